This is an optimization exercise on Yosys and OpenROAD, whose aim is small area and a short achievable clock period, not a production implementation.
Where RTL was checked, it was by simulation tests only, not by an equivalence proof against the original.
Runs are listed by start time; runs that overlapped did not see each other's results, and the first one shown may already differ from the original design.
Not every run is shown, and edits may drop behaviour that the tests do not exercise.
No functional check of the RTL was part of runs 3 to 9, 11, 13 and 17.

[run.sh]
#!/bin/bash
# synth_recipe.tcl (not shown) runs the flow's synth.tcl, then flattens the netlist and writes it again
# the make line also repeats each setting of config.mk as NAME=value (left out here)
make -C /OpenROAD-flow-scripts/flow DESIGN_CONFIG=/design/flow/config.mk WORK_HOME=/design/flow/orfs CLKGATE_MAP_FILE= SYNTH_SCRIPT=/design/flow/synth_recipe.tcl finish
[config.mk]
export PLATFORM = sky130hd
export DESIGN_NAME = fpu_top
export DESIGN_NICKNAME = fpu_top
export VERILOG_FILES = /design/flow/design.v
export SDC_FILE = /design/flow/constraint.sdc
export NUM_CORES = 4
export LEC_CHECK = 0
export CAP_MARGIN = 20
export CORE_MARGIN = 2
export CORE_UTILIZATION = 50
export SLEW_MARGIN = 20
export SYNTH_HIERARCHICAL = 1
[constraint.sdc]
create_clock -name core_clock -period 18.0 [get_ports {Clk_CI}]
set_input_delay 3.6000 -clock core_clock [delete_from_list [all_inputs] [get_ports {Clk_CI}]]
set_output_delay 3.6000 -clock core_clock [all_outputs]
set_load 0.01 [all_outputs]
[design.v]
package fpu_pkg;
   typedef enum logic [1:0]
   {
      OP_ADD = 2'd0,
      OP_SUB = 2'd1,
      OP_MUL = 2'd2
   } fpu_op_e;
   typedef enum logic [1:0]
   {
      CLASS_ZERO   = 2'd0,
      CLASS_NORMAL = 2'd1,
      CLASS_INF    = 2'd2,
      CLASS_NAN    = 2'd3
   } fpu_class_e;
   typedef enum logic [1:0]
   {
      SPECIAL_NONE = 2'd0,
      SPECIAL_ZERO = 2'd1,
      SPECIAL_INF  = 2'd2,
      SPECIAL_QNAN = 2'd3
   } fpu_special_e;
   typedef struct packed
   {
      logic of;
      logic uf;
      logic zero;
      logic ix;
      logic iv;
      logic inf;
   } fpu_flags_t;
endpackage
module fpu_add_path
(
   input  logic [22:0] mant_big,     
   input  logic [23:0] mant_small,   
   input  logic [4:0]  shamt,        
   input  logic        sub,          
   input  logic [9:0]  exp_big,      
   output logic [25:0] t,            
   output logic        stk,          
   output logic [9:0]  exp           
);
   logic [26:0] small_al;
   logic [23:0] lost_mask;
   logic        lost;
   logic [26:0] addend;
   logic [27:0] sum;
   logic [4:0]  lz;
   logic [26:0] norm;
   assign small_al = {mant_small, 3'b000} >> shamt;
   always_comb
      for (int i = 0; i < 24; i++)
         lost_mask[i] = (5'(i) + 5'd3) < shamt;
   assign lost = |(mant_small & lost_mask);
   assign addend = {small_al[26:1], small_al[0] | lost};
   assign sum = sub ? {1'b0, 1'b1, mant_big, 3'b000} - {1'b0, addend}
                    : {1'b0, 1'b1, mant_big, 3'b000} + {1'b0, addend};
   always_comb
   begin
      lz = 5'd26;
      for (int i = 0; i < 27; i++)
         if (sum[i])
            lz = 5'(26 - i);
   end
   assign norm = sum[26:0] << lz;
   always_comb
   begin
      if (sum[27])
      begin
         t   = sum[27:2];
         stk = |sum[1:0];
         exp = exp_big;
      end
      else
      begin
         t   = {1'b0, norm[26:2]};
         stk = |norm[1:0];
         exp = exp_big - {5'd0, lz};
      end
   end
endmodule
module fpu_fa (input logic a, input logic b, input logic c, output logic s, output logic co);
   assign s  = a ^ b ^ c;
   assign co = (a & b) | (a & c) | (b & c);
endmodule
module fpu_mult_path (input logic [22:0] a, input logic [22:0] b, output logic [47:0] p);
   logic pp1, pp2, pp3, pp4, pp5, pp6, pp7, pp8, pp9, pp10, pp11, pp12, pp13, pp14, pp15, pp16;
   logic pp17, pp18, pp19, pp20, pp21, pp22, pp23, pp24, pp25, pp26, pp27, pp28, pp29, pp30, pp31, pp32;
   logic pp33, pp34, pp35, pp36, pp37, pp38, pp39, pp40, pp41, pp42, pp43, pp44, pp45, pp46, pp47, pp48;
   logic pp49, pp50, pp51, pp52, pp53, pp54, pp55, pp56, pp57, pp58, pp59, pp60, pp61, pp62, pp63, pp64;
   logic pp65, pp66, pp67, pp68, pp69, pp70, pp71, pp72, pp73, pp74, pp75, pp76, pp77, pp78, pp79, pp80;
   logic pp81, pp82, pp83, pp84, pp85, pp86, pp87, pp88, pp89, pp90, pp91, pp92, pp93, pp94, pp95, pp96;
   logic pp97, pp98, pp99, pp100, pp101, pp102, pp103, pp104, pp105, pp106, pp107, pp108, pp109, pp110, pp111, pp112;
   logic pp113, pp114, pp115, pp116, pp117, pp118, pp119, pp120, pp121, pp122, pp123, pp124, pp125, pp126, pp127, pp128;
   logic pp129, pp130, pp131, pp132, pp133, pp134, pp135, pp136, pp137, pp138, pp139, pp140, pp141, pp142, pp143, pp144;
   logic pp145, pp146, pp147, pp148, pp149, pp150, pp151, pp152, pp153, pp154, pp155, pp156, pp157, pp158, pp159, pp160;
   logic pp161, pp162, pp163, pp164, pp165, pp166, pp167, pp168, pp169, pp170, pp171, pp172, pp173, pp174, pp175, pp176;
   logic pp177, pp178, pp179, pp180, pp181, pp182, pp183, pp184, pp185, pp186, pp187, pp188, pp189, pp190, pp191, pp192;
   logic pp193, pp194, pp195, pp196, pp197, pp198, pp199, pp200, pp201, pp202, pp203, pp204, pp205, pp206, pp207, pp208;
   logic pp209, pp210, pp211, pp212, pp213, pp214, pp215, pp216, pp217, pp218, pp219, pp220, pp221, pp222, pp223, pp224;
   logic pp225, pp226, pp227, pp228, pp229, pp230, pp231, pp232, pp233, pp234, pp235, pp236, pp237, pp238, pp239, pp240;
   logic pp241, pp242, pp243, pp244, pp245, pp246, pp247, pp248, pp249, pp250, pp251, pp252, pp253, pp254, pp255, pp256;
   logic pp257, pp258, pp259, pp260, pp261, pp262, pp263, pp264, pp265, pp266, pp267, pp268, pp269, pp270, pp271, pp272;
   logic pp273, pp274, pp275, pp276, pp277, pp278, pp279, pp280, pp281, pp282, pp283, pp284, pp285, pp286, pp287, pp288;
   logic pp289, pp290, pp291, pp292, pp293, pp294, pp295, pp296, pp297, pp298, pp299, pp300, pp301, pp302, pp303, pp304;
   logic pp305, pp306, pp307, pp308, pp309, pp310, pp311, pp312, pp313, pp314, pp315, pp316, pp317, pp318, pp319, pp320;
   logic pp321, pp322, pp323, pp324, pp325, pp326, pp327, pp328, pp329, pp330, pp331, pp332, pp333, pp334, pp335, pp336;
   logic pp337, pp338, pp339, pp340, pp341, pp342, pp343, pp344, pp345, pp346, pp347, pp348, pp349, pp350, pp351, pp352;
   logic pp353, pp354, pp355, pp356, pp357, pp358, pp359, pp360, pp361, pp362, pp363, pp364, pp365, pp366, pp367, pp368;
   logic pp369, pp370, pp371, pp372, pp373, pp374, pp375, pp376, pp377, pp378, pp379, pp380, pp381, pp382, pp383, pp384;
   logic pp385, pp386, pp387, pp388, pp389, pp390, pp391, pp392, pp393, pp394, pp395, pp396, pp397, pp398, pp399, pp400;
   logic pp401, pp402, pp403, pp404, pp405, pp406, pp407, pp408, pp409, pp410, pp411, pp412, pp413, pp414, pp415, pp416;
   logic pp417, pp418, pp419, pp420, pp421, pp422, pp423, pp424, pp425, pp426, pp427, pp428, pp429, pp430, pp431, pp432;
   logic pp433, pp434, pp435, pp436, pp437, pp438, pp439, pp440, pp441, pp442, pp443, pp444, pp445, pp446, pp447, pp448;
   logic pp449, pp450, pp451, pp452, pp453, pp454, pp455, pp456, pp457, pp458, pp459, pp460, pp461, pp462, pp463, pp464;
   logic pp465, pp466, pp467, pp468, pp469, pp470, pp471, pp472, pp473, pp474, pp475, pp476, pp477, pp478, pp479, pp480;
   logic pp481, pp482, pp483, pp484, pp485, pp486, pp487, pp488, pp489, pp490, pp491, pp492, pp493, pp494, pp495, pp496;
   logic pp497, pp498, pp499, pp500, pp501, pp502, pp503, pp504, pp505, pp506, pp507, pp508, pp509, pp510, pp511, pp512;
   logic pp513, pp514, pp515, pp516, pp517, pp518, pp519, pp520, pp521, pp522, pp523, pp524, pp525, pp526, pp527, pp528;
   logic pp529, pp530, pp531, pp532, pp533, pp534, pp535, pp536, pp537, pp538, pp539, pp540, pp541, pp542, pp543, pp544;
   logic pp545, pp546, pp547, pp548, pp549, pp550, pp551, pp552, pp553, pp554, pp555, pp556, pp557, pp558, pp559, pp560;
   logic pp561, pp562, pp563, pp564, pp565, pp566, pp567, pp568, pp569, pp570, pp571, pp572, pp573, pp574, pp575, pp576;
   logic s577, c578, s579, c580, s581, c582, s583, c584, s585, c586, s587, c588, s589, c590, s591, c592;
   logic s593, c594, s595, c596, s597, c598, s599, c600, s601, c602, s603, c604, s605, c606, s607, c608;
   logic s609, c610, s611, c612, s613, c614, s615, c616, s617, c618, s619, c620, s621, c622, s623, c624;
   logic s625, c626, s627, c628, s629, c630, s631, c632, s633, c634, s635, c636, s637, c638, s639, c640;
   logic s641, c642, s643, c644, s645, c646, s647, c648, s649, c650, s651, c652, s653, c654, s655, c656;
   logic s657, c658, s659, c660, s661, c662, s663, c664, s665, c666, s667, c668, s669, c670, s671, c672;
   logic s673, c674, s675, c676, s677, c678, s679, c680, s681, c682, s683, c684, s685, c686, s687, c688;
   logic s689, c690, s691, c692, s693, c694, s695, c696, s697, c698, s699, c700, s701, c702, s703, c704;
   logic s705, c706, s707, c708, s709, c710, s711, c712, s713, c714, s715, c716, s717, c718, s719, c720;
   logic s721, c722, s723, c724, s725, c726, s727, c728, s729, c730, s731, c732, s733, c734, s735, c736;
   logic s737, c738, s739, c740, s741, c742, s743, c744, s745, c746, s747, c748, s749, c750, s751, c752;
   logic s753, c754, s755, c756, s757, c758, s759, c760, s761, c762, s763, c764, s765, c766, s767, c768;
   logic s769, c770, s771, c772, s773, c774, s775, c776, s777, c778, s779, c780, s781, c782, s783, c784;
   logic s785, c786, s787, c788, s789, c790, s791, c792, s793, c794, s795, c796, s797, c798, s799, c800;
   logic s801, c802, s803, c804, s805, c806, s807, c808, s809, c810, s811, c812, s813, c814, s815, c816;
   logic s817, c818, s819, c820, s821, c822, s823, c824, s825, c826, s827, c828, s829, c830, s831, c832;
   logic s833, c834, s835, c836, s837, c838, s839, c840, s841, c842, s843, c844, s845, c846, s847, c848;
   logic s849, c850, s851, c852, s853, c854, s855, c856, s857, c858, s859, c860, s861, c862, s863, c864;
   logic s865, c866, s867, c868, s869, c870, s871, c872, s873, c874, s875, c876, s877, c878, s879, c880;
   logic s881, c882, s883, c884, s885, c886, s887, c888, s889, c890, s891, c892, s893, c894, s895, c896;
   logic s897, c898, s899, c900, s901, c902, s903, c904, s905, c906, s907, c908, s909, c910, s911, c912;
   logic s913, c914, s915, c916, s917, c918, s919, c920, s921, c922, s923, c924, s925, c926, s927, c928;
   logic s929, c930, s931, c932, s933, c934, s935, c936, s937, c938, s939, c940, s941, c942, s943, c944;
   logic s945, c946, s947, c948, s949, c950, s951, c952, s953, c954, s955, c956, s957, c958, s959, c960;
   logic s961, c962, s963, c964, s965, c966, s967, c968, s969, c970, s971, c972, s973, c974, s975, c976;
   logic s977, c978, s979, c980, s981, c982, s983, c984, s985, c986, s987, c988, s989, c990, s991, c992;
   logic s993, c994, s995, c996, s997, c998, s999, c1000, s1001, c1002, s1003, c1004, s1005, c1006, s1007, c1008;
   logic s1009, c1010, s1011, c1012, s1013, c1014, s1015, c1016, s1017, c1018, s1019, c1020, s1021, c1022, s1023, c1024;
   logic s1025, c1026, s1027, c1028, s1029, c1030, s1031, c1032, s1033, c1034, s1035, c1036, s1037, c1038, s1039, c1040;
   logic s1041, c1042, s1043, c1044, s1045, c1046, s1047, c1048, s1049, c1050, s1051, c1052, s1053, c1054, s1055, c1056;
   logic s1057, c1058, s1059, c1060, s1061, c1062, s1063, c1064, s1065, c1066, s1067, c1068, s1069, c1070, s1071, c1072;
   logic s1073, c1074, s1075, c1076, s1077, c1078, s1079, c1080, s1081, c1082, s1083, c1084, s1085, c1086, s1087, c1088;
   logic s1089, c1090, s1091, c1092, s1093, c1094, s1095, c1096, s1097, c1098, s1099, c1100, s1101, c1102, s1103, c1104;
   logic s1105, c1106, s1107, c1108, s1109, c1110, s1111, c1112, s1113, c1114, s1115, c1116, s1117, c1118, s1119, c1120;
   logic s1121, c1122, s1123, c1124, s1125, c1126, s1127, c1128, s1129, c1130, s1131, c1132, s1133, c1134, s1135, c1136;
   logic s1137, c1138, s1139, c1140, s1141, c1142, s1143, c1144, s1145, c1146, s1147, c1148, s1149, c1150, s1151, c1152;
   logic s1153, c1154, s1155, c1156, s1157, c1158, s1159, c1160, s1161, c1162, s1163, c1164, s1165, c1166, s1167, c1168;
   logic s1169, c1170, s1171, c1172, s1173, c1174, s1175, c1176, s1177, c1178, s1179, c1180, s1181, c1182, s1183, c1184;
   logic s1185, c1186, s1187, c1188, s1189, c1190, s1191, c1192, s1193, c1194, s1195, c1196, s1197, c1198, s1199, c1200;
   logic s1201, c1202, s1203, c1204, s1205, c1206, s1207, c1208, s1209, c1210, s1211, c1212, s1213, c1214, s1215, c1216;
   logic s1217, c1218, s1219, c1220, s1221, c1222, s1223, c1224, s1225, c1226, s1227, c1228, s1229, c1230, s1231, c1232;
   logic s1233, c1234, s1235, c1236, s1237, c1238, s1239, c1240, s1241, c1242, s1243, c1244, s1245, c1246, s1247, c1248;
   logic s1249, c1250, s1251, c1252, s1253, c1254, s1255, c1256, s1257, c1258, s1259, c1260, s1261, c1262, s1263, c1264;
   logic s1265, c1266, s1267, c1268, s1269, c1270, s1271, c1272, s1273, c1274, s1275, c1276, s1277, c1278, s1279, c1280;
   logic s1281, c1282, s1283, c1284, s1285, c1286, s1287, c1288, s1289, c1290, s1291, c1292, s1293, c1294, s1295, c1296;
   logic s1297, c1298, s1299, c1300, s1301, c1302, s1303, c1304, s1305, c1306, s1307, c1308, s1309, c1310, s1311, c1312;
   logic s1313, c1314, s1315, c1316, s1317, c1318, s1319, c1320, s1321, c1322, s1323, c1324, s1325, c1326, s1327, c1328;
   logic s1329, c1330, s1331, c1332, s1333, c1334, s1335, c1336, s1337, c1338, s1339, c1340, s1341, c1342, s1343, c1344;
   logic s1345, c1346, s1347, c1348, s1349, c1350, s1351, c1352, s1353, c1354, s1355, c1356, s1357, c1358, s1359, c1360;
   logic s1361, c1362, s1363, c1364, s1365, c1366, s1367, c1368, s1369, c1370, s1371, c1372, s1373, c1374, s1375, c1376;
   logic s1377, c1378, s1379, c1380, s1381, c1382, s1383, c1384, s1385, c1386, s1387, c1388, s1389, c1390, s1391, c1392;
   logic s1393, c1394, s1395, c1396, s1397, c1398, s1399, c1400, s1401, c1402, s1403, c1404, s1405, c1406, s1407, c1408;
   logic s1409, c1410, s1411, c1412, s1413, c1414, s1415, c1416, s1417, c1418, s1419, c1420, s1421, c1422, s1423, c1424;
   logic s1425, c1426, s1427, c1428, s1429, c1430, s1431, c1432, s1433, c1434, s1435, c1436, s1437, c1438, s1439, c1440;
   logic s1441, c1442, s1443, c1444, s1445, c1446, s1447, c1448, s1449, c1450, s1451, c1452, s1453, c1454, s1455, c1456;
   logic s1457, c1458, s1459, c1460, s1461, c1462, s1463, c1464, s1465, c1466, s1467, c1468, s1469, c1470, s1471, c1472;
   logic s1473, c1474, s1475, c1476, s1477, c1478, s1479, c1480, s1481, c1482, s1483, c1484, s1485, c1486, s1487, c1488;
   logic s1489, c1490, s1491, c1492, s1493, c1494, s1495, c1496, s1497, c1498, s1499, c1500, s1501, c1502, s1503, c1504;
   logic s1505, c1506, s1507, c1508, s1509, c1510, s1511, c1512, s1513, c1514, s1515, c1516, s1517, c1518, s1519, c1520;
   logic s1521, c1522, s1523, c1524, s1525, c1526, s1527, c1528, s1529, c1530, s1531, c1532, s1533, c1534, s1535, c1536;
   logic s1537, c1538, s1539, c1540, s1541, c1542, s1543, c1544, s1545, c1546, s1547, c1548, s1549, c1550, s1551, c1552;
   logic s1553, c1554, s1555, c1556, s1557, c1558, s1559, c1560, s1561, c1562, s1563, c1564, s1565, c1566, s1567, c1568;
   logic s1569, c1570, s1571, c1572, s1573, c1574, s1575, c1576, s1577, c1578, s1579, c1580, s1581, c1582, s1583, c1584;
   logic s1585, c1586, s1587, c1588;
   logic [47:0] xn, yn;
   assign pp1 = ~(a[0] & b[0]);
   assign pp2 = ~(a[0] & b[1]);
   assign pp3 = ~(a[0] & b[2]);
   assign pp4 = ~(a[0] & b[3]);
   assign pp5 = ~(a[0] & b[4]);
   assign pp6 = ~(a[0] & b[5]);
   assign pp7 = ~(a[0] & b[6]);
   assign pp8 = ~(a[0] & b[7]);
   assign pp9 = ~(a[0] & b[8]);
   assign pp10 = ~(a[0] & b[9]);
   assign pp11 = ~(a[0] & b[10]);
   assign pp12 = ~(a[0] & b[11]);
   assign pp13 = ~(a[0] & b[12]);
   assign pp14 = ~(a[0] & b[13]);
   assign pp15 = ~(a[0] & b[14]);
   assign pp16 = ~(a[0] & b[15]);
   assign pp17 = ~(a[0] & b[16]);
   assign pp18 = ~(a[0] & b[17]);
   assign pp19 = ~(a[0] & b[18]);
   assign pp20 = ~(a[0] & b[19]);
   assign pp21 = ~(a[0] & b[20]);
   assign pp22 = ~(a[0] & b[21]);
   assign pp23 = ~(a[0] & b[22]);
   assign pp24 = ~a[0];
   assign pp25 = ~(a[1] & b[0]);
   assign pp26 = ~(a[1] & b[1]);
   assign pp27 = ~(a[1] & b[2]);
   assign pp28 = ~(a[1] & b[3]);
   assign pp29 = ~(a[1] & b[4]);
   assign pp30 = ~(a[1] & b[5]);
   assign pp31 = ~(a[1] & b[6]);
   assign pp32 = ~(a[1] & b[7]);
   assign pp33 = ~(a[1] & b[8]);
   assign pp34 = ~(a[1] & b[9]);
   assign pp35 = ~(a[1] & b[10]);
   assign pp36 = ~(a[1] & b[11]);
   assign pp37 = ~(a[1] & b[12]);
   assign pp38 = ~(a[1] & b[13]);
   assign pp39 = ~(a[1] & b[14]);
   assign pp40 = ~(a[1] & b[15]);
   assign pp41 = ~(a[1] & b[16]);
   assign pp42 = ~(a[1] & b[17]);
   assign pp43 = ~(a[1] & b[18]);
   assign pp44 = ~(a[1] & b[19]);
   assign pp45 = ~(a[1] & b[20]);
   assign pp46 = ~(a[1] & b[21]);
   assign pp47 = ~(a[1] & b[22]);
   assign pp48 = ~a[1];
   assign pp49 = ~(a[2] & b[0]);
   assign pp50 = ~(a[2] & b[1]);
   assign pp51 = ~(a[2] & b[2]);
   assign pp52 = ~(a[2] & b[3]);
   assign pp53 = ~(a[2] & b[4]);
   assign pp54 = ~(a[2] & b[5]);
   assign pp55 = ~(a[2] & b[6]);
   assign pp56 = ~(a[2] & b[7]);
   assign pp57 = ~(a[2] & b[8]);
   assign pp58 = ~(a[2] & b[9]);
   assign pp59 = ~(a[2] & b[10]);
   assign pp60 = ~(a[2] & b[11]);
   assign pp61 = ~(a[2] & b[12]);
   assign pp62 = ~(a[2] & b[13]);
   assign pp63 = ~(a[2] & b[14]);
   assign pp64 = ~(a[2] & b[15]);
   assign pp65 = ~(a[2] & b[16]);
   assign pp66 = ~(a[2] & b[17]);
   assign pp67 = ~(a[2] & b[18]);
   assign pp68 = ~(a[2] & b[19]);
   assign pp69 = ~(a[2] & b[20]);
   assign pp70 = ~(a[2] & b[21]);
   assign pp71 = ~(a[2] & b[22]);
   assign pp72 = ~a[2];
   assign pp73 = ~(a[3] & b[0]);
   assign pp74 = ~(a[3] & b[1]);
   assign pp75 = ~(a[3] & b[2]);
   assign pp76 = ~(a[3] & b[3]);
   assign pp77 = ~(a[3] & b[4]);
   assign pp78 = ~(a[3] & b[5]);
   assign pp79 = ~(a[3] & b[6]);
   assign pp80 = ~(a[3] & b[7]);
   assign pp81 = ~(a[3] & b[8]);
   assign pp82 = ~(a[3] & b[9]);
   assign pp83 = ~(a[3] & b[10]);
   assign pp84 = ~(a[3] & b[11]);
   assign pp85 = ~(a[3] & b[12]);
   assign pp86 = ~(a[3] & b[13]);
   assign pp87 = ~(a[3] & b[14]);
   assign pp88 = ~(a[3] & b[15]);
   assign pp89 = ~(a[3] & b[16]);
   assign pp90 = ~(a[3] & b[17]);
   assign pp91 = ~(a[3] & b[18]);
   assign pp92 = ~(a[3] & b[19]);
   assign pp93 = ~(a[3] & b[20]);
   assign pp94 = ~(a[3] & b[21]);
   assign pp95 = ~(a[3] & b[22]);
   assign pp96 = ~a[3];
   assign pp97 = ~(a[4] & b[0]);
   assign pp98 = ~(a[4] & b[1]);
   assign pp99 = ~(a[4] & b[2]);
   assign pp100 = ~(a[4] & b[3]);
   assign pp101 = ~(a[4] & b[4]);
   assign pp102 = ~(a[4] & b[5]);
   assign pp103 = ~(a[4] & b[6]);
   assign pp104 = ~(a[4] & b[7]);
   assign pp105 = ~(a[4] & b[8]);
   assign pp106 = ~(a[4] & b[9]);
   assign pp107 = ~(a[4] & b[10]);
   assign pp108 = ~(a[4] & b[11]);
   assign pp109 = ~(a[4] & b[12]);
   assign pp110 = ~(a[4] & b[13]);
   assign pp111 = ~(a[4] & b[14]);
   assign pp112 = ~(a[4] & b[15]);
   assign pp113 = ~(a[4] & b[16]);
   assign pp114 = ~(a[4] & b[17]);
   assign pp115 = ~(a[4] & b[18]);
   assign pp116 = ~(a[4] & b[19]);
   assign pp117 = ~(a[4] & b[20]);
   assign pp118 = ~(a[4] & b[21]);
   assign pp119 = ~(a[4] & b[22]);
   assign pp120 = ~a[4];
   assign pp121 = ~(a[5] & b[0]);
   assign pp122 = ~(a[5] & b[1]);
   assign pp123 = ~(a[5] & b[2]);
   assign pp124 = ~(a[5] & b[3]);
   assign pp125 = ~(a[5] & b[4]);
   assign pp126 = ~(a[5] & b[5]);
   assign pp127 = ~(a[5] & b[6]);
   assign pp128 = ~(a[5] & b[7]);
   assign pp129 = ~(a[5] & b[8]);
   assign pp130 = ~(a[5] & b[9]);
   assign pp131 = ~(a[5] & b[10]);
   assign pp132 = ~(a[5] & b[11]);
   assign pp133 = ~(a[5] & b[12]);
   assign pp134 = ~(a[5] & b[13]);
   assign pp135 = ~(a[5] & b[14]);
   assign pp136 = ~(a[5] & b[15]);
   assign pp137 = ~(a[5] & b[16]);
   assign pp138 = ~(a[5] & b[17]);
   assign pp139 = ~(a[5] & b[18]);
   assign pp140 = ~(a[5] & b[19]);
   assign pp141 = ~(a[5] & b[20]);
   assign pp142 = ~(a[5] & b[21]);
   assign pp143 = ~(a[5] & b[22]);
   assign pp144 = ~a[5];
   assign pp145 = ~(a[6] & b[0]);
   assign pp146 = ~(a[6] & b[1]);
   assign pp147 = ~(a[6] & b[2]);
   assign pp148 = ~(a[6] & b[3]);
   assign pp149 = ~(a[6] & b[4]);
   assign pp150 = ~(a[6] & b[5]);
   assign pp151 = ~(a[6] & b[6]);
   assign pp152 = ~(a[6] & b[7]);
   assign pp153 = ~(a[6] & b[8]);
   assign pp154 = ~(a[6] & b[9]);
   assign pp155 = ~(a[6] & b[10]);
   assign pp156 = ~(a[6] & b[11]);
   assign pp157 = ~(a[6] & b[12]);
   assign pp158 = ~(a[6] & b[13]);
   assign pp159 = ~(a[6] & b[14]);
   assign pp160 = ~(a[6] & b[15]);
   assign pp161 = ~(a[6] & b[16]);
   assign pp162 = ~(a[6] & b[17]);
   assign pp163 = ~(a[6] & b[18]);
   assign pp164 = ~(a[6] & b[19]);
   assign pp165 = ~(a[6] & b[20]);
   assign pp166 = ~(a[6] & b[21]);
   assign pp167 = ~(a[6] & b[22]);
   assign pp168 = ~a[6];
   assign pp169 = ~(a[7] & b[0]);
   assign pp170 = ~(a[7] & b[1]);
   assign pp171 = ~(a[7] & b[2]);
   assign pp172 = ~(a[7] & b[3]);
   assign pp173 = ~(a[7] & b[4]);
   assign pp174 = ~(a[7] & b[5]);
   assign pp175 = ~(a[7] & b[6]);
   assign pp176 = ~(a[7] & b[7]);
   assign pp177 = ~(a[7] & b[8]);
   assign pp178 = ~(a[7] & b[9]);
   assign pp179 = ~(a[7] & b[10]);
   assign pp180 = ~(a[7] & b[11]);
   assign pp181 = ~(a[7] & b[12]);
   assign pp182 = ~(a[7] & b[13]);
   assign pp183 = ~(a[7] & b[14]);
   assign pp184 = ~(a[7] & b[15]);
   assign pp185 = ~(a[7] & b[16]);
   assign pp186 = ~(a[7] & b[17]);
   assign pp187 = ~(a[7] & b[18]);
   assign pp188 = ~(a[7] & b[19]);
   assign pp189 = ~(a[7] & b[20]);
   assign pp190 = ~(a[7] & b[21]);
   assign pp191 = ~(a[7] & b[22]);
   assign pp192 = ~a[7];
   assign pp193 = ~(a[8] & b[0]);
   assign pp194 = ~(a[8] & b[1]);
   assign pp195 = ~(a[8] & b[2]);
   assign pp196 = ~(a[8] & b[3]);
   assign pp197 = ~(a[8] & b[4]);
   assign pp198 = ~(a[8] & b[5]);
   assign pp199 = ~(a[8] & b[6]);
   assign pp200 = ~(a[8] & b[7]);
   assign pp201 = ~(a[8] & b[8]);
   assign pp202 = ~(a[8] & b[9]);
   assign pp203 = ~(a[8] & b[10]);
   assign pp204 = ~(a[8] & b[11]);
   assign pp205 = ~(a[8] & b[12]);
   assign pp206 = ~(a[8] & b[13]);
   assign pp207 = ~(a[8] & b[14]);
   assign pp208 = ~(a[8] & b[15]);
   assign pp209 = ~(a[8] & b[16]);
   assign pp210 = ~(a[8] & b[17]);
   assign pp211 = ~(a[8] & b[18]);
   assign pp212 = ~(a[8] & b[19]);
   assign pp213 = ~(a[8] & b[20]);
   assign pp214 = ~(a[8] & b[21]);
   assign pp215 = ~(a[8] & b[22]);
   assign pp216 = ~a[8];
   assign pp217 = ~(a[9] & b[0]);
   assign pp218 = ~(a[9] & b[1]);
   assign pp219 = ~(a[9] & b[2]);
   assign pp220 = ~(a[9] & b[3]);
   assign pp221 = ~(a[9] & b[4]);
   assign pp222 = ~(a[9] & b[5]);
   assign pp223 = ~(a[9] & b[6]);
   assign pp224 = ~(a[9] & b[7]);
   assign pp225 = ~(a[9] & b[8]);
   assign pp226 = ~(a[9] & b[9]);
   assign pp227 = ~(a[9] & b[10]);
   assign pp228 = ~(a[9] & b[11]);
   assign pp229 = ~(a[9] & b[12]);
   assign pp230 = ~(a[9] & b[13]);
   assign pp231 = ~(a[9] & b[14]);
   assign pp232 = ~(a[9] & b[15]);
   assign pp233 = ~(a[9] & b[16]);
   assign pp234 = ~(a[9] & b[17]);
   assign pp235 = ~(a[9] & b[18]);
   assign pp236 = ~(a[9] & b[19]);
   assign pp237 = ~(a[9] & b[20]);
   assign pp238 = ~(a[9] & b[21]);
   assign pp239 = ~(a[9] & b[22]);
   assign pp240 = ~a[9];
   assign pp241 = ~(a[10] & b[0]);
   assign pp242 = ~(a[10] & b[1]);
   assign pp243 = ~(a[10] & b[2]);
   assign pp244 = ~(a[10] & b[3]);
   assign pp245 = ~(a[10] & b[4]);
   assign pp246 = ~(a[10] & b[5]);
   assign pp247 = ~(a[10] & b[6]);
   assign pp248 = ~(a[10] & b[7]);
   assign pp249 = ~(a[10] & b[8]);
   assign pp250 = ~(a[10] & b[9]);
   assign pp251 = ~(a[10] & b[10]);
   assign pp252 = ~(a[10] & b[11]);
   assign pp253 = ~(a[10] & b[12]);
   assign pp254 = ~(a[10] & b[13]);
   assign pp255 = ~(a[10] & b[14]);
   assign pp256 = ~(a[10] & b[15]);
   assign pp257 = ~(a[10] & b[16]);
   assign pp258 = ~(a[10] & b[17]);
   assign pp259 = ~(a[10] & b[18]);
   assign pp260 = ~(a[10] & b[19]);
   assign pp261 = ~(a[10] & b[20]);
   assign pp262 = ~(a[10] & b[21]);
   assign pp263 = ~(a[10] & b[22]);
   assign pp264 = ~a[10];
   assign pp265 = ~(a[11] & b[0]);
   assign pp266 = ~(a[11] & b[1]);
   assign pp267 = ~(a[11] & b[2]);
   assign pp268 = ~(a[11] & b[3]);
   assign pp269 = ~(a[11] & b[4]);
   assign pp270 = ~(a[11] & b[5]);
   assign pp271 = ~(a[11] & b[6]);
   assign pp272 = ~(a[11] & b[7]);
   assign pp273 = ~(a[11] & b[8]);
   assign pp274 = ~(a[11] & b[9]);
   assign pp275 = ~(a[11] & b[10]);
   assign pp276 = ~(a[11] & b[11]);
   assign pp277 = ~(a[11] & b[12]);
   assign pp278 = ~(a[11] & b[13]);
   assign pp279 = ~(a[11] & b[14]);
   assign pp280 = ~(a[11] & b[15]);
   assign pp281 = ~(a[11] & b[16]);
   assign pp282 = ~(a[11] & b[17]);
   assign pp283 = ~(a[11] & b[18]);
   assign pp284 = ~(a[11] & b[19]);
   assign pp285 = ~(a[11] & b[20]);
   assign pp286 = ~(a[11] & b[21]);
   assign pp287 = ~(a[11] & b[22]);
   assign pp288 = ~a[11];
   assign pp289 = ~(a[12] & b[0]);
   assign pp290 = ~(a[12] & b[1]);
   assign pp291 = ~(a[12] & b[2]);
   assign pp292 = ~(a[12] & b[3]);
   assign pp293 = ~(a[12] & b[4]);
   assign pp294 = ~(a[12] & b[5]);
   assign pp295 = ~(a[12] & b[6]);
   assign pp296 = ~(a[12] & b[7]);
   assign pp297 = ~(a[12] & b[8]);
   assign pp298 = ~(a[12] & b[9]);
   assign pp299 = ~(a[12] & b[10]);
   assign pp300 = ~(a[12] & b[11]);
   assign pp301 = ~(a[12] & b[12]);
   assign pp302 = ~(a[12] & b[13]);
   assign pp303 = ~(a[12] & b[14]);
   assign pp304 = ~(a[12] & b[15]);
   assign pp305 = ~(a[12] & b[16]);
   assign pp306 = ~(a[12] & b[17]);
   assign pp307 = ~(a[12] & b[18]);
   assign pp308 = ~(a[12] & b[19]);
   assign pp309 = ~(a[12] & b[20]);
   assign pp310 = ~(a[12] & b[21]);
   assign pp311 = ~(a[12] & b[22]);
   assign pp312 = ~a[12];
   assign pp313 = ~(a[13] & b[0]);
   assign pp314 = ~(a[13] & b[1]);
   assign pp315 = ~(a[13] & b[2]);
   assign pp316 = ~(a[13] & b[3]);
   assign pp317 = ~(a[13] & b[4]);
   assign pp318 = ~(a[13] & b[5]);
   assign pp319 = ~(a[13] & b[6]);
   assign pp320 = ~(a[13] & b[7]);
   assign pp321 = ~(a[13] & b[8]);
   assign pp322 = ~(a[13] & b[9]);
   assign pp323 = ~(a[13] & b[10]);
   assign pp324 = ~(a[13] & b[11]);
   assign pp325 = ~(a[13] & b[12]);
   assign pp326 = ~(a[13] & b[13]);
   assign pp327 = ~(a[13] & b[14]);
   assign pp328 = ~(a[13] & b[15]);
   assign pp329 = ~(a[13] & b[16]);
   assign pp330 = ~(a[13] & b[17]);
   assign pp331 = ~(a[13] & b[18]);
   assign pp332 = ~(a[13] & b[19]);
   assign pp333 = ~(a[13] & b[20]);
   assign pp334 = ~(a[13] & b[21]);
   assign pp335 = ~(a[13] & b[22]);
   assign pp336 = ~a[13];
   assign pp337 = ~(a[14] & b[0]);
   assign pp338 = ~(a[14] & b[1]);
   assign pp339 = ~(a[14] & b[2]);
   assign pp340 = ~(a[14] & b[3]);
   assign pp341 = ~(a[14] & b[4]);
   assign pp342 = ~(a[14] & b[5]);
   assign pp343 = ~(a[14] & b[6]);
   assign pp344 = ~(a[14] & b[7]);
   assign pp345 = ~(a[14] & b[8]);
   assign pp346 = ~(a[14] & b[9]);
   assign pp347 = ~(a[14] & b[10]);
   assign pp348 = ~(a[14] & b[11]);
   assign pp349 = ~(a[14] & b[12]);
   assign pp350 = ~(a[14] & b[13]);
   assign pp351 = ~(a[14] & b[14]);
   assign pp352 = ~(a[14] & b[15]);
   assign pp353 = ~(a[14] & b[16]);
   assign pp354 = ~(a[14] & b[17]);
   assign pp355 = ~(a[14] & b[18]);
   assign pp356 = ~(a[14] & b[19]);
   assign pp357 = ~(a[14] & b[20]);
   assign pp358 = ~(a[14] & b[21]);
   assign pp359 = ~(a[14] & b[22]);
   assign pp360 = ~a[14];
   assign pp361 = ~(a[15] & b[0]);
   assign pp362 = ~(a[15] & b[1]);
   assign pp363 = ~(a[15] & b[2]);
   assign pp364 = ~(a[15] & b[3]);
   assign pp365 = ~(a[15] & b[4]);
   assign pp366 = ~(a[15] & b[5]);
   assign pp367 = ~(a[15] & b[6]);
   assign pp368 = ~(a[15] & b[7]);
   assign pp369 = ~(a[15] & b[8]);
   assign pp370 = ~(a[15] & b[9]);
   assign pp371 = ~(a[15] & b[10]);
   assign pp372 = ~(a[15] & b[11]);
   assign pp373 = ~(a[15] & b[12]);
   assign pp374 = ~(a[15] & b[13]);
   assign pp375 = ~(a[15] & b[14]);
   assign pp376 = ~(a[15] & b[15]);
   assign pp377 = ~(a[15] & b[16]);
   assign pp378 = ~(a[15] & b[17]);
   assign pp379 = ~(a[15] & b[18]);
   assign pp380 = ~(a[15] & b[19]);
   assign pp381 = ~(a[15] & b[20]);
   assign pp382 = ~(a[15] & b[21]);
   assign pp383 = ~(a[15] & b[22]);
   assign pp384 = ~a[15];
   assign pp385 = ~(a[16] & b[0]);
   assign pp386 = ~(a[16] & b[1]);
   assign pp387 = ~(a[16] & b[2]);
   assign pp388 = ~(a[16] & b[3]);
   assign pp389 = ~(a[16] & b[4]);
   assign pp390 = ~(a[16] & b[5]);
   assign pp391 = ~(a[16] & b[6]);
   assign pp392 = ~(a[16] & b[7]);
   assign pp393 = ~(a[16] & b[8]);
   assign pp394 = ~(a[16] & b[9]);
   assign pp395 = ~(a[16] & b[10]);
   assign pp396 = ~(a[16] & b[11]);
   assign pp397 = ~(a[16] & b[12]);
   assign pp398 = ~(a[16] & b[13]);
   assign pp399 = ~(a[16] & b[14]);
   assign pp400 = ~(a[16] & b[15]);
   assign pp401 = ~(a[16] & b[16]);
   assign pp402 = ~(a[16] & b[17]);
   assign pp403 = ~(a[16] & b[18]);
   assign pp404 = ~(a[16] & b[19]);
   assign pp405 = ~(a[16] & b[20]);
   assign pp406 = ~(a[16] & b[21]);
   assign pp407 = ~(a[16] & b[22]);
   assign pp408 = ~a[16];
   assign pp409 = ~(a[17] & b[0]);
   assign pp410 = ~(a[17] & b[1]);
   assign pp411 = ~(a[17] & b[2]);
   assign pp412 = ~(a[17] & b[3]);
   assign pp413 = ~(a[17] & b[4]);
   assign pp414 = ~(a[17] & b[5]);
   assign pp415 = ~(a[17] & b[6]);
   assign pp416 = ~(a[17] & b[7]);
   assign pp417 = ~(a[17] & b[8]);
   assign pp418 = ~(a[17] & b[9]);
   assign pp419 = ~(a[17] & b[10]);
   assign pp420 = ~(a[17] & b[11]);
   assign pp421 = ~(a[17] & b[12]);
   assign pp422 = ~(a[17] & b[13]);
   assign pp423 = ~(a[17] & b[14]);
   assign pp424 = ~(a[17] & b[15]);
   assign pp425 = ~(a[17] & b[16]);
   assign pp426 = ~(a[17] & b[17]);
   assign pp427 = ~(a[17] & b[18]);
   assign pp428 = ~(a[17] & b[19]);
   assign pp429 = ~(a[17] & b[20]);
   assign pp430 = ~(a[17] & b[21]);
   assign pp431 = ~(a[17] & b[22]);
   assign pp432 = ~a[17];
   assign pp433 = ~(a[18] & b[0]);
   assign pp434 = ~(a[18] & b[1]);
   assign pp435 = ~(a[18] & b[2]);
   assign pp436 = ~(a[18] & b[3]);
   assign pp437 = ~(a[18] & b[4]);
   assign pp438 = ~(a[18] & b[5]);
   assign pp439 = ~(a[18] & b[6]);
   assign pp440 = ~(a[18] & b[7]);
   assign pp441 = ~(a[18] & b[8]);
   assign pp442 = ~(a[18] & b[9]);
   assign pp443 = ~(a[18] & b[10]);
   assign pp444 = ~(a[18] & b[11]);
   assign pp445 = ~(a[18] & b[12]);
   assign pp446 = ~(a[18] & b[13]);
   assign pp447 = ~(a[18] & b[14]);
   assign pp448 = ~(a[18] & b[15]);
   assign pp449 = ~(a[18] & b[16]);
   assign pp450 = ~(a[18] & b[17]);
   assign pp451 = ~(a[18] & b[18]);
   assign pp452 = ~(a[18] & b[19]);
   assign pp453 = ~(a[18] & b[20]);
   assign pp454 = ~(a[18] & b[21]);
   assign pp455 = ~(a[18] & b[22]);
   assign pp456 = ~a[18];
   assign pp457 = ~(a[19] & b[0]);
   assign pp458 = ~(a[19] & b[1]);
   assign pp459 = ~(a[19] & b[2]);
   assign pp460 = ~(a[19] & b[3]);
   assign pp461 = ~(a[19] & b[4]);
   assign pp462 = ~(a[19] & b[5]);
   assign pp463 = ~(a[19] & b[6]);
   assign pp464 = ~(a[19] & b[7]);
   assign pp465 = ~(a[19] & b[8]);
   assign pp466 = ~(a[19] & b[9]);
   assign pp467 = ~(a[19] & b[10]);
   assign pp468 = ~(a[19] & b[11]);
   assign pp469 = ~(a[19] & b[12]);
   assign pp470 = ~(a[19] & b[13]);
   assign pp471 = ~(a[19] & b[14]);
   assign pp472 = ~(a[19] & b[15]);
   assign pp473 = ~(a[19] & b[16]);
   assign pp474 = ~(a[19] & b[17]);
   assign pp475 = ~(a[19] & b[18]);
   assign pp476 = ~(a[19] & b[19]);
   assign pp477 = ~(a[19] & b[20]);
   assign pp478 = ~(a[19] & b[21]);
   assign pp479 = ~(a[19] & b[22]);
   assign pp480 = ~a[19];
   assign pp481 = ~(a[20] & b[0]);
   assign pp482 = ~(a[20] & b[1]);
   assign pp483 = ~(a[20] & b[2]);
   assign pp484 = ~(a[20] & b[3]);
   assign pp485 = ~(a[20] & b[4]);
   assign pp486 = ~(a[20] & b[5]);
   assign pp487 = ~(a[20] & b[6]);
   assign pp488 = ~(a[20] & b[7]);
   assign pp489 = ~(a[20] & b[8]);
   assign pp490 = ~(a[20] & b[9]);
   assign pp491 = ~(a[20] & b[10]);
   assign pp492 = ~(a[20] & b[11]);
   assign pp493 = ~(a[20] & b[12]);
   assign pp494 = ~(a[20] & b[13]);
   assign pp495 = ~(a[20] & b[14]);
   assign pp496 = ~(a[20] & b[15]);
   assign pp497 = ~(a[20] & b[16]);
   assign pp498 = ~(a[20] & b[17]);
   assign pp499 = ~(a[20] & b[18]);
   assign pp500 = ~(a[20] & b[19]);
   assign pp501 = ~(a[20] & b[20]);
   assign pp502 = ~(a[20] & b[21]);
   assign pp503 = ~(a[20] & b[22]);
   assign pp504 = ~a[20];
   assign pp505 = ~(a[21] & b[0]);
   assign pp506 = ~(a[21] & b[1]);
   assign pp507 = ~(a[21] & b[2]);
   assign pp508 = ~(a[21] & b[3]);
   assign pp509 = ~(a[21] & b[4]);
   assign pp510 = ~(a[21] & b[5]);
   assign pp511 = ~(a[21] & b[6]);
   assign pp512 = ~(a[21] & b[7]);
   assign pp513 = ~(a[21] & b[8]);
   assign pp514 = ~(a[21] & b[9]);
   assign pp515 = ~(a[21] & b[10]);
   assign pp516 = ~(a[21] & b[11]);
   assign pp517 = ~(a[21] & b[12]);
   assign pp518 = ~(a[21] & b[13]);
   assign pp519 = ~(a[21] & b[14]);
   assign pp520 = ~(a[21] & b[15]);
   assign pp521 = ~(a[21] & b[16]);
   assign pp522 = ~(a[21] & b[17]);
   assign pp523 = ~(a[21] & b[18]);
   assign pp524 = ~(a[21] & b[19]);
   assign pp525 = ~(a[21] & b[20]);
   assign pp526 = ~(a[21] & b[21]);
   assign pp527 = ~(a[21] & b[22]);
   assign pp528 = ~a[21];
   assign pp529 = ~(a[22] & b[0]);
   assign pp530 = ~(a[22] & b[1]);
   assign pp531 = ~(a[22] & b[2]);
   assign pp532 = ~(a[22] & b[3]);
   assign pp533 = ~(a[22] & b[4]);
   assign pp534 = ~(a[22] & b[5]);
   assign pp535 = ~(a[22] & b[6]);
   assign pp536 = ~(a[22] & b[7]);
   assign pp537 = ~(a[22] & b[8]);
   assign pp538 = ~(a[22] & b[9]);
   assign pp539 = ~(a[22] & b[10]);
   assign pp540 = ~(a[22] & b[11]);
   assign pp541 = ~(a[22] & b[12]);
   assign pp542 = ~(a[22] & b[13]);
   assign pp543 = ~(a[22] & b[14]);
   assign pp544 = ~(a[22] & b[15]);
   assign pp545 = ~(a[22] & b[16]);
   assign pp546 = ~(a[22] & b[17]);
   assign pp547 = ~(a[22] & b[18]);
   assign pp548 = ~(a[22] & b[19]);
   assign pp549 = ~(a[22] & b[20]);
   assign pp550 = ~(a[22] & b[21]);
   assign pp551 = ~(a[22] & b[22]);
   assign pp552 = ~a[22];
   assign pp553 = ~b[0];
   assign pp554 = ~b[1];
   assign pp555 = ~b[2];
   assign pp556 = ~b[3];
   assign pp557 = ~b[4];
   assign pp558 = ~b[5];
   assign pp559 = ~b[6];
   assign pp560 = ~b[7];
   assign pp561 = ~b[8];
   assign pp562 = ~b[9];
   assign pp563 = ~b[10];
   assign pp564 = ~b[11];
   assign pp565 = ~b[12];
   assign pp566 = ~b[13];
   assign pp567 = ~b[14];
   assign pp568 = ~b[15];
   assign pp569 = ~b[16];
   assign pp570 = ~b[17];
   assign pp571 = ~b[18];
   assign pp572 = ~b[19];
   assign pp573 = ~b[20];
   assign pp574 = ~b[21];
   assign pp575 = ~b[22];
   assign pp576 = 1'b0;
   assign s577 = ~(pp20 ^ pp43);
   assign c578 = pp20 | pp43;
   fpu_fa fa0 (.a(pp21), .b(pp44), .c(pp67), .s(s579), .co(c580));
   assign s581 = ~(pp90 ^ pp113);
   assign c582 = pp90 | pp113;
   fpu_fa fa1 (.a(pp22), .b(pp45), .c(pp68), .s(s583), .co(c584));
   fpu_fa fa2 (.a(pp91), .b(pp114), .c(pp137), .s(s585), .co(c586));
   assign s587 = ~(pp160 ^ pp183);
   assign c588 = pp160 | pp183;
   fpu_fa fa3 (.a(pp23), .b(pp46), .c(pp69), .s(s589), .co(c590));
   fpu_fa fa4 (.a(pp92), .b(pp115), .c(pp138), .s(s591), .co(c592));
   fpu_fa fa5 (.a(pp161), .b(pp184), .c(pp207), .s(s593), .co(c594));
   assign s595 = ~(pp230 ^ pp253);
   assign c596 = pp230 | pp253;
   fpu_fa fa6 (.a(pp24), .b(pp47), .c(pp70), .s(s597), .co(c598));
   fpu_fa fa7 (.a(pp93), .b(pp116), .c(pp139), .s(s599), .co(c600));
   fpu_fa fa8 (.a(pp162), .b(pp185), .c(pp208), .s(s601), .co(c602));
   fpu_fa fa9 (.a(pp231), .b(pp254), .c(pp277), .s(s603), .co(c604));
   assign s605 = ~(pp300 ^ pp323);
   assign c606 = pp300 | pp323;
   fpu_fa fa10 (.a(pp48), .b(pp71), .c(pp94), .s(s607), .co(c608));
   fpu_fa fa11 (.a(pp117), .b(pp140), .c(pp163), .s(s609), .co(c610));
   fpu_fa fa12 (.a(pp186), .b(pp209), .c(pp232), .s(s611), .co(c612));
   fpu_fa fa13 (.a(pp255), .b(pp278), .c(pp301), .s(s613), .co(c614));
   assign s615 = ~(pp324 ^ pp347);
   assign c616 = pp324 | pp347;
   fpu_fa fa14 (.a(pp72), .b(pp95), .c(pp118), .s(s617), .co(c618));
   fpu_fa fa15 (.a(pp141), .b(pp164), .c(pp187), .s(s619), .co(c620));
   fpu_fa fa16 (.a(pp210), .b(pp233), .c(pp256), .s(s621), .co(c622));
   fpu_fa fa17 (.a(pp279), .b(pp302), .c(pp325), .s(s623), .co(c624));
   fpu_fa fa18 (.a(pp96), .b(pp119), .c(pp142), .s(s625), .co(c626));
   fpu_fa fa19 (.a(pp165), .b(pp188), .c(pp211), .s(s627), .co(c628));
   fpu_fa fa20 (.a(pp234), .b(pp257), .c(pp280), .s(s629), .co(c630));
   fpu_fa fa21 (.a(pp120), .b(pp143), .c(pp166), .s(s631), .co(c632));
   fpu_fa fa22 (.a(pp189), .b(pp212), .c(pp235), .s(s633), .co(c634));
   fpu_fa fa23 (.a(pp144), .b(pp167), .c(pp190), .s(s635), .co(c636));
   assign s637 = ~(pp14 ^ pp37);
   assign c638 = pp14 | pp37;
   fpu_fa fa24 (.a(pp15), .b(pp38), .c(pp61), .s(s639), .co(c640));
   assign s641 = ~(pp84 ^ pp107);
   assign c642 = pp84 | pp107;
   fpu_fa fa25 (.a(pp16), .b(pp39), .c(pp62), .s(s643), .co(c644));
   fpu_fa fa26 (.a(pp85), .b(pp108), .c(pp131), .s(s645), .co(c646));
   assign s647 = ~(pp154 ^ pp177);
   assign c648 = pp154 | pp177;
   fpu_fa fa27 (.a(pp17), .b(pp40), .c(pp63), .s(s649), .co(c650));
   fpu_fa fa28 (.a(pp86), .b(pp109), .c(pp132), .s(s651), .co(c652));
   fpu_fa fa29 (.a(pp155), .b(pp178), .c(pp201), .s(s653), .co(c654));
   assign s655 = ~(pp224 ^ pp247);
   assign c656 = pp224 | pp247;
   fpu_fa fa30 (.a(pp18), .b(pp41), .c(pp64), .s(s657), .co(c658));
   fpu_fa fa31 (.a(pp87), .b(pp110), .c(pp133), .s(s659), .co(c660));
   fpu_fa fa32 (.a(pp156), .b(pp179), .c(pp202), .s(s661), .co(c662));
   fpu_fa fa33 (.a(pp225), .b(pp248), .c(pp271), .s(s663), .co(c664));
   assign s665 = ~(pp294 ^ pp317);
   assign c666 = pp294 | pp317;
   fpu_fa fa34 (.a(pp19), .b(pp42), .c(pp65), .s(s667), .co(c668));
   fpu_fa fa35 (.a(pp88), .b(pp111), .c(pp134), .s(s669), .co(c670));
   fpu_fa fa36 (.a(pp157), .b(pp180), .c(pp203), .s(s671), .co(c672));
   fpu_fa fa37 (.a(pp226), .b(pp249), .c(pp272), .s(s673), .co(c674));
   fpu_fa fa38 (.a(pp295), .b(pp318), .c(pp341), .s(s675), .co(c676));
   assign s677 = ~(pp364 ^ pp387);
   assign c678 = pp364 | pp387;
   fpu_fa fa39 (.a(s577), .b(pp66), .c(pp89), .s(s679), .co(c680));
   fpu_fa fa40 (.a(pp112), .b(pp135), .c(pp158), .s(s681), .co(c682));
   fpu_fa fa41 (.a(pp181), .b(pp204), .c(pp227), .s(s683), .co(c684));
   fpu_fa fa42 (.a(pp250), .b(pp273), .c(pp296), .s(s685), .co(c686));
   fpu_fa fa43 (.a(pp319), .b(pp342), .c(pp365), .s(s687), .co(c688));
   fpu_fa fa44 (.a(pp388), .b(pp411), .c(pp434), .s(s689), .co(c690));
   fpu_fa fa45 (.a(s579), .b(s581), .c(pp136), .s(s691), .co(c692));
   fpu_fa fa46 (.a(pp159), .b(pp182), .c(pp205), .s(s693), .co(c694));
   fpu_fa fa47 (.a(pp228), .b(pp251), .c(pp274), .s(s695), .co(c696));
   fpu_fa fa48 (.a(pp297), .b(pp320), .c(pp343), .s(s697), .co(c698));
   fpu_fa fa49 (.a(pp366), .b(pp389), .c(pp412), .s(s699), .co(c700));
   fpu_fa fa50 (.a(pp435), .b(pp458), .c(pp481), .s(s701), .co(c702));
   fpu_fa fa51 (.a(s583), .b(s585), .c(s587), .s(s703), .co(c704));
   fpu_fa fa52 (.a(pp206), .b(pp229), .c(pp252), .s(s705), .co(c706));
   fpu_fa fa53 (.a(pp275), .b(pp298), .c(pp321), .s(s707), .co(c708));
   fpu_fa fa54 (.a(pp344), .b(pp367), .c(pp390), .s(s709), .co(c710));
   fpu_fa fa55 (.a(pp413), .b(pp436), .c(pp459), .s(s711), .co(c712));
   fpu_fa fa56 (.a(pp482), .b(pp505), .c(c580), .s(s713), .co(c714));
   fpu_fa fa57 (.a(s589), .b(s591), .c(s593), .s(s715), .co(c716));
   fpu_fa fa58 (.a(s595), .b(pp276), .c(pp299), .s(s717), .co(c718));
   fpu_fa fa59 (.a(pp322), .b(pp345), .c(pp368), .s(s719), .co(c720));
   fpu_fa fa60 (.a(pp391), .b(pp414), .c(pp437), .s(s721), .co(c722));
   fpu_fa fa61 (.a(pp460), .b(pp483), .c(pp506), .s(s723), .co(c724));
   fpu_fa fa62 (.a(pp529), .b(c584), .c(c586), .s(s725), .co(c726));
   fpu_fa fa63 (.a(s597), .b(s599), .c(s601), .s(s727), .co(c728));
   fpu_fa fa64 (.a(s603), .b(s605), .c(pp346), .s(s729), .co(c730));
   fpu_fa fa65 (.a(pp369), .b(pp392), .c(pp415), .s(s731), .co(c732));
   fpu_fa fa66 (.a(pp438), .b(pp461), .c(pp484), .s(s733), .co(c734));
   fpu_fa fa67 (.a(pp507), .b(pp530), .c(pp553), .s(s735), .co(c736));
   fpu_fa fa68 (.a(c590), .b(c592), .c(c594), .s(s737), .co(c738));
   fpu_fa fa69 (.a(s607), .b(s609), .c(s611), .s(s739), .co(c740));
   fpu_fa fa70 (.a(s613), .b(s615), .c(pp370), .s(s741), .co(c742));
   fpu_fa fa71 (.a(pp393), .b(pp416), .c(pp439), .s(s743), .co(c744));
   fpu_fa fa72 (.a(pp462), .b(pp485), .c(pp508), .s(s745), .co(c746));
   fpu_fa fa73 (.a(pp531), .b(pp554), .c(c598), .s(s747), .co(c748));
   fpu_fa fa74 (.a(c600), .b(c602), .c(c604), .s(s749), .co(c750));
   fpu_fa fa75 (.a(s617), .b(s619), .c(s621), .s(s751), .co(c752));
   fpu_fa fa76 (.a(s623), .b(pp348), .c(pp371), .s(s753), .co(c754));
   fpu_fa fa77 (.a(pp394), .b(pp417), .c(pp440), .s(s755), .co(c756));
   fpu_fa fa78 (.a(pp463), .b(pp486), .c(pp509), .s(s757), .co(c758));
   fpu_fa fa79 (.a(pp532), .b(pp555), .c(c608), .s(s759), .co(c760));
   fpu_fa fa80 (.a(c610), .b(c612), .c(c614), .s(s761), .co(c762));
   fpu_fa fa81 (.a(s625), .b(s627), .c(s629), .s(s763), .co(c764));
   fpu_fa fa82 (.a(pp303), .b(pp326), .c(pp349), .s(s765), .co(c766));
   fpu_fa fa83 (.a(pp372), .b(pp395), .c(pp418), .s(s767), .co(c768));
   fpu_fa fa84 (.a(pp441), .b(pp464), .c(pp487), .s(s769), .co(c770));
   fpu_fa fa85 (.a(pp510), .b(pp533), .c(pp556), .s(s771), .co(c772));
   fpu_fa fa86 (.a(c618), .b(c620), .c(c622), .s(s773), .co(c774));
   fpu_fa fa87 (.a(s631), .b(s633), .c(pp258), .s(s775), .co(c776));
   fpu_fa fa88 (.a(pp281), .b(pp304), .c(pp327), .s(s777), .co(c778));
   fpu_fa fa89 (.a(pp350), .b(pp373), .c(pp396), .s(s779), .co(c780));
   fpu_fa fa90 (.a(pp419), .b(pp442), .c(pp465), .s(s781), .co(c782));
   fpu_fa fa91 (.a(pp488), .b(pp511), .c(pp534), .s(s783), .co(c784));
   fpu_fa fa92 (.a(pp557), .b(c626), .c(c628), .s(s785), .co(c786));
   fpu_fa fa93 (.a(s635), .b(pp213), .c(pp236), .s(s787), .co(c788));
   fpu_fa fa94 (.a(pp259), .b(pp282), .c(pp305), .s(s789), .co(c790));
   fpu_fa fa95 (.a(pp328), .b(pp351), .c(pp374), .s(s791), .co(c792));
   fpu_fa fa96 (.a(pp397), .b(pp420), .c(pp443), .s(s793), .co(c794));
   fpu_fa fa97 (.a(pp466), .b(pp489), .c(pp512), .s(s795), .co(c796));
   fpu_fa fa98 (.a(pp535), .b(pp558), .c(c632), .s(s797), .co(c798));
   fpu_fa fa99 (.a(pp168), .b(pp191), .c(pp214), .s(s799), .co(c800));
   fpu_fa fa100 (.a(pp237), .b(pp260), .c(pp283), .s(s801), .co(c802));
   fpu_fa fa101 (.a(pp306), .b(pp329), .c(pp352), .s(s803), .co(c804));
   fpu_fa fa102 (.a(pp375), .b(pp398), .c(pp421), .s(s805), .co(c806));
   fpu_fa fa103 (.a(pp444), .b(pp467), .c(pp490), .s(s807), .co(c808));
   fpu_fa fa104 (.a(pp513), .b(pp536), .c(pp559), .s(s809), .co(c810));
   fpu_fa fa105 (.a(pp192), .b(pp215), .c(pp238), .s(s811), .co(c812));
   fpu_fa fa106 (.a(pp261), .b(pp284), .c(pp307), .s(s813), .co(c814));
   fpu_fa fa107 (.a(pp330), .b(pp353), .c(pp376), .s(s815), .co(c816));
   fpu_fa fa108 (.a(pp399), .b(pp422), .c(pp445), .s(s817), .co(c818));
   fpu_fa fa109 (.a(pp468), .b(pp491), .c(pp514), .s(s819), .co(c820));
   fpu_fa fa110 (.a(pp216), .b(pp239), .c(pp262), .s(s821), .co(c822));
   fpu_fa fa111 (.a(pp285), .b(pp308), .c(pp331), .s(s823), .co(c824));
   fpu_fa fa112 (.a(pp354), .b(pp377), .c(pp400), .s(s825), .co(c826));
   fpu_fa fa113 (.a(pp423), .b(pp446), .c(pp469), .s(s827), .co(c828));
   fpu_fa fa114 (.a(pp240), .b(pp263), .c(pp286), .s(s829), .co(c830));
   fpu_fa fa115 (.a(pp309), .b(pp332), .c(pp355), .s(s831), .co(c832));
   fpu_fa fa116 (.a(pp378), .b(pp401), .c(pp424), .s(s833), .co(c834));
   fpu_fa fa117 (.a(pp264), .b(pp287), .c(pp310), .s(s835), .co(c836));
   fpu_fa fa118 (.a(pp333), .b(pp356), .c(pp379), .s(s837), .co(c838));
   fpu_fa fa119 (.a(pp288), .b(pp311), .c(pp334), .s(s839), .co(c840));
   assign s841 = ~(pp10 ^ pp33);
   assign c842 = pp10 | pp33;
   fpu_fa fa120 (.a(pp11), .b(pp34), .c(pp57), .s(s843), .co(c844));
   assign s845 = ~(pp80 ^ pp103);
   assign c846 = pp80 | pp103;
   fpu_fa fa121 (.a(pp12), .b(pp35), .c(pp58), .s(s847), .co(c848));
   fpu_fa fa122 (.a(pp81), .b(pp104), .c(pp127), .s(s849), .co(c850));
   assign s851 = ~(pp150 ^ pp173);
   assign c852 = pp150 | pp173;
   fpu_fa fa123 (.a(pp13), .b(pp36), .c(pp59), .s(s853), .co(c854));
   fpu_fa fa124 (.a(pp82), .b(pp105), .c(pp128), .s(s855), .co(c856));
   fpu_fa fa125 (.a(pp151), .b(pp174), .c(pp197), .s(s857), .co(c858));
   assign s859 = ~(pp220 ^ pp243);
   assign c860 = pp220 | pp243;
   fpu_fa fa126 (.a(s637), .b(pp60), .c(pp83), .s(s861), .co(c862));
   fpu_fa fa127 (.a(pp106), .b(pp129), .c(pp152), .s(s863), .co(c864));
   fpu_fa fa128 (.a(pp175), .b(pp198), .c(pp221), .s(s865), .co(c866));
   fpu_fa fa129 (.a(pp244), .b(pp267), .c(pp290), .s(s867), .co(c868));
   fpu_fa fa130 (.a(s639), .b(s641), .c(pp130), .s(s869), .co(c870));
   fpu_fa fa131 (.a(pp153), .b(pp176), .c(pp199), .s(s871), .co(c872));
   fpu_fa fa132 (.a(pp222), .b(pp245), .c(pp268), .s(s873), .co(c874));
   fpu_fa fa133 (.a(pp291), .b(pp314), .c(pp337), .s(s875), .co(c876));
   fpu_fa fa134 (.a(s643), .b(s645), .c(s647), .s(s877), .co(c878));
   fpu_fa fa135 (.a(pp200), .b(pp223), .c(pp246), .s(s879), .co(c880));
   fpu_fa fa136 (.a(pp269), .b(pp292), .c(pp315), .s(s881), .co(c882));
   fpu_fa fa137 (.a(pp338), .b(pp361), .c(c640), .s(s883), .co(c884));
   fpu_fa fa138 (.a(s649), .b(s651), .c(s653), .s(s885), .co(c886));
   fpu_fa fa139 (.a(s655), .b(pp270), .c(pp293), .s(s887), .co(c888));
   fpu_fa fa140 (.a(pp316), .b(pp339), .c(pp362), .s(s889), .co(c890));
   fpu_fa fa141 (.a(pp385), .b(c644), .c(c646), .s(s891), .co(c892));
   fpu_fa fa142 (.a(s657), .b(s659), .c(s661), .s(s893), .co(c894));
   fpu_fa fa143 (.a(s663), .b(s665), .c(pp340), .s(s895), .co(c896));
   fpu_fa fa144 (.a(pp363), .b(pp386), .c(pp409), .s(s897), .co(c898));
   fpu_fa fa145 (.a(c650), .b(c652), .c(c654), .s(s899), .co(c900));
   fpu_fa fa146 (.a(s667), .b(s669), .c(s671), .s(s901), .co(c902));
   fpu_fa fa147 (.a(s673), .b(s675), .c(s677), .s(s903), .co(c904));
   fpu_fa fa148 (.a(pp410), .b(pp433), .c(c658), .s(s905), .co(c906));
   fpu_fa fa149 (.a(c660), .b(c662), .c(c664), .s(s907), .co(c908));
   fpu_fa fa150 (.a(s679), .b(s681), .c(s683), .s(s909), .co(c910));
   fpu_fa fa151 (.a(s685), .b(s687), .c(s689), .s(s911), .co(c912));
   fpu_fa fa152 (.a(pp457), .b(c668), .c(c670), .s(s913), .co(c914));
   fpu_fa fa153 (.a(c672), .b(c674), .c(c676), .s(s915), .co(c916));
   fpu_fa fa154 (.a(s691), .b(s693), .c(s695), .s(s917), .co(c918));
   fpu_fa fa155 (.a(s697), .b(s699), .c(s701), .s(s919), .co(c920));
   fpu_fa fa156 (.a(c578), .b(c680), .c(c682), .s(s921), .co(c922));
   fpu_fa fa157 (.a(c684), .b(c686), .c(c688), .s(s923), .co(c924));
   fpu_fa fa158 (.a(s703), .b(s705), .c(s707), .s(s925), .co(c926));
   fpu_fa fa159 (.a(s709), .b(s711), .c(s713), .s(s927), .co(c928));
   fpu_fa fa160 (.a(c582), .b(c692), .c(c694), .s(s929), .co(c930));
   fpu_fa fa161 (.a(c696), .b(c698), .c(c700), .s(s931), .co(c932));
   fpu_fa fa162 (.a(s715), .b(s717), .c(s719), .s(s933), .co(c934));
   fpu_fa fa163 (.a(s721), .b(s723), .c(s725), .s(s935), .co(c936));
   fpu_fa fa164 (.a(c588), .b(c704), .c(c706), .s(s937), .co(c938));
   fpu_fa fa165 (.a(c708), .b(c710), .c(c712), .s(s939), .co(c940));
   fpu_fa fa166 (.a(s727), .b(s729), .c(s731), .s(s941), .co(c942));
   fpu_fa fa167 (.a(s733), .b(s735), .c(s737), .s(s943), .co(c944));
   fpu_fa fa168 (.a(c596), .b(c716), .c(c718), .s(s945), .co(c946));
   fpu_fa fa169 (.a(c720), .b(c722), .c(c724), .s(s947), .co(c948));
   fpu_fa fa170 (.a(s739), .b(s741), .c(s743), .s(s949), .co(c950));
   fpu_fa fa171 (.a(s745), .b(s747), .c(s749), .s(s951), .co(c952));
   fpu_fa fa172 (.a(c606), .b(c728), .c(c730), .s(s953), .co(c954));
   fpu_fa fa173 (.a(c732), .b(c734), .c(c736), .s(s955), .co(c956));
   fpu_fa fa174 (.a(s751), .b(s753), .c(s755), .s(s957), .co(c958));
   fpu_fa fa175 (.a(s757), .b(s759), .c(s761), .s(s959), .co(c960));
   fpu_fa fa176 (.a(c616), .b(c740), .c(c742), .s(s961), .co(c962));
   fpu_fa fa177 (.a(c744), .b(c746), .c(c748), .s(s963), .co(c964));
   fpu_fa fa178 (.a(s763), .b(s765), .c(s767), .s(s965), .co(c966));
   fpu_fa fa179 (.a(s769), .b(s771), .c(s773), .s(s967), .co(c968));
   fpu_fa fa180 (.a(c624), .b(c752), .c(c754), .s(s969), .co(c970));
   fpu_fa fa181 (.a(c756), .b(c758), .c(c760), .s(s971), .co(c972));
   fpu_fa fa182 (.a(s775), .b(s777), .c(s779), .s(s973), .co(c974));
   fpu_fa fa183 (.a(s781), .b(s783), .c(s785), .s(s975), .co(c976));
   fpu_fa fa184 (.a(c630), .b(c764), .c(c766), .s(s977), .co(c978));
   fpu_fa fa185 (.a(c768), .b(c770), .c(c772), .s(s979), .co(c980));
   fpu_fa fa186 (.a(s787), .b(s789), .c(s791), .s(s981), .co(c982));
   fpu_fa fa187 (.a(s793), .b(s795), .c(s797), .s(s983), .co(c984));
   fpu_fa fa188 (.a(c634), .b(c776), .c(c778), .s(s985), .co(c986));
   fpu_fa fa189 (.a(c780), .b(c782), .c(c784), .s(s987), .co(c988));
   fpu_fa fa190 (.a(s799), .b(s801), .c(s803), .s(s989), .co(c990));
   fpu_fa fa191 (.a(s805), .b(s807), .c(s809), .s(s991), .co(c992));
   fpu_fa fa192 (.a(c636), .b(c788), .c(c790), .s(s993), .co(c994));
   fpu_fa fa193 (.a(c792), .b(c794), .c(c796), .s(s995), .co(c996));
   fpu_fa fa194 (.a(s811), .b(s813), .c(s815), .s(s997), .co(c998));
   fpu_fa fa195 (.a(s817), .b(s819), .c(pp537), .s(s999), .co(c1000));
   fpu_fa fa196 (.a(pp560), .b(c800), .c(c802), .s(s1001), .co(c1002));
   fpu_fa fa197 (.a(c804), .b(c806), .c(c808), .s(s1003), .co(c1004));
   fpu_fa fa198 (.a(s821), .b(s823), .c(s825), .s(s1005), .co(c1006));
   fpu_fa fa199 (.a(s827), .b(pp492), .c(pp515), .s(s1007), .co(c1008));
   fpu_fa fa200 (.a(pp538), .b(pp561), .c(c812), .s(s1009), .co(c1010));
   fpu_fa fa201 (.a(c814), .b(c816), .c(c818), .s(s1011), .co(c1012));
   fpu_fa fa202 (.a(s829), .b(s831), .c(s833), .s(s1013), .co(c1014));
   fpu_fa fa203 (.a(pp447), .b(pp470), .c(pp493), .s(s1015), .co(c1016));
   fpu_fa fa204 (.a(pp516), .b(pp539), .c(pp562), .s(s1017), .co(c1018));
   fpu_fa fa205 (.a(c822), .b(c824), .c(c826), .s(s1019), .co(c1020));
   fpu_fa fa206 (.a(s835), .b(s837), .c(pp402), .s(s1021), .co(c1022));
   fpu_fa fa207 (.a(pp425), .b(pp448), .c(pp471), .s(s1023), .co(c1024));
   fpu_fa fa208 (.a(pp494), .b(pp517), .c(pp540), .s(s1025), .co(c1026));
   fpu_fa fa209 (.a(pp563), .b(c830), .c(c832), .s(s1027), .co(c1028));
   fpu_fa fa210 (.a(s839), .b(pp357), .c(pp380), .s(s1029), .co(c1030));
   fpu_fa fa211 (.a(pp403), .b(pp426), .c(pp449), .s(s1031), .co(c1032));
   fpu_fa fa212 (.a(pp472), .b(pp495), .c(pp518), .s(s1033), .co(c1034));
   fpu_fa fa213 (.a(pp541), .b(pp564), .c(c836), .s(s1035), .co(c1036));
   fpu_fa fa214 (.a(pp312), .b(pp335), .c(pp358), .s(s1037), .co(c1038));
   fpu_fa fa215 (.a(pp381), .b(pp404), .c(pp427), .s(s1039), .co(c1040));
   fpu_fa fa216 (.a(pp450), .b(pp473), .c(pp496), .s(s1041), .co(c1042));
   fpu_fa fa217 (.a(pp519), .b(pp542), .c(pp565), .s(s1043), .co(c1044));
   fpu_fa fa218 (.a(pp336), .b(pp359), .c(pp382), .s(s1045), .co(c1046));
   fpu_fa fa219 (.a(pp405), .b(pp428), .c(pp451), .s(s1047), .co(c1048));
   fpu_fa fa220 (.a(pp474), .b(pp497), .c(pp520), .s(s1049), .co(c1050));
   fpu_fa fa221 (.a(pp360), .b(pp383), .c(pp406), .s(s1051), .co(c1052));
   fpu_fa fa222 (.a(pp429), .b(pp452), .c(pp475), .s(s1053), .co(c1054));
   fpu_fa fa223 (.a(pp384), .b(pp407), .c(pp430), .s(s1055), .co(c1056));
   assign s1057 = ~(pp7 ^ pp30);
   assign c1058 = pp7 | pp30;
   fpu_fa fa224 (.a(pp8), .b(pp31), .c(pp54), .s(s1059), .co(c1060));
   assign s1061 = ~(pp77 ^ pp100);
   assign c1062 = pp77 | pp100;
   fpu_fa fa225 (.a(pp9), .b(pp32), .c(pp55), .s(s1063), .co(c1064));
   fpu_fa fa226 (.a(pp78), .b(pp101), .c(pp124), .s(s1065), .co(c1066));
   assign s1067 = ~(pp147 ^ pp170);
   assign c1068 = pp147 | pp170;
   fpu_fa fa227 (.a(s841), .b(pp56), .c(pp79), .s(s1069), .co(c1070));
   fpu_fa fa228 (.a(pp102), .b(pp125), .c(pp148), .s(s1071), .co(c1072));
   fpu_fa fa229 (.a(pp171), .b(pp194), .c(pp217), .s(s1073), .co(c1074));
   fpu_fa fa230 (.a(s843), .b(s845), .c(pp126), .s(s1075), .co(c1076));
   fpu_fa fa231 (.a(pp149), .b(pp172), .c(pp195), .s(s1077), .co(c1078));
   fpu_fa fa232 (.a(pp218), .b(pp241), .c(c842), .s(s1079), .co(c1080));
   fpu_fa fa233 (.a(s847), .b(s849), .c(s851), .s(s1081), .co(c1082));
   fpu_fa fa234 (.a(pp196), .b(pp219), .c(pp242), .s(s1083), .co(c1084));
   fpu_fa fa235 (.a(pp265), .b(c844), .c(c846), .s(s1085), .co(c1086));
   fpu_fa fa236 (.a(s853), .b(s855), .c(s857), .s(s1087), .co(c1088));
   fpu_fa fa237 (.a(s859), .b(pp266), .c(pp289), .s(s1089), .co(c1090));
   fpu_fa fa238 (.a(c848), .b(c850), .c(c852), .s(s1091), .co(c1092));
   fpu_fa fa239 (.a(s861), .b(s863), .c(s865), .s(s1093), .co(c1094));
   fpu_fa fa240 (.a(s867), .b(pp313), .c(c854), .s(s1095), .co(c1096));
   fpu_fa fa241 (.a(c856), .b(c858), .c(c860), .s(s1097), .co(c1098));
   fpu_fa fa242 (.a(s869), .b(s871), .c(s873), .s(s1099), .co(c1100));
   fpu_fa fa243 (.a(s875), .b(c638), .c(c862), .s(s1101), .co(c1102));
   fpu_fa fa244 (.a(c864), .b(c866), .c(c868), .s(s1103), .co(c1104));
   fpu_fa fa245 (.a(s877), .b(s879), .c(s881), .s(s1105), .co(c1106));
   fpu_fa fa246 (.a(s883), .b(c642), .c(c870), .s(s1107), .co(c1108));
   fpu_fa fa247 (.a(c872), .b(c874), .c(c876), .s(s1109), .co(c1110));
   fpu_fa fa248 (.a(s885), .b(s887), .c(s889), .s(s1111), .co(c1112));
   fpu_fa fa249 (.a(s891), .b(c648), .c(c878), .s(s1113), .co(c1114));
   fpu_fa fa250 (.a(c880), .b(c882), .c(c884), .s(s1115), .co(c1116));
   fpu_fa fa251 (.a(s893), .b(s895), .c(s897), .s(s1117), .co(c1118));
   fpu_fa fa252 (.a(s899), .b(c656), .c(c886), .s(s1119), .co(c1120));
   fpu_fa fa253 (.a(c888), .b(c890), .c(c892), .s(s1121), .co(c1122));
   fpu_fa fa254 (.a(s901), .b(s903), .c(s905), .s(s1123), .co(c1124));
   fpu_fa fa255 (.a(s907), .b(c666), .c(c894), .s(s1125), .co(c1126));
   fpu_fa fa256 (.a(c896), .b(c898), .c(c900), .s(s1127), .co(c1128));
   fpu_fa fa257 (.a(s909), .b(s911), .c(s913), .s(s1129), .co(c1130));
   fpu_fa fa258 (.a(s915), .b(c678), .c(c902), .s(s1131), .co(c1132));
   fpu_fa fa259 (.a(c904), .b(c906), .c(c908), .s(s1133), .co(c1134));
   fpu_fa fa260 (.a(s917), .b(s919), .c(s921), .s(s1135), .co(c1136));
   fpu_fa fa261 (.a(s923), .b(c690), .c(c910), .s(s1137), .co(c1138));
   fpu_fa fa262 (.a(c912), .b(c914), .c(c916), .s(s1139), .co(c1140));
   fpu_fa fa263 (.a(s925), .b(s927), .c(s929), .s(s1141), .co(c1142));
   fpu_fa fa264 (.a(s931), .b(c702), .c(c918), .s(s1143), .co(c1144));
   fpu_fa fa265 (.a(c920), .b(c922), .c(c924), .s(s1145), .co(c1146));
   fpu_fa fa266 (.a(s933), .b(s935), .c(s937), .s(s1147), .co(c1148));
   fpu_fa fa267 (.a(s939), .b(c714), .c(c926), .s(s1149), .co(c1150));
   fpu_fa fa268 (.a(c928), .b(c930), .c(c932), .s(s1151), .co(c1152));
   fpu_fa fa269 (.a(s941), .b(s943), .c(s945), .s(s1153), .co(c1154));
   fpu_fa fa270 (.a(s947), .b(c726), .c(c934), .s(s1155), .co(c1156));
   fpu_fa fa271 (.a(c936), .b(c938), .c(c940), .s(s1157), .co(c1158));
   fpu_fa fa272 (.a(s949), .b(s951), .c(s953), .s(s1159), .co(c1160));
   fpu_fa fa273 (.a(s955), .b(c738), .c(c942), .s(s1161), .co(c1162));
   fpu_fa fa274 (.a(c944), .b(c946), .c(c948), .s(s1163), .co(c1164));
   fpu_fa fa275 (.a(s957), .b(s959), .c(s961), .s(s1165), .co(c1166));
   fpu_fa fa276 (.a(s963), .b(c750), .c(c950), .s(s1167), .co(c1168));
   fpu_fa fa277 (.a(c952), .b(c954), .c(c956), .s(s1169), .co(c1170));
   fpu_fa fa278 (.a(s965), .b(s967), .c(s969), .s(s1171), .co(c1172));
   fpu_fa fa279 (.a(s971), .b(c762), .c(c958), .s(s1173), .co(c1174));
   fpu_fa fa280 (.a(c960), .b(c962), .c(c964), .s(s1175), .co(c1176));
   fpu_fa fa281 (.a(s973), .b(s975), .c(s977), .s(s1177), .co(c1178));
   fpu_fa fa282 (.a(s979), .b(c774), .c(c966), .s(s1179), .co(c1180));
   fpu_fa fa283 (.a(c968), .b(c970), .c(c972), .s(s1181), .co(c1182));
   fpu_fa fa284 (.a(s981), .b(s983), .c(s985), .s(s1183), .co(c1184));
   fpu_fa fa285 (.a(s987), .b(c786), .c(c974), .s(s1185), .co(c1186));
   fpu_fa fa286 (.a(c976), .b(c978), .c(c980), .s(s1187), .co(c1188));
   fpu_fa fa287 (.a(s989), .b(s991), .c(s993), .s(s1189), .co(c1190));
   fpu_fa fa288 (.a(s995), .b(c798), .c(c982), .s(s1191), .co(c1192));
   fpu_fa fa289 (.a(c984), .b(c986), .c(c988), .s(s1193), .co(c1194));
   fpu_fa fa290 (.a(s997), .b(s999), .c(s1001), .s(s1195), .co(c1196));
   fpu_fa fa291 (.a(s1003), .b(c810), .c(c990), .s(s1197), .co(c1198));
   fpu_fa fa292 (.a(c992), .b(c994), .c(c996), .s(s1199), .co(c1200));
   fpu_fa fa293 (.a(s1005), .b(s1007), .c(s1009), .s(s1201), .co(c1202));
   fpu_fa fa294 (.a(s1011), .b(c820), .c(c998), .s(s1203), .co(c1204));
   fpu_fa fa295 (.a(c1000), .b(c1002), .c(c1004), .s(s1205), .co(c1206));
   fpu_fa fa296 (.a(s1013), .b(s1015), .c(s1017), .s(s1207), .co(c1208));
   fpu_fa fa297 (.a(s1019), .b(c828), .c(c1006), .s(s1209), .co(c1210));
   fpu_fa fa298 (.a(c1008), .b(c1010), .c(c1012), .s(s1211), .co(c1212));
   fpu_fa fa299 (.a(s1021), .b(s1023), .c(s1025), .s(s1213), .co(c1214));
   fpu_fa fa300 (.a(s1027), .b(c834), .c(c1014), .s(s1215), .co(c1216));
   fpu_fa fa301 (.a(c1016), .b(c1018), .c(c1020), .s(s1217), .co(c1218));
   fpu_fa fa302 (.a(s1029), .b(s1031), .c(s1033), .s(s1219), .co(c1220));
   fpu_fa fa303 (.a(s1035), .b(c838), .c(c1022), .s(s1221), .co(c1222));
   fpu_fa fa304 (.a(c1024), .b(c1026), .c(c1028), .s(s1223), .co(c1224));
   fpu_fa fa305 (.a(s1037), .b(s1039), .c(s1041), .s(s1225), .co(c1226));
   fpu_fa fa306 (.a(s1043), .b(c840), .c(c1030), .s(s1227), .co(c1228));
   fpu_fa fa307 (.a(c1032), .b(c1034), .c(c1036), .s(s1229), .co(c1230));
   fpu_fa fa308 (.a(s1045), .b(s1047), .c(s1049), .s(s1231), .co(c1232));
   fpu_fa fa309 (.a(pp543), .b(pp566), .c(c1038), .s(s1233), .co(c1234));
   fpu_fa fa310 (.a(c1040), .b(c1042), .c(c1044), .s(s1235), .co(c1236));
   fpu_fa fa311 (.a(s1051), .b(s1053), .c(pp498), .s(s1237), .co(c1238));
   fpu_fa fa312 (.a(pp521), .b(pp544), .c(pp567), .s(s1239), .co(c1240));
   fpu_fa fa313 (.a(c1046), .b(c1048), .c(c1050), .s(s1241), .co(c1242));
   fpu_fa fa314 (.a(s1055), .b(pp453), .c(pp476), .s(s1243), .co(c1244));
   fpu_fa fa315 (.a(pp499), .b(pp522), .c(pp545), .s(s1245), .co(c1246));
   fpu_fa fa316 (.a(pp568), .b(c1052), .c(c1054), .s(s1247), .co(c1248));
   fpu_fa fa317 (.a(pp408), .b(pp431), .c(pp454), .s(s1249), .co(c1250));
   fpu_fa fa318 (.a(pp477), .b(pp500), .c(pp523), .s(s1251), .co(c1252));
   fpu_fa fa319 (.a(pp546), .b(pp569), .c(c1056), .s(s1253), .co(c1254));
   fpu_fa fa320 (.a(pp432), .b(pp455), .c(pp478), .s(s1255), .co(c1256));
   fpu_fa fa321 (.a(pp501), .b(pp524), .c(pp547), .s(s1257), .co(c1258));
   fpu_fa fa322 (.a(pp456), .b(pp479), .c(pp502), .s(s1259), .co(c1260));
   assign s1261 = ~(pp5 ^ pp28);
   assign c1262 = pp5 | pp28;
   fpu_fa fa323 (.a(pp6), .b(pp29), .c(pp52), .s(s1263), .co(c1264));
   assign s1265 = ~(pp75 ^ pp98);
   assign c1266 = pp75 | pp98;
   fpu_fa fa324 (.a(s1057), .b(pp53), .c(pp76), .s(s1267), .co(c1268));
   fpu_fa fa325 (.a(pp99), .b(pp122), .c(pp145), .s(s1269), .co(c1270));
   fpu_fa fa326 (.a(s1059), .b(s1061), .c(pp123), .s(s1271), .co(c1272));
   fpu_fa fa327 (.a(pp146), .b(pp169), .c(c1058), .s(s1273), .co(c1274));
   fpu_fa fa328 (.a(s1063), .b(s1065), .c(s1067), .s(s1275), .co(c1276));
   fpu_fa fa329 (.a(pp193), .b(c1060), .c(c1062), .s(s1277), .co(c1278));
   fpu_fa fa330 (.a(s1069), .b(s1071), .c(s1073), .s(s1279), .co(c1280));
   fpu_fa fa331 (.a(c1064), .b(c1066), .c(c1068), .s(s1281), .co(c1282));
   fpu_fa fa332 (.a(s1075), .b(s1077), .c(s1079), .s(s1283), .co(c1284));
   fpu_fa fa333 (.a(c1070), .b(c1072), .c(c1074), .s(s1285), .co(c1286));
   fpu_fa fa334 (.a(s1081), .b(s1083), .c(s1085), .s(s1287), .co(c1288));
   fpu_fa fa335 (.a(c1076), .b(c1078), .c(c1080), .s(s1289), .co(c1290));
   fpu_fa fa336 (.a(s1087), .b(s1089), .c(s1091), .s(s1291), .co(c1292));
   fpu_fa fa337 (.a(c1082), .b(c1084), .c(c1086), .s(s1293), .co(c1294));
   fpu_fa fa338 (.a(s1093), .b(s1095), .c(s1097), .s(s1295), .co(c1296));
   fpu_fa fa339 (.a(c1088), .b(c1090), .c(c1092), .s(s1297), .co(c1298));
   fpu_fa fa340 (.a(s1099), .b(s1101), .c(s1103), .s(s1299), .co(c1300));
   fpu_fa fa341 (.a(c1094), .b(c1096), .c(c1098), .s(s1301), .co(c1302));
   fpu_fa fa342 (.a(s1105), .b(s1107), .c(s1109), .s(s1303), .co(c1304));
   fpu_fa fa343 (.a(c1100), .b(c1102), .c(c1104), .s(s1305), .co(c1306));
   fpu_fa fa344 (.a(s1111), .b(s1113), .c(s1115), .s(s1307), .co(c1308));
   fpu_fa fa345 (.a(c1106), .b(c1108), .c(c1110), .s(s1309), .co(c1310));
   fpu_fa fa346 (.a(s1117), .b(s1119), .c(s1121), .s(s1311), .co(c1312));
   fpu_fa fa347 (.a(c1112), .b(c1114), .c(c1116), .s(s1313), .co(c1314));
   fpu_fa fa348 (.a(s1123), .b(s1125), .c(s1127), .s(s1315), .co(c1316));
   fpu_fa fa349 (.a(c1118), .b(c1120), .c(c1122), .s(s1317), .co(c1318));
   fpu_fa fa350 (.a(s1129), .b(s1131), .c(s1133), .s(s1319), .co(c1320));
   fpu_fa fa351 (.a(c1124), .b(c1126), .c(c1128), .s(s1321), .co(c1322));
   fpu_fa fa352 (.a(s1135), .b(s1137), .c(s1139), .s(s1323), .co(c1324));
   fpu_fa fa353 (.a(c1130), .b(c1132), .c(c1134), .s(s1325), .co(c1326));
   fpu_fa fa354 (.a(s1141), .b(s1143), .c(s1145), .s(s1327), .co(c1328));
   fpu_fa fa355 (.a(c1136), .b(c1138), .c(c1140), .s(s1329), .co(c1330));
   fpu_fa fa356 (.a(s1147), .b(s1149), .c(s1151), .s(s1331), .co(c1332));
   fpu_fa fa357 (.a(c1142), .b(c1144), .c(c1146), .s(s1333), .co(c1334));
   fpu_fa fa358 (.a(s1153), .b(s1155), .c(s1157), .s(s1335), .co(c1336));
   fpu_fa fa359 (.a(c1148), .b(c1150), .c(c1152), .s(s1337), .co(c1338));
   fpu_fa fa360 (.a(s1159), .b(s1161), .c(s1163), .s(s1339), .co(c1340));
   fpu_fa fa361 (.a(c1154), .b(c1156), .c(c1158), .s(s1341), .co(c1342));
   fpu_fa fa362 (.a(s1165), .b(s1167), .c(s1169), .s(s1343), .co(c1344));
   fpu_fa fa363 (.a(c1160), .b(c1162), .c(c1164), .s(s1345), .co(c1346));
   fpu_fa fa364 (.a(s1171), .b(s1173), .c(s1175), .s(s1347), .co(c1348));
   fpu_fa fa365 (.a(c1166), .b(c1168), .c(c1170), .s(s1349), .co(c1350));
   fpu_fa fa366 (.a(s1177), .b(s1179), .c(s1181), .s(s1351), .co(c1352));
   fpu_fa fa367 (.a(c1172), .b(c1174), .c(c1176), .s(s1353), .co(c1354));
   fpu_fa fa368 (.a(s1183), .b(s1185), .c(s1187), .s(s1355), .co(c1356));
   fpu_fa fa369 (.a(c1178), .b(c1180), .c(c1182), .s(s1357), .co(c1358));
   fpu_fa fa370 (.a(s1189), .b(s1191), .c(s1193), .s(s1359), .co(c1360));
   fpu_fa fa371 (.a(c1184), .b(c1186), .c(c1188), .s(s1361), .co(c1362));
   fpu_fa fa372 (.a(s1195), .b(s1197), .c(s1199), .s(s1363), .co(c1364));
   fpu_fa fa373 (.a(c1190), .b(c1192), .c(c1194), .s(s1365), .co(c1366));
   fpu_fa fa374 (.a(s1201), .b(s1203), .c(s1205), .s(s1367), .co(c1368));
   fpu_fa fa375 (.a(c1196), .b(c1198), .c(c1200), .s(s1369), .co(c1370));
   fpu_fa fa376 (.a(s1207), .b(s1209), .c(s1211), .s(s1371), .co(c1372));
   fpu_fa fa377 (.a(c1202), .b(c1204), .c(c1206), .s(s1373), .co(c1374));
   fpu_fa fa378 (.a(s1213), .b(s1215), .c(s1217), .s(s1375), .co(c1376));
   fpu_fa fa379 (.a(c1208), .b(c1210), .c(c1212), .s(s1377), .co(c1378));
   fpu_fa fa380 (.a(s1219), .b(s1221), .c(s1223), .s(s1379), .co(c1380));
   fpu_fa fa381 (.a(c1214), .b(c1216), .c(c1218), .s(s1381), .co(c1382));
   fpu_fa fa382 (.a(s1225), .b(s1227), .c(s1229), .s(s1383), .co(c1384));
   fpu_fa fa383 (.a(c1220), .b(c1222), .c(c1224), .s(s1385), .co(c1386));
   fpu_fa fa384 (.a(s1231), .b(s1233), .c(s1235), .s(s1387), .co(c1388));
   fpu_fa fa385 (.a(c1226), .b(c1228), .c(c1230), .s(s1389), .co(c1390));
   fpu_fa fa386 (.a(s1237), .b(s1239), .c(s1241), .s(s1391), .co(c1392));
   fpu_fa fa387 (.a(c1232), .b(c1234), .c(c1236), .s(s1393), .co(c1394));
   fpu_fa fa388 (.a(s1243), .b(s1245), .c(s1247), .s(s1395), .co(c1396));
   fpu_fa fa389 (.a(c1238), .b(c1240), .c(c1242), .s(s1397), .co(c1398));
   fpu_fa fa390 (.a(s1249), .b(s1251), .c(s1253), .s(s1399), .co(c1400));
   fpu_fa fa391 (.a(c1244), .b(c1246), .c(c1248), .s(s1401), .co(c1402));
   fpu_fa fa392 (.a(s1255), .b(s1257), .c(pp570), .s(s1403), .co(c1404));
   fpu_fa fa393 (.a(c1250), .b(c1252), .c(c1254), .s(s1405), .co(c1406));
   fpu_fa fa394 (.a(s1259), .b(pp525), .c(pp548), .s(s1407), .co(c1408));
   fpu_fa fa395 (.a(pp571), .b(c1256), .c(c1258), .s(s1409), .co(c1410));
   fpu_fa fa396 (.a(pp480), .b(pp503), .c(pp526), .s(s1411), .co(c1412));
   fpu_fa fa397 (.a(pp549), .b(pp572), .c(c1260), .s(s1413), .co(c1414));
   fpu_fa fa398 (.a(pp504), .b(pp527), .c(pp550), .s(s1415), .co(c1416));
   assign s1417 = ~(pp4 ^ pp27);
   assign c1418 = pp4 | pp27;
   fpu_fa fa399 (.a(s1261), .b(pp51), .c(pp74), .s(s1419), .co(c1420));
   fpu_fa fa400 (.a(s1263), .b(s1265), .c(pp121), .s(s1421), .co(c1422));
   fpu_fa fa401 (.a(s1267), .b(s1269), .c(c1264), .s(s1423), .co(c1424));
   fpu_fa fa402 (.a(s1271), .b(s1273), .c(c1268), .s(s1425), .co(c1426));
   fpu_fa fa403 (.a(s1275), .b(s1277), .c(c1272), .s(s1427), .co(c1428));
   fpu_fa fa404 (.a(s1279), .b(s1281), .c(c1276), .s(s1429), .co(c1430));
   fpu_fa fa405 (.a(s1283), .b(s1285), .c(c1280), .s(s1431), .co(c1432));
   fpu_fa fa406 (.a(s1287), .b(s1289), .c(c1284), .s(s1433), .co(c1434));
   fpu_fa fa407 (.a(s1291), .b(s1293), .c(c1288), .s(s1435), .co(c1436));
   fpu_fa fa408 (.a(s1295), .b(s1297), .c(c1292), .s(s1437), .co(c1438));
   fpu_fa fa409 (.a(s1299), .b(s1301), .c(c1296), .s(s1439), .co(c1440));
   fpu_fa fa410 (.a(s1303), .b(s1305), .c(c1300), .s(s1441), .co(c1442));
   fpu_fa fa411 (.a(s1307), .b(s1309), .c(c1304), .s(s1443), .co(c1444));
   fpu_fa fa412 (.a(s1311), .b(s1313), .c(c1308), .s(s1445), .co(c1446));
   fpu_fa fa413 (.a(s1315), .b(s1317), .c(c1312), .s(s1447), .co(c1448));
   fpu_fa fa414 (.a(s1319), .b(s1321), .c(c1316), .s(s1449), .co(c1450));
   fpu_fa fa415 (.a(s1323), .b(s1325), .c(c1320), .s(s1451), .co(c1452));
   fpu_fa fa416 (.a(s1327), .b(s1329), .c(c1324), .s(s1453), .co(c1454));
   fpu_fa fa417 (.a(s1331), .b(s1333), .c(c1328), .s(s1455), .co(c1456));
   fpu_fa fa418 (.a(s1335), .b(s1337), .c(c1332), .s(s1457), .co(c1458));
   fpu_fa fa419 (.a(s1339), .b(s1341), .c(c1336), .s(s1459), .co(c1460));
   fpu_fa fa420 (.a(s1343), .b(s1345), .c(c1340), .s(s1461), .co(c1462));
   fpu_fa fa421 (.a(s1347), .b(s1349), .c(c1344), .s(s1463), .co(c1464));
   fpu_fa fa422 (.a(s1351), .b(s1353), .c(c1348), .s(s1465), .co(c1466));
   fpu_fa fa423 (.a(s1355), .b(s1357), .c(c1352), .s(s1467), .co(c1468));
   fpu_fa fa424 (.a(s1359), .b(s1361), .c(c1356), .s(s1469), .co(c1470));
   fpu_fa fa425 (.a(s1363), .b(s1365), .c(c1360), .s(s1471), .co(c1472));
   fpu_fa fa426 (.a(s1367), .b(s1369), .c(c1364), .s(s1473), .co(c1474));
   fpu_fa fa427 (.a(s1371), .b(s1373), .c(c1368), .s(s1475), .co(c1476));
   fpu_fa fa428 (.a(s1375), .b(s1377), .c(c1372), .s(s1477), .co(c1478));
   fpu_fa fa429 (.a(s1379), .b(s1381), .c(c1376), .s(s1479), .co(c1480));
   fpu_fa fa430 (.a(s1383), .b(s1385), .c(c1380), .s(s1481), .co(c1482));
   fpu_fa fa431 (.a(s1387), .b(s1389), .c(c1384), .s(s1483), .co(c1484));
   fpu_fa fa432 (.a(s1391), .b(s1393), .c(c1388), .s(s1485), .co(c1486));
   fpu_fa fa433 (.a(s1395), .b(s1397), .c(c1392), .s(s1487), .co(c1488));
   fpu_fa fa434 (.a(s1399), .b(s1401), .c(c1396), .s(s1489), .co(c1490));
   fpu_fa fa435 (.a(s1403), .b(s1405), .c(c1400), .s(s1491), .co(c1492));
   fpu_fa fa436 (.a(s1407), .b(s1409), .c(c1404), .s(s1493), .co(c1494));
   fpu_fa fa437 (.a(s1411), .b(s1413), .c(c1408), .s(s1495), .co(c1496));
   fpu_fa fa438 (.a(s1415), .b(pp573), .c(c1412), .s(s1497), .co(c1498));
   fpu_fa fa439 (.a(pp528), .b(pp551), .c(pp574), .s(s1499), .co(c1500));
   assign s1501 = ~(pp3 ^ pp26);
   assign c1502 = pp3 | pp26;
   fpu_fa fa440 (.a(s1417), .b(pp50), .c(pp73), .s(s1503), .co(c1504));
   fpu_fa fa441 (.a(s1419), .b(pp97), .c(c1418), .s(s1505), .co(c1506));
   fpu_fa fa442 (.a(s1421), .b(c1262), .c(c1420), .s(s1507), .co(c1508));
   fpu_fa fa443 (.a(s1423), .b(c1266), .c(c1422), .s(s1509), .co(c1510));
   fpu_fa fa444 (.a(s1425), .b(c1270), .c(c1424), .s(s1511), .co(c1512));
   fpu_fa fa445 (.a(s1427), .b(c1274), .c(c1426), .s(s1513), .co(c1514));
   fpu_fa fa446 (.a(s1429), .b(c1278), .c(c1428), .s(s1515), .co(c1516));
   fpu_fa fa447 (.a(s1431), .b(c1282), .c(c1430), .s(s1517), .co(c1518));
   fpu_fa fa448 (.a(s1433), .b(c1286), .c(c1432), .s(s1519), .co(c1520));
   fpu_fa fa449 (.a(s1435), .b(c1290), .c(c1434), .s(s1521), .co(c1522));
   fpu_fa fa450 (.a(s1437), .b(c1294), .c(c1436), .s(s1523), .co(c1524));
   fpu_fa fa451 (.a(s1439), .b(c1298), .c(c1438), .s(s1525), .co(c1526));
   fpu_fa fa452 (.a(s1441), .b(c1302), .c(c1440), .s(s1527), .co(c1528));
   fpu_fa fa453 (.a(s1443), .b(c1306), .c(c1442), .s(s1529), .co(c1530));
   fpu_fa fa454 (.a(s1445), .b(c1310), .c(c1444), .s(s1531), .co(c1532));
   fpu_fa fa455 (.a(s1447), .b(c1314), .c(c1446), .s(s1533), .co(c1534));
   fpu_fa fa456 (.a(s1449), .b(c1318), .c(c1448), .s(s1535), .co(c1536));
   fpu_fa fa457 (.a(s1451), .b(c1322), .c(c1450), .s(s1537), .co(c1538));
   fpu_fa fa458 (.a(s1453), .b(c1326), .c(c1452), .s(s1539), .co(c1540));
   fpu_fa fa459 (.a(s1455), .b(c1330), .c(c1454), .s(s1541), .co(c1542));
   fpu_fa fa460 (.a(s1457), .b(c1334), .c(c1456), .s(s1543), .co(c1544));
   fpu_fa fa461 (.a(s1459), .b(c1338), .c(c1458), .s(s1545), .co(c1546));
   fpu_fa fa462 (.a(s1461), .b(c1342), .c(c1460), .s(s1547), .co(c1548));
   fpu_fa fa463 (.a(s1463), .b(c1346), .c(c1462), .s(s1549), .co(c1550));
   fpu_fa fa464 (.a(s1465), .b(c1350), .c(c1464), .s(s1551), .co(c1552));
   fpu_fa fa465 (.a(s1467), .b(c1354), .c(c1466), .s(s1553), .co(c1554));
   fpu_fa fa466 (.a(s1469), .b(c1358), .c(c1468), .s(s1555), .co(c1556));
   fpu_fa fa467 (.a(s1471), .b(c1362), .c(c1470), .s(s1557), .co(c1558));
   fpu_fa fa468 (.a(s1473), .b(c1366), .c(c1472), .s(s1559), .co(c1560));
   fpu_fa fa469 (.a(s1475), .b(c1370), .c(c1474), .s(s1561), .co(c1562));
   fpu_fa fa470 (.a(s1477), .b(c1374), .c(c1476), .s(s1563), .co(c1564));
   fpu_fa fa471 (.a(s1479), .b(c1378), .c(c1478), .s(s1565), .co(c1566));
   fpu_fa fa472 (.a(s1481), .b(c1382), .c(c1480), .s(s1567), .co(c1568));
   fpu_fa fa473 (.a(s1483), .b(c1386), .c(c1482), .s(s1569), .co(c1570));
   fpu_fa fa474 (.a(s1485), .b(c1390), .c(c1484), .s(s1571), .co(c1572));
   fpu_fa fa475 (.a(s1487), .b(c1394), .c(c1486), .s(s1573), .co(c1574));
   fpu_fa fa476 (.a(s1489), .b(c1398), .c(c1488), .s(s1575), .co(c1576));
   fpu_fa fa477 (.a(s1491), .b(c1402), .c(c1490), .s(s1577), .co(c1578));
   fpu_fa fa478 (.a(s1493), .b(c1406), .c(c1492), .s(s1579), .co(c1580));
   fpu_fa fa479 (.a(s1495), .b(c1410), .c(c1494), .s(s1581), .co(c1582));
   fpu_fa fa480 (.a(s1497), .b(c1414), .c(c1496), .s(s1583), .co(c1584));
   fpu_fa fa481 (.a(s1499), .b(c1416), .c(c1498), .s(s1585), .co(c1586));
   fpu_fa fa482 (.a(pp552), .b(pp575), .c(c1500), .s(s1587), .co(c1588));
   assign xn = {1'b1, pp576, s1587, s1585, s1583, s1581, s1579, s1577, s1575, s1573, s1571, s1569, s1567, s1565, s1563, s1561, s1559, s1557, s1555, s1553, s1551, s1549, s1547, s1545, s1543, s1541, s1539, s1537, s1535, s1533, s1531, s1529, s1527, s1525, s1523, s1521, s1519, s1517, s1515, s1513, s1511, s1509, s1507, s1505, s1503, s1501, pp2, pp1};
   assign yn = {1'b1, c1588, c1586, c1584, c1582, c1580, c1578, c1576, c1574, c1572, c1570, c1568, c1566, c1564, c1562, c1560, c1558, c1556, c1554, c1552, c1550, c1548, c1546, c1544, c1542, c1540, c1538, c1536, c1534, c1532, c1530, c1528, c1526, c1524, c1522, c1520, c1518, c1516, c1514, c1512, c1510, c1508, c1506, c1504, c1502, pp49, pp25, 1'b1};
   assign p = ~xn + ~yn;
endmodule
module fpu_top
(
   input  logic        Clk_CI,
   input  logic        Rst_RBI,
   input  logic        enable,
   input  logic [31:0] operand_a,
   input  logic [31:0] operand_b,
   input  logic [1:0]  op,
   output logic [31:0] result,
   output logic        valid,
   output logic        of,
   output logic        uf,
   output logic        zero,
   output logic        ix,
   output logic        iv,
   output logic        inf
);
   localparam logic [1:0] SP_NONE = 2'd0;
   localparam logic [1:0] SP_ZERO = 2'd1;
   localparam logic [1:0] SP_INF  = 2'd2;
   localparam logic [1:0] SP_NAN  = 2'd3;
   logic        sa, sb, is_mul, is_sub, sbe;
   logic [7:0]  ea, eb;
   logic [22:0] fa, fb;
   logic        za, zb, maxa, maxb, nana, nanb, infa, infb;
   logic        a_big, eq_mag;
   logic [8:0]  dab, dba;
   logic [7:0]  dexp;
   logic [4:0]  shamt_d;
   logic [1:0]  sp_d;
   logic        sign_d;
   logic [9:0]  exp_d;
   logic [22:0] mb_d, ms_d;
   logic        hs_d;
   assign sa = operand_a[31];
   assign sb = operand_b[31];
   assign ea = operand_a[30:23];
   assign eb = operand_b[30:23];
   assign fa = operand_a[22:0];
   assign fb = operand_b[22:0];
   assign is_mul = op == 2'd2;
   assign is_sub = op == 2'd1;
   assign sbe    = sb ^ is_sub;
   assign za   = ea == 8'd0;
   assign zb   = eb == 8'd0;
   assign maxa = &ea;
   assign maxb = &eb;
   assign nana = maxa & (|fa);
   assign nanb = maxb & (|fb);
   assign infa = maxa & ~(|fa);
   assign infb = maxb & ~(|fb);
   assign a_big  = {ea, fa} >= {eb, fb};
   assign eq_mag = {ea, fa} == {eb, fb};
   assign dab    = {1'b0, ea} - {1'b0, eb};
   assign dba    = {1'b0, eb} - {1'b0, ea};
   assign dexp   = dab[8] ? dba[7:0] : dab[7:0];
   assign shamt_d = (|dexp[7:5]) ? 5'd31 : dexp[4:0];
   always_comb
   begin
      sp_d   = SP_NONE;
      sign_d = is_mul ? (sa ^ sb) : (a_big ? sa : sbe);
      if (nana | nanb | (is_mul ? ((infa & zb) | (za & infb)) : (infa & infb & (sa ^ sbe))))
         sp_d = SP_NAN;
      else if (infa | infb)
      begin
         sp_d = SP_INF;
         if (!is_mul)
            sign_d = infa ? sa : sbe;
      end
      else if (is_mul ? (za | zb) : ((za & zb) | ((sa ^ sbe) & eq_mag)))
      begin
         sp_d = SP_ZERO;
         if (!is_mul)
            sign_d = 1'b0;
      end
   end
   assign exp_d = is_mul ? ({2'b00, ea} + {2'b00, eb} - 10'd127) : {2'b00, (a_big ? ea : eb)};
   assign mb_d  = a_big ? fa : fb;
   assign ms_d  = a_big ? (zb ? 23'd0 : fb) : (za ? 23'd0 : fa);
   assign hs_d  = a_big ? ~zb : ~za;
   logic        v1;
   logic        mul1, sub1, sign1, hs1;
   logic [1:0]  sp1;
   logic [9:0]  exp1;
   logic [4:0]  shamt1;
   logic [22:0] mb1, ms1;
   always_ff @(posedge Clk_CI, negedge Rst_RBI)
   begin
      if (~Rst_RBI)
         v1 <= 1'b0;
      else
         v1 <= enable;
   end
   always_ff @(posedge Clk_CI)
   begin
      mul1   <= is_mul;
      sub1   <= sa ^ sbe;
      sign1  <= sign_d;
      sp1    <= sp_d;
      exp1   <= exp_d;
      shamt1 <= shamt_d;
      mb1    <= mb_d;
      ms1    <= ms_d;
      hs1    <= hs_d;
   end
   logic [47:0] prod;
   logic [25:0] add_t;
   logic        add_stk;
   logic [9:0]  add_exp;
   logic [25:0] t_d;
   logic        stk_d;
   fpu_mult_path mult_path0
   (
      .a (mb1),
      .b (ms1),
      .p (prod)
   );
   fpu_add_path add_path0
   (
      .mant_big   (mb1),
      .mant_small ({hs1, ms1}),
      .shamt      (shamt1),
      .sub        (sub1),
      .exp_big    (exp1),
      .t          (add_t),
      .stk        (add_stk),
      .exp        (add_exp)
   );
   assign t_d   = mul1 ? prod[47:22] : add_t;
   assign stk_d = mul1 ? (|prod[21:0]) : add_stk;
   logic        v2;
   logic        sign2, stk2;
   logic [1:0]  sp2;
   logic [9:0]  exp2;
   logic [25:0] t2;
   always_ff @(posedge Clk_CI, negedge Rst_RBI)
   begin
      if (~Rst_RBI)
         v2 <= 1'b0;
      else
         v2 <= v1;
   end
   always_ff @(posedge Clk_CI)
   begin
      sign2 <= sign1;
      sp2   <= sp1;
      exp2  <= mul1 ? exp1 : add_exp;
      t2    <= t_d;
      stk2  <= stk_d;
   end
   logic        hi, g, st, rnd;
   logic [23:0] m;
   logic [24:0] mr;
   logic [9:0]  e;
   logic        ovf, unf, inexact;
   assign hi  = t2[25];
   assign m   = hi ? t2[25:2] : t2[24:1];
   assign g   = hi ? t2[1] : t2[0];
   assign st  = stk2 | (hi & t2[0]);
   assign rnd = g & (st | m[0]);
   assign mr  = {1'b0, m} + {24'd0, rnd};
   assign e   = exp2 + {9'd0, hi} + {9'd0, mr[24]};
   assign ovf = ($signed(e) >= $signed(10'd255));
   assign unf = ($signed(e) <= $signed(10'd0));
   assign inexact = g | st;
   always_comb
   begin
      {of, uf, zero, ix, iv, inf} = 6'b000000;
      result = {sign2, e[7:0], mr[22:0]};
      case (sp2)
         SP_NAN:
         begin
            result = 32'h7fc00000;
            iv     = 1'b1;
         end
         SP_INF:
         begin
            result = {sign2, 8'hff, 23'd0};
            inf    = 1'b1;
         end
         SP_ZERO:
         begin
            result = {sign2, 31'd0};
            zero   = 1'b1;
         end
         default:
         begin
            ix = inexact;
            if (ovf)
            begin
               result = {sign2, 8'hff, 23'd0};
               of  = 1'b1;
               ix  = 1'b1;
               inf = 1'b1;
            end
            else if (unf)
            begin
               result = {sign2, 31'd0};
               uf   = 1'b1;
               ix   = 1'b1;
               zero = 1'b1;
            end
         end
      endcase
   end
   assign valid = v2;
endmodule
==> flow_summary_export.csv, run 1 <==
group,metric,value,unit
setup_path,endpoint_kind,"output pin",
timing,fin_crit,9.773,ns
timing,max_freq,0.1023,GHz
cells_and_area,syn_to_final_growth,6.295,%
yosys,async_reset_ff_share,1.835,%
floorplan,rows,89,
timing,finClkSkew,0.01099,ns
floorplan,core-area,59130,um^2
clocking,clk_path_buf_depth,2,
grt,use_met3,10.78,%
drt,vias_per_cell,6.422,
drt,ant_nets,0,
placed_design,gp_congestion,0.9717,
timing,drv_slew,0,
setup_path,worstPathRequired,14.40,ns
yosys,syn_inst,3553,
grt,grt_first_pass_wirelength,169200,um
outcome,outcome,"timing/DRC/antenna clean",
cells_and_area,final_common_cell,"nand2_1",
grt,grt_util_all_layers,35.51,%
yosys,syn-cell-area,29970,um^2
run,drv_cap,0,
floorplan,die_y,248.8,um
setup_path,startpoint_type,"register",
yosys,yosysWarnings,8,
cells_and_area,drive_gt1_share,6.735,%
timing,rsz0062_at_grt,"false",
timing,setup_viol,0,
placed_design,port_buffers,107,
grt,use_met2,55.29,%
clocking,htreeDepth,3,
floorplan,die_x,248.8,um
setup_path,cp_max_fo,50,
clocking,cts_buffers,9,
clocking,cts_hold_buf,0,
clocking,clock_latency,0.40,ns
yosys,syn_nets,4288,
timing,min_period_over_period,54.29,%
timing,report.final.hold_viol_count,0,
drt,num_vias,27570,
floorplan,initial_core_util,50.69,%
clocking,cts-root-buf,"clkbuf_16",
grt,grt_pass1_vias,28680,
grt,grt_max_degree,57,
setup_path,crit_type,"reg2out",
timing,slew_headroom,26.55,%
grt,gr-total-overflow,0,
drt,wl,110300,um
drt,drc,0,
drt,wl_per_cell,25.69,um
hold_path,hp-class,"reg2reg",
grt,antenna_found_initial,3,
clocking,cts_resized,0,
cells_and_area,final_cell_mix,"nand2_1 (658), fa_1 (490), inv_1 (307)",
clocking,cts_sinks,109,
setup_path,cp.arrival,6.17,ns
clocking,clk_transition_reported_paths,0.08,ns
drt,drt-pass1-iter-count,8,
yosys,ys_seq_area_share,7.313,%
cells_and_area,nets,4249,
yosys,synth_edf_count,0,
timing,worst_slew_pin_slew,1.094,ns
grt,busiest_layer,"met2",
placed_design,hpwlAfterDp,83030,um
yosys,yosysUniqueCellTypes,122,
clocking,cts_tree,"built",
timing,tns,0,ns
yosys,ys.flop_type,"dfxtp_1",
clocking,post_cts_buffers,0,
floorplan,die-area,61920,um^2
drt,drt_iter0_drc,2534,
yosys,synth-seq-cells,109,
grt,grtUsageMet1,46.05,%
yosys,avgSynthCellArea,8.436,um^2
floorplan,io_pins,108,
-- modules after synthesis, one instance, submodules excluded --
module,cells,cell area (um^2)
fpu_add_path,1084,7271
fpu_top,754,6985
fpu_mult_path,1232,6048
fpu_fa,1,20.02
-- flip-flops by register name, summed over array words and instances, names as in the netlist, 2 cells and up --
name and cells:
shamt1 5, sp2 2, exp2 10, ms1 23, mb1 23, t2 26
sp1 2, exp1 10
-- metal layers --
layer,vias to the layer above,share of wire [%]
li1,11980,-
met1,13650,40
met2,1619,44
met3,320,12
met4,4,4.5
met5,-,0.024
-- final timing paths --
| check | slack (ns) | end | startpoint | cells past startpoint |
|---|---|---|---|---|
| min in group asynchronous | 3.35 | v1 | Rst_RBI | 1 |
| hold reg to reg | 0.34 | sp2[1] | sp1[1] | 0 |
| hold / removal | 0.34 | sp2[1] | sp1[1] | 0 |
| setup reg to reg | 9.01 | exp2[8] | shamt1[1] | 25 |
| max in group asynchronous | 14.53 | v2 | Rst_RBI | 1 |
| setup / recovery | 8.23 | result[12] | t2[25] | 19 |
-- cells in the mapped netlist, types with 28 or more instances --
cell	instances	share of area [%]
nand2_1	658	8.2
fa_1	490	33
inv_1	307	3.8
nor2_1	206	2.6
ha_1	176	7.3
clkbuf_1	156	2.0
a21oi_1	153	2.6
o21ai_0	126	2.1
dfxtp_1	107	7.1
mux2i_1	82	2.7
xnor2_1	73	2.1
a21o_1	61	1.5
mux2_2	61	2.3
nand3_1	55	0.92
nor3_1	53	0.88
a211oi_1	49	1.2
nand4_1	43	0.90
xor2_1	41	1.2
o211ai_1	32	0.80
nor2b_1	29	0.61
o21ai_1	29	0.48
a22o_1	28	0.82
-- area by class of cell --
type	count	area (um^2)
Antenna cell	1	2.502
Clock buffer	9	225.2
Clock inverter	7	106.4
Fill cell	5558	27270
Inverter	319	1201
Multi-Input combinational cell	2914	25670
Sequential cell	109	2208
Tap cell	773	967.2
Timing Repair Buffer	161	1476
-- logic make-up (layout without fill, tap and decap cells) --
family	count (synthesis)	after routing	share of synthesized area (%)
AOI/OAI and AO/OA	729	729	16.75
adders and majority gates	667	667	40.11
xor gates and xnor gates	114	114	3.331
other	0	1	0
and+or+nand+nor	1231	1231	18.75
buffers and inverters	530	496	7.063
DFF	109	109	7.313
muxes	173	173	6.691
-- critical path: stages, from the launching register on --
cell and delay (ns):
dfxtp_2 0.32, buf_4 0.47, nand2_1 0.09, a21boi_0 0.22
ha_1 0.21, nand2_1 0.12, nor4b_4 0.51, nand4_4 0.23
nor2_1 0.18, nand2_1 0.10, nor3_1 0.27, fa_1 0.36
and3_1 0.29, and3_1 0.24, and3_1 0.19, xor2_1 0.28
a211o_2 0.21, nand3_2 0.47, a211oi_1 0.39, clkdlybuf4s50_1 0.59
-- stage by stage --
step | hold slack, ns | worst slack [ns] | cell area, um^2 | util [%] | cells
after global placement | 0.3133 | 8.786 | 31530 | 53.32 | 4276
after detailed placement | 0.3154 | 8.647 | 31530 | 53.32 | 4276
after CTS | 0.3409 | 8.211 | 31860 | 53.88 | 4292
final | 0.3366 | 8.227 | 31860 | 53.88 | 4293
after global routing | 0.3518 | 7.619 | 31860 | 53.88 | 4292
after floorplan | 0.3096 | 9.378 | 29970 | - | 3553
Power of run 1 is left out: the tool's default activity adds up to more than one toggle a clock period on the data nets, which glitch-free logic cannot reach.
==> run 2: too many edits to list; what changed since run 1 <==
design.v: 1503 -> 1967 lines; modules unchanged: 1
  fpu_add_path: edited, 50 -> 90 lines
  fpu_mult_path: edited, 1211 -> 1599 lines, shown in part
  fpu_top: edited, 207 -> 243 lines
==> module fpu_add_path as of run 2 <==
module fpu_add_path
(
   input  logic [22:0] mant_big,     
   input  logic [23:0] mant_small,   
   input  logic [4:0]  shamt,        
   input  logic        sub,          
   input  logic [7:0]  exp_big,      
   output logic [25:0] t,            
   output logic        stk,          
   output logic [7:0]  e0,           
   output logic        ovf0,         
   output logic        ovf1,         
   output logic        unf0,         
   output logic        unf1          
);
   logic [26:0] small_al;
   logic [23:0] lost_mask;
   logic        lost;
   logic [26:0] addend;
   logic [27:0] sum;
   logic [4:0]  lz;
   logic [26:0] norm;
   logic [7:0]  exp_big1;
   assign small_al = {mant_small, 3'b000} >> shamt;
   always_comb
      for (int i = 0; i < 24; i++)
         lost_mask[i] = (5'(i) + 5'd3) < shamt;
   assign lost = |(mant_small & lost_mask);
   assign addend = {small_al[26:1], small_al[0] | lost};
   assign sum = {1'b0, 1'b1, mant_big, 3'b000} + ({1'b0, addend} ^ {28{sub}}) + {27'd0, sub};
   logic [31:0] lzin;
   logic [15:0] v1;
   logic [15:0] c1;
   logic [7:0]  v2;
   logic [1:0]  c2 [8];
   logic [3:0]  v3;
   logic [2:0]  c3 [4];
   logic [1:0]  v4;
   logic [3:0]  c4 [2];
   assign lzin = {sum[26:0], 5'b00000};
   always_comb
   begin
      for (int i = 0; i < 16; i++)
      begin
         v1[i] = lzin[2*i+1] | lzin[2*i];
         c1[i] = ~lzin[2*i+1];
      end
      for (int i = 0; i < 8; i++)
      begin
         v2[i] = v1[2*i+1] | v1[2*i];
         c2[i] = v1[2*i+1] ? {1'b0, c1[2*i+1]} : {1'b1, c1[2*i]};
      end
      for (int i = 0; i < 4; i++)
      begin
         v3[i] = v2[2*i+1] | v2[2*i];
         c3[i] = v2[2*i+1] ? {1'b0, c2[2*i+1]} : {1'b1, c2[2*i]};
      end
      for (int i = 0; i < 2; i++)
      begin
         v4[i] = v3[2*i+1] | v3[2*i];
         c4[i] = v3[2*i+1] ? {1'b0, c3[2*i+1]} : {1'b1, c3[2*i]};
      end
      lz = v4[1] ? {1'b0, c4[1]} : {1'b1, c4[0]};
   end
   assign norm = sum[26:0] << lz;
   assign exp_big1 = exp_big + 8'd1;
   always_comb
   begin
      if (sum[27])
      begin
         t    = sum[27:2];
         stk  = |sum[1:0];
         e0   = exp_big1;
         ovf0 = exp_big >= 8'd254;
         ovf1 = exp_big >= 8'd253;
         unf0 = 1'b0;
         unf1 = 1'b0;
      end
      else
      begin
         t    = {1'b0, norm[26:2]};
         stk  = |norm[1:0];
         e0   = exp_big - {3'd0, lz};
         ovf0 = 1'b0;
         ovf1 = (exp_big == 8'd254) && (lz == 5'd0);
         unf0 = {3'd0, lz} >= exp_big;
         unf1 = {3'd0, lz} > exp_big;
      end
   end
endmodule
==> module fpu_mult_path as of run 2, first 16 of 1599 lines <==
module fpu_mult_path (input logic [22:0] a, input logic [22:0] b, output logic [47:0] p);
   logic pp1, pp2, pp3, pp4, pp5, pp6, pp7, pp8, pp9, pp10, pp11, pp12, pp13, pp14, pp15, pp16;
   logic pp17, pp18, pp19, pp20, pp21, pp22, pp23, pp24, pp25, pp26, pp27, pp28, pp29, pp30, pp31, pp32;
   logic pp33, pp34, pp35, pp36, pp37, pp38, pp39, pp40, pp41, pp42, pp43, pp44, pp45, pp46, pp47, pp48;
   logic pp49, pp50, pp51, pp52, pp53, pp54, pp55, pp56, pp57, pp58, pp59, pp60, pp61, pp62, pp63, pp64;
   logic pp65, pp66, pp67, pp68, pp69, pp70, pp71, pp72, pp73, pp74, pp75, pp76, pp77, pp78, pp79, pp80;
   logic pp81, pp82, pp83, pp84, pp85, pp86, pp87, pp88, pp89, pp90, pp91, pp92, pp93, pp94, pp95, pp96;
   logic pp97, pp98, pp99, pp100, pp101, pp102, pp103, pp104, pp105, pp106, pp107, pp108, pp109, pp110, pp111, pp112;
   logic pp113, pp114, pp115, pp116, pp117, pp118, pp119, pp120, pp121, pp122, pp123, pp124, pp125, pp126, pp127, pp128;
   logic pp129, pp130, pp131, pp132, pp133, pp134, pp135, pp136, pp137, pp138, pp139, pp140, pp141, pp142, pp143, pp144;
   logic pp145, pp146, pp147, pp148, pp149, pp150, pp151, pp152, pp153, pp154, pp155, pp156, pp157, pp158, pp159, pp160;
   logic pp161, pp162, pp163, pp164, pp165, pp166, pp167, pp168, pp169, pp170, pp171, pp172, pp173, pp174, pp175, pp176;
   logic pp177, pp178, pp179, pp180, pp181, pp182, pp183, pp184, pp185, pp186, pp187, pp188, pp189, pp190, pp191, pp192;
   logic pp193, pp194, pp195, pp196, pp197, pp198, pp199, pp200, pp201, pp202, pp203, pp204, pp205, pp206, pp207, pp208;
   logic pp209, pp210, pp211, pp212, pp213, pp214, pp215, pp216, pp217, pp218, pp219, pp220, pp221, pp222, pp223, pp224;
   logic pp225, pp226, pp227, pp228, pp229, pp230, pp231, pp232, pp233, pp234, pp235, pp236, pp237, pp238, pp239, pp240;
==> module fpu_top, changes in run 2 <==
@@ -115,24 +115,60 @@
       .b (ms1),
       .p (prod)
    );
+   logic [7:0]  add_e0;
+   logic        add_ovf0, add_ovf1, add_unf0, add_unf1;
    fpu_add_path add_path0
    (
       .mant_big   (mb1),
       .mant_small ({hs1, ms1}),
       .shamt      (shamt1),
       .sub        (sub1),
-      .exp_big    (exp1),
+      .exp_big    (exp1[7:0]),
       .t          (add_t),
       .stk        (add_stk),
-      .exp        (add_exp)
+      .e0         (add_e0),
+      .ovf0       (add_ovf0),
+      .ovf1       (add_ovf1),
+      .unf0       (add_unf0),
+      .unf1       (add_unf1)
    );
    assign t_d   = mul1 ? prod[47:22] : add_t;
    assign stk_d = mul1 ? (|prod[21:0]) : add_stk;
+   logic        hi;
+   logic [23:0] m;
+   logic        rnd_d, inx_d, ones_d, ones_mid;
+   logic        rnd_h, rnd_l, inx_h, inx_l;
+   assign hi       = t_d[25];
+   assign m        = hi ? t_d[25:2] : t_d[24:1];
+   assign rnd_h    = t_d[1] & (stk_d | t_d[0] | t_d[2]);
+   assign rnd_l    = t_d[0] & (stk_d | t_d[1]);
+   assign inx_h    = stk_d | t_d[0] | t_d[1];
+   assign inx_l    = stk_d | t_d[0];
+   assign ones_mid = &t_d[23:2];
+   assign rnd_d    = hi ? rnd_h : rnd_l;
+   assign inx_d    = hi ? inx_h : inx_l;
+   assign ones_d   = ones_mid & (hi ? t_d[24] : t_d[1]);
+   logic [9:0]  ex1;
+   logic        ge253, ge254, ge255, le0, lem1, lem2;
+   logic [7:0]  e0;
+   logic        ovf0_d, ovf1_d, unf0_d, unf1_d;
+   assign ex1    = exp1 + 10'd1;
+   assign ge253  = $signed(exp1) >= $signed(10'd253);
+   assign ge254  = $signed(exp1) >= $signed(10'd254);
+   assign ge255  = $signed(exp1) >= $signed(10'd255);
+   assign le0    = $signed(exp1) <= $signed(10'd0);
+   assign lem1   = $signed(exp1) <= $signed(-10'sd1);
+   assign lem2   = $signed(exp1) <= $signed(-10'sd2);
+   assign e0     = mul1 ? (hi ? ex1[7:0] : exp1[7:0]) : add_e0;
+   assign ovf0_d = mul1 ? (hi ? ge254 : ge255) : add_ovf0;
+   assign ovf1_d = mul1 ? (hi ? ge253 : ge254) : add_ovf1;
+   assign unf0_d = mul1 ? (hi ? lem1 : le0) : add_unf0;
+   assign unf1_d = mul1 ? (hi ? lem2 : lem1) : add_unf1;
    logic        v2;
-   logic        sign2, stk2;
+   logic        sign2, rnd2, inx2, ones2, ovf02, ovf12, unf02, unf12;
    logic [1:0]  sp2;
-   logic [9:0]  exp2;
-   logic [25:0] t2;
+   logic [7:0]  e2;
+   logic [22:0] m2;
    always_ff @(posedge Clk_CI, negedge Rst_RBI)
    begin
       if (~Rst_RBI)
@@ -144,29 +180,29 @@
    begin
       sign2 <= sign1;
       sp2   <= sp1;
-      exp2  <= mul1 ? exp1 : add_exp;
-      t2    <= t_d;
-      stk2  <= stk_d;
-   end
-   logic        hi, g, st, rnd;
-   logic [23:0] m;
-   logic [24:0] mr;
-   logic [9:0]  e;
-   logic        ovf, unf, inexact;
-   assign hi  = t2[25];
-   assign m   = hi ? t2[25:2] : t2[24:1];
-   assign g   = hi ? t2[1] : t2[0];
-   assign st  = stk2 | (hi & t2[0]);
-   assign rnd = g & (st | m[0]);
-   assign mr  = {1'b0, m} + {24'd0, rnd};
-   assign e   = exp2 + {9'd0, hi} + {9'd0, mr[24]};
-   assign ovf = ($signed(e) >= $signed(10'd255));
-   assign unf = ($signed(e) <= $signed(10'd0));
-   assign inexact = g | st;
+      e2    <= e0;
+      m2    <= m[22:0];
+      rnd2  <= rnd_d;
+      inx2  <= inx_d;
+      ones2 <= ones_d;
+      ovf02 <= ovf0_d;
+      ovf12 <= ovf1_d;
+      unf02 <= unf0_d;
+      unf12 <= unf1_d;
+   end
+   logic        c;
+   logic [22:0] mr;
+   logic [7:0]  ef;
+   logic        ovf, unf;
+   assign c   = rnd2 & ones2;
+   assign mr  = m2 + {22'd0, rnd2};
+   assign ef  = c ? e2 + 8'd1 : e2;
+   assign ovf = c ? ovf12 : ovf02;
+   assign unf = c ? unf12 : unf02;
    always_comb
    begin
       {of, uf, zero, ix, iv, inf} = 6'b000000;
-      result = {sign2, e[7:0], mr[22:0]};
+      result = {sign2, ef, mr};
       case (sp2)
          SP_NAN:
          begin
@@ -185,7 +221,7 @@
          end
          default:
          begin
-            ix = inexact;
+            ix = inx2;
             if (ovf)
             begin
                result = {sign2, 8'hff, 23'd0};
==> run 2 against run 1 <==
Effect of this change: utilization hardly changed; global-route usage up 2.0 points; sequential cell count rose by 1; area after synthesis shrank 5.0%; critical path type is now reg2reg; critical endpoint is now ones2.
==> flow_summary_export.csv, run 2 <==
group,metric,value,unit
placed_design,gp_congestion,0.9562,
grt,grt_first_pass_wirelength,167100,um
drt,wl,108600,um
timing,max_freq,0.1036,GHz
clocking,cts_hold_buf,0,
yosys,avgSynthCellArea,8.773,um^2
yosys,ys_seq_area_share,7.768,%
grt,gr-total-overflow,0,
timing,finClkSkew,0.008967,ns
placed_design,hpwlAfterDp,81320,um
outcome,outcome,"timing/DRC/antenna clean",
setup_path,startpoint_type,"register",
cells_and_area,final_common_cell,"nand2_1",
floorplan,die_y,242.7,um
timing,tns,0,ns
cells_and_area,fin_util,53.89,%
cells_and_area,nets,3958,
yosys,yosysWarnings,11,
yosys,synth_comb_area_leader,"adder cells",
drt,ant_nets,0,
setup_path,cp_max_fo,44,
drt,drt_iter0_drc,2339,
yosys,yosys.area_share.simple,17.86,%
clocking,htreeDepth,3,
yosys,yosysTopAreaCellShare,34.59,%
clocking,clk_path_buf_depth,2,
yosys,async_reset_ff_share,1.818,%
clocking,cts_tree,"built",
setup_path,crit_type,"reg2reg",
setup_path,endpoint_kind,"register",
yosys,synth_edf_count,0,
timing,min_period_over_period,53.64,%
grt,grt_max_degree,45,
floorplan,die_x,242.7,um
clocking,post_cts_buffers,0,
cells_and_area,drive_gt1_share,6.543,%
floorplan,rows,87,
cells_and_area,final_cell_mix,"nand2_1 (620), fa_1 (492), inv_1 (272)",
drt,drt-pass1-iter-count,6,
floorplan,initial_core_util,50.50,%
clocking,cts_sinks,110,
cells_and_area,nFillCells,5332,
drt,drc,0,
timing,worst_slew_pin_slew,1.209,ns
clocking,cts_buffers,9,
timing,setup_viol,0,
setup_path,cp.arrival,9.94,ns
timing,fin_crit,9.655,ns
cells_and_area,reg_top3,"m2 (23), mb1 (23), ms1 (23)",
grt,grt_pass1_vias,27250,
yosys,yosys-top-cells-count,"nand2_1 (620), fa_1 (492), inv_1 (272), nor2_1 (216), ha_1 (162)",
drt,num_vias,25600,
grt,grt_util_all_layers,37.52,%
yosys,synth_compound_area_share,13.64,%
clocking,clk_transition_reported_paths,0.08,ns
yosys,synth_xor_area_share,4.293,%
yosys,syn-cell-area,28480,um^2
drt,vias_per_cell,6.404,
yosys,synth.most_common_cell,"nand2_1",
yosys,yosys-top-cells-area,"fa_1 (35%), nand2_1 (8.2%), dfxtp_1 (7.6%)",
yosys,syn_inst,3246,
floorplan,core-area,56390,um^2
floorplan,io_pins,108,
setup_path,worstPathRequired,18.28,ns
yosys,ys.flop_type,"dfxtp_1",
yosys,synth-seq-cells,110,
yosys,synth_top_area_cell,"fa_1",
timing,report.final.hold_viol_count,0,
hold_path,hp-class,"reg2reg",
placed_design,port_buffers,107,
clocking,cts-root-buf,"clkbuf_16",
drt,wl_per_cell,27.17,um
cells_and_area,syn_to_final_growth,6.709,%
timing,drv_slew,0,
grt,antenna_found_initial,2,
clocking,clock_latency,0.40,ns
yosys,syn_nets,3969,
yosys,yosysUniqueCellTypes,120,
yosys,muxShareOfSynthArea,7.799,%
floorplan,die-area,58880,um^2
run,drv_cap,0,
yosys,synth-adder-area-share,41.85,%
timing,slew_headroom,18.83,%
timing,rsz0062_at_grt,"false",
clocking,cts_resized,0,
-- run 2: cell count changes in the layout (fill, tap and decap cells not counted), sizes merged, moves of 15 or more --
cell / delta
a21o: -23
mux2: -26
xor2: +15
nand2: -37
mux4: +16
nand2b: -17
a211oi: -24
o21ai: -46
nor2b: -18
inv: -37
-- run 2: cell families after synthesis --
kind of cell,Yosys count
XOR/XNOR,138
AND/OR/NAND/NOR,1132
buffers and inverters,470
flip-flops,110
multiplexers,172
adder cells (fa/ha/maj),658
AO/OA/AOI/OAI,566
-- run 2: worst max-delay path: stages, from the launching register on --
cell       delay (ns)
dfxtp_2          1.02
mux2i_1          0.43
mux2i_1          0.21
mux4_2           0.51
o2bb2ai_1        0.16
xor2_1           0.17
ha_1             0.46
a21o_1           0.33
a21o_1           0.23
a21o_1           0.24
a21o_1           0.22
a31o_2           0.26
xor2_1           0.58
a311oi_1         0.17
or3b_2           0.52
a311oi_1         0.35
o21a_1           0.15
buf_4            0.38
inv_1            0.53
o21ai_0          0.54
a21oi_1          0.13
o31ai_1          0.44
nand4_1          0.24
nor4_1           0.54
nand4_1          0.15
nor2_1           0.11
a31oi_1          0.05
a2111oi_0        0.37
-- run 2: stage by stage --
stage / area [um^2] / hold slack (ns) / std cells / worst slack [ns]
after floorplan: 28480 / 0.3096 / 3246 / 10.64
after global placement: 30070 / 0.3126 / 3978 / 8.134
after detailed placement: 30070 / 0.3147 / 3979 / 8.295
after CTS: 30380 / 0.3347 / 3995 / 8.266
after global routing: 30390 / 0.3474 / 3996 / 7.740
final: 30390 / 0.3316 / 3997 / 8.345
-- run 2: routing by layer --
layer  track usage, %  vias up  part of all wire, %
li1                 -    10920                    -
met1            47.24    12880                   38
met2            60.63     1442                   46
met3            8.779      355                  9.9
met4            18.87        2                  5.9
met5                0        -                0.011
-- run 2: cell type report --
class	count	area (um^2)	area share [%]
clock buffers	9	225.2	0.7411
clock inverters	7	81.33	0.2676
flip-flops and latches	110	2220	7.304
multi-input cells	2666	24340	80.08
well taps	756	945.9	3.113
repair buffers	168	1524	5.015
diodes	1	2.502	0.008235
inverters	280	1054	3.467
-- run 2: final timing paths --
path | startpoint | end | slack [ns] | cells past startpoint
max | shamt1[1] | ones2 | 8.34 | 27
max reg2reg | shamt1[1] | ones2 | 8.34 | 27
min reg2reg | sign1 | sign2 | 0.33 | 0
min in group asynchronous | Rst_RBI | v1 | 3.35 | 1
min | sign1 | sign2 | 0.33 | 0
max in group asynchronous | Rst_RBI | v2 | 14.53 | 1
-- run 2: Yosys stat by module, one instance, submodules excluded --
module         cells  times used  flops+latches  area, um^2
fpu_fa             1         483              0       20.02
fpu_mult_path   1073           1              0        5273
fpu_top          757           1            110        7108
fpu_add_path     933           1              0        6427
Power of run 2 is left out for the same reason.
==> inputs of run 3 (changes only) <==
--- a/design.v
+++ b/design.v
@@ -35,23 +35,26 @@
    input  logic [23:0] mant_small,   
    input  logic [4:0]  shamt,        
    input  logic        sub,          
+   input  logic        near,         
    input  logic [7:0]  exp_big,      
    output logic [25:0] t,            
    output logic        stk,          
    output logic [7:0]  e0,           
-   output logic        ovf0,         
-   output logic        ovf1,         
-   output logic        unf0,         
-   output logic        unf1          
+   output logic        g255,         
+   output logic        g254,         
+   output logic        g253,         
+   output logic        l0,           
+   output logic        lm1,          
+   output logic        lm2           
 );
    logic [26:0] small_al;
    logic [23:0] lost_mask;
    logic        lost;
    logic [26:0] addend;
    logic [27:0] sum;
-   logic [4:0]  lz;
-   logic [26:0] norm;
-   logic [7:0]  exp_big1;
+   logic        fshift;
+   logic [25:0] t_far;
+   logic        stk_far;
    assign small_al = {mant_small, 3'b000} >> shamt;
    always_comb
       for (int i = 0; i < 24; i++)
@@ -59,6 +62,14 @@
    assign lost = |(mant_small & lost_mask);
    assign addend = {small_al[26:1], small_al[0] | lost};
    assign sum = {1'b0, 1'b1, mant_big, 3'b000} + ({1'b0, addend} ^ {28{sub}}) + {27'd0, sub};
+   assign fshift  = ~sum[27] & ~sum[26];
+   assign t_far   = fshift ? {1'b0, sum[25:1]} : sum[27:2];
+   assign stk_far = fshift ? sum[0] : (sum[1] | sum[0]);
+   logic [24:0] diff;
+   logic [4:0]  lz;
+   logic [24:0] norm;
+   logic [7:0]  e_near;
+   assign diff = {1'b1, mant_big, 1'b0} - (shamt[0] ? {1'b0, mant_small} : {mant_small, 1'b0});
    logic [31:0] lzin;
    logic [15:0] v1;
    logic [15:0] c1;
@@ -68,7 +79,7 @@
    logic [2:0]  c3 [4];
    logic [1:0]  v4;
    logic [3:0]  c4 [2];
-   assign lzin = {sum[26:0], 5'b00000};
+   assign lzin = {diff, 7'b0000000};
    always_comb
    begin
       for (int i = 0; i < 16; i++)
@@ -93,29 +104,42 @@
       end
       lz = v4[1] ? {1'b0, c4[1]} : {1'b1, c4[0]};
    end
-   assign norm = sum[26:0] << lz;
-   assign exp_big1 = exp_big + 8'd1;
+   assign norm   = diff << lz;
+   assign e_near = exp_big - {3'd0, lz};
    always_comb
    begin
-      if (sum[27])
+      g255 = 1'b0;
+      g254 = 1'b0;
+      g253 = 1'b0;
+      l0   = 1'b0;
+      lm1  = 1'b0;
+      lm2  = 1'b0;
+      if (near)
       begin
-         t    = sum[27:2];
-         stk  = |sum[1:0];
-         e0   = exp_big1;
-         ovf0 = exp_big >= 8'd254;
-         ovf1 = exp_big >= 8'd253;
-         unf0 = 1'b0;
-         unf1 = 1'b0;
+         t    = {1'b0, norm};
+         stk  = 1'b0;
+         e0   = e_near;
+         g254 = (exp_big == 8'd254) && (lz == 5'd0);
+         g253 = ((exp_big == 8'd253) && (lz == 5'd0)) || ((exp_big == 8'd254) && (lz <= 5'd1));
+         l0   = {3'd0, lz} >= exp_big;
+         lm1  = {3'd0, lz} > exp_big;
+         lm2  = {3'd0, lz} > exp_big + 8'd1;
+      end
+      else if (fshift)
+      begin
+         t    = t_far;
+         stk  = stk_far;
+         e0   = exp_big - 8'd1;
+         g253 = exp_big == 8'd254;
+         l0   = exp_big == 8'd1;
       end
       else
       begin
-         t    = {1'b0, norm[26:2]};
-         stk  = |norm[1:0];
-         e0   = exp_big - {3'd0, lz};
-         ovf0 = 1'b0;
-         ovf1 = (exp_big == 8'd254) && (lz == 5'd0);
-         unf0 = {3'd0, lz} >= exp_big;
-         unf1 = {3'd0, lz} > exp_big;
+         t    = t_far;
+         stk  = stk_far;
+         e0   = exp_big;
+         g254 = exp_big == 8'd254;
+         g253 = exp_big >= 8'd253;
       end
    end
 endmodule
@@ -1803,7 +1827,7 @@
    assign ms_d  = a_big ? (zb ? 23'd0 : fb) : (za ? 23'd0 : fa);
    assign hs_d  = a_big ? ~zb : ~za;
    logic        v1;
-   logic        mul1, sub1, sign1, hs1;
+   logic        mul1, sub1, near1, sign1, hs1;
    logic [1:0]  sp1;
    logic [9:0]  exp1;
    logic [4:0]  shamt1;
@@ -1819,6 +1843,7 @@
    begin
       mul1   <= is_mul;
       sub1   <= sa ^ sbe;
+      near1  <= (sa ^ sbe) & (dexp[7:1] == 7'd0);
       sign1  <= sign_d;
       sp1    <= sp_d;
       exp1   <= exp_d;
@@ -1840,30 +1865,31 @@
       .p (prod)
    );
    logic [7:0]  add_e0;
-   logic        add_ovf0, add_ovf1, add_unf0, add_unf1;
+   logic        add_g255, add_g254, add_g253, add_l0, add_lm1, add_lm2;
    fpu_add_path add_path0
    (
       .mant_big   (mb1),
       .mant_small ({hs1, ms1}),
       .shamt      (shamt1),
       .sub        (sub1),
+      .near       (near1),
       .exp_big    (exp1[7:0]),
       .t          (add_t),
       .stk        (add_stk),
       .e0         (add_e0),
-      .ovf0       (add_ovf0),
-      .ovf1       (add_ovf1),
-      .unf0       (add_unf0),
-      .unf1       (add_unf1)
+      .g255       (add_g255),
+      .g254       (add_g254),
+      .g253       (add_g253),
+      .l0         (add_l0),
+      .lm1        (add_lm1),
+      .lm2        (add_lm2)
    );
    assign t_d   = mul1 ? prod[47:22] : add_t;
    assign stk_d = mul1 ? (|prod[21:0]) : add_stk;
    logic        hi;
-   logic [23:0] m;
    logic        rnd_d, inx_d, ones_d, ones_mid;
    logic        rnd_h, rnd_l, inx_h, inx_l;
    assign hi       = t_d[25];
-   assign m        = hi ? t_d[25:2] : t_d[24:1];
    assign rnd_h    = t_d[1] & (stk_d | t_d[0] | t_d[2]);
    assign rnd_l    = t_d[0] & (stk_d | t_d[1]);
    assign inx_h    = stk_d | t_d[0] | t_d[1];
@@ -1872,27 +1898,21 @@
    assign rnd_d    = hi ? rnd_h : rnd_l;
    assign inx_d    = hi ? inx_h : inx_l;
    assign ones_d   = ones_mid & (hi ? t_d[24] : t_d[1]);
-   logic [9:0]  ex1;
-   logic        ge253, ge254, ge255, le0, lem1, lem2;
-   logic [7:0]  e0;
-   logic        ovf0_d, ovf1_d, unf0_d, unf1_d;
-   assign ex1    = exp1 + 10'd1;
-   assign ge253  = $signed(exp1) >= $signed(10'd253);
-   assign ge254  = $signed(exp1) >= $signed(10'd254);
-   assign ge255  = $signed(exp1) >= $signed(10'd255);
-   assign le0    = $signed(exp1) <= $signed(10'd0);
-   assign lem1   = $signed(exp1) <= $signed(-10'sd1);
-   assign lem2   = $signed(exp1) <= $signed(-10'sd2);
-   assign e0     = mul1 ? (hi ? ex1[7:0] : exp1[7:0]) : add_e0;
-   assign ovf0_d = mul1 ? (hi ? ge254 : ge255) : add_ovf0;
-   assign ovf1_d = mul1 ? (hi ? ge253 : ge254) : add_ovf1;
-   assign unf0_d = mul1 ? (hi ? lem1 : le0) : add_unf0;
-   assign unf1_d = mul1 ? (hi ? lem2 : lem1) : add_unf1;
+   logic [7:0]  ex_d;
+   logic        g255_d, g254_d, g253_d, l0_d, lm1_d, lm2_d;
+   assign ex_d   = mul1 ? exp1[7:0] : add_e0;
+   assign g255_d = mul1 ? ($signed(exp1) >= $signed(10'd255)) : add_g255;
+   assign g254_d = mul1 ? ($signed(exp1) >= $signed(10'd254)) : add_g254;
+   assign g253_d = mul1 ? ($signed(exp1) >= $signed(10'd253)) : add_g253;
+   assign l0_d   = mul1 ? ($signed(exp1) <= $signed(10'd0)) : add_l0;
+   assign lm1_d  = mul1 ? ($signed(exp1) <= $signed(-10'sd1)) : add_lm1;
+   assign lm2_d  = mul1 ? ($signed(exp1) <= $signed(-10'sd2)) : add_lm2;
    logic        v2;
-   logic        sign2, rnd2, inx2, ones2, ovf02, ovf12, unf02, unf12;
+   logic        sign2, hi2, rl2, rh2, c2, inx2;
+   logic [2:0]  nrm2, ff2;
    logic [1:0]  sp2;
-   logic [7:0]  e2;
-   logic [22:0] m2;
+   logic [7:0]  ex2;
+   logic [23:0] t2;
    always_ff @(posedge Clk_CI, negedge Rst_RBI)
    begin
       if (~Rst_RBI)
@@ -1904,64 +1924,64 @@
    begin
       sign2 <= sign1;
       sp2   <= sp1;
-      e2    <= e0;
-      m2    <= m[22:0];
-      rnd2  <= rnd_d;
+      ex2   <= ex_d;
+      hi2   <= hi;
+      t2    <= t_d[24:1];
+      rl2   <= rnd_d & ~hi;
+      rh2   <= rnd_d & hi;
+      c2    <= rnd_d & ones_d;
       inx2  <= inx_d;
-      ones2 <= ones_d;
-      ovf02 <= ovf0_d;
-      ovf12 <= ovf1_d;
-      unf02 <= unf0_d;
-      unf12 <= unf1_d;
+      nrm2  <= {3{sp1 == SP_NONE}} & ~{g253_d, g254_d, g255_d} & ~{lm2_d, lm1_d, l0_d};
+      ff2   <= {3{(sp1 == SP_NAN) | (sp1 == SP_INF)}} | ({3{sp1 == SP_NONE}} & {g253_d, g254_d, g255_d});
    end
-   logic        c;
+   logic        q;
+   logic [23:0] cy;
+   logic [23:0] inc;
    logic [22:0] mr;
    logic [7:0]  ef;
-   logic        ovf, unf;
-   assign c   = rnd2 & ones2;
-   assign mr  = m2 + {22'd0, rnd2};
-   assign ef  = c ? e2 + 8'd1 : e2;
-   assign ovf = c ? ovf12 : ovf02;
-   assign unf = c ? unf12 : unf02;
+   assign q = rh2 | (rl2 & t2[0]);
+   logic [23:0] pa [6];
    always_comb
    begin
-      {of, uf, zero, ix, iv, inf} = 6'b000000;
-      result = {sign2, ef, mr};
-      case (sp2)
-         SP_NAN:
-         begin
-            result = 32'h7fc00000;
-            iv     = 1'b1;
-         end
-         SP_INF:
-         begin
-            result = {sign2, 8'hff, 23'd0};
-            inf    = 1'b1;
-         end
-         SP_ZERO:
-         begin
-            result = {sign2, 31'd0};
-            zero   = 1'b1;
-         end
-         default:
-         begin
-            ix = inx2;
-            if (ovf)
-            begin
-               result = {sign2, 8'hff, 23'd0};
-               of  = 1'b1;
-               ix  = 1'b1;
-               inf = 1'b1;
-            end
-            else if (unf)
-            begin
-               result = {sign2, 31'd0};
-               uf   = 1'b1;
-               ix   = 1'b1;
-               zero = 1'b1;
-            end
-         end
-      endcase
+      pa[0] = {t2[22:1], q, 1'b1};
+      for (int l = 0; l < 5; l++)
+         for (int i = 0; i < 24; i++)
+            pa[l+1][i] = ((i >> l) & 1) ? pa[l][i] & pa[l][((i >> l) << l) - 1] : pa[l][i];
+      cy = {pa[5][23:1], rl2};
+   end
+   assign inc = t2 ^ cy;
+   assign mr  = hi2 ? inc[23:1] : inc[22:0];
+   logic [7:0] ea1;
+   logic [6:0] ea2;
+   logic [7:0] pe1 [4];
+   logic [6:0] pe2 [4];
+   always_comb
+   begin
+      pe1[0] = {ex2[6:0], 1'b1};
+      pe2[0] = {ex2[6:1], 1'b1};
+      for (int l = 0; l < 3; l++)
+      begin
+         for (int i = 0; i < 8; i++)
+            pe1[l+1][i] = ((i >> l) & 1) ? pe1[l][i] & pe1[l][((i >> l) << l) - 1] : pe1[l][i];
+         for (int i = 0; i < 7; i++)
+            pe2[l+1][i] = ((i >> l) & 1) ? pe2[l][i] & pe2[l][((i >> l) << l) - 1] : pe2[l][i];
+      end
+      ea1 = ex2 ^ pe1[3];
+      ea2 = ex2[7:1] ^ pe2[3];
    end
+   assign ef = (hi2 & c2) ? {ea2, ex2[0]} : (hi2 | c2) ? ea1 : ex2;
+   logic nrm, ff, none2;
+   assign nrm   = (hi2 & c2) ? nrm2[2] : (hi2 | c2) ? nrm2[1] : nrm2[0];
+   assign ff    = (hi2 & c2) ? ff2[2] : (hi2 | c2) ? ff2[1] : ff2[0];
+   assign none2 = sp2 == SP_NONE;
+   assign result = {sign2 & (sp2 != SP_NAN),
+                    {8{ff}} | ({8{nrm}} & ef),
+                    (sp2 == SP_NAN), {22{nrm}} & mr[21:0]} | {9'd0, nrm & mr[22], 22'd0};
+   assign iv     = sp2 == SP_NAN;
+   assign inf    = ff & (sp2 != SP_NAN);
+   assign of     = ff & none2;
+   assign uf     = none2 & ~nrm & ~ff;
+   assign zero   = (sp2 == SP_ZERO) | uf;
+   assign ix     = none2 & (inx2 | ~nrm);
    assign valid = v2;
 endmodule
==> flow/run.sh (new file) <==
#!/bin/bash
# The standard layout (standard.sh), with timing repair aiming past the clock
# period: repair_timing's setup margin is raised so that the resizer also works on
# paths that already meet the design's period. The constraints are not changed.
set -o pipefail
export SETUP_SLACK_MARGIN=11
bash standard.sh > standard.log 2>&1
==> standard.sh (new file) <==
#!/bin/bash
# synth_recipe.tcl (not shown) runs the flow's synth.tcl, then flattens the netlist and writes it again
# the make line also repeats each setting of config.mk as NAME=value (left out here)
make -C /OpenROAD-flow-scripts/flow DESIGN_CONFIG=/design/flow/config.mk WORK_HOME=/design/flow/orfs CLKGATE_MAP_FILE= SYNTH_SCRIPT=/design/flow/synth_recipe.tcl "${@:-finish}"
removed: run.sh
==> run 3 against run 2 <==
Effect of this change: register-to-register slack improved by 2.6 ns; via count rose by 11%; sequential cell count rose by 6; fmax rose by 37%; count of clock-buffer cells in the layout rose by 10; first-iteration DRC count rose by 38%; utilization rose by 5.0 points; die area rose by 4.7%; highest routed layer unchanged.
==> flow_summary_export.csv, run 3 <==
group,metric,value,unit
cells_and_area,fin_cells,4406,
cells_and_area,regArea,2446,um^2
setup_path,worstPathRequired,18.38,ns
yosys,yosysWarnings,14,
drt,drt_iter0_drc,3221,
floorplan,die-area,61630,um^2
floorplan,rows,89,
timing,finClkSkew,0.01216,ns
yosys,syn-cell-area,29830,um^2
run,drv_cap,0,
drt,ant_nets,0,
yosys,synth_edf_count,0,
timing,setup_viol,0,
setup_path,cp.arrival,7.43,ns
yosys,syn_nets,4266,
setup_path,cp_slowest_stage_delay,0.52,ns
drt,num_vias,28430,
clocking,cts_sinks,116,
cells_and_area,final_cell_mix,"nand2_1 (647), fa_1 (464), inv_1 (261)",
grt,antenna_found_initial,2,
grt,grt_first_pass_wirelength,171000,um
drt,drc,0,
timing,min_period_over_period,39.16,%
hold_path,hp-class,"reg2reg",
yosys,synth.most_common_cell,"nand2_1",
setup_path,reg2reg_to,"c2",
cells_and_area,top_register,"t2",
timing,worst_slack,10.95,ns
clocking,clock_latency,0.47,ns
grt,gr-total-overflow,0,
cells_and_area,syn_to_final_growth,16.58,%
setup_path,rrSetupSlack,10.95,ns
setup_path,path_cells,"buf_12 > clkinvlp_4 > buf_4 > nor2_1 > ha_1 > inv_1 > fa_1 > fa_1 > fa_1 > fa_2 > fa_1 > inv_1 > ha_1 > a21oi_1 > o21ai_1 > a221oi_4 > o211a_1 > a21oi_2 > or3_4 > a211o_1 > mux2_2 > a211oi_2 > nor2_1 > nor4bb_2",
setup_path,slowest_stage,"fa_1",
clocking,cts_tree,"built",
cells_and_area,fin_util,58.92,%
floorplan,die_y,248.3,um
clocking,cts-root-buf,"clkbuf_16",
timing,max_freq,0.1419,GHz
yosys,ys.flop_type,"dfxtp_1",
timing,fin_crit,7.050,ns
cells_and_area,nets,4373,
setup_path,endpoint_kind,"register",
cells_and_area,reg_top3,"t2 (24), mb1 (23), ms1 (23)",
clocking,clk_path_buf_depth,2,
yosys,yosys-top-cells-area,"fa_1 (33%), nand2_1 (8.2%), ha_1 (8.1%)",
drt,wl,121300,um
setup_path,startpoint_type,"register",
timing,report.final.hold_viol_count,0,
timing,slew_headroom,35.82,%
clocking,clk_transition_reported_paths,0.06,ns
yosys,synth_top_area_cell,"fa_1",
cells_and_area,final_common_cell,"nand2_1",
cells_and_area,multi_input_area,26000,um^2
yosys,yosysTopAreaCellShare,33.02,%
floorplan,initial_core_util,50.54,%
cells_and_area,drive_gt1_share,13.41,%
setup_path,path_common_cell,"fa_1",
yosys,avgSynthCellArea,8.494,um^2
outcome,outcome,"timing/DRC/antenna clean",
setup_path,reg2reg_from,"mb1[16]",
drt,drt-pass1-iter-count,6,
timing,drv_slew,0,
yosys,yosysUniqueCellTypes,113,
clocking,htreeDepth,4,
placed_design,dpl_worst_slack,10.13,ns
timing,tns,0,ns
yosys,async_reset_ff_share,1.724,%
timing,rsz0062_at_grt,"true",
grt,grt_max_degree,71,
placed_design,hpwlAfterDp,83140,um
placed_design,gp_congestion,0.9900,
drt,wl_per_cell,27.52,um
cells_and_area,largest_reg_flops,24,
grt,grt_pass1_vias,28020,
clocking,cts_buffers,17,
setup_path,cp_max_fo,8,
placed_design,placed_cells,4248,
setup_path,reg2reg_depth,24,
floorplan,io_pins,108,
floorplan,core-area,59020,um^2
floorplan,die_x,248.3,um
cells_and_area,nFillCells,5229,
timing,worst_slew_pin_slew,0.9604,ns
setup_path,crit_type,"reg2reg",
placed_design,port_buffers,107,
setup_path,endpoint,"c2",
drt,vias_per_cell,6.453,
yosys,yosys-top-cells-count,"nand2_1 (649), fa_1 (492), inv_1 (277), nor2_1 (222), ha_1 (193)",
grt,grt_util_all_layers,37.31,%
yosys,syn_inst,3512,
yosys,synth-seq-cells,116,
setup_path,crit_start,"mb1[16]",
yosys,ys_seq_area_share,7.818,%
## run 3: cell families after synthesis
logic type	share of synthesized area (%)
compound gates	14.18
xor+xnor	4.283
fa+ha+maj	41.21
buf+inv	6.472
flops	7.818
mux	7.609
other cells	0.01257
simple gates	18.41
## run 3: how the worst min path moves through the flow
stage	to	start	slack (ns)	cells past startpoint
6_report	sign2	sign1	0.33	0
5_1_grt	sign2	sign1	0.36	0
4_1_cts	sign2	sign1	0.33	0
3_5_place_dp	sign2	sign1	0.31	0
3_3_place_gp	sign2	sign1	0.31	0
2_1_floorplan	sign2	sign1	0.31	0
## run 3: area by class of cell
cell class                      count  share of cell area [%]
Clock inverter                     13                  0.5937
Clock buffer                       19                   1.245
Multi-Input combinational cell   2912                   74.76
Inverter                          282                   3.235
Sequential cell                   116                   7.034
Antenna cell                        1                0.007196
Tap cell                          773                   2.781
Timing Repair Buffer              290                   10.34
## run 3: what timing repair did
| action | in CTS | in global routing |
|---|---|---|
| hold buffers | 0 | 0 |
| setup buffers | 8 | 85 |
| gates cloned | 8 | 24 |
| endpoints found under the setup margin | 60 | 82 |
| resized for setup | 102 | 196 |
| pin swaps | 5 | 23 |
| hold endpoints to repair | 0 | 0 |
## run 3: critical path: cells and delay by family, from the launching register on
family	cells	cell delay, ns
flops	1	0.36
buf+inv	5	0.79
simple gates	4	0.85
mux	1	0.31
fa+ha+maj	7	2.95
compound gates	7	1.67
## run 3: Yosys stat by module, one instance, submodules excluded
module         copies in the design  flops+latches  cell area (um^2)  cells
fpu_top                           1            116              7201    833
fpu_mult_path                     1              0              5273   1073
fpu_fa                          483              0             20.02      1
fpu_add_path                      1              0              7687   1123
## run 3: routing by layer
metal / track usage (%) / vias to the layer above / share of wire, %
met1: 48.99 / 13950 / 39
met3: 9.491 / 473 / 13
met5: 0 / - / 0.021
met2: 56.97 / 1890 / 42
li1: - / 12120 / -
met4: 19.08 / 4 / 6.8
## run 3: metrics by stage
stage | hold WS [ns] | cell area, um^2
6_report | 0.3317 | 34770
5_1_grt | 0.3586 | 34770
4_1_cts | 0.3317 | 32770
3_5_place_dp | 0.3128 | 31500
3_3_place_gp | 0.3144 | 31500
2_1_floorplan | 0.3096 | 29830
Power of run 3 is left out for the same reason.
==> inputs of run 4 (changes only) <==
--- a/flow/run.sh
+++ b/flow/run.sh
@@ -3,5 +3,5 @@
 # period: repair_timing's setup margin is raised so that the resizer also works on
 # paths that already meet the design's period. The constraints are not changed.
 set -o pipefail
-export SETUP_SLACK_MARGIN=11
+export SETUP_SLACK_MARGIN=9.5
 bash standard.sh > standard.log 2>&1
==> run 4 against run 3 <==
Effect of this change: area after synthesis did not move; sequential share of layout area increased by 0.27 points; sequential cell count unchanged; final cell count decreased by 2.8%; die area unchanged; fmax decreased by 13%; worst setup slack lost 1.1 ns; wire length down 9.0%; via count is 4.8% lower; critical path depth unchanged; critical path type unchanged; largest cell class unchanged.
==> flow_summary_export.csv, run 4 <==
group,metric,value,unit
timing,holdWs,0.3318,ns
placed_design,hpwlAfterDp,83140,um
outcome,outcome,"timing/DRC/antenna clean",
cells_and_area,final_cell_mix,"nand2_1 (649), fa_1 (492), inv_1 (277)",
yosys,synth_top_area_cell,"fa_1",
grt,antenna_found_initial,1,
setup_path,cp_max_fo,22,
placed_design,placed_cells,4248,
cells_and_area,drive_gt1_share,6.929,%
cells_and_area,nets,4248,
yosys,yosysWarnings,14,
timing,tns,0,ns
clocking,cts-root-buf,"clkbuf_16",
setup_path,endpoint_kind,"register",
clocking,cts_tree,"built",
yosys,syn_inst,3512,
grt,grt_max_degree,71,
floorplan,die_y,248.3,um
timing,rsz0062_at_grt,"false",
timing,min_period_over_period,45.10,%
timing,fin_crit,8.117,ns
drt,wl,110400,um
yosys,avgSynthCellArea,8.494,um^2
clocking,cts_sinks,116,
drt,vias_per_cell,6.320,
clocking,cts_buffers,17,
drt,num_vias,27060,
drt,drt_iter0_drc,2606,
floorplan,die_x,248.3,um
yosys,syn_nets,4266,
hold_path,hold_depth,0,
cells_and_area,fin_area,32140,um^2
timing,max_freq,0.1232,GHz
cells_and_area,syn_to_final_growth,7.735,%
timing,finClkSkew,0.01534,ns
yosys,yosys-top-cells-area,"fa_1 (33%), nand2_1 (8.2%), ha_1 (8.1%)",
yosys,synth-seq-cells,116,
setup_path,cp.arrival,8.49,ns
placed_design,place_area,31500,um^2
clocking,htreeDepth,4,
drt,ant_nets,0,
hold_path,hp-class,"reg2reg",
floorplan,initial_core_util,50.54,%
drt,wl_per_cell,25.79,um
timing,drv_slew,0,
grt,grt_util_all_layers,36.47,%
setup_path,startpoint_type,"register",
drt,drc,0,
yosys,synth_edf_count,0,
floorplan,rows,89,
clocking,clk_transition_reported_paths,0.06,ns
setup_path,crit_type,"reg2reg",
setup_path,worstPathRequired,18.37,ns
yosys,yosysTopAreaCellShare,33.02,%
placed_design,gp_congestion,0.9900,
clocking,post_cts_buffers,0,
yosys,yosysUniqueCellTypes,113,
yosys,ys.flop_type,"dfxtp_1",
clocking,clock_latency,0.47,ns
setup_path,reg2reg_depth,24,
grt,grt_pass1_vias,27700,
floorplan,die-area,61630,um^2
cells_and_area,reg_top3,"t2 (24), mb1 (23), ms1 (23)",
grt,gr-total-overflow,0,
placed_design,port_buffers,107,
yosys,synth.most_common_cell,"nand2_1",
yosys,async_reset_ff_share,1.724,%
run,drv_cap,0,
drt,drt-pass1-iter-count,8,
clocking,clk_path_buf_depth,2,
timing,slew_headroom,27.62,%
yosys,syn-cell-area,29830,um^2
cells_and_area,multi_input_area,25590,um^2
timing,worst_slew_pin_slew,1.086,ns
cells_and_area,largest_reg_flops,24,
cells_and_area,final_common_cell,"nand2_1",
cells_and_area,fin_cells,4281,
timing,report.final.hold_viol_count,0,
floorplan,core-area,59020,um^2
clocking,cts_resized,0,
timing,setup_viol,0,
yosys,yosys-top-cells-count,"nand2_1 (649), fa_1 (492), inv_1 (277), nor2_1 (222), ha_1 (193)",
floorplan,io_pins,108,
grt,grt_first_pass_wirelength,167500,um
cells_and_area,nFillCells,5511,
clocking,cts_hold_buf,0,
cells_and_area,top_register,"t2",
cells_and_area,regArea,2349,um^2
yosys,ys_seq_area_share,7.818,%
-- run 4: cell type report --
| cell class | instances | share of cell area [%] |
|---|---|---|
| clock inverters | 13 | 0.6424 |
| inverters | 282 | 3.294 |
| repair buffers | 168 | 4.758 |
| multi-input cells | 2909 | 79.63 |
| flip-flops and latches | 116 | 7.308 |
| clock buffers | 19 | 1.347 |
| well taps | 773 | 3.010 |
| diodes | 1 | 0.007787 |
-- run 4: metal layers --
metal,share of wire (%),up-vias,GRT usage (%)
met1,40,13350,47.94
li1,-,11840,-
met4,5.9,2,18.57
met2,44,1562,56.40
met3,10,300,8.306
met5,0.072,-,0
-- run 4: kinds of logic after synthesis --
family,share of synthesized area [%]
adder cells (fa/ha/maj),41.21
flip-flops,7.818
AO/OA/AOI/OAI,14.18
buffers and inverters,6.472
AND/OR/NAND/NOR,18.41
XOR/XNOR,4.283
other,0.01257
multiplexers,7.609
-- run 4: path summary, 6_finish.rpt --
kind / start / to / slack, ns
max reg2reg: mb1[7] / c2 / 9.88
min reg2reg: sign1 / sign2 / 0.33
max in group asynchronous: Rst_RBI / v2 / 14.59
max: mb1[7] / c2 / 9.88
min: sign1 / sign2 / 0.33
min in group asynchronous: Rst_RBI / v1 / 3.29
-- run 4: metrics by stage --
step | util [%] | setup slack (ns)
2_1_floorplan | - | 11.13
4_1_cts | 54.45 | 10.13
5_1_grt | 54.45 | 9.613
6_report | 54.45 | 9.883
3_5_place_dp | 53.36 | 10.13
3_3_place_gp | 53.36 | 10.23
-- run 4: critical path: stages (launching register included) --
cell	delay (ns)
dfxtp_1	0.32
buf_4	0.44
inv_1	0.23
nor2_1	0.25
ha_1	0.20
inv_1	0.06
fa_1	0.47
fa_1	0.53
fa_1	0.45
fa_1	0.40
fa_1	0.48
fa_1	0.51
inv_1	0.06
ha_1	0.30
inv_1	0.17
o21bai_1	0.12
a221oi_1	0.91
o211a_1	0.38
a21oi_1	0.15
or3_4	0.41
a211o_1	0.30
mux2_2	0.31
a211oi_1	0.24
nor2_1	0.08
nor4bb_1	0.25
-- run 4: per-module statistics from Yosys, one instance, submodules excluded --
module         flip-flops and latches  area [um^2]
fpu_mult_path                       0         5273
fpu_fa                              0        20.02
fpu_add_path                        0         7687
fpu_top                           116         7201
Power of run 4 is left out for the same reason.
==> inputs of run 5 (changes only) <==
--- a/flow/run.sh
+++ b/flow/run.sh
@@ -3,5 +3,5 @@
 # period: repair_timing's setup margin is raised so that the resizer also works on
 # paths that already meet the design's period. The constraints are not changed.
 set -o pipefail
-export SETUP_SLACK_MARGIN=9.5
+export SETUP_SLACK_MARGIN=13
 bash standard.sh > standard.log 2>&1
==> run 5 against run 4 <==
Effect of this change: worst setup slack better by 1.2 ns; synthesized cell count unchanged; non-clock buffer count grew 384; register-to-register slack gained 1.2 ns; count of clock-buffer cells in the layout is 2 higher; critical endpoint unchanged; global-route usage is 6.8 points higher; wire length rose by 24%; still clean on timing, DRC and antenna; sequential cell count did not move; fmax is 18% higher.
==> flow_summary_export.csv, run 5 <==
group,metric,value,unit
outcome,outcome,"timing/DRC/antenna clean",
setup_path,cp_slowest_stage_delay,0.56,ns
cells_and_area,fin_util,68.35,%
placed_design,port_buffers,107,
run,drv_cap,0,
cells_and_area,drive_gt1_share,32.19,%
clocking,cts_buffers,17,
cells_and_area,reg_top3,"t2 (24), mb1 (23), ms1 (23)",
timing,worst_slew_pin_slew,0.9392,ns
clocking,clk_transition_reported_paths,0.07,ns
drt,drt_iter0_drc,3342,
cells_and_area,final_common_cell,"nand2_1",
setup_path,path_cells,"buf_12 > clkinvlp_4 > buf_4 > fa_1 > fa_1 > fa_1 > fa_2 > fa_1 > fa_1 > inv_1 > ha_2 > a21oi_2 > o21bai_2 > a31o_1 > a221o_1 > o21a_1 > or3_4 > a211o_1 > mux2_4 > a211oi_4 > nor2_2 > nor4bb_2",
timing,drv_slew,0,
grt,grt_util_all_layers,43.25,%
grt,grt_pass1_vias,31220,
setup_path,endpoint_kind,"register",
setup_path,critical_path_buf_inv_count,4,
yosys,ys_seq_area_share,7.818,%
yosys,avgSynthCellArea,8.494,um^2
drt,drc,0,
cells_and_area,nFillCells,4564,
setup_path,reg2reg_from,"mb1[9]",
cells_and_area,largest_reg_flops,24,
setup_path,crit_family,"adder cells",
setup_path,cp_max_fo,8,
placed_design,dpl_worst_slack,10.35,ns
timing,report.final.hold_viol_count,0,
floorplan,die_x,248.3,um
drt,wl_per_cell,29.40,um
clocking,cts_tree,"built",
yosys,yosysUniqueCellTypes,113,
floorplan,die_y,248.3,um
hold_path,hold-path-endpoint,"v2",
clocking,clk_path_buf_depth,2,
timing,worst_slack,11.09,ns
yosys,syn_nets,4266,
setup_path,rrSetupSlack,11.09,ns
timing,tns,0,ns
drt,wl,137300,um
cells_and_area,top_register,"t2",
yosys,yosys-top-cells-area,"fa_1 (33%), nand2_1 (8.2%), ha_1 (8.1%)",
placed_design,hpwlAfterDp,83250,um
setup_path,path_common_cell,"fa_1",
placed_design,gp_congestion,1.014,
timing,slew_headroom,37.32,%
timing,finClkSkew,0.02115,ns
setup_path,slowest_stage,"fa_1",
yosys,ys.flop_type,"dfxtp_1",
yosys,syn_inst,3512,
floorplan,initial_core_util,50.54,%
cells_and_area,regArea,2494,um^2
setup_path,cp.arrival,7.28,ns
placed_design,place_area,32380,um^2
grt,grt_max_degree,50,
hold_path,hold_depth,0,
drt,ant_nets,0,
clocking,cts_hold_buf,0,
grt,antenna_found_initial,8,
timing,fin_crit,6.908,ns
floorplan,die-area,61630,um^2
cells_and_area,multi_input_area,28770,um^2
clocking,cts_sinks,116,
yosys,yosysTopAreaCellShare,33.02,%
cells_and_area,nets,4637,
floorplan,core-area,59020,um^2
drt,vias_per_cell,6.618,
yosys,async_reset_ff_share,1.724,%
setup_path,worstPathRequired,18.37,ns
timing,setup_viol,0,
cells_and_area,fin_area,40340,um^2
hold_path,min_from,"v1",
timing,rsz0062_at_grt,"true",
yosys,yosysWarnings,14,
drt,num_vias,30910,
grt,gr-total-overflow,0,
yosys,synth_edf_count,0,
hold_path,hp-class,"reg2reg",
setup_path,startpoint_type,"register",
floorplan,rows,89,
cells_and_area,syn_to_final_growth,35.23,%
grt,grt_first_pass_wirelength,195900,um
setup_path,reg2reg_to,"c2",
clocking,cts-root-buf,"clkbuf_16",
setup_path,crit_start,"mb1[9]",
yosys,yosys-top-cells-count,"nand2_1 (649), fa_1 (492), inv_1 (277), nor2_1 (222), ha_1 (193)",
yosys,syn-cell-area,29830,um^2
clocking,htreeDepth,4,
floorplan,io_pins,108,
clocking,clock_latency,0.48,ns
drt,drt-pass1-iter-count,6,
setup_path,reg2reg_depth,22,
yosys,synth.most_common_cell,"nand2_1",
timing,min_period_over_period,38.38,%
setup_path,crit_type,"reg2reg",
yosys,synth_top_area_cell,"fa_1",
yosys,synth-seq-cells,116,
timing,max_freq,0.1448,GHz
cells_and_area,final_cell_mix,"nand2_1 (630), fa_1 (409), buf_4 (271)",
## run 5: cell counts after synthesis
No cell type changed its count.
## run 5: final cells by class
cell class	instances	share of cell area, %
antenna	2	0.01241
clock buffer	21	1.166
clock inverter	11	0.3164
inverter	282	2.959
multi-input combinational	2913	71.33
sequential	116	6.182
tap	773	2.398
timing repair buffer	552	15.62
timing repair inverter	1	0.01861
## run 5: worst reg2reg max path: stages (launching register included)
cell        delay, ns
dfxtp_4          0.41
buf_12           0.18
clkinvlp_4       0.14
buf_4            0.15
fa_1             0.51
fa_1             0.56
fa_1             0.44
fa_2             0.38
fa_1             0.47
fa_1             0.52
inv_1            0.05
ha_2             0.32
a21oi_2          0.18
o21bai_2         0.11
a31o_1           0.27
a221o_1          0.34
o21a_1           0.23
or3_4            0.35
a211o_1          0.31
mux2_4           0.30
a211oi_4         0.23
nor2_2           0.07
nor4bb_2         0.29
## run 5: repair_timing
item                                   CTS  global route
setup endpoints to repair              145           144
gates resized for setup                801           311
setup buffers                          287            90
cloned                                  35             1
endpoints found under the hold margin    0             0
pin swaps                              162           151
## run 5: how the worst max path moves through the flow
| stage | to | slack, ns | cells after the start |
|---|---|---|---|
| 3_5_place_dp | c2 | 10.35 | 23 |
| 4_1_cts | c2 | 11.20 | 22 |
| 2_1_floorplan | c2 | 11.68 | 23 |
| 5_1_grt | c2 | 10.97 | 24 |
| 6_report | c2 | 11.09 | 22 |
| 3_3_place_gp | c2 | 10.42 | 24 |
## run 5: cells by family (layout without fill, tap and decap cells)
kind of cell               Yosys count  count (layout)  synth area share [%]
AOI/OAI and AO/OA                  641             641                 14.18
xor gates and xnor gates           145             145                 4.283
adders and majority gates          688             688                 41.21
buffers and inverters              487             867                 6.472
DFF                                116             116                 7.818
muxes                              208             208                 7.609
other                                1               3               0.01257
and+or+nand+nor                   1226            1230                 18.41
## run 5: Yosys stat by module, one instance, submodules excluded
module / flops+latches / times used / cell area (um^2) / cells
fpu_add_path: 0 / 1 / 7687 / 1123
fpu_top: 116 / 1 / 7201 / 833
fpu_fa: 0 / 483 / 20.02 / 1
fpu_mult_path: 0 / 1 / 5273 / 1073
## run 5: layer usage
metal  part of all wire, %  wire [um]  GRT usage [%]
met1                    36      49920          53.74
met2                    42      58330          66.09
met3                    13      18200          14.79
met4                   7.8      10780          23.53
met5                 0.063         87              0
## run 5: per-stage QoR
step                      instances  hold slack (ns)
after global placement         4224           0.3334
after global routing           4670           0.3684
after CTS                      4578           0.3683
after floorplan                3512           0.3096
final                          4671           0.3699
after detailed placement       4224           0.3544
Power of run 5 is left out for the same reason.
==> inputs of run 6 (changes only) <==
--- a/design.v
+++ b/design.v
@@ -1356,10 +1356,12 @@
    assign xn = {1'b1, 1'b0, s1586, s1584, s1582, s1580, s1578, c1575, c1573, s1572, s1570, c1567, c1565, c1563, c1561, s1560, s1558, c1555, c1553, c1551, c1549, c1547, c1545, c1543, c1541, c1539, c1537, c1535, c1533, c1531, c1529, c1527, c1525, c1523, c1521, c1519, c1517, c1515, c1513, c1511, c1509, c1507, c1505, c1503, c1501, pp49, pp2, pp1};
    assign yn = {1'b1, c1587, c1585, c1583, c1581, c1579, c1577, s1576, s1574, c1571, c1569, s1568, s1566, s1564, s1562, c1559, c1557, s1556, s1554, s1552, s1550, s1548, s1546, s1544, s1542, s1540, s1538, s1536, s1534, s1532, s1530, s1528, s1526, s1524, s1522, s1520, s1518, s1516, s1514, s1512, s1510, s1508, s1506, s1504, s1502, s1500, pp25, 1'b1};
    logic [47:0] g0, p0;
-   assign g0 = ~(xn | yn);
+   assign g0 = xn & yn;
    assign p0 = xn ^ yn;
+   logic g0c;
+   assign g0c = g0[0] | p0[0];
    logic n0_g, n0_p;
-   assign n0_g = g0[1] | (p0[1] & g0[0]);
+   assign n0_g = g0[1] | (p0[1] & g0c);
    assign n0_p = p0[1] & p0[0];
    logic n3_g, n3_p;
    assign n3_g = g0[3] | (p0[3] & g0[2]);
@@ -1743,8 +1745,8 @@
    assign n381_g = n285_g | (n285_p & n333_g);
    assign n381_p = n285_p & n333_p;
    logic [47:0] cy;
-   assign cy = {n381_g, n378_g, n375_g, n372_g, n369_g, n366_g, n363_g, n360_g, n357_g, n354_g, n351_g, n348_g, n345_g, n342_g, n339_g, n336_g, n333_g, n330_g, n327_g, n324_g, n321_g, n318_g, n315_g, n312_g, n309_g, n306_g, n303_g, n300_g, n297_g, n294_g, n291_g, n288_g, n237_g, n234_g, n231_g, n228_g, n225_g, n222_g, n219_g, n216_g, n153_g, n150_g, n147_g, n144_g, n75_g, n72_g, n0_g, g0[0]};
-   assign p = p0 ^ {cy[46:0], 1'b0};
+   assign cy = {n381_g, n378_g, n375_g, n372_g, n369_g, n366_g, n363_g, n360_g, n357_g, n354_g, n351_g, n348_g, n345_g, n342_g, n339_g, n336_g, n333_g, n330_g, n327_g, n324_g, n321_g, n318_g, n315_g, n312_g, n309_g, n306_g, n303_g, n300_g, n297_g, n294_g, n291_g, n288_g, n237_g, n234_g, n231_g, n228_g, n225_g, n222_g, n219_g, n216_g, n153_g, n150_g, n147_g, n144_g, n75_g, n72_g, n0_g, g0c};
+   assign p = ~(p0 ^ {cy[46:0], 1'b1});
 endmodule
 module fpu_top
 (
--- a/flow/run.sh
+++ b/flow/run.sh
@@ -3,5 +3,5 @@
 # period: repair_timing's setup margin is raised so that the resizer also works on
 # paths that already meet the design's period. The constraints are not changed.
 set -o pipefail
-export SETUP_SLACK_MARGIN=13
+export SETUP_SLACK_MARGIN=11
 bash standard.sh > standard.log 2>&1
==> run 6 against run 5 <==
Effect of this change: clock skew decreased by 0.0021 ns; non-clock buffer count decreased by 235; fmax fell by 6.4%; register-to-register slack got worse by 0.47 ns; utilization down 8.5 points; count of clock-buffer cells in the layout shrank 2; die area is 1.2% lower; synthesized cell count down 2.4%; worst setup slack got worse by 0.47 ns; sequential cell count is the same; via count decreased by 8.9%; critical path type unchanged; critical endpoint unchanged.
==> flow_summary_export.csv, run 6 <==
group,metric,value,unit
floorplan,die_x,246.7,um
yosys,async_reset_ff_share,1.724,%
setup_path,cp_max_fo,24,
timing,min_period_over_period,41.01,%
setup_path,rrSetupSlack,10.62,ns
yosys,yosys-top-cells-area,"fa_1 (33%), nand2_1 (8.3%), ha_1 (8.2%)",
drt,wl,123900,um
clocking,clk_path_buf_depth,2,
clocking,cts-root-buf,"clkbuf_16",
setup_path,cp.arrival,7.76,ns
run,drv_cap,0,
yosys,ys.flop_type,"dfxtp_1",
placed_design,port_buffers,107,
timing,slew_headroom,26.17,%
cells_and_area,final_common_cell,"nand2_1",
timing,setup_viol,0,
yosys,synth_edf_count,0,
hold_path,min_from,"v1",
clocking,htreeDepth,4,
clocking,cts_tree,"built",
drt,vias_per_cell,6.483,
cells_and_area,reg_top3,"t2 (24), mb1 (23), ms1 (23)",
floorplan,rows,88,
cells_and_area,top_register,"t2",
setup_path,reg2reg_from,"ms1[3]",
cells_and_area,nFillCells,5140,
yosys,yosysUniqueCellTypes,109,
yosys,synth-seq-cells,116,
timing,max_freq,0.1355,GHz
cells_and_area,regArea,2444,um^2
cells_and_area,largest_reg_flops,24,
drt,wl_per_cell,28.52,um
yosys,synth_top_area_cell,"fa_1",
setup_path,endpoint_kind,"register",
placed_design,gp_congestion,1.079,
cells_and_area,final_cell_mix,"nand2_1 (650), fa_1 (463), nor2_1 (209)",
grt,antenna_found_initial,5,
timing,drv_slew,0,
setup_path,crit_type,"reg2reg",
cells_and_area,syn_to_final_growth,17.72,%
timing,holdWs,0.3593,ns
floorplan,io_pins,108,
setup_path,worstPathRequired,18.37,ns
drt,drc,0,
clocking,clk_transition_reported_paths,0.07,ns
yosys,ys_seq_area_share,7.918,%
yosys,avgSynthCellArea,8.589,um^2
floorplan,core-area,57920,um^2
cells_and_area,nets,4319,
clocking,cts_sinks,116,
timing,tns,0,ns
floorplan,die_y,246.7,um
setup_path,crit_start,"ms1[3]",
floorplan,initial_core_util,50.86,%
clocking,cts_buffers,17,
placed_design,hpwlAfterDp,86310,um
grt,grt_pass1_vias,28430,
grt,gr-total-overflow,0,
setup_path,startpoint_type,"register",
yosys,yosysWarnings,14,
clocking,cts_hold_buf,0,
yosys,synth.most_common_cell,"nand2_1",
yosys,yosys-top-cells-count,"nand2_1 (652), fa_1 (492), nor2_1 (215), inv_1 (203), ha_1 (193)",
timing,report.final.hold_viol_count,0,
timing,rsz0062_at_grt,"true",
drt,num_vias,28170,
yosys,yosysTopAreaCellShare,33.44,%
grt,grt_max_degree,84,
timing,worst_slew_pin_slew,1.106,ns
cells_and_area,multi_input_area,25920,um^2
yosys,syn_nets,4183,
cells_and_area,drive_gt1_share,14.09,%
grt,grt_util_all_layers,41.15,%
floorplan,die-area,60860,um^2
timing,finClkSkew,0.01908,ns
yosys,syn-cell-area,29450,um^2
hold_path,hp-class,"reg2reg",
drt,ant_nets,0,
clocking,clock_latency,0.48,ns
grt,grt_first_pass_wirelength,182700,um
timing,fin_crit,7.381,ns
drt,drt_iter0_drc,3087,
drt,drt-pass1-iter-count,8,
yosys,syn_inst,3429,
outcome,outcome,"timing/DRC/antenna clean",
-- run 6: timing repair --
action / in CTS / in global routing
resized for setup: 195 / 78
hold endpoints to repair: 0 / 0
cloned: 27 / 4
setup buffers: 88 / 36
pin swaps: 15 / 32
endpoints found under the setup margin: 35 / 50
-- run 6: worst max-delay path, cell delays in order (launching register included) --
cell and delay, ns:
dfxtp_1 0.34, buf_8 0.27, clkinvlp_4 0.24, nor2_1 0.36, ha_1 0.32, inv_1 0.09, fa_1 0.45, fa_1 0.51
fa_1 0.39, fa_1 0.51, fa_1 0.43, ha_1 0.43, a21oi_1 0.30, o21ai_0 0.16, a221oi_2 0.25, buf_4 0.17
o221ai_2 0.16, or2_2 0.36, fa_1 0.39, xnor2_1 0.18, mux2_2 0.18, nand4_1 0.09, nor4bb_1 0.33, nor4bb_1 0.31
-- run 6: logic make-up after synthesis --
group                    Yosys count  share of synthesized area [%]
buffers and inverters            409                          5.523
AO/OA/AOI/OAI                    625                          13.88
other                              1                        0.01273
AND/OR/NAND/NOR                 1231                          18.70
adder cells (fa/ha/maj)          688                          41.74
XOR/XNOR                         150                          4.486
flip-flops                       116                          7.918
multiplexers                     209                          7.740
-- run 6: final cells by class --
type	count	area share, %
Sequential cell	116	7.047
Clock inverter	13	0.3609
Tap cell	765	2.761
Clock buffer	19	1.306
Multi-Input combinational cell	2906	74.75
Timing Repair Buffer	317	11.35
Antenna cell	2	0.01443
Inverter	207	2.411
-- run 6: path summary, 6_finish.rpt --
| path | end | cells past startpoint |
|---|---|---|
| max in group asynchronous | v2 | 1 |
| max reg2reg | c2 | 23 |
| min reg2reg | v2 | 0 |
| min | v2 | 0 |
| min in group asynchronous | v1 | 1 |
| max | c2 | 23 |
-- run 6: routing by layer --
metal  wire [um]  vias to the layer above  GRT usage, %
li1            -                    11980             -
met3       18780                      439         18.37
met1       48350                    13830         53.93
met2       50200                     1919         57.84
met4        6524                        8         18.99
met5          83                        -        0.7353
-- run 6: Yosys stat by module, one instance, submodules excluded --
module         cells  flops+latches  copies in the design
fpu_fa             1              0                   483
fpu_top          833            116                     1
fpu_add_path    1123              0                     1
fpu_mult_path    990              0                     1
-- run 6: per-stage QoR --
| step | instances | util [%] | instance area, um^2 | setup WS, ns |
|---|---|---|---|---|
| floorplan | 3429 | - | 29540 | 11.00 |
| global placement | 4156 | 53.73 | 31120 | 9.861 |
| detailed placement | 4156 | 53.73 | 31120 | 9.823 |
| CTS | 4303 | 58.76 | 34030 | 10.62 |
| global route | 4344 | 59.86 | 34670 | 10.36 |
| finish | 4345 | 59.87 | 34670 | 10.62 |
Power of run 6 is left out for the same reason.
==> inputs of run 7 (changes only) <==
--- a/design.v
+++ b/design.v
@@ -1888,18 +1888,19 @@
    );
    assign t_d   = mul1 ? prod[47:22] : add_t;
    assign stk_d = mul1 ? (|prod[21:0]) : add_stk;
-   logic        hi;
-   logic        rnd_d, inx_d, ones_d, ones_mid;
-   logic        rnd_h, rnd_l, inx_h, inx_l;
-   assign hi       = t_d[25];
-   assign rnd_h    = t_d[1] & (stk_d | t_d[0] | t_d[2]);
-   assign rnd_l    = t_d[0] & (stk_d | t_d[1]);
-   assign inx_h    = stk_d | t_d[0] | t_d[1];
-   assign inx_l    = stk_d | t_d[0];
-   assign ones_mid = &t_d[23:2];
-   assign rnd_d    = hi ? rnd_h : rnd_l;
-   assign inx_d    = hi ? inx_h : inx_l;
-   assign ones_d   = ones_mid & (hi ? t_d[24] : t_d[1]);
+   function automatic logic [3:0] round_info(input logic [25:0] t, input logic stk);
+      logic hi, rnd, inx, ones;
+      hi   = t[25];
+      rnd  = hi ? (t[1] & (stk | t[0] | t[2])) : (t[0] & (stk | t[1]));
+      inx  = stk | t[0] | (hi & t[1]);
+      ones = (&t[23:2]) & (hi ? t[24] : t[1]);
+      round_info = {hi, rnd, inx, rnd & ones};
+   endfunction
+   logic [3:0]  ri_mul, ri_add;
+   logic        hi, rnd_d, inx_d, c_d;
+   assign ri_mul = round_info(prod[47:22], |prod[21:0]);
+   assign ri_add = round_info(add_t, add_stk);
+   assign {hi, rnd_d, inx_d, c_d} = mul1 ? ri_mul : ri_add;
    logic [7:0]  ex_d;
    logic        g255_d, g254_d, g253_d, l0_d, lm1_d, lm2_d;
    assign ex_d   = mul1 ? exp1[7:0] : add_e0;
@@ -1931,7 +1932,7 @@
       t2    <= t_d[24:1];
       rl2   <= rnd_d & ~hi;
       rh2   <= rnd_d & hi;
-      c2    <= rnd_d & ones_d;
+      c2    <= c_d;
       inx2  <= inx_d;
       nrm2  <= {3{sp1 == SP_NONE}} & ~{g253_d, g254_d, g255_d} & ~{lm2_d, lm1_d, l0_d};
       ff2   <= {3{(sp1 == SP_NAN) | (sp1 == SP_INF)}} | ({3{sp1 == SP_NONE}} & {g253_d, g254_d, g255_d});
==> flow/run.sh (replaced) <==
#!/bin/bash
# The standard layout (standard.sh) with two changes in how it is made:
#  - ports are buffered with buf_2 rather than the default port buffer;
#  - timing repair aims past the clock period: repair_timing's setup margin is
#    raised so that the resizer also works on paths that already meet it.
# The constraints (constraint.sdc, the clock period) are not changed.
set -o pipefail
export BUFFER_PORTS_ARGS="-buffer_cell sky130_fd_sc_hd__buf_2"
export SETUP_SLACK_MARGIN=11
bash standard.sh > standard.log 2>&1
==> run 7 against run 6 <==
Effect of this change: synthesized cell count grew 1.3%; first-iteration DRC count is 13% higher; worst hold slack got worse by 0.011 ns; die area is 0.83% higher; critical path depth unchanged; sequential cell count is the same; sequential share of layout area about the same.
==> flow_summary_export.csv, run 7 <==
group,metric,value,unit
yosys,yosysTopAreaCellShare,33.16,%
clocking,htreeDepth,4,
grt,grt_util_all_layers,41.13,%
outcome,outcome,"timing/DRC/antenna clean",
timing,rsz0062_at_grt,"true",
clocking,clk_path_buf_depth,2,
floorplan,die-area,61370,um^2
drt,vias_per_cell,6.559,
setup_path,cp_max_fo,24,
drt,wl_per_cell,28.77,um
floorplan,initial_core_util,50.42,%
drt,drt_iter0_drc,3487,
yosys,yosysUniqueCellTypes,106,
timing,worst_slew_pin_slew,1.270,ns
cells_and_area,reg_top3,"t2 (24), mb1 (23), ms1 (23)",
cells_and_area,nFillCells,5148,
setup_path,cp.arrival,7.87,ns
drt,drt-pass1-iter-count,8,
clocking,cts_sinks,116,
cells_and_area,final_common_cell,"nand2_1",
drt,ant_nets,0,
cells_and_area,final_cell_mix,"nand2_1 (656), fa_1 (452), nor2_1 (205)",
run,drv_cap,0,
setup_path,endpoint_kind,"register",
timing,min_period_over_period,41.64,%
yosys,yosys-top-cells-area,"fa_1 (33%), nand2_1 (8.3%), ha_1 (8.1%)",
cells_and_area,drive_gt1_share,16.27,%
floorplan,io_pins,108,
timing,report.final.hold_viol_count,0,
drt,num_vias,28700,
yosys,synth_edf_count,0,
placed_design,hpwlAfterDp,86420,um
drt,wl,125900,um
timing,finClkSkew,0.01835,ns
yosys,synth-seq-cells,116,
yosys,avgSynthCellArea,8.555,um^2
clocking,cts_tree,"built",
cells_and_area,nets,4342,
timing,fin_crit,7.496,ns
clocking,cts_hold_buf,0,
yosys,synth_top_area_cell,"fa_1",
timing,max_freq,0.1334,GHz
timing,drv_slew,0,
floorplan,die_y,247.7,um
yosys,ys_seq_area_share,7.852,%
hold_path,hp-class,"reg2reg",
floorplan,core-area,58910,um^2
timing,slew_headroom,14.55,%
setup_path,worstPathRequired,18.38,ns
grt,grt_pass1_vias,28810,
grt,grt_first_pass_wirelength,184200,um
yosys,syn-cell-area,29700,um^2
clocking,clock_latency,0.48,ns
cells_and_area,largest_reg_flops,24,
yosys,ys.flop_type,"dfxtp_1",
yosys,synth.most_common_cell,"nand2_1",
yosys,yosys-top-cells-count,"nand2_1 (659), fa_1 (492), nor2_1 (213), inv_1 (206), ha_1 (193)",
timing,tns,0,ns
floorplan,die_x,247.7,um
timing,holdWs,0.3487,ns
placed_design,port_buffers,107,
timing,setup_viol,0,
drt,drc,0,
grt,grt_max_degree,55,
yosys,syn_nets,4226,
placed_design,gp_congestion,0.9649,
cells_and_area,top_register,"t2",
cells_and_area,fin_util,58.50,%
cells_and_area,syn_to_final_growth,16.02,%
yosys,yosysWarnings,14,
yosys,syn_inst,3472,
clocking,cts_buffers,17,
setup_path,crit_type,"reg2reg",
grt,gr-total-overflow,0,
grt,antenna_found_initial,5,
floorplan,rows,89,
yosys,async_reset_ff_share,1.724,%
setup_path,startpoint_type,"register",
clocking,cts-root-buf,"clkbuf_16",
clocking,clk_transition_reported_paths,0.06,ns
[run 7: changes by cell type in the layout (fill, tap and decap cells not counted), sizes merged, moves of 5 or more]
cell           before  now
nand4              35   64
xnor2              99   90
a21oi             167  159
o21ai             148  158
a31oi              25   30
nand2             652  659
nand3              75   58
clkdlybuf4s50     104    0
buf               181  268
bufinv              1    7
nor3               56   63
[run 7: Yosys stat by module (local to each module, per instance)]
module	flip-flops and latches	copies in the design	cells
fpu_fa	0	483	1
fpu_mult_path	0	1	990
fpu_add_path	0	1	1123
fpu_top	116	1	876
[run 7: timing repair]
action	CTS	global route
pin swaps	24	25
cloned	31	4
setup buffers	60	40
resized for setup	219	75
setup endpoints to repair	22	41
[run 7: final cells by class]
type | count | area, um^2 | share of cell area, %
diodes | 2 | 5.005 | 0.01452
clock buffers | 23 | 467.9 | 1.358
clock inverters | 9 | 222.7 | 0.6463
inverters | 211 | 853.3 | 2.476
multi-input cells | 2942 | 26250 | 76.16
flip-flops and latches | 116 | 2439 | 7.076
well taps | 773 | 967.2 | 2.807
repair buffers | 300 | 3262 | 9.465
[run 7: final timing paths]
kind | from | endpoint | slack (ns) | cells past startpoint
min in group asynchronous | Rst_RBI | v2 | 2.89 | 1
worst max register to register | ms1[3] | c2 | 10.50 | 23
worst min-delay path | v1 | v2 | 0.35 | 0
max in group asynchronous | Rst_RBI | v1 | 15.02 | 1
worst max-delay path | ms1[3] | c2 | 10.50 | 23
worst min register to register | v1 | v2 | 0.35 | 0
[run 7: per-layer routing]
layer	vias to the layer above	track usage (%)	wire [um]
met3	444	15.29	16410
met2	1927	60.54	53360
met4	8	20.31	7055
met5	-	0.8744	90
met1	14180	53.03	48980
li1	12140	-	-
[run 7: metrics by stage]
stage          worst slack [ns]  std cells  area (um^2)
5_1_grt                   10.47       4374        34460
4_1_cts                   10.62       4330        33800
3_3_place_gp              9.758       4207        30870
6_report                  10.50       4376        34460
2_1_floorplan             11.00       3472        29700
3_5_place_dp              9.773       4207        30870
[run 7: logic make-up (layout without fill, tap and decap cells)]
group / Yosys count / in the layout / synth area share [%]
AO/OA/AOI/OAI: 650 / 650 / 14.42
XOR/XNOR: 143 / 143 / 4.288
adder cells (fa/ha/maj): 688 / 688 / 41.39
buffers and inverters: 417 / 543 / 5.518
flip-flops: 116 / 116 / 7.852
multiplexers: 207 / 207 / 7.616
other: 1 / 3 / 0.01263
AND/OR/NAND/NOR: 1250 / 1253 / 18.90
[run 7: worst max-delay path, stage by stage (launching register included)]
cell	delay, ns
dfxtp_1	0.38
buf_8	0.28
clkinvlp_4	0.23
buf_4	0.20
nor2_1	0.18
ha_1	0.28
inv_1	0.11
fa_1	0.47
fa_1	0.47
fa_1	0.43
fa_1	0.53
fa_1	0.47
ha_1	0.43
nand3_1	0.15
nor3_1	0.26
a21boi_0	1.03
nand3b_1	0.22
a31o_2	0.19
a21oi_1	0.09
xor2_1	0.30
nand4_1	0.13
nor4_1	0.30
nand3_1	0.14
o41ai_1	0.08
Power of run 7 is left out for the same reason.
==> inputs of run 8 (changes only) <==
--- a/design.v
+++ b/design.v
@@ -36,6 +36,7 @@
    input  logic [4:0]  shamt,        
    input  logic        sub,          
    input  logic        near,         
+   output logic        swapped,      
    input  logic [7:0]  exp_big,      
    output logic [25:0] t,            
    output logic        stk,          
@@ -69,7 +70,14 @@
    logic [4:0]  lz;
    logic [24:0] norm;
    logic [7:0]  e_near;
-   assign diff = {1'b1, mant_big, 1'b0} - (shamt[0] ? {1'b0, mant_small} : {mant_small, 1'b0});
+   logic [24:0] nb, ns;
+   logic [25:0] dab, dba;
+   assign nb  = {1'b1, mant_big, 1'b0};
+   assign ns  = shamt[0] ? {1'b0, mant_small} : {mant_small, 1'b0};
+   assign dab = {1'b0, nb} - {1'b0, ns};
+   assign dba = {1'b0, ns} - {1'b0, nb};
+   assign swapped = near & dab[25];
+   assign diff = dab[25] ? dba[24:0] : dab[24:0];
    logic [31:0] lzin;
    logic [15:0] v1;
    logic [15:0] c1;
@@ -1773,7 +1781,7 @@
    logic [7:0]  ea, eb;
    logic [22:0] fa, fb;
    logic        za, zb, maxa, maxb, nana, nanb, infa, infb;
-   logic        a_big, eq_mag;
+   logic        a_big, eq_mag, ssm_d;
    logic [8:0]  dab, dba;
    logic [7:0]  dexp;
    logic [4:0]  shamt_d;
@@ -1799,11 +1807,12 @@
    assign nanb = maxb & (|fb);
    assign infa = maxa & ~(|fa);
    assign infb = maxb & ~(|fb);
-   assign a_big  = {ea, fa} >= {eb, fb};
    assign eq_mag = {ea, fa} == {eb, fb};
    assign dab    = {1'b0, ea} - {1'b0, eb};
    assign dba    = {1'b0, eb} - {1'b0, ea};
+   assign a_big  = ~dab[8];
    assign dexp   = dab[8] ? dba[7:0] : dab[7:0];
+   assign ssm_d  = a_big ? sbe : sa;
    assign shamt_d = (|dexp[7:5]) ? 5'd31 : dexp[4:0];
    always_comb
    begin
@@ -1829,7 +1838,7 @@
    assign ms_d  = a_big ? (zb ? 23'd0 : fb) : (za ? 23'd0 : fa);
    assign hs_d  = a_big ? ~zb : ~za;
    logic        v1;
-   logic        mul1, sub1, near1, sign1, hs1;
+   logic        mul1, sub1, near1, sign1, ssm1, hs1;
    logic [1:0]  sp1;
    logic [9:0]  exp1;
    logic [4:0]  shamt1;
@@ -1847,6 +1856,7 @@
       sub1   <= sa ^ sbe;
       near1  <= (sa ^ sbe) & (dexp[7:1] == 7'd0);
       sign1  <= sign_d;
+      ssm1   <= ssm_d;
       sp1    <= sp_d;
       exp1   <= exp_d;
       shamt1 <= shamt_d;
@@ -1867,6 +1877,7 @@
       .p (prod)
    );
    logic [7:0]  add_e0;
+   logic        add_swapped;
    logic        add_g255, add_g254, add_g253, add_l0, add_lm1, add_lm2;
    fpu_add_path add_path0
    (
@@ -1875,6 +1886,7 @@
       .shamt      (shamt1),
       .sub        (sub1),
       .near       (near1),
+      .swapped    (add_swapped),
       .exp_big    (exp1[7:0]),
       .t          (add_t),
       .stk        (add_stk),
@@ -1925,7 +1937,7 @@
    end
    always_ff @(posedge Clk_CI)
    begin
-      sign2 <= sign1;
+      sign2 <= (~mul1 & (sp1 == SP_NONE) & add_swapped) ? ssm1 : sign1;
       sp2   <= sp1;
       ex2   <= ex_d;
       hi2   <= hi;
==> run 8 against run 7 <==
Effect of this change: register-to-register slack better by 0.55 ns; cell area is 2.5% higher; synthesized cell count is 2.3% higher; die area is 2.9% higher; critical endpoint unchanged; fmax is 7.9% higher; non-clock buffer count is 39 higher.
==> flow_summary_export.csv, run 8 <==
group,metric,value,unit
outcome,outcome,"timing/DRC/antenna clean",
placed_design,gp_congestion,0.9634,
yosys,synth.most_common_cell,"nand2_1",
grt,grt_first_pass_wirelength,174500,um
cells_and_area,final_cell_mix,"nand2_1 (645), fa_1 (485), nor2_1 (235)",
clocking,cts_tree,"built",
grt,use_met2,55.26,%
clocking,cts_hold_buf,0,
yosys,synth-seq-cells,117,
clocking,clk_path_buf_depth,2,
grt,grt_pass1_vias,28850,
cells_and_area,final_common_cell,"nand2_1",
cells_and_area,top_register,"t2",
yosys,ys.flop_type,"dfxtp_1",
placed_design,port_buffers,107,
floorplan,initial_core_util,50.58,%
floorplan,core-area,60470,um^2
floorplan,die-area,63170,um^2
clocking,cts_buffers,17,
timing,report.final.hold_viol_count,0,
yosys,ys_seq_area_share,7.690,%
yosys,synth_edf_count,0,
grt,antenna_found_initial,3,
grt,grt_util_all_layers,36.48,%
cells_and_area,reg_top3,"t2 (24), mb1 (23), ms1 (23)",
setup_path,cp.arrival,7.29,ns
run,drv_cap,0,
yosys,yosys-top-cells-count,"nand2_1 (647), fa_1 (493), inv_1 (238), nor2_1 (238), ha_1 (195)",
drt,drt_iter0_drc,3248,
placed_design,place_area,31680,um^2
timing,finClkSkew,0.01162,ns
floorplan,rows,90,
clocking,clock_latency,0.45,ns
timing,setup_viol,0,
clocking,cts_sinks,117,
cells_and_area,nets,4457,
drt,wl_per_cell,27.63,um
yosys,syn_nets,4309,
setup_path,crit_type,"reg2reg",
grt,busiest_layer,"met2",
grt,use_met3,11.22,%
placed_design,hpwlAfterDp,85670,um
setup_path,cp_max_fo,13,
clocking,htreeDepth,4,
cells_and_area,largest_reg_flops,24,
grt,grtUsageMet1,49.53,%
drt,num_vias,29130,
yosys,yosysUniqueCellTypes,115,
cells_and_area,drive_gt1_share,18.45,%
timing,slew_headroom,36.61,%
timing,tns,0,ns
drt,wl,124200,um
grt,gr-total-overflow,0,
drt,drt-pass1-iter-count,9,
cells_and_area,fin_util,58.40,%
floorplan,io_pins,108,
cells_and_area,fin_area,35320,um^2
yosys,syn-cell-area,30590,um^2
timing,worst_slew_pin_slew,0.9477,ns
clocking,clk_transition_reported_paths,0.06,ns
timing,max_freq,0.1440,GHz
setup_path,endpoint_kind,"register",
setup_path,worstPathRequired,18.34,ns
timing,fin_crit,6.947,ns
timing,drv_slew,0,
drt,ant_nets,0,
timing,min_period_over_period,38.59,%
yosys,yosysWarnings,14,
timing,worst_slack,11.05,ns
setup_path,startpoint_type,"register",
clocking,cts-root-buf,"clkbuf_16",
yosys,avgSynthCellArea,8.612,um^2
grt,grt_max_degree,54,
cells_and_area,syn_to_final_growth,15.46,%
hold_path,hp-class,"reg2reg",
yosys,synth_top_area_cell,"fa_1",
yosys,syn_inst,3552,
yosys,yosysTopAreaCellShare,32.27,%
placed_design,dpl_worst_slack,9.826,ns
yosys,async_reset_ff_share,1.709,%
yosys,yosys-top-cells-area,"fa_1 (32%), ha_1 (8.0%), nand2_1 (7.9%)",
drt,vias_per_cell,6.478,
timing,rsz0062_at_grt,"true",
drt,drc,0,
floorplan,die_y,251.3,um
floorplan,die_x,251.3,um
[run 8: critical path, stage by stage, from the launching register on]
cell        delay [ns]
dfxtp_4           0.36
buf_12            0.17
clkinvlp_4        0.18
nor2_1            0.19
ha_1              0.28
inv_1             0.11
fa_1              0.44
fa_1              0.60
fa_1              0.44
fa_2              0.35
fa_1              0.46
fa_1              0.58
ha_4              0.23
a211o_1           0.28
a21oi_2           0.24
o2bb2ai_2         0.17
o221ai_4          0.18
o2111ai_4         0.30
a21oi_2           0.11
o41ai_4           0.31
buf_4             0.16
xor2_1            0.20
mux2i_1           0.11
nor3_1            0.18
nand3_1           0.11
o41ai_1           0.08
[run 8: through the flow]
stage,hold WS (ns),instances
after CTS,0.3524,4353
final,0.3487,4497
after global placement,0.3366,4292
after floorplan,0.3312,3552
after detailed placement,0.3387,4292
after global routing,0.3538,4495
[run 8: repair_timing]
item | 4_1_cts | 5_1_grt
setup endpoints to repair | 41 | 26
gates cloned | 0 | 26
setup buffers | 29 | 115
pin swaps | 9 | 34
gates resized for setup | 121 | 196
[run 8: Yosys stat by module (local to each module, per instance)]
| module | flops+latches | times used | area [um^2] |
|---|---|---|---|
| fpu_top | 117 | 1 | 7063 |
| fpu_add_path | 0 | 1 | 8818 |
| fpu_fa | 0 | 483 | 20.02 |
| fpu_mult_path | 0 | 1 | 5037 |
[run 8: cells by family after synthesis]
family,count (synthesis),synth area share [%]
xor+xnor,171,4.970
mux,215,7.874
fa+ha+maj,691,40.34
other cells,1,0.01226
compound gates,681,15.12
buf+inv,454,6.025
simple gates,1222,17.97
flops,117,7.690
[run 8: area by class of cell]
cell class | count | area [um^2]
Timing Repair Buffer | 339 | 3228
Multi-Input combinational cell | 2981 | 27130
Inverter | 244 | 988.4
Fill cell | 5388 | 25150
Sequential cell | 117 | 2454
Antenna cell | 2 | 5.005
Clock buffer | 22 | 454.2
Tap cell | 782 | 978.4
Clock inverter | 10 | 82.58
[run 8: path summary, 6_finish.rpt]
| check | slack, ns | depth (start not counted) | start | to |
|---|---|---|---|---|
| worst min-delay path | 0.35 | 0 | v1 | v2 |
| worst max-delay path | 11.05 | 25 | ms1[8] | c2 |
| worst min register to register | 0.35 | 0 | v1 | v2 |
| worst max register to register | 11.05 | 25 | ms1[8] | c2 |
| min in group asynchronous | 2.92 | 1 | Rst_RBI | v2 |
| max in group asynchronous | 14.99 | 1 | Rst_RBI | v1 |
[run 8: routing by layer]
metal | part of all wire, % | wire [um]
met3 | 14 | 17530
met2 | 42 | 52150
met1 | 39 | 48020
met4 | 5.2 | 6448
met5 | 0.072 | 90
Power of run 8 is left out for the same reason.
==> inputs of run 9 (changes only) <==
--- a/design.v
+++ b/design.v
@@ -36,7 +36,6 @@
    input  logic [4:0]  shamt,        
    input  logic        sub,          
    input  logic        near,         
-   output logic        swapped,      
    input  logic [7:0]  exp_big,      
    output logic [25:0] t,            
    output logic        stk,          
@@ -70,14 +69,7 @@
    logic [4:0]  lz;
    logic [24:0] norm;
    logic [7:0]  e_near;
-   logic [24:0] nb, ns;
-   logic [25:0] dab, dba;
-   assign nb  = {1'b1, mant_big, 1'b0};
-   assign ns  = shamt[0] ? {1'b0, mant_small} : {mant_small, 1'b0};
-   assign dab = {1'b0, nb} - {1'b0, ns};
-   assign dba = {1'b0, ns} - {1'b0, nb};
-   assign swapped = near & dab[25];
-   assign diff = dab[25] ? dba[24:0] : dab[24:0];
+   assign diff = {1'b1, mant_big, 1'b0} - (shamt[0] ? {1'b0, mant_small} : {mant_small, 1'b0});
    logic [31:0] lzin;
    logic [15:0] v1;
    logic [15:0] c1;
@@ -1370,390 +1362,634 @@
    assign g0c = g0[0] | p0[0];
    logic n0_g, n0_p;
    assign n0_g = g0[1] | (p0[1] & g0c);
-   assign n0_p = p0[1] & p0[0];
-   logic n3_g, n3_p;
-   assign n3_g = g0[3] | (p0[3] & g0[2]);
-   assign n3_p = p0[3] & p0[2];
-   logic n6_g, n6_p;
-   assign n6_g = g0[5] | (p0[5] & g0[4]);
-   assign n6_p = p0[5] & p0[4];
-   logic n9_g, n9_p;
-   assign n9_g = g0[7] | (p0[7] & g0[6]);
-   assign n9_p = p0[7] & p0[6];
-   logic n12_g, n12_p;
-   assign n12_g = g0[9] | (p0[9] & g0[8]);
-   assign n12_p = p0[9] & p0[8];
-   logic n15_g, n15_p;
-   assign n15_g = g0[11] | (p0[11] & g0[10]);
-   assign n15_p = p0[11] & p0[10];
-   logic n18_g, n18_p;
-   assign n18_g = g0[13] | (p0[13] & g0[12]);
-   assign n18_p = p0[13] & p0[12];
-   logic n21_g, n21_p;
-   assign n21_g = g0[15] | (p0[15] & g0[14]);
-   assign n21_p = p0[15] & p0[14];
-   logic n24_g, n24_p;
-   assign n24_g = g0[17] | (p0[17] & g0[16]);
-   assign n24_p = p0[17] & p0[16];
-   logic n27_g, n27_p;
-   assign n27_g = g0[19] | (p0[19] & g0[18]);
-   assign n27_p = p0[19] & p0[18];
-   logic n30_g, n30_p;
-   assign n30_g = g0[21] | (p0[21] & g0[20]);
-   assign n30_p = p0[21] & p0[20];
-   logic n33_g, n33_p;
-   assign n33_g = g0[23] | (p0[23] & g0[22]);
-   assign n33_p = p0[23] & p0[22];
-   logic n36_g, n36_p;
-   assign n36_g = g0[25] | (p0[25] & g0[24]);
-   assign n36_p = p0[25] & p0[24];
-   logic n39_g, n39_p;
-   assign n39_g = g0[27] | (p0[27] & g0[26]);
-   assign n39_p = p0[27] & p0[26];
-   logic n42_g, n42_p;
-   assign n42_g = g0[29] | (p0[29] & g0[28]);
-   assign n42_p = p0[29] & p0[28];
-   logic n45_g, n45_p;
-   assign n45_g = g0[31] | (p0[31] & g0[30]);
-   assign n45_p = p0[31] & p0[30];
-   logic n48_g, n48_p;
-   assign n48_g = g0[33] | (p0[33] & g0[32]);
-   assign n48_p = p0[33] & p0[32];
-   logic n51_g, n51_p;
-   assign n51_g = g0[35] | (p0[35] & g0[34]);
-   assign n51_p = p0[35] & p0[34];
-   logic n54_g, n54_p;
-   assign n54_g = g0[37] | (p0[37] & g0[36]);
-   assign n54_p = p0[37] & p0[36];
-   logic n57_g, n57_p;
-   assign n57_g = g0[39] | (p0[39] & g0[38]);
-   assign n57_p = p0[39] & p0[38];
-   logic n60_g, n60_p;
-   assign n60_g = g0[41] | (p0[41] & g0[40]);
-   assign n60_p = p0[41] & p0[40];
-   logic n63_g, n63_p;
-   assign n63_g = g0[43] | (p0[43] & g0[42]);
-   assign n63_p = p0[43] & p0[42];
-   logic n66_g, n66_p;
-   assign n66_g = g0[45] | (p0[45] & g0[44]);
-   assign n66_p = p0[45] & p0[44];
-   logic n69_g, n69_p;
-   assign n69_g = g0[47] | (p0[47] & g0[46]);
-   assign n69_p = p0[47] & p0[46];
-   logic n72_g, n72_p;
-   assign n72_g = g0[2] | (p0[2] & n0_g);
-   assign n72_p = p0[2] & n0_p;
-   logic n75_g, n75_p;
-   assign n75_g = n3_g | (n3_p & n0_g);
-   assign n75_p = n3_p & n0_p;
-   logic n78_g, n78_p;
-   assign n78_g = g0[6] | (p0[6] & n6_g);
-   assign n78_p = p0[6] & n6_p;
-   logic n81_g, n81_p;
-   assign n81_g = n9_g | (n9_p & n6_g);
-   assign n81_p = n9_p & n6_p;
-   logic n84_g, n84_p;
-   assign n84_g = g0[10] | (p0[10] & n12_g);
-   assign n84_p = p0[10] & n12_p;
-   logic n87_g, n87_p;
-   assign n87_g = n15_g | (n15_p & n12_g);
-   assign n87_p = n15_p & n12_p;
-   logic n90_g, n90_p;
-   assign n90_g = g0[14] | (p0[14] & n18_g);
-   assign n90_p = p0[14] & n18_p;
-   logic n93_g, n93_p;
-   assign n93_g = n21_g | (n21_p & n18_g);
-   assign n93_p = n21_p & n18_p;
-   logic n96_g, n96_p;
-   assign n96_g = g0[18] | (p0[18] & n24_g);
-   assign n96_p = p0[18] & n24_p;
-   logic n99_g, n99_p;
-   assign n99_g = n27_g | (n27_p & n24_g);
-   assign n99_p = n27_p & n24_p;
-   logic n102_g, n102_p;
-   assign n102_g = g0[22] | (p0[22] & n30_g);
-   assign n102_p = p0[22] & n30_p;
-   logic n105_g, n105_p;
-   assign n105_g = n33_g | (n33_p & n30_g);
-   assign n105_p = n33_p & n30_p;
-   logic n108_g, n108_p;
-   assign n108_g = g0[26] | (p0[26] & n36_g);
-   assign n108_p = p0[26] & n36_p;
-   logic n111_g, n111_p;
-   assign n111_g = n39_g | (n39_p & n36_g);
-   assign n111_p = n39_p & n36_p;
-   logic n114_g, n114_p;
-   assign n114_g = g0[30] | (p0[30] & n42_g);
-   assign n114_p = p0[30] & n42_p;
-   logic n117_g, n117_p;
-   assign n117_g = n45_g | (n45_p & n42_g);
-   assign n117_p = n45_p & n42_p;
-   logic n120_g, n120_p;
-   assign n120_g = g0[34] | (p0[34] & n48_g);
-   assign n120_p = p0[34] & n48_p;
-   logic n123_g, n123_p;
-   assign n123_g = n51_g | (n51_p & n48_g);
-   assign n123_p = n51_p & n48_p;
-   logic n126_g, n126_p;
-   assign n126_g = g0[38] | (p0[38] & n54_g);
-   assign n126_p = p0[38] & n54_p;
-   logic n129_g, n129_p;
-   assign n129_g = n57_g | (n57_p & n54_g);
-   assign n129_p = n57_p & n54_p;
-   logic n132_g, n132_p;
-   assign n132_g = g0[42] | (p0[42] & n60_g);
-   assign n132_p = p0[42] & n60_p;
-   logic n135_g, n135_p;
-   assign n135_g = n63_g | (n63_p & n60_g);
-   assign n135_p = n63_p & n60_p;
-   logic n138_g, n138_p;
-   assign n138_g = g0[46] | (p0[46] & n66_g);
-   assign n138_p = p0[46] & n66_p;
-   logic n141_g, n141_p;
-   assign n141_g = n69_g | (n69_p & n66_g);
-   assign n141_p = n69_p & n66_p;
+   logic n2_g, n2_p;
+   assign n2_g = g0[2] | (p0[2] & g0[1]);
+   assign n2_p = p0[2] & p0[1];
+   logic n5_g, n5_p;
+   assign n5_g = g0[3] | (p0[3] & g0[2]);
+   assign n5_p = p0[3] & p0[2];
+   logic n8_g, n8_p;
+   assign n8_g = g0[4] | (p0[4] & g0[3]);
+   assign n8_p = p0[4] & p0[3];
+   logic n11_g, n11_p;
+   assign n11_g = g0[5] | (p0[5] & g0[4]);
+   assign n11_p = p0[5] & p0[4];
+   logic n14_g, n14_p;
+   assign n14_g = g0[6] | (p0[6] & g0[5]);
+   assign n14_p = p0[6] & p0[5];
+   logic n17_g, n17_p;
+   assign n17_g = g0[7] | (p0[7] & g0[6]);
+   assign n17_p = p0[7] & p0[6];
+   logic n20_g, n20_p;
+   assign n20_g = g0[8] | (p0[8] & g0[7]);
+   assign n20_p = p0[8] & p0[7];
+   logic n23_g, n23_p;
+   assign n23_g = g0[9] | (p0[9] & g0[8]);
+   assign n23_p = p0[9] & p0[8];
+   logic n26_g, n26_p;
+   assign n26_g = g0[10] | (p0[10] & g0[9]);
+   assign n26_p = p0[10] & p0[9];
+   logic n29_g, n29_p;
+   assign n29_g = g0[11] | (p0[11] & g0[10]);
+   assign n29_p = p0[11] & p0[10];
+   logic n32_g, n32_p;
+   assign n32_g = g0[12] | (p0[12] & g0[11]);
+   assign n32_p = p0[12] & p0[11];
+   logic n35_g, n35_p;
+   assign n35_g = g0[13] | (p0[13] & g0[12]);
+   assign n35_p = p0[13] & p0[12];
+   logic n38_g, n38_p;
+   assign n38_g = g0[14] | (p0[14] & g0[13]);
+   assign n38_p = p0[14] & p0[13];
+   logic n41_g, n41_p;
+   assign n41_g = g0[15] | (p0[15] & g0[14]);
+   assign n41_p = p0[15] & p0[14];
+   logic n44_g, n44_p;
+   assign n44_g = g0[16] | (p0[16] & g0[15]);
+   assign n44_p = p0[16] & p0[15];
+   logic n47_g, n47_p;
+   assign n47_g = g0[17] | (p0[17] & g0[16]);
+   assign n47_p = p0[17] & p0[16];
+   logic n50_g, n50_p;
+   assign n50_g = g0[18] | (p0[18] & g0[17]);
+   assign n50_p = p0[18] & p0[17];
+   logic n53_g, n53_p;
+   assign n53_g = g0[19] | (p0[19] & g0[18]);
+   assign n53_p = p0[19] & p0[18];
+   logic n56_g, n56_p;
+   assign n56_g = g0[20] | (p0[20] & g0[19]);
+   assign n56_p = p0[20] & p0[19];
+   logic n59_g, n59_p;
+   assign n59_g = g0[21] | (p0[21] & g0[20]);
+   assign n59_p = p0[21] & p0[20];
+   logic n62_g, n62_p;
+   assign n62_g = g0[22] | (p0[22] & g0[21]);
+   assign n62_p = p0[22] & p0[21];
+   logic n65_g, n65_p;
+   assign n65_g = g0[23] | (p0[23] & g0[22]);
+   assign n65_p = p0[23] & p0[22];
+   logic n68_g, n68_p;
+   assign n68_g = g0[24] | (p0[24] & g0[23]);
+   assign n68_p = p0[24] & p0[23];
+   logic n71_g, n71_p;
+   assign n71_g = g0[25] | (p0[25] & g0[24]);
+   assign n71_p = p0[25] & p0[24];
+   logic n74_g, n74_p;
+   assign n74_g = g0[26] | (p0[26] & g0[25]);
+   assign n74_p = p0[26] & p0[25];
+   logic n77_g, n77_p;
+   assign n77_g = g0[27] | (p0[27] & g0[26]);
+   assign n77_p = p0[27] & p0[26];
+   logic n80_g, n80_p;
+   assign n80_g = g0[28] | (p0[28] & g0[27]);
+   assign n80_p = p0[28] & p0[27];
+   logic n83_g, n83_p;
+   assign n83_g = g0[29] | (p0[29] & g0[28]);
+   assign n83_p = p0[29] & p0[28];
+   logic n86_g, n86_p;
+   assign n86_g = g0[30] | (p0[30] & g0[29]);
+   assign n86_p = p0[30] & p0[29];
+   logic n89_g, n89_p;
+   assign n89_g = g0[31] | (p0[31] & g0[30]);
+   assign n89_p = p0[31] & p0[30];
+   logic n92_g, n92_p;
+   assign n92_g = g0[32] | (p0[32] & g0[31]);
+   assign n92_p = p0[32] & p0[31];
+   logic n95_g, n95_p;
+   assign n95_g = g0[33] | (p0[33] & g0[32]);
+   assign n95_p = p0[33] & p0[32];
+   logic n98_g, n98_p;
+   assign n98_g = g0[34] | (p0[34] & g0[33]);
+   assign n98_p = p0[34] & p0[33];
+   logic n101_g, n101_p;
+   assign n101_g = g0[35] | (p0[35] & g0[34]);
+   assign n101_p = p0[35] & p0[34];
+   logic n104_g, n104_p;
+   assign n104_g = g0[36] | (p0[36] & g0[35]);
+   assign n104_p = p0[36] & p0[35];
+   logic n107_g, n107_p;
+   assign n107_g = g0[37] | (p0[37] & g0[36]);
+   assign n107_p = p0[37] & p0[36];
+   logic n110_g, n110_p;
+   assign n110_g = g0[38] | (p0[38] & g0[37]);
+   assign n110_p = p0[38] & p0[37];
+   logic n113_g, n113_p;
+   assign n113_g = g0[39] | (p0[39] & g0[38]);
+   assign n113_p = p0[39] & p0[38];
+   logic n116_g, n116_p;
+   assign n116_g = g0[40] | (p0[40] & g0[39]);
+   assign n116_p = p0[40] & p0[39];
+   logic n119_g, n119_p;
+   assign n119_g = g0[41] | (p0[41] & g0[40]);
+   assign n119_p = p0[41] & p0[40];
+   logic n122_g, n122_p;
+   assign n122_g = g0[42] | (p0[42] & g0[41]);
+   assign n122_p = p0[42] & p0[41];
+   logic n125_g, n125_p;
+   assign n125_g = g0[43] | (p0[43] & g0[42]);
+   assign n125_p = p0[43] & p0[42];
+   logic n128_g, n128_p;
+   assign n128_g = g0[44] | (p0[44] & g0[43]);
+   assign n128_p = p0[44] & p0[43];
+   logic n131_g, n131_p;
+   assign n131_g = g0[45] | (p0[45] & g0[44]);
+   assign n131_p = p0[45] & p0[44];
+   logic n134_g, n134_p;
+   assign n134_g = g0[46] | (p0[46] & g0[45]);
+   assign n134_p = p0[46] & p0[45];
+   logic n137_g, n137_p;
+   assign n137_g = g0[47] | (p0[47] & g0[46]);
+   assign n137_p = p0[47] & p0[46];
+   logic n140_g, n140_p;
+   assign n140_g = n2_g | (n2_p & g0c);
+   logic n142_g, n142_p;
+   assign n142_g = n5_g | (n5_p & n0_g);
    logic n144_g, n144_p;
-   assign n144_g = g0[4] | (p0[4] & n75_g);
-   assign n144_p = p0[4] & n75_p;
+   assign n144_g = n8_g | (n8_p & n2_g);
+   assign n144_p = n8_p & n2_p;
    logic n147_g, n147_p;
-   assign n147_g = n6_g | (n6_p & n75_g);
-   assign n147_p = n6_p & n75_p;
+   assign n147_g = n11_g | (n11_p & n5_g);
+   assign n147_p = n11_p & n5_p;
    logic n150_g, n150_p;
-   assign n150_g = n78_g | (n78_p & n75_g);
-   assign n150_p = n78_p & n75_p;
+   assign n150_g = n14_g | (n14_p & n8_g);
+   assign n150_p = n14_p & n8_p;
    logic n153_g, n153_p;
-   assign n153_g = n81_g | (n81_p & n75_g);
-   assign n153_p = n81_p & n75_p;
+   assign n153_g = n17_g | (n17_p & n11_g);
+   assign n153_p = n17_p & n11_p;
    logic n156_g, n156_p;
-   assign n156_g = g0[12] | (p0[12] & n87_g);
-   assign n156_p = p0[12] & n87_p;
+   assign n156_g = n20_g | (n20_p & n14_g);
+   assign n156_p = n20_p & n14_p;
    logic n159_g, n159_p;
-   assign n159_g = n18_g | (n18_p & n87_g);
-   assign n159_p = n18_p & n87_p;
+   assign n159_g = n23_g | (n23_p & n17_g);
+   assign n159_p = n23_p & n17_p;
    logic n162_g, n162_p;
-   assign n162_g = n90_g | (n90_p & n87_g);
-   assign n162_p = n90_p & n87_p;
+   assign n162_g = n26_g | (n26_p & n20_g);
+   assign n162_p = n26_p & n20_p;
    logic n165_g, n165_p;
-   assign n165_g = n93_g | (n93_p & n87_g);
-   assign n165_p = n93_p & n87_p;
+   assign n165_g = n29_g | (n29_p & n23_g);
+   assign n165_p = n29_p & n23_p;
    logic n168_g, n168_p;
-   assign n168_g = g0[20] | (p0[20] & n99_g);
-   assign n168_p = p0[20] & n99_p;
+   assign n168_g = n32_g | (n32_p & n26_g);
+   assign n168_p = n32_p & n26_p;
    logic n171_g, n171_p;
-   assign n171_g = n30_g | (n30_p & n99_g);
-   assign n171_p = n30_p & n99_p;
+   assign n171_g = n35_g | (n35_p & n29_g);
+   assign n171_p = n35_p & n29_p;
    logic n174_g, n174_p;
-   assign n174_g = n102_g | (n102_p & n99_g);
-   assign n174_p = n102_p & n99_p;
+   assign n174_g = n38_g | (n38_p & n32_g);
+   assign n174_p = n38_p & n32_p;
    logic n177_g, n177_p;
-   assign n177_g = n105_g | (n105_p & n99_g);
-   assign n177_p = n105_p & n99_p;
+   assign n177_g = n41_g | (n41_p & n35_g);
+   assign n177_p = n41_p & n35_p;
    logic n180_g, n180_p;
-   assign n180_g = g0[28] | (p0[28] & n111_g);
-   assign n180_p = p0[28] & n111_p;
+   assign n180_g = n44_g | (n44_p & n38_g);
+   assign n180_p = n44_p & n38_p;
    logic n183_g, n183_p;
-   assign n183_g = n42_g | (n42_p & n111_g);
-   assign n183_p = n42_p & n111_p;
+   assign n183_g = n47_g | (n47_p & n41_g);
+   assign n183_p = n47_p & n41_p;
    logic n186_g, n186_p;
-   assign n186_g = n114_g | (n114_p & n111_g);
-   assign n186_p = n114_p & n111_p;
+   assign n186_g = n50_g | (n50_p & n44_g);
+   assign n186_p = n50_p & n44_p;
    logic n189_g, n189_p;
-   assign n189_g = n117_g | (n117_p & n111_g);
-   assign n189_p = n117_p & n111_p;
+   assign n189_g = n53_g | (n53_p & n47_g);
+   assign n189_p = n53_p & n47_p;
    logic n192_g, n192_p;
-   assign n192_g = g0[36] | (p0[36] & n123_g);
-   assign n192_p = p0[36] & n123_p;
+   assign n192_g = n56_g | (n56_p & n50_g);
+   assign n192_p = n56_p & n50_p;
    logic n195_g, n195_p;
-   assign n195_g = n54_g | (n54_p & n123_g);
-   assign n195_p = n54_p & n123_p;
+   assign n195_g = n59_g | (n59_p & n53_g);
+   assign n195_p = n59_p & n53_p;
    logic n198_g, n198_p;
-   assign n198_g = n126_g | (n126_p & n123_g);
-   assign n198_p = n126_p & n123_p;
+   assign n198_g = n62_g | (n62_p & n56_g);
+   assign n198_p = n62_p & n56_p;
    logic n201_g, n201_p;
-   assign n201_g = n129_g | (n129_p & n123_g);
-   assign n201_p = n129_p & n123_p;
+   assign n201_g = n65_g | (n65_p & n59_g);
+   assign n201_p = n65_p & n59_p;
    logic n204_g, n204_p;
-   assign n204_g = g0[44] | (p0[44] & n135_g);
-   assign n204_p = p0[44] & n135_p;
+   assign n204_g = n68_g | (n68_p & n62_g);
+   assign n204_p = n68_p & n62_p;
    logic n207_g, n207_p;
-   assign n207_g = n66_g | (n66_p & n135_g);
-   assign n207_p = n66_p & n135_p;
+   assign n207_g = n71_g | (n71_p & n65_g);
+   assign n207_p = n71_p & n65_p;
    logic n210_g, n210_p;
-   assign n210_g = n138_g | (n138_p & n135_g);
-   assign n210_p = n138_p & n135_p;
+   assign n210_g = n74_g | (n74_p & n68_g);
+   assign n210_p = n74_p & n68_p;
    logic n213_g, n213_p;
-   assign n213_g = n141_g | (n141_p & n135_g);
-   assign n213_p = n141_p & n135_p;
+   assign n213_g = n77_g | (n77_p & n71_g);
+   assign n213_p = n77_p & n71_p;
    logic n216_g, n216_p;
-   assign n216_g = g0[8] | (p0[8] & n153_g);
-   assign n216_p = p0[8] & n153_p;
+   assign n216_g = n80_g | (n80_p & n74_g);
+   assign n216_p = n80_p & n74_p;
    logic n219_g, n219_p;
-   assign n219_g = n12_g | (n12_p & n153_g);
-   assign n219_p = n12_p & n153_p;
+   assign n219_g = n83_g | (n83_p & n77_g);
+   assign n219_p = n83_p & n77_p;
    logic n222_g, n222_p;
-   assign n222_g = n84_g | (n84_p & n153_g);
-   assign n222_p = n84_p & n153_p;
+   assign n222_g = n86_g | (n86_p & n80_g);
+   assign n222_p = n86_p & n80_p;
    logic n225_g, n225_p;
-   assign n225_g = n87_g | (n87_p & n153_g);
-   assign n225_p = n87_p & n153_p;
+   assign n225_g = n89_g | (n89_p & n83_g);
+   assign n225_p = n89_p & n83_p;
    logic n228_g, n228_p;
-   assign n228_g = n156_g | (n156_p & n153_g);
-   assign n228_p = n156_p & n153_p;
+   assign n228_g = n92_g | (n92_p & n86_g);
+   assign n228_p = n92_p & n86_p;
    logic n231_g, n231_p;
-   assign n231_g = n159_g | (n159_p & n153_g);
-   assign n231_p = n159_p & n153_p;
+   assign n231_g = n95_g | (n95_p & n89_g);
+   assign n231_p = n95_p & n89_p;
    logic n234_g, n234_p;
-   assign n234_g = n162_g | (n162_p & n153_g);
-   assign n234_p = n162_p & n153_p;
+   assign n234_g = n98_g | (n98_p & n92_g);
+   assign n234_p = n98_p & n92_p;
    logic n237_g, n237_p;
-   assign n237_g = n165_g | (n165_p & n153_g);
-   assign n237_p = n165_p & n153_p;
+   assign n237_g = n101_g | (n101_p & n95_g);
+   assign n237_p = n101_p & n95_p;
    logic n240_g, n240_p;
-   assign n240_g = g0[24] | (p0[24] & n177_g);
-   assign n240_p = p0[24] & n177_p;
+   assign n240_g = n104_g | (n104_p & n98_g);
+   assign n240_p = n104_p & n98_p;
    logic n243_g, n243_p;
-   assign n243_g = n36_g | (n36_p & n177_g);
-   assign n243_p = n36_p & n177_p;
+   assign n243_g = n107_g | (n107_p & n101_g);
+   assign n243_p = n107_p & n101_p;
    logic n246_g, n246_p;
-   assign n246_g = n108_g | (n108_p & n177_g);
-   assign n246_p = n108_p & n177_p;
+   assign n246_g = n110_g | (n110_p & n104_g);
+   assign n246_p = n110_p & n104_p;
    logic n249_g, n249_p;
-   assign n249_g = n111_g | (n111_p & n177_g);
-   assign n249_p = n111_p & n177_p;
+   assign n249_g = n113_g | (n113_p & n107_g);
+   assign n249_p = n113_p & n107_p;
    logic n252_g, n252_p;
-   assign n252_g = n180_g | (n180_p & n177_g);
-   assign n252_p = n180_p & n177_p;
+   assign n252_g = n116_g | (n116_p & n110_g);
+   assign n252_p = n116_p & n110_p;
    logic n255_g, n255_p;
-   assign n255_g = n183_g | (n183_p & n177_g);
-   assign n255_p = n183_p & n177_p;
+   assign n255_g = n119_g | (n119_p & n113_g);
+   assign n255_p = n119_p & n113_p;
    logic n258_g, n258_p;
-   assign n258_g = n186_g | (n186_p & n177_g);
-   assign n258_p = n186_p & n177_p;
+   assign n258_g = n122_g | (n122_p & n116_g);
+   assign n258_p = n122_p & n116_p;
    logic n261_g, n261_p;
-   assign n261_g = n189_g | (n189_p & n177_g);
-   assign n261_p = n189_p & n177_p;
+   assign n261_g = n125_g | (n125_p & n119_g);
+   assign n261_p = n125_p & n119_p;
    logic n264_g, n264_p;
-   assign n264_g = g0[40] | (p0[40] & n201_g);
-   assign n264_p = p0[40] & n201_p;
+   assign n264_g = n128_g | (n128_p & n122_g);
+   assign n264_p = n128_p & n122_p;
    logic n267_g, n267_p;
-   assign n267_g = n60_g | (n60_p & n201_g);
-   assign n267_p = n60_p & n201_p;
+   assign n267_g = n131_g | (n131_p & n125_g);
+   assign n267_p = n131_p & n125_p;
    logic n270_g, n270_p;
-   assign n270_g = n132_g | (n132_p & n201_g);
-   assign n270_p = n132_p & n201_p;
+   assign n270_g = n134_g | (n134_p & n128_g);
+   assign n270_p = n134_p & n128_p;
    logic n273_g, n273_p;
-   assign n273_g = n135_g | (n135_p & n201_g);
-   assign n273_p = n135_p & n201_p;
+   assign n273_g = n137_g | (n137_p & n131_g);
+   assign n273_p = n137_p & n131_p;
    logic n276_g, n276_p;
-   assign n276_g = n204_g | (n204_p & n201_g);
-   assign n276_p = n204_p & n201_p;
-   logic n279_g, n279_p;
-   assign n279_g = n207_g | (n207_p & n201_g);
-   assign n279_p = n207_p & n201_p;
+   assign n276_g = n144_g | (n144_p & g0c);
+   logic n278_g, n278_p;
+   assign n278_g = n147_g | (n147_p & n0_g);
+   logic n280_g, n280_p;
+   assign n280_g = n150_g | (n150_p & n140_g);
    logic n282_g, n282_p;
-   assign n282_g = n210_g | (n210_p & n201_g);
-   assign n282_p = n210_p & n201_p;
-   logic n285_g, n285_p;
-   assign n285_g = n213_g | (n213_p & n201_g);
-   assign n285_p = n213_p & n201_p;
-   logic n288_g, n288_p;
-   assign n288_g = g0[16] | (p0[16] & n237_g);
-   assign n288_p = p0[16] & n237_p;
-   logic n291_g, n291_p;
-   assign n291_g = n24_g | (n24_p & n237_g);
-   assign n291_p = n24_p & n237_p;
-   logic n294_g, n294_p;
-   assign n294_g = n96_g | (n96_p & n237_g);
-   assign n294_p = n96_p & n237_p;
-   logic n297_g, n297_p;
-   assign n297_g = n99_g | (n99_p & n237_g);
-   assign n297_p = n99_p & n237_p;
-   logic n300_g, n300_p;
-   assign n300_g = n168_g | (n168_p & n237_g);
-   assign n300_p = n168_p & n237_p;
-   logic n303_g, n303_p;
-   assign n303_g = n171_g | (n171_p & n237_g);
-   assign n303_p = n171_p & n237_p;
-   logic n306_g, n306_p;
-   assign n306_g = n174_g | (n174_p & n237_g);
-   assign n306_p = n174_p & n237_p;
-   logic n309_g, n309_p;
-   assign n309_g = n177_g | (n177_p & n237_g);
-   assign n309_p = n177_p & n237_p;
-   logic n312_g, n312_p;
-   assign n312_g = n240_g | (n240_p & n237_g);
-   assign n312_p = n240_p & n237_p;
-   logic n315_g, n315_p;
-   assign n315_g = n243_g | (n243_p & n237_g);
-   assign n315_p = n243_p & n237_p;
-   logic n318_g, n318_p;
-   assign n318_g = n246_g | (n246_p & n237_g);
-   assign n318_p = n246_p & n237_p;
-   logic n321_g, n321_p;
-   assign n321_g = n249_g | (n249_p & n237_g);
-   assign n321_p = n249_p & n237_p;
-   logic n324_g, n324_p;
-   assign n324_g = n252_g | (n252_p & n237_g);
-   assign n324_p = n252_p & n237_p;
-   logic n327_g, n327_p;
-   assign n327_g = n255_g | (n255_p & n237_g);
-   assign n327_p = n255_p & n237_p;
-   logic n330_g, n330_p;
-   assign n330_g = n258_g | (n258_p & n237_g);
-   assign n330_p = n258_p & n237_p;
-   logic n333_g, n333_p;
-   assign n333_g = n261_g | (n261_p & n237_g);
-   assign n333_p = n261_p & n237_p;
-   logic n336_g, n336_p;
-   assign n336_g = g0[32] | (p0[32] & n333_g);
-   assign n336_p = p0[32] & n333_p;
-   logic n339_g, n339_p;
-   assign n339_g = n48_g | (n48_p & n333_g);
-   assign n339_p = n48_p & n333_p;
-   logic n342_g, n342_p;
-   assign n342_g = n120_g | (n120_p & n333_g);
-   assign n342_p = n120_p & n333_p;
-   logic n345_g, n345_p;
-   assign n345_g = n123_g | (n123_p & n333_g);
-   assign n345_p = n123_p & n333_p;
-   logic n348_g, n348_p;
-   assign n348_g = n192_g | (n192_p & n333_g);
-   assign n348_p = n192_p & n333_p;
-   logic n351_g, n351_p;
-   assign n351_g = n195_g | (n195_p & n333_g);
-   assign n351_p = n195_p & n333_p;
-   logic n354_g, n354_p;
-   assign n354_g = n198_g | (n198_p & n333_g);
-   assign n354_p = n198_p & n333_p;
-   logic n357_g, n357_p;
-   assign n357_g = n201_g | (n201_p & n333_g);
-   assign n357_p = n201_p & n333_p;
-   logic n360_g, n360_p;
-   assign n360_g = n264_g | (n264_p & n333_g);
-   assign n360_p = n264_p & n333_p;
-   logic n363_g, n363_p;
-   assign n363_g = n267_g | (n267_p & n333_g);
-   assign n363_p = n267_p & n333_p;
-   logic n366_g, n366_p;
-   assign n366_g = n270_g | (n270_p & n333_g);
-   assign n366_p = n270_p & n333_p;
-   logic n369_g, n369_p;
-   assign n369_g = n273_g | (n273_p & n333_g);
-   assign n369_p = n273_p & n333_p;
-   logic n372_g, n372_p;
-   assign n372_g = n276_g | (n276_p & n333_g);
-   assign n372_p = n276_p & n333_p;
-   logic n375_g, n375_p;
-   assign n375_g = n279_g | (n279_p & n333_g);
-   assign n375_p = n279_p & n333_p;
-   logic n378_g, n378_p;
-   assign n378_g = n282_g | (n282_p & n333_g);
-   assign n378_p = n282_p & n333_p;
-   logic n381_g, n381_p;
-   assign n381_g = n285_g | (n285_p & n333_g);
-   assign n381_p = n285_p & n333_p;
+   assign n282_g = n153_g | (n153_p & n142_g);
+   logic n284_g, n284_p;
+   assign n284_g = n156_g | (n156_p & n144_g);
+   assign n284_p = n156_p & n144_p;
+   logic n287_g, n287_p;
+   assign n287_g = n159_g | (n159_p & n147_g);
+   assign n287_p = n159_p & n147_p;
+   logic n290_g, n290_p;
+   assign n290_g = n162_g | (n162_p & n150_g);
+   assign n290_p = n162_p & n150_p;
+   logic n293_g, n293_p;
+   assign n293_g = n165_g | (n165_p & n153_g);
+   assign n293_p = n165_p & n153_p;
+   logic n296_g, n296_p;
+   assign n296_g = n168_g | (n168_p & n156_g);
+   assign n296_p = n168_p & n156_p;
+   logic n299_g, n299_p;
+   assign n299_g = n171_g | (n171_p & n159_g);
+   assign n299_p = n171_p & n159_p;
+   logic n302_g, n302_p;
+   assign n302_g = n174_g | (n174_p & n162_g);
+   assign n302_p = n174_p & n162_p;
+   logic n305_g, n305_p;
+   assign n305_g = n177_g | (n177_p & n165_g);
+   assign n305_p = n177_p & n165_p;
+   logic n308_g, n308_p;
+   assign n308_g = n180_g | (n180_p & n168_g);
+   assign n308_p = n180_p & n168_p;
+   logic n311_g, n311_p;
+   assign n311_g = n183_g | (n183_p & n171_g);
+   assign n311_p = n183_p & n171_p;
+   logic n314_g, n314_p;
+   assign n314_g = n186_g | (n186_p & n174_g);
+   assign n314_p = n186_p & n174_p;
+   logic n317_g, n317_p;
+   assign n317_g = n189_g | (n189_p & n177_g);
+   assign n317_p = n189_p & n177_p;
+   logic n320_g, n320_p;
+   assign n320_g = n192_g | (n192_p & n180_g);
+   assign n320_p = n192_p & n180_p;
+   logic n323_g, n323_p;
+   assign n323_g = n195_g | (n195_p & n183_g);
+   assign n323_p = n195_p & n183_p;
+   logic n326_g, n326_p;
+   assign n326_g = n198_g | (n198_p & n186_g);
+   assign n326_p = n198_p & n186_p;
+   logic n329_g, n329_p;
+   assign n329_g = n201_g | (n201_p & n189_g);
+   assign n329_p = n201_p & n189_p;
+   logic n332_g, n332_p;
+   assign n332_g = n204_g | (n204_p & n192_g);
+   assign n332_p = n204_p & n192_p;
+   logic n335_g, n335_p;
+   assign n335_g = n207_g | (n207_p & n195_g);
+   assign n335_p = n207_p & n195_p;
+   logic n338_g, n338_p;
+   assign n338_g = n210_g | (n210_p & n198_g);
+   assign n338_p = n210_p & n198_p;
+   logic n341_g, n341_p;
+   assign n341_g = n213_g | (n213_p & n201_g);
+   assign n341_p = n213_p & n201_p;
+   logic n344_g, n344_p;
+   assign n344_g = n216_g | (n216_p & n204_g);
+   assign n344_p = n216_p & n204_p;
+   logic n347_g, n347_p;
+   assign n347_g = n219_g | (n219_p & n207_g);
+   assign n347_p = n219_p & n207_p;
+   logic n350_g, n350_p;
+   assign n350_g = n222_g | (n222_p & n210_g);
+   assign n350_p = n222_p & n210_p;
+   logic n353_g, n353_p;
+   assign n353_g = n225_g | (n225_p & n213_g);
+   assign n353_p = n225_p & n213_p;
+   logic n356_g, n356_p;
+   assign n356_g = n228_g | (n228_p & n216_g);
+   assign n356_p = n228_p & n216_p;
+   logic n359_g, n359_p;
+   assign n359_g = n231_g | (n231_p & n219_g);
+   assign n359_p = n231_p & n219_p;
+   logic n362_g, n362_p;
+   assign n362_g = n234_g | (n234_p & n222_g);
+   assign n362_p = n234_p & n222_p;
+   logic n365_g, n365_p;
+   assign n365_g = n237_g | (n237_p & n225_g);
+   assign n365_p = n237_p & n225_p;
+   logic n368_g, n368_p;
+   assign n368_g = n240_g | (n240_p & n228_g);
+   assign n368_p = n240_p & n228_p;
+   logic n371_g, n371_p;
+   assign n371_g = n243_g | (n243_p & n231_g);
+   assign n371_p = n243_p & n231_p;
+   logic n374_g, n374_p;
+   assign n374_g = n246_g | (n246_p & n234_g);
+   assign n374_p = n246_p & n234_p;
+   logic n377_g, n377_p;
+   assign n377_g = n249_g | (n249_p & n237_g);
+   assign n377_p = n249_p & n237_p;
+   logic n380_g, n380_p;
+   assign n380_g = n252_g | (n252_p & n240_g);
+   assign n380_p = n252_p & n240_p;
+   logic n383_g, n383_p;
+   assign n383_g = n255_g | (n255_p & n243_g);
+   assign n383_p = n255_p & n243_p;
+   logic n386_g, n386_p;
+   assign n386_g = n258_g | (n258_p & n246_g);
+   assign n386_p = n258_p & n246_p;
+   logic n389_g, n389_p;
+   assign n389_g = n261_g | (n261_p & n249_g);
+   assign n389_p = n261_p & n249_p;
+   logic n392_g, n392_p;
+   assign n392_g = n264_g | (n264_p & n252_g);
+   assign n392_p = n264_p & n252_p;
+   logic n395_g, n395_p;
+   assign n395_g = n267_g | (n267_p & n255_g);
+   assign n395_p = n267_p & n255_p;
+   logic n398_g, n398_p;
+   assign n398_g = n270_g | (n270_p & n258_g);
+   assign n398_p = n270_p & n258_p;
+   logic n401_g, n401_p;
+   assign n401_g = n273_g | (n273_p & n261_g);
+   assign n401_p = n273_p & n261_p;
+   logic n404_g, n404_p;
+   assign n404_g = n284_g | (n284_p & g0c);
+   logic n406_g, n406_p;
+   assign n406_g = n287_g | (n287_p & n0_g);
+   logic n408_g, n408_p;
+   assign n408_g = n290_g | (n290_p & n140_g);
+   logic n410_g, n410_p;
+   assign n410_g = n293_g | (n293_p & n142_g);
+   logic n412_g, n412_p;
+   assign n412_g = n296_g | (n296_p & n276_g);
+   logic n414_g, n414_p;
+   assign n414_g = n299_g | (n299_p & n278_g);
+   logic n416_g, n416_p;
+   assign n416_g = n302_g | (n302_p & n280_g);
+   logic n418_g, n418_p;
+   assign n418_g = n305_g | (n305_p & n282_g);
+   logic n420_g, n420_p;
+   assign n420_g = n308_g | (n308_p & n284_g);
+   assign n420_p = n308_p & n284_p;
+   logic n423_g, n423_p;
+   assign n423_g = n311_g | (n311_p & n287_g);
+   assign n423_p = n311_p & n287_p;
+   logic n426_g, n426_p;
+   assign n426_g = n314_g | (n314_p & n290_g);
+   assign n426_p = n314_p & n290_p;
+   logic n429_g, n429_p;
+   assign n429_g = n317_g | (n317_p & n293_g);
+   assign n429_p = n317_p & n293_p;
+   logic n432_g, n432_p;
+   assign n432_g = n320_g | (n320_p & n296_g);
+   assign n432_p = n320_p & n296_p;
+   logic n435_g, n435_p;
+   assign n435_g = n323_g | (n323_p & n299_g);
+   assign n435_p = n323_p & n299_p;
+   logic n438_g, n438_p;
+   assign n438_g = n326_g | (n326_p & n302_g);
+   assign n438_p = n326_p & n302_p;
+   logic n441_g, n441_p;
+   assign n441_g = n329_g | (n329_p & n305_g);
+   assign n441_p = n329_p & n305_p;
+   logic n444_g, n444_p;
+   assign n444_g = n332_g | (n332_p & n308_g);
+   assign n444_p = n332_p & n308_p;
+   logic n447_g, n447_p;
+   assign n447_g = n335_g | (n335_p & n311_g);
+   assign n447_p = n335_p & n311_p;
+   logic n450_g, n450_p;
+   assign n450_g = n338_g | (n338_p & n314_g);
+   assign n450_p = n338_p & n314_p;
+   logic n453_g, n453_p;
+   assign n453_g = n341_g | (n341_p & n317_g);
+   assign n453_p = n341_p & n317_p;
+   logic n456_g, n456_p;
+   assign n456_g = n344_g | (n344_p & n320_g);
+   assign n456_p = n344_p & n320_p;
+   logic n459_g, n459_p;
+   assign n459_g = n347_g | (n347_p & n323_g);
+   assign n459_p = n347_p & n323_p;
+   logic n462_g, n462_p;
+   assign n462_g = n350_g | (n350_p & n326_g);
+   assign n462_p = n350_p & n326_p;
+   logic n465_g, n465_p;
+   assign n465_g = n353_g | (n353_p & n329_g);
+   assign n465_p = n353_p & n329_p;
+   logic n468_g, n468_p;
+   assign n468_g = n356_g | (n356_p & n332_g);
+   assign n468_p = n356_p & n332_p;
+   logic n471_g, n471_p;
+   assign n471_g = n359_g | (n359_p & n335_g);
+   assign n471_p = n359_p & n335_p;
+   logic n474_g, n474_p;
+   assign n474_g = n362_g | (n362_p & n338_g);
+   assign n474_p = n362_p & n338_p;
+   logic n477_g, n477_p;
+   assign n477_g = n365_g | (n365_p & n341_g);
+   assign n477_p = n365_p & n341_p;
+   logic n480_g, n480_p;
+   assign n480_g = n368_g | (n368_p & n344_g);
+   assign n480_p = n368_p & n344_p;
+   logic n483_g, n483_p;
+   assign n483_g = n371_g | (n371_p & n347_g);
+   assign n483_p = n371_p & n347_p;
+   logic n486_g, n486_p;
+   assign n486_g = n374_g | (n374_p & n350_g);
+   assign n486_p = n374_p & n350_p;
+   logic n489_g, n489_p;
+   assign n489_g = n377_g | (n377_p & n353_g);
+   assign n489_p = n377_p & n353_p;
+   logic n492_g, n492_p;
+   assign n492_g = n380_g | (n380_p & n356_g);
+   assign n492_p = n380_p & n356_p;
+   logic n495_g, n495_p;
+   assign n495_g = n383_g | (n383_p & n359_g);
+   assign n495_p = n383_p & n359_p;
+   logic n498_g, n498_p;
+   assign n498_g = n386_g | (n386_p & n362_g);
+   assign n498_p = n386_p & n362_p;
+   logic n501_g, n501_p;
+   assign n501_g = n389_g | (n389_p & n365_g);
+   assign n501_p = n389_p & n365_p;
+   logic n504_g, n504_p;
+   assign n504_g = n392_g | (n392_p & n368_g);
+   assign n504_p = n392_p & n368_p;
+   logic n507_g, n507_p;
+   assign n507_g = n395_g | (n395_p & n371_g);
+   assign n507_p = n395_p & n371_p;
+   logic n510_g, n510_p;
+   assign n510_g = n398_g | (n398_p & n374_g);
+   assign n510_p = n398_p & n374_p;
+   logic n513_g, n513_p;
+   assign n513_g = n401_g | (n401_p & n377_g);
+   assign n513_p = n401_p & n377_p;
+   logic n516_g, n516_p;
+   assign n516_g = n420_g | (n420_p & g0c);
+   logic n518_g, n518_p;
+   assign n518_g = n423_g | (n423_p & n0_g);
+   logic n520_g, n520_p;
+   assign n520_g = n426_g | (n426_p & n140_g);
+   logic n522_g, n522_p;
+   assign n522_g = n429_g | (n429_p & n142_g);
+   logic n524_g, n524_p;
+   assign n524_g = n432_g | (n432_p & n276_g);
+   logic n526_g, n526_p;
+   assign n526_g = n435_g | (n435_p & n278_g);
+   logic n528_g, n528_p;
+   assign n528_g = n438_g | (n438_p & n280_g);
+   logic n530_g, n530_p;
+   assign n530_g = n441_g | (n441_p & n282_g);
+   logic n532_g, n532_p;
+   assign n532_g = n444_g | (n444_p & n404_g);
+   logic n534_g, n534_p;
+   assign n534_g = n447_g | (n447_p & n406_g);
+   logic n536_g, n536_p;
+   assign n536_g = n450_g | (n450_p & n408_g);
+   logic n538_g, n538_p;
+   assign n538_g = n453_g | (n453_p & n410_g);
+   logic n540_g, n540_p;
+   assign n540_g = n456_g | (n456_p & n412_g);
+   logic n542_g, n542_p;
+   assign n542_g = n459_g | (n459_p & n414_g);
+   logic n544_g, n544_p;
+   assign n544_g = n462_g | (n462_p & n416_g);
+   logic n546_g, n546_p;
+   assign n546_g = n465_g | (n465_p & n418_g);
+   logic n548_g, n548_p;
+   assign n548_g = n468_g | (n468_p & n420_g);
+   assign n548_p = n468_p & n420_p;
+   logic n551_g, n551_p;
+   assign n551_g = n471_g | (n471_p & n423_g);
+   assign n551_p = n471_p & n423_p;
+   logic n554_g, n554_p;
+   assign n554_g = n474_g | (n474_p & n426_g);
+   assign n554_p = n474_p & n426_p;
+   logic n557_g, n557_p;
+   assign n557_g = n477_g | (n477_p & n429_g);
+   assign n557_p = n477_p & n429_p;
+   logic n560_g, n560_p;
+   assign n560_g = n480_g | (n480_p & n432_g);
+   assign n560_p = n480_p & n432_p;
+   logic n563_g, n563_p;
+   assign n563_g = n483_g | (n483_p & n435_g);
+   assign n563_p = n483_p & n435_p;
+   logic n566_g, n566_p;
+   assign n566_g = n486_g | (n486_p & n438_g);
+   assign n566_p = n486_p & n438_p;
+   logic n569_g, n569_p;
+   assign n569_g = n489_g | (n489_p & n441_g);
+   assign n569_p = n489_p & n441_p;
+   logic n572_g, n572_p;
+   assign n572_g = n492_g | (n492_p & n444_g);
+   assign n572_p = n492_p & n444_p;
+   logic n575_g, n575_p;
+   assign n575_g = n495_g | (n495_p & n447_g);
+   assign n575_p = n495_p & n447_p;
+   logic n578_g, n578_p;
+   assign n578_g = n498_g | (n498_p & n450_g);
+   assign n578_p = n498_p & n450_p;
+   logic n581_g, n581_p;
+   assign n581_g = n501_g | (n501_p & n453_g);
+   assign n581_p = n501_p & n453_p;
+   logic n584_g, n584_p;
+   assign n584_g = n504_g | (n504_p & n456_g);
+   assign n584_p = n504_p & n456_p;
+   logic n587_g, n587_p;
+   assign n587_g = n507_g | (n507_p & n459_g);
+   assign n587_p = n507_p & n459_p;
+   logic n590_g, n590_p;
+   assign n590_g = n510_g | (n510_p & n462_g);
+   assign n590_p = n510_p & n462_p;
+   logic n593_g, n593_p;
+   assign n593_g = n513_g | (n513_p & n465_g);
+   assign n593_p = n513_p & n465_p;
+   logic n596_g, n596_p;
+   assign n596_g = n548_g | (n548_p & g0c);
+   logic n598_g, n598_p;
+   assign n598_g = n551_g | (n551_p & n0_g);
+   logic n600_g, n600_p;
+   assign n600_g = n554_g | (n554_p & n140_g);
+   logic n602_g, n602_p;
+   assign n602_g = n557_g | (n557_p & n142_g);
+   logic n604_g, n604_p;
+   assign n604_g = n560_g | (n560_p & n276_g);
+   logic n606_g, n606_p;
+   assign n606_g = n563_g | (n563_p & n278_g);
+   logic n608_g, n608_p;
+   assign n608_g = n566_g | (n566_p & n280_g);
+   logic n610_g, n610_p;
+   assign n610_g = n569_g | (n569_p & n282_g);
+   logic n612_g, n612_p;
+   assign n612_g = n572_g | (n572_p & n404_g);
+   logic n614_g, n614_p;
+   assign n614_g = n575_g | (n575_p & n406_g);
+   logic n616_g, n616_p;
+   assign n616_g = n578_g | (n578_p & n408_g);
+   logic n618_g, n618_p;
+   assign n618_g = n581_g | (n581_p & n410_g);
+   logic n620_g, n620_p;
+   assign n620_g = n584_g | (n584_p & n412_g);
+   logic n622_g, n622_p;
+   assign n622_g = n587_g | (n587_p & n414_g);
+   logic n624_g, n624_p;
+   assign n624_g = n590_g | (n590_p & n416_g);
+   logic n626_g, n626_p;
+   assign n626_g = n593_g | (n593_p & n418_g);
    logic [47:0] cy;
-   assign cy = {n381_g, n378_g, n375_g, n372_g, n369_g, n366_g, n363_g, n360_g, n357_g, n354_g, n351_g, n348_g, n345_g, n342_g, n339_g, n336_g, n333_g, n330_g, n327_g, n324_g, n321_g, n318_g, n315_g, n312_g, n309_g, n306_g, n303_g, n300_g, n297_g, n294_g, n291_g, n288_g, n237_g, n234_g, n231_g, n228_g, n225_g, n222_g, n219_g, n216_g, n153_g, n150_g, n147_g, n144_g, n75_g, n72_g, n0_g, g0c};
+   assign cy = {n626_g, n624_g, n622_g, n620_g, n618_g, n616_g, n614_g, n612_g, n610_g, n608_g, n606_g, n604_g, n602_g, n600_g, n598_g, n596_g, n546_g, n544_g, n542_g, n540_g, n538_g, n536_g, n534_g, n532_g, n530_g, n528_g, n526_g, n524_g, n522_g, n520_g, n518_g, n516_g, n418_g, n416_g, n414_g, n412_g, n410_g, n408_g, n406_g, n404_g, n282_g, n280_g, n278_g, n276_g, n142_g, n140_g, n0_g, g0c};
    assign p = ~(p0 ^ {cy[46:0], 1'b1});
 endmodule
 module fpu_top
@@ -1781,7 +2017,7 @@
    logic [7:0]  ea, eb;
    logic [22:0] fa, fb;
    logic        za, zb, maxa, maxb, nana, nanb, infa, infb;
-   logic        a_big, eq_mag, ssm_d;
+   logic        a_big, eq_mag;
    logic [8:0]  dab, dba;
    logic [7:0]  dexp;
    logic [4:0]  shamt_d;
@@ -1807,12 +2043,11 @@
    assign nanb = maxb & (|fb);
    assign infa = maxa & ~(|fa);
    assign infb = maxb & ~(|fb);
+   assign a_big  = {ea, fa} >= {eb, fb};
    assign eq_mag = {ea, fa} == {eb, fb};
    assign dab    = {1'b0, ea} - {1'b0, eb};
    assign dba    = {1'b0, eb} - {1'b0, ea};
-   assign a_big  = ~dab[8];
    assign dexp   = dab[8] ? dba[7:0] : dab[7:0];
-   assign ssm_d  = a_big ? sbe : sa;
    assign shamt_d = (|dexp[7:5]) ? 5'd31 : dexp[4:0];
    always_comb
    begin
@@ -1838,7 +2073,7 @@
    assign ms_d  = a_big ? (zb ? 23'd0 : fb) : (za ? 23'd0 : fa);
    assign hs_d  = a_big ? ~zb : ~za;
    logic        v1;
-   logic        mul1, sub1, near1, sign1, ssm1, hs1;
+   logic        mul1, sub1, near1, sign1, hs1;
    logic [1:0]  sp1;
    logic [9:0]  exp1;
    logic [4:0]  shamt1;
@@ -1856,7 +2091,6 @@
       sub1   <= sa ^ sbe;
       near1  <= (sa ^ sbe) & (dexp[7:1] == 7'd0);
       sign1  <= sign_d;
-      ssm1   <= ssm_d;
       sp1    <= sp_d;
       exp1   <= exp_d;
       shamt1 <= shamt_d;
@@ -1877,7 +2111,6 @@
       .p (prod)
    );
    logic [7:0]  add_e0;
-   logic        add_swapped;
    logic        add_g255, add_g254, add_g253, add_l0, add_lm1, add_lm2;
    fpu_add_path add_path0
    (
@@ -1886,7 +2119,6 @@
       .shamt      (shamt1),
       .sub        (sub1),
       .near       (near1),
-      .swapped    (add_swapped),
       .exp_big    (exp1[7:0]),
       .t          (add_t),
       .stk        (add_stk),
@@ -1937,7 +2169,7 @@
    end
    always_ff @(posedge Clk_CI)
    begin
-      sign2 <= (~mul1 & (sp1 == SP_NONE) & add_swapped) ? ssm1 : sign1;
+      sign2 <= sign1;
       sp2   <= sp1;
       ex2   <= ex_d;
       hi2   <= hi;
==> run 9 against run 8 <==
Effect of this change: still clean; clock skew up 0.0063 ns; global-route usage up 1.3 points; worst setup slack better by 0.034 ns; sequential share of layout area up 0.18 points; wire length up 1.0%; sequential cell count down 1; cell area down 3.6%; critical path type unchanged; critical endpoint unchanged.
==> flow_summary_export.csv, run 9 <==
group,metric,value,unit
cells_and_area,final_cell_mix,"nand2_1 (716), fa_1 (483), nor2_1 (243)",
clocking,htreeDepth,4,
clocking,cts_tree,"built",
yosys,ys.flop_type,"dfxtp_1",
setup_path,cp_max_fo,18,
grt,grt_util_all_layers,37.83,%
yosys,synth-adder-area-share,40.05,%
floorplan,die-area,62900,um^2
setup_path,crit_type,"reg2reg",
timing,fin_crit,6.913,ns
clocking,cts_hold_buf,0,
cells_and_area,top_register,"t2",
yosys,avgSynthCellArea,8.356,um^2
cells_and_area,drive_gt1_share,13.59,%
timing,drv_slew,0,
yosys,yosysWarnings,14,
yosys,yosys-top-cells-area,"fa_1 (32%), nand2_1 (8.8%), ha_1 (8.0%)",
timing,finClkSkew,0.01796,ns
placed_design,hpwlAfterDp,90720,um
cells_and_area,nets,4453,
floorplan,die_x,250.8,um
placed_design,port_buffers,107,
yosys,syn-cell-area,30460,um^2
drt,ant_nets,0,
grt,grt_first_pass_wirelength,177700,um
yosys,synth_top_area_cell,"fa_1",
yosys,synth_edf_count,0,
grt,grt_max_degree,97,
yosys,yosys.area_share.simple,19.51,%
run,drv_cap,0,
drt,num_vias,29320,
yosys,synth-seq-cells,116,
cells_and_area,final_common_cell,"nand2_1",
yosys,syn_inst,3645,
placed_design,gp_congestion,1.000,
yosys,yosysUniqueCellTypes,117,
timing,worst_slew_pin_slew,1.156,ns
yosys,muxShareOfSynthArea,6.692,%
setup_path,worstPathRequired,18.37,ns
yosys,async_reset_ff_share,1.724,%
clocking,cts_buffers,17,
cells_and_area,syn_to_final_growth,11.83,%
timing,max_freq,0.1447,GHz
drt,wl,125500,um
yosys,synth.most_common_cell,"nand2_1",
timing,report.final.hold_viol_count,0,
drt,drt-pass1-iter-count,7,
timing,setup_viol,0,
yosys,yosys-top-cells-count,"nand2_1 (716), fa_1 (487), nor2_1 (246), inv_1 (203), ha_1 (195)",
yosys,yosysTopAreaCellShare,32.01,%
floorplan,initial_core_util,50.55,%
clocking,cts-root-buf,"clkbuf_16",
timing,rsz0062_at_grt,"true",
cells_and_area,largest_reg_flops,24,
grt,gr-total-overflow,0,
yosys,synth_compound_area_share,16.01,%
yosys,ys_seq_area_share,7.658,%
drt,wl_per_cell,27.90,um
yosys,syn_nets,4396,
clocking,clk_path_buf_depth,2,
setup_path,startpoint_type,"register",
timing,tns,0,ns
floorplan,die_y,250.8,um
cells_and_area,reg_top3,"t2 (24), mb1 (23), ms1 (23)",
hold_path,hp-class,"reg2reg",
grt,antenna_found_initial,2,
setup_path,endpoint_kind,"register",
timing,min_period_over_period,38.40,%
floorplan,rows,90,
yosys,synth_comb_area_leader,"adder cells",
floorplan,core-area,60250,um^2
drt,drc,0,
grt,grt_pass1_vias,28500,
drt,drt_iter0_drc,3431,
clocking,clock_latency,0.49,ns
outcome,outcome,"timing/DRC/antenna clean",
clocking,cts_sinks,116,
timing,slew_headroom,22.12,%
floorplan,io_pins,108,
yosys,synth_xor_area_share,4.494,%
clocking,clk_transition_reported_paths,0.07,ns
setup_path,cp.arrival,7.29,ns
drt,vias_per_cell,6.519,
run 9: final timing paths:
kind                       end  slack (ns)  startpoint  cells past startpoint
setup reg to reg            c2       11.09      mb1[1]                     23
hold / removal              v2        0.35          v1                      0
setup / recovery            c2       11.09      mb1[1]                     23
min in group asynchronous   v1        2.89     Rst_RBI                      1
max in group asynchronous   v2       15.01     Rst_RBI                      1
hold reg to reg             v2        0.35          v1                      0
run 9: cell families after synthesis:
logic type	after synthesis
AOI/OAI and AO/OA	738
xor gates and xnor gates	153
adders and majority gates	683
buffers and inverters	427
DFF	116
muxes	187
other	1
and+or+nand+nor	1340
run 9: layer usage:
| layer | track usage, % | wire (um) | vias to the layer above | part of all wire [%] |
|---|---|---|---|---|
| met5 | 0 | 13 | - | 0.010 |
| met2 | 54.46 | 50690 | 2014 | 40 |
| met1 | 52.90 | 50340 | 14360 | 40 |
| li1 | - | - | 12570 | - |
| met3 | 12.76 | 17990 | 377 | 14 |
| met4 | 13.34 | 6465 | 2 | 5.2 |
run 9: modules after synthesis (local to each module, per instance):
module | cells | copies in the design | cell area (um^2)
fpu_add_path | 1123 | 1 | 7687
fpu_top | 908 | 1 | 7435
fpu_mult_path | 1131 | 1 | 5665
fpu_fa | 1 | 483 | 20.02
run 9: final cells by class:
type	count	area (um^2)
antenna	1	2.502
multi-input combinational	3104	26750
clock buffer	17	425.4
clock inverter	15	136.4
inverter	205	810.8
fill	5495	26190
timing repair buffer	258	2524
sequential	116	2427
tap	782	978.4
run 9: critical path: stages (launching register included):
cell,delay [ns]
dfxtp_1,0.43
buf_8,0.24
inv_1,0.19
nor2_1,0.29
ha_1,0.29
inv_1,0.08
fa_1,0.42
fa_1,0.50
fa_1,0.48
fa_1,0.53
fa_1,0.51
ha_2,0.44
nand2_1,0.14
nor2_1,0.21
nand2_1,0.08
a2111o_1,0.40
and2_1,0.22
o21ai_2,0.28
a21oi_1,0.16
xor2_2,0.28
nand4_1,0.12
nor4_1,0.29
nand3_1,0.14
o41ai_1,0.08
run 9: repair_timing:
item / in CTS / in global routing
setup buffers: 11 / 60
cloned: 2 / 20
setup endpoints to repair: 16 / 21
gates resized for setup: 85 / 162
pin swaps: 3 / 8
run 9: through the flow:
| stage | cells | util [%] | area, um^2 | setup WS [ns] | hold WS (ns) |
|---|---|---|---|---|---|
| 2_1_floorplan | 3645 | - | 30460 | 11.35 | 0.3096 |
| 5_1_grt | 4497 | 56.53 | 34060 | 10.94 | 0.3538 |
| 3_3_place_gp | 4371 | 52.32 | 31520 | 10.49 | 0.3374 |
| 3_5_place_dp | 4371 | 52.32 | 31520 | 10.44 | 0.3356 |
| 4_1_cts | 4416 | 53.95 | 32500 | 11.01 | 0.3498 |
| 6_report | 4498 | 56.53 | 34060 | 11.09 | 0.3473 |
Power of run 9 is left out for the same reason.
==> inputs of run 10 (changes only) <==
--- a/design.v
+++ b/design.v
@@ -36,6 +36,7 @@
    input  logic [4:0]  shamt,        
    input  logic        sub,          
    input  logic        near,         
+   output logic        swapped,      
    input  logic [7:0]  exp_big,      
    output logic [25:0] t,            
    output logic        stk,          
@@ -69,7 +70,14 @@
    logic [4:0]  lz;
    logic [24:0] norm;
    logic [7:0]  e_near;
-   assign diff = {1'b1, mant_big, 1'b0} - (shamt[0] ? {1'b0, mant_small} : {mant_small, 1'b0});
+   logic [24:0] nb, ns;
+   logic [25:0] dab, dba;
+   assign nb  = {1'b1, mant_big, 1'b0};
+   assign ns  = shamt[0] ? {1'b0, mant_small} : {mant_small, 1'b0};
+   assign dab = {1'b0, nb} - {1'b0, ns};
+   assign dba = {1'b0, ns} - {1'b0, nb};
+   assign swapped = near & dab[25];
+   assign diff = dab[25] ? dba[24:0] : dab[24:0];
    logic [31:0] lzin;
    logic [15:0] v1;
    logic [15:0] c1;
@@ -147,7 +155,13 @@
    assign s  = a ^ b ^ c;
    assign co = (a & b) | (a & c) | (b & c);
 endmodule
-module fpu_mult_path (input logic [22:0] a, input logic [22:0] b, output logic [47:0] p);
+module fpu_mult_path
+(
+   input  logic [22:0] a,
+   input  logic [22:0] b,
+   output logic [47:0] p,         
+   output logic        ones_mid   
+);
    logic pp1, pp2, pp3, pp4, pp5, pp6, pp7, pp8, pp9, pp10, pp11, pp12, pp13, pp14, pp15, pp16;
    logic pp17, pp18, pp19, pp20, pp21, pp22, pp23, pp24, pp25, pp26, pp27, pp28, pp29, pp30, pp31, pp32;
    logic pp33, pp34, pp35, pp36, pp37, pp38, pp39, pp40, pp41, pp42, pp43, pp44, pp45, pp46, pp47, pp48;
@@ -1362,635 +1376,395 @@
    assign g0c = g0[0] | p0[0];
    logic n0_g, n0_p;
    assign n0_g = g0[1] | (p0[1] & g0c);
-   logic n2_g, n2_p;
-   assign n2_g = g0[2] | (p0[2] & g0[1]);
-   assign n2_p = p0[2] & p0[1];
-   logic n5_g, n5_p;
-   assign n5_g = g0[3] | (p0[3] & g0[2]);
-   assign n5_p = p0[3] & p0[2];
-   logic n8_g, n8_p;
-   assign n8_g = g0[4] | (p0[4] & g0[3]);
-   assign n8_p = p0[4] & p0[3];
-   logic n11_g, n11_p;
-   assign n11_g = g0[5] | (p0[5] & g0[4]);
-   assign n11_p = p0[5] & p0[4];
-   logic n14_g, n14_p;
-   assign n14_g = g0[6] | (p0[6] & g0[5]);
-   assign n14_p = p0[6] & p0[5];
-   logic n17_g, n17_p;
-   assign n17_g = g0[7] | (p0[7] & g0[6]);
-   assign n17_p = p0[7] & p0[6];
-   logic n20_g, n20_p;
-   assign n20_g = g0[8] | (p0[8] & g0[7]);
-   assign n20_p = p0[8] & p0[7];
-   logic n23_g, n23_p;
-   assign n23_g = g0[9] | (p0[9] & g0[8]);
-   assign n23_p = p0[9] & p0[8];
-   logic n26_g, n26_p;
-   assign n26_g = g0[10] | (p0[10] & g0[9]);
-   assign n26_p = p0[10] & p0[9];
-   logic n29_g, n29_p;
-   assign n29_g = g0[11] | (p0[11] & g0[10]);
-   assign n29_p = p0[11] & p0[10];
-   logic n32_g, n32_p;
-   assign n32_g = g0[12] | (p0[12] & g0[11]);
-   assign n32_p = p0[12] & p0[11];
-   logic n35_g, n35_p;
-   assign n35_g = g0[13] | (p0[13] & g0[12]);
-   assign n35_p = p0[13] & p0[12];
-   logic n38_g, n38_p;
-   assign n38_g = g0[14] | (p0[14] & g0[13]);
-   assign n38_p = p0[14] & p0[13];
-   logic n41_g, n41_p;
-   assign n41_g = g0[15] | (p0[15] & g0[14]);
-   assign n41_p = p0[15] & p0[14];
-   logic n44_g, n44_p;
-   assign n44_g = g0[16] | (p0[16] & g0[15]);
-   assign n44_p = p0[16] & p0[15];
-   logic n47_g, n47_p;
-   assign n47_g = g0[17] | (p0[17] & g0[16]);
-   assign n47_p = p0[17] & p0[16];
-   logic n50_g, n50_p;
-   assign n50_g = g0[18] | (p0[18] & g0[17]);
-   assign n50_p = p0[18] & p0[17];
-   logic n53_g, n53_p;
-   assign n53_g = g0[19] | (p0[19] & g0[18]);
-   assign n53_p = p0[19] & p0[18];
-   logic n56_g, n56_p;
-   assign n56_g = g0[20] | (p0[20] & g0[19]);
-   assign n56_p = p0[20] & p0[19];
-   logic n59_g, n59_p;
-   assign n59_g = g0[21] | (p0[21] & g0[20]);
-   assign n59_p = p0[21] & p0[20];
-   logic n62_g, n62_p;
-   assign n62_g = g0[22] | (p0[22] & g0[21]);
-   assign n62_p = p0[22] & p0[21];
-   logic n65_g, n65_p;
-   assign n65_g = g0[23] | (p0[23] & g0[22]);
-   assign n65_p = p0[23] & p0[22];
-   logic n68_g, n68_p;
-   assign n68_g = g0[24] | (p0[24] & g0[23]);
-   assign n68_p = p0[24] & p0[23];
-   logic n71_g, n71_p;
-   assign n71_g = g0[25] | (p0[25] & g0[24]);
-   assign n71_p = p0[25] & p0[24];
-   logic n74_g, n74_p;
-   assign n74_g = g0[26] | (p0[26] & g0[25]);
-   assign n74_p = p0[26] & p0[25];
-   logic n77_g, n77_p;
-   assign n77_g = g0[27] | (p0[27] & g0[26]);
-   assign n77_p = p0[27] & p0[26];
-   logic n80_g, n80_p;
-   assign n80_g = g0[28] | (p0[28] & g0[27]);
-   assign n80_p = p0[28] & p0[27];
-   logic n83_g, n83_p;
-   assign n83_g = g0[29] | (p0[29] & g0[28]);
-   assign n83_p = p0[29] & p0[28];
-   logic n86_g, n86_p;
-   assign n86_g = g0[30] | (p0[30] & g0[29]);
-   assign n86_p = p0[30] & p0[29];
-   logic n89_g, n89_p;
-   assign n89_g = g0[31] | (p0[31] & g0[30]);
-   assign n89_p = p0[31] & p0[30];
-   logic n92_g, n92_p;
-   assign n92_g = g0[32] | (p0[32] & g0[31]);
-   assign n92_p = p0[32] & p0[31];
-   logic n95_g, n95_p;
-   assign n95_g = g0[33] | (p0[33] & g0[32]);
-   assign n95_p = p0[33] & p0[32];
-   logic n98_g, n98_p;
-   assign n98_g = g0[34] | (p0[34] & g0[33]);
-   assign n98_p = p0[34] & p0[33];
-   logic n101_g, n101_p;
-   assign n101_g = g0[35] | (p0[35] & g0[34]);
-   assign n101_p = p0[35] & p0[34];
-   logic n104_g, n104_p;
-   assign n104_g = g0[36] | (p0[36] & g0[35]);
-   assign n104_p = p0[36] & p0[35];
-   logic n107_g, n107_p;
-   assign n107_g = g0[37] | (p0[37] & g0[36]);
-   assign n107_p = p0[37] & p0[36];
-   logic n110_g, n110_p;
-   assign n110_g = g0[38] | (p0[38] & g0[37]);
-   assign n110_p = p0[38] & p0[37];
-   logic n113_g, n113_p;
-   assign n113_g = g0[39] | (p0[39] & g0[38]);
-   assign n113_p = p0[39] & p0[38];
-   logic n116_g, n116_p;
-   assign n116_g = g0[40] | (p0[40] & g0[39]);
-   assign n116_p = p0[40] & p0[39];
-   logic n119_g, n119_p;
-   assign n119_g = g0[41] | (p0[41] & g0[40]);
-   assign n119_p = p0[41] & p0[40];
-   logic n122_g, n122_p;
-   assign n122_g = g0[42] | (p0[42] & g0[41]);
-   assign n122_p = p0[42] & p0[41];
-   logic n125_g, n125_p;
-   assign n125_g = g0[43] | (p0[43] & g0[42]);
-   assign n125_p = p0[43] & p0[42];
-   logic n128_g, n128_p;
-   assign n128_g = g0[44] | (p0[44] & g0[43]);
-   assign n128_p = p0[44] & p0[43];
-   logic n131_g, n131_p;
-   assign n131_g = g0[45] | (p0[45] & g0[44]);
-   assign n131_p = p0[45] & p0[44];
-   logic n134_g, n134_p;
-   assign n134_g = g0[46] | (p0[46] & g0[45]);
-   assign n134_p = p0[46] & p0[45];
-   logic n137_g, n137_p;
-   assign n137_g = g0[47] | (p0[47] & g0[46]);
-   assign n137_p = p0[47] & p0[46];
-   logic n140_g, n140_p;
-   assign n140_g = n2_g | (n2_p & g0c);
-   logic n142_g, n142_p;
-   assign n142_g = n5_g | (n5_p & n0_g);
+   assign n0_p = p0[1] & p0[0];
+   logic n3_g, n3_p;
+   assign n3_g = g0[3] | (p0[3] & g0[2]);
+   assign n3_p = p0[3] & p0[2];
+   logic n6_g, n6_p;
+   assign n6_g = g0[5] | (p0[5] & g0[4]);
+   assign n6_p = p0[5] & p0[4];
+   logic n9_g, n9_p;
+   assign n9_g = g0[7] | (p0[7] & g0[6]);
+   assign n9_p = p0[7] & p0[6];
+   logic n12_g, n12_p;
+   assign n12_g = g0[9] | (p0[9] & g0[8]);
+   assign n12_p = p0[9] & p0[8];
+   logic n15_g, n15_p;
+   assign n15_g = g0[11] | (p0[11] & g0[10]);
+   assign n15_p = p0[11] & p0[10];
+   logic n18_g, n18_p;
+   assign n18_g = g0[13] | (p0[13] & g0[12]);
+   assign n18_p = p0[13] & p0[12];
+   logic n21_g, n21_p;
+   assign n21_g = g0[15] | (p0[15] & g0[14]);
+   assign n21_p = p0[15] & p0[14];
+   logic n24_g, n24_p;
+   assign n24_g = g0[17] | (p0[17] & g0[16]);
+   assign n24_p = p0[17] & p0[16];
+   logic n27_g, n27_p;
+   assign n27_g = g0[19] | (p0[19] & g0[18]);
+   assign n27_p = p0[19] & p0[18];
+   logic n30_g, n30_p;
+   assign n30_g = g0[21] | (p0[21] & g0[20]);
+   assign n30_p = p0[21] & p0[20];
+   logic n33_g, n33_p;
+   assign n33_g = g0[23] | (p0[23] & g0[22]);
+   assign n33_p = p0[23] & p0[22];
+   logic n36_g, n36_p;
+   assign n36_g = g0[25] | (p0[25] & g0[24]);
+   assign n36_p = p0[25] & p0[24];
+   logic n39_g, n39_p;
+   assign n39_g = g0[27] | (p0[27] & g0[26]);
+   assign n39_p = p0[27] & p0[26];
+   logic n42_g, n42_p;
+   assign n42_g = g0[29] | (p0[29] & g0[28]);
+   assign n42_p = p0[29] & p0[28];
+   logic n45_g, n45_p;
+   assign n45_g = g0[31] | (p0[31] & g0[30]);
+   assign n45_p = p0[31] & p0[30];
+   logic n48_g, n48_p;
+   assign n48_g = g0[33] | (p0[33] & g0[32]);
+   assign n48_p = p0[33] & p0[32];
+   logic n51_g, n51_p;
+   assign n51_g = g0[35] | (p0[35] & g0[34]);
+   assign n51_p = p0[35] & p0[34];
+   logic n54_g, n54_p;
+   assign n54_g = g0[37] | (p0[37] & g0[36]);
+   assign n54_p = p0[37] & p0[36];
+   logic n57_g, n57_p;
+   assign n57_g = g0[39] | (p0[39] & g0[38]);
+   assign n57_p = p0[39] & p0[38];
+   logic n60_g, n60_p;
+   assign n60_g = g0[41] | (p0[41] & g0[40]);
+   assign n60_p = p0[41] & p0[40];
+   logic n63_g, n63_p;
+   assign n63_g = g0[43] | (p0[43] & g0[42]);
+   assign n63_p = p0[43] & p0[42];
+   logic n66_g, n66_p;
+   assign n66_g = g0[45] | (p0[45] & g0[44]);
+   assign n66_p = p0[45] & p0[44];
+   logic n69_g, n69_p;
+   assign n69_g = g0[47] | (p0[47] & g0[46]);
+   assign n69_p = p0[47] & p0[46];
+   logic n72_g, n72_p;
+   assign n72_g = g0[2] | (p0[2] & n0_g);
+   assign n72_p = p0[2] & n0_p;
+   logic n75_g, n75_p;
+   assign n75_g = n3_g | (n3_p & n0_g);
+   assign n75_p = n3_p & n0_p;
+   logic n78_g, n78_p;
+   assign n78_g = g0[6] | (p0[6] & n6_g);
+   assign n78_p = p0[6] & n6_p;
+   logic n81_g, n81_p;
+   assign n81_g = n9_g | (n9_p & n6_g);
+   assign n81_p = n9_p & n6_p;
+   logic n84_g, n84_p;
+   assign n84_g = g0[10] | (p0[10] & n12_g);
+   assign n84_p = p0[10] & n12_p;
+   logic n87_g, n87_p;
+   assign n87_g = n15_g | (n15_p & n12_g);
+   assign n87_p = n15_p & n12_p;
+   logic n90_g, n90_p;
+   assign n90_g = g0[14] | (p0[14] & n18_g);
+   assign n90_p = p0[14] & n18_p;
+   logic n93_g, n93_p;
+   assign n93_g = n21_g | (n21_p & n18_g);
+   assign n93_p = n21_p & n18_p;
+   logic n96_g, n96_p;
+   assign n96_g = g0[18] | (p0[18] & n24_g);
+   assign n96_p = p0[18] & n24_p;
+   logic n99_g, n99_p;
+   assign n99_g = n27_g | (n27_p & n24_g);
+   assign n99_p = n27_p & n24_p;
+   logic n102_g, n102_p;
+   assign n102_g = g0[22] | (p0[22] & n30_g);
+   assign n102_p = p0[22] & n30_p;
+   logic n105_g, n105_p;
+   assign n105_g = n33_g | (n33_p & n30_g);
+   assign n105_p = n33_p & n30_p;
+   logic n108_g, n108_p;
+   assign n108_g = g0[26] | (p0[26] & n36_g);
+   assign n108_p = p0[26] & n36_p;
+   logic n111_g, n111_p;
+   assign n111_g = n39_g | (n39_p & n36_g);
+   assign n111_p = n39_p & n36_p;
+   logic n114_g, n114_p;
+   assign n114_g = g0[30] | (p0[30] & n42_g);
+   assign n114_p = p0[30] & n42_p;
+   logic n117_g, n117_p;
+   assign n117_g = n45_g | (n45_p & n42_g);
+   assign n117_p = n45_p & n42_p;
+   logic n120_g, n120_p;
+   assign n120_g = g0[34] | (p0[34] & n48_g);
+   assign n120_p = p0[34] & n48_p;
+   logic n123_g, n123_p;
+   assign n123_g = n51_g | (n51_p & n48_g);
+   assign n123_p = n51_p & n48_p;
+   logic n126_g, n126_p;
+   assign n126_g = g0[38] | (p0[38] & n54_g);
+   assign n126_p = p0[38] & n54_p;
+   logic n129_g, n129_p;
+   assign n129_g = n57_g | (n57_p & n54_g);
+   assign n129_p = n57_p & n54_p;
+   logic n132_g, n132_p;
+   assign n132_g = g0[42] | (p0[42] & n60_g);
+   assign n132_p = p0[42] & n60_p;
+   logic n135_g, n135_p;
+   assign n135_g = n63_g | (n63_p & n60_g);
+   assign n135_p = n63_p & n60_p;
+   logic n138_g, n138_p;
+   assign n138_g = g0[46] | (p0[46] & n66_g);
+   assign n138_p = p0[46] & n66_p;
+   logic n141_g, n141_p;
+   assign n141_g = n69_g | (n69_p & n66_g);
+   assign n141_p = n69_p & n66_p;
    logic n144_g, n144_p;
-   assign n144_g = n8_g | (n8_p & n2_g);
-   assign n144_p = n8_p & n2_p;
+   assign n144_g = g0[4] | (p0[4] & n75_g);
+   assign n144_p = p0[4] & n75_p;
    logic n147_g, n147_p;
-   assign n147_g = n11_g | (n11_p & n5_g);
-   assign n147_p = n11_p & n5_p;
+   assign n147_g = n6_g | (n6_p & n75_g);
+   assign n147_p = n6_p & n75_p;
    logic n150_g, n150_p;
-   assign n150_g = n14_g | (n14_p & n8_g);
-   assign n150_p = n14_p & n8_p;
+   assign n150_g = n78_g | (n78_p & n75_g);
+   assign n150_p = n78_p & n75_p;
    logic n153_g, n153_p;
-   assign n153_g = n17_g | (n17_p & n11_g);
-   assign n153_p = n17_p & n11_p;
+   assign n153_g = n81_g | (n81_p & n75_g);
+   assign n153_p = n81_p & n75_p;
    logic n156_g, n156_p;
-   assign n156_g = n20_g | (n20_p & n14_g);
-   assign n156_p = n20_p & n14_p;
+   assign n156_g = g0[12] | (p0[12] & n87_g);
+   assign n156_p = p0[12] & n87_p;
    logic n159_g, n159_p;
-   assign n159_g = n23_g | (n23_p & n17_g);
-   assign n159_p = n23_p & n17_p;
+   assign n159_g = n18_g | (n18_p & n87_g);
+   assign n159_p = n18_p & n87_p;
    logic n162_g, n162_p;
-   assign n162_g = n26_g | (n26_p & n20_g);
-   assign n162_p = n26_p & n20_p;
+   assign n162_g = n90_g | (n90_p & n87_g);
+   assign n162_p = n90_p & n87_p;
    logic n165_g, n165_p;
-   assign n165_g = n29_g | (n29_p & n23_g);
-   assign n165_p = n29_p & n23_p;
+   assign n165_g = n93_g | (n93_p & n87_g);
+   assign n165_p = n93_p & n87_p;
    logic n168_g, n168_p;
-   assign n168_g = n32_g | (n32_p & n26_g);
-   assign n168_p = n32_p & n26_p;
+   assign n168_g = g0[20] | (p0[20] & n99_g);
+   assign n168_p = p0[20] & n99_p;
    logic n171_g, n171_p;
-   assign n171_g = n35_g | (n35_p & n29_g);
-   assign n171_p = n35_p & n29_p;
+   assign n171_g = n30_g | (n30_p & n99_g);
+   assign n171_p = n30_p & n99_p;
    logic n174_g, n174_p;
-   assign n174_g = n38_g | (n38_p & n32_g);
-   assign n174_p = n38_p & n32_p;
+   assign n174_g = n102_g | (n102_p & n99_g);
+   assign n174_p = n102_p & n99_p;
    logic n177_g, n177_p;
-   assign n177_g = n41_g | (n41_p & n35_g);
-   assign n177_p = n41_p & n35_p;
+   assign n177_g = n105_g | (n105_p & n99_g);
+   assign n177_p = n105_p & n99_p;
    logic n180_g, n180_p;
-   assign n180_g = n44_g | (n44_p & n38_g);
-   assign n180_p = n44_p & n38_p;
+   assign n180_g = g0[28] | (p0[28] & n111_g);
+   assign n180_p = p0[28] & n111_p;
    logic n183_g, n183_p;
-   assign n183_g = n47_g | (n47_p & n41_g);
-   assign n183_p = n47_p & n41_p;
+   assign n183_g = n42_g | (n42_p & n111_g);
+   assign n183_p = n42_p & n111_p;
    logic n186_g, n186_p;
-   assign n186_g = n50_g | (n50_p & n44_g);
-   assign n186_p = n50_p & n44_p;
+   assign n186_g = n114_g | (n114_p & n111_g);
+   assign n186_p = n114_p & n111_p;
    logic n189_g, n189_p;
-   assign n189_g = n53_g | (n53_p & n47_g);
-   assign n189_p = n53_p & n47_p;
+   assign n189_g = n117_g | (n117_p & n111_g);
+   assign n189_p = n117_p & n111_p;
    logic n192_g, n192_p;
-   assign n192_g = n56_g | (n56_p & n50_g);
-   assign n192_p = n56_p & n50_p;
+   assign n192_g = g0[36] | (p0[36] & n123_g);
+   assign n192_p = p0[36] & n123_p;
    logic n195_g, n195_p;
-   assign n195_g = n59_g | (n59_p & n53_g);
-   assign n195_p = n59_p & n53_p;
+   assign n195_g = n54_g | (n54_p & n123_g);
+   assign n195_p = n54_p & n123_p;
    logic n198_g, n198_p;
-   assign n198_g = n62_g | (n62_p & n56_g);
-   assign n198_p = n62_p & n56_p;
+   assign n198_g = n126_g | (n126_p & n123_g);
+   assign n198_p = n126_p & n123_p;
    logic n201_g, n201_p;
-   assign n201_g = n65_g | (n65_p & n59_g);
-   assign n201_p = n65_p & n59_p;
+   assign n201_g = n129_g | (n129_p & n123_g);
+   assign n201_p = n129_p & n123_p;
    logic n204_g, n204_p;
-   assign n204_g = n68_g | (n68_p & n62_g);
-   assign n204_p = n68_p & n62_p;
+   assign n204_g = g0[44] | (p0[44] & n135_g);
+   assign n204_p = p0[44] & n135_p;
    logic n207_g, n207_p;
-   assign n207_g = n71_g | (n71_p & n65_g);
-   assign n207_p = n71_p & n65_p;
+   assign n207_g = n66_g | (n66_p & n135_g);
+   assign n207_p = n66_p & n135_p;
    logic n210_g, n210_p;
-   assign n210_g = n74_g | (n74_p & n68_g);
-   assign n210_p = n74_p & n68_p;
+   assign n210_g = n138_g | (n138_p & n135_g);
+   assign n210_p = n138_p & n135_p;
    logic n213_g, n213_p;
-   assign n213_g = n77_g | (n77_p & n71_g);
-   assign n213_p = n77_p & n71_p;
+   assign n213_g = n141_g | (n141_p & n135_g);
+   assign n213_p = n141_p & n135_p;
    logic n216_g, n216_p;
-   assign n216_g = n80_g | (n80_p & n74_g);
-   assign n216_p = n80_p & n74_p;
+   assign n216_g = g0[8] | (p0[8] & n153_g);
+   assign n216_p = p0[8] & n153_p;
    logic n219_g, n219_p;
-   assign n219_g = n83_g | (n83_p & n77_g);
-   assign n219_p = n83_p & n77_p;
+   assign n219_g = n12_g | (n12_p & n153_g);
+   assign n219_p = n12_p & n153_p;
    logic n222_g, n222_p;
-   assign n222_g = n86_g | (n86_p & n80_g);
-   assign n222_p = n86_p & n80_p;
+   assign n222_g = n84_g | (n84_p & n153_g);
+   assign n222_p = n84_p & n153_p;
    logic n225_g, n225_p;
-   assign n225_g = n89_g | (n89_p & n83_g);
-   assign n225_p = n89_p & n83_p;
+   assign n225_g = n87_g | (n87_p & n153_g);
+   assign n225_p = n87_p & n153_p;
    logic n228_g, n228_p;
-   assign n228_g = n92_g | (n92_p & n86_g);
-   assign n228_p = n92_p & n86_p;
+   assign n228_g = n156_g | (n156_p & n153_g);
+   assign n228_p = n156_p & n153_p;
    logic n231_g, n231_p;
-   assign n231_g = n95_g | (n95_p & n89_g);
-   assign n231_p = n95_p & n89_p;
+   assign n231_g = n159_g | (n159_p & n153_g);
+   assign n231_p = n159_p & n153_p;
    logic n234_g, n234_p;
-   assign n234_g = n98_g | (n98_p & n92_g);
-   assign n234_p = n98_p & n92_p;
+   assign n234_g = n162_g | (n162_p & n153_g);
+   assign n234_p = n162_p & n153_p;
    logic n237_g, n237_p;
-   assign n237_g = n101_g | (n101_p & n95_g);
-   assign n237_p = n101_p & n95_p;
+   assign n237_g = n165_g | (n165_p & n153_g);
+   assign n237_p = n165_p & n153_p;
    logic n240_g, n240_p;
-   assign n240_g = n104_g | (n104_p & n98_g);
-   assign n240_p = n104_p & n98_p;
+   assign n240_g = g0[24] | (p0[24] & n177_g);
+   assign n240_p = p0[24] & n177_p;
    logic n243_g, n243_p;
-   assign n243_g = n107_g | (n107_p & n101_g);
-   assign n243_p = n107_p & n101_p;
+   assign n243_g = n36_g | (n36_p & n177_g);
+   assign n243_p = n36_p & n177_p;
    logic n246_g, n246_p;
-   assign n246_g = n110_g | (n110_p & n104_g);
-   assign n246_p = n110_p & n104_p;
+   assign n246_g = n108_g | (n108_p & n177_g);
+   assign n246_p = n108_p & n177_p;
    logic n249_g, n249_p;
-   assign n249_g = n113_g | (n113_p & n107_g);
-   assign n249_p = n113_p & n107_p;
+   assign n249_g = n111_g | (n111_p & n177_g);
+   assign n249_p = n111_p & n177_p;
    logic n252_g, n252_p;
-   assign n252_g = n116_g | (n116_p & n110_g);
-   assign n252_p = n116_p & n110_p;
+   assign n252_g = n180_g | (n180_p & n177_g);
+   assign n252_p = n180_p & n177_p;
    logic n255_g, n255_p;
-   assign n255_g = n119_g | (n119_p & n113_g);
-   assign n255_p = n119_p & n113_p;
+   assign n255_g = n183_g | (n183_p & n177_g);
+   assign n255_p = n183_p & n177_p;
    logic n258_g, n258_p;
-   assign n258_g = n122_g | (n122_p & n116_g);
-   assign n258_p = n122_p & n116_p;
+   assign n258_g = n186_g | (n186_p & n177_g);
+   assign n258_p = n186_p & n177_p;
    logic n261_g, n261_p;
-   assign n261_g = n125_g | (n125_p & n119_g);
-   assign n261_p = n125_p & n119_p;
+   assign n261_g = n189_g | (n189_p & n177_g);
+   assign n261_p = n189_p & n177_p;
    logic n264_g, n264_p;
-   assign n264_g = n128_g | (n128_p & n122_g);
-   assign n264_p = n128_p & n122_p;
+   assign n264_g = g0[40] | (p0[40] & n201_g);
+   assign n264_p = p0[40] & n201_p;
    logic n267_g, n267_p;
-   assign n267_g = n131_g | (n131_p & n125_g);
-   assign n267_p = n131_p & n125_p;
+   assign n267_g = n60_g | (n60_p & n201_g);
+   assign n267_p = n60_p & n201_p;
    logic n270_g, n270_p;
-   assign n270_g = n134_g | (n134_p & n128_g);
-   assign n270_p = n134_p & n128_p;
+   assign n270_g = n132_g | (n132_p & n201_g);
+   assign n270_p = n132_p & n201_p;
    logic n273_g, n273_p;
-   assign n273_g = n137_g | (n137_p & n131_g);
-   assign n273_p = n137_p & n131_p;
+   assign n273_g = n135_g | (n135_p & n201_g);
+   assign n273_p = n135_p & n201_p;
    logic n276_g, n276_p;
-   assign n276_g = n144_g | (n144_p & g0c);
-   logic n278_g, n278_p;
-   assign n278_g = n147_g | (n147_p & n0_g);
-   logic n280_g, n280_p;
-   assign n280_g = n150_g | (n150_p & n140_g);
+   assign n276_g = n204_g | (n204_p & n201_g);
+   assign n276_p = n204_p & n201_p;
+   logic n279_g, n279_p;
+   assign n279_g = n207_g | (n207_p & n201_g);
+   assign n279_p = n207_p & n201_p;
    logic n282_g, n282_p;
-   assign n282_g = n153_g | (n153_p & n142_g);
-   logic n284_g, n284_p;
-   assign n284_g = n156_g | (n156_p & n144_g);
-   assign n284_p = n156_p & n144_p;
-   logic n287_g, n287_p;
-   assign n287_g = n159_g | (n159_p & n147_g);
-   assign n287_p = n159_p & n147_p;
-   logic n290_g, n290_p;
-   assign n290_g = n162_g | (n162_p & n150_g);
-   assign n290_p = n162_p & n150_p;
-   logic n293_g, n293_p;
-   assign n293_g = n165_g | (n165_p & n153_g);
-   assign n293_p = n165_p & n153_p;
-   logic n296_g, n296_p;
-   assign n296_g = n168_g | (n168_p & n156_g);
-   assign n296_p = n168_p & n156_p;
-   logic n299_g, n299_p;
-   assign n299_g = n171_g | (n171_p & n159_g);
-   assign n299_p = n171_p & n159_p;
-   logic n302_g, n302_p;
-   assign n302_g = n174_g | (n174_p & n162_g);
-   assign n302_p = n174_p & n162_p;
-   logic n305_g, n305_p;
-   assign n305_g = n177_g | (n177_p & n165_g);
-   assign n305_p = n177_p & n165_p;
-   logic n308_g, n308_p;
-   assign n308_g = n180_g | (n180_p & n168_g);
-   assign n308_p = n180_p & n168_p;
-   logic n311_g, n311_p;
-   assign n311_g = n183_g | (n183_p & n171_g);
-   assign n311_p = n183_p & n171_p;
-   logic n314_g, n314_p;
-   assign n314_g = n186_g | (n186_p & n174_g);
-   assign n314_p = n186_p & n174_p;
-   logic n317_g, n317_p;
-   assign n317_g = n189_g | (n189_p & n177_g);
-   assign n317_p = n189_p & n177_p;
-   logic n320_g, n320_p;
-   assign n320_g = n192_g | (n192_p & n180_g);
-   assign n320_p = n192_p & n180_p;
-   logic n323_g, n323_p;
-   assign n323_g = n195_g | (n195_p & n183_g);
-   assign n323_p = n195_p & n183_p;
-   logic n326_g, n326_p;
-   assign n326_g = n198_g | (n198_p & n186_g);
-   assign n326_p = n198_p & n186_p;
-   logic n329_g, n329_p;
-   assign n329_g = n201_g | (n201_p & n189_g);
-   assign n329_p = n201_p & n189_p;
-   logic n332_g, n332_p;
-   assign n332_g = n204_g | (n204_p & n192_g);
-   assign n332_p = n204_p & n192_p;
-   logic n335_g, n335_p;
-   assign n335_g = n207_g | (n207_p & n195_g);
-   assign n335_p = n207_p & n195_p;
-   logic n338_g, n338_p;
-   assign n338_g = n210_g | (n210_p & n198_g);
-   assign n338_p = n210_p & n198_p;
-   logic n341_g, n341_p;
-   assign n341_g = n213_g | (n213_p & n201_g);
-   assign n341_p = n213_p & n201_p;
-   logic n344_g, n344_p;
-   assign n344_g = n216_g | (n216_p & n204_g);
-   assign n344_p = n216_p & n204_p;
-   logic n347_g, n347_p;
-   assign n347_g = n219_g | (n219_p & n207_g);
-   assign n347_p = n219_p & n207_p;
-   logic n350_g, n350_p;
-   assign n350_g = n222_g | (n222_p & n210_g);
-   assign n350_p = n222_p & n210_p;
-   logic n353_g, n353_p;
-   assign n353_g = n225_g | (n225_p & n213_g);
-   assign n353_p = n225_p & n213_p;
-   logic n356_g, n356_p;
-   assign n356_g = n228_g | (n228_p & n216_g);
-   assign n356_p = n228_p & n216_p;
-   logic n359_g, n359_p;
-   assign n359_g = n231_g | (n231_p & n219_g);
-   assign n359_p = n231_p & n219_p;
-   logic n362_g, n362_p;
-   assign n362_g = n234_g | (n234_p & n222_g);
-   assign n362_p = n234_p & n222_p;
-   logic n365_g, n365_p;
-   assign n365_g = n237_g | (n237_p & n225_g);
-   assign n365_p = n237_p & n225_p;
-   logic n368_g, n368_p;
-   assign n368_g = n240_g | (n240_p & n228_g);
-   assign n368_p = n240_p & n228_p;
-   logic n371_g, n371_p;
-   assign n371_g = n243_g | (n243_p & n231_g);
-   assign n371_p = n243_p & n231_p;
-   logic n374_g, n374_p;
-   assign n374_g = n246_g | (n246_p & n234_g);
-   assign n374_p = n246_p & n234_p;
-   logic n377_g, n377_p;
-   assign n377_g = n249_g | (n249_p & n237_g);
-   assign n377_p = n249_p & n237_p;
-   logic n380_g, n380_p;
-   assign n380_g = n252_g | (n252_p & n240_g);
-   assign n380_p = n252_p & n240_p;
-   logic n383_g, n383_p;
-   assign n383_g = n255_g | (n255_p & n243_g);
-   assign n383_p = n255_p & n243_p;
-   logic n386_g, n386_p;
-   assign n386_g = n258_g | (n258_p & n246_g);
-   assign n386_p = n258_p & n246_p;
-   logic n389_g, n389_p;
-   assign n389_g = n261_g | (n261_p & n249_g);
-   assign n389_p = n261_p & n249_p;
-   logic n392_g, n392_p;
-   assign n392_g = n264_g | (n264_p & n252_g);
-   assign n392_p = n264_p & n252_p;
-   logic n395_g, n395_p;
-   assign n395_g = n267_g | (n267_p & n255_g);
-   assign n395_p = n267_p & n255_p;
-   logic n398_g, n398_p;
-   assign n398_g = n270_g | (n270_p & n258_g);
-   assign n398_p = n270_p & n258_p;
-   logic n401_g, n401_p;
-   assign n401_g = n273_g | (n273_p & n261_g);
-   assign n401_p = n273_p & n261_p;
-   logic n404_g, n404_p;
-   assign n404_g = n284_g | (n284_p & g0c);
-   logic n406_g, n406_p;
-   assign n406_g = n287_g | (n287_p & n0_g);
-   logic n408_g, n408_p;
-   assign n408_g = n290_g | (n290_p & n140_g);
-   logic n410_g, n410_p;
-   assign n410_g = n293_g | (n293_p & n142_g);
-   logic n412_g, n412_p;
-   assign n412_g = n296_g | (n296_p & n276_g);
-   logic n414_g, n414_p;
-   assign n414_g = n299_g | (n299_p & n278_g);
-   logic n416_g, n416_p;
-   assign n416_g = n302_g | (n302_p & n280_g);
-   logic n418_g, n418_p;
-   assign n418_g = n305_g | (n305_p & n282_g);
-   logic n420_g, n420_p;
-   assign n420_g = n308_g | (n308_p & n284_g);
-   assign n420_p = n308_p & n284_p;
-   logic n423_g, n423_p;
-   assign n423_g = n311_g | (n311_p & n287_g);
-   assign n423_p = n311_p & n287_p;
-   logic n426_g, n426_p;
-   assign n426_g = n314_g | (n314_p & n290_g);
-   assign n426_p = n314_p & n290_p;
-   logic n429_g, n429_p;
-   assign n429_g = n317_g | (n317_p & n293_g);
-   assign n429_p = n317_p & n293_p;
-   logic n432_g, n432_p;
-   assign n432_g = n320_g | (n320_p & n296_g);
-   assign n432_p = n320_p & n296_p;
-   logic n435_g, n435_p;
-   assign n435_g = n323_g | (n323_p & n299_g);
-   assign n435_p = n323_p & n299_p;
-   logic n438_g, n438_p;
-   assign n438_g = n326_g | (n326_p & n302_g);
-   assign n438_p = n326_p & n302_p;
-   logic n441_g, n441_p;
-   assign n441_g = n329_g | (n329_p & n305_g);
-   assign n441_p = n329_p & n305_p;
-   logic n444_g, n444_p;
-   assign n444_g = n332_g | (n332_p & n308_g);
-   assign n444_p = n332_p & n308_p;
-   logic n447_g, n447_p;
-   assign n447_g = n335_g | (n335_p & n311_g);
-   assign n447_p = n335_p & n311_p;
-   logic n450_g, n450_p;
-   assign n450_g = n338_g | (n338_p & n314_g);
-   assign n450_p = n338_p & n314_p;
-   logic n453_g, n453_p;
-   assign n453_g = n341_g | (n341_p & n317_g);
-   assign n453_p = n341_p & n317_p;
-   logic n456_g, n456_p;
-   assign n456_g = n344_g | (n344_p & n320_g);
-   assign n456_p = n344_p & n320_p;
-   logic n459_g, n459_p;
-   assign n459_g = n347_g | (n347_p & n323_g);
-   assign n459_p = n347_p & n323_p;
-   logic n462_g, n462_p;
-   assign n462_g = n350_g | (n350_p & n326_g);
-   assign n462_p = n350_p & n326_p;
-   logic n465_g, n465_p;
-   assign n465_g = n353_g | (n353_p & n329_g);
-   assign n465_p = n353_p & n329_p;
-   logic n468_g, n468_p;
-   assign n468_g = n356_g | (n356_p & n332_g);
-   assign n468_p = n356_p & n332_p;
-   logic n471_g, n471_p;
-   assign n471_g = n359_g | (n359_p & n335_g);
-   assign n471_p = n359_p & n335_p;
-   logic n474_g, n474_p;
-   assign n474_g = n362_g | (n362_p & n338_g);
-   assign n474_p = n362_p & n338_p;
-   logic n477_g, n477_p;
-   assign n477_g = n365_g | (n365_p & n341_g);
-   assign n477_p = n365_p & n341_p;
-   logic n480_g, n480_p;
-   assign n480_g = n368_g | (n368_p & n344_g);
-   assign n480_p = n368_p & n344_p;
-   logic n483_g, n483_p;
-   assign n483_g = n371_g | (n371_p & n347_g);
-   assign n483_p = n371_p & n347_p;
-   logic n486_g, n486_p;
-   assign n486_g = n374_g | (n374_p & n350_g);
-   assign n486_p = n374_p & n350_p;
-   logic n489_g, n489_p;
-   assign n489_g = n377_g | (n377_p & n353_g);
-   assign n489_p = n377_p & n353_p;
-   logic n492_g, n492_p;
-   assign n492_g = n380_g | (n380_p & n356_g);
-   assign n492_p = n380_p & n356_p;
-   logic n495_g, n495_p;
-   assign n495_g = n383_g | (n383_p & n359_g);
-   assign n495_p = n383_p & n359_p;
-   logic n498_g, n498_p;
-   assign n498_g = n386_g | (n386_p & n362_g);
-   assign n498_p = n386_p & n362_p;
-   logic n501_g, n501_p;
-   assign n501_g = n389_g | (n389_p & n365_g);
-   assign n501_p = n389_p & n365_p;
-   logic n504_g, n504_p;
-   assign n504_g = n392_g | (n392_p & n368_g);
-   assign n504_p = n392_p & n368_p;
-   logic n507_g, n507_p;
-   assign n507_g = n395_g | (n395_p & n371_g);
-   assign n507_p = n395_p & n371_p;
-   logic n510_g, n510_p;
-   assign n510_g = n398_g | (n398_p & n374_g);
-   assign n510_p = n398_p & n374_p;
-   logic n513_g, n513_p;
-   assign n513_g = n401_g | (n401_p & n377_g);
-   assign n513_p = n401_p & n377_p;
-   logic n516_g, n516_p;
-   assign n516_g = n420_g | (n420_p & g0c);
-   logic n518_g, n518_p;
-   assign n518_g = n423_g | (n423_p & n0_g);
-   logic n520_g, n520_p;
-   assign n520_g = n426_g | (n426_p & n140_g);
-   logic n522_g, n522_p;
-   assign n522_g = n429_g | (n429_p & n142_g);
-   logic n524_g, n524_p;
-   assign n524_g = n432_g | (n432_p & n276_g);
-   logic n526_g, n526_p;
-   assign n526_g = n435_g | (n435_p & n278_g);
-   logic n528_g, n528_p;
-   assign n528_g = n438_g | (n438_p & n280_g);
-   logic n530_g, n530_p;
-   assign n530_g = n441_g | (n441_p & n282_g);
-   logic n532_g, n532_p;
-   assign n532_g = n444_g | (n444_p & n404_g);
-   logic n534_g, n534_p;
-   assign n534_g = n447_g | (n447_p & n406_g);
-   logic n536_g, n536_p;
-   assign n536_g = n450_g | (n450_p & n408_g);
-   logic n538_g, n538_p;
-   assign n538_g = n453_g | (n453_p & n410_g);
-   logic n540_g, n540_p;
-   assign n540_g = n456_g | (n456_p & n412_g);
-   logic n542_g, n542_p;
-   assign n542_g = n459_g | (n459_p & n414_g);
-   logic n544_g, n544_p;
-   assign n544_g = n462_g | (n462_p & n416_g);
-   logic n546_g, n546_p;
-   assign n546_g = n465_g | (n465_p & n418_g);
-   logic n548_g, n548_p;
-   assign n548_g = n468_g | (n468_p & n420_g);
-   assign n548_p = n468_p & n420_p;
-   logic n551_g, n551_p;
-   assign n551_g = n471_g | (n471_p & n423_g);
-   assign n551_p = n471_p & n423_p;
-   logic n554_g, n554_p;
-   assign n554_g = n474_g | (n474_p & n426_g);
-   assign n554_p = n474_p & n426_p;
-   logic n557_g, n557_p;
-   assign n557_g = n477_g | (n477_p & n429_g);
-   assign n557_p = n477_p & n429_p;
-   logic n560_g, n560_p;
-   assign n560_g = n480_g | (n480_p & n432_g);
-   assign n560_p = n480_p & n432_p;
-   logic n563_g, n563_p;
-   assign n563_g = n483_g | (n483_p & n435_g);
-   assign n563_p = n483_p & n435_p;
-   logic n566_g, n566_p;
-   assign n566_g = n486_g | (n486_p & n438_g);
-   assign n566_p = n486_p & n438_p;
-   logic n569_g, n569_p;
-   assign n569_g = n489_g | (n489_p & n441_g);
-   assign n569_p = n489_p & n441_p;
-   logic n572_g, n572_p;
-   assign n572_g = n492_g | (n492_p & n444_g);
-   assign n572_p = n492_p & n444_p;
-   logic n575_g, n575_p;
-   assign n575_g = n495_g | (n495_p & n447_g);
-   assign n575_p = n495_p & n447_p;
-   logic n578_g, n578_p;
-   assign n578_g = n498_g | (n498_p & n450_g);
-   assign n578_p = n498_p & n450_p;
-   logic n581_g, n581_p;
-   assign n581_g = n501_g | (n501_p & n453_g);
-   assign n581_p = n501_p & n453_p;
-   logic n584_g, n584_p;
-   assign n584_g = n504_g | (n504_p & n456_g);
-   assign n584_p = n504_p & n456_p;
-   logic n587_g, n587_p;
-   assign n587_g = n507_g | (n507_p & n459_g);
-   assign n587_p = n507_p & n459_p;
-   logic n590_g, n590_p;
-   assign n590_g = n510_g | (n510_p & n462_g);
-   assign n590_p = n510_p & n462_p;
-   logic n593_g, n593_p;
-   assign n593_g = n513_g | (n513_p & n465_g);
-   assign n593_p = n513_p & n465_p;
-   logic n596_g, n596_p;
-   assign n596_g = n548_g | (n548_p & g0c);
-   logic n598_g, n598_p;
-   assign n598_g = n551_g | (n551_p & n0_g);
-   logic n600_g, n600_p;
-   assign n600_g = n554_g | (n554_p & n140_g);
-   logic n602_g, n602_p;
-   assign n602_g = n557_g | (n557_p & n142_g);
-   logic n604_g, n604_p;
-   assign n604_g = n560_g | (n560_p & n276_g);
-   logic n606_g, n606_p;
-   assign n606_g = n563_g | (n563_p & n278_g);
-   logic n608_g, n608_p;
-   assign n608_g = n566_g | (n566_p & n280_g);
-   logic n610_g, n610_p;
-   assign n610_g = n569_g | (n569_p & n282_g);
-   logic n612_g, n612_p;
-   assign n612_g = n572_g | (n572_p & n404_g);
-   logic n614_g, n614_p;
-   assign n614_g = n575_g | (n575_p & n406_g);
-   logic n616_g, n616_p;
-   assign n616_g = n578_g | (n578_p & n408_g);
-   logic n618_g, n618_p;
-   assign n618_g = n581_g | (n581_p & n410_g);
-   logic n620_g, n620_p;
-   assign n620_g = n584_g | (n584_p & n412_g);
-   logic n622_g, n622_p;
-   assign n622_g = n587_g | (n587_p & n414_g);
-   logic n624_g, n624_p;
-   assign n624_g = n590_g | (n590_p & n416_g);
-   logic n626_g, n626_p;
-   assign n626_g = n593_g | (n593_p & n418_g);
+   assign n282_g = n210_g | (n210_p & n201_g);
+   assign n282_p = n210_p & n201_p;
+   logic n285_g, n285_p;
+   assign n285_g = n213_g | (n213_p & n201_g);
+   assign n285_p = n213_p & n201_p;
+   logic n288_g, n288_p;
+   assign n288_g = g0[16] | (p0[16] & n237_g);
+   assign n288_p = p0[16] & n237_p;
+   logic n291_g, n291_p;
+   assign n291_g = n24_g | (n24_p & n237_g);
+   assign n291_p = n24_p & n237_p;
+   logic n294_g, n294_p;
+   assign n294_g = n96_g | (n96_p & n237_g);
+   assign n294_p = n96_p & n237_p;
+   logic n297_g, n297_p;
+   assign n297_g = n99_g | (n99_p & n237_g);
+   assign n297_p = n99_p & n237_p;
+   logic n300_g, n300_p;
+   assign n300_g = n168_g | (n168_p & n237_g);
+   assign n300_p = n168_p & n237_p;
+   logic n303_g, n303_p;
+   assign n303_g = n171_g | (n171_p & n237_g);
+   assign n303_p = n171_p & n237_p;
+   logic n306_g, n306_p;
+   assign n306_g = n174_g | (n174_p & n237_g);
+   assign n306_p = n174_p & n237_p;
+   logic n309_g, n309_p;
+   assign n309_g = n177_g | (n177_p & n237_g);
+   assign n309_p = n177_p & n237_p;
+   logic n312_g, n312_p;
+   assign n312_g = n240_g | (n240_p & n237_g);
+   assign n312_p = n240_p & n237_p;
+   logic n315_g, n315_p;
+   assign n315_g = n243_g | (n243_p & n237_g);
+   assign n315_p = n243_p & n237_p;
+   logic n318_g, n318_p;
+   assign n318_g = n246_g | (n246_p & n237_g);
+   assign n318_p = n246_p & n237_p;
+   logic n321_g, n321_p;
+   assign n321_g = n249_g | (n249_p & n237_g);
+   assign n321_p = n249_p & n237_p;
+   logic n324_g, n324_p;
+   assign n324_g = n252_g | (n252_p & n237_g);
+   assign n324_p = n252_p & n237_p;
+   logic n327_g, n327_p;
+   assign n327_g = n255_g | (n255_p & n237_g);
+   assign n327_p = n255_p & n237_p;
+   logic n330_g, n330_p;
+   assign n330_g = n258_g | (n258_p & n237_g);
+   assign n330_p = n258_p & n237_p;
+   logic n333_g, n333_p;
+   assign n333_g = n261_g | (n261_p & n237_g);
+   assign n333_p = n261_p & n237_p;
+   logic n336_g, n336_p;
+   assign n336_g = g0[32] | (p0[32] & n333_g);
+   assign n336_p = p0[32] & n333_p;
+   logic n339_g, n339_p;
+   assign n339_g = n48_g | (n48_p & n333_g);
+   assign n339_p = n48_p & n333_p;
+   logic n342_g, n342_p;
+   assign n342_g = n120_g | (n120_p & n333_g);
+   assign n342_p = n120_p & n333_p;
+   logic n345_g, n345_p;
+   assign n345_g = n123_g | (n123_p & n333_g);
+   assign n345_p = n123_p & n333_p;
+   logic n348_g, n348_p;
+   assign n348_g = n192_g | (n192_p & n333_g);
+   assign n348_p = n192_p & n333_p;
+   logic n351_g, n351_p;
+   assign n351_g = n195_g | (n195_p & n333_g);
+   assign n351_p = n195_p & n333_p;
+   logic n354_g, n354_p;
+   assign n354_g = n198_g | (n198_p & n333_g);
+   assign n354_p = n198_p & n333_p;
+   logic n357_g, n357_p;
+   assign n357_g = n201_g | (n201_p & n333_g);
+   assign n357_p = n201_p & n333_p;
+   logic n360_g, n360_p;
+   assign n360_g = n264_g | (n264_p & n333_g);
+   assign n360_p = n264_p & n333_p;
+   logic n363_g, n363_p;
+   assign n363_g = n267_g | (n267_p & n333_g);
+   assign n363_p = n267_p & n333_p;
+   logic n366_g, n366_p;
+   assign n366_g = n270_g | (n270_p & n333_g);
+   assign n366_p = n270_p & n333_p;
+   logic n369_g, n369_p;
+   assign n369_g = n273_g | (n273_p & n333_g);
+   assign n369_p = n273_p & n333_p;
+   logic n372_g, n372_p;
+   assign n372_g = n276_g | (n276_p & n333_g);
+   assign n372_p = n276_p & n333_p;
+   logic n375_g, n375_p;
+   assign n375_g = n279_g | (n279_p & n333_g);
+   assign n375_p = n279_p & n333_p;
+   logic n378_g, n378_p;
+   assign n378_g = n282_g | (n282_p & n333_g);
+   assign n378_p = n282_p & n333_p;
+   logic n381_g, n381_p;
+   assign n381_g = n285_g | (n285_p & n333_g);
+   assign n381_p = n285_p & n333_p;
    logic [47:0] cy;
-   assign cy = {n626_g, n624_g, n622_g, n620_g, n618_g, n616_g, n614_g, n612_g, n610_g, n608_g, n606_g, n604_g, n602_g, n600_g, n598_g, n596_g, n546_g, n544_g, n542_g, n540_g, n538_g, n536_g, n534_g, n532_g, n530_g, n528_g, n526_g, n524_g, n522_g, n520_g, n518_g, n516_g, n418_g, n416_g, n414_g, n412_g, n410_g, n408_g, n406_g, n404_g, n282_g, n280_g, n278_g, n276_g, n142_g, n140_g, n0_g, g0c};
+   assign cy = {n381_g, n378_g, n375_g, n372_g, n369_g, n366_g, n363_g, n360_g, n357_g, n354_g, n351_g, n348_g, n345_g, n342_g, n339_g, n336_g, n333_g, n330_g, n327_g, n324_g, n321_g, n318_g, n315_g, n312_g, n309_g, n306_g, n303_g, n300_g, n297_g, n294_g, n291_g, n288_g, n237_g, n234_g, n231_g, n228_g, n225_g, n222_g, n219_g, n216_g, n153_g, n150_g, n147_g, n144_g, n75_g, n72_g, n0_g, g0c};
    assign p = ~(p0 ^ {cy[46:0], 1'b1});
+   logic [47:0] tr, gr;
+   assign tr = xn ^ yn;
+   assign gr = ~(xn | yn);
+   assign ones_mid = p[24] & (&(tr[45:25] ^ gr[44:24]));
 endmodule
 module fpu_top
 (
@@ -2017,7 +1791,7 @@
    logic [7:0]  ea, eb;
    logic [22:0] fa, fb;
    logic        za, zb, maxa, maxb, nana, nanb, infa, infb;
-   logic        a_big, eq_mag;
+   logic        a_big, eq_mag, ssm_d;
    logic [8:0]  dab, dba;
    logic [7:0]  dexp;
    logic [4:0]  shamt_d;
@@ -2043,11 +1817,12 @@
    assign nanb = maxb & (|fb);
    assign infa = maxa & ~(|fa);
    assign infb = maxb & ~(|fb);
-   assign a_big  = {ea, fa} >= {eb, fb};
    assign eq_mag = {ea, fa} == {eb, fb};
    assign dab    = {1'b0, ea} - {1'b0, eb};
    assign dba    = {1'b0, eb} - {1'b0, ea};
+   assign a_big  = ~dab[8];
    assign dexp   = dab[8] ? dba[7:0] : dab[7:0];
+   assign ssm_d  = a_big ? sbe : sa;
    assign shamt_d = (|dexp[7:5]) ? 5'd31 : dexp[4:0];
    always_comb
    begin
@@ -2073,7 +1848,7 @@
    assign ms_d  = a_big ? (zb ? 23'd0 : fb) : (za ? 23'd0 : fa);
    assign hs_d  = a_big ? ~zb : ~za;
    logic        v1;
-   logic        mul1, sub1, near1, sign1, hs1;
+   logic        mul1, sub1, near1, sign1, ssm1, hs1;
    logic [1:0]  sp1;
    logic [9:0]  exp1;
    logic [4:0]  shamt1;
@@ -2091,6 +1866,7 @@
       sub1   <= sa ^ sbe;
       near1  <= (sa ^ sbe) & (dexp[7:1] == 7'd0);
       sign1  <= sign_d;
+      ssm1   <= ssm_d;
       sp1    <= sp_d;
       exp1   <= exp_d;
       shamt1 <= shamt_d;
@@ -2101,16 +1877,17 @@
    logic [47:0] prod;
    logic [25:0] add_t;
    logic        add_stk;
-   logic [9:0]  add_exp;
    logic [25:0] t_d;
-   logic        stk_d;
+   logic        prod_ones;
    fpu_mult_path mult_path0
    (
-      .a (mb1),
-      .b (ms1),
-      .p (prod)
+      .a        (mb1),
+      .b        (ms1),
+      .p        (prod),
+      .ones_mid (prod_ones)
    );
    logic [7:0]  add_e0;
+   logic        add_swapped;
    logic        add_g255, add_g254, add_g253, add_l0, add_lm1, add_lm2;
    fpu_add_path add_path0
    (
@@ -2119,6 +1896,7 @@
       .shamt      (shamt1),
       .sub        (sub1),
       .near       (near1),
+      .swapped    (add_swapped),
       .exp_big    (exp1[7:0]),
       .t          (add_t),
       .stk        (add_stk),
@@ -2130,20 +1908,20 @@
       .lm1        (add_lm1),
       .lm2        (add_lm2)
    );
-   assign t_d   = mul1 ? prod[47:22] : add_t;
-   assign stk_d = mul1 ? (|prod[21:0]) : add_stk;
-   function automatic logic [3:0] round_info(input logic [25:0] t, input logic stk);
+   assign t_d = mul1 ? prod[47:22] : add_t;
+   function automatic logic [3:0] round_info(input logic [25:0] t, input logic stk,
+                                             input logic ones_mid);
       logic hi, rnd, inx, ones;
       hi   = t[25];
       rnd  = hi ? (t[1] & (stk | t[0] | t[2])) : (t[0] & (stk | t[1]));
       inx  = stk | t[0] | (hi & t[1]);
-      ones = (&t[23:2]) & (hi ? t[24] : t[1]);
+      ones = ones_mid & (hi ? t[24] : t[1]);
       round_info = {hi, rnd, inx, rnd & ones};
    endfunction
    logic [3:0]  ri_mul, ri_add;
    logic        hi, rnd_d, inx_d, c_d;
-   assign ri_mul = round_info(prod[47:22], |prod[21:0]);
-   assign ri_add = round_info(add_t, add_stk);
+   assign ri_mul = round_info(prod[47:22], |prod[21:0], prod_ones);
+   assign ri_add = round_info(add_t, add_stk, &add_t[23:2]);
    assign {hi, rnd_d, inx_d, c_d} = mul1 ? ri_mul : ri_add;
    logic [7:0]  ex_d;
    logic        g255_d, g254_d, g253_d, l0_d, lm1_d, lm2_d;
@@ -2169,7 +1947,7 @@
    end
    always_ff @(posedge Clk_CI)
    begin
-      sign2 <= sign1;
+      sign2 <= (~mul1 & (sp1 == SP_NONE) & add_swapped) ? ssm1 : sign1;
       sp2   <= sp1;
       ex2   <= ex_d;
       hi2   <= hi;
==> run 10 against run 9 <==
Effect of this change: non-clock buffer count decreased by 40; fmax grew 0.71%; synthesized cell count decreased by 1.3%; sequential share of layout area shrank 0.067 points; cell area barely moved; worst hold slack improved by 0.0061 ns; utilization shrank 1.0 points; critical path depth unchanged; die area up 1.4%; wire length shrank 4.3%; critical endpoint is now rl2.
==> flow_summary_export.csv, run 10 <==
group,metric,value,unit
outcome,outcome,"timing/DRC/antenna clean",
yosys,synth-seq-cells,117,
timing,report.final.hold_viol_count,0,
placed_design,hpwlAfterDp,87850,um
drt,m1WireLength,48760,um
yosys,syn_nets,4376,
drt,drt-pass1-iter-count,6,
setup_path,reg2reg_from,"mb1[9]",
cells_and_area,final_cell_mix,"nand2_1 (644), fa_1 (491), inv_1 (267)",
setup_path,cp_slowest_stage_delay,0.59,ns
setup_path,crit_start,"mb1[9]",
run,drv_cap,0,
placed_design,dpl_worst_slack,9.819,ns
clocking,clk_path_buf_depth,2,
drt,num_vias,28170,
timing,min_period_over_period,38.13,%
grt,gr-total-overflow,0,
setup_path,crit_type,"reg2reg",
drt,highest_layer,"met5",
grt,grt_first_pass_wirelength,177400,um
yosys,syn_inst,3598,
drt,wl_per_cell,27.08,um
yosys,yosys-top-cells-area,"fa_1 (32%), ha_1 (8.8%), nand2_1 (7.8%)",
timing,slew_headroom,22.88,%
setup_path,slowest_stage,"fa_2",
yosys,yosys-top-cells-count,"nand2_1 (644), fa_1 (493), inv_1 (278), nor2_1 (240), ha_1 (216)",
yosys,ys_seq_area_share,7.618,%
timing,finClkSkew,0.01369,ns
setup_path,path_common_cell,"fa_1",
clocking,clock_latency,0.46,ns
yosys,synth_edf_count,0,
timing,max_freq,0.1457,GHz
setup_path,startpoint_type,"register",
grt,grt_pass1_vias,29060,
timing,setup_viol,0,
cells_and_area,nets,4406,
yosys,yosysWarnings,14,
drt,wl,120100,um
floorplan,initial_core_util,50.32,%
setup_path,endpoint_kind,"register",
yosys,synth_comb_area_leader,"adder cells",
cells_and_area,syn_to_final_growth,10.37,%
timing,rsz0062_at_grt,"true",
yosys,yosysTopAreaCellShare,31.96,%
floorplan,rows,91,
yosys,ys.flop_type,"dfxtp_1",
setup_path,cp.arrival,7.26,ns
drt,routed-wl-met3,12780,um
drt,dr_wl_met2,52780,um
placed_design,gp_congestion,0.9868,
clocking,clk_transition_reported_paths,0.06,ns
yosys,avgSynthCellArea,8.582,um^2
cells_and_area,reg_top3,"t2 (24), mb1 (23), ms1 (23)",
clocking,cts-root-buf,"clkbuf_16",
clocking,cts_hold_buf,0,
timing,drv_slew,0,
cells_and_area,top_register,"t2",
yosys,synth_xor_area_share,5.478,%
drt,ant_nets,0,
cells_and_area,final_common_cell,"nand2_1",
floorplan,die_y,252.5,um
yosys,yosys.area_share.simple,17.73,%
yosys,muxShareOfSynthArea,7.642,%
timing,worst_slew_pin_slew,1.145,ns
drt,drc,0,
timing,fin_crit,6.864,ns
setup_path,critical_path_buf_inv_count,3,
clocking,htreeDepth,4,
setup_path,path_cells,"buf_6 > nand2_1 > fa_1 > fa_1 > fa_1 > fa_1 > fa_1 > fa_1 > fa_2 > inv_1 > ha_2 > nand4_1 > or2_4 > a2111oi_4 > buf_12 > o211ai_1 > a31oi_1 > nand2_1 > o21ai_0 > nand2_1 > a21oi_2 > nor2_1 > nor2_1",
yosys,async_reset_ff_share,1.709,%
yosys,synth-adder-area-share,40.81,%
clocking,cts_buffers,17,
timing,worst_slack,11.14,ns
yosys,synth_top_area_cell,"fa_1",
clocking,cts_tree,"built",
yosys,yosysUniqueCellTypes,112,
floorplan,core-area,61370,um^2
setup_path,cp_max_fo,24,
yosys,synth.most_common_cell,"nand2_1",
drt,vias_per_cell,6.353,
clocking,cts_sinks,117,
floorplan,die-area,63760,um^2
floorplan,die_x,252.5,um
hold_path,hp-class,"reg2reg",
grt,grt_max_degree,52,
cells_and_area,nFillCells,5626,
setup_path,worstPathRequired,18.39,ns
cells_and_area,drive_gt1_share,13.84,%
placed_design,port_buffers,107,
grt,grt_util_all_layers,36.93,%
hold_path,min_from,"v1",
cells_and_area,largest_reg_flops,24,
drt,drt_iter0_drc,2769,
yosys,syn-cell-area,30880,um^2
timing,tns,0,ns
grt,antenna_found_initial,1,
floorplan,io_pins,108,
setup_path,crit_family,"adder cells",
yosys,synth_compound_area_share,14.39,%
-- run 10: cell types whose count changed in the layout (fill, tap and decap cells not counted), moves of 31 or more --
cell     previous run  this run
nand3_1            83        36
nand2_1           716       644
o21ai_0           160       112
inv_1             192       267
xor2_1             49        80
-- run 10: final timing paths --
check,cells past startpoint,to,slack [ns]
worst max-delay path,23,rl2,11.14
max in group asynchronous,1,v1,14.99
worst min-delay path,0,v2,0.35
min in group asynchronous,1,v2,2.91
worst max register to register,23,rl2,11.14
worst min register to register,0,v2,0.35
-- run 10: per-module statistics from Yosys (local to each module, per instance) --
module	times used	area, um^2	cells	flops+latches
fpu_add_path	1	8818	1266	0
fpu_fa	483	20.02	1	0
fpu_mult_path	1	5609	1082	0
fpu_top	1	6783	767	117
-- run 10: kinds of logic after synthesis --
family / Yosys count
AOI/OAI and AO/OA: 655
xor gates and xnor gates: 189
adders and majority gates: 712
buffers and inverters: 491
DFF: 117
muxes: 210
other: 1
and+or+nand+nor: 1223
-- run 10: per-layer routing --
metal / vias up / global-route usage [%]
met5: - / 0
met4: 2 / 15.03
met3: 320 / 8.383
met2: 1593 / 58.07
met1: 14050 / 49.24
li1: 12200 / -
-- run 10: per-stage QoR --
stage               utilization, %  hold slack [ns]  std cells  instance area [um^2]
global route                 55.52           0.3574       4431                 34080
finish                       55.54           0.3534       4434                 34080
CTS                          53.61           0.3538       4383                 32900
detailed placement           52.09           0.3460       4343                 31970
global placement             52.07           0.3401       4343                 31960
floorplan                        -           0.3312       3598                 30880
-- run 10: layout make-up --
class,instances,area (um^2),share of cell area [%]
timing repair buffer,218,1968,5.775
inverter,284,1120,3.286
multi-input combinational,2990,27000,79.21
clock inverter,15,170.2,0.4993
tap,790,988.4,2.900
clock buffer,17,425.4,1.248
antenna,3,7.507,0.02203
sequential,117,2406,7.059
-- run 10: timing repair --
| item | CTS | global route |
|---|---|---|
| setup buffers | 8 | 37 |
| setup endpoints to repair | 41 | 41 |
| resized for setup | 59 | 163 |
| pin swaps | 6 | 8 |
| cloned | 0 | 11 |
Power of run 10 is left out for the same reason.
==> inputs of run 11 (changes only) <==
--- a/design.v
+++ b/design.v
@@ -1376,390 +1376,634 @@
    assign g0c = g0[0] | p0[0];
    logic n0_g, n0_p;
    assign n0_g = g0[1] | (p0[1] & g0c);
-   assign n0_p = p0[1] & p0[0];
-   logic n3_g, n3_p;
-   assign n3_g = g0[3] | (p0[3] & g0[2]);
-   assign n3_p = p0[3] & p0[2];
-   logic n6_g, n6_p;
-   assign n6_g = g0[5] | (p0[5] & g0[4]);
-   assign n6_p = p0[5] & p0[4];
-   logic n9_g, n9_p;
-   assign n9_g = g0[7] | (p0[7] & g0[6]);
-   assign n9_p = p0[7] & p0[6];
-   logic n12_g, n12_p;
-   assign n12_g = g0[9] | (p0[9] & g0[8]);
-   assign n12_p = p0[9] & p0[8];
-   logic n15_g, n15_p;
-   assign n15_g = g0[11] | (p0[11] & g0[10]);
-   assign n15_p = p0[11] & p0[10];
-   logic n18_g, n18_p;
-   assign n18_g = g0[13] | (p0[13] & g0[12]);
-   assign n18_p = p0[13] & p0[12];
-   logic n21_g, n21_p;
-   assign n21_g = g0[15] | (p0[15] & g0[14]);
-   assign n21_p = p0[15] & p0[14];
-   logic n24_g, n24_p;
-   assign n24_g = g0[17] | (p0[17] & g0[16]);
-   assign n24_p = p0[17] & p0[16];
-   logic n27_g, n27_p;
-   assign n27_g = g0[19] | (p0[19] & g0[18]);
-   assign n27_p = p0[19] & p0[18];
-   logic n30_g, n30_p;
-   assign n30_g = g0[21] | (p0[21] & g0[20]);
-   assign n30_p = p0[21] & p0[20];
-   logic n33_g, n33_p;
-   assign n33_g = g0[23] | (p0[23] & g0[22]);
-   assign n33_p = p0[23] & p0[22];
-   logic n36_g, n36_p;
-   assign n36_g = g0[25] | (p0[25] & g0[24]);
-   assign n36_p = p0[25] & p0[24];
-   logic n39_g, n39_p;
-   assign n39_g = g0[27] | (p0[27] & g0[26]);
-   assign n39_p = p0[27] & p0[26];
-   logic n42_g, n42_p;
-   assign n42_g = g0[29] | (p0[29] & g0[28]);
-   assign n42_p = p0[29] & p0[28];
-   logic n45_g, n45_p;
-   assign n45_g = g0[31] | (p0[31] & g0[30]);
-   assign n45_p = p0[31] & p0[30];
-   logic n48_g, n48_p;
-   assign n48_g = g0[33] | (p0[33] & g0[32]);
-   assign n48_p = p0[33] & p0[32];
-   logic n51_g, n51_p;
-   assign n51_g = g0[35] | (p0[35] & g0[34]);
-   assign n51_p = p0[35] & p0[34];
-   logic n54_g, n54_p;
-   assign n54_g = g0[37] | (p0[37] & g0[36]);
-   assign n54_p = p0[37] & p0[36];
-   logic n57_g, n57_p;
-   assign n57_g = g0[39] | (p0[39] & g0[38]);
-   assign n57_p = p0[39] & p0[38];
-   logic n60_g, n60_p;
-   assign n60_g = g0[41] | (p0[41] & g0[40]);
-   assign n60_p = p0[41] & p0[40];
-   logic n63_g, n63_p;
-   assign n63_g = g0[43] | (p0[43] & g0[42]);
-   assign n63_p = p0[43] & p0[42];
-   logic n66_g, n66_p;
-   assign n66_g = g0[45] | (p0[45] & g0[44]);
-   assign n66_p = p0[45] & p0[44];
-   logic n69_g, n69_p;
-   assign n69_g = g0[47] | (p0[47] & g0[46]);
-   assign n69_p = p0[47] & p0[46];
-   logic n72_g, n72_p;
-   assign n72_g = g0[2] | (p0[2] & n0_g);
-   assign n72_p = p0[2] & n0_p;
-   logic n75_g, n75_p;
-   assign n75_g = n3_g | (n3_p & n0_g);
-   assign n75_p = n3_p & n0_p;
-   logic n78_g, n78_p;
-   assign n78_g = g0[6] | (p0[6] & n6_g);
-   assign n78_p = p0[6] & n6_p;
-   logic n81_g, n81_p;
-   assign n81_g = n9_g | (n9_p & n6_g);
-   assign n81_p = n9_p & n6_p;
-   logic n84_g, n84_p;
-   assign n84_g = g0[10] | (p0[10] & n12_g);
-   assign n84_p = p0[10] & n12_p;
-   logic n87_g, n87_p;
-   assign n87_g = n15_g | (n15_p & n12_g);
-   assign n87_p = n15_p & n12_p;
-   logic n90_g, n90_p;
-   assign n90_g = g0[14] | (p0[14] & n18_g);
-   assign n90_p = p0[14] & n18_p;
-   logic n93_g, n93_p;
-   assign n93_g = n21_g | (n21_p & n18_g);
-   assign n93_p = n21_p & n18_p;
-   logic n96_g, n96_p;
-   assign n96_g = g0[18] | (p0[18] & n24_g);
-   assign n96_p = p0[18] & n24_p;
-   logic n99_g, n99_p;
-   assign n99_g = n27_g | (n27_p & n24_g);
-   assign n99_p = n27_p & n24_p;
-   logic n102_g, n102_p;
-   assign n102_g = g0[22] | (p0[22] & n30_g);
-   assign n102_p = p0[22] & n30_p;
-   logic n105_g, n105_p;
-   assign n105_g = n33_g | (n33_p & n30_g);
-   assign n105_p = n33_p & n30_p;
-   logic n108_g, n108_p;
-   assign n108_g = g0[26] | (p0[26] & n36_g);
-   assign n108_p = p0[26] & n36_p;
-   logic n111_g, n111_p;
-   assign n111_g = n39_g | (n39_p & n36_g);
-   assign n111_p = n39_p & n36_p;
-   logic n114_g, n114_p;
-   assign n114_g = g0[30] | (p0[30] & n42_g);
-   assign n114_p = p0[30] & n42_p;
-   logic n117_g, n117_p;
-   assign n117_g = n45_g | (n45_p & n42_g);
-   assign n117_p = n45_p & n42_p;
-   logic n120_g, n120_p;
-   assign n120_g = g0[34] | (p0[34] & n48_g);
-   assign n120_p = p0[34] & n48_p;
-   logic n123_g, n123_p;
-   assign n123_g = n51_g | (n51_p & n48_g);
-   assign n123_p = n51_p & n48_p;
-   logic n126_g, n126_p;
-   assign n126_g = g0[38] | (p0[38] & n54_g);
-   assign n126_p = p0[38] & n54_p;
-   logic n129_g, n129_p;
-   assign n129_g = n57_g | (n57_p & n54_g);
-   assign n129_p = n57_p & n54_p;
-   logic n132_g, n132_p;
-   assign n132_g = g0[42] | (p0[42] & n60_g);
-   assign n132_p = p0[42] & n60_p;
-   logic n135_g, n135_p;
-   assign n135_g = n63_g | (n63_p & n60_g);
-   assign n135_p = n63_p & n60_p;
-   logic n138_g, n138_p;
-   assign n138_g = g0[46] | (p0[46] & n66_g);
-   assign n138_p = p0[46] & n66_p;
-   logic n141_g, n141_p;
-   assign n141_g = n69_g | (n69_p & n66_g);
-   assign n141_p = n69_p & n66_p;
+   logic n2_g, n2_p;
+   assign n2_g = g0[2] | (p0[2] & g0[1]);
+   assign n2_p = p0[2] & p0[1];
+   logic n5_g, n5_p;
+   assign n5_g = g0[3] | (p0[3] & g0[2]);
+   assign n5_p = p0[3] & p0[2];
+   logic n8_g, n8_p;
+   assign n8_g = g0[4] | (p0[4] & g0[3]);
+   assign n8_p = p0[4] & p0[3];
+   logic n11_g, n11_p;
+   assign n11_g = g0[5] | (p0[5] & g0[4]);
+   assign n11_p = p0[5] & p0[4];
+   logic n14_g, n14_p;
+   assign n14_g = g0[6] | (p0[6] & g0[5]);
+   assign n14_p = p0[6] & p0[5];
+   logic n17_g, n17_p;
+   assign n17_g = g0[7] | (p0[7] & g0[6]);
+   assign n17_p = p0[7] & p0[6];
+   logic n20_g, n20_p;
+   assign n20_g = g0[8] | (p0[8] & g0[7]);
+   assign n20_p = p0[8] & p0[7];
+   logic n23_g, n23_p;
+   assign n23_g = g0[9] | (p0[9] & g0[8]);
+   assign n23_p = p0[9] & p0[8];
+   logic n26_g, n26_p;
+   assign n26_g = g0[10] | (p0[10] & g0[9]);
+   assign n26_p = p0[10] & p0[9];
+   logic n29_g, n29_p;
+   assign n29_g = g0[11] | (p0[11] & g0[10]);
+   assign n29_p = p0[11] & p0[10];
+   logic n32_g, n32_p;
+   assign n32_g = g0[12] | (p0[12] & g0[11]);
+   assign n32_p = p0[12] & p0[11];
+   logic n35_g, n35_p;
+   assign n35_g = g0[13] | (p0[13] & g0[12]);
+   assign n35_p = p0[13] & p0[12];
+   logic n38_g, n38_p;
+   assign n38_g = g0[14] | (p0[14] & g0[13]);
+   assign n38_p = p0[14] & p0[13];
+   logic n41_g, n41_p;
+   assign n41_g = g0[15] | (p0[15] & g0[14]);
+   assign n41_p = p0[15] & p0[14];
+   logic n44_g, n44_p;
+   assign n44_g = g0[16] | (p0[16] & g0[15]);
+   assign n44_p = p0[16] & p0[15];
+   logic n47_g, n47_p;
+   assign n47_g = g0[17] | (p0[17] & g0[16]);
+   assign n47_p = p0[17] & p0[16];
+   logic n50_g, n50_p;
+   assign n50_g = g0[18] | (p0[18] & g0[17]);
+   assign n50_p = p0[18] & p0[17];
+   logic n53_g, n53_p;
+   assign n53_g = g0[19] | (p0[19] & g0[18]);
+   assign n53_p = p0[19] & p0[18];
+   logic n56_g, n56_p;
+   assign n56_g = g0[20] | (p0[20] & g0[19]);
+   assign n56_p = p0[20] & p0[19];
+   logic n59_g, n59_p;
+   assign n59_g = g0[21] | (p0[21] & g0[20]);
+   assign n59_p = p0[21] & p0[20];
+   logic n62_g, n62_p;
+   assign n62_g = g0[22] | (p0[22] & g0[21]);
+   assign n62_p = p0[22] & p0[21];
+   logic n65_g, n65_p;
+   assign n65_g = g0[23] | (p0[23] & g0[22]);
+   assign n65_p = p0[23] & p0[22];
+   logic n68_g, n68_p;
+   assign n68_g = g0[24] | (p0[24] & g0[23]);
+   assign n68_p = p0[24] & p0[23];
+   logic n71_g, n71_p;
+   assign n71_g = g0[25] | (p0[25] & g0[24]);
+   assign n71_p = p0[25] & p0[24];
+   logic n74_g, n74_p;
+   assign n74_g = g0[26] | (p0[26] & g0[25]);
+   assign n74_p = p0[26] & p0[25];
+   logic n77_g, n77_p;
+   assign n77_g = g0[27] | (p0[27] & g0[26]);
+   assign n77_p = p0[27] & p0[26];
+   logic n80_g, n80_p;
+   assign n80_g = g0[28] | (p0[28] & g0[27]);
+   assign n80_p = p0[28] & p0[27];
+   logic n83_g, n83_p;
+   assign n83_g = g0[29] | (p0[29] & g0[28]);
+   assign n83_p = p0[29] & p0[28];
+   logic n86_g, n86_p;
+   assign n86_g = g0[30] | (p0[30] & g0[29]);
+   assign n86_p = p0[30] & p0[29];
+   logic n89_g, n89_p;
+   assign n89_g = g0[31] | (p0[31] & g0[30]);
+   assign n89_p = p0[31] & p0[30];
+   logic n92_g, n92_p;
+   assign n92_g = g0[32] | (p0[32] & g0[31]);
+   assign n92_p = p0[32] & p0[31];
+   logic n95_g, n95_p;
+   assign n95_g = g0[33] | (p0[33] & g0[32]);
+   assign n95_p = p0[33] & p0[32];
+   logic n98_g, n98_p;
+   assign n98_g = g0[34] | (p0[34] & g0[33]);
+   assign n98_p = p0[34] & p0[33];
+   logic n101_g, n101_p;
+   assign n101_g = g0[35] | (p0[35] & g0[34]);
+   assign n101_p = p0[35] & p0[34];
+   logic n104_g, n104_p;
+   assign n104_g = g0[36] | (p0[36] & g0[35]);
+   assign n104_p = p0[36] & p0[35];
+   logic n107_g, n107_p;
+   assign n107_g = g0[37] | (p0[37] & g0[36]);
+   assign n107_p = p0[37] & p0[36];
+   logic n110_g, n110_p;
+   assign n110_g = g0[38] | (p0[38] & g0[37]);
+   assign n110_p = p0[38] & p0[37];
+   logic n113_g, n113_p;
+   assign n113_g = g0[39] | (p0[39] & g0[38]);
+   assign n113_p = p0[39] & p0[38];
+   logic n116_g, n116_p;
+   assign n116_g = g0[40] | (p0[40] & g0[39]);
+   assign n116_p = p0[40] & p0[39];
+   logic n119_g, n119_p;
+   assign n119_g = g0[41] | (p0[41] & g0[40]);
+   assign n119_p = p0[41] & p0[40];
+   logic n122_g, n122_p;
+   assign n122_g = g0[42] | (p0[42] & g0[41]);
+   assign n122_p = p0[42] & p0[41];
+   logic n125_g, n125_p;
+   assign n125_g = g0[43] | (p0[43] & g0[42]);
+   assign n125_p = p0[43] & p0[42];
+   logic n128_g, n128_p;
+   assign n128_g = g0[44] | (p0[44] & g0[43]);
+   assign n128_p = p0[44] & p0[43];
+   logic n131_g, n131_p;
+   assign n131_g = g0[45] | (p0[45] & g0[44]);
+   assign n131_p = p0[45] & p0[44];
+   logic n134_g, n134_p;
+   assign n134_g = g0[46] | (p0[46] & g0[45]);
+   assign n134_p = p0[46] & p0[45];
+   logic n137_g, n137_p;
+   assign n137_g = g0[47] | (p0[47] & g0[46]);
+   assign n137_p = p0[47] & p0[46];
+   logic n140_g, n140_p;
+   assign n140_g = n2_g | (n2_p & g0c);
+   logic n142_g, n142_p;
+   assign n142_g = n5_g | (n5_p & n0_g);
    logic n144_g, n144_p;
-   assign n144_g = g0[4] | (p0[4] & n75_g);
-   assign n144_p = p0[4] & n75_p;
+   assign n144_g = n8_g | (n8_p & n2_g);
+   assign n144_p = n8_p & n2_p;
    logic n147_g, n147_p;
-   assign n147_g = n6_g | (n6_p & n75_g);
-   assign n147_p = n6_p & n75_p;
+   assign n147_g = n11_g | (n11_p & n5_g);
+   assign n147_p = n11_p & n5_p;
    logic n150_g, n150_p;
-   assign n150_g = n78_g | (n78_p & n75_g);
-   assign n150_p = n78_p & n75_p;
+   assign n150_g = n14_g | (n14_p & n8_g);
+   assign n150_p = n14_p & n8_p;
    logic n153_g, n153_p;
-   assign n153_g = n81_g | (n81_p & n75_g);
-   assign n153_p = n81_p & n75_p;
+   assign n153_g = n17_g | (n17_p & n11_g);
+   assign n153_p = n17_p & n11_p;
    logic n156_g, n156_p;
-   assign n156_g = g0[12] | (p0[12] & n87_g);
-   assign n156_p = p0[12] & n87_p;
+   assign n156_g = n20_g | (n20_p & n14_g);
+   assign n156_p = n20_p & n14_p;
    logic n159_g, n159_p;
-   assign n159_g = n18_g | (n18_p & n87_g);
-   assign n159_p = n18_p & n87_p;
+   assign n159_g = n23_g | (n23_p & n17_g);
+   assign n159_p = n23_p & n17_p;
    logic n162_g, n162_p;
-   assign n162_g = n90_g | (n90_p & n87_g);
-   assign n162_p = n90_p & n87_p;
+   assign n162_g = n26_g | (n26_p & n20_g);
+   assign n162_p = n26_p & n20_p;
    logic n165_g, n165_p;
-   assign n165_g = n93_g | (n93_p & n87_g);
-   assign n165_p = n93_p & n87_p;
+   assign n165_g = n29_g | (n29_p & n23_g);
+   assign n165_p = n29_p & n23_p;
    logic n168_g, n168_p;
-   assign n168_g = g0[20] | (p0[20] & n99_g);
-   assign n168_p = p0[20] & n99_p;
+   assign n168_g = n32_g | (n32_p & n26_g);
+   assign n168_p = n32_p & n26_p;
    logic n171_g, n171_p;
-   assign n171_g = n30_g | (n30_p & n99_g);
-   assign n171_p = n30_p & n99_p;
+   assign n171_g = n35_g | (n35_p & n29_g);
+   assign n171_p = n35_p & n29_p;
    logic n174_g, n174_p;
-   assign n174_g = n102_g | (n102_p & n99_g);
-   assign n174_p = n102_p & n99_p;
+   assign n174_g = n38_g | (n38_p & n32_g);
+   assign n174_p = n38_p & n32_p;
    logic n177_g, n177_p;
-   assign n177_g = n105_g | (n105_p & n99_g);
-   assign n177_p = n105_p & n99_p;
+   assign n177_g = n41_g | (n41_p & n35_g);
+   assign n177_p = n41_p & n35_p;
    logic n180_g, n180_p;
-   assign n180_g = g0[28] | (p0[28] & n111_g);
-   assign n180_p = p0[28] & n111_p;
+   assign n180_g = n44_g | (n44_p & n38_g);
+   assign n180_p = n44_p & n38_p;
    logic n183_g, n183_p;
-   assign n183_g = n42_g | (n42_p & n111_g);
-   assign n183_p = n42_p & n111_p;
+   assign n183_g = n47_g | (n47_p & n41_g);
+   assign n183_p = n47_p & n41_p;
    logic n186_g, n186_p;
-   assign n186_g = n114_g | (n114_p & n111_g);
-   assign n186_p = n114_p & n111_p;
+   assign n186_g = n50_g | (n50_p & n44_g);
+   assign n186_p = n50_p & n44_p;
    logic n189_g, n189_p;
-   assign n189_g = n117_g | (n117_p & n111_g);
-   assign n189_p = n117_p & n111_p;
+   assign n189_g = n53_g | (n53_p & n47_g);
+   assign n189_p = n53_p & n47_p;
    logic n192_g, n192_p;
-   assign n192_g = g0[36] | (p0[36] & n123_g);
-   assign n192_p = p0[36] & n123_p;
+   assign n192_g = n56_g | (n56_p & n50_g);
+   assign n192_p = n56_p & n50_p;
    logic n195_g, n195_p;
-   assign n195_g = n54_g | (n54_p & n123_g);
-   assign n195_p = n54_p & n123_p;
+   assign n195_g = n59_g | (n59_p & n53_g);
+   assign n195_p = n59_p & n53_p;
    logic n198_g, n198_p;
-   assign n198_g = n126_g | (n126_p & n123_g);
-   assign n198_p = n126_p & n123_p;
+   assign n198_g = n62_g | (n62_p & n56_g);
+   assign n198_p = n62_p & n56_p;
    logic n201_g, n201_p;
-   assign n201_g = n129_g | (n129_p & n123_g);
-   assign n201_p = n129_p & n123_p;
+   assign n201_g = n65_g | (n65_p & n59_g);
+   assign n201_p = n65_p & n59_p;
    logic n204_g, n204_p;
-   assign n204_g = g0[44] | (p0[44] & n135_g);
-   assign n204_p = p0[44] & n135_p;
+   assign n204_g = n68_g | (n68_p & n62_g);
+   assign n204_p = n68_p & n62_p;
    logic n207_g, n207_p;
-   assign n207_g = n66_g | (n66_p & n135_g);
-   assign n207_p = n66_p & n135_p;
+   assign n207_g = n71_g | (n71_p & n65_g);
+   assign n207_p = n71_p & n65_p;
    logic n210_g, n210_p;
-   assign n210_g = n138_g | (n138_p & n135_g);
-   assign n210_p = n138_p & n135_p;
+   assign n210_g = n74_g | (n74_p & n68_g);
+   assign n210_p = n74_p & n68_p;
    logic n213_g, n213_p;
-   assign n213_g = n141_g | (n141_p & n135_g);
-   assign n213_p = n141_p & n135_p;
+   assign n213_g = n77_g | (n77_p & n71_g);
+   assign n213_p = n77_p & n71_p;
    logic n216_g, n216_p;
-   assign n216_g = g0[8] | (p0[8] & n153_g);
-   assign n216_p = p0[8] & n153_p;
+   assign n216_g = n80_g | (n80_p & n74_g);
+   assign n216_p = n80_p & n74_p;
    logic n219_g, n219_p;
-   assign n219_g = n12_g | (n12_p & n153_g);
-   assign n219_p = n12_p & n153_p;
+   assign n219_g = n83_g | (n83_p & n77_g);
+   assign n219_p = n83_p & n77_p;
    logic n222_g, n222_p;
-   assign n222_g = n84_g | (n84_p & n153_g);
-   assign n222_p = n84_p & n153_p;
+   assign n222_g = n86_g | (n86_p & n80_g);
+   assign n222_p = n86_p & n80_p;
    logic n225_g, n225_p;
-   assign n225_g = n87_g | (n87_p & n153_g);
-   assign n225_p = n87_p & n153_p;
+   assign n225_g = n89_g | (n89_p & n83_g);
+   assign n225_p = n89_p & n83_p;
    logic n228_g, n228_p;
-   assign n228_g = n156_g | (n156_p & n153_g);
-   assign n228_p = n156_p & n153_p;
+   assign n228_g = n92_g | (n92_p & n86_g);
+   assign n228_p = n92_p & n86_p;
    logic n231_g, n231_p;
-   assign n231_g = n159_g | (n159_p & n153_g);
-   assign n231_p = n159_p & n153_p;
+   assign n231_g = n95_g | (n95_p & n89_g);
+   assign n231_p = n95_p & n89_p;
    logic n234_g, n234_p;
-   assign n234_g = n162_g | (n162_p & n153_g);
-   assign n234_p = n162_p & n153_p;
+   assign n234_g = n98_g | (n98_p & n92_g);
+   assign n234_p = n98_p & n92_p;
    logic n237_g, n237_p;
-   assign n237_g = n165_g | (n165_p & n153_g);
-   assign n237_p = n165_p & n153_p;
+   assign n237_g = n101_g | (n101_p & n95_g);
+   assign n237_p = n101_p & n95_p;
    logic n240_g, n240_p;
-   assign n240_g = g0[24] | (p0[24] & n177_g);
-   assign n240_p = p0[24] & n177_p;
+   assign n240_g = n104_g | (n104_p & n98_g);
+   assign n240_p = n104_p & n98_p;
    logic n243_g, n243_p;
-   assign n243_g = n36_g | (n36_p & n177_g);
-   assign n243_p = n36_p & n177_p;
+   assign n243_g = n107_g | (n107_p & n101_g);
+   assign n243_p = n107_p & n101_p;
    logic n246_g, n246_p;
-   assign n246_g = n108_g | (n108_p & n177_g);
-   assign n246_p = n108_p & n177_p;
+   assign n246_g = n110_g | (n110_p & n104_g);
+   assign n246_p = n110_p & n104_p;
    logic n249_g, n249_p;
-   assign n249_g = n111_g | (n111_p & n177_g);
-   assign n249_p = n111_p & n177_p;
+   assign n249_g = n113_g | (n113_p & n107_g);
+   assign n249_p = n113_p & n107_p;
    logic n252_g, n252_p;
-   assign n252_g = n180_g | (n180_p & n177_g);
-   assign n252_p = n180_p & n177_p;
+   assign n252_g = n116_g | (n116_p & n110_g);
+   assign n252_p = n116_p & n110_p;
    logic n255_g, n255_p;
-   assign n255_g = n183_g | (n183_p & n177_g);
-   assign n255_p = n183_p & n177_p;
+   assign n255_g = n119_g | (n119_p & n113_g);
+   assign n255_p = n119_p & n113_p;
    logic n258_g, n258_p;
-   assign n258_g = n186_g | (n186_p & n177_g);
-   assign n258_p = n186_p & n177_p;
+   assign n258_g = n122_g | (n122_p & n116_g);
+   assign n258_p = n122_p & n116_p;
    logic n261_g, n261_p;
-   assign n261_g = n189_g | (n189_p & n177_g);
-   assign n261_p = n189_p & n177_p;
+   assign n261_g = n125_g | (n125_p & n119_g);
+   assign n261_p = n125_p & n119_p;
    logic n264_g, n264_p;
-   assign n264_g = g0[40] | (p0[40] & n201_g);
-   assign n264_p = p0[40] & n201_p;
+   assign n264_g = n128_g | (n128_p & n122_g);
+   assign n264_p = n128_p & n122_p;
    logic n267_g, n267_p;
-   assign n267_g = n60_g | (n60_p & n201_g);
-   assign n267_p = n60_p & n201_p;
+   assign n267_g = n131_g | (n131_p & n125_g);
+   assign n267_p = n131_p & n125_p;
    logic n270_g, n270_p;
-   assign n270_g = n132_g | (n132_p & n201_g);
-   assign n270_p = n132_p & n201_p;
+   assign n270_g = n134_g | (n134_p & n128_g);
+   assign n270_p = n134_p & n128_p;
    logic n273_g, n273_p;
-   assign n273_g = n135_g | (n135_p & n201_g);
-   assign n273_p = n135_p & n201_p;
+   assign n273_g = n137_g | (n137_p & n131_g);
+   assign n273_p = n137_p & n131_p;
    logic n276_g, n276_p;
-   assign n276_g = n204_g | (n204_p & n201_g);
-   assign n276_p = n204_p & n201_p;
-   logic n279_g, n279_p;
-   assign n279_g = n207_g | (n207_p & n201_g);
-   assign n279_p = n207_p & n201_p;
+   assign n276_g = n144_g | (n144_p & g0c);
+   logic n278_g, n278_p;
+   assign n278_g = n147_g | (n147_p & n0_g);
+   logic n280_g, n280_p;
+   assign n280_g = n150_g | (n150_p & n140_g);
    logic n282_g, n282_p;
-   assign n282_g = n210_g | (n210_p & n201_g);
-   assign n282_p = n210_p & n201_p;
-   logic n285_g, n285_p;
-   assign n285_g = n213_g | (n213_p & n201_g);
-   assign n285_p = n213_p & n201_p;
-   logic n288_g, n288_p;
-   assign n288_g = g0[16] | (p0[16] & n237_g);
-   assign n288_p = p0[16] & n237_p;
-   logic n291_g, n291_p;
-   assign n291_g = n24_g | (n24_p & n237_g);
-   assign n291_p = n24_p & n237_p;
-   logic n294_g, n294_p;
-   assign n294_g = n96_g | (n96_p & n237_g);
-   assign n294_p = n96_p & n237_p;
-   logic n297_g, n297_p;
-   assign n297_g = n99_g | (n99_p & n237_g);
-   assign n297_p = n99_p & n237_p;
-   logic n300_g, n300_p;
-   assign n300_g = n168_g | (n168_p & n237_g);
-   assign n300_p = n168_p & n237_p;
-   logic n303_g, n303_p;
-   assign n303_g = n171_g | (n171_p & n237_g);
-   assign n303_p = n171_p & n237_p;
-   logic n306_g, n306_p;
-   assign n306_g = n174_g | (n174_p & n237_g);
-   assign n306_p = n174_p & n237_p;
-   logic n309_g, n309_p;
-   assign n309_g = n177_g | (n177_p & n237_g);
-   assign n309_p = n177_p & n237_p;
-   logic n312_g, n312_p;
-   assign n312_g = n240_g | (n240_p & n237_g);
-   assign n312_p = n240_p & n237_p;
-   logic n315_g, n315_p;
-   assign n315_g = n243_g | (n243_p & n237_g);
-   assign n315_p = n243_p & n237_p;
-   logic n318_g, n318_p;
-   assign n318_g = n246_g | (n246_p & n237_g);
-   assign n318_p = n246_p & n237_p;
-   logic n321_g, n321_p;
-   assign n321_g = n249_g | (n249_p & n237_g);
-   assign n321_p = n249_p & n237_p;
-   logic n324_g, n324_p;
-   assign n324_g = n252_g | (n252_p & n237_g);
-   assign n324_p = n252_p & n237_p;
-   logic n327_g, n327_p;
-   assign n327_g = n255_g | (n255_p & n237_g);
-   assign n327_p = n255_p & n237_p;
-   logic n330_g, n330_p;
-   assign n330_g = n258_g | (n258_p & n237_g);
-   assign n330_p = n258_p & n237_p;
-   logic n333_g, n333_p;
-   assign n333_g = n261_g | (n261_p & n237_g);
-   assign n333_p = n261_p & n237_p;
-   logic n336_g, n336_p;
-   assign n336_g = g0[32] | (p0[32] & n333_g);
-   assign n336_p = p0[32] & n333_p;
-   logic n339_g, n339_p;
-   assign n339_g = n48_g | (n48_p & n333_g);
-   assign n339_p = n48_p & n333_p;
-   logic n342_g, n342_p;
-   assign n342_g = n120_g | (n120_p & n333_g);
-   assign n342_p = n120_p & n333_p;
-   logic n345_g, n345_p;
-   assign n345_g = n123_g | (n123_p & n333_g);
-   assign n345_p = n123_p & n333_p;
-   logic n348_g, n348_p;
-   assign n348_g = n192_g | (n192_p & n333_g);
-   assign n348_p = n192_p & n333_p;
-   logic n351_g, n351_p;
-   assign n351_g = n195_g | (n195_p & n333_g);
-   assign n351_p = n195_p & n333_p;
-   logic n354_g, n354_p;
-   assign n354_g = n198_g | (n198_p & n333_g);
-   assign n354_p = n198_p & n333_p;
-   logic n357_g, n357_p;
-   assign n357_g = n201_g | (n201_p & n333_g);
-   assign n357_p = n201_p & n333_p;
-   logic n360_g, n360_p;
-   assign n360_g = n264_g | (n264_p & n333_g);
-   assign n360_p = n264_p & n333_p;
-   logic n363_g, n363_p;
-   assign n363_g = n267_g | (n267_p & n333_g);
-   assign n363_p = n267_p & n333_p;
-   logic n366_g, n366_p;
-   assign n366_g = n270_g | (n270_p & n333_g);
-   assign n366_p = n270_p & n333_p;
-   logic n369_g, n369_p;
-   assign n369_g = n273_g | (n273_p & n333_g);
-   assign n369_p = n273_p & n333_p;
-   logic n372_g, n372_p;
-   assign n372_g = n276_g | (n276_p & n333_g);
-   assign n372_p = n276_p & n333_p;
-   logic n375_g, n375_p;
-   assign n375_g = n279_g | (n279_p & n333_g);
-   assign n375_p = n279_p & n333_p;
-   logic n378_g, n378_p;
-   assign n378_g = n282_g | (n282_p & n333_g);
-   assign n378_p = n282_p & n333_p;
-   logic n381_g, n381_p;
-   assign n381_g = n285_g | (n285_p & n333_g);
-   assign n381_p = n285_p & n333_p;
+   assign n282_g = n153_g | (n153_p & n142_g);
+   logic n284_g, n284_p;
+   assign n284_g = n156_g | (n156_p & n144_g);
+   assign n284_p = n156_p & n144_p;
+   logic n287_g, n287_p;
+   assign n287_g = n159_g | (n159_p & n147_g);
+   assign n287_p = n159_p & n147_p;
+   logic n290_g, n290_p;
+   assign n290_g = n162_g | (n162_p & n150_g);
+   assign n290_p = n162_p & n150_p;
+   logic n293_g, n293_p;
+   assign n293_g = n165_g | (n165_p & n153_g);
+   assign n293_p = n165_p & n153_p;
+   logic n296_g, n296_p;
+   assign n296_g = n168_g | (n168_p & n156_g);
+   assign n296_p = n168_p & n156_p;
+   logic n299_g, n299_p;
+   assign n299_g = n171_g | (n171_p & n159_g);
+   assign n299_p = n171_p & n159_p;
+   logic n302_g, n302_p;
+   assign n302_g = n174_g | (n174_p & n162_g);
+   assign n302_p = n174_p & n162_p;
+   logic n305_g, n305_p;
+   assign n305_g = n177_g | (n177_p & n165_g);
+   assign n305_p = n177_p & n165_p;
+   logic n308_g, n308_p;
+   assign n308_g = n180_g | (n180_p & n168_g);
+   assign n308_p = n180_p & n168_p;
+   logic n311_g, n311_p;
+   assign n311_g = n183_g | (n183_p & n171_g);
+   assign n311_p = n183_p & n171_p;
+   logic n314_g, n314_p;
+   assign n314_g = n186_g | (n186_p & n174_g);
+   assign n314_p = n186_p & n174_p;
+   logic n317_g, n317_p;
+   assign n317_g = n189_g | (n189_p & n177_g);
+   assign n317_p = n189_p & n177_p;
+   logic n320_g, n320_p;
+   assign n320_g = n192_g | (n192_p & n180_g);
+   assign n320_p = n192_p & n180_p;
+   logic n323_g, n323_p;
+   assign n323_g = n195_g | (n195_p & n183_g);
+   assign n323_p = n195_p & n183_p;
+   logic n326_g, n326_p;
+   assign n326_g = n198_g | (n198_p & n186_g);
+   assign n326_p = n198_p & n186_p;
+   logic n329_g, n329_p;
+   assign n329_g = n201_g | (n201_p & n189_g);
+   assign n329_p = n201_p & n189_p;
+   logic n332_g, n332_p;
+   assign n332_g = n204_g | (n204_p & n192_g);
+   assign n332_p = n204_p & n192_p;
+   logic n335_g, n335_p;
+   assign n335_g = n207_g | (n207_p & n195_g);
+   assign n335_p = n207_p & n195_p;
+   logic n338_g, n338_p;
+   assign n338_g = n210_g | (n210_p & n198_g);
+   assign n338_p = n210_p & n198_p;
+   logic n341_g, n341_p;
+   assign n341_g = n213_g | (n213_p & n201_g);
+   assign n341_p = n213_p & n201_p;
+   logic n344_g, n344_p;
+   assign n344_g = n216_g | (n216_p & n204_g);
+   assign n344_p = n216_p & n204_p;
+   logic n347_g, n347_p;
+   assign n347_g = n219_g | (n219_p & n207_g);
+   assign n347_p = n219_p & n207_p;
+   logic n350_g, n350_p;
+   assign n350_g = n222_g | (n222_p & n210_g);
+   assign n350_p = n222_p & n210_p;
+   logic n353_g, n353_p;
+   assign n353_g = n225_g | (n225_p & n213_g);
+   assign n353_p = n225_p & n213_p;
+   logic n356_g, n356_p;
+   assign n356_g = n228_g | (n228_p & n216_g);
+   assign n356_p = n228_p & n216_p;
+   logic n359_g, n359_p;
+   assign n359_g = n231_g | (n231_p & n219_g);
+   assign n359_p = n231_p & n219_p;
+   logic n362_g, n362_p;
+   assign n362_g = n234_g | (n234_p & n222_g);
+   assign n362_p = n234_p & n222_p;
+   logic n365_g, n365_p;
+   assign n365_g = n237_g | (n237_p & n225_g);
+   assign n365_p = n237_p & n225_p;
+   logic n368_g, n368_p;
+   assign n368_g = n240_g | (n240_p & n228_g);
+   assign n368_p = n240_p & n228_p;
+   logic n371_g, n371_p;
+   assign n371_g = n243_g | (n243_p & n231_g);
+   assign n371_p = n243_p & n231_p;
+   logic n374_g, n374_p;
+   assign n374_g = n246_g | (n246_p & n234_g);
+   assign n374_p = n246_p & n234_p;
+   logic n377_g, n377_p;
+   assign n377_g = n249_g | (n249_p & n237_g);
+   assign n377_p = n249_p & n237_p;
+   logic n380_g, n380_p;
+   assign n380_g = n252_g | (n252_p & n240_g);
+   assign n380_p = n252_p & n240_p;
+   logic n383_g, n383_p;
+   assign n383_g = n255_g | (n255_p & n243_g);
+   assign n383_p = n255_p & n243_p;
+   logic n386_g, n386_p;
+   assign n386_g = n258_g | (n258_p & n246_g);
+   assign n386_p = n258_p & n246_p;
+   logic n389_g, n389_p;
+   assign n389_g = n261_g | (n261_p & n249_g);
+   assign n389_p = n261_p & n249_p;
+   logic n392_g, n392_p;
+   assign n392_g = n264_g | (n264_p & n252_g);
+   assign n392_p = n264_p & n252_p;
+   logic n395_g, n395_p;
+   assign n395_g = n267_g | (n267_p & n255_g);
+   assign n395_p = n267_p & n255_p;
+   logic n398_g, n398_p;
+   assign n398_g = n270_g | (n270_p & n258_g);
+   assign n398_p = n270_p & n258_p;
+   logic n401_g, n401_p;
+   assign n401_g = n273_g | (n273_p & n261_g);
+   assign n401_p = n273_p & n261_p;
+   logic n404_g, n404_p;
+   assign n404_g = n284_g | (n284_p & g0c);
+   logic n406_g, n406_p;
+   assign n406_g = n287_g | (n287_p & n0_g);
+   logic n408_g, n408_p;
+   assign n408_g = n290_g | (n290_p & n140_g);
+   logic n410_g, n410_p;
+   assign n410_g = n293_g | (n293_p & n142_g);
+   logic n412_g, n412_p;
+   assign n412_g = n296_g | (n296_p & n276_g);
+   logic n414_g, n414_p;
+   assign n414_g = n299_g | (n299_p & n278_g);
+   logic n416_g, n416_p;
+   assign n416_g = n302_g | (n302_p & n280_g);
+   logic n418_g, n418_p;
+   assign n418_g = n305_g | (n305_p & n282_g);
+   logic n420_g, n420_p;
+   assign n420_g = n308_g | (n308_p & n284_g);
+   assign n420_p = n308_p & n284_p;
+   logic n423_g, n423_p;
+   assign n423_g = n311_g | (n311_p & n287_g);
+   assign n423_p = n311_p & n287_p;
+   logic n426_g, n426_p;
+   assign n426_g = n314_g | (n314_p & n290_g);
+   assign n426_p = n314_p & n290_p;
+   logic n429_g, n429_p;
+   assign n429_g = n317_g | (n317_p & n293_g);
+   assign n429_p = n317_p & n293_p;
+   logic n432_g, n432_p;
+   assign n432_g = n320_g | (n320_p & n296_g);
+   assign n432_p = n320_p & n296_p;
+   logic n435_g, n435_p;
+   assign n435_g = n323_g | (n323_p & n299_g);
+   assign n435_p = n323_p & n299_p;
+   logic n438_g, n438_p;
+   assign n438_g = n326_g | (n326_p & n302_g);
+   assign n438_p = n326_p & n302_p;
+   logic n441_g, n441_p;
+   assign n441_g = n329_g | (n329_p & n305_g);
+   assign n441_p = n329_p & n305_p;
+   logic n444_g, n444_p;
+   assign n444_g = n332_g | (n332_p & n308_g);
+   assign n444_p = n332_p & n308_p;
+   logic n447_g, n447_p;
+   assign n447_g = n335_g | (n335_p & n311_g);
+   assign n447_p = n335_p & n311_p;
+   logic n450_g, n450_p;
+   assign n450_g = n338_g | (n338_p & n314_g);
+   assign n450_p = n338_p & n314_p;
+   logic n453_g, n453_p;
+   assign n453_g = n341_g | (n341_p & n317_g);
+   assign n453_p = n341_p & n317_p;
+   logic n456_g, n456_p;
+   assign n456_g = n344_g | (n344_p & n320_g);
+   assign n456_p = n344_p & n320_p;
+   logic n459_g, n459_p;
+   assign n459_g = n347_g | (n347_p & n323_g);
+   assign n459_p = n347_p & n323_p;
+   logic n462_g, n462_p;
+   assign n462_g = n350_g | (n350_p & n326_g);
+   assign n462_p = n350_p & n326_p;
+   logic n465_g, n465_p;
+   assign n465_g = n353_g | (n353_p & n329_g);
+   assign n465_p = n353_p & n329_p;
+   logic n468_g, n468_p;
+   assign n468_g = n356_g | (n356_p & n332_g);
+   assign n468_p = n356_p & n332_p;
+   logic n471_g, n471_p;
+   assign n471_g = n359_g | (n359_p & n335_g);
+   assign n471_p = n359_p & n335_p;
+   logic n474_g, n474_p;
+   assign n474_g = n362_g | (n362_p & n338_g);
+   assign n474_p = n362_p & n338_p;
+   logic n477_g, n477_p;
+   assign n477_g = n365_g | (n365_p & n341_g);
+   assign n477_p = n365_p & n341_p;
+   logic n480_g, n480_p;
+   assign n480_g = n368_g | (n368_p & n344_g);
+   assign n480_p = n368_p & n344_p;
+   logic n483_g, n483_p;
+   assign n483_g = n371_g | (n371_p & n347_g);
+   assign n483_p = n371_p & n347_p;
+   logic n486_g, n486_p;
+   assign n486_g = n374_g | (n374_p & n350_g);
+   assign n486_p = n374_p & n350_p;
+   logic n489_g, n489_p;
+   assign n489_g = n377_g | (n377_p & n353_g);
+   assign n489_p = n377_p & n353_p;
+   logic n492_g, n492_p;
+   assign n492_g = n380_g | (n380_p & n356_g);
+   assign n492_p = n380_p & n356_p;
+   logic n495_g, n495_p;
+   assign n495_g = n383_g | (n383_p & n359_g);
+   assign n495_p = n383_p & n359_p;
+   logic n498_g, n498_p;
+   assign n498_g = n386_g | (n386_p & n362_g);
+   assign n498_p = n386_p & n362_p;
+   logic n501_g, n501_p;
+   assign n501_g = n389_g | (n389_p & n365_g);
+   assign n501_p = n389_p & n365_p;
+   logic n504_g, n504_p;
+   assign n504_g = n392_g | (n392_p & n368_g);
+   assign n504_p = n392_p & n368_p;
+   logic n507_g, n507_p;
+   assign n507_g = n395_g | (n395_p & n371_g);
+   assign n507_p = n395_p & n371_p;
+   logic n510_g, n510_p;
+   assign n510_g = n398_g | (n398_p & n374_g);
+   assign n510_p = n398_p & n374_p;
+   logic n513_g, n513_p;
+   assign n513_g = n401_g | (n401_p & n377_g);
+   assign n513_p = n401_p & n377_p;
+   logic n516_g, n516_p;
+   assign n516_g = n420_g | (n420_p & g0c);
+   logic n518_g, n518_p;
+   assign n518_g = n423_g | (n423_p & n0_g);
+   logic n520_g, n520_p;
+   assign n520_g = n426_g | (n426_p & n140_g);
+   logic n522_g, n522_p;
+   assign n522_g = n429_g | (n429_p & n142_g);
+   logic n524_g, n524_p;
+   assign n524_g = n432_g | (n432_p & n276_g);
+   logic n526_g, n526_p;
+   assign n526_g = n435_g | (n435_p & n278_g);
+   logic n528_g, n528_p;
+   assign n528_g = n438_g | (n438_p & n280_g);
+   logic n530_g, n530_p;
+   assign n530_g = n441_g | (n441_p & n282_g);
+   logic n532_g, n532_p;
+   assign n532_g = n444_g | (n444_p & n404_g);
+   logic n534_g, n534_p;
+   assign n534_g = n447_g | (n447_p & n406_g);
+   logic n536_g, n536_p;
+   assign n536_g = n450_g | (n450_p & n408_g);
+   logic n538_g, n538_p;
+   assign n538_g = n453_g | (n453_p & n410_g);
+   logic n540_g, n540_p;
+   assign n540_g = n456_g | (n456_p & n412_g);
+   logic n542_g, n542_p;
+   assign n542_g = n459_g | (n459_p & n414_g);
+   logic n544_g, n544_p;
+   assign n544_g = n462_g | (n462_p & n416_g);
+   logic n546_g, n546_p;
+   assign n546_g = n465_g | (n465_p & n418_g);
+   logic n548_g, n548_p;
+   assign n548_g = n468_g | (n468_p & n420_g);
+   assign n548_p = n468_p & n420_p;
+   logic n551_g, n551_p;
+   assign n551_g = n471_g | (n471_p & n423_g);
+   assign n551_p = n471_p & n423_p;
+   logic n554_g, n554_p;
+   assign n554_g = n474_g | (n474_p & n426_g);
+   assign n554_p = n474_p & n426_p;
+   logic n557_g, n557_p;
+   assign n557_g = n477_g | (n477_p & n429_g);
+   assign n557_p = n477_p & n429_p;
+   logic n560_g, n560_p;
+   assign n560_g = n480_g | (n480_p & n432_g);
+   assign n560_p = n480_p & n432_p;
+   logic n563_g, n563_p;
+   assign n563_g = n483_g | (n483_p & n435_g);
+   assign n563_p = n483_p & n435_p;
+   logic n566_g, n566_p;
+   assign n566_g = n486_g | (n486_p & n438_g);
+   assign n566_p = n486_p & n438_p;
+   logic n569_g, n569_p;
+   assign n569_g = n489_g | (n489_p & n441_g);
+   assign n569_p = n489_p & n441_p;
+   logic n572_g, n572_p;
+   assign n572_g = n492_g | (n492_p & n444_g);
+   assign n572_p = n492_p & n444_p;
+   logic n575_g, n575_p;
+   assign n575_g = n495_g | (n495_p & n447_g);
+   assign n575_p = n495_p & n447_p;
+   logic n578_g, n578_p;
+   assign n578_g = n498_g | (n498_p & n450_g);
+   assign n578_p = n498_p & n450_p;
+   logic n581_g, n581_p;
+   assign n581_g = n501_g | (n501_p & n453_g);
+   assign n581_p = n501_p & n453_p;
+   logic n584_g, n584_p;
+   assign n584_g = n504_g | (n504_p & n456_g);
+   assign n584_p = n504_p & n456_p;
+   logic n587_g, n587_p;
+   assign n587_g = n507_g | (n507_p & n459_g);
+   assign n587_p = n507_p & n459_p;
+   logic n590_g, n590_p;
+   assign n590_g = n510_g | (n510_p & n462_g);
+   assign n590_p = n510_p & n462_p;
+   logic n593_g, n593_p;
+   assign n593_g = n513_g | (n513_p & n465_g);
+   assign n593_p = n513_p & n465_p;
+   logic n596_g, n596_p;
+   assign n596_g = n548_g | (n548_p & g0c);
+   logic n598_g, n598_p;
+   assign n598_g = n551_g | (n551_p & n0_g);
+   logic n600_g, n600_p;
+   assign n600_g = n554_g | (n554_p & n140_g);
+   logic n602_g, n602_p;
+   assign n602_g = n557_g | (n557_p & n142_g);
+   logic n604_g, n604_p;
+   assign n604_g = n560_g | (n560_p & n276_g);
+   logic n606_g, n606_p;
+   assign n606_g = n563_g | (n563_p & n278_g);
+   logic n608_g, n608_p;
+   assign n608_g = n566_g | (n566_p & n280_g);
+   logic n610_g, n610_p;
+   assign n610_g = n569_g | (n569_p & n282_g);
+   logic n612_g, n612_p;
+   assign n612_g = n572_g | (n572_p & n404_g);
+   logic n614_g, n614_p;
+   assign n614_g = n575_g | (n575_p & n406_g);
+   logic n616_g, n616_p;
+   assign n616_g = n578_g | (n578_p & n408_g);
+   logic n618_g, n618_p;
+   assign n618_g = n581_g | (n581_p & n410_g);
+   logic n620_g, n620_p;
+   assign n620_g = n584_g | (n584_p & n412_g);
+   logic n622_g, n622_p;
+   assign n622_g = n587_g | (n587_p & n414_g);
+   logic n624_g, n624_p;
+   assign n624_g = n590_g | (n590_p & n416_g);
+   logic n626_g, n626_p;
+   assign n626_g = n593_g | (n593_p & n418_g);
    logic [47:0] cy;
-   assign cy = {n381_g, n378_g, n375_g, n372_g, n369_g, n366_g, n363_g, n360_g, n357_g, n354_g, n351_g, n348_g, n345_g, n342_g, n339_g, n336_g, n333_g, n330_g, n327_g, n324_g, n321_g, n318_g, n315_g, n312_g, n309_g, n306_g, n303_g, n300_g, n297_g, n294_g, n291_g, n288_g, n237_g, n234_g, n231_g, n228_g, n225_g, n222_g, n219_g, n216_g, n153_g, n150_g, n147_g, n144_g, n75_g, n72_g, n0_g, g0c};
+   assign cy = {n626_g, n624_g, n622_g, n620_g, n618_g, n616_g, n614_g, n612_g, n610_g, n608_g, n606_g, n604_g, n602_g, n600_g, n598_g, n596_g, n546_g, n544_g, n542_g, n540_g, n538_g, n536_g, n534_g, n532_g, n530_g, n528_g, n526_g, n524_g, n522_g, n520_g, n518_g, n516_g, n418_g, n416_g, n414_g, n412_g, n410_g, n408_g, n406_g, n404_g, n282_g, n280_g, n278_g, n276_g, n142_g, n140_g, n0_g, g0c};
    assign p = ~(p0 ^ {cy[46:0], 1'b1});
    logic [47:0] tr, gr;
    assign tr = xn ^ yn;
==> run 11 against run 10 <==
Effect of this change: sequential share of layout area shrank 0.18 points; highest routed layer is now met4; largest cell class unchanged; fmax grew 0.24%; global-route usage shrank 2.1 points; wire length shrank 2.0%; sequential cell count is the same; clock skew shrank 0.0022 ns; register-to-register slack gained 0.02 ns; count of clock-buffer cells in the layout grew 4; worst hold slack lost 0.0075 ns.
==> flow_summary_export.csv, run 11 <==
group,metric,value,unit
drt,vias_per_cell,6.246,
yosys,ys_seq_area_share,7.389,%
yosys,yosysTopAreaCellShare,30.69,%
drt,drt_iter0_drc,3303,
floorplan,core-area,62970,um^2
timing,finClkSkew,0.01150,ns
drt,num_vias,29270,
timing,report.final.hold_viol_count,0,
floorplan,die_x,256.3,um
timing,max_freq,0.1460,GHz
drt,drt-pass1-iter-count,5,
setup_path,worstPathRequired,18.39,ns
yosys,syn-cell-area,31840,um^2
setup_path,path_common_cell,"fa_1",
grt,grt_pass1_vias,28880,
setup_path,crit_family,"adder cells",
cells_and_area,drive_gt1_share,12.03,%
placed_design,port_buffers,107,
cells_and_area,top_register,"t2",
clocking,clock_latency,0.45,ns
hold_path,min_from,"v1",
setup_path,reg2reg_from,"mb1[13]",
yosys,avgSynthCellArea,8.327,um^2
timing,tns,0,ns
yosys,synth_top_area_cell,"fa_1",
drt,wl_per_cell,25.10,um
clocking,cts-root-buf,"clkbuf_16",
grt,grt_max_degree,52,
drt,drc,0,
timing,min_period_over_period,38.04,%
grt,grt_first_pass_wirelength,176000,um
cells_and_area,largest_reg_flops,24,
setup_path,path_cells,"buf_12 > clkinvlp_4 > nor2_1 > ha_1 > inv_1 > fa_1 > fa_1 > fa_1 > fa_1 > fa_1 > fa_2 > inv_1 > ha_2 > a21oi_2 > o21ai_0 > a21o_1 > a32o_1 > o311a_4 > o31a_1 > xnor2_1 > mux2_2 > nand3_1 > nand2_1",
grt,grt_util_all_layers,34.82,%
yosys,syn_nets,4597,
grt,gr-total-overflow,0,
cells_and_area,final_cell_mix,"nand2_1 (736), fa_1 (483), inv_1 (265)",
yosys,syn_inst,3823,
floorplan,initial_core_util,50.56,%
cells_and_area,final_common_cell,"nand2_1",
cells_and_area,syn_to_final_growth,9.342,%
setup_path,cp_max_fo,13,
setup_path,startpoint_type,"register",
timing,setup_viol,0,
yosys,async_reset_ff_share,1.709,%
yosys,synth.most_common_cell,"nand2_1",
clocking,cts_sinks,117,
cells_and_area,fin_util,55.28,%
grt,antenna_found_initial,1,
setup_path,slowest_stage,"fa_2",
yosys,yosys-top-cells-area,"fa_1 (31%), nand2_1 (8.7%), ha_1 (8.5%)",
yosys,yosys-top-cells-count,"nand2_1 (737), fa_1 (488), inv_1 (277), nor2_1 (241), ha_1 (217)",
clocking,htreeDepth,4,
yosys,yosysWarnings,14,
clocking,cts_tree,"built",
yosys,synth_edf_count,0,
setup_path,endpoint_kind,"register",
setup_path,cp_slowest_stage_delay,0.63,ns
cells_and_area,fin_cells,4687,
hold_path,hp-class,"reg2reg",
timing,rsz0062_at_grt,"true",
cells_and_area,nets,4602,
floorplan,io_pins,108,
setup_path,cp.arrival,7.24,ns
timing,drv_slew,0,
drt,wl,117600,um
outcome,outcome,"timing/DRC/antenna clean",
cells_and_area,diodes,0,
cells_and_area,reg_top3,"t2 (24), mb1 (23), ms1 (23)",
timing,fin_crit,6.847,ns
clocking,cts_buffers,17,
placed_design,hpwlAfterDp,86700,um
placed_design,gp_congestion,1.013,
yosys,ys.flop_type,"dfxtp_1",
placed_design,dpl_worst_slack,10.09,ns
floorplan,die-area,65710,um^2
floorplan,die_y,256.3,um
setup_path,crit_start,"mb1[13]",
clocking,clk_transition_reported_paths,0.06,ns
run,drv_cap,0,
timing,slew_headroom,40.24,%
setup_path,critical_path_buf_inv_count,4,
yosys,yosysUniqueCellTypes,114,
setup_path,crit_type,"reg2reg",
placed_design,placed_cells,4602,
yosys,synth-seq-cells,117,
timing,worst_slew_pin_slew,0.8900,ns
timing,worst_slack,11.15,ns
clocking,clk_path_buf_depth,2,
floorplan,rows,92,
drt,ant_nets,0,
-- run 11: cell count changes in the layout (fill, tap and decap cells not counted), moves of 7 or more --
cell / before / now
nand2_1: 644 / 736
a21oi_1: 165 / 205
mux2_2: 78 / 55
xnor2_1: 96 / 119
o21ai_0: 112 / 134
a21o_1: 39 / 56
nand3_1: 36 / 52
nand4_1: 42 / 52
fa_1: 491 / 483
o21bai_1: 17 / 25
buf_4: 64 / 71
mux2i_1: 105 / 112
nor3_1: 69 / 62
-- run 11: layout make-up --
type	count	area, um^2
clock inverters	11	173.9
flip-flops and latches	117	2395
repair buffers	220	1882
fillers	5874	28160
multi-input cells	3190	27740
clock buffers	21	450.4
well taps	846	1059
inverters	282	1112
-- run 11: path summary, 6_finish.rpt --
check / to / slack (ns) / cells after the start
worst max-delay path: c2 / 11.15 / 23
worst min-delay path: v2 / 0.35 / 0
worst max register to register: c2 / 11.15 / 23
worst min register to register: v2 / 0.35 / 0
max in group asynchronous: v1 / 14.98 / 1
min in group asynchronous: v2 / 2.93 / 1
-- run 11: through the flow --
stage	instance area, um^2	hold slack [ns]
floorplan	31840	0.3312
global placement	32900	0.3328
detailed placement	32910	0.3347
CTS	33840	0.3474
global route	34810	0.3734
finish	34810	0.3459
-- run 11: what timing repair did --
action / 4_1_cts / 5_1_grt
setup endpoints to repair: 40 / 34
gates cloned: 0 / 7
pin swaps: 1 / 6
setup buffers: 4 / 42
resized for setup: 68 / 133
hold buffers: 0 / 0
-- run 11: routing by layer --
metal	track usage, %	vias to the layer above	share of wire [%]	routed length [um]
li1	-	12960	-	-
met5	0	-	0	0
met2	52.85	1719	43	50730
met4	8.674	0	2.8	3297
met3	9.282	223	12	14400
met1	49.27	14380	42	49210
-- run 11: kinds of logic (layout without fill, tap and decap cells) --
group | after synthesis | count (layout) | share of synthesized area, %
adder cells (fa/ha/maj) | 710 | 710 | 39.37
other | 1 | 1 | 0.01178
multiplexers | 185 | 185 | 6.536
AND/OR/NAND/NOR | 1333 | 1333 | 18.64
flip-flops | 117 | 117 | 7.389
XOR/XNOR | 203 | 203 | 5.656
AO/OA/AOI/OAI | 758 | 758 | 15.93
buffers and inverters | 516 | 534 | 6.473
-- run 11: Yosys stat by module, one instance, submodules excluded --
module	cells inside	flip-flops and latches	cell area [um^2]
fpu_add_path	1266	0	8818
fpu_fa	1	0	20.02
fpu_mult_path	1245	0	6379
fpu_top	829	117	6969
Power of run 11 is left out for the same reason.
==> inputs of run 12 (changes only) <==
--- a/design.v
+++ b/design.v
@@ -36,7 +36,6 @@
    input  logic [4:0]  shamt,        
    input  logic        sub,          
    input  logic        near,         
-   output logic        swapped,      
    input  logic [7:0]  exp_big,      
    output logic [25:0] t,            
    output logic        stk,          
@@ -70,14 +69,7 @@
    logic [4:0]  lz;
    logic [24:0] norm;
    logic [7:0]  e_near;
-   logic [24:0] nb, ns;
-   logic [25:0] dab, dba;
-   assign nb  = {1'b1, mant_big, 1'b0};
-   assign ns  = shamt[0] ? {1'b0, mant_small} : {mant_small, 1'b0};
-   assign dab = {1'b0, nb} - {1'b0, ns};
-   assign dba = {1'b0, ns} - {1'b0, nb};
-   assign swapped = near & dab[25];
-   assign diff = dab[25] ? dba[24:0] : dab[24:0];
+   assign diff = {1'b1, mant_big, 1'b0} - (shamt[0] ? {1'b0, mant_small} : {mant_small, 1'b0});
    logic [31:0] lzin;
    logic [15:0] v1;
    logic [15:0] c1;
@@ -155,13 +147,7 @@
    assign s  = a ^ b ^ c;
    assign co = (a & b) | (a & c) | (b & c);
 endmodule
-module fpu_mult_path
-(
-   input  logic [22:0] a,
-   input  logic [22:0] b,
-   output logic [47:0] p,         
-   output logic        ones_mid   
-);
+module fpu_mult_path (input logic [22:0] a, input logic [22:0] b, output logic [47:0] p);
    logic pp1, pp2, pp3, pp4, pp5, pp6, pp7, pp8, pp9, pp10, pp11, pp12, pp13, pp14, pp15, pp16;
    logic pp17, pp18, pp19, pp20, pp21, pp22, pp23, pp24, pp25, pp26, pp27, pp28, pp29, pp30, pp31, pp32;
    logic pp33, pp34, pp35, pp36, pp37, pp38, pp39, pp40, pp41, pp42, pp43, pp44, pp45, pp46, pp47, pp48;
@@ -2005,10 +1991,6 @@
    logic [47:0] cy;
    assign cy = {n626_g, n624_g, n622_g, n620_g, n618_g, n616_g, n614_g, n612_g, n610_g, n608_g, n606_g, n604_g, n602_g, n600_g, n598_g, n596_g, n546_g, n544_g, n542_g, n540_g, n538_g, n536_g, n534_g, n532_g, n530_g, n528_g, n526_g, n524_g, n522_g, n520_g, n518_g, n516_g, n418_g, n416_g, n414_g, n412_g, n410_g, n408_g, n406_g, n404_g, n282_g, n280_g, n278_g, n276_g, n142_g, n140_g, n0_g, g0c};
    assign p = ~(p0 ^ {cy[46:0], 1'b1});
-   logic [47:0] tr, gr;
-   assign tr = xn ^ yn;
-   assign gr = ~(xn | yn);
-   assign ones_mid = p[24] & (&(tr[45:25] ^ gr[44:24]));
 endmodule
 module fpu_top
 (
@@ -2035,7 +2017,7 @@
    logic [7:0]  ea, eb;
    logic [22:0] fa, fb;
    logic        za, zb, maxa, maxb, nana, nanb, infa, infb;
-   logic        a_big, eq_mag, ssm_d;
+   logic        a_big, eq_mag;
    logic [8:0]  dab, dba;
    logic [7:0]  dexp;
    logic [4:0]  shamt_d;
@@ -2061,12 +2043,11 @@
    assign nanb = maxb & (|fb);
    assign infa = maxa & ~(|fa);
    assign infb = maxb & ~(|fb);
+   assign a_big  = {ea, fa} >= {eb, fb};
    assign eq_mag = {ea, fa} == {eb, fb};
    assign dab    = {1'b0, ea} - {1'b0, eb};
    assign dba    = {1'b0, eb} - {1'b0, ea};
-   assign a_big  = ~dab[8];
    assign dexp   = dab[8] ? dba[7:0] : dab[7:0];
-   assign ssm_d  = a_big ? sbe : sa;
    assign shamt_d = (|dexp[7:5]) ? 5'd31 : dexp[4:0];
    always_comb
    begin
@@ -2092,7 +2073,7 @@
    assign ms_d  = a_big ? (zb ? 23'd0 : fb) : (za ? 23'd0 : fa);
    assign hs_d  = a_big ? ~zb : ~za;
    logic        v1;
-   logic        mul1, sub1, near1, sign1, ssm1, hs1;
+   logic        mul1, sub1, near1, sign1, hs1;
    logic [1:0]  sp1;
    logic [9:0]  exp1;
    logic [4:0]  shamt1;
@@ -2110,7 +2091,6 @@
       sub1   <= sa ^ sbe;
       near1  <= (sa ^ sbe) & (dexp[7:1] == 7'd0);
       sign1  <= sign_d;
-      ssm1   <= ssm_d;
       sp1    <= sp_d;
       exp1   <= exp_d;
       shamt1 <= shamt_d;
@@ -2122,16 +2102,13 @@
    logic [25:0] add_t;
    logic        add_stk;
    logic [25:0] t_d;
-   logic        prod_ones;
    fpu_mult_path mult_path0
    (
-      .a        (mb1),
-      .b        (ms1),
-      .p        (prod),
-      .ones_mid (prod_ones)
+      .a (mb1),
+      .b (ms1),
+      .p (prod)
    );
    logic [7:0]  add_e0;
-   logic        add_swapped;
    logic        add_g255, add_g254, add_g253, add_l0, add_lm1, add_lm2;
    fpu_add_path add_path0
    (
@@ -2140,7 +2117,6 @@
       .shamt      (shamt1),
       .sub        (sub1),
       .near       (near1),
-      .swapped    (add_swapped),
       .exp_big    (exp1[7:0]),
       .t          (add_t),
       .stk        (add_stk),
@@ -2153,19 +2129,18 @@
       .lm2        (add_lm2)
    );
    assign t_d = mul1 ? prod[47:22] : add_t;
-   function automatic logic [3:0] round_info(input logic [25:0] t, input logic stk,
-                                             input logic ones_mid);
+   function automatic logic [3:0] round_info(input logic [25:0] t, input logic stk);
       logic hi, rnd, inx, ones;
       hi   = t[25];
       rnd  = hi ? (t[1] & (stk | t[0] | t[2])) : (t[0] & (stk | t[1]));
       inx  = stk | t[0] | (hi & t[1]);
-      ones = ones_mid & (hi ? t[24] : t[1]);
+      ones = (&t[23:2]) & (hi ? t[24] : t[1]);
       round_info = {hi, rnd, inx, rnd & ones};
    endfunction
    logic [3:0]  ri_mul, ri_add;
    logic        hi, rnd_d, inx_d, c_d;
-   assign ri_mul = round_info(prod[47:22], |prod[21:0], prod_ones);
-   assign ri_add = round_info(add_t, add_stk, &add_t[23:2]);
+   assign ri_mul = round_info(prod[47:22], |prod[21:0]);
+   assign ri_add = round_info(add_t, add_stk);
    assign {hi, rnd_d, inx_d, c_d} = mul1 ? ri_mul : ri_add;
    logic [7:0]  ex_d;
    logic        g255_d, g254_d, g253_d, l0_d, lm1_d, lm2_d;
@@ -2191,7 +2166,7 @@
    end
    always_ff @(posedge Clk_CI)
    begin
-      sign2 <= (~mul1 & (sp1 == SP_NONE) & add_swapped) ? ssm1 : sign1;
+      sign2 <= sign1;
       sp2   <= sp1;
       ex2   <= ex_d;
       hi2   <= hi;
==> run 12 against run 11 <==
Effect of this change: first-iteration DRC count is 3.9% higher; cell area is 2.2% lower; clock skew is 0.0065 ns higher; die area is 4.3% lower; fmax is 0.94% lower; largest cell class unchanged; synthesized cell count is 4.7% lower; still clean on timing, DRC and antenna; area after synthesis is 4.3% lower; highest routed layer is now met5; critical path depth stayed put; worst hold slack better by 0.0014 ns; worst setup slack worse by 0.065 ns.
==> flow_summary_export.csv, run 12 <==
group,metric,value,unit
outcome,outcome,"timing/DRC/antenna clean",
cells_and_area,syn_to_final_growth,11.83,%
drt,ant_nets,0,
cells_and_area,nets,4453,
yosys,avgSynthCellArea,8.356,um^2
cells_and_area,final_common_cell,"nand2_1",
timing,max_freq,0.1447,GHz
yosys,ys_seq_area_share,7.658,%
yosys,synth_edf_count,0,
cells_and_area,reg_top3,"t2 (24), mb1 (23), ms1 (23)",
yosys,yosysUniqueCellTypes,117,
setup_path,path_cells,"buf_8 > inv_1 > nor2_1 > ha_1 > inv_1 > fa_1 > fa_1 > fa_1 > fa_1 > fa_1 > ha_2 > nand2_1 > nor2_1 > nand2_1 > a2111o_1 > and2_1 > o21ai_2 > a21oi_1 > xor2_2 > nand4_1 > nor4_1 > nand3_1 > o41ai_1",
timing,drv_slew,0,
grt,grt_util_all_layers,37.83,%
clocking,cts_sinks,116,
clocking,cts_hold_buf,0,
clocking,clk_transition_reported_paths,0.07,ns
clocking,cts-root-buf,"clkbuf_16",
cells_and_area,drive_gt1_share,13.59,%
hold_path,min_from,"v1",
cells_and_area,final_cell_mix,"nand2_1 (716), fa_1 (483), nor2_1 (243)",
placed_design,hpwlAfterDp,90720,um
setup_path,endpoint_kind,"register",
setup_path,worstPathRequired,18.37,ns
yosys,ys.flop_type,"dfxtp_1",
grt,grt_first_pass_wirelength,177700,um
setup_path,reg2reg_from,"mb1[1]",
drt,drc,0,
placed_design,place_area,31520,um^2
timing,worst_slew_pin_slew,1.156,ns
grt,busiest_layer,"met2",
floorplan,core-area,60250,um^2
setup_path,crit_start,"mb1[1]",
setup_path,cp.arrival,7.29,ns
grt,antenna_found_initial,2,
timing,finClkSkew,0.01796,ns
timing,worst_slack,11.09,ns
drt,vias_per_cell,6.519,
setup_path,path_common_cell,"fa_1",
clocking,clk_path_buf_depth,2,
grt,grt_pass1_vias,28500,
clocking,htreeDepth,4,
yosys,yosys-top-cells-area,"fa_1 (32%), nand2_1 (8.8%), ha_1 (8.0%)",
placed_design,gp_congestion,1.000,
yosys,synth.most_common_cell,"nand2_1",
setup_path,startpoint_type,"register",
clocking,cts_buffers,17,
yosys,async_reset_ff_share,1.724,%
yosys,syn-cell-area,30460,um^2
drt,drt_iter0_drc,3431,
floorplan,initial_core_util,50.55,%
yosys,yosysTopAreaCellShare,32.01,%
floorplan,die_y,250.8,um
cells_and_area,largest_reg_flops,24,
yosys,syn_nets,4396,
timing,fin_crit,6.913,ns
run,drv_cap,0,
placed_design,port_buffers,107,
timing,slew_headroom,22.12,%
cells_and_area,top_register,"t2",
setup_path,slowest_stage,"fa_1",
hold_path,hp-class,"reg2reg",
floorplan,io_pins,108,
floorplan,rows,90,
grt,grtUsageMet1,52.90,%
setup_path,cp_max_fo,18,
cells_and_area,nFillCells,5495,
yosys,yosysWarnings,14,
grt,use_met3,12.76,%
drt,num_vias,29320,
floorplan,die_x,250.8,um
grt,grt_max_degree,97,
placed_design,dpl_worst_slack,10.44,ns
clocking,cts_tree,"built",
timing,report.final.hold_viol_count,0,
setup_path,crit_type,"reg2reg",
timing,tns,0,ns
setup_path,cp_slowest_stage_delay,0.53,ns
drt,wl,125500,um
drt,wl_per_cell,27.90,um
timing,rsz0062_at_grt,"true",
drt,drt-pass1-iter-count,7,
floorplan,die-area,62900,um^2
yosys,yosys-top-cells-count,"nand2_1 (716), fa_1 (487), nor2_1 (246), inv_1 (203), ha_1 (195)",
yosys,syn_inst,3645,
timing,min_period_over_period,38.40,%
timing,setup_viol,0,
cells_and_area,fin_area,34060,um^2
clocking,clock_latency,0.49,ns
yosys,synth_top_area_cell,"fa_1",
cells_and_area,fin_util,56.53,%
yosys,synth-seq-cells,116,
grt,gr-total-overflow,0,
grt,use_met2,54.46,%
-- run 12: cell types whose count changed after synthesis, moves of 22 or more --
cell	delta
xor2_1	-28
nand3_1	+32
xnor2_1	-22
a21oi_1	-34
inv_1	-74
ha_1	-22
o21ai_0	+26
-- run 12: per-module statistics from Yosys, one instance, submodules excluded --
module	cell area (um^2)	flops+latches
fpu_add_path	7687	0
fpu_fa	20.02	0
fpu_mult_path	5665	0
fpu_top	7435	116
-- run 12: through the flow --
step	hold slack, ns	instances
after floorplan	0.3096	3645
after global placement	0.3374	4371
after detailed placement	0.3356	4371
after CTS	0.3498	4416
after global routing	0.3538	4497
final	0.3473	4498
-- run 12: timing repair --
action	4_1_cts	5_1_grt
hold endpoints to repair	0	0
resized for setup	85	162
cloned	2	20
setup buffers	11	60
setup endpoints to repair	16	21
pin swaps	3	8
-- run 12: critical path: cells and delay by family (launching register included) --
family / cells / cell delay, ns
AO/OA/AOI/OAI: 4 / 0.92
XOR/XNOR: 1 / 0.28
adder cells (fa/ha/maj): 7 / 3.17
buffers and inverters: 3 / 0.51
flip-flops: 1 / 0.43
AND/OR/NAND/NOR: 8 / 1.49
-- run 12: path summary, 6_finish.rpt --
| path | to | slack, ns | depth (start not counted) |
|---|---|---|---|
| max | c2 | 11.09 | 23 |
| max in group asynchronous | v2 | 15.01 | 1 |
| min in group asynchronous | v1 | 2.89 | 1 |
| max reg2reg | c2 | 11.09 | 23 |
| min | v2 | 0.35 | 0 |
| min reg2reg | v2 | 0.35 | 0 |
-- run 12: area by class of cell --
| cell class | instances | area, um^2 | area share [%] |
|---|---|---|---|
| Clock inverter | 15 | 136.4 | 0.4004 |
| Tap cell | 782 | 978.4 | 2.873 |
| Timing Repair Buffer | 258 | 2524 | 7.410 |
| Antenna cell | 1 | 2.502 | 0.007347 |
| Sequential cell | 116 | 2427 | 7.127 |
| Inverter | 205 | 810.8 | 2.381 |
| Clock buffer | 17 | 425.4 | 1.249 |
| Multi-Input combinational cell | 3104 | 26750 | 78.55 |
-- run 12: cells by family (layout without fill, tap and decap cells) --
logic type	Yosys count	count (layout)	share of synthesized area, %
simple gates	1340	1342	19.51
compound gates	738	738	16.01
mux	187	187	6.692
fa+ha+maj	683	683	40.05
buf+inv	427	495	5.566
xor+xnor	153	153	4.494
other cells	1	2	0.01231
flops	116	116	7.658
-- run 12: per-layer routing --
| layer | part of all wire [%] | vias up |
|---|---|---|
| met1 | 40 | 14360 |
| met4 | 5.2 | 2 |
| met2 | 40 | 2014 |
| met5 | 0.010 | - |
| met3 | 14 | 377 |
| li1 | - | 12570 |
Power of run 12 is left out for the same reason.
--- run 13: outline of the changes from run 12 ---
design.v: 2231 -> 2015 lines; modules unchanged: 1
  fpu_add_path: edited, 114 -> 122 lines
  fpu_mult_path: edited, 1845 -> 1611 lines, shown in part
  fpu_top: edited, 237 -> 247 lines
==> module fpu_add_path, changes in run 13 <==
@@ -5,6 +5,7 @@
    input  logic [4:0]  shamt,        
    input  logic        sub,          
    input  logic        near,         
+   output logic        swapped,      
    input  logic [7:0]  exp_big,      
    output logic [25:0] t,            
    output logic        stk,          
@@ -38,7 +39,14 @@
    logic [4:0]  lz;
    logic [24:0] norm;
    logic [7:0]  e_near;
-   assign diff = {1'b1, mant_big, 1'b0} - (shamt[0] ? {1'b0, mant_small} : {mant_small, 1'b0});
+   logic [24:0] nb, ns;
+   logic [25:0] dab, dba;
+   assign nb  = {1'b1, mant_big, 1'b0};
+   assign ns  = shamt[0] ? {1'b0, mant_small} : {mant_small, 1'b0};
+   assign dab = {1'b0, nb} - {1'b0, ns};
+   assign dba = {1'b0, ns} - {1'b0, nb};
+   assign swapped = near & dab[25];
+   assign diff = dab[25] ? dba[24:0] : dab[24:0];
    logic [31:0] lzin;
    logic [15:0] v1;
    logic [15:0] c1;
==> module fpu_mult_path, changes in run 13, first 48 of 987 lines <==
@@ -1,4 +1,10 @@
-module fpu_mult_path (input logic [22:0] a, input logic [22:0] b, output logic [47:0] p);
+module fpu_mult_path
+(
+   input  logic [22:0] a,
+   input  logic [22:0] b,
+   output logic [47:0] p,         
+   output logic        ones_mid   
+);
    logic pp1, pp2, pp3, pp4, pp5, pp6, pp7, pp8, pp9, pp10, pp11, pp12, pp13, pp14, pp15, pp16;
    logic pp17, pp18, pp19, pp20, pp21, pp22, pp23, pp24, pp25, pp26, pp27, pp28, pp29, pp30, pp31, pp32;
    logic pp33, pp34, pp35, pp36, pp37, pp38, pp39, pp40, pp41, pp42, pp43, pp44, pp45, pp46, pp47, pp48;
@@ -1213,633 +1219,393 @@
    assign g0c = g0[0] | p0[0];
    logic n0_g, n0_p;
    assign n0_g = g0[1] | (p0[1] & g0c);
-   logic n2_g, n2_p;
-   assign n2_g = g0[2] | (p0[2] & g0[1]);
-   assign n2_p = p0[2] & p0[1];
-   logic n5_g, n5_p;
-   assign n5_g = g0[3] | (p0[3] & g0[2]);
-   assign n5_p = p0[3] & p0[2];
-   logic n8_g, n8_p;
-   assign n8_g = g0[4] | (p0[4] & g0[3]);
-   assign n8_p = p0[4] & p0[3];
-   logic n11_g, n11_p;
-   assign n11_g = g0[5] | (p0[5] & g0[4]);
-   assign n11_p = p0[5] & p0[4];
-   logic n14_g, n14_p;
-   assign n14_g = g0[6] | (p0[6] & g0[5]);
-   assign n14_p = p0[6] & p0[5];
-   logic n17_g, n17_p;
-   assign n17_g = g0[7] | (p0[7] & g0[6]);
-   assign n17_p = p0[7] & p0[6];
-   logic n20_g, n20_p;
-   assign n20_g = g0[8] | (p0[8] & g0[7]);
-   assign n20_p = p0[8] & p0[7];
-   logic n23_g, n23_p;
-   assign n23_g = g0[9] | (p0[9] & g0[8]);
-   assign n23_p = p0[9] & p0[8];
-   logic n26_g, n26_p;
-   assign n26_g = g0[10] | (p0[10] & g0[9]);
-   assign n26_p = p0[10] & p0[9];
-   logic n29_g, n29_p;
-   assign n29_g = g0[11] | (p0[11] & g0[10]);
-   assign n29_p = p0[11] & p0[10];
-   logic n32_g, n32_p;
-   assign n32_g = g0[12] | (p0[12] & g0[11]);
==> module fpu_top, changes in run 13 <==
@@ -23,7 +23,7 @@
    logic [7:0]  ea, eb;
    logic [22:0] fa, fb;
    logic        za, zb, maxa, maxb, nana, nanb, infa, infb;
-   logic        a_big, eq_mag;
+   logic        a_big, eq_mag, ssm_d;
    logic [8:0]  dab, dba;
    logic [7:0]  dexp;
    logic [4:0]  shamt_d;
@@ -49,11 +49,12 @@
    assign nanb = maxb & (|fb);
    assign infa = maxa & ~(|fa);
    assign infb = maxb & ~(|fb);
-   assign a_big  = {ea, fa} >= {eb, fb};
    assign eq_mag = {ea, fa} == {eb, fb};
    assign dab    = {1'b0, ea} - {1'b0, eb};
    assign dba    = {1'b0, eb} - {1'b0, ea};
+   assign a_big  = ~dab[8];
    assign dexp   = dab[8] ? dba[7:0] : dab[7:0];
+   assign ssm_d  = a_big ? sbe : sa;
    assign shamt_d = (|dexp[7:5]) ? 5'd31 : dexp[4:0];
    always_comb
    begin
@@ -79,7 +80,7 @@
    assign ms_d  = a_big ? (zb ? 23'd0 : fb) : (za ? 23'd0 : fa);
    assign hs_d  = a_big ? ~zb : ~za;
    logic        v1;
-   logic        mul1, sub1, near1, sign1, hs1;
+   logic        mul1, sub1, near1, sign1, ssm1, hs1;
    logic [1:0]  sp1;
    logic [9:0]  exp1;
    logic [4:0]  shamt1;
@@ -97,6 +98,7 @@
       sub1   <= sa ^ sbe;
       near1  <= (sa ^ sbe) & (dexp[7:1] == 7'd0);
       sign1  <= sign_d;
+      ssm1   <= ssm_d;
       sp1    <= sp_d;
       exp1   <= exp_d;
       shamt1 <= shamt_d;
@@ -108,13 +110,16 @@
    logic [25:0] add_t;
    logic        add_stk;
    logic [25:0] t_d;
+   logic        prod_ones;
    fpu_mult_path mult_path0
    (
-      .a (mb1),
-      .b (ms1),
-      .p (prod)
+      .a        (mb1),
+      .b        (ms1),
+      .p        (prod),
+      .ones_mid (prod_ones)
    );
    logic [7:0]  add_e0;
+   logic        add_swapped;
    logic        add_g255, add_g254, add_g253, add_l0, add_lm1, add_lm2;
    fpu_add_path add_path0
    (
@@ -123,6 +128,7 @@
       .shamt      (shamt1),
       .sub        (sub1),
       .near       (near1),
+      .swapped    (add_swapped),
       .exp_big    (exp1[7:0]),
       .t          (add_t),
       .stk        (add_stk),
@@ -135,19 +141,20 @@
       .lm2        (add_lm2)
    );
    assign t_d = mul1 ? prod[47:22] : add_t;
-   function automatic logic [3:0] round_info(input logic [25:0] t, input logic stk);
-      logic hi, rnd, inx, ones;
-      hi   = t[25];
-      rnd  = hi ? (t[1] & (stk | t[0] | t[2])) : (t[0] & (stk | t[1]));
-      inx  = stk | t[0] | (hi & t[1]);
-      ones = (&t[23:2]) & (hi ? t[24] : t[1]);
-      round_info = {hi, rnd, inx, rnd & ones};
+   function automatic logic [5:0] round_info(input logic [25:0] t, input logic stk,
+                                             input logic ones_mid);
+      logic rnd_h, rnd_l;
+      rnd_h = t[1] & (stk | t[0] | t[2]);
+      rnd_l = t[0] & (stk | t[1]);
+      round_info = {rnd_h, rnd_l, stk | t[0] | t[1], stk | t[0],
+                    rnd_h & ones_mid & t[24], rnd_l & ones_mid & t[1]};
    endfunction
-   logic [3:0]  ri_mul, ri_add;
-   logic        hi, rnd_d, inx_d, c_d;
-   assign ri_mul = round_info(prod[47:22], |prod[21:0]);
-   assign ri_add = round_info(add_t, add_stk);
-   assign {hi, rnd_d, inx_d, c_d} = mul1 ? ri_mul : ri_add;
+   logic [5:0]  ri_mul, ri_add, ri_d;
+   logic        hi;
+   assign ri_mul = round_info(prod[47:22], |prod[21:0], prod_ones);
+   assign ri_add = round_info(add_t, add_stk, &add_t[23:2]);
+   assign ri_d   = mul1 ? ri_mul : ri_add;
+   assign hi     = mul1 ? prod[47] : add_t[25];
    logic [7:0]  ex_d;
    logic        g255_d, g254_d, g253_d, l0_d, lm1_d, lm2_d;
    assign ex_d   = mul1 ? exp1[7:0] : add_e0;
@@ -158,7 +165,8 @@
    assign lm1_d  = mul1 ? ($signed(exp1) <= $signed(-10'sd1)) : add_lm1;
    assign lm2_d  = mul1 ? ($signed(exp1) <= $signed(-10'sd2)) : add_lm2;
    logic        v2;
-   logic        sign2, hi2, rl2, rh2, c2, inx2;
+   logic        sign2, hi2;
+   logic [5:0]  ri2;
    logic [2:0]  nrm2, ff2;
    logic [1:0]  sp2;
    logic [7:0]  ex2;
@@ -172,23 +180,25 @@
    end
    always_ff @(posedge Clk_CI)
    begin
-      sign2 <= sign1;
+      sign2 <= (~mul1 & (sp1 == SP_NONE) & add_swapped) ? ssm1 : sign1;
       sp2   <= sp1;
       ex2   <= ex_d;
       hi2   <= hi;
       t2    <= t_d[24:1];
-      rl2   <= rnd_d & ~hi;
-      rh2   <= rnd_d & hi;
-      c2    <= c_d;
-      inx2  <= inx_d;
+      ri2   <= ri_d;
       nrm2  <= {3{sp1 == SP_NONE}} & ~{g253_d, g254_d, g255_d} & ~{lm2_d, lm1_d, l0_d};
       ff2   <= {3{(sp1 == SP_NAN) | (sp1 == SP_INF)}} | ({3{sp1 == SP_NONE}} & {g253_d, g254_d, g255_d});
    end
+   logic        rh2, rl2, inx2, c2;
    logic        q;
    logic [23:0] cy;
    logic [23:0] inc;
    logic [22:0] mr;
    logic [7:0]  ef;
+   assign rh2  = hi2 & ri2[5];
+   assign rl2  = ~hi2 & ri2[4];
+   assign inx2 = hi2 ? ri2[3] : ri2[2];
+   assign c2   = hi2 ? ri2[1] : ri2[0];
    assign q = rh2 | (rl2 & t2[0]);
    logic [23:0] pa [6];
    always_comb
==> run 13 against run 12 <==
Effect of this change: still clean; cell area is 1.8% higher; critical path depth shrank 2; sequential cell count increased by 3; utilization is 0.26 points lower; worst hold slack better by 0.0074 ns; die area is 2.1% higher; worst setup slack worse by 0.017 ns; largest cell class unchanged; highest routed layer unchanged.
==> flow_summary_export.csv, run 13 <==
group,metric,value,unit
outcome,outcome,"timing/DRC/antenna clean",
drt,wl_per_cell,26.52,um
hold_path,hp-class,"reg2reg",
cells_and_area,final_common_cell,"nand2_1",
setup_path,cp.arrival,7.27,ns
floorplan,die_y,253.4,um
clocking,cts_tree,"built",
yosys,syn-cell-area,31090,um^2
yosys,yosys-top-cells-area,"fa_1 (32%), ha_1 (8.7%), nand2_1 (7.7%)",
floorplan,io_pins,108,
hold_path,hold_depth,0,
drt,vias_per_cell,6.336,
cells_and_area,top_register,"t2",
setup_path,endpoint_kind,"register",
hold_path,min_from,"v1",
yosys,synth-seq-cells,119,
drt,ant_nets,0,
yosys,ys_seq_area_share,7.694,%
floorplan,core-area,61600,um^2
setup_path,reg2reg_from,"ms1[17]",
drt,drt_iter0_drc,3226,
run,drv_cap,0,
cells_and_area,regArea,2434,um^2
cells_and_area,multi_input_area,27320,um^2
cells_and_area,reg_top3,"t2 (24), mb1 (23), ms1 (23)",
yosys,yosys-top-cells-count,"nand2_1 (641), fa_1 (493), inv_1 (269), nor2_1 (238), ha_1 (216)",
timing,finClkSkew,0.009846,ns
cells_and_area,nets,4446,
cells_and_area,fin_cells,4523,
timing,rsz0062_at_grt,"true",
setup_path,startpoint_type,"register",
cells_and_area,largest_reg_flops,24,
yosys,synth.most_common_cell,"nand2_1",
floorplan,initial_core_util,50.48,%
timing,min_period_over_period,38.50,%
grt,gr-total-overflow,0,
yosys,yosysWarnings,14,
floorplan,die_x,253.4,um
timing,max_freq,0.1443,GHz
yosys,syn_nets,4397,
yosys,ys.flop_type,"dfxtp_1",
floorplan,die-area,64200,um^2
placed_design,port_buffers,107,
yosys,synth_edf_count,0,
placed_design,placed_cells,4417,
grt,grt_pass1_vias,28770,
yosys,avgSynthCellArea,8.592,um^2
placed_design,gp_congestion,0.9779,
yosys,yosysUniqueCellTypes,111,
cells_and_area,fin_area,34660,um^2
timing,fin_crit,6.929,ns
cells_and_area,syn_to_final_growth,11.48,%
timing,worst_slew_pin_slew,1.024,ns
yosys,synth_top_area_cell,"fa_1",
setup_path,crit_start,"ms1[17]",
drt,num_vias,28660,
grt,grt_max_degree,46,
setup_path,cp_max_fo,28,
setup_path,worstPathRequired,18.34,ns
yosys,syn_inst,3619,
placed_design,place_area,32270,um^2
cells_and_area,final_cell_mix,"nand2_1 (641), fa_1 (488), inv_1 (259)",
floorplan,rows,91,
clocking,cts_sinks,119,
clocking,clock_latency,0.46,ns
timing,setup_viol,0,
setup_path,reg2reg_depth,21,
drt,wl,120000,um
yosys,async_reset_ff_share,1.681,%
clocking,cts_buffers,17,
clocking,clk_path_buf_depth,2,
clocking,clk_transition_reported_paths,0.06,ns
cells_and_area,nFillCells,5608,
timing,drv_slew,0,
clocking,cts-root-buf,"clkbuf_16",
cells_and_area,drive_gt1_share,14.78,%
timing,tns,0,ns
setup_path,crit_type,"reg2reg",
clocking,htreeDepth,4,
drt,drc,0,
grt,grt_first_pass_wirelength,175200,um
timing,slew_headroom,31.26,%
placed_design,hpwlAfterDp,88680,um
timing,report.final.hold_viol_count,0,
grt,antenna_found_initial,7,
drt,drt-pass1-iter-count,9,
grt,grt_util_all_layers,36.57,%
yosys,yosysTopAreaCellShare,31.74,%
run 13: cell types whose count changed after synthesis, sizes merged, moves of 20 or more:
cell	change
a21o	-22
a22o	+20
clkbuf	-22
ha	+21
inv	+67
nand2	-73
nand3	-44
nor3	+28
o21ai	-58
run 13: worst paths after layout:
path                       endpoint  slack (ns)
hold reg to reg                  v2        0.35
min in group asynchronous        v2        2.91
setup reg to reg             t2[16]       11.07
hold / removal                   v2        0.35
max in group asynchronous        v1       14.99
setup / recovery             t2[16]       11.07
run 13: cell families after synthesis:
group                      share of synthesized area [%]
and+or+nand+nor                                    17.98
xor gates and xnor gates                           5.360
AOI/OAI and AO/OA                                  14.75
adders and majority gates                          40.53
buffers and inverters                              6.261
other                                            0.01206
muxes                                              7.416
DFF                                                7.694
run 13: stage by stage:
step                hold slack (ns)  worst slack, ns  util (%)
global placement             0.3364            9.704     52.39
detailed placement           0.3443            9.555     52.39
floorplan                    0.3312            11.24         -
global route                 0.3643            10.85     56.27
CTS                          0.3579            10.96     54.34
finish                       0.3547            11.07     56.27
run 13: layout make-up:
cell class | count | area share, %
multi-input cells | 3014 | 78.82
flip-flops and latches | 119 | 7.021
repair buffers | 238 | 6.270
inverters | 278 | 3.148
well taps | 837 | 3.021
clock buffers | 21 | 1.328
clock inverters | 10 | 0.3501
diodes | 6 | 0.04332
run 13: what timing repair did:
item / 4_1_cts / 5_1_grt
pin swaps: 8 / 21
setup endpoints to repair: 43 / 33
resized for setup: 104 / 161
gates cloned: 1 / 11
setup buffers: 17 / 40
hold buffers: 0 / 0
run 13: per-module statistics from Yosys (local to each module, per instance):
module	cells	area [um^2]	flops+latches	times used
fpu_mult_path	1082	5609	0	1
fpu_fa	1	20.02	0	483
fpu_add_path	1266	8818	0	1
fpu_top	788	6998	119	1
run 13: worst max-delay path, cell delays in order, from the launching register on:
cell	delay, ns
dfxtp_1	0.37
buf_12	0.24
nand2_1	0.11
fa_1	0.51
fa_1	0.44
fa_1	0.59
fa_1	0.45
fa_1	0.40
fa_1	0.51
fa_2	0.68
inv_1	0.09
ha_4	0.31
nand4_1	0.12
or2_4	0.36
a2111oi_4	0.27
buf_12	0.18
buf_4	0.12
nor2_2	0.05
o31ai_4	0.30
a41oi_1	0.17
xor2_1	0.22
mux2_2	0.29
run 13: metal layers:
metal	up-vias	track usage [%]	share of wire, %
met5	-	0	0.011
met4	2	15.16	4.2
met3	355	8.285	11
met2	1679	56.39	44
met1	14270	49.51	40
li1	12350	-	-
Power of run 13 is left out for the same reason.
==> inputs of run 14 (changes only) <==
==> design.v: back to that of run 10 <==
--- a/flow/run.sh
+++ b/flow/run.sh
@@ -6,5 +6,5 @@
 # The constraints (constraint.sdc, the clock period) are not changed.
 set -o pipefail
 export BUFFER_PORTS_ARGS="-buffer_cell sky130_fd_sc_hd__buf_2"
-export SETUP_SLACK_MARGIN=11
+export SETUP_SLACK_MARGIN=10.5
 bash standard.sh > standard.log 2>&1
==> run 14 against run 13 <==
Effect of this change: largest cell class unchanged; worst setup slack worse by 0.26 ns; non-clock buffer count is 65 lower; fmax is 3.6% lower; global-route usage is 0.25 points higher; final cell count is 3.0% lower; register-to-register slack worse by 0.26 ns; critical path depth is 2 higher; worst hold slack worse by 0.0014 ns; highest routed layer unchanged.
==> flow_summary_export.csv, run 14 <==
group,metric,value,unit
yosys,syn_nets,4376,
yosys,synth.most_common_cell,"nand2_1",
clocking,htreeDepth,4,
yosys,avgSynthCellArea,8.582,um^2
timing,min_period_over_period,39.93,%
timing,slew_headroom,23.02,%
drt,drt_iter0_drc,2482,
yosys,ys.flop_type,"dfxtp_1",
clocking,cts_hold_buf,0,
clocking,cts-root-buf,"clkbuf_16",
timing,worst_slew_pin_slew,1.143,ns
setup_path,crit_family,"adder cells",
grt,grt_max_degree,52,
timing,report.final.hold_viol_count,0,
placed_design,place_area,31970,um^2
setup_path,cp_max_fo,28,
drt,drc,0,
grt,grt_pass1_vias,29020,
floorplan,io_pins,108,
drt,wl_per_cell,26.34,um
cells_and_area,drive_gt1_share,11.12,%
drt,num_vias,27630,
cells_and_area,nets,4361,
yosys,yosysUniqueCellTypes,112,
cells_and_area,final_cell_mix,"nand2_1 (644), fa_1 (493), inv_1 (277)",
setup_path,cp_slowest_stage_delay,0.59,ns
setup_path,reg2reg_to,"rl2",
grt,antenna_found_initial,1,
setup_path,slowest_stage,"fa_1",
drt,vias_per_cell,6.299,
yosys,ys_seq_area_share,7.618,%
setup_path,critical_path_buf_inv_count,3,
setup_path,startpoint_type,"register",
cells_and_area,fin_util,53.61,%
setup_path,rrSetupSlack,10.81,ns
yosys,synth-seq-cells,117,
setup_path,path_common_cell,"fa_1",
run,drv_cap,0,
cells_and_area,reg_top3,"t2 (24), mb1 (23), ms1 (23)",
setup_path,reg2reg_depth,23,
drt,ant_nets,0,
hold_path,hp-class,"reg2reg",
yosys,async_reset_ff_share,1.709,%
timing,max_freq,0.1391,GHz
setup_path,cp.arrival,7.58,ns
cells_and_area,fin_area,32900,um^2
timing,fin_crit,7.187,ns
placed_design,port_buffers,107,
drt,wl,115500,um
hold_path,hold_depth,0,
floorplan,die-area,63760,um^2
timing,setup_viol,0,
drt,drt-pass1-iter-count,7,
timing,drv_slew,0,
floorplan,die_x,252.5,um
placed_design,hpwlAfterDp,87850,um
grt,grt_first_pass_wirelength,177000,um
setup_path,crit_start,"ms1[15]",
yosys,synth_top_area_cell,"fa_1",
floorplan,die_y,252.5,um
clocking,clk_path_buf_depth,2,
yosys,synth_edf_count,0,
timing,rsz0062_at_grt,"false",
clocking,cts_sinks,117,
outcome,outcome,"timing/DRC/antenna clean",
grt,grt_util_all_layers,36.82,%
cells_and_area,diodes,0,
floorplan,core-area,61370,um^2
cells_and_area,syn_to_final_growth,6.548,%
setup_path,path_cells,"buf_4 > nand2_1 > fa_1 > fa_1 > fa_1 > fa_1 > fa_1 > fa_1 > fa_1 > inv_1 > ha_1 > nand4_1 > or2_2 > a2111oi_4 > buf_12 > o211ai_1 > a31oi_1 > nand2_1 > o21ai_0 > nand2_1 > a21oi_1 > nor2_1 > nor2_1",
placed_design,gp_congestion,0.9868,
hold_path,min_from,"v1",
floorplan,initial_core_util,50.32,%
grt,gr-total-overflow,0,
timing,finClkSkew,0.009942,ns
clocking,clk_transition_reported_paths,0.06,ns
yosys,syn_inst,3598,
cells_and_area,final_common_cell,"nand2_1",
cells_and_area,nFillCells,5740,
yosys,yosys-top-cells-count,"nand2_1 (644), fa_1 (493), inv_1 (278), nor2_1 (240), ha_1 (216)",
yosys,yosys-top-cells-area,"fa_1 (32%), ha_1 (8.8%), nand2_1 (7.8%)",
yosys,yosysWarnings,14,
setup_path,endpoint_kind,"register",
hold_path,hold-path-endpoint,"v2",
cells_and_area,top_register,"t2",
yosys,syn-cell-area,30880,um^2
floorplan,rows,91,
clocking,cts_buffers,17,
setup_path,worstPathRequired,18.39,ns
clocking,clock_latency,0.46,ns
timing,holdWs,0.3534,ns
clocking,cts_tree,"built",
yosys,yosysTopAreaCellShare,31.96,%
setup_path,crit_type,"reg2reg",
cells_and_area,largest_reg_flops,24,
setup_path,reg2reg_from,"ms1[15]",
timing,tns,0,ns
## run 14: cell types whose count changed after synthesis, moves of 6 or more
cell	before	now
o221ai_1	12	5
o21ai_0	110	117
o31ai_1	11	5
nor3_1	78	69
nand4_1	50	42
inv_1	269	278
o21a_1	35	26
xnor2_1	113	101
xor2_1	69	84
## run 14: timing repair
item / CTS / global route
setup endpoints to repair: 34 / 30
gates resized for setup: 10 / 37
setup buffers: 1 / 10
pin swaps: 1 / 5
## run 14: area by class of cell
cell class / count / area (um^2) / share of cell area, %
clock inverter: 15 / 170.2 / 0.5172
timing repair buffer: 173 / 1096 / 3.331
inverter: 284 / 1082 / 3.289
tap: 790 / 988.4 / 3.004
clock buffer: 17 / 425.4 / 1.293
sequential: 117 / 2367 / 7.195
multi-input combinational: 2990 / 26770 / 81.37
## run 14: worst max-delay path by stage
stage / to / cells after the start
after floorplan: nrm2[0] / 31
final: rl2 / 23
after global routing: nrm2[0] / 26
after global placement: c2 / 22
after detailed placement: c2 / 23
after CTS: c2 / 23
## run 14: logic make-up after synthesis
| group | after synthesis | synth area share, % |
|---|---|---|
| other cells | 1 | 0.01214 |
| buf+inv | 491 | 6.321 |
| compound gates | 655 | 14.39 |
| simple gates | 1223 | 17.73 |
| flops | 117 | 7.618 |
| fa+ha+maj | 712 | 40.81 |
| xor+xnor | 189 | 5.478 |
| mux | 210 | 7.642 |
## run 14: per-module statistics from Yosys, one instance, submodules excluded
module / cells inside / area (um^2) / times used
fpu_top: 767 / 6783 / 1
fpu_fa: 1 / 20.02 / 483
fpu_mult_path: 1082 / 5609 / 1
fpu_add_path: 1266 / 8818 / 1
## run 14: stage by stage
stage | worst slack (ns) | instances
6_report | 10.81 | 4386
3_5_place_dp | 9.819 | 4343
4_1_cts | 10.49 | 4376
5_1_grt | 10.51 | 4386
3_3_place_gp | 9.981 | 4343
2_1_floorplan | 11.34 | 3598
## run 14: layer usage
metal / global-route usage (%) / share of wire (%) / vias to the layer above
li1: - / - / 12100
met1: 48.94 / 41 / 13670
met2: 57.50 / 44 / 1538
met3: 8.599 / 9.9 / 315
met4: 15.81 / 4.7 / 2
met5: 0 / 0.0078 / -
Power of run 14 is left out for the same reason.
==> inputs of run 15 (changes only) <==
--- a/flow/run.sh
+++ b/flow/run.sh
@@ -6,5 +6,5 @@
 # The constraints (constraint.sdc, the clock period) are not changed.
 set -o pipefail
 export BUFFER_PORTS_ARGS="-buffer_cell sky130_fd_sc_hd__buf_2"
-export SETUP_SLACK_MARGIN=10.5
+export SETUP_SLACK_MARGIN=11
 bash standard.sh > standard.log 2>&1
--- a/config.mk
+++ b/config.mk
@@ -8,5 +8,8 @@
 export CAP_MARGIN = 20
 export CORE_MARGIN = 2
 export CORE_UTILIZATION = 50
+export CTS_BUF_LIST = sky130_fd_sc_hd__clkbuf_8
+export CTS_CLUSTER_DIAMETER = 120
+export CTS_CLUSTER_SIZE = 30
 export SLEW_MARGIN = 20
 export SYNTH_HIERARCHICAL = 1
==> run 15 against run 14 <==
Effect of this change: still clean; non-clock buffer count is 52 higher; cell area is 3.5% higher; synthesized cell count stayed put; utilization is 1.9 points higher; global-route usage is 0.074 points higher; worst setup slack better by 0.33 ns; sequential share of layout area is 0.094 points lower; first-iteration DRC count is 6.5% higher; die area stayed put; critical path depth is 2 higher; wire length is 4.9% higher; critical path type unchanged; highest routed layer is now met4.
==> flow_summary_export.csv, run 15 <==
group,metric,value,unit
outcome,outcome,"timing/DRC/antenna clean",
setup_path,crit_family,"adder cells",
yosys,async_reset_ff_share,1.709,%
timing,slew_headroom,23.94,%
drt,vias_per_cell,6.368,
clocking,htreeDepth,4,
setup_path,critical_path_buf_inv_count,5,
clocking,cts_sinks,117,
drt,m1WireLength,49020,um
cells_and_area,reg_top3,"t2 (24), mb1 (23), ms1 (23)",
timing,finClkSkew,0.02321,ns
drt,drc,0,
setup_path,startpoint_type,"register",
floorplan,die_y,252.5,um
floorplan,rows,91,
setup_path,cp.arrival,7.30,ns
setup_path,slowest_stage,"fa_1",
placed_design,gp_congestion,0.9868,
cells_and_area,syn_to_final_growth,10.30,%
yosys,ys.flop_type,"dfxtp_1",
drt,drt_iter0_drc,2644,
cells_and_area,nets,4413,
yosys,yosys-top-cells-count,"nand2_1 (644), fa_1 (493), inv_1 (278), nor2_1 (240), ha_1 (216)",
placed_design,port_buffers,107,
timing,report.final.hold_viol_count,0,
placed_design,hpwlAfterDp,87850,um
grt,grt_first_pass_wirelength,177300,um
cells_and_area,final_common_cell,"nand2_1",
cells_and_area,final_cell_mix,"nand2_1 (644), fa_1 (491), inv_1 (268)",
timing,setup_viol,0,
yosys,yosysUniqueCellTypes,112,
cells_and_area,largest_reg_flops,24,
yosys,synth-seq-cells,117,
drt,wl_per_cell,27.30,um
yosys,syn-cell-area,30880,um^2
grt,gr-total-overflow,0,
cells_and_area,nFillCells,5638,
floorplan,die-area,63760,um^2
floorplan,core-area,61370,um^2
setup_path,crit_type,"reg2reg",
setup_path,worstPathRequired,18.44,ns
clocking,clk_path_buf_depth,2,
setup_path,path_common_cell,"fa_1",
yosys,yosysTopAreaCellShare,31.96,%
drt,highest_layer,"met4",
timing,min_period_over_period,38.07,%
timing,fin_crit,6.853,ns
clocking,clock_latency,0.52,ns
run,drv_cap,0,
timing,worst_slew_pin_slew,1.129,ns
cells_and_area,drive_gt1_share,14.12,%
setup_path,endpoint_kind,"register",
timing,drv_slew,0,
drt,drt-pass1-iter-count,8,
timing,tns,0,ns
timing,rsz0062_at_grt,"false",
cells_and_area,top_register,"t2",
hold_path,hp-class,"reg2reg",
floorplan,io_pins,108,
drt,dr_wl_met2,53150,um
yosys,syn_nets,4376,
timing,max_freq,0.1459,GHz
clocking,clk_transition_reported_paths,0.09,ns
drt,ant_nets,0,
setup_path,cp_max_fo,24,
clocking,cts-root-buf,"clkbuf_8",
floorplan,die_x,252.5,um
grt,grt_max_degree,52,
yosys,ys_seq_area_share,7.618,%
drt,wl,121200,um
yosys,syn_inst,3598,
floorplan,initial_core_util,50.32,%
yosys,synth.most_common_cell,"nand2_1",
grt,grt_pass1_vias,29040,
grt,antenna_found_initial,1,
clocking,cts_tree,"built",
cells_and_area,fin_util,55.50,%
grt,grt_util_all_layers,36.89,%
yosys,avgSynthCellArea,8.582,um^2
yosys,synth_edf_count,0,
setup_path,cp_slowest_stage_delay,0.57,ns
yosys,yosys-top-cells-area,"fa_1 (32%), ha_1 (8.8%), nand2_1 (7.8%)",
drt,num_vias,28270,
yosys,yosysWarnings,14,
drt,routed-wl-met3,13380,um
yosys,synth_top_area_cell,"fa_1",
clocking,cts_buffers,17,
[run 15: through the flow]
step / cells / area [um^2] / hold slack [ns] / setup WS (ns)
6_report: 4440 / 34060 / 0.3541 / 11.15
2_1_floorplan: 3598 / 30880 / 0.3312 / 11.34
3_3_place_gp: 4343 / 31960 / 0.3401 / 9.981
5_1_grt: 4439 / 34060 / 0.3590 / 10.93
3_5_place_dp: 4343 / 31970 / 0.3460 / 9.819
4_1_cts: 4383 / 32710 / 0.3542 / 11.02
[run 15: worst paths after layout]
kind	from	end	slack (ns)	cells past startpoint
worst max-delay path	mb1[9]	rl2	11.15	25
worst min-delay path	v1	v2	0.35	0
worst max register to register	mb1[9]	rl2	11.15	25
worst min register to register	v1	v2	0.35	0
max in group asynchronous	Rst_RBI	v1	15.04	1
min in group asynchronous	Rst_RBI	v2	2.86	1
[run 15: repair_timing]
action                                  4_1_cts  5_1_grt
endpoints found under the setup margin       41       41
hold buffers                                  0        0
gates cloned                                  0       15
setup buffers                                 8       40
resized for setup                            59      173
pin swaps                                     6       10
[run 15: cell families after synthesis]
| group | synth area share (%) |
|---|---|
| buffers and inverters | 6.321 |
| muxes | 7.642 |
| adders and majority gates | 40.81 |
| AOI/OAI and AO/OA | 14.39 |
| other | 0.01214 |
| xor gates and xnor gates | 5.478 |
| and+or+nand+nor | 17.73 |
| DFF | 7.618 |
[run 15: cell type report]
| class | count | area, um^2 | area share, % |
|---|---|---|---|
| antenna | 2 | 5.005 | 0.01469 |
| multi-input combinational | 2990 | 27020 | 79.33 |
| timing repair buffer | 225 | 2107 | 6.186 |
| sequential | 117 | 2419 | 7.101 |
| inverter | 284 | 1116 | 3.277 |
| clock inverter | 15 | 170.2 | 0.4996 |
| clock buffer | 17 | 234.0 | 0.6870 |
| tap | 790 | 988.4 | 2.902 |
[run 15: Yosys stat by module, one instance, submodules excluded]
module | cells | flops+latches
fpu_fa | 1 | 0
fpu_top | 767 | 117
fpu_mult_path | 1082 | 0
fpu_add_path | 1266 | 0
[run 15: routing by layer]
layer  track usage (%)  vias up
met3             8.311      306
met4             14.39        0
met1             49.24    14160
li1                  -    12210
met5                 0        -
met2             58.29     1596
Power of run 15 is left out for the same reason.
==> inputs of run 16 (changes only) <==
--- a/config.mk
+++ b/config.mk
@@ -8,8 +8,6 @@
 export CAP_MARGIN = 20
 export CORE_MARGIN = 2
 export CORE_UTILIZATION = 50
-export CTS_BUF_LIST = sky130_fd_sc_hd__clkbuf_8
-export CTS_CLUSTER_DIAMETER = 120
-export CTS_CLUSTER_SIZE = 30
+export PLACE_DENSITY = 0.72
 export SLEW_MARGIN = 20
 export SYNTH_HIERARCHICAL = 1
==> run 16 against run 15 <==
Effect of this change: still clean; sequential share of layout area is essentially flat; register-to-register slack about the same; global-route usage down 3.9 points; worst hold slack got worse by 0.0030 ns; die area did not move; sequential cell count is the same; worst setup slack improved by 0.0039 ns; wire length down 14%; final cell count fell by 0.86%; clock skew down 0.011 ns; critical endpoint unchanged.
==> flow_summary_export.csv, run 16 <==
group,metric,value,unit
setup_path,rrSetupSlack,11.15,ns
clocking,cts_buffers,17,
cells_and_area,multi_input_area,26870,um^2
drt,drt-pass1-iter-count,6,
setup_path,worstPathRequired,18.38,ns
hold_path,hp-class,"reg2reg",
drt,ant_nets,0,
floorplan,core-area,61370,um^2
yosys,synth-seq-cells,117,
setup_path,startpoint_type,"register",
setup_path,cp_max_fo,24,
drt,drc,0,
yosys,ys.flop_type,"dfxtp_1",
grt,grt_pass1_vias,27870,
yosys,avgSynthCellArea,8.582,um^2
timing,slew_headroom,31.30,%
yosys,synth.most_common_cell,"nand2_1",
yosys,synth_edf_count,0,
hold_path,hold_depth,0,
timing,setup_viol,0,
setup_path,path_common_cell,"fa_1",
setup_path,crit_family,"adder cells",
yosys,yosys-top-cells-count,"nand2_1 (644), fa_1 (493), inv_1 (278), nor2_1 (240), ha_1 (216)",
clocking,cts-root-buf,"clkbuf_16",
clocking,cts_tree,"built",
yosys,yosysUniqueCellTypes,112,
cells_and_area,largest_reg_flops,24,
placed_design,port_buffers,107,
floorplan,io_pins,108,
yosys,synth_top_area_cell,"fa_1",
run,drv_cap,0,
hold_path,min_from,"v1",
setup_path,critical_path_buf_inv_count,5,
grt,grt_first_pass_wirelength,161300,um
yosys,yosysTopAreaCellShare,31.96,%
floorplan,die-area,63760,um^2
floorplan,die_x,252.5,um
placed_design,hpwlAfterDp,77770,um
setup_path,reg2reg_from,"mb1[12]",
yosys,syn_nets,4376,
yosys,syn_inst,3598,
floorplan,initial_core_util,50.32,%
clocking,clk_transition_reported_paths,0.06,ns
placed_design,gp_congestion,1.024,
drt,num_vias,27680,
grt,grt_util_all_layers,32.97,%
timing,max_freq,0.1460,GHz
timing,tns,0,ns
setup_path,crit_type,"reg2reg",
cells_and_area,final_common_cell,"nand2_1",
cells_and_area,reg_top3,"t2 (24), mb1 (23), ms1 (23)",
cells_and_area,nFillCells,5539,
timing,rsz0062_at_grt,"false",
yosys,yosysWarnings,14,
drt,wl,104400,um
yosys,ys_seq_area_share,7.618,%
hold_path,hold-path-endpoint,"v2",
setup_path,endpoint_kind,"register",
timing,report.final.hold_viol_count,0,
grt,antenna_found_initial,0,
clocking,clock_latency,0.45,ns
floorplan,rows,91,
drt,drt_iter0_drc,2805,
setup_path,slowest_stage,"fa_1",
drt,wl_per_cell,23.71,um
setup_path,cp.arrival,7.23,ns
timing,finClkSkew,0.01268,ns
setup_path,cp_slowest_stage_delay,0.61,ns
yosys,yosys-top-cells-area,"fa_1 (32%), ha_1 (8.8%), nand2_1 (7.8%)",
cells_and_area,nets,4376,
timing,fin_crit,6.849,ns
timing,min_period_over_period,38.05,%
timing,worst_slew_pin_slew,1.031,ns
cells_and_area,top_register,"t2",
drt,vias_per_cell,6.288,
setup_path,reg2reg_to,"rl2",
outcome,outcome,"timing/DRC/antenna clean",
grt,gr-total-overflow,0,
timing,drv_slew,0,
clocking,htreeDepth,4,
yosys,async_reset_ff_share,1.709,%
setup_path,reg2reg_depth,25,
grt,grt_max_degree,52,
cells_and_area,drive_gt1_share,12.02,%
cells_and_area,syn_to_final_growth,7.796,%
clocking,cts_sinks,117,
yosys,syn-cell-area,30880,um^2
cells_and_area,regArea,2362,um^2
clocking,clk_path_buf_depth,2,
floorplan,die_y,252.5,um
cells_and_area,final_cell_mix,"nand2_1 (644), fa_1 (493), inv_1 (276)",
==> run 16: cell count changes in the layout (fill, tap and decap cells not counted), sizes merged <==
| cell | delta |
|---|---|
| clkinvlp | -6 |
| clkbuf | -14 |
| buf | -23 |
| clkinv | -1 |
| diode | -1 |
| inv | +7 |
==> run 16: metrics by stage <==
| step | util (%) | std cells | instance area (um^2) | hold WS (ns) | setup WS (ns) |
|---|---|---|---|---|---|
| after floorplan | - | 3598 | 30880 | 0.3312 | 11.34 |
| final | 54.24 | 4402 | 33290 | 0.3511 | 11.15 |
| after detailed placement | 52.12 | 4348 | 31990 | 0.3436 | 10.28 |
| after global placement | 52.12 | 4348 | 31990 | 0.3324 | 10.24 |
| after CTS | 53.34 | 4380 | 32740 | 0.3568 | 11.00 |
| after global routing | 54.24 | 4401 | 33280 | 0.3611 | 10.98 |
==> run 16: worst max-delay path by stage <==
stage / startpoint / slack (ns) / cells after the start / end
floorplan: shamt1[0] / 11.34 / 31 / nrm2[0]
global placement: shamt1[0] / 10.24 / 23 / c2
detailed placement: shamt1[0] / 10.28 / 23 / c2
CTS: shamt1[0] / 11.00 / 24 / c2
global route: ms1[16] / 10.98 / 23 / rl2
finish: mb1[12] / 11.15 / 25 / rl2
==> run 16: final cells by class <==
| class | instances | share of cell area, % |
|---|---|---|
| Inverter | 284 | 3.266 |
| Clock buffer | 17 | 1.278 |
| Multi-Input combinational cell | 2990 | 80.71 |
| Sequential cell | 117 | 7.097 |
| Tap cell | 790 | 2.969 |
| Timing Repair Buffer | 188 | 4.165 |
| Clock inverter | 15 | 0.5074 |
| Antenna cell | 1 | 0.007518 |
==> run 16: repair_timing <==
| item | in CTS | in global routing |
|---|---|---|
| cloned | 0 | 1 |
| gates resized for setup | 34 | 97 |
| hold buffers | 0 | 0 |
| setup buffers | 0 | 20 |
| endpoints found under the setup margin | 35 | 32 |
| pin swaps | 0 | 6 |
==> run 16: metal layers <==
metal / track usage [%] / vias up / routed length (um)
met2: 50.48 / 1684 / 45570
met5: 0 / - / 0
met3: 8.538 / 375 / 11780
met1: 43.49 / 13480 / 41030
li1: - / 12140 / -
met4: 15.89 / 0 / 6005
==> run 16: logic make-up (layout without fill, tap and decap cells) <==
group | after synthesis | count (layout) | share of synthesized area [%]
AND/OR/NAND/NOR | 1223 | 1223 | 17.73
multiplexers | 210 | 210 | 7.642
adder cells (fa/ha/maj) | 712 | 712 | 40.81
flip-flops | 117 | 117 | 7.618
AO/OA/AOI/OAI | 655 | 655 | 14.39
buffers and inverters | 491 | 504 | 6.321
other | 1 | 2 | 0.01214
XOR/XNOR | 189 | 189 | 5.478
==> run 16: Yosys stat by module (local to each module, per instance) <==
module / cell area, um^2 / times used / cells inside
fpu_add_path: 8818 / 1 / 1266
fpu_top: 6783 / 1 / 767
fpu_fa: 20.02 / 483 / 1
fpu_mult_path: 5609 / 1 / 1082
==> run 16: worst register-to-register path: cells and delay by family (launching register included) <==
kind / cells / cell delay, ns
buffers and inverters: 5 / 0.91
adder cells (fa/ha/maj): 8 / 3.52
flip-flops: 1 / 0.34
AO/OA/AOI/OAI: 5 / 0.96
AND/OR/NAND/NOR: 7 / 1.06
Power of run 16 is left out for the same reason.
## Run 17: large edit since run 16, in outline
design.v: 2012 -> 1867 lines; modules unchanged: 3
  fpu_mult_path: edited, 1611 -> 1466 lines, shown in part
==> module fpu_mult_path, changes in run 17, first 18 of 2882 lines <==
@@ -5,42 +5,43 @@
    output logic [47:0] p,         
    output logic        ones_mid   
 );
+   logic neg0, one0, two0, neg1, one1, two1, neg2, one2, two2, neg3, one3, two3, neg4, one4, two4, neg5, one5, two5, neg6, one6, two6, neg7, one7, two7, neg8, one8, two8, neg9, one9, two9, neg10, one10, two10, neg11, one11, two11;
    logic pp1, pp2, pp3, pp4, pp5, pp6, pp7, pp8, pp9, pp10, pp11, pp12, pp13, pp14, pp15, pp16;
-   logic pp17, pp18, pp19, pp20, pp21, pp22, pp23, pp24, pp25, pp26, pp27, pp28, pp29, pp30, pp31, pp32;
+   logic pp17, pp18, pp19, pp20, pp21, pp22, pp23, pp24, pp25, ng26, pp27, pp28, pp29, pp30, pp31, pp32;
    logic pp33, pp34, pp35, pp36, pp37, pp38, pp39, pp40, pp41, pp42, pp43, pp44, pp45, pp46, pp47, pp48;
-   logic pp49, pp50, pp51, pp52, pp53, pp54, pp55, pp56, pp57, pp58, pp59, pp60, pp61, pp62, pp63, pp64;
-   logic pp65, pp66, pp67, pp68, pp69, pp70, pp71, pp72, pp73, pp74, pp75, pp76, pp77, pp78, pp79, pp80;
+   logic pp49, pp50, pp51, ng52, pp53, pp54, pp55, pp56, pp57, pp58, pp59, pp60, pp61, pp62, pp63, pp64;
+   logic pp65, pp66, pp67, pp68, pp69, pp70, pp71, pp72, pp73, pp74, pp75, pp76, pp77, ng78, pp79, pp80;
    logic pp81, pp82, pp83, pp84, pp85, pp86, pp87, pp88, pp89, pp90, pp91, pp92, pp93, pp94, pp95, pp96;
-   logic pp97, pp98, pp99, pp100, pp101, pp102, pp103, pp104, pp105, pp106, pp107, pp108, pp109, pp110, pp111, pp112;
+   logic pp97, pp98, pp99, pp100, pp101, pp102, pp103, ng104, pp105, pp106, pp107, pp108, pp109, pp110, pp111, pp112;
    logic pp113, pp114, pp115, pp116, pp117, pp118, pp119, pp120, pp121, pp122, pp123, pp124, pp125, pp126, pp127, pp128;
-   logic pp129, pp130, pp131, pp132, pp133, pp134, pp135, pp136, pp137, pp138, pp139, pp140, pp141, pp142, pp143, pp144;
--- a/config.mk
+++ b/config.mk
@@ -5,6 +5,7 @@
 export SDC_FILE = /design/flow/constraint.sdc
 export NUM_CORES = 4
 export LEC_CHECK = 0
+export ABC_AREA = 1
 export CAP_MARGIN = 20
 export CORE_MARGIN = 2
 export CORE_UTILIZATION = 50
==> run 17 against run 16 <==
Effect of this change: global-route usage grew 2.1 points; clock skew up 0.00059 ns; non-clock buffer count is 42 lower; wire length increased by 14%; count of clock-buffer cells in the layout up 6; first-iteration DRC count grew 40%; worst setup slack better by 0.14 ns; utilization fell by 1.1 points; critical endpoint is now rh2.
==> flow_summary_export.csv, run 17 <==
group,metric,value,unit
drt,wl_per_cell,20.28,um
timing,drv_slew,0,
setup_path,startpoint_type,"register",
cells_and_area,regArea,2372,um^2
clocking,cts_sinks,117,
setup_path,endpoint_kind,"register",
drt,drc,0,
yosys,ys_seq_area_share,7.238,%
timing,fin_crit,6.710,ns
yosys,synth_top_area_cell,"fa_1",
setup_path,slowest_stage,"fa_1",
clocking,cts_tree,"built",
setup_path,cp_max_fo,18,
cells_and_area,reg_top3,"t2 (24), mb1 (23), ms1 (23)",
cells_and_area,final_common_cell,"nand2_1",
placed_design,dpl_worst_slack,10.77,ns
timing,worst_slack,11.29,ns
floorplan,die_y,259.0,um
setup_path,crit_type,"reg2reg",
clocking,clk_transition_reported_paths,0.06,ns
setup_path,cp_slowest_stage_delay,0.66,ns
yosys,yosys-top-cells-area,"fa_1 (17%), nand2_1 (16%), xor2_1 (9.4%)",
grt,gr-total-overflow,0,
yosys,yosysWarnings,14,
placed_design,placed_cells,5853,
drt,vias_per_cell,5.842,
grt,use_met3,11.67,%
yosys,syn-cell-area,32500,um^2
yosys,yosys-top-cells-count,"nand2_1 (1,353), inv_1 (744), nor2_1 (356), xor2_1 (349), nand3_1 (302)",
clocking,clk_path_buf_depth,2,
timing,rsz0062_at_grt,"true",
drt,num_vias,34400,
setup_path,cp.arrival,7.03,ns
clocking,post_cts_buffers,0,
clocking,clock_latency,0.45,ns
timing,finClkSkew,0.01327,ns
drt,ant_nets,0,
cells_and_area,fin_cells,5888,
setup_path,worstPathRequired,18.32,ns
cells_and_area,drive_gt1_share,6.759,%
yosys,syn_nets,5628,
grt,grt_util_all_layers,35.06,%
clocking,cts-root-buf,"clkbuf_16",
timing,report.final.hold_viol_count,0,
timing,slew_headroom,17.04,%
drt,drt-pass1-iter-count,8,
placed_design,hpwlAfterDp,93720,um
clocking,cts_buffers,17,
yosys,yosysUniqueCellTypes,69,
clocking,htreeDepth,4,
grt,grt_first_pass_wirelength,183600,um
drt,drt_iter0_drc,3936,
cells_and_area,multi_input_area,26170,um^2
yosys,avgSynthCellArea,6.414,um^2
drt,wl,119400,um
floorplan,initial_core_util,50.51,%
grt,grt_max_degree,69,
yosys,synth-seq-cells,117,
cells_and_area,nFillCells,6548,
timing,max_freq,0.1490,GHz
timing,min_period_over_period,37.28,%
hold_path,hp-class,"reg2reg",
grt,antenna_found_initial,3,
cells_and_area,top_register,"t2",
cells_and_area,syn_to_final_growth,5.132,%
run,drv_cap,0,
yosys,synth_edf_count,0,
outcome,outcome,"timing/DRC/antenna clean",
cells_and_area,nets,5579,
timing,worst_slew_pin_slew,1.213,ns
floorplan,io_pins,108,
floorplan,rows,93,
grt,use_met2,52.52,%
placed_design,port_buffers,107,
grt,grt_pass1_vias,32250,
yosys,synth.most_common_cell,"nand2_1",
cells_and_area,fin_util,53.10,%
timing,tns,0,ns
floorplan,core-area,64350,um^2
yosys,yosysTopAreaCellShare,17.43,%
floorplan,die_x,259.0,um
floorplan,die-area,67060,um^2
cells_and_area,final_cell_mix,"nand2_1 (1,348), inv_1 (742), nor2_1 (356)",
grt,busiest_layer,"met2",
yosys,async_reset_ff_share,1.709,%
timing,setup_viol,0,
yosys,ys.flop_type,"dfxtp_1",
cells_and_area,largest_reg_flops,24,
yosys,syn_inst,5067,
grt,grtUsageMet1,46.38,%
placed_design,gp_congestion,1.101,
## run 17: changes by cell type after synthesis, sizes merged, moves of 132 or more
cell / before / now
fa: 493 / 283
inv: 280 / 791
nand2: 646 / 1390
nand3: 36 / 313
nor2: 241 / 373
o21ai: 135 / 274
o22ai: 30 / 282
xor2: 84 / 349
## run 17: layer usage
metal	up-vias	wire length (um)
met1	15860	48850
li1	16150	-
met2	2038	49600
met3	346	15580
met4	4	5265
met5	-	96
## run 17: metrics by stage
stage	instance area, um^2	hold slack, ns
finish	34170	0.3492
global route	34160	0.3546
CTS	34060	0.3518
detailed placement	33330	0.3389
global placement	33330	0.3350
floorplan	32500	0.3312
## run 17: final cells by class
cell class	instances	share of cell area, %
Timing Repair inverter	1	0.01465
Antenna cell	3	0.02197
Clock buffer	23	1.399
Timing Repair Buffer	146	2.424
Clock inverter	8	0.6408
Sequential cell	117	6.943
Tap cell	855	3.131
Multi-Input combinational cell	3942	76.59
Inverter	793	8.836
## run 17: worst paths after layout
kind	depth (start not counted)	start	endpoint	slack (ns)
max in group asynchronous	1	Rst_RBI	v2	14.98
min	0	v1	v2	0.35
min reg2reg	0	v1	v2	0.35
max reg2reg	28	ms1[3]	rh2	11.29
min in group asynchronous	1	Rst_RBI	v1	2.93
max	28	ms1[3]	rh2	11.29
## run 17: timing repair
item,CTS,global route
setup endpoints to repair,5,22
hold buffers,0,0
gates resized for setup,8,44
cloned,0,1
## run 17: critical path: cells and delay by family, from the launching register on
family	cells	cell delay, ns
compound gates	6	1.25
xor+xnor	2	0.39
fa+ha+maj	5	2.35
buf+inv	6	1.11
flops	1	0.30
simple gates	9	1.14
## run 17: cell families after synthesis
group | share of synthesized area [%]
AND/OR/NAND/NOR | 28.38
other | 0.02311
XOR/XNOR | 10.64
buffers and inverters | 12.47
flip-flops | 7.238
adder cells (fa/ha/maj) | 25.48
AO/OA/AOI/OAI | 15.60
multiplexers | 0.1617
## run 17: per-module statistics from Yosys, one instance, submodules excluded
| module | times used | cells |
|---|---|---|
| fpu_mult_path | 1 | 1708 |
| fpu_add_path | 1 | 2076 |
| fpu_top | 1 | 1026 |
| fpu_fa | 257 | 1 |
Power of run 17 is left out for the same reason.
==> inputs of run 18 (changes only) <==
--- a/design.v
+++ b/design.v
@@ -942,679 +942,388 @@
    assign n0_g = g0[1] | (p0[1] & g0[0]);
    assign n0_p = p0[1] & p0[0];
    logic n3_g, n3_p;
-   assign n3_g = g0[2] | (p0[2] & g0[1]);
-   assign n3_p = p0[2] & p0[1];
+   assign n3_g = g0[3] | (p0[3] & g0[2]);
+   assign n3_p = p0[3] & p0[2];
    logic n6_g, n6_p;
-   assign n6_g = g0[3] | (p0[3] & g0[2]);
-   assign n6_p = p0[3] & p0[2];
+   assign n6_g = g0[5] | (p0[5] & g0[4]);
+   assign n6_p = p0[5] & p0[4];
    logic n9_g, n9_p;
-   assign n9_g = g0[4] | (p0[4] & g0[3]);
-   assign n9_p = p0[4] & p0[3];
+   assign n9_g = g0[7] | (p0[7] & g0[6]);
+   assign n9_p = p0[7] & p0[6];
    logic n12_g, n12_p;
-   assign n12_g = g0[5] | (p0[5] & g0[4]);
-   assign n12_p = p0[5] & p0[4];
+   assign n12_g = g0[9] | (p0[9] & g0[8]);
+   assign n12_p = p0[9] & p0[8];
    logic n15_g, n15_p;
-   assign n15_g = g0[6] | (p0[6] & g0[5]);
-   assign n15_p = p0[6] & p0[5];
+   assign n15_g = g0[11] | (p0[11] & g0[10]);
+   assign n15_p = p0[11] & p0[10];
    logic n18_g, n18_p;
-   assign n18_g = g0[7] | (p0[7] & g0[6]);
-   assign n18_p = p0[7] & p0[6];
+   assign n18_g = g0[13] | (p0[13] & g0[12]);
+   assign n18_p = p0[13] & p0[12];
    logic n21_g, n21_p;
-   assign n21_g = g0[8] | (p0[8] & g0[7]);
-   assign n21_p = p0[8] & p0[7];
+   assign n21_g = g0[15] | (p0[15] & g0[14]);
+   assign n21_p = p0[15] & p0[14];
    logic n24_g, n24_p;
-   assign n24_g = g0[9] | (p0[9] & g0[8]);
-   assign n24_p = p0[9] & p0[8];
+   assign n24_g = g0[17] | (p0[17] & g0[16]);
+   assign n24_p = p0[17] & p0[16];
    logic n27_g, n27_p;
-   assign n27_g = g0[10] | (p0[10] & g0[9]);
-   assign n27_p = p0[10] & p0[9];
+   assign n27_g = g0[19] | (p0[19] & g0[18]);
+   assign n27_p = p0[19] & p0[18];
    logic n30_g, n30_p;
-   assign n30_g = g0[11] | (p0[11] & g0[10]);
-   assign n30_p = p0[11] & p0[10];
+   assign n30_g = g0[21] | (p0[21] & g0[20]);
+   assign n30_p = p0[21] & p0[20];
    logic n33_g, n33_p;
-   assign n33_g = g0[12] | (p0[12] & g0[11]);
-   assign n33_p = p0[12] & p0[11];
+   assign n33_g = g0[23] | (p0[23] & g0[22]);
+   assign n33_p = p0[23] & p0[22];
    logic n36_g, n36_p;
-   assign n36_g = g0[13] | (p0[13] & g0[12]);
-   assign n36_p = p0[13] & p0[12];
+   assign n36_g = g0[25] | (p0[25] & g0[24]);
+   assign n36_p = p0[25] & p0[24];
    logic n39_g, n39_p;
-   assign n39_g = g0[14] | (p0[14] & g0[13]);
-   assign n39_p = p0[14] & p0[13];
+   assign n39_g = g0[27] | (p0[27] & g0[26]);
+   assign n39_p = p0[27] & p0[26];
    logic n42_g, n42_p;
-   assign n42_g = g0[15] | (p0[15] & g0[14]);
-   assign n42_p = p0[15] & p0[14];
+   assign n42_g = g0[29] | (p0[29] & g0[28]);
+   assign n42_p = p0[29] & p0[28];
    logic n45_g, n45_p;
-   assign n45_g = g0[16] | (p0[16] & g0[15]);
-   assign n45_p = p0[16] & p0[15];
+   assign n45_g = g0[31] | (p0[31] & g0[30]);
+   assign n45_p = p0[31] & p0[30];
    logic n48_g, n48_p;
-   assign n48_g = g0[17] | (p0[17] & g0[16]);
-   assign n48_p = p0[17] & p0[16];
+   assign n48_g = g0[33] | (p0[33] & g0[32]);
+   assign n48_p = p0[33] & p0[32];
    logic n51_g, n51_p;
-   assign n51_g = g0[18] | (p0[18] & g0[17]);
-   assign n51_p = p0[18] & p0[17];
+   assign n51_g = g0[35] | (p0[35] & g0[34]);
+   assign n51_p = p0[35] & p0[34];
    logic n54_g, n54_p;
-   assign n54_g = g0[19] | (p0[19] & g0[18]);
-   assign n54_p = p0[19] & p0[18];
+   assign n54_g = g0[37] | (p0[37] & g0[36]);
+   assign n54_p = p0[37] & p0[36];
    logic n57_g, n57_p;
-   assign n57_g = g0[20] | (p0[20] & g0[19]);
-   assign n57_p = p0[20] & p0[19];
+   assign n57_g = g0[39] | (p0[39] & g0[38]);
+   assign n57_p = p0[39] & p0[38];
    logic n60_g, n60_p;
-   assign n60_g = g0[21] | (p0[21] & g0[20]);
-   assign n60_p = p0[21] & p0[20];
+   assign n60_g = g0[41] | (p0[41] & g0[40]);
+   assign n60_p = p0[41] & p0[40];
    logic n63_g, n63_p;
-   assign n63_g = g0[22] | (p0[22] & g0[21]);
-   assign n63_p = p0[22] & p0[21];
+   assign n63_g = g0[43] | (p0[43] & g0[42]);
+   assign n63_p = p0[43] & p0[42];
    logic n66_g, n66_p;
-   assign n66_g = g0[23] | (p0[23] & g0[22]);
-   assign n66_p = p0[23] & p0[22];
+   assign n66_g = g0[45] | (p0[45] & g0[44]);
+   assign n66_p = p0[45] & p0[44];
    logic n69_g, n69_p;
-   assign n69_g = g0[24] | (p0[24] & g0[23]);
-   assign n69_p = p0[24] & p0[23];
+   assign n69_g = g0[47] | (p0[47] & g0[46]);
+   assign n69_p = p0[47] & p0[46];
    logic n72_g, n72_p;
-   assign n72_g = g0[25] | (p0[25] & g0[24]);
-   assign n72_p = p0[25] & p0[24];
+   assign n72_g = g0[2] | (p0[2] & n0_g);
+   assign n72_p = p0[2] & n0_p;
    logic n75_g, n75_p;
-   assign n75_g = g0[26] | (p0[26] & g0[25]);
-   assign n75_p = p0[26] & p0[25];
+   assign n75_g = n3_g | (n3_p & n0_g);
+   assign n75_p = n3_p & n0_p;
    logic n78_g, n78_p;
-   assign n78_g = g0[27] | (p0[27] & g0[26]);
-   assign n78_p = p0[27] & p0[26];
+   assign n78_g = g0[6] | (p0[6] & n6_g);
+   assign n78_p = p0[6] & n6_p;
    logic n81_g, n81_p;
-   assign n81_g = g0[28] | (p0[28] & g0[27]);
-   assign n81_p = p0[28] & p0[27];
+   assign n81_g = n9_g | (n9_p & n6_g);
+   assign n81_p = n9_p & n6_p;
    logic n84_g, n84_p;
-   assign n84_g = g0[29] | (p0[29] & g0[28]);
-   assign n84_p = p0[29] & p0[28];
+   assign n84_g = g0[10] | (p0[10] & n12_g);
+   assign n84_p = p0[10] & n12_p;
    logic n87_g, n87_p;
-   assign n87_g = g0[30] | (p0[30] & g0[29]);
-   assign n87_p = p0[30] & p0[29];
+   assign n87_g = n15_g | (n15_p & n12_g);
+   assign n87_p = n15_p & n12_p;
    logic n90_g, n90_p;
-   assign n90_g = g0[31] | (p0[31] & g0[30]);
-   assign n90_p = p0[31] & p0[30];
+   assign n90_g = g0[14] | (p0[14] & n18_g);
+   assign n90_p = p0[14] & n18_p;
    logic n93_g, n93_p;
-   assign n93_g = g0[32] | (p0[32] & g0[31]);
-   assign n93_p = p0[32] & p0[31];
+   assign n93_g = n21_g | (n21_p & n18_g);
+   assign n93_p = n21_p & n18_p;
    logic n96_g, n96_p;
-   assign n96_g = g0[33] | (p0[33] & g0[32]);
-   assign n96_p = p0[33] & p0[32];
+   assign n96_g = g0[18] | (p0[18] & n24_g);
+   assign n96_p = p0[18] & n24_p;
    logic n99_g, n99_p;
-   assign n99_g = g0[34] | (p0[34] & g0[33]);
-   assign n99_p = p0[34] & p0[33];
+   assign n99_g = n27_g | (n27_p & n24_g);
+   assign n99_p = n27_p & n24_p;
    logic n102_g, n102_p;
-   assign n102_g = g0[35] | (p0[35] & g0[34]);
-   assign n102_p = p0[35] & p0[34];
+   assign n102_g = g0[22] | (p0[22] & n30_g);
+   assign n102_p = p0[22] & n30_p;
    logic n105_g, n105_p;
-   assign n105_g = g0[36] | (p0[36] & g0[35]);
-   assign n105_p = p0[36] & p0[35];
+   assign n105_g = n33_g | (n33_p & n30_g);
+   assign n105_p = n33_p & n30_p;
    logic n108_g, n108_p;
-   assign n108_g = g0[37] | (p0[37] & g0[36]);
-   assign n108_p = p0[37] & p0[36];
+   assign n108_g = g0[26] | (p0[26] & n36_g);
+   assign n108_p = p0[26] & n36_p;
    logic n111_g, n111_p;
-   assign n111_g = g0[38] | (p0[38] & g0[37]);
-   assign n111_p = p0[38] & p0[37];
+   assign n111_g = n39_g | (n39_p & n36_g);
+   assign n111_p = n39_p & n36_p;
    logic n114_g, n114_p;
-   assign n114_g = g0[39] | (p0[39] & g0[38]);
-   assign n114_p = p0[39] & p0[38];
+   assign n114_g = g0[30] | (p0[30] & n42_g);
+   assign n114_p = p0[30] & n42_p;
    logic n117_g, n117_p;
-   assign n117_g = g0[40] | (p0[40] & g0[39]);
-   assign n117_p = p0[40] & p0[39];
+   assign n117_g = n45_g | (n45_p & n42_g);
+   assign n117_p = n45_p & n42_p;
    logic n120_g, n120_p;
-   assign n120_g = g0[41] | (p0[41] & g0[40]);
-   assign n120_p = p0[41] & p0[40];
+   assign n120_g = g0[34] | (p0[34] & n48_g);
+   assign n120_p = p0[34] & n48_p;
    logic n123_g, n123_p;
-   assign n123_g = g0[42] | (p0[42] & g0[41]);
-   assign n123_p = p0[42] & p0[41];
+   assign n123_g = n51_g | (n51_p & n48_g);
+   assign n123_p = n51_p & n48_p;
    logic n126_g, n126_p;
-   assign n126_g = g0[43] | (p0[43] & g0[42]);
-   assign n126_p = p0[43] & p0[42];
+   assign n126_g = g0[38] | (p0[38] & n54_g);
+   assign n126_p = p0[38] & n54_p;
    logic n129_g, n129_p;
-   assign n129_g = g0[44] | (p0[44] & g0[43]);
-   assign n129_p = p0[44] & p0[43];
+   assign n129_g = n57_g | (n57_p & n54_g);
+   assign n129_p = n57_p & n54_p;
    logic n132_g, n132_p;
-   assign n132_g = g0[45] | (p0[45] & g0[44]);
-   assign n132_p = p0[45] & p0[44];
+   assign n132_g = g0[42] | (p0[42] & n60_g);
+   assign n132_p = p0[42] & n60_p;
    logic n135_g, n135_p;
-   assign n135_g = g0[46] | (p0[46] & g0[45]);
-   assign n135_p = p0[46] & p0[45];
+   assign n135_g = n63_g | (n63_p & n60_g);
+   assign n135_p = n63_p & n60_p;
    logic n138_g, n138_p;
-   assign n138_g = g0[47] | (p0[47] & g0[46]);
-   assign n138_p = p0[47] & p0[46];
+   assign n138_g = g0[46] | (p0[46] & n66_g);
+   assign n138_p = p0[46] & n66_p;
    logic n141_g, n141_p;
-   assign n141_g = n3_g | (n3_p & g0[0]);
-   assign n141_p = n3_p & p0[0];
+   assign n141_g = n69_g | (n69_p & n66_g);
+   assign n141_p = n69_p & n66_p;
    logic n144_g, n144_p;
-   assign n144_g = n6_g | (n6_p & n0_g);
-   assign n144_p = n6_p & n0_p;
+   assign n144_g = g0[4] | (p0[4] & n75_g);
+   assign n144_p = p0[4] & n75_p;
    logic n147_g, n147_p;
-   assign n147_g = n9_g | (n9_p & n3_g);
-   assign n147_p = n9_p & n3_p;
+   assign n147_g = n6_g | (n6_p & n75_g);
+   assign n147_p = n6_p & n75_p;
    logic n150_g, n150_p;
-   assign n150_g = n12_g | (n12_p & n6_g);
-   assign n150_p = n12_p & n6_p;
+   assign n150_g = n78_g | (n78_p & n75_g);
+   assign n150_p = n78_p & n75_p;
    logic n153_g, n153_p;
-   assign n153_g = n15_g | (n15_p & n9_g);
-   assign n153_p = n15_p & n9_p;
+   assign n153_g = n81_g | (n81_p & n75_g);
+   assign n153_p = n81_p & n75_p;
    logic n156_g, n156_p;
-   assign n156_g = n18_g | (n18_p & n12_g);
-   assign n156_p = n18_p & n12_p;
+   assign n156_g = g0[12] | (p0[12] & n87_g);
+   assign n156_p = p0[12] & n87_p;
    logic n159_g, n159_p;
-   assign n159_g = n21_g | (n21_p & n15_g);
-   assign n159_p = n21_p & n15_p;
+   assign n159_g = n18_g | (n18_p & n87_g);
+   assign n159_p = n18_p & n87_p;
    logic n162_g, n162_p;
-   assign n162_g = n24_g | (n24_p & n18_g);
-   assign n162_p = n24_p & n18_p;
+   assign n162_g = n90_g | (n90_p & n87_g);
+   assign n162_p = n90_p & n87_p;
    logic n165_g, n165_p;
-   assign n165_g = n27_g | (n27_p & n21_g);
-   assign n165_p = n27_p & n21_p;
+   assign n165_g = n93_g | (n93_p & n87_g);
+   assign n165_p = n93_p & n87_p;
    logic n168_g, n168_p;
-   assign n168_g = n30_g | (n30_p & n24_g);
-   assign n168_p = n30_p & n24_p;
+   assign n168_g = g0[20] | (p0[20] & n99_g);
+   assign n168_p = p0[20] & n99_p;
    logic n171_g, n171_p;
-   assign n171_g = n33_g | (n33_p & n27_g);
-   assign n171_p = n33_p & n27_p;
+   assign n171_g = n30_g | (n30_p & n99_g);
+   assign n171_p = n30_p & n99_p;
    logic n174_g, n174_p;
-   assign n174_g = n36_g | (n36_p & n30_g);
-   assign n174_p = n36_p & n30_p;
+   assign n174_g = n102_g | (n102_p & n99_g);
+   assign n174_p = n102_p & n99_p;
    logic n177_g, n177_p;
-   assign n177_g = n39_g | (n39_p & n33_g);
-   assign n177_p = n39_p & n33_p;
+   assign n177_g = n105_g | (n105_p & n99_g);
+   assign n177_p = n105_p & n99_p;
    logic n180_g, n180_p;
-   assign n180_g = n42_g | (n42_p & n36_g);
-   assign n180_p = n42_p & n36_p;
+   assign n180_g = g0[28] | (p0[28] & n111_g);
+   assign n180_p = p0[28] & n111_p;
    logic n183_g, n183_p;
-   assign n183_g = n45_g | (n45_p & n39_g);
-   assign n183_p = n45_p & n39_p;
+   assign n183_g = n42_g | (n42_p & n111_g);
+   assign n183_p = n42_p & n111_p;
    logic n186_g, n186_p;
-   assign n186_g = n48_g | (n48_p & n42_g);
-   assign n186_p = n48_p & n42_p;
+   assign n186_g = n114_g | (n114_p & n111_g);
+   assign n186_p = n114_p & n111_p;
    logic n189_g, n189_p;
-   assign n189_g = n51_g | (n51_p & n45_g);
-   assign n189_p = n51_p & n45_p;
+   assign n189_g = n117_g | (n117_p & n111_g);
+   assign n189_p = n117_p & n111_p;
    logic n192_g, n192_p;
-   assign n192_g = n54_g | (n54_p & n48_g);
-   assign n192_p = n54_p & n48_p;
+   assign n192_g = g0[36] | (p0[36] & n123_g);
+   assign n192_p = p0[36] & n123_p;
    logic n195_g, n195_p;
-   assign n195_g = n57_g | (n57_p & n51_g);
-   assign n195_p = n57_p & n51_p;
+   assign n195_g = n54_g | (n54_p & n123_g);
+   assign n195_p = n54_p & n123_p;
    logic n198_g, n198_p;
-   assign n198_g = n60_g | (n60_p & n54_g);
-   assign n198_p = n60_p & n54_p;
+   assign n198_g = n126_g | (n126_p & n123_g);
+   assign n198_p = n126_p & n123_p;
    logic n201_g, n201_p;
-   assign n201_g = n63_g | (n63_p & n57_g);
-   assign n201_p = n63_p & n57_p;
+   assign n201_g = n129_g | (n129_p & n123_g);
+   assign n201_p = n129_p & n123_p;
    logic n204_g, n204_p;
-   assign n204_g = n66_g | (n66_p & n60_g);
-   assign n204_p = n66_p & n60_p;
+   assign n204_g = g0[44] | (p0[44] & n135_g);
+   assign n204_p = p0[44] & n135_p;
    logic n207_g, n207_p;
-   assign n207_g = n69_g | (n69_p & n63_g);
-   assign n207_p = n69_p & n63_p;
+   assign n207_g = n66_g | (n66_p & n135_g);
+   assign n207_p = n66_p & n135_p;
    logic n210_g, n210_p;
-   assign n210_g = n72_g | (n72_p & n66_g);
-   assign n210_p = n72_p & n66_p;
+   assign n210_g = n138_g | (n138_p & n135_g);
+   assign n210_p = n138_p & n135_p;
    logic n213_g, n213_p;
-   assign n213_g = n75_g | (n75_p & n69_g);
-   assign n213_p = n75_p & n69_p;
+   assign n213_g = n141_g | (n141_p & n135_g);
+   assign n213_p = n141_p & n135_p;
    logic n216_g, n216_p;
-   assign n216_g = n78_g | (n78_p & n72_g);
-   assign n216_p = n78_p & n72_p;
+   assign n216_g = g0[8] | (p0[8] & n153_g);
+   assign n216_p = p0[8] & n153_p;
    logic n219_g, n219_p;
-   assign n219_g = n81_g | (n81_p & n75_g);
-   assign n219_p = n81_p & n75_p;
+   assign n219_g = n12_g | (n12_p & n153_g);
+   assign n219_p = n12_p & n153_p;
    logic n222_g, n222_p;
-   assign n222_g = n84_g | (n84_p & n78_g);
-   assign n222_p = n84_p & n78_p;
+   assign n222_g = n84_g | (n84_p & n153_g);
+   assign n222_p = n84_p & n153_p;
    logic n225_g, n225_p;
-   assign n225_g = n87_g | (n87_p & n81_g);
-   assign n225_p = n87_p & n81_p;
+   assign n225_g = n87_g | (n87_p & n153_g);
+   assign n225_p = n87_p & n153_p;
    logic n228_g, n228_p;
-   assign n228_g = n90_g | (n90_p & n84_g);
-   assign n228_p = n90_p & n84_p;
+   assign n228_g = n156_g | (n156_p & n153_g);
+   assign n228_p = n156_p & n153_p;
    logic n231_g, n231_p;
-   assign n231_g = n93_g | (n93_p & n87_g);
-   assign n231_p = n93_p & n87_p;
+   assign n231_g = n159_g | (n159_p & n153_g);
+   assign n231_p = n159_p & n153_p;
    logic n234_g, n234_p;
-   assign n234_g = n96_g | (n96_p & n90_g);
-   assign n234_p = n96_p & n90_p;
+   assign n234_g = n162_g | (n162_p & n153_g);
+   assign n234_p = n162_p & n153_p;
    logic n237_g, n237_p;
-   assign n237_g = n99_g | (n99_p & n93_g);
-   assign n237_p = n99_p & n93_p;
+   assign n237_g = n165_g | (n165_p & n153_g);
+   assign n237_p = n165_p & n153_p;
    logic n240_g, n240_p;
-   assign n240_g = n102_g | (n102_p & n96_g);
-   assign n240_p = n102_p & n96_p;
+   assign n240_g = g0[24] | (p0[24] & n177_g);
+   assign n240_p = p0[24] & n177_p;
    logic n243_g, n243_p;
-   assign n243_g = n105_g | (n105_p & n99_g);
-   assign n243_p = n105_p & n99_p;
+   assign n243_g = n36_g | (n36_p & n177_g);
+   assign n243_p = n36_p & n177_p;
    logic n246_g, n246_p;
-   assign n246_g = n108_g | (n108_p & n102_g);
-   assign n246_p = n108_p & n102_p;
+   assign n246_g = n108_g | (n108_p & n177_g);
+   assign n246_p = n108_p & n177_p;
    logic n249_g, n249_p;
-   assign n249_g = n111_g | (n111_p & n105_g);
-   assign n249_p = n111_p & n105_p;
+   assign n249_g = n111_g | (n111_p & n177_g);
+   assign n249_p = n111_p & n177_p;
    logic n252_g, n252_p;
-   assign n252_g = n114_g | (n114_p & n108_g);
-   assign n252_p = n114_p & n108_p;
+   assign n252_g = n180_g | (n180_p & n177_g);
+   assign n252_p = n180_p & n177_p;
    logic n255_g, n255_p;
-   assign n255_g = n117_g | (n117_p & n111_g);
-   assign n255_p = n117_p & n111_p;
+   assign n255_g = n183_g | (n183_p & n177_g);
+   assign n255_p = n183_p & n177_p;
    logic n258_g, n258_p;
-   assign n258_g = n120_g | (n120_p & n114_g);
-   assign n258_p = n120_p & n114_p;
+   assign n258_g = n186_g | (n186_p & n177_g);
+   assign n258_p = n186_p & n177_p;
    logic n261_g, n261_p;
-   assign n261_g = n123_g | (n123_p & n117_g);
-   assign n261_p = n123_p & n117_p;
+   assign n261_g = n189_g | (n189_p & n177_g);
+   assign n261_p = n189_p & n177_p;
    logic n264_g, n264_p;
-   assign n264_g = n126_g | (n126_p & n120_g);
-   assign n264_p = n126_p & n120_p;
+   assign n264_g = g0[40] | (p0[40] & n201_g);
+   assign n264_p = p0[40] & n201_p;
    logic n267_g, n267_p;
-   assign n267_g = n129_g | (n129_p & n123_g);
-   assign n267_p = n129_p & n123_p;
+   assign n267_g = n60_g | (n60_p & n201_g);
+   assign n267_p = n60_p & n201_p;
    logic n270_g, n270_p;
-   assign n270_g = n132_g | (n132_p & n126_g);
-   assign n270_p = n132_p & n126_p;
+   assign n270_g = n132_g | (n132_p & n201_g);
+   assign n270_p = n132_p & n201_p;
    logic n273_g, n273_p;
-   assign n273_g = n135_g | (n135_p & n129_g);
-   assign n273_p = n135_p & n129_p;
+   assign n273_g = n135_g | (n135_p & n201_g);
+   assign n273_p = n135_p & n201_p;
    logic n276_g, n276_p;
-   assign n276_g = n138_g | (n138_p & n132_g);
-   assign n276_p = n138_p & n132_p;
+   assign n276_g = n204_g | (n204_p & n201_g);
+   assign n276_p = n204_p & n201_p;
    logic n279_g, n279_p;
-   assign n279_g = n147_g | (n147_p & g0[0]);
-   assign n279_p = n147_p & p0[0];
+   assign n279_g = n207_g | (n207_p & n201_g);
+   assign n279_p = n207_p & n201_p;
    logic n282_g, n282_p;
-   assign n282_g = n150_g | (n150_p & n0_g);
-   assign n282_p = n150_p & n0_p;
+   assign n282_g = n210_g | (n210_p & n201_g);
+   assign n282_p = n210_p & n201_p;
    logic n285_g, n285_p;
-   assign n285_g = n153_g | (n153_p & n141_g);
-   assign n285_p = n153_p & n141_p;
+   assign n285_g = n213_g | (n213_p & n201_g);
+   assign n285_p = n213_p & n201_p;
    logic n288_g, n288_p;
-   assign n288_g = n156_g | (n156_p & n144_g);
-   assign n288_p = n156_p & n144_p;
+   assign n288_g = g0[16] | (p0[16] & n237_g);
+   assign n288_p = p0[16] & n237_p;
    logic n291_g, n291_p;
-   assign n291_g = n159_g | (n159_p & n147_g);
-   assign n291_p = n159_p & n147_p;
+   assign n291_g = n24_g | (n24_p & n237_g);
+   assign n291_p = n24_p & n237_p;
    logic n294_g, n294_p;
-   assign n294_g = n162_g | (n162_p & n150_g);
-   assign n294_p = n162_p & n150_p;
+   assign n294_g = n96_g | (n96_p & n237_g);
+   assign n294_p = n96_p & n237_p;
    logic n297_g, n297_p;
-   assign n297_g = n165_g | (n165_p & n153_g);
-   assign n297_p = n165_p & n153_p;
+   assign n297_g = n99_g | (n99_p & n237_g);
+   assign n297_p = n99_p & n237_p;
    logic n300_g, n300_p;
-   assign n300_g = n168_g | (n168_p & n156_g);
-   assign n300_p = n168_p & n156_p;
+   assign n300_g = n168_g | (n168_p & n237_g);
+   assign n300_p = n168_p & n237_p;
    logic n303_g, n303_p;
-   assign n303_g = n171_g | (n171_p & n159_g);
-   assign n303_p = n171_p & n159_p;
+   assign n303_g = n171_g | (n171_p & n237_g);
+   assign n303_p = n171_p & n237_p;
    logic n306_g, n306_p;
-   assign n306_g = n174_g | (n174_p & n162_g);
-   assign n306_p = n174_p & n162_p;
+   assign n306_g = n174_g | (n174_p & n237_g);
+   assign n306_p = n174_p & n237_p;
    logic n309_g, n309_p;
-   assign n309_g = n177_g | (n177_p & n165_g);
-   assign n309_p = n177_p & n165_p;
+   assign n309_g = n177_g | (n177_p & n237_g);
+   assign n309_p = n177_p & n237_p;
    logic n312_g, n312_p;
-   assign n312_g = n180_g | (n180_p & n168_g);
-   assign n312_p = n180_p & n168_p;
+   assign n312_g = n240_g | (n240_p & n237_g);
+   assign n312_p = n240_p & n237_p;
    logic n315_g, n315_p;
-   assign n315_g = n183_g | (n183_p & n171_g);
-   assign n315_p = n183_p & n171_p;
+   assign n315_g = n243_g | (n243_p & n237_g);
+   assign n315_p = n243_p & n237_p;
    logic n318_g, n318_p;
-   assign n318_g = n186_g | (n186_p & n174_g);
-   assign n318_p = n186_p & n174_p;
+   assign n318_g = n246_g | (n246_p & n237_g);
+   assign n318_p = n246_p & n237_p;
    logic n321_g, n321_p;
-   assign n321_g = n189_g | (n189_p & n177_g);
-   assign n321_p = n189_p & n177_p;
+   assign n321_g = n249_g | (n249_p & n237_g);
+   assign n321_p = n249_p & n237_p;
    logic n324_g, n324_p;
-   assign n324_g = n192_g | (n192_p & n180_g);
-   assign n324_p = n192_p & n180_p;
+   assign n324_g = n252_g | (n252_p & n237_g);
+   assign n324_p = n252_p & n237_p;
    logic n327_g, n327_p;
-   assign n327_g = n195_g | (n195_p & n183_g);
-   assign n327_p = n195_p & n183_p;
+   assign n327_g = n255_g | (n255_p & n237_g);
+   assign n327_p = n255_p & n237_p;
    logic n330_g, n330_p;
-   assign n330_g = n198_g | (n198_p & n186_g);
-   assign n330_p = n198_p & n186_p;
+   assign n330_g = n258_g | (n258_p & n237_g);
+   assign n330_p = n258_p & n237_p;
    logic n333_g, n333_p;
-   assign n333_g = n201_g | (n201_p & n189_g);
-   assign n333_p = n201_p & n189_p;
+   assign n333_g = n261_g | (n261_p & n237_g);
+   assign n333_p = n261_p & n237_p;
    logic n336_g, n336_p;
-   assign n336_g = n204_g | (n204_p & n192_g);
-   assign n336_p = n204_p & n192_p;
+   assign n336_g = g0[32] | (p0[32] & n333_g);
+   assign n336_p = p0[32] & n333_p;
    logic n339_g, n339_p;
-   assign n339_g = n207_g | (n207_p & n195_g);
-   assign n339_p = n207_p & n195_p;
+   assign n339_g = n48_g | (n48_p & n333_g);
+   assign n339_p = n48_p & n333_p;
    logic n342_g, n342_p;
-   assign n342_g = n210_g | (n210_p & n198_g);
-   assign n342_p = n210_p & n198_p;
+   assign n342_g = n120_g | (n120_p & n333_g);
+   assign n342_p = n120_p & n333_p;
    logic n345_g, n345_p;
-   assign n345_g = n213_g | (n213_p & n201_g);
-   assign n345_p = n213_p & n201_p;
+   assign n345_g = n123_g | (n123_p & n333_g);
+   assign n345_p = n123_p & n333_p;
    logic n348_g, n348_p;
-   assign n348_g = n216_g | (n216_p & n204_g);
-   assign n348_p = n216_p & n204_p;
+   assign n348_g = n192_g | (n192_p & n333_g);
+   assign n348_p = n192_p & n333_p;
    logic n351_g, n351_p;
-   assign n351_g = n219_g | (n219_p & n207_g);
-   assign n351_p = n219_p & n207_p;
+   assign n351_g = n195_g | (n195_p & n333_g);
+   assign n351_p = n195_p & n333_p;
    logic n354_g, n354_p;
-   assign n354_g = n222_g | (n222_p & n210_g);
-   assign n354_p = n222_p & n210_p;
+   assign n354_g = n198_g | (n198_p & n333_g);
+   assign n354_p = n198_p & n333_p;
    logic n357_g, n357_p;
-   assign n357_g = n225_g | (n225_p & n213_g);
-   assign n357_p = n225_p & n213_p;
+   assign n357_g = n201_g | (n201_p & n333_g);
+   assign n357_p = n201_p & n333_p;
    logic n360_g, n360_p;
-   assign n360_g = n228_g | (n228_p & n216_g);
-   assign n360_p = n228_p & n216_p;
+   assign n360_g = n264_g | (n264_p & n333_g);
+   assign n360_p = n264_p & n333_p;
    logic n363_g, n363_p;
-   assign n363_g = n231_g | (n231_p & n219_g);
-   assign n363_p = n231_p & n219_p;
+   assign n363_g = n267_g | (n267_p & n333_g);
+   assign n363_p = n267_p & n333_p;
    logic n366_g, n366_p;
-   assign n366_g = n234_g | (n234_p & n222_g);
-   assign n366_p = n234_p & n222_p;
+   assign n366_g = n270_g | (n270_p & n333_g);
+   assign n366_p = n270_p & n333_p;
    logic n369_g, n369_p;
-   assign n369_g = n237_g | (n237_p & n225_g);
-   assign n369_p = n237_p & n225_p;
+   assign n369_g = n273_g | (n273_p & n333_g);
+   assign n369_p = n273_p & n333_p;
    logic n372_g, n372_p;
-   assign n372_g = n240_g | (n240_p & n228_g);
-   assign n372_p = n240_p & n228_p;
+   assign n372_g = n276_g | (n276_p & n333_g);
+   assign n372_p = n276_p & n333_p;
    logic n375_g, n375_p;
-   assign n375_g = n243_g | (n243_p & n231_g);
-   assign n375_p = n243_p & n231_p;
+   assign n375_g = n279_g | (n279_p & n333_g);
+   assign n375_p = n279_p & n333_p;
    logic n378_g, n378_p;
-   assign n378_g = n246_g | (n246_p & n234_g);
-   assign n378_p = n246_p & n234_p;
+   assign n378_g = n282_g | (n282_p & n333_g);
+   assign n378_p = n282_p & n333_p;
    logic n381_g, n381_p;
-   assign n381_g = n249_g | (n249_p & n237_g);
-   assign n381_p = n249_p & n237_p;
-   logic n384_g, n384_p;
-   assign n384_g = n252_g | (n252_p & n240_g);
-   assign n384_p = n252_p & n240_p;
-   logic n387_g, n387_p;
-   assign n387_g = n255_g | (n255_p & n243_g);
-   assign n387_p = n255_p & n243_p;
-   logic n390_g, n390_p;
-   assign n390_g = n258_g | (n258_p & n246_g);
-   assign n390_p = n258_p & n246_p;
-   logic n393_g, n393_p;
-   assign n393_g = n261_g | (n261_p & n249_g);
-   assign n393_p = n261_p & n249_p;
-   logic n396_g, n396_p;
-   assign n396_g = n264_g | (n264_p & n252_g);
-   assign n396_p = n264_p & n252_p;
-   logic n399_g, n399_p;
-   assign n399_g = n267_g | (n267_p & n255_g);
-   assign n399_p = n267_p & n255_p;
-   logic n402_g, n402_p;
-   assign n402_g = n270_g | (n270_p & n258_g);
-   assign n402_p = n270_p & n258_p;
-   logic n405_g, n405_p;
-   assign n405_g = n273_g | (n273_p & n261_g);
-   assign n405_p = n273_p & n261_p;
-   logic n408_g, n408_p;
-   assign n408_g = n276_g | (n276_p & n264_g);
-   assign n408_p = n276_p & n264_p;
-   logic n411_g, n411_p;
-   assign n411_g = n291_g | (n291_p & g0[0]);
-   assign n411_p = n291_p & p0[0];
-   logic n414_g, n414_p;
-   assign n414_g = n294_g | (n294_p & n0_g);
-   assign n414_p = n294_p & n0_p;
-   logic n417_g, n417_p;
-   assign n417_g = n297_g | (n297_p & n141_g);
-   assign n417_p = n297_p & n141_p;
-   logic n420_g, n420_p;
-   assign n420_g = n300_g | (n300_p & n144_g);
-   assign n420_p = n300_p & n144_p;
-   logic n423_g, n423_p;
-   assign n423_g = n303_g | (n303_p & n279_g);
-   assign n423_p = n303_p & n279_p;
-   logic n426_g, n426_p;
-   assign n426_g = n306_g | (n306_p & n282_g);
-   assign n426_p = n306_p & n282_p;
-   logic n429_g, n429_p;
-   assign n429_g = n309_g | (n309_p & n285_g);
-   assign n429_p = n309_p & n285_p;
-   logic n432_g, n432_p;
-   assign n432_g = n312_g | (n312_p & n288_g);
-   assign n432_p = n312_p & n288_p;
-   logic n435_g, n435_p;
-   assign n435_g = n315_g | (n315_p & n291_g);
-   assign n435_p = n315_p & n291_p;
-   logic n438_g, n438_p;
-   assign n438_g = n318_g | (n318_p & n294_g);
-   assign n438_p = n318_p & n294_p;
-   logic n441_g, n441_p;
-   assign n441_g = n321_g | (n321_p & n297_g);
-   assign n441_p = n321_p & n297_p;
-   logic n444_g, n444_p;
-   assign n444_g = n324_g | (n324_p & n300_g);
-   assign n444_p = n324_p & n300_p;
-   logic n447_g, n447_p;
-   assign n447_g = n327_g | (n327_p & n303_g);
-   assign n447_p = n327_p & n303_p;
-   logic n450_g, n450_p;
-   assign n450_g = n330_g | (n330_p & n306_g);
-   assign n450_p = n330_p & n306_p;
-   logic n453_g, n453_p;
-   assign n453_g = n333_g | (n333_p & n309_g);
-   assign n453_p = n333_p & n309_p;
-   logic n456_g, n456_p;
-   assign n456_g = n336_g | (n336_p & n312_g);
-   assign n456_p = n336_p & n312_p;
-   logic n459_g, n459_p;
-   assign n459_g = n339_g | (n339_p & n315_g);
-   assign n459_p = n339_p & n315_p;
-   logic n462_g, n462_p;
-   assign n462_g = n342_g | (n342_p & n318_g);
-   assign n462_p = n342_p & n318_p;
-   logic n465_g, n465_p;
-   assign n465_g = n345_g | (n345_p & n321_g);
-   assign n465_p = n345_p & n321_p;
-   logic n468_g, n468_p;
-   assign n468_g = n348_g | (n348_p & n324_g);
-   assign n468_p = n348_p & n324_p;
-   logic n471_g, n471_p;
-   assign n471_g = n351_g | (n351_p & n327_g);
-   assign n471_p = n351_p & n327_p;
-   logic n474_g, n474_p;
-   assign n474_g = n354_g | (n354_p & n330_g);
-   assign n474_p = n354_p & n330_p;
-   logic n477_g, n477_p;
-   assign n477_g = n357_g | (n357_p & n333_g);
-   assign n477_p = n357_p & n333_p;
-   logic n480_g, n480_p;
-   assign n480_g = n360_g | (n360_p & n336_g);
-   assign n480_p = n360_p & n336_p;
-   logic n483_g, n483_p;
-   assign n483_g = n363_g | (n363_p & n339_g);
-   assign n483_p = n363_p & n339_p;
-   logic n486_g, n486_p;
-   assign n486_g = n366_g | (n366_p & n342_g);
-   assign n486_p = n366_p & n342_p;
-   logic n489_g, n489_p;
-   assign n489_g = n369_g | (n369_p & n345_g);
-   assign n489_p = n369_p & n345_p;
-   logic n492_g, n492_p;
-   assign n492_g = n372_g | (n372_p & n348_g);
-   assign n492_p = n372_p & n348_p;
-   logic n495_g, n495_p;
-   assign n495_g = n375_g | (n375_p & n351_g);
-   assign n495_p = n375_p & n351_p;
-   logic n498_g, n498_p;
-   assign n498_g = n378_g | (n378_p & n354_g);
-   assign n498_p = n378_p & n354_p;
-   logic n501_g, n501_p;
-   assign n501_g = n381_g | (n381_p & n357_g);
-   assign n501_p = n381_p & n357_p;
-   logic n504_g, n504_p;
-   assign n504_g = n384_g | (n384_p & n360_g);
-   assign n504_p = n384_p & n360_p;
-   logic n507_g, n507_p;
-   assign n507_g = n387_g | (n387_p & n363_g);
-   assign n507_p = n387_p & n363_p;
-   logic n510_g, n510_p;
-   assign n510_g = n390_g | (n390_p & n366_g);
-   assign n510_p = n390_p & n366_p;
-   logic n513_g, n513_p;
-   assign n513_g = n393_g | (n393_p & n369_g);
-   assign n513_p = n393_p & n369_p;
-   logic n516_g, n516_p;
-   assign n516_g = n396_g | (n396_p & n372_g);
-   assign n516_p = n396_p & n372_p;
-   logic n519_g, n519_p;
-   assign n519_g = n399_g | (n399_p & n375_g);
-   assign n519_p = n399_p & n375_p;
-   logic n522_g, n522_p;
-   assign n522_g = n402_g | (n402_p & n378_g);
-   assign n522_p = n402_p & n378_p;
-   logic n525_g, n525_p;
-   assign n525_g = n405_g | (n405_p & n381_g);
-   assign n525_p = n405_p & n381_p;
-   logic n528_g, n528_p;
-   assign n528_g = n408_g | (n408_p & n384_g);
-   assign n528_p = n408_p & n384_p;
-   logic n531_g, n531_p;
-   assign n531_g = n435_g | (n435_p & g0[0]);
-   assign n531_p = n435_p & p0[0];
-   logic n534_g, n534_p;
-   assign n534_g = n438_g | (n438_p & n0_g);
-   assign n534_p = n438_p & n0_p;
-   logic n537_g, n537_p;
-   assign n537_g = n441_g | (n441_p & n141_g);
-   assign n537_p = n441_p & n141_p;
-   logic n540_g, n540_p;
-   assign n540_g = n444_g | (n444_p & n144_g);
-   assign n540_p = n444_p & n144_p;
-   logic n543_g, n543_p;
-   assign n543_g = n447_g | (n447_p & n279_g);
-   assign n543_p = n447_p & n279_p;
-   logic n546_g, n546_p;
-   assign n546_g = n450_g | (n450_p & n282_g);
-   assign n546_p = n450_p & n282_p;
-   logic n549_g, n549_p;
-   assign n549_g = n453_g | (n453_p & n285_g);
-   assign n549_p = n453_p & n285_p;
-   logic n552_g, n552_p;
-   assign n552_g = n456_g | (n456_p & n288_g);
-   assign n552_p = n456_p & n288_p;
-   logic n555_g, n555_p;
-   assign n555_g = n459_g | (n459_p & n411_g);
-   assign n555_p = n459_p & n411_p;
-   logic n558_g, n558_p;
-   assign n558_g = n462_g | (n462_p & n414_g);
-   assign n558_p = n462_p & n414_p;
-   logic n561_g, n561_p;
-   assign n561_g = n465_g | (n465_p & n417_g);
-   assign n561_p = n465_p & n417_p;
-   logic n564_g, n564_p;
-   assign n564_g = n468_g | (n468_p & n420_g);
-   assign n564_p = n468_p & n420_p;
-   logic n567_g, n567_p;
-   assign n567_g = n471_g | (n471_p & n423_g);
-   assign n567_p = n471_p & n423_p;
-   logic n570_g, n570_p;
-   assign n570_g = n474_g | (n474_p & n426_g);
-   assign n570_p = n474_p & n426_p;
-   logic n573_g, n573_p;
-   assign n573_g = n477_g | (n477_p & n429_g);
-   assign n573_p = n477_p & n429_p;
-   logic n576_g, n576_p;
-   assign n576_g = n480_g | (n480_p & n432_g);
-   assign n576_p = n480_p & n432_p;
-   logic n579_g, n579_p;
-   assign n579_g = n483_g | (n483_p & n435_g);
-   assign n579_p = n483_p & n435_p;
-   logic n582_g, n582_p;
-   assign n582_g = n486_g | (n486_p & n438_g);
-   assign n582_p = n486_p & n438_p;
-   logic n585_g, n585_p;
-   assign n585_g = n489_g | (n489_p & n441_g);
-   assign n585_p = n489_p & n441_p;
-   logic n588_g, n588_p;
-   assign n588_g = n492_g | (n492_p & n444_g);
-   assign n588_p = n492_p & n444_p;
-   logic n591_g, n591_p;
-   assign n591_g = n495_g | (n495_p & n447_g);
-   assign n591_p = n495_p & n447_p;
-   logic n594_g, n594_p;
-   assign n594_g = n498_g | (n498_p & n450_g);
-   assign n594_p = n498_p & n450_p;
-   logic n597_g, n597_p;
-   assign n597_g = n501_g | (n501_p & n453_g);
-   assign n597_p = n501_p & n453_p;
-   logic n600_g, n600_p;
-   assign n600_g = n504_g | (n504_p & n456_g);
-   assign n600_p = n504_p & n456_p;
-   logic n603_g, n603_p;
-   assign n603_g = n507_g | (n507_p & n459_g);
-   assign n603_p = n507_p & n459_p;
-   logic n606_g, n606_p;
-   assign n606_g = n510_g | (n510_p & n462_g);
-   assign n606_p = n510_p & n462_p;
-   logic n609_g, n609_p;
-   assign n609_g = n513_g | (n513_p & n465_g);
-   assign n609_p = n513_p & n465_p;
-   logic n612_g, n612_p;
-   assign n612_g = n516_g | (n516_p & n468_g);
-   assign n612_p = n516_p & n468_p;
-   logic n615_g, n615_p;
-   assign n615_g = n519_g | (n519_p & n471_g);
-   assign n615_p = n519_p & n471_p;
-   logic n618_g, n618_p;
-   assign n618_g = n522_g | (n522_p & n474_g);
-   assign n618_p = n522_p & n474_p;
-   logic n621_g, n621_p;
-   assign n621_g = n525_g | (n525_p & n477_g);
-   assign n621_p = n525_p & n477_p;
-   logic n624_g, n624_p;
-   assign n624_g = n528_g | (n528_p & n480_g);
-   assign n624_p = n528_p & n480_p;
-   logic n627_g, n627_p;
-   assign n627_g = n579_g | (n579_p & g0[0]);
-   assign n627_p = n579_p & p0[0];
-   logic n630_g, n630_p;
-   assign n630_g = n582_g | (n582_p & n0_g);
-   assign n630_p = n582_p & n0_p;
-   logic n633_g, n633_p;
-   assign n633_g = n585_g | (n585_p & n141_g);
-   assign n633_p = n585_p & n141_p;
-   logic n636_g, n636_p;
-   assign n636_g = n588_g | (n588_p & n144_g);
-   assign n636_p = n588_p & n144_p;
-   logic n639_g, n639_p;
-   assign n639_g = n591_g | (n591_p & n279_g);
-   assign n639_p = n591_p & n279_p;
-   logic n642_g, n642_p;
-   assign n642_g = n594_g | (n594_p & n282_g);
-   assign n642_p = n594_p & n282_p;
-   logic n645_g, n645_p;
-   assign n645_g = n597_g | (n597_p & n285_g);
-   assign n645_p = n597_p & n285_p;
-   logic n648_g, n648_p;
-   assign n648_g = n600_g | (n600_p & n288_g);
-   assign n648_p = n600_p & n288_p;
-   logic n651_g, n651_p;
-   assign n651_g = n603_g | (n603_p & n411_g);
-   assign n651_p = n603_p & n411_p;
-   logic n654_g, n654_p;
-   assign n654_g = n606_g | (n606_p & n414_g);
-   assign n654_p = n606_p & n414_p;
-   logic n657_g, n657_p;
-   assign n657_g = n609_g | (n609_p & n417_g);
-   assign n657_p = n609_p & n417_p;
-   logic n660_g, n660_p;
-   assign n660_g = n612_g | (n612_p & n420_g);
-   assign n660_p = n612_p & n420_p;
-   logic n663_g, n663_p;
-   assign n663_g = n615_g | (n615_p & n423_g);
-   assign n663_p = n615_p & n423_p;
-   logic n666_g, n666_p;
-   assign n666_g = n618_g | (n618_p & n426_g);
-   assign n666_p = n618_p & n426_p;
-   logic n669_g, n669_p;
-   assign n669_g = n621_g | (n621_p & n429_g);
-   assign n669_p = n621_p & n429_p;
-   logic n672_g, n672_p;
-   assign n672_g = n624_g | (n624_p & n432_g);
-   assign n672_p = n624_p & n432_p;
+   assign n381_g = n285_g | (n285_p & n333_g);
+   assign n381_p = n285_p & n333_p;
    logic [47:0] cy;
-   assign cy = {n672_g, n669_g, n666_g, n663_g, n660_g, n657_g, n654_g, n651_g, n648_g, n645_g, n642_g, n639_g, n636_g, n633_g, n630_g, n627_g, n576_g, n573_g, n570_g, n567_g, n564_g, n561_g, n558_g, n555_g, n552_g, n549_g, n546_g, n543_g, n540_g, n537_g, n534_g, n531_g, n432_g, n429_g, n426_g, n423_g, n420_g, n417_g, n414_g, n411_g, n288_g, n285_g, n282_g, n279_g, n144_g, n141_g, n0_g, g0[0]};
+   assign cy = {n381_g, n378_g, n375_g, n372_g, n369_g, n366_g, n363_g, n360_g, n357_g, n354_g, n351_g, n348_g, n345_g, n342_g, n339_g, n336_g, n333_g, n330_g, n327_g, n324_g, n321_g, n318_g, n315_g, n312_g, n309_g, n306_g, n303_g, n300_g, n297_g, n294_g, n291_g, n288_g, n237_g, n234_g, n231_g, n228_g, n225_g, n222_g, n219_g, n216_g, n153_g, n150_g, n147_g, n144_g, n75_g, n72_g, n0_g, g0[0]};
    assign p = p0 ^ {cy[46:0], 1'b0};
    logic [47:0] tr, gr;
    assign tr = xn ^ yn;
==> run 18 against run 17 <==
Effect of this change: global-route usage down 1.4 points; utilization down 0.10 points; area after synthesis down 3.9%; cell area down 4.3%; count of clock-buffer cells in the layout down 5; fmax down 1.2%; final cell count down 4.8%.
==> flow_summary_export.csv, run 18 <==
group,metric,value,unit
grt,gr-total-overflow,0,
drt,vias_per_cell,5.736,
cells_and_area,diodes,0,
cells_and_area,final_common_cell,"nand2_1",
clocking,cts-root-buf,"clkbuf_16",
setup_path,crit_type,"reg2reg",
setup_path,cp_slowest_stage_delay,0.58,ns
yosys,yosysUniqueCellTypes,77,
cells_and_area,reg_top3,"t2 (24), mb1 (23), ms1 (23)",
timing,setup_viol,0,
cells_and_area,drive_gt1_share,7.404,%
yosys,synth-seq-cells,117,
yosys,synth_top_area_cell,"fa_1",
yosys,syn_inst,4808,
yosys,async_reset_ff_share,1.709,%
grt,grt_pass1_vias,30280,
floorplan,initial_core_util,50.63,%
grt,antenna_found_initial,4,
floorplan,rows,91,
drt,dr_wl_met2,45190,um
drt,ant_nets,0,
drt,drt-pass1-iter-count,8,
clocking,cts_tree,"built",
timing,slew_headroom,27.75,%
floorplan,core-area,61710,um^2
clocking,htreeDepth,4,
clocking,clk_path_buf_depth,2,
grt,grt_first_pass_wirelength,169200,um
setup_path,slowest_stage,"dfxtp_2",
cells_and_area,fin_area,32710,um^2
timing,worst_slack,11.21,ns
drt,m1WireLength,46360,um
cells_and_area,largest_reg_flops,24,
drt,highest_layer,"met4",
yosys,yosysWarnings,14,
timing,fin_crit,6.793,ns
placed_design,gp_congestion,1.044,
drt,wl,109100,um
timing,drv_slew,0,
clocking,post_cts_buffers,0,
drt,wl_per_cell,19.47,um
cells_and_area,nets,5311,
floorplan,io_pins,108,
cells_and_area,final_cell_mix,"nand2_1 (1,270), inv_1 (682), xor2_1 (343)",
timing,max_freq,0.1472,GHz
drt,routed-wl-met3,13880,um
timing,finClkSkew,0.01656,ns
setup_path,path_common_cell,"fa_1",
placed_design,dpl_worst_slack,10.54,ns
clocking,cts_sinks,117,
setup_path,crit_family,"adder cells",
setup_path,cp.arrival,7.13,ns
floorplan,die-area,64500,um^2
timing,tns,0,ns
clocking,clk_transition_reported_paths,0.07,ns
yosys,synth.most_common_cell,"nand2_1",
outcome,outcome,"timing/DRC/antenna clean",
yosys,syn-cell-area,31240,um^2
setup_path,worstPathRequired,18.34,ns
run,drv_cap,0,
cells_and_area,top_register,"t2",
setup_path,cp_max_fo,25,
yosys,syn_nets,5364,
grt,grt_util_all_layers,33.64,%
clocking,clock_latency,0.46,ns
hold_path,hp-class,"reg2reg",
yosys,synth_edf_count,0,
timing,worst_slew_pin_slew,1.081,ns
setup_path,endpoint_kind,"register",
yosys,ys_seq_area_share,7.529,%
setup_path,critical_path_buf_inv_count,3,
yosys,yosys-top-cells-area,"fa_1 (18%), nand2_1 (15%), xor2_1 (9.6%)",
drt,drc,0,
floorplan,die_x,254.0,um
drt,drt_iter0_drc,3738,
placed_design,hpwlAfterDp,85400,um
yosys,yosysTopAreaCellShare,17.81,%
timing,rsz0062_at_grt,"false",
timing,report.final.hold_viol_count,0,
drt,num_vias,32150,
grt,grt_max_degree,72,
setup_path,startpoint_type,"register",
clocking,cts_buffers,17,
cells_and_area,syn_to_final_growth,4.682,%
floorplan,die_y,254.0,um
placed_design,place_area,31980,um^2
timing,holdWs,0.3495,ns
placed_design,port_buffers,107,
yosys,ys.flop_type,"dfxtp_1",
timing,min_period_over_period,37.74,%
yosys,avgSynthCellArea,6.498,um^2
yosys,yosys-top-cells-count,"nand2_1 (1,277), inv_1 (687), xor2_1 (343), nor2_1 (326), nand3_1 (290)",
## run 18: changes by cell type after synthesis, sizes merged, moves of 6 or more
cell | previous run | this run
nand2 | 1390 | 1319
xnor2 | 46 | 38
xor2 | 349 | 343
inv | 791 | 737
a21oi | 183 | 161
nor2 | 373 | 349
nand3 | 313 | 301
o21bai | 15 | 9
nand4 | 65 | 45
o21ai | 274 | 247
## run 18: path summary, 6_finish.rpt
kind	slack (ns)	from	cells past startpoint	to
setup / recovery	11.21	ms1[21]	25	c2
min in group asynchronous	2.91	Rst_RBI	1	v2
hold reg to reg	0.35	v1	0	v2
max in group asynchronous	15.00	Rst_RBI	1	v1
setup reg to reg	11.21	ms1[21]	25	c2
hold / removal	0.35	v1	0	v2
## run 18: timing repair
| action | 4_1_cts | 5_1_grt |
|---|---|---|
| gates cloned | 0 | 4 |
| resized for setup | 13 | 40 |
| hold buffers | 0 | 0 |
| endpoints found under the setup margin | 6 | 8 |
| pin swaps | 0 | 1 |
| hold endpoints to repair | 0 | 0 |
## run 18: layout make-up
| type | count | area (um^2) |
|---|---|---|
| repair inverters | 3 | 15.01 |
| fillers | 6364 | 29010 |
| repair buffers | 139 | 775.7 |
| clock buffers | 18 | 439.2 |
| multi-input cells | 3737 | 25090 |
| inverters | 740 | 2843 |
| well taps | 837 | 1047 |
| clock inverters | 14 | 130.1 |
| flip-flops and latches | 117 | 2369 |
## run 18: kinds of logic after synthesis
kind of cell / count (synthesis) / synth area share, %
xor gates and xnor gates: 381 / 10.68
other: 2 / 0.02404
adders and majority gates: 487 / 26.18
muxes: 4 / 0.1322
DFF: 117 / 7.529
buffers and inverters: 955 / 12.39
AOI/OAI and AO/OA: 799 / 15.14
and+or+nand+nor: 2063 / 27.92
## run 18: worst reg2reg max path, stage by stage (launching register included)
cell and delay (ns):
dfxtp_2 0.58, inv_4 0.29, ha_1 0.44, clkinvlp_4 0.44
o22ai_1 0.37, fa_1 0.49, fa_1 0.50, fa_1 0.40
fa_1 0.46, fa_1 0.55, inv_1 0.06, ha_1 0.43
nand2_2 0.14, nor3_4 0.16, nand2_2 0.10, nor2_2 0.09
nand2_2 0.09, nand2_4 0.19, nand2_1 0.10, nand2_1 0.07
nand2_1 0.04, nand2_1 0.18, o21ai_0 0.12, a21oi_1 0.12
nand3_1 0.14, o31ai_1 0.13
## run 18: Yosys stat by module (local to each module, per instance)
module         copies in the design  flops+latches
fpu_add_path                      1              0
fpu_mult_path                     1              0
fpu_fa                          257              0
fpu_top                           1            117
## run 18: through the flow
step	utilization, %	cells
2_1_floorplan	-	4808
3_3_place_gp	51.82	5569
3_5_place_dp	51.82	5569
4_1_cts	52.81	5601
5_1_grt	53.00	5605
6_report	53.00	5605
## run 18: metal layers
layer | GRT usage [%] | vias to the layer above
met5 | 0 | -
met4 | 10.94 | 0
met3 | 9.843 | 289
met2 | 50.23 | 1924
met1 | 46.37 | 14650
li1 | - | 15290
Power of run 18 is left out for the same reason.
==> inputs of run 19 (changes only) <==
--- a/flow/run.sh
+++ b/flow/run.sh
@@ -6,5 +6,5 @@
 # The constraints (constraint.sdc, the clock period) are not changed.
 set -o pipefail
 export BUFFER_PORTS_ARGS="-buffer_cell sky130_fd_sc_hd__buf_2"
-export SETUP_SLACK_MARGIN=11
+export SETUP_SLACK_MARGIN=12
 bash standard.sh > standard.log 2>&1
==> run 19 against run 18 <==
Effect of this change: non-clock buffer count rose by 113; sequential cell count did not move; utilization rose by 4.1 points.
==> flow_summary_export.csv, run 19 <==
group,metric,value,unit
drt,wl,119400,um
setup_path,startpoint_type,"register",
cells_and_area,syn_to_final_growth,12.70,%
timing,finClkSkew,0.01601,ns
yosys,syn_nets,5364,
grt,grt_pass1_vias,30710,
drt,num_vias,33950,
cells_and_area,drive_gt1_share,14.03,%
drt,dr_wl_met2,48010,um
drt,drc,0,
floorplan,die-area,64500,um^2
timing,holdWs,0.3498,ns
hold_path,hp-class,"reg2reg",
yosys,async_reset_ff_share,1.709,%
yosys,synth_top_area_cell,"fa_1",
placed_design,port_buffers,107,
yosys,yosysUniqueCellTypes,77,
clocking,clk_transition_reported_paths,0.08,ns
grt,antenna_found_initial,7,
yosys,yosysWarnings,14,
timing,fin_crit,6.099,ns
setup_path,crit_type,"reg2reg",
drt,m1WireLength,47780,um
cells_and_area,diodes,0,
cells_and_area,nets,5438,
setup_path,cp_max_fo,7,
yosys,yosys-top-cells-area,"fa_1 (18%), nand2_1 (15%), xor2_1 (9.6%)",
cells_and_area,largest_reg_flops,24,
yosys,avgSynthCellArea,6.498,um^2
timing,rsz0062_at_grt,"true",
timing,slew_headroom,26.62,%
floorplan,die_y,254.0,um
setup_path,endpoint_kind,"register",
timing,setup_viol,0,
yosys,syn-cell-area,31240,um^2
grt,grt_max_degree,72,
cells_and_area,final_common_cell,"nand2_1",
run,drv_cap,0,
drt,routed-wl-met3,16590,um
floorplan,initial_core_util,50.63,%
placed_design,gp_congestion,1.044,
timing,report.final.hold_viol_count,0,
clocking,cts_sinks,117,
drt,highest_layer,"met5",
setup_path,cp.arrival,6.45,ns
timing,tns,0,ns
clocking,clk_path_buf_depth,2,
drt,drt-pass1-iter-count,7,
drt,drt_iter0_drc,4600,
placed_design,hpwlAfterDp,85400,um
clocking,clock_latency,0.46,ns
cells_and_area,reg_top3,"t2 (24), mb1 (23), ms1 (23)",
yosys,ys_seq_area_share,7.529,%
yosys,synth.most_common_cell,"nand2_1",
yosys,syn_inst,4808,
drt,ant_nets,0,
cells_and_area,final_cell_mix,"nand2_1 (1,239), inv_1 (665), xor2_1 (337)",
yosys,ys.flop_type,"dfxtp_1",
floorplan,rows,91,
cells_and_area,top_register,"t2",
floorplan,io_pins,108,
setup_path,worstPathRequired,18.35,ns
grt,grt_util_all_layers,34.47,%
timing,max_freq,0.1640,GHz
timing,min_period_over_period,33.88,%
yosys,yosysTopAreaCellShare,17.81,%
yosys,synth_edf_count,0,
timing,worst_slew_pin_slew,1.092,ns
floorplan,die_x,254.0,um
grt,gr-total-overflow,0,
floorplan,core-area,61710,um^2
timing,drv_slew,0,
grt,grt_first_pass_wirelength,172800,um
yosys,synth-seq-cells,117,
outcome,outcome,"timing/DRC/antenna clean",
drt,vias_per_cell,5.922,
drt,wl_per_cell,20.83,um
clocking,cts_buffers,17,
yosys,yosys-top-cells-count,"nand2_1 (1,277), inv_1 (687), xor2_1 (343), nor2_1 (326), nand3_1 (290)",
clocking,cts_tree,"built",
clocking,cts-root-buf,"clkbuf_16",
clocking,htreeDepth,4,
-- run 19: cell count changes in the layout (fill, tap and decap cells not counted), sizes merged --
| cell | previous run | this run |
|---|---|---|
| nand3 | 301 | 302 |
| buf | 139 | 250 |
| clkbuf | 18 | 20 |
| clkinv | 10 | 13 |
| a21oi | 161 | 162 |
| clkinvlp | 12 | 18 |
| nor2 | 349 | 350 |
| nand2 | 1319 | 1321 |
-- run 19: what timing repair did --
item / in CTS / in global routing
gates cloned: 14 / 18
setup buffers: 33 / 66
endpoints found under the setup margin: 76 / 69
resized for setup: 147 / 313
hold buffers: 0 / 0
pin swaps: 8 / 122
-- run 19: through the flow --
stage | util [%] | cell area [um^2] | worst slack (ns) | instances
finish | 57.06 | 35210 | 11.90 | 5732
CTS | 54.10 | 33380 | 11.88 | 5648
detailed placement | 51.82 | 31980 | 10.54 | 5569
global placement | 51.82 | 31980 | 10.74 | 5569
global route | 57.06 | 35210 | 11.77 | 5732
floorplan | - | 31240 | 12.08 | 4808
-- run 19: logic make-up (layout without fill, tap and decap cells) --
| logic type | count (synthesis) | after routing | synth area share, % |
|---|---|---|---|
| AND/OR/NAND/NOR | 2063 | 2067 | 27.92 |
| buffers and inverters | 955 | 1036 | 12.39 |
| AO/OA/AOI/OAI | 799 | 801 | 15.14 |
| adder cells (fa/ha/maj) | 487 | 487 | 26.18 |
| XOR/XNOR | 381 | 381 | 10.68 |
| flip-flops | 117 | 117 | 7.529 |
| multiplexers | 4 | 4 | 0.1322 |
| other | 2 | 2 | 0.02404 |
-- run 19: final timing paths --
check                      startpoint  endpoint  slack, ns  cells after the start
max                            ms1[9]        c2      11.90                     25
min                                v1        v2       0.35                      0
max reg2reg                    ms1[9]        c2      11.90                     25
min reg2reg                        v1        v2       0.35                      0
max in group asynchronous     Rst_RBI        v1      15.00                      1
min in group asynchronous     Rst_RBI        v2       2.91                      1
-- run 19: modules after synthesis (local to each module, per instance) --
module | cells | flip-flops and latches
fpu_add_path | 2076 | 0
fpu_mult_path | 1434 | 0
fpu_top | 1041 | 117
fpu_fa | 1 | 0
-- run 19: final cells by class --
cell class | instances | area, um^2
fill | 5929 | 26500
multi-input combinational | 3742 | 26160
inverter | 740 | 3017
sequential | 117 | 2435
timing repair buffer | 252 | 1893
tap | 837 | 1047
clock buffer | 18 | 439.2
clock inverter | 14 | 130.1
timing repair inverter | 12 | 86.33
-- run 19: layer usage --
| layer | vias to the layer above | track usage [%] |
|---|---|---|
| li1 | 15550 | - |
| met3 | 632 | 10.11 |
| met4 | 6 | 12.55 |
| met1 | 15440 | 47.18 |
| met2 | 2313 | 51.24 |
| met5 | - | 0 |
-- run 19: worst max-delay path: stages, from the launching register on --
cell,delay (ns)
dfxtp_4,0.40
buf_12,0.14
clkinv_16,0.06
o21ai_4,0.25
buf_12,0.19
buf_6,0.14
o22ai_2,0.08
xor2_2,0.22
fa_2,0.65
fa_2,0.47
fa_2,0.42
fa_1,0.49
fa_1,0.50
inv_1,0.06
ha_4,0.16
fa_2,0.51
nand2_1,0.07
nor4_2,0.26
nand2_1,0.07
nor2_1,0.10
nand2_1,0.08
a21oi_2,0.16
o21ai_0,0.10
a21oi_1,0.16
nand3_2,0.13
o31ai_2,0.11
Power of run 19 is left out for the same reason.
==> inputs of run 20 (changes only) <==
--- a/flow/run.sh
+++ b/flow/run.sh
@@ -6,5 +6,5 @@
 # The constraints (constraint.sdc, the clock period) are not changed.
 set -o pipefail
 export BUFFER_PORTS_ARGS="-buffer_cell sky130_fd_sc_hd__buf_2"
-export SETUP_SLACK_MARGIN=12
+export SETUP_SLACK_MARGIN=12.5
 bash standard.sh > standard.log 2>&1
==> run 20 against run 19 <==
Effect of this change: non-clock buffer count grew 92; still clean; first-iteration DRC count grew 23%; sequential share of layout area shrank 0.35 points; worst setup slack gained 0.046 ns.
==> flow_summary_export.csv, run 20 <==
group,metric,value,unit
outcome,outcome,"timing/DRC/antenna clean",
cells_and_area,reg_top3,"t2 (24), mb1 (23), ms1 (23)",
setup_path,slowest_stage,"dfxtp_2",
floorplan,rows,91,
yosys,ys_seq_area_share,7.529,%
floorplan,die-area,64500,um^2
timing,setup_viol,0,
drt,num_vias,35650,
hold_path,min_from,"v1",
setup_path,path_common_cell,"nand2_1",
floorplan,core-area,61710,um^2
cells_and_area,syn_to_final_growth,20.24,%
clocking,cts_sinks,117,
placed_design,dpl_worst_slack,10.78,ns
timing,slew_headroom,20.75,%
timing,worst_slack,11.95,ns
setup_path,cp_slowest_stage_delay,0.58,ns
grt,antenna_found_initial,7,
timing,min_period_over_period,33.62,%
setup_path,cp_max_fo,18,
drt,drc,0,
clocking,cts_buffers,17,
cells_and_area,largest_reg_flops,24,
placed_design,gp_congestion,1.043,
setup_path,crit_type,"reg2reg",
floorplan,die_y,254.0,um
hold_path,hold_depth,0,
cells_and_area,final_cell_mix,"nand2_1 (1,195), inv_1 (657), xor2_1 (329)",
drt,wl_per_cell,21.68,um
hold_path,hp-class,"reg2reg",
clocking,clock_latency,0.45,ns
clocking,clk_transition_reported_paths,0.06,ns
yosys,synth-seq-cells,117,
yosys,yosys-top-cells-area,"fa_1 (18%), nand2_1 (15%), xor2_1 (9.6%)",
clocking,clk_path_buf_depth,2,
timing,tns,0,ns
placed_design,placed_cells,5560,
timing,fin_crit,6.052,ns
cells_and_area,drive_gt1_share,19.80,%
yosys,avgSynthCellArea,6.498,um^2
cells_and_area,nets,5544,
yosys,ys.flop_type,"dfxtp_1",
grt,grt_util_all_layers,36.63,%
placed_design,hpwlAfterDp,85260,um
yosys,async_reset_ff_share,1.709,%
timing,worst_slew_pin_slew,1.180,ns
placed_design,port_buffers,107,
yosys,synth_top_area_cell,"fa_1",
yosys,yosysTopAreaCellShare,17.81,%
yosys,syn-cell-area,31240,um^2
yosys,syn_inst,4808,
cells_and_area,top_register,"t2",
setup_path,startpoint_type,"register",
setup_path,cp.arrival,6.39,ns
floorplan,io_pins,108,
setup_path,crit_start,"shamt1[2]",
setup_path,endpoint_kind,"register",
grt,grt_pass1_vias,32640,
yosys,yosys-top-cells-count,"nand2_1 (1,277), inv_1 (687), xor2_1 (343), nor2_1 (326), nand3_1 (290)",
clocking,htreeDepth,4,
yosys,yosysUniqueCellTypes,77,
drt,drt_iter0_drc,5678,
timing,report.final.hold_viol_count,0,
clocking,cts_tree,"built",
grt,grt_max_degree,52,
floorplan,initial_core_util,50.63,%
yosys,yosysWarnings,14,
clocking,cts-root-buf,"clkbuf_16",
timing,finClkSkew,0.01160,ns
timing,drv_slew,0,
timing,rsz0062_at_grt,"true",
drt,ant_nets,0,
yosys,synth.most_common_cell,"nand2_1",
grt,gr-total-overflow,0,
setup_path,worstPathRequired,18.34,ns
cells_and_area,final_common_cell,"nand2_1",
timing,max_freq,0.1652,GHz
cells_and_area,fin_util,60.87,%
setup_path,reg2reg_from,"shamt1[2]",
yosys,syn_nets,5364,
yosys,synth_edf_count,0,
floorplan,die_x,254.0,um
drt,drt-pass1-iter-count,13,
grt,grt_first_pass_wirelength,183000,um
drt,wl,126600,um
cells_and_area,fin_cells,5841,
setup_path,reg2reg_depth,28,
run,drv_cap,0,
drt,vias_per_cell,6.103,
-- run 20: changes by cell type in the layout (fill, tap and decap cells not counted), moves of 23 or more --
| cell | change |
|---|---|
| buf_4 | +67 |
| nand2_1 | -44 |
| o21ai_0 | -44 |
| ha_1 | -29 |
| fa_1 | -27 |
| fa_2 | +27 |
| o21ai_2 | +24 |
| o21ai_1 | +23 |
-- run 20: repair_timing --
item	4_1_cts	5_1_grt
setup buffers	128	81
setup endpoints to repair	119	89
cloned	32	5
hold buffers	0	0
pin swaps	103	152
resized for setup	477	291
-- run 20: layer usage --
| layer | GRT usage, % | share of wire (%) | up-vias |
|---|---|---|---|
| met5 | 0 | 0.14 | - |
| met3 | 12.81 | 15 | 907 |
| met1 | 47.17 | 38 | 16140 |
| li1 | - | - | 15810 |
| met2 | 54.57 | 41 | 2786 |
| met4 | 17.41 | 7.1 | 12 |
-- run 20: worst paths after layout --
path	to	slack, ns
max	c2	11.95
min	v2	0.35
max reg2reg	c2	11.95
min reg2reg	v2	0.35
max in group asynchronous	v1	14.99
min in group asynchronous	v2	2.92
-- run 20: cells by family after synthesis --
family	after synthesis	synth area share [%]
buffers and inverters	955	12.39
and+or+nand+nor	2063	27.92
muxes	4	0.1322
DFF	117	7.529
other	2	0.02404
adders and majority gates	487	26.18
xor gates and xnor gates	381	10.68
AOI/OAI and AO/OA	799	15.14
-- run 20: modules after synthesis, one instance, submodules excluded --
module | flops+latches | copies in the design | cells | cell area (um^2)
fpu_top | 117 | 1 | 1041 | 7051
fpu_fa | 0 | 257 | 1 | 20.02
fpu_add_path | 0 | 1 | 2076 | 10180
fpu_mult_path | 0 | 1 | 1434 | 8866
-- run 20: area by class of cell --
cell class | count | area (um^2)
Multi-Input combinational cell | 3756 | 27470
Timing Repair Buffer | 344 | 2793
Sequential cell | 117 | 2465
Fill cell | 5565 | 24150
Clock inverter | 11 | 173.9
Timing Repair inverter | 12 | 92.59
Antenna cell | 3 | 7.507
Inverter | 740 | 3060
Tap cell | 837 | 1047
Clock buffer | 21 | 460.4
-- run 20: critical path, delay by kind of cell, from the launching register on --
family / cells / cell delay [ns]
xor+xnor: 1 / 0.17
flops: 1 / 0.58
buf+inv: 6 / 0.75
simple gates: 13 / 2.24
fa+ha+maj: 1 / 0.36
compound gates: 7 / 1.81
-- run 20: through the flow --
step,hold WS [ns],instance area (um^2)
floorplan,0.3312,31370
global route,0.3673,37560
CTS,0.3506,35710
finish,0.3479,37570
detailed placement,0.3365,31970
global placement,0.3360,31960
Power of run 20 is left out for the same reason.

static timing again, ports no longer ideal:
How much do the figures lean on ideal ports? The routed layouts below were timed once more, with nothing changed but the port constraints.
Step 1: set_driving_cell puts a clkbuf_16 on Clk_CI and a buf_2 on each other input, an assumption about the parent block.
Step 2 adds t to the input delays and takes it off the output delays; t is the mean of the earliest and latest rising clock arrival at the registers after step 1. Input paths then give back, and output paths get back, about the clock's delay inside the block.
a / b / c = ideal ports / drivers / drivers and shift; a / b = the first two.
run	t (ns)	setup WS [ns]	hold slack, ns	worst setup path at the end	slew at the worst register clock pin (ns)
run 1	0.453	8.227 / 8.166 / 8.619	0.337 / 0.337 / 0.337	register to output	0.08 / 0.08
run 2	0.456	8.345 / 8.345 / 8.345	0.332 / 0.332 / 0.332	register to register	0.08 / 0.08
run 3	0.524	10.951 / 10.951 / 10.648	0.332 / 0.332 / 0.332	input to register	0.06 / 0.06
run 4	0.522	9.883 / 9.883 / 9.883	0.332 / 0.332 / 0.332	register to register	0.06 / 0.06
run 5	0.524	11.093 / 11.093 / 11.093	0.370 / 0.370 / 0.370	register to register	0.07 / 0.07
run 6	0.534	10.619 / 10.619 / 10.619	0.359 / 0.359 / 0.359	register to register	0.07 / 0.07
run 7	0.536	10.504 / 10.504 / 10.504	0.349 / 0.349 / 0.349	register to register	0.06 / 0.06
run 8	0.508	11.053 / 11.053 / 10.864	0.349 / 0.349 / 0.349	input to register	0.06 / 0.06
run 9	0.542	11.087 / 11.087 / 10.987	0.347 / 0.347 / 0.347	input to register	0.08 / 0.08
run 10	0.522	11.136 / 11.136 / 11.061	0.353 / 0.353 / 0.353	input to register	0.07 / 0.07
run 11	0.506	11.153 / 11.153 / 10.915	0.346 / 0.346 / 0.346	input to register	0.06 / 0.06
run 12	0.542	11.087 / 11.087 / 10.987	0.347 / 0.347 / 0.347	input to register	0.08 / 0.08
run 13	0.511	11.071 / 11.071 / 11.071	0.355 / 0.355 / 0.355	register to register	0.06 / 0.06
run 14	0.517	10.813 / 10.813 / 10.813	0.353 / 0.353 / 0.353	register to register	0.07 / 0.07
run 15	0.568	11.147 / 11.147 / 11.057	0.354 / 0.354 / 0.354	input to register	0.10 / 0.10
run 16	0.499	11.151 / 11.151 / 11.016	0.351 / 0.351 / 0.351	input to register	0.06 / 0.06
run 17	0.507	11.290 / 11.290 / 11.290	0.349 / 0.349 / 0.349	register to register	0.06 / 0.06
run 18	0.510	11.207 / 11.207 / 11.207	0.350 / 0.350 / 0.350	register to register	0.07 / 0.07
run 19	0.511	11.902 / 11.902 / 11.632	0.350 / 0.350 / 0.350	input to register	0.08 / 0.08
run 20	0.504	11.948 / 11.948 / 11.948	0.348 / 0.348 / 0.348	register to register	0.06 / 0.06
After both steps every run listed still meets setup and hold. The setup slack of run 3, which loses most, moves by 0.000 ns with the drivers and by -0.303 ns with both steps.
